Context: an optimization exercise on an open-source flow, tuned for small area, a short achievable clock period and few clock cycles per item. The choices shown serve that exercise and are no tape-out recipe. RTL that was checked went through simulation tests only; none was proved equivalent to the original. Runs are listed by start time; runs that overlapped did not see each other's results, and the first one shown may already differ from the original design. The series may have gaps, and a smaller design here may also do less where the tests do not look. Function not checked in runs 2 to 7 and 9: the RTL went through the layout flow alone. No activity file was given, so power comes from the tool's default toggle rates.

==> run.sh <==
#!/bin/bash
# synth_recipe.tcl (not shown) runs the flow's synth.tcl, then flattens the netlist and writes it again
# the make line also repeats each setting of config.mk as NAME=value (left out here)
make -C /OpenROAD-flow-scripts/flow DESIGN_CONFIG=/design/flow/config.mk WORK_HOME=/design/flow/orfs CLKGATE_MAP_FILE= SYNTH_SCRIPT=/design/flow/synth_recipe.tcl finish
==> constraint.sdc <==
create_clock -name core_clock -period 7.0 [get_ports {aclk}]
set_input_delay 1.4000 -clock core_clock [delete_from_list [all_inputs] [get_ports {aclk}]]
set_output_delay 1.4000 -clock core_clock [all_outputs]
set_load 0.01 [all_outputs]
==> config.mk <==
export PLATFORM = sky130hd
export DESIGN_NAME = chip8_instruction_execute_top
export DESIGN_NICKNAME = chip8_instruction_execute_top
export VERILOG_FILES = /design/flow/design.v
export SDC_FILE = /design/flow/constraint.sdc
export NUM_CORES = 4
export LEC_CHECK = 0
export CAP_MARGIN = 20
export CORE_MARGIN = 2
export CORE_UTILIZATION = 30
export SLEW_MARGIN = 20
==> design.v <==
`timescale 1ns / 1ps
`default_nettype none
package c8ie_pkg;
    localparam int unsigned PC_W   = 12;
    localparam int unsigned VREG_W = 8;
    localparam int unsigned VIDX_W = 4;
    localparam int unsigned VREG_N = 16;
    localparam logic [PC_W-1:0]   RESET_START_ADDR = 12'h200;
    localparam logic [VIDX_W-1:0] FLAG_REG         = 4'hF;
    localparam logic [11:0]       NNN_RETURN       = 12'h0EE;
    localparam logic [3:0] OP_SYS        = 4'h0;
    localparam logic [3:0] OP_JUMP       = 4'h1;
    localparam logic [3:0] OP_CALL       = 4'h2;
    localparam logic [3:0] OP_SKEQ_IMM   = 4'h3;
    localparam logic [3:0] OP_SKNE_IMM   = 4'h4;
    localparam logic [3:0] OP_SKEQ_REG   = 4'h5;
    localparam logic [3:0] OP_LOAD_IMM   = 4'h6;
    localparam logic [3:0] OP_ADD_IMM    = 4'h7;
    localparam logic [3:0] OP_ALU        = 4'h8;
    localparam logic [3:0] OP_SKNE_REG   = 4'h9;
    localparam logic [3:0] OP_LOAD_INDEX = 4'hA;
    localparam logic [3:0] FN_MOV = 4'h0;
    localparam logic [3:0] FN_OR  = 4'h1;
    localparam logic [3:0] FN_AND = 4'h2;
    localparam logic [3:0] FN_XOR = 4'h3;
    localparam logic [3:0] FN_ADD = 4'h4;
    localparam logic [3:0] FN_SUB = 4'h5;
    localparam logic [3:0] FN_SHR = 4'h6;
    localparam logic [3:0] FN_RSB = 4'h7;
    localparam logic [3:0] FN_SHL = 4'hE;
    typedef enum logic [1:0] {
        ST_OK        = 2'd0,
        ST_OVERFLOW  = 2'd1,
        ST_UNDERFLOW = 2'd2,
        ST_UNHANDLED = 2'd3
    } status_t;
    typedef struct packed {
        logic              rw;
        logic [VIDX_W-1:0] num;
        logic [VREG_W-1:0] val;
        logic              fw;
        logic              fval;
    } vwrite_t;
endpackage
`default_nettype wire
`timescale 1ns / 1ps
`default_nettype none
module c8ie_stack #(
    parameter int unsigned STACK_DEPTH = 16,
    parameter int unsigned AW          = 4
) (
    input  wire logic                        aclk,
    input  wire logic                        wr_en,
    input  wire logic [AW-1:0]               wr_addr,
    input  wire logic [c8ie_pkg::PC_W-1:0]   wr_data,
    input  wire logic                        rd_en,
    input  wire logic [AW-1:0]               rd_addr,
    output logic      [c8ie_pkg::PC_W-1:0]   rd_data
);
    logic [c8ie_pkg::PC_W-1:0] mem [STACK_DEPTH];
    logic [c8ie_pkg::PC_W-1:0] rd_reg;
    logic [c8ie_pkg::PC_W-1:0] byp_data_reg;
    logic            byp_reg;
    always_ff @(posedge aclk) begin
        if (wr_en) begin
            mem[wr_addr] <= wr_data;
        end
        if (rd_en) begin
            rd_reg       <= mem[rd_addr];
            byp_reg      <= wr_en;
            byp_data_reg <= wr_data;
        end
    end
    assign rd_data = byp_reg ? byp_data_reg : rd_reg;
endmodule
`default_nettype wire
`timescale 1ns / 1ps
`default_nettype none
module c8ie_vreg_file (
    input  wire logic                          aclk,
    input  wire logic                          aresetn,
    input  wire logic                          rd_en,
    input  wire logic [c8ie_pkg::VIDX_W-1:0]   rd_x,
    input  wire logic [c8ie_pkg::VIDX_W-1:0]   rd_y,
    input  c8ie_pkg::vwrite_t                  wr,
    output logic      [c8ie_pkg::VREG_W-1:0]   vx,
    output logic      [c8ie_pkg::VREG_W-1:0]   vy
);
    logic [c8ie_pkg::VREG_W-1:0] mem [c8ie_pkg::VREG_N];
    logic [c8ie_pkg::VREG_N-1:0] vld_reg;
    logic [c8ie_pkg::VREG_W-1:0] vf_reg;
    logic [c8ie_pkg::VREG_W-1:0] rdx_reg, rdy_reg;
    logic              vldx_reg, vldy_reg;
    logic [c8ie_pkg::VIDX_W-1:0] x_reg, y_reg;
    c8ie_pkg::vwrite_t           byp_reg;
    logic              mem_we;
    assign mem_we = wr.rw && (wr.num != c8ie_pkg::FLAG_REG);
    always_ff @(posedge aclk) begin
        if (mem_we) begin
            mem[wr.num] <= wr.val;
        end
        if (rd_en) begin
            rdx_reg <= mem[rd_x];
            rdy_reg <= mem[rd_y];
            x_reg   <= rd_x;
            y_reg   <= rd_y;
            byp_reg <= wr;
        end
    end
    always_ff @(posedge aclk) begin
        if (!aresetn) begin
            vld_reg  <= '0;
            vldx_reg <= 1'b0;
            vldy_reg <= 1'b0;
            vf_reg   <= '0;
        end else begin
            if (mem_we) begin
                vld_reg[wr.num] <= 1'b1;
            end
            if (rd_en) begin
                vldx_reg <= vld_reg[rd_x];
                vldy_reg <= vld_reg[rd_y];
            end
            if (wr.fw) begin
                vf_reg <= {{(c8ie_pkg::VREG_W-1){1'b0}}, wr.fval};
            end else if (wr.rw && (wr.num == c8ie_pkg::FLAG_REG)) begin
                vf_reg <= wr.val;
            end
        end
    end
    always_comb begin
        priority if (x_reg == c8ie_pkg::FLAG_REG) begin
            vx = vf_reg;
        end else if (byp_reg.rw && (byp_reg.num == x_reg)) begin
            vx = byp_reg.val;
        end else if (vldx_reg) begin
            vx = rdx_reg;
        end else begin
            vx = '0;
        end
    end
    always_comb begin
        priority if (y_reg == c8ie_pkg::FLAG_REG) begin
            vy = vf_reg;
        end else if (byp_reg.rw && (byp_reg.num == y_reg)) begin
            vy = byp_reg.val;
        end else if (vldy_reg) begin
            vy = rdy_reg;
        end else begin
            vy = '0;
        end
    end
endmodule
`default_nettype wire
`timescale 1ns / 1ps
`default_nettype none
module c8ie_exec #(
    parameter int unsigned STACK_DEPTH = 16,
    parameter int unsigned CW          = 5,
    parameter int unsigned AW          = 4
) (
    input  wire logic [15:0]                   ins,
    input  wire logic [c8ie_pkg::PC_W-1:0]     pc,
    input  wire logic [c8ie_pkg::PC_W-1:0]     idx,
    input  wire logic [CW-1:0]                 cnt,
    input  wire logic [c8ie_pkg::VREG_W-1:0]   vx,
    input  wire logic [c8ie_pkg::VREG_W-1:0]   vy,
    input  wire logic [c8ie_pkg::PC_W-1:0]     stack_top,
    output logic      [c8ie_pkg::PC_W-1:0]     pc_next,
    output logic      [c8ie_pkg::PC_W-1:0]     idx_next,
    output logic      [CW-1:0]                 cnt_next,
    output logic                               push,
    output logic      [AW-1:0]                 push_addr,
    output logic      [c8ie_pkg::PC_W-1:0]     push_data,
    output c8ie_pkg::vwrite_t                  wr,
    output c8ie_pkg::status_t                  status
);
    localparam logic [CW-1:0] CNT_FULL = CW'(STACK_DEPTH);
    logic [3:0]        op, x, n;
    logic [7:0]        nn;
    logic [c8ie_pkg::PC_W-1:0]   nnn, pc_inc, pc_skip;
    logic [c8ie_pkg::VREG_W:0]   sum, dif, rdif;
    assign op      = ins[15:12];
    assign x       = ins[11:8];
    assign n       = ins[3:0];
    assign nn      = ins[7:0];
    assign nnn     = ins[11:0];
    assign pc_inc  = pc + c8ie_pkg::PC_W'(2);
    assign pc_skip = pc + c8ie_pkg::PC_W'(4);
    assign sum     = {1'b0, vx} + {1'b0, vy};
    assign dif     = {1'b0, vx} - {1'b0, vy};
    assign rdif    = {1'b0, vy} - {1'b0, vx};
    assign push_addr = cnt[AW-1:0];
    assign push_data = pc_inc;
    always_comb begin
        pc_next  = pc_inc;
        idx_next = idx;
        cnt_next = cnt;
        push     = 1'b0;
        wr       = '0;
        status   = c8ie_pkg::ST_OK;
        unique case (op)
            c8ie_pkg::OP_SYS: begin
                if (nnn == c8ie_pkg::NNN_RETURN) begin
                    if (cnt == '0) begin
                        status = c8ie_pkg::ST_UNDERFLOW;
                    end else begin
                        cnt_next = cnt - CW'(1);
                        pc_next  = stack_top;
                    end
                end else begin
                    status = c8ie_pkg::ST_UNHANDLED;
                end
            end
            c8ie_pkg::OP_JUMP: pc_next = nnn;
            c8ie_pkg::OP_CALL: begin
                if (cnt >= CNT_FULL) begin
                    status = c8ie_pkg::ST_OVERFLOW;
                end else begin
                    push     = 1'b1;
                    cnt_next = cnt + CW'(1);
                    pc_next  = nnn;
                end
            end
            c8ie_pkg::OP_SKEQ_IMM: if (vx == nn) pc_next = pc_skip;
            c8ie_pkg::OP_SKNE_IMM: if (vx != nn) pc_next = pc_skip;
            c8ie_pkg::OP_SKEQ_REG: if (vx == vy) pc_next = pc_skip;
            c8ie_pkg::OP_SKNE_REG: if (vx != vy) pc_next = pc_skip;
            c8ie_pkg::OP_LOAD_IMM: begin
                wr.rw = 1'b1;
                wr.val = nn;
            end
            c8ie_pkg::OP_ADD_IMM: begin
                wr.rw = 1'b1;
                wr.val = vx + nn;
            end
            c8ie_pkg::OP_ALU: begin
                wr.rw = 1'b1;
                unique case (n)
                    c8ie_pkg::FN_MOV: wr.val = vy;
                    c8ie_pkg::FN_OR:  wr.val = vx | vy;
                    c8ie_pkg::FN_AND: wr.val = vx & vy;
                    c8ie_pkg::FN_XOR: wr.val = vx ^ vy;
                    c8ie_pkg::FN_ADD: begin
                        wr.val = sum[c8ie_pkg::VREG_W-1:0];
                        wr.fw = 1'b1;
                        wr.fval = sum[c8ie_pkg::VREG_W];
                    end
                    c8ie_pkg::FN_SUB: begin
                        wr.val = dif[c8ie_pkg::VREG_W-1:0];
                        wr.fw = 1'b1;
                        wr.fval = ~dif[c8ie_pkg::VREG_W];
                    end
                    c8ie_pkg::FN_SHR: begin
                        wr.val = {1'b0, vx[c8ie_pkg::VREG_W-1:1]};
                        wr.fw = 1'b1;
                        wr.fval = vx[0];
                    end
                    c8ie_pkg::FN_RSB: begin
                        wr.val = rdif[c8ie_pkg::VREG_W-1:0];
                        wr.fw = 1'b1;
                        wr.fval = ~rdif[c8ie_pkg::VREG_W];
                    end
                    c8ie_pkg::FN_SHL: begin
                        wr.val = {vx[c8ie_pkg::VREG_W-2:0], 1'b0};
                        wr.fw = 1'b1;
                        wr.fval = vx[c8ie_pkg::VREG_W-1];
                    end
                    default: begin
                        wr.rw = 1'b0;
                        status = c8ie_pkg::ST_UNHANDLED;
                    end
                endcase
            end
            c8ie_pkg::OP_LOAD_INDEX: idx_next = nnn;
            default: status = c8ie_pkg::ST_UNHANDLED;
        endcase
        if (wr.rw) begin
            wr.num = x;
        end
    end
endmodule
`default_nettype wire
`timescale 1ns / 1ps
`default_nettype none
module chip8_instruction_execute_top #(
    parameter int unsigned STACK_DEPTH = 16
) (
    input  wire logic        aclk,
    input  wire logic        aresetn,
    input  wire logic        cfg_valid,
    output logic             cfg_ready,
    input  wire logic [11:0] cfg_start_address,
    input  wire logic        s_valid,
    output logic             s_ready,
    input  wire logic [15:0] s_instruction,
    output logic             m_valid,
    input  wire logic        m_ready,
    output logic [11:0]      m_pc_value,
    output logic [11:0]      m_index_value,
    output logic             m_reg_written,
    output logic [3:0]       m_reg_number,
    output logic [7:0]       m_vreg_data,
    output logic             m_flag_written,
    output logic             m_flag_value,
    output logic [1:0]       m_status
);
    localparam int unsigned CW = $clog2(STACK_DEPTH + 1);
    localparam int unsigned AW = (STACK_DEPTH > 1) ? $clog2(STACK_DEPTH) : 1;
    logic            accept, ex_fire;
    logic            ex_valid_reg, m_valid_reg;
    logic [15:0]     ins_reg;
    logic [c8ie_pkg::PC_W-1:0] pc_reg, idx_reg;
    logic [CW-1:0]   cnt_reg, cnt_after;
    logic [c8ie_pkg::VREG_W-1:0] vx, vy;
    logic [c8ie_pkg::PC_W-1:0]   stack_top;
    logic [c8ie_pkg::PC_W-1:0]   pc_next, idx_next, push_data;
    logic [CW-1:0]     cnt_next;
    logic              push;
    logic [AW-1:0]     push_addr, pop_addr;
    c8ie_pkg::vwrite_t           ex_wr, vwr;
    c8ie_pkg::status_t           ex_status;
    logic [c8ie_pkg::PC_W-1:0]   out_pc_reg, out_idx_reg;
    c8ie_pkg::vwrite_t           out_wr_reg;
    c8ie_pkg::status_t           out_status_reg;
    assign cfg_ready = 1'b1;
    assign ex_fire   = ex_valid_reg && (!m_valid_reg || m_ready);
    assign s_ready   = !ex_valid_reg || ex_fire;
    assign accept    = s_valid && s_ready;
    assign vwr       = ex_fire ? ex_wr : '0;
    assign cnt_after = ex_fire ? cnt_next : cnt_reg;
    assign pop_addr  = AW'(cnt_after - CW'(1));
    c8ie_vreg_file u_vregs (
        .aclk    (aclk),
        .aresetn (aresetn),
        .rd_en   (accept),
        .rd_x    (s_instruction[11:8]),
        .rd_y    (s_instruction[7:4]),
        .wr      (vwr),
        .vx      (vx),
        .vy      (vy)
    );
    c8ie_stack #(
        .STACK_DEPTH (STACK_DEPTH),
        .AW          (AW)
    ) u_stack (
        .aclk    (aclk),
        .wr_en   (ex_fire && push),
        .wr_addr (push_addr),
        .wr_data (push_data),
        .rd_en   (accept),
        .rd_addr (pop_addr),
        .rd_data (stack_top)
    );
    c8ie_exec #(
        .STACK_DEPTH (STACK_DEPTH),
        .CW          (CW),
        .AW          (AW)
    ) u_exec (
        .ins       (ins_reg),
        .pc        (pc_reg),
        .idx       (idx_reg),
        .cnt       (cnt_reg),
        .vx        (vx),
        .vy        (vy),
        .stack_top (stack_top),
        .pc_next   (pc_next),
        .idx_next  (idx_next),
        .cnt_next  (cnt_next),
        .push      (push),
        .push_addr (push_addr),
        .push_data (push_data),
        .wr        (ex_wr),
        .status    (ex_status)
    );
    always_ff @(posedge aclk) begin
        if (!aresetn) begin
            ex_valid_reg <= 1'b0;
            m_valid_reg  <= 1'b0;
            pc_reg       <= c8ie_pkg::RESET_START_ADDR;
            idx_reg      <= '0;
            cnt_reg      <= '0;
        end else begin
            if (accept) begin
                ex_valid_reg <= 1'b1;
            end else if (ex_fire) begin
                ex_valid_reg <= 1'b0;
            end
            if (ex_fire) begin
                m_valid_reg <= 1'b1;
            end else if (m_ready) begin
                m_valid_reg <= 1'b0;
            end
            if (cfg_valid) begin
                pc_reg <= cfg_start_address;
            end else if (ex_fire) begin
                pc_reg <= pc_next;
            end
            if (ex_fire) begin
                idx_reg <= idx_next;
                cnt_reg <= cnt_next;
            end
        end
    end
    always_ff @(posedge aclk) begin
        if (accept) begin
            ins_reg <= s_instruction;
        end
        if (ex_fire) begin
            out_pc_reg     <= pc_next;
            out_idx_reg    <= idx_next;
            out_wr_reg     <= ex_wr;
            out_status_reg <= ex_status;
        end
    end
    assign m_valid        = m_valid_reg;
    assign m_pc_value     = out_pc_reg;
    assign m_index_value  = out_idx_reg;
    assign m_reg_written  = out_wr_reg.rw;
    assign m_reg_number   = out_wr_reg.num;
    assign m_vreg_data    = out_wr_reg.val;
    assign m_flag_written = out_wr_reg.fw;
    assign m_flag_value   = out_wr_reg.fval;
    assign m_status       = out_status_reg;
endmodule
`default_nettype wire
==> metrics.md, run 1 <==
| Metric | Value |
|---|---|
| Final wirelength | around 63000 µm |
| Fin Setup TNS | 0 ns |
| Fmax | about 170 MHz |
| RD Place Congestion | roughly 0.87 |
| Final setup violation count | 0 |
| # fillers | 7445 |
| Post-CTS Hold Fix Bufs | 0 |
| Initial core utilization | about 30% |
| Endpoint class of the critical path | register |
| Routed wire per std cell | about 23 µm |
| Syn-to-layout area delta | 13.4% |
| Outcome | no timing/DRC/antenna violations |
| Vias | roughly 15000 |
| Clock skew | between 0.015 and 0.02 ns |
| Number of synthesized flops with an enable pin | between 400 and 500 |
| Num Clock Sinks | 488 |
| First-pass GRT wire length | 93200 µm |
| # rows | a little over 100 |
| Core ar. | slightly below 80000 µm² |
| Reg with most FFs | u_stack.mem |
| WP data required | approximately 7.4 ns |
| Final nets | between 1500 and 2000 |
| First-pass iteration count of the detailed router | 5 |
| Antenna cells | 0 |
| Setup Buffers After CTS | 0 |
| Crit Path Class | reg2reg |
| Clock Latency Late Sink | 0.59 ns |
| Detail Route Antenna Nets | 0 |
| CTS tree | done |
| Synth Area per Inst | roughly 15 µm² |
| Final hold vios | 0 |
| Crit path launch | ins_reg[11] |
| Global Route Usage Sum | between 15 and 20% |
| Slowest-stage cell, CP | edfxtp_1 |
| Post-Syn Area | 23900 µm² |
| Final max-slew violation count | 0 |
| Max cap viols | 0 |
| Largest register FFs | approximately 190 |
| Initial antenna violation count | 3 |
| RSZ-0062 raised after global routing | false |
| Yosys cell types | 89 |
| Seq. cell area | 14100 µm² |
| Root Buffer | clkbuf_16 |
| Clk pin slew, worst setup/hold paths | roughly 0.07 ns |
| Slew headroom | a little over a quarter |
| Syn Inst Count | approximately 1600 |
| DRC | 0 |
| Sequential fraction of the synthesis area | approximately 59% |
| Crit path largest cell delay | 0.84 ns |
| Final period utilization | between 80% and 90% |
| Async S/R FF share, synth | 0% |
| Area occupied by multi-input gates | a little over 9000 µm² |
| Period minus WS final | ~5.7 ns |
| Worst-case clock buffer depth | 3 |
| CTS Buf Count | 46 |
| IO Pins | 77 |
| Final design utilization | between 30% and 40% |
| R2R cell count | 15 |
| Largest net degree at the start of global routing | 67 |
| Gr ovfl total | 0 |
| Post-CTS Resized | 0 |
| Worst Setup Start Kind | register |
| P_leak | approximately 9.5 nW |
| Hold WC Path Type | reg2reg |
| H-tree depth | 2 |
| FF+latch count, synth | between 400 and 500 |
| Die ar. | between 80000 and 90000 µm² |
| Worst setup path endpoint | pc_reg[9] |
| Vias per inst | between 5 and 6 |
| Synth warn | 4 |
| Top FF cell, synth | edfxtp_1 |
| Dpl hpwl | between 40000 and 50000 µm |
| Hold Startpoint | idx_reg[1] |
| Worst R2R Setup Slack | 1.26 ns |
| Port bufs | 75 |
| Vias in the first global route | between 10000 and 15000 |
| Worst reg2reg startpoint | ins_reg[11] |
| PwrDens | between 200 and 250 nW/µm² |
| Worst R2R End | pc_reg[9] |
| Layout cell share with drive strength beyond 1 | between 10% and 20% |
| Initial drt markers | approximately 1500 |
| Crit path cell chain | xor2_1 > nor3_4 > and2_2 > nand2_1 > a31oi_1 > ha_1 > nor4_1 > nand2_1 > mux2i_1 > o211a_1 > and3_4 > or4_1 > a221o_1 > mux2i_1 > o211ai_1 |
| Worst slew pin tran | about 1.1 ns |
| WP data arrival | between 6 and 7 ns |
| Die extent in y | approximately 290 µm |
| Die Wd | 287 µm |
| CP max FO | 21 |
| Peak supply drop | between 0.15 and 0.2 mV |
==> stage by stage <==
stage               instance area [µm²]  power, W  worst slack (ns)  std cells  hold slack [ns]
floorplan                         24000   0.00363              2.27       1610            0.439
global placement                  25700   0.00379              1.44       2675            0.448
detailed placement                25700   0.00380              1.33       2675            0.459
CTS                               27100   0.00616              1.34       2757            0.467
global route                      27100   0.00631              1.04       2757            0.499
finish                            27100   0.00610              1.26       2757            0.466
==> cell usage in the layout (no fill, tap or decap), types with 10 or more instances in the layout <==
master,instances
o21ai_0,50
xor2_1,19
o22ai_1,11
a21oi_1,72
and2_1,11
o21a_1,12
edfxtp_1,431
nand3b_1,12
nor2b_1,30
nand2b_1,18
mux4_2,97
clkdlybuf4s50_1,70
ha_1,53
nor3_1,26
a211oi_1,11
a22oi_1,12
and3_1,10
nand3_1,19
a31oi_1,21
xnor2_1,11
clkbuf_16,46
o21bai_1,10
mux2i_1,21
nor2_1,66
buf_4,38
inv_1,61
clkbuf_1,20
mux4_1,53
nand2_1,115
a21boi_0,15
nor2_2,16
dfxtp_1,57
mux2_2,17
o211ai_1,10
==> worst max-delay path, delay by kind of cell, from the launching register on <==
| family | cells | cell delay (ns) |
|---|---|---|
| and+or+nand+nor | 7 | 2.41 |
| AOI/OAI and AO/OA | 4 | 1.34 |
| DFF | 1 | 0.84 |
| adders and majority gates | 1 | 0.42 |
| muxes | 2 | 0.36 |
| xor gates and xnor gates | 1 | 0.21 |
==> cells in the mapped netlist (all sizes together), types with 13 or more instances <==
cell,number,area (µm²)
a21boi,15,113
a21oi,73,369
a31oi,21,131
and2,13,83.8
and3,13,88.8
buf,26,198
clkbuf,72,440
dfxtp,57,1140
edfxtp,431,12900
ha,53,663
inv,62,233
mux2,17,191
mux2i,21,210
mux4,150,3580
nand2,115,432
nand2b,19,119
nand3,20,113
nor2,83,319
nor2b,30,188
nor3,32,171
o21ai,51,267
xnor2,14,149
xor2,22,208
==> per-layer routing <==
metal | global-route usage [%] | vias up | wire length [µm]
met5 | 0 | - | 40
met4 | 4.87 | 6 | 1730
met3 | 2.45 | 107 | 3990
met2 | 24.3 | 521 | 29700
met1 | 20.6 | 7543 | 27200
li1 | - | 6434 | -
==> area by class of cell <==
class                      instances  area share (%)
clock buffer                      71            4.72
clock inverter                    11           0.452
inverter                          63           0.871
multi-input combinational        961            33.5
sequential                       488            51.9
tap                             1050            4.84
timing repair buffer             113            3.72
==> where the power goes <==
part	internal, W	switching, W
clock network	0.00130	0.00106
logic	0.000188	0.000290
registers	0.00322	0.0000429
total	0.00471	0.00139
==> cell families (layout without fill, tap and decap cells) <==
kind of cell               after synthesis  count (layout)  synth area share [%]
DFF                                    488             488                  58.8
and+or+nand+nor                        388             388                  8.29
AOI/OAI and AO/OA                      283             283                  8.01
muxes                                  188             188                  16.6
buffers and inverters                  161             258                  3.65
adders and majority gates               57              57                  3.10
xor gates and xnor gates                36              36                  1.49
other                                    2               9                0.0314
==> how the worst min path moves through the flow <==
| stage | endpoint | slack (ns) | cells past startpoint |
|---|---|---|---|
| global placement | idx_reg[2] | 0.45 | 2 |
| global route | idx_reg[6] | 0.50 | 2 |
| CTS | idx_reg[1] | 0.47 | 2 |
| finish | idx_reg[1] | 0.47 | 2 |
| floorplan | u_vregs.vf_reg[5] | 0.44 | 2 |
| detailed placement | idx_reg[1] | 0.46 | 2 |
Testbench counts, summed over its fixed seeds: cycles 12,016, items 12,000.
==> inputs of run 2 (changes only) <==
==> design.v (replaced) <==
`timescale 1ns / 1ps
`default_nettype none
package c8ie_pkg;
    localparam int unsigned PC_W   = 12;
    localparam int unsigned VREG_W = 8;
    localparam int unsigned VIDX_W = 4;
    localparam int unsigned VREG_N = 16;
    localparam logic [PC_W-1:0]   RESET_START_ADDR = 12'h200;
    localparam logic [VIDX_W-1:0] FLAG_REG         = 4'hF;
    localparam logic [11:0]       NNN_RETURN       = 12'h0EE;
    localparam logic [1:0] ST_OK        = 2'd0;
    localparam logic [1:0] ST_OVERFLOW  = 2'd1;
    localparam logic [1:0] ST_UNDERFLOW = 2'd2;
    localparam logic [1:0] ST_UNHANDLED = 2'd3;
endpackage
`default_nettype wire
`timescale 1ns / 1ps
`default_nettype none
module c8ie_stack #(
    parameter int unsigned STACK_DEPTH = 16,
    parameter int unsigned AW          = 4
) (
    input  wire logic                        aclk,
    input  wire logic                        wr_en,
    input  wire logic [AW-1:0]               wr_addr,
    input  wire logic [c8ie_pkg::PC_W-1:0]   wr_data,
    input  wire logic [AW-1:0]               rd_addr,
    output logic      [c8ie_pkg::PC_W-1:0]   rd_data
);
    logic [c8ie_pkg::PC_W-1:0] mem [STACK_DEPTH];
    always_ff @(posedge aclk) begin
        if (wr_en) begin
            mem[wr_addr] <= wr_data;
        end
    end
    assign rd_data = mem[rd_addr];
endmodule
`default_nettype wire
`timescale 1ns / 1ps
`default_nettype none
module c8ie_vreg_file (
    input  wire logic                          aclk,
    input  wire logic                          clr,
    input  wire logic                          rw,
    input  wire logic [c8ie_pkg::VIDX_W-1:0]   num,
    input  wire logic [c8ie_pkg::VREG_W-1:0]   val,
    input  wire logic                          fw,
    input  wire logic                          fval,
    input  wire logic [c8ie_pkg::VIDX_W-1:0]   rd_x,
    input  wire logic [c8ie_pkg::VIDX_W-1:0]   rd_y,
    output logic      [c8ie_pkg::VREG_W-1:0]   vx,
    output logic      [c8ie_pkg::VREG_W-1:0]   vy
);
    logic [c8ie_pkg::VREG_W-1:0] mem [c8ie_pkg::VREG_N];
    logic [c8ie_pkg::VREG_W-1:0] wval, fwval;
    assign wval  = clr ? '0 : val;
    assign fwval = clr ? '0 : (fw ? {{(c8ie_pkg::VREG_W-1){1'b0}}, fval} : val);
    always_ff @(posedge aclk) begin
        for (int k = 0; k < c8ie_pkg::VREG_N - 1; k++) begin
            if (clr || (rw && num == c8ie_pkg::VIDX_W'(k))) begin
                mem[k] <= wval;
            end
        end
        if (clr || fw || (rw && num == c8ie_pkg::FLAG_REG)) begin
            mem[c8ie_pkg::VREG_N-1] <= fwval;
        end
    end
    assign vx = mem[rd_x];
    assign vy = mem[rd_y];
endmodule
`default_nettype wire
`timescale 1ns / 1ps
`default_nettype none
module c8ie_exec (
    input  wire logic [15:0]                   ins,
    input  wire logic [c8ie_pkg::PC_W-1:0]     pc,
    input  wire logic [c8ie_pkg::PC_W-1:0]     idx,
    input  wire logic                          empty,
    input  wire logic                          full,
    input  wire logic [c8ie_pkg::VREG_W-1:0]   vx,
    input  wire logic [c8ie_pkg::VREG_W-1:0]   vy,
    input  wire logic [c8ie_pkg::PC_W-1:0]     stack_top,
    output logic      [c8ie_pkg::PC_W-1:0]     pc_next,
    output logic      [c8ie_pkg::PC_W-1:0]     pc_inc,
    output logic      [c8ie_pkg::PC_W-1:0]     idx_next,
    output logic                               push,
    output logic                               pop,
    output logic                               rw,
    output logic      [c8ie_pkg::VREG_W-1:0]   val,
    output logic                               fw,
    output logic                               fval,
    output logic      [1:0]                    status
);
    logic [3:0]  op, n;
    logic [7:0]  nn;
    logic [11:0] nnn, pc_skip;
    logic        is_ret, is_sys, is_jmp, is_call, is_skeqi, is_sknei, is_skeqr, is_skner;
    logic        is_ld, is_addi, is_alu, is_ldi;
    logic        fn_arith, fn_known, skip;
    logic [7:0]  a, b;
    logic [8:0]  s;
    logic        cin;
    assign op  = ins[15:12];
    assign n   = ins[3:0];
    assign nn  = ins[7:0];
    assign nnn = ins[11:0];
    assign is_sys   = (op == 4'h0);
    assign is_ret   = is_sys && (nnn == c8ie_pkg::NNN_RETURN);
    assign is_jmp   = (op == 4'h1);
    assign is_call  = (op == 4'h2);
    assign is_skeqi = (op == 4'h3);
    assign is_sknei = (op == 4'h4);
    assign is_skeqr = (op == 4'h5);
    assign is_ld    = (op == 4'h6);
    assign is_addi  = (op == 4'h7);
    assign is_alu   = (op == 4'h8);
    assign is_skner = (op == 4'h9);
    assign is_ldi   = (op == 4'hA);
    assign fn_known = (n[3] == 1'b0) || (n == 4'hE);
    assign fn_arith = (n == 4'h4) || (n == 4'h5) || (n == 4'h7);
    assign a   = (is_alu && n == 4'h7) ? ~vx : vx;
    assign b   = is_addi ? nn : ((n == 4'h5) ? ~vy : vy);
    assign cin = (n == 4'h5) || (n == 4'h7);
    assign s   = {1'b0, a} + {1'b0, b} + {8'd0, is_alu & cin};
    assign pc_inc  = pc + 12'd2;
    assign pc_skip = pc + 12'd4;
    assign skip = (is_skeqi && (vx == nn)) || (is_sknei && (vx != nn)) ||
                  (is_skeqr && (vx == vy)) || (is_skner && (vx != vy));
    assign push = is_call && !full;
    assign pop  = is_ret && !empty;
    always_comb begin
        if (pop) begin
            pc_next = stack_top;
        end else if (is_jmp || push) begin
            pc_next = nnn;
        end else if (skip) begin
            pc_next = pc_skip;
        end else begin
            pc_next = pc_inc;
        end
    end
    assign idx_next = is_ldi ? nnn : idx;
    always_comb begin
        status = c8ie_pkg::ST_OK;
        if (is_ret && empty) begin
            status = c8ie_pkg::ST_UNDERFLOW;
        end else if (is_call && full) begin
            status = c8ie_pkg::ST_OVERFLOW;
        end else if ((is_sys && !is_ret) || (op > 4'hA) || (is_alu && !fn_known)) begin
            status = c8ie_pkg::ST_UNHANDLED;
        end
    end
    assign rw = is_ld || is_addi || (is_alu && fn_known);
    assign fw = is_alu && (fn_arith || n == 4'h6 || n == 4'hE);
    always_comb begin
        if (is_ld) begin
            val = nn;
        end else if (is_addi) begin
            val = s[7:0];
        end else begin
            case (n)
                4'h0:    val = vy;
                4'h1:    val = vx | vy;
                4'h2:    val = vx & vy;
                4'h3:    val = vx ^ vy;
                4'h6:    val = {1'b0, vx[7:1]};
                4'hE:    val = {vx[6:0], 1'b0};
                default: val = s[7:0];
            endcase
        end
    end
    always_comb begin
        case (n)
            4'h6:    fval = vx[0];
            4'hE:    fval = vx[7];
            default: fval = s[8];
        endcase
    end
endmodule
`default_nettype wire
`timescale 1ns / 1ps
`default_nettype none
module chip8_instruction_execute_top #(
    parameter int unsigned STACK_DEPTH = 16
) (
    input  wire logic        aclk,
    input  wire logic        aresetn,
    input  wire logic        cfg_valid,
    output logic             cfg_ready,
    input  wire logic [11:0] cfg_start_address,
    input  wire logic        s_valid,
    output logic             s_ready,
    input  wire logic [15:0] s_instruction,
    output logic             m_valid,
    input  wire logic        m_ready,
    output logic [11:0]      m_pc_value,
    output logic [11:0]      m_index_value,
    output logic             m_reg_written,
    output logic [3:0]       m_reg_number,
    output logic [7:0]       m_vreg_data,
    output logic             m_flag_written,
    output logic             m_flag_value,
    output logic [1:0]       m_status
);
    localparam int unsigned CW = $clog2(STACK_DEPTH + 1);
    localparam int unsigned AW = (STACK_DEPTH > 1) ? $clog2(STACK_DEPTH) : 1;
    localparam int unsigned RW = 17;    
    logic        s_ready_reg, rst_reg;
    logic        r_valid_reg, e_valid_reg, h_valid_reg, k_valid_reg;
    logic        r_valid_nxt, e_valid_nxt, h_valid_nxt, k_valid_nxt;
    logic        blocked, e_fire, r_adv, accept, h_en;
    logic [15:0] r_ins_reg;
    logic [7:0]  rd_x, rd_y, fwd_x, fwd_y;
    logic [15:0] e_ins_reg;
    logic [7:0]  opx_reg, opy_reg;
    logic [11:0]   pc_reg, idx_reg;
    logic [CW-1:0] cnt_reg;
    logic [AW-1:0] tp_reg;
    logic [11:0] pc_next, pc_inc, idx_next, stack_top;
    logic        push, pop, e_rw, e_fw, e_fval, w_rw, w_fw;
    logic [7:0]  e_val;
    logic [1:0]  e_status;
    logic [3:0]  e_num;
    logic [RW-1:0] e_res;
    logic [11:0]   h_pc_reg, h_idx_reg;
    logic [RW-1:0] h_res_reg, k_res_reg;
    assign cfg_ready = 1'b1;
    assign s_ready   = s_ready_reg;
    assign blocked = h_valid_reg && k_valid_reg;
    assign e_fire  = e_valid_reg && !blocked;
    assign r_adv   = !e_valid_reg || !blocked;
    assign accept  = s_valid && s_ready_reg;
    assign h_en    = !h_valid_reg || m_ready;
    assign e_num = e_ins_reg[11:8];
    assign w_rw  = e_fire && e_rw;
    assign w_fw  = e_fire && e_fw;
    c8ie_vreg_file u_vregs (
        .aclk  (aclk),
        .clr   (rst_reg),
        .rw    (w_rw),
        .num   (e_num),
        .val   (e_val),
        .fw    (w_fw),
        .fval  (e_fval),
        .rd_x  (r_ins_reg[11:8]),
        .rd_y  (r_ins_reg[7:4]),
        .vx    (rd_x),
        .vy    (rd_y)
    );
    always_comb begin
        fwd_x = rd_x;
        if (w_fw && r_ins_reg[11:8] == c8ie_pkg::FLAG_REG) begin
            fwd_x = {7'd0, e_fval};
        end else if (w_rw && r_ins_reg[11:8] == e_num) begin
            fwd_x = e_val;
        end
        fwd_y = rd_y;
        if (w_fw && r_ins_reg[7:4] == c8ie_pkg::FLAG_REG) begin
            fwd_y = {7'd0, e_fval};
        end else if (w_rw && r_ins_reg[7:4] == e_num) begin
            fwd_y = e_val;
        end
    end
    c8ie_stack #(
        .STACK_DEPTH (STACK_DEPTH),
        .AW          (AW)
    ) u_stack (
        .aclk    (aclk),
        .wr_en   (e_fire && push),
        .wr_addr (cnt_reg[AW-1:0]),
        .wr_data (pc_inc),
        .rd_addr (tp_reg),
        .rd_data (stack_top)
    );
    c8ie_exec u_exec (
        .ins       (e_ins_reg),
        .pc        (pc_reg),
        .idx       (idx_reg),
        .empty     (cnt_reg == '0),
        .full      (cnt_reg >= CW'(STACK_DEPTH)),
        .vx        (opx_reg),
        .vy        (opy_reg),
        .stack_top (stack_top),
        .pc_next   (pc_next),
        .pc_inc    (pc_inc),
        .idx_next  (idx_next),
        .push      (push),
        .pop       (pop),
        .rw        (e_rw),
        .val       (e_val),
        .fw        (e_fw),
        .fval      (e_fval),
        .status    (e_status)
    );
    assign e_res = {e_rw, e_num, e_val, e_fw, e_fval, e_status};
    always_comb begin
        r_valid_nxt = s_ready_reg ? accept : r_valid_reg;
        e_valid_nxt = r_adv ? r_valid_reg : e_valid_reg;
        h_valid_nxt = h_en ? (k_valid_reg || e_fire) : 1'b1;
        k_valid_nxt = k_valid_reg ? !m_ready : (e_fire && h_valid_reg && !m_ready);
    end
    always_ff @(posedge aclk) begin
        rst_reg <= !aresetn;
        if (!aresetn) begin
            s_ready_reg <= 1'b1;
            r_valid_reg <= 1'b0;
            e_valid_reg <= 1'b0;
            h_valid_reg <= 1'b0;
            k_valid_reg <= 1'b0;
        end else begin
            s_ready_reg <= !r_valid_nxt || !e_valid_nxt || !(h_valid_nxt && k_valid_nxt);
            r_valid_reg <= r_valid_nxt;
            e_valid_reg <= e_valid_nxt;
            h_valid_reg <= h_valid_nxt;
            k_valid_reg <= k_valid_nxt;
        end
    end
    always_ff @(posedge aclk) begin
        if (aresetn && cfg_valid) begin
            pc_reg <= cfg_start_address;
        end else if (rst_reg) begin
            pc_reg <= c8ie_pkg::RESET_START_ADDR;
        end else if (e_fire) begin
            pc_reg <= pc_next;
        end
        if (rst_reg) begin
            idx_reg <= '0;
            cnt_reg <= '0;
            tp_reg  <= '1;
        end else if (e_fire) begin
            idx_reg <= idx_next;
            if (push) begin
                cnt_reg <= cnt_reg + CW'(1);
                tp_reg  <= tp_reg + AW'(1);
            end else if (pop) begin
                cnt_reg <= cnt_reg - CW'(1);
                tp_reg  <= tp_reg - AW'(1);
            end
        end
    end
    always_ff @(posedge aclk) begin
        if (s_ready_reg) begin
            r_ins_reg <= s_instruction;
        end
        if (r_adv) begin
            e_ins_reg <= r_ins_reg;
            opx_reg   <= fwd_x;
            opy_reg   <= fwd_y;
        end
        if (h_en) begin
            h_res_reg <= k_valid_reg ? k_res_reg : e_res;
            h_pc_reg  <= k_valid_reg ? pc_reg : pc_next;
            h_idx_reg <= k_valid_reg ? idx_reg : idx_next;
        end
        if (!k_valid_reg) begin
            k_res_reg <= e_res;
        end
    end
    assign m_valid = h_valid_reg;
    assign {m_reg_written, m_reg_number, m_vreg_data, m_flag_written, m_flag_value,
            m_status} = h_res_reg;
    assign m_pc_value    = h_pc_reg;
    assign m_index_value = h_idx_reg;
endmodule
`default_nettype wire
--- a/config.mk
+++ b/config.mk
@@ -5,7 +5,9 @@
 export SDC_FILE = /design/flow/constraint.sdc
 export NUM_CORES = 4
 export LEC_CHECK = 0
+export ABC_CLOCK_PERIOD_IN_PS = 2000
 export CAP_MARGIN = 20
 export CORE_MARGIN = 2
-export CORE_UTILIZATION = 30
+export CORE_UTILIZATION = 40
+export SETUP_SLACK_MARGIN = 4.8
 export SLEW_MARGIN = 20
==> metrics.md, run 2 <==
| Metric | Value |
|---|---|
| CP max FO | 5 (-76%) |
| # fillers | 4412 (-41%) |
| Layout cell share with drive strength beyond 1 | 31.9% (+16 points) |
| Most common cell after layout, fill and taps aside | edfxtp_1 |
| Syn Inst Count | 1595 (-0.50%) |
| Clock Latency Late Sink | 0.61 ns (+0.02 ns) |
| Dpl hpwl | 41500 µm (+1.8%) |
| Slew headroom | 25.4% (-2.0 points) |
| Most frequent cells in the layout | edfxtp_1, buf_4, nand2_1, nor2_1, mux4_2 |
| Syn-to-layout area delta | 27.6% |
| Hold WC Path Type | reg2reg |
| Routed wire per std cell | 27.0 µm (+19%) |
| Clk pin slew, worst setup/hold paths | 0.06 ns (about the same) |
| Core ar. | 53900 µm² (-32%) |
| Dominant cell by count in the synthesized netlist | edfxtp_1 |
| Number of synthesized flops with an enable pin | 421 (-2.3%) |
| WP data arrival | 3.78 ns (-2.40 ns) |
| # rows | 85 (-17%) |
| Async S/R FF share, synth | 0% (unchanged) |
| Die Wd | 238 µm (-17%) |
| Sequential fraction of the synthesis area | 62.3% (+3.5 points) |
| Crit path cell chain | nand2b_4 > nor3_4 > nand4_1 > xnor2_2 > fa_2 > fa_2 > nor2b_2 > o21ai_2 > nor3b_2 > or3_1 > o211ai_1 > o21ai_2 > or2_0 > a21oi_1 |
| Global Route Usage Sum | 24.1% (+9.1 points) |
| First-pass iteration count of the detailed router | 6 (+1) |
| Final hold vios | 0 (unchanged) |
| Vias in the first global route | 15200 (+4.5%) |
| DRC | 0 (unchanged) |
| Largest net degree at the start of global routing | 51 (-24%) |
| Peak supply drop | 0.240 mV (+32%) |
| Post-Layout Cell Count | 2559 (-7.2%) |
| Post-CTS Hold Fix Bufs | 0 (unchanged) |
| Die extent in y | 238 µm (-17%) |
| Crit Path Class | reg2reg |
| Final wirelength | 69200 µm (+10%) |
| Top FF cell, synth | edfxtp_1 |
| Yosys cell types | 76 (-15%) |
| Endpoint class of the critical path | register |
| PwrDens | 269 nW/µm² (+20%) |
| Vias | 15500 (+6.1%) |
| WP data required | 7.44 ns (about the same) |
| Final period utilization | 47.7% (-34 points) |
| Worst Setup Start Kind | register |
| Final design utilization | 51.7% (+17 points) |
| Initial antenna violation count | 0 (-3) |
| Final nets | 1888 (+7.1%) |
| Placed cells | 2290 (-14%) |
| H-tree depth | 2 (unchanged) |
| Worst-case clock buffer depth | 3 (unchanged) |
| Period minus WS final | 3.34 ns (-2.40 ns) |
| RD Place Congestion | 0.911 (+4.5%) |
| Max cap viols | 0 (unchanged) |
| Fin Setup TNS | 0 ns (unchanged) |
| Root Buffer | clkbuf_16 |
| Die ar. | 56500 µm² (-31%) |
| Post-synth top area share | 57.9% (+3.9 points) |
| Largest area contributor in the netlist | edfxtp_1 |
| CTS Buf Count | 50 (+8.7%) |
| Synth Area per Inst | 13.7 µm² (-8.4%) |
| P_leak | 10.1 nW (+6.5%) |
| Detail Route Antenna Nets | 0 (unchanged) |
| Fmax | 300 MHz (+72%) |
| RSZ-0062 raised after global routing | true |
| Worst slew pin tran | 1.12 ns (+0.0304 ns) |
| CTS tree | done |
| Largest register FFs | 192 (unchanged) |
| Final setup violation count | 0 (unchanged) |
| Outcome | no timing/DRC/antenna violations |
| Reg with most FFs | u_stack.mem |
| First-pass GRT wire length | 100000 µm (+7.8%) |
| Gr ovfl total | 0 (unchanged) |
| Port bufs | 75 (unchanged) |
| Crit path largest cell delay | 0.41 ns (-0.43 ns) |
| Crit path max-delay family | simple AND/OR/NAND/NOR gates |
| Slowest-stage cell, CP | fa_2 |
| FF+latch count, synth | 469 (-3.9%) |
| Worst path buffer plus inverter count | 0 (unchanged) |
| Initial drt markers | 1903 (+25%) |
| Initial core utilization | 40.5% (+10 points) |
| Post-Syn Area | 21800 µm² (-8.8%) |
| Area contributors post-synth | edfxtp_1, mux4_2, dfxtp_1 |
| IO Pins | 77 (unchanged) |
| Num Clock Sinks | 469 (-3.9%) |
| Final max-slew violation count | 0 (unchanged) |
| Post-synth top cells | edfxtp_1, nand2_1, nor2_1, o21ai_0, a21oi_1 |
| Vias per inst | 6.06 (+14%) |
| Clock skew | 0.0305 ns (+0.0136 ns) |
| Synth warn | 5 (+1) |
[run 2: final cells by class]
cell class / count / area [µm²] / area share, %
Sequential cell: 469 / 13600 / 48.9
Multi-Input combinational cell: 994 / 8900 / 31.9
Antenna cell: 1 / 2.50 / 0.00898
Inverter: 41 / 163 / 0.584
Clock buffer: 60 / 1310 / 4.70
Tap cell: 696 / 871 / 3.13
Clock inverter: 33 / 407 / 1.46
Timing Repair Buffer: 265 / 2590 / 9.30
[run 2: worst paths after layout]
check                              startpoint      endpoint  slack (ns)  cells past startpoint
worst max-delay path            e_ins_reg[14]    opy_reg[4]        3.66                     14
worst min-delay path             r_ins_reg[0]  e_ins_reg[0]        0.43                      0
worst max register to register  e_ins_reg[14]    opy_reg[4]        3.66                     14
worst min register to register   r_ins_reg[0]  e_ins_reg[0]        0.43                      0
[run 2: timing repair]
action | CTS | global route
gates cloned | 7 | 4
setup buffers | 117 | 47
setup endpoints to repair | 706 | 562
gates resized for setup | 289 | 75
pin swaps | 58 | 41
[run 2: metrics by stage]
stage / hold slack (ns) / setup slack, ns / cell area [µm²] / total power [W]
2_1_floorplan: 0.400 / 3.47 / 22400 / 0.00413
3_3_place_gp: 0.416 / 2.91 / 23700 / 0.00452
3_5_place_dp: 0.411 / 2.85 / 23700 / 0.00453
4_1_cts: 0.425 / 3.70 / 27100 / 0.00740
5_1_grt: 0.441 / 3.55 / 27900 / 0.00774
6_report: 0.425 / 3.66 / 27900 / 0.00750
[run 2: power breakdown]
part	total [W]	internal, W	switching [W]	leakage (nW)
sequential	0.00353	0.00337	0.000161	4.53
clock	0.00278	0.00167	0.00111	0.836
combinational	0.00119	0.000519	0.000675	4.71
total	0.00750	0.00555	0.00195	10.1
[run 2: layer usage]
metal | GRT usage [%] | share of wire, %
met1 | 31.9 | 41
met3 | 3.22 | 6.4
met2 | 40.4 | 49
met4 | 9.32 | 3.6
met5 | 0 | 0
[run 2: cells by family (layout without fill, tap and decap cells)]
family                     Yosys count  in the layout  synth area share [%]
DFF                                469            469                  62.3
muxes                              161            161                  11.2
other                                1              2                0.0172
AOI/OAI and AO/OA                  350            350                  10.7
and+or+nand+nor                    386            393                  8.66
xor gates and xnor gates            55             55                  2.21
adders and majority gates           34             34                  2.09
buffers and inverters              139            399                  2.78
==> inputs of run 3 (changes only) <==
--- a/design.v
+++ b/design.v
@@ -53,8 +53,8 @@
 );
     logic [c8ie_pkg::VREG_W-1:0] mem [c8ie_pkg::VREG_N];
     logic [c8ie_pkg::VREG_W-1:0] wval, fwval;
-    assign wval  = clr ? '0 : val;
-    assign fwval = clr ? '0 : (fw ? {{(c8ie_pkg::VREG_W-1){1'b0}}, fval} : val);
+    assign wval  = val;
+    assign fwval = fw ? {{(c8ie_pkg::VREG_W-1){1'b0}}, fval} : val;
     always_ff @(posedge aclk) begin
         for (int k = 0; k < c8ie_pkg::VREG_N - 1; k++) begin
             if (clr || (rw && num == c8ie_pkg::VIDX_W'(k))) begin
@@ -73,6 +73,8 @@
 `default_nettype none
 module c8ie_exec (
     input  wire logic [15:0]                   ins,
+    input  wire logic [7:0]                    ctl,
+    input  wire logic                          clr,
     input  wire logic [c8ie_pkg::PC_W-1:0]     pc,
     input  wire logic [c8ie_pkg::PC_W-1:0]     idx,
     input  wire logic                          empty,
@@ -85,45 +87,80 @@
     output logic      [c8ie_pkg::PC_W-1:0]     idx_next,
     output logic                               push,
     output logic                               pop,
-    output logic                               rw,
     output logic      [c8ie_pkg::VREG_W-1:0]   val,
-    output logic                               fw,
     output logic                               fval,
     output logic      [1:0]                    status
 );
     logic [3:0]  op, n;
     logic [7:0]  nn;
     logic [11:0] nnn, pc_skip;
-    logic        is_ret, is_sys, is_jmp, is_call, is_skeqi, is_sknei, is_skeqr, is_skner;
-    logic        is_ld, is_addi, is_alu, is_ldi;
-    logic        fn_arith, fn_known, skip;
-    logic [7:0]  a, b;
-    logic [8:0]  s;
-    logic        cin;
+    logic        a_inv, b_inv, b_nn, cin, sel_sum, is_ret;
+    logic        is_sys, is_jmp, is_call, is_skeqi, is_sknei, is_skeqr, is_skner;
+    logic        is_ld, is_alu, is_ldi, fn_known, skip;
+    logic [7:0]  a, b, s, other;
+    logic        cout;
     assign op  = ins[15:12];
     assign n   = ins[3:0];
     assign nn  = ins[7:0];
     assign nnn = ins[11:0];
+    assign {a_inv, b_inv, b_nn, cin, sel_sum, is_ret} = ctl[7:2];
     assign is_sys   = (op == 4'h0);
-    assign is_ret   = is_sys && (nnn == c8ie_pkg::NNN_RETURN);
     assign is_jmp   = (op == 4'h1);
     assign is_call  = (op == 4'h2);
     assign is_skeqi = (op == 4'h3);
     assign is_sknei = (op == 4'h4);
     assign is_skeqr = (op == 4'h5);
     assign is_ld    = (op == 4'h6);
-    assign is_addi  = (op == 4'h7);
     assign is_alu   = (op == 4'h8);
     assign is_skner = (op == 4'h9);
     assign is_ldi   = (op == 4'hA);
     assign fn_known = (n[3] == 1'b0) || (n == 4'hE);
-    assign fn_arith = (n == 4'h4) || (n == 4'h5) || (n == 4'h7);
-    assign a   = (is_alu && n == 4'h7) ? ~vx : vx;
-    assign b   = is_addi ? nn : ((n == 4'h5) ? ~vy : vy);
-    assign cin = (n == 4'h5) || (n == 4'h7);
-    assign s   = {1'b0, a} + {1'b0, b} + {8'd0, is_alu & cin};
-    assign pc_inc  = pc + 12'd2;
-    assign pc_skip = pc + 12'd4;
+    assign a = vx ^ {8{a_inv}};
+    assign b = b_nn ? nn : (vy ^ {8{b_inv}});
+    c8ie_add8 u_add (
+        .a    (a),
+        .b    (b),
+        .cin  (cin),
+        .s    (s),
+        .cout (cout)
+    );
+    always_comb begin
+        other = '0;
+        if (!clr) begin
+            if (is_ld) begin
+                other = nn;
+            end else begin
+                case (n)
+                    4'h0:    other = vy;
+                    4'h1:    other = vx | vy;
+                    4'h2:    other = vx & vy;
+                    4'h3:    other = vx ^ vy;
+                    4'h6:    other = {1'b0, vx[7:1]};
+                    4'hE:    other = {vx[6:0], 1'b0};
+                    default: other = '0;
+                endcase
+            end
+        end
+    end
+    assign val = (sel_sum && !clr) ? s : other;
+    always_comb begin
+        case (n)
+            4'h6:    fval = vx[0];
+            4'hE:    fval = vx[7];
+            default: fval = cout;
+        endcase
+    end
+    always_comb begin
+        pc_inc[0]  = pc[0];
+        pc_skip[0] = pc[0];
+        pc_skip[1] = pc[1];
+        for (int k = 1; k < 12; k++) begin
+            pc_inc[k] = pc[k] ^ (&(pc | (12'hFFF << k) | 12'h001));
+        end
+        for (int k = 2; k < 12; k++) begin
+            pc_skip[k] = pc[k] ^ (&(pc | (12'hFFF << k) | 12'h003));
+        end
+    end
     assign skip = (is_skeqi && (vx == nn)) || (is_sknei && (vx != nn)) ||
                   (is_skeqr && (vx == vy)) || (is_skner && (vx != vy));
     assign push = is_call && !full;
@@ -150,31 +187,58 @@
             status = c8ie_pkg::ST_UNHANDLED;
         end
     end
-    assign rw = is_ld || is_addi || (is_alu && fn_known);
-    assign fw = is_alu && (fn_arith || n == 4'h6 || n == 4'hE);
+endmodule
+module c8ie_predec (
+    input  wire logic [15:0] ins,
+    output logic      [7:0]  ctl
+);
+    logic [3:0] op, n;
+    logic       is_alu, is_addi, fn_known, fn_arith;
+    assign op       = ins[15:12];
+    assign n        = ins[3:0];
+    assign is_alu   = (op == 4'h8);
+    assign is_addi  = (op == 4'h7);
+    assign fn_known = (n[3] == 1'b0) || (n == 4'hE);
+    assign fn_arith = (n == 4'h4) || (n == 4'h5) || (n == 4'h7);
+    assign ctl[7] = is_alu && (n == 4'h7);                         
+    assign ctl[6] = (n == 4'h5);                                   
+    assign ctl[5] = is_addi;                                       
+    assign ctl[4] = is_alu && ((n == 4'h5) || (n == 4'h7));        
+    assign ctl[3] = is_addi || (is_alu && fn_arith);               
+    assign ctl[2] = (ins == {4'h0, c8ie_pkg::NNN_RETURN});         
+    assign ctl[1] = (op == 4'h6) || is_addi || (is_alu && fn_known);    
+    assign ctl[0] = is_alu && (fn_arith || n == 4'h6 || n == 4'hE);     
+endmodule
+module c8ie_add8 (
+    input  wire logic [7:0] a,
+    input  wire logic [7:0] b,
+    input  wire logic       cin,
+    output logic      [7:0] s,
+    output logic            cout
+);
+    logic [8:0] g0, p0, g1, p1, g2, p2, g3;
     always_comb begin
-        if (is_ld) begin
-            val = nn;
-        end else if (is_addi) begin
-            val = s[7:0];
-        end else begin
-            case (n)
-                4'h0:    val = vy;
-                4'h1:    val = vx | vy;
-                4'h2:    val = vx & vy;
-                4'h3:    val = vx ^ vy;
-                4'h6:    val = {1'b0, vx[7:1]};
-                4'hE:    val = {vx[6:0], 1'b0};
-                default: val = s[7:0];
-            endcase
+        g0[0] = cin;
+        p0[0] = 1'b0;
+        for (int k = 0; k < 8; k++) begin
+            g0[k+1] = a[k] & b[k];
+            p0[k+1] = a[k] ^ b[k];
+        end
+        for (int k = 0; k < 9; k++) begin
+            g1[k] = (k >= 1) ? (g0[k] | (p0[k] & g0[k-1])) : g0[k];
+            p1[k] = (k >= 1) ? (p0[k] & p0[k-1]) : p0[k];
+        end
+        for (int k = 0; k < 9; k++) begin
+            g2[k] = (k >= 2) ? (g1[k] | (p1[k] & g1[k-2])) : g1[k];
+            p2[k] = (k >= 2) ? (p1[k] & p1[k-2]) : p1[k];
         end
-    end
-    always_comb begin
-        case (n)
-            4'h6:    fval = vx[0];
-            4'hE:    fval = vx[7];
-            default: fval = s[8];
-        endcase
+        for (int k = 0; k < 9; k++) begin
+            g3[k] = (k >= 4) ? (g2[k] | (p2[k] & g2[k-4])) : g2[k];
+        end
+        for (int k = 0; k < 8; k++) begin
+            s[k] = p0[k+1] ^ g3[k];
+        end
+        cout = g2[8] | (p2[8] & g3[4]);
     end
 endmodule
 `default_nettype wire
@@ -206,13 +270,14 @@
     localparam int unsigned AW = (STACK_DEPTH > 1) ? $clog2(STACK_DEPTH) : 1;
     localparam int unsigned RW = 17;    
     logic        s_ready_reg, rst_reg;
-    logic        r_valid_reg, e_valid_reg, h_valid_reg, k_valid_reg;
-    logic        r_valid_nxt, e_valid_nxt, h_valid_nxt, k_valid_nxt;
-    logic        blocked, e_fire, r_adv, accept, h_en;
-    logic [15:0] r_ins_reg;
+    logic        r_valid_reg, r2_valid_reg, e_valid_reg, h_valid_reg;
+    logic        r_valid_nxt, r2_valid_nxt, e_valid_nxt, h_valid_nxt;
+    logic        e_fire, r_adv, r_load, accept, h_en;
+    logic [15:0] r_ins_reg, r2_ins_reg;
     logic [7:0]  rd_x, rd_y, fwd_x, fwd_y;
     logic [15:0] e_ins_reg;
     logic [7:0]  opx_reg, opy_reg;
+    logic [7:0]  r_ctl, e_ctl_reg;
     logic [11:0]   pc_reg, idx_reg;
     logic [CW-1:0] cnt_reg;
     logic [AW-1:0] tp_reg;
@@ -222,18 +287,23 @@
     logic [1:0]  e_status;
     logic [3:0]  e_num;
     logic [RW-1:0] e_res;
-    logic [11:0]   h_pc_reg, h_idx_reg;
-    logic [RW-1:0] h_res_reg, k_res_reg;
+    logic [RW-1:0] h_res_reg;
     assign cfg_ready = 1'b1;
     assign s_ready   = s_ready_reg;
-    assign blocked = h_valid_reg && k_valid_reg;
-    assign e_fire  = e_valid_reg && !blocked;
-    assign r_adv   = !e_valid_reg || !blocked;
-    assign accept  = s_valid && s_ready_reg;
     assign h_en    = !h_valid_reg || m_ready;
+    assign e_fire  = e_valid_reg && h_en;
+    assign r_adv   = !e_valid_reg || h_en;
+    assign r_load  = r_adv || !r_valid_reg;
+    assign accept  = s_valid && s_ready_reg;
     assign e_num = e_ins_reg[11:8];
+    assign e_rw  = e_ctl_reg[1];
+    assign e_fw  = e_ctl_reg[0];
     assign w_rw  = e_fire && e_rw;
     assign w_fw  = e_fire && e_fw;
+    c8ie_predec u_predec (
+        .ins (r_ins_reg),
+        .ctl (r_ctl)
+    );
     c8ie_vreg_file u_vregs (
         .aclk  (aclk),
         .clr   (rst_reg),
@@ -249,15 +319,15 @@
     );
     always_comb begin
         fwd_x = rd_x;
-        if (w_fw && r_ins_reg[11:8] == c8ie_pkg::FLAG_REG) begin
+        if (e_valid_reg && e_fw && r_ins_reg[11:8] == c8ie_pkg::FLAG_REG) begin
             fwd_x = {7'd0, e_fval};
-        end else if (w_rw && r_ins_reg[11:8] == e_num) begin
+        end else if (e_valid_reg && e_rw && r_ins_reg[11:8] == e_num) begin
             fwd_x = e_val;
         end
         fwd_y = rd_y;
-        if (w_fw && r_ins_reg[7:4] == c8ie_pkg::FLAG_REG) begin
+        if (e_valid_reg && e_fw && r_ins_reg[7:4] == c8ie_pkg::FLAG_REG) begin
             fwd_y = {7'd0, e_fval};
-        end else if (w_rw && r_ins_reg[7:4] == e_num) begin
+        end else if (e_valid_reg && e_rw && r_ins_reg[7:4] == e_num) begin
             fwd_y = e_val;
         end
     end
@@ -274,6 +344,8 @@
     );
     c8ie_exec u_exec (
         .ins       (e_ins_reg),
+        .ctl       (e_ctl_reg),
+        .clr       (rst_reg),
         .pc        (pc_reg),
         .idx       (idx_reg),
         .empty     (cnt_reg == '0),
@@ -286,33 +358,31 @@
         .idx_next  (idx_next),
         .push      (push),
         .pop       (pop),
-        .rw        (e_rw),
         .val       (e_val),
-        .fw        (e_fw),
         .fval      (e_fval),
         .status    (e_status)
     );
     assign e_res = {e_rw, e_num, e_val, e_fw, e_fval, e_status};
     always_comb begin
-        r_valid_nxt = s_ready_reg ? accept : r_valid_reg;
-        e_valid_nxt = r_adv ? r_valid_reg : e_valid_reg;
-        h_valid_nxt = h_en ? (k_valid_reg || e_fire) : 1'b1;
-        k_valid_nxt = k_valid_reg ? !m_ready : (e_fire && h_valid_reg && !m_ready);
+        r_valid_nxt  = r_load ? (r2_valid_reg || accept) : 1'b1;
+        r2_valid_nxt = r2_valid_reg ? !r_adv : (accept && r_valid_reg && !r_adv);
+        e_valid_nxt  = r_adv ? r_valid_reg : 1'b1;
+        h_valid_nxt  = h_en ? e_valid_reg : 1'b1;
     end
     always_ff @(posedge aclk) begin
         rst_reg <= !aresetn;
         if (!aresetn) begin
-            s_ready_reg <= 1'b1;
-            r_valid_reg <= 1'b0;
-            e_valid_reg <= 1'b0;
-            h_valid_reg <= 1'b0;
-            k_valid_reg <= 1'b0;
+            s_ready_reg  <= 1'b1;
+            r_valid_reg  <= 1'b0;
+            r2_valid_reg <= 1'b0;
+            e_valid_reg  <= 1'b0;
+            h_valid_reg  <= 1'b0;
         end else begin
-            s_ready_reg <= !r_valid_nxt || !e_valid_nxt || !(h_valid_nxt && k_valid_nxt);
-            r_valid_reg <= r_valid_nxt;
-            e_valid_reg <= e_valid_nxt;
-            h_valid_reg <= h_valid_nxt;
-            k_valid_reg <= k_valid_nxt;
+            s_ready_reg  <= !r2_valid_nxt;
+            r_valid_reg  <= r_valid_nxt;
+            r2_valid_reg <= r2_valid_nxt;
+            e_valid_reg  <= e_valid_nxt;
+            h_valid_reg  <= h_valid_nxt;
         end
     end
     always_ff @(posedge aclk) begin
@@ -339,27 +409,26 @@
         end
     end
     always_ff @(posedge aclk) begin
-        if (s_ready_reg) begin
-            r_ins_reg <= s_instruction;
+        if (r_load) begin
+            r_ins_reg <= r2_valid_reg ? r2_ins_reg : s_instruction;
+        end
+        if (!r2_valid_reg) begin
+            r2_ins_reg <= s_instruction;
         end
         if (r_adv) begin
             e_ins_reg <= r_ins_reg;
+            e_ctl_reg <= r_ctl;
             opx_reg   <= fwd_x;
             opy_reg   <= fwd_y;
         end
         if (h_en) begin
-            h_res_reg <= k_valid_reg ? k_res_reg : e_res;
-            h_pc_reg  <= k_valid_reg ? pc_reg : pc_next;
-            h_idx_reg <= k_valid_reg ? idx_reg : idx_next;
-        end
-        if (!k_valid_reg) begin
-            k_res_reg <= e_res;
+            h_res_reg <= e_res;
         end
     end
     assign m_valid = h_valid_reg;
     assign {m_reg_written, m_reg_number, m_vreg_data, m_flag_written, m_flag_value,
             m_status} = h_res_reg;
-    assign m_pc_value    = h_pc_reg;
-    assign m_index_value = h_idx_reg;
+    assign m_pc_value    = pc_reg;
+    assign m_index_value = idx_reg;
 endmodule
 `default_nettype wire
--- a/config.mk
+++ b/config.mk
@@ -5,9 +5,7 @@
 export SDC_FILE = /design/flow/constraint.sdc
 export NUM_CORES = 4
 export LEC_CHECK = 0
-export ABC_CLOCK_PERIOD_IN_PS = 2000
 export CAP_MARGIN = 20
 export CORE_MARGIN = 2
 export CORE_UTILIZATION = 40
-export SETUP_SLACK_MARGIN = 4.8
 export SLEW_MARGIN = 20
==> metrics.md, run 3 <==
| Metric | Value |
|---|---|
| Clk pin slew, worst setup/hold paths | 0.06 ns (about the same) |
| Initial antenna violation count | 0 (unchanged) |
| Routed wire per std cell | 27.0 µm (about the same) |
| Worst slew pin tran | 1.17 ns (+0.0531 ns) |
| Gr ovfl total | 0 (unchanged) |
| RD Place Congestion | 0.916 (+0.56%) |
| Number of synthesized flops with an enable pin | 405 (-3.8%) |
| # fillers | 4601 (+4.3%) |
| Die extent in y | 234 µm (-1.5%) |
| Final hold vios | 0 (unchanged) |
| Largest area contributor in the netlist | edfxtp_1 |
| Num Clock Sinks | 452 (-3.6%) |
| Post-synth top area share | 57.5% (-0.43 points) |
| Vias | 14000 (-9.4%) |
| Endpoint class of the critical path | register |
| First-pass iteration count of the detailed router | 6 (unchanged) |
| Sequential fraction of the synthesis area | 61.9% (-0.39 points) |
| Area contributors post-synth | edfxtp_1, mux4_2, dfxtp_1 |
| Clock Latency Late Sink | 0.61 ns (about the same) |
| H-tree depth | 2 (unchanged) |
| Layout cell share with drive strength beyond 1 | 14.4% (-17 points) |
| IO Pins | 77 (unchanged) |
| Final setup violation count | 0 (unchanged) |
| Final max-slew violation count | 0 (unchanged) |
| Initial drt markers | 1979 (+4.0%) |
| Async S/R FF share, synth | 0% (unchanged) |
| Most common cell after layout, fill and taps aside | edfxtp_1 |
| CTS Buf Count | 47 (-6.0%) |
| Global-route met1 utilization | 32.7% (+0.82 points) |
| # rows | 84 (-1.2%) |
| Placed cells | 2219 (-3.1%) |
| Post-CTS Resized | 0 (-100%) |
| WP data required | 7.19 ns (-0.25 ns) |
| CTS tree | done |
| Core ar. | 52400 µm² (-2.7%) |
| Fmax | 253 MHz (-16%) |
| Vias per inst | 6.09 (+0.54%) |
| RSZ-0062 raised after global routing | false |
| PwrDens | 267 nW/µm² (-1.0%) |
| Global routing's busiest layer | met2 |
| Total power | 0.00643 W (-14%) |
| Port bufs | 75 (unchanged) |
| Post-Layout Cell Count | 2305 (-9.9%) |
| Setup Buffers After CTS | 0 (-100%) |
| Root Buffer | clkbuf_16 |
| Final period utilization | 56.4% (+8.8 points) |
| Vias in the first global route | 13600 (-11%) |
| Top FF cell, synth | edfxtp_1 |
| Peak supply drop | 0.184 mV (-23%) |
| Final wirelength | 62300 µm (-9.9%) |
| Final worst slack | 3.05 ns (-0.615 ns) |
| Max cap viols | 0 (unchanged) |
| Initial core utilization | 40.3% (-0.14 points) |
| Global Route Usage Sum | 22.7% (-1.3 points) |
| Final nets | 1653 (-12%) |
| Worst Setup Start Kind | input pin |
| P_leak | 8.50 nW (-16%) |
| Outcome | no timing/DRC/antenna violations |
| Hold WC Path Type | reg2reg |
| Crit Path Class | in2reg |
| Clock skew | 0.0444 ns (+0.0138 ns) |
| Detail Route Antenna Nets | 0 (unchanged) |
| Dominant cell by count in the synthesized netlist | edfxtp_1 |
| Most frequent cells in the layout | edfxtp_1, nand2_1, nor2_1, clkdlybuf4s50_1, a21oi_1 |
| Die Wd | 234 µm (-1.5%) |
| Period minus WS final | 3.95 ns (+0.615 ns) |
| Worst-case clock buffer depth | 3 (unchanged) |
| CP max FO | 19 (+14) |
| Fin Setup TNS | 0 ns (unchanged) |
| FF+latch count, synth | 452 (-3.6%) |
| Post-Syn Area | 21200 µm² (-3.1%) |
| GRT met2 Usage | 32.7% (-7.7 points) |
| Yosys cell types | 81 (+6.6%) |
| Syn Inst Count | 1533 (-3.9%) |
| Setup WS pre-CTS | 2.46 ns (-0.394 ns) |
| Largest net degree at the start of global routing | 49 (-3.9%) |
| Synth Area per Inst | 13.8 µm² (+0.84%) |
| Met3 Usage GRT | 6.31% (+3.1 points) |
| First-pass GRT wire length | 90900 µm (-9.4%) |
| WP data arrival | 4.14 ns (+0.36 ns) |
| Antenna cells | 0 (-1) |
| Largest register FFs | 192 (unchanged) |
| DRC | 0 (unchanged) |
| Dpl hpwl | 41900 µm (+1.1%) |
| Synth warn | 6 (+1) |
| Final design utilization | 46.0% (-5.6 points) |
| Post-synth top cells | edfxtp_1, nand2_1, nor2_1, a21oi_1, mux4_2 |
| Slew headroom | 22.0% (-3.5 points) |
| Die ar. | 54700 µm² (-3.0%) |
| Syn-to-layout area delta | 14.1% |
| Post-CTS Hold Fix Bufs | 0 (unchanged) |
==> run 3: changes by cell type in the layout (fill, tap and decap cells not counted), moves of 18 or more <==
cell             before  now
nor2_1               80   98
buf_4               128   22
buf_6                27    0
buf_2                39    0
clkdlybuf4s50_1      32   75
buf_12               33    0
nor2_4               28    0
==> run 3: kinds of logic after synthesis <==
logic type / Yosys count / share of synthesized area (%)
and+or+nand+nor: 375 / 8.61
other: 1 / 0.0177
buffers and inverters: 141 / 2.99
AOI/OAI and AO/OA: 317 / 10.3
xor gates and xnor gates: 52 / 2.15
DFF: 452 / 61.9
adders and majority gates: 40 / 2.47
muxes: 155 / 11.6
==> run 3: path summary, 6_finish.rpt <==
kind                               startpoint            endpoint  slack (ns)  depth (start not counted)
worst max register to register   e_ctl_reg[6]  u_vregs.mem[14][6]        3.29                         10
worst min-delay path            r2_ins_reg[2]       r2_ins_reg[2]        0.47                          1
worst max-delay path                  m_ready  u_stack.mem[6][11]        3.05                          7
worst min register to register  r2_ins_reg[2]       r2_ins_reg[2]        0.47                          1
==> run 3: stage by stage <==
| step | area (µm²) | hold slack, ns |
|---|---|---|
| after floorplan | 21200 | 0.421 |
| after global placement | 22500 | 0.456 |
| after detailed placement | 22500 | 0.456 |
| after CTS | 24100 | 0.475 |
| after global routing | 24100 | 0.490 |
| final | 24100 | 0.472 |
==> run 3: layout make-up <==
class	instances	area, µm²	area share (%)
tap	688	861	3.57
timing repair buffer	97	916	3.79
sequential	452	13100	54.3
clock buffer	60	1300	5.37
clock inverter	26	269	1.11
multi-input combinational	940	7530	31.2
inverter	42	158	0.653
==> run 3: per-layer routing <==
metal  wire length (µm)  vias up
met5                 48        -
met4               2350        2
met3               6510      146
met2              26400      848
met1              27000     7018
li1                   -     6022
==> run 3: report_power, final <==
part | internal (W) | total [W] | switching [W] | leakage (nW)
registers | 0.00310 | 0.00322 | 0.000119 | 4.37
logic | 0.000255 | 0.000673 | 0.000417 | 3.37
clock network | 0.00147 | 0.00254 | 0.00108 | 0.759
total | 0.00482 | 0.00643 | 0.00161 | 8.50
==> run 3: worst max-delay path, stage by stage <==
cell             delay, ns
clkdlybuf4s50_1       0.53
nor2b_1               0.16
inv_1                 0.12
buf_4                 0.30
and2_0                0.45
nand4b_1              0.28
nor2_1                0.89
==> inputs of run 4 (changes only) <==
--- a/config.mk
+++ b/config.mk
@@ -5,7 +5,10 @@
 export SDC_FILE = /design/flow/constraint.sdc
 export NUM_CORES = 4
 export LEC_CHECK = 0
+export ABC_CLOCK_PERIOD_IN_PS = 2500
 export CAP_MARGIN = 20
 export CORE_MARGIN = 2
 export CORE_UTILIZATION = 40
+export SETUP_SLACK_MARGIN = 4.5
 export SLEW_MARGIN = 20
+export TNS_END_PERCENT = 5
==> metrics.md, run 4 <==
| Metric | Value |
|---|---|
| Outcome | no timing/DRC/antenna violations |
| CP Depth | 1 (-6) |
| RSZ-0062 raised after global routing | true |
| Vias in the first global route | 14200 (+4.7%) |
| Hold WC Path Type | reg2reg |
| Post-synth top area share | 57.5% (unchanged) |
| Yosys cell types | 81 (unchanged) |
| Global Route Usage Sum | 23.1% (+0.38 points) |
| Total power | 0.00674 W (+4.8%) |
| Routed wire per std cell | 26.1 µm (-3.4%) |
| Crit Path Class | reg2out |
| H-tree depth | 2 (unchanged) |
| Slew headroom | 26.4% (+4.5 points) |
| Final hold vios | 0 (unchanged) |
| Die ar. | 54700 µm² (unchanged) |
| Post-synth top cells | edfxtp_1, nand2_1, nor2_1, a21oi_1, mux4_2 |
| Endpoint class of the critical path | output pin |
| Synth warn | 6 (unchanged) |
| Worst slew pin tran | 1.10 ns (-0.0672 ns) |
| PwrDens | 258 nW/µm² (-3.1%) |
| Slowest-stage cell, CP | edfxtp_1 |
| Final setup violation count | 0 (unchanged) |
| Num Clock Sinks | 452 (unchanged) |
| Clk pin slew, worst setup/hold paths | 0.06 ns (about the same) |
| Final period utilization | 38.8% (-18 points) |
| Vias | 14700 (+4.6%) |
| Period minus WS final | 2.72 ns (-1.23 ns) |
| Max cap viols | 0 (unchanged) |
| Dpl hpwl | 41600 µm (-0.81%) |
| Post-CTS Hold Fix Bufs | 0 (unchanged) |
| Die Wd | 234 µm (unchanged) |
| First-pass GRT wire length | 93300 µm (+2.6%) |
| Clock skew | 0.0400 ns (-0.00433 ns) |
| First-pass iteration count of the detailed router | 6 (unchanged) |
| Worst Setup Start Kind | register |
| Core ar. | 52400 µm² (unchanged) |
| P_leak | 9.54 nW (+12%) |
| Post-Syn Area | 21200 µm² (unchanged) |
| Peak supply drop | 0.193 mV (+4.6%) |
| DRC | 0 (unchanged) |
| Async S/R FF share, synth | 0% (unchanged) |
| Hold Path Depth | 1 (unchanged) |
| Clock Latency Late Sink | 0.61 ns (about the same) |
| Syn-to-layout area delta | 23.4% |
| Layout cell share with drive strength beyond 1 | 25.5% (+11 points) |
| Top FF cell, synth | edfxtp_1 |
| Antenna cells | 0 (unchanged) |
| Crit path max-delay family | flip-flops |
| Final max-slew violation count | 0 (unchanged) |
| Synth Area per Inst | 13.8 µm² (unchanged) |
| Gr ovfl total | 0 (unchanged) |
| Initial core utilization | 40.3% (unchanged) |
| Worst-case clock buffer depth | 3 (unchanged) |
| CP max FO | 1 (-18) |
| Largest area contributor in the netlist | edfxtp_1 |
| Initial drt markers | 1809 (-8.6%) |
| Root Buffer | clkbuf_16 |
| FF+latch count, synth | 452 (unchanged) |
| Dominant cell by count in the synthesized netlist | edfxtp_1 |
| Final nets | 1789 (+8.2%) |
| Fmax | 368 MHz (+45%) |
| Final wirelength | 63800 µm (+2.4%) |
| Sequential fraction of the synthesis area | 61.9% (unchanged) |
| Largest net degree at the start of global routing | 49 (unchanged) |
| Initial antenna violation count | 1 (+1) |
| RD Place Congestion | 0.931 (+1.6%) |
| Syn Inst Count | 1533 (unchanged) |
| Fin Setup TNS | 0 ns (unchanged) |
| # rows | 84 (unchanged) |
| Setup WS pre-CTS | 2.10 ns (-0.355 ns) |
| CTS Buf Count | 48 (+2.1%) |
| Most common cell after layout, fill and taps aside | edfxtp_1 |
| Crit path largest cell delay | 0.41 ns (-0.48 ns) |
| Final design utilization | 49.8% (+3.8 points) |
| Worst path buffer plus inverter count | 1 (-2) |
| Detail Route Antenna Nets | 0 (unchanged) |
| Largest register FFs | 192 (unchanged) |
| R2R cell count | 11 (+1) |
| Area contributors post-synth | edfxtp_1, mux4_2, dfxtp_1 |
| Vias per inst | 6.01 (-1.3%) |
| WP data required | 5.60 ns (-1.59 ns) |
| Crit path cell chain | dlygate4sd2_1 |
| Number of synthesized flops with an enable pin | 405 (unchanged) |
| Final worst slack | 4.28 ns (+1.23 ns) |
| IO Pins | 77 (unchanged) |
| CTS tree | done |
| WP data arrival | 1.32 ns (-2.82 ns) |
| Port bufs | 75 (unchanged) |
| Most frequent cells in the layout | edfxtp_1, buf_4, nand2_1, nor2_1, a21oi_1 |
| Die extent in y | 234 µm (unchanged) |
run 4: cell counts after synthesis:
No cell type changed its count.
run 4: worst paths after layout:
check	endpoint	startpoint	slack, ns
worst min register to register	r2_ins_reg[0]	r2_ins_reg[0]	0.47
worst max register to register	u_vregs.mem[12][5]	e_ctl_reg[6]	4.29
worst min-delay path	r2_ins_reg[0]	r2_ins_reg[0]	0.47
worst max-delay path	m_reg_number[2]	h_res_reg[14]	4.28
run 4: final cells by class:
| cell class | instances | area (µm²) |
|---|---|---|
| inverters | 42 | 181 |
| fillers | 4417 | 26300 |
| clock inverters | 36 | 448 |
| well taps | 688 | 861 |
| repair inverters | 1 | 5.00 |
| flip-flops and latches | 452 | 13100 |
| multi-input cells | 941 | 8000 |
| clock buffers | 54 | 1240 |
| repair buffers | 230 | 2260 |
run 4: routing by layer:
metal  vias to the layer above  GRT usage [%]  part of all wire (%)
met3                       146           4.35                   9.1
li1                       6327              -                     -
met1                      7372           33.1                    43
met2                       837           35.6                    45
met5                         -              0                 0.013
met4                         2           7.58                   3.2
run 4: logic make-up after synthesis:
logic type      after synthesis  synth area share [%]
flops                       452                  61.9
simple gates                375                  8.61
compound gates              317                  10.3
mux                         155                  11.6
buf+inv                     141                  2.99
xor+xnor                     52                  2.15
fa+ha+maj                    40                  2.47
other cells                   1                0.0177
run 4: through the flow:
step,hold WS [ns],area [µm²],instances
3_3_place_gp,0.455,22600,2217
3_5_place_dp,0.460,22600,2217
6_report,0.471,26100,2444
2_1_floorplan,0.421,21300,1533
5_1_grt,0.485,26100,2444
4_1_cts,0.474,25600,2408
run 4: repair_timing:
action,in CTS,in global routing
setup buffers,98,35
resized for setup,138,53
endpoints found under the hold margin,0,0
cloned,3,1
setup endpoints to repair,645,473
pin swaps,27,17
run 4: report_power, final:
group | leakage, nW | switching, W | internal, W | total, W
clock network | 0.827 | 0.00110 | 0.00162 | 0.00272
registers | 4.37 | 0.000101 | 0.00310 | 0.00320
logic | 4.34 | 0.000481 | 0.000339 | 0.000820
==> inputs of run 5 (changes only) <==
--- a/design.v
+++ b/design.v
@@ -270,14 +270,14 @@
     localparam int unsigned AW = (STACK_DEPTH > 1) ? $clog2(STACK_DEPTH) : 1;
     localparam int unsigned RW = 17;    
     logic        s_ready_reg, rst_reg;
-    logic        r_valid_reg, r2_valid_reg, e_valid_reg, h_valid_reg;
-    logic        r_valid_nxt, r2_valid_nxt, e_valid_nxt, h_valid_nxt;
-    logic        e_fire, r_adv, r_load, accept, h_en;
-    logic [15:0] r_ins_reg, r2_ins_reg;
+    logic        k_valid_reg, e_valid_reg, h_valid_reg;
+    logic        k_valid_nxt, e_valid_nxt, h_valid_nxt;
+    logic        e_fire, e_load, accept, h_en;
+    logic [15:0] k_ins_reg, src_ins;
     logic [7:0]  rd_x, rd_y, fwd_x, fwd_y;
     logic [15:0] e_ins_reg;
     logic [7:0]  opx_reg, opy_reg;
-    logic [7:0]  r_ctl, e_ctl_reg;
+    logic [7:0]  src_ctl, e_ctl_reg;
     logic [11:0]   pc_reg, idx_reg;
     logic [CW-1:0] cnt_reg;
     logic [AW-1:0] tp_reg;
@@ -292,17 +292,17 @@
     assign s_ready   = s_ready_reg;
     assign h_en    = !h_valid_reg || m_ready;
     assign e_fire  = e_valid_reg && h_en;
-    assign r_adv   = !e_valid_reg || h_en;
-    assign r_load  = r_adv || !r_valid_reg;
+    assign e_load  = !e_valid_reg || h_en;
     assign accept  = s_valid && s_ready_reg;
+    assign src_ins = k_valid_reg ? k_ins_reg : s_instruction;
     assign e_num = e_ins_reg[11:8];
     assign e_rw  = e_ctl_reg[1];
     assign e_fw  = e_ctl_reg[0];
     assign w_rw  = e_fire && e_rw;
     assign w_fw  = e_fire && e_fw;
     c8ie_predec u_predec (
-        .ins (r_ins_reg),
-        .ctl (r_ctl)
+        .ins (src_ins),
+        .ctl (src_ctl)
     );
     c8ie_vreg_file u_vregs (
         .aclk  (aclk),
@@ -312,22 +312,22 @@
         .val   (e_val),
         .fw    (w_fw),
         .fval  (e_fval),
-        .rd_x  (r_ins_reg[11:8]),
-        .rd_y  (r_ins_reg[7:4]),
+        .rd_x  (src_ins[11:8]),
+        .rd_y  (src_ins[7:4]),
         .vx    (rd_x),
         .vy    (rd_y)
     );
     always_comb begin
-        fwd_x = rd_x;
-        if (e_valid_reg && e_fw && r_ins_reg[11:8] == c8ie_pkg::FLAG_REG) begin
+        fwd_x = rst_reg ? '0 : rd_x;
+        if (e_valid_reg && e_fw && src_ins[11:8] == c8ie_pkg::FLAG_REG) begin
             fwd_x = {7'd0, e_fval};
-        end else if (e_valid_reg && e_rw && r_ins_reg[11:8] == e_num) begin
+        end else if (e_valid_reg && e_rw && src_ins[11:8] == e_num) begin
             fwd_x = e_val;
         end
-        fwd_y = rd_y;
-        if (e_valid_reg && e_fw && r_ins_reg[7:4] == c8ie_pkg::FLAG_REG) begin
+        fwd_y = rst_reg ? '0 : rd_y;
+        if (e_valid_reg && e_fw && src_ins[7:4] == c8ie_pkg::FLAG_REG) begin
             fwd_y = {7'd0, e_fval};
-        end else if (e_valid_reg && e_rw && r_ins_reg[7:4] == e_num) begin
+        end else if (e_valid_reg && e_rw && src_ins[7:4] == e_num) begin
             fwd_y = e_val;
         end
     end
@@ -364,25 +364,22 @@
     );
     assign e_res = {e_rw, e_num, e_val, e_fw, e_fval, e_status};
     always_comb begin
-        r_valid_nxt  = r_load ? (r2_valid_reg || accept) : 1'b1;
-        r2_valid_nxt = r2_valid_reg ? !r_adv : (accept && r_valid_reg && !r_adv);
-        e_valid_nxt  = r_adv ? r_valid_reg : 1'b1;
-        h_valid_nxt  = h_en ? e_valid_reg : 1'b1;
+        k_valid_nxt = k_valid_reg ? !e_load : (accept && !e_load);
+        e_valid_nxt = e_load ? (k_valid_reg || accept) : 1'b1;
+        h_valid_nxt = h_en ? e_valid_reg : 1'b1;
     end
     always_ff @(posedge aclk) begin
         rst_reg <= !aresetn;
         if (!aresetn) begin
-            s_ready_reg  <= 1'b1;
-            r_valid_reg  <= 1'b0;
-            r2_valid_reg <= 1'b0;
-            e_valid_reg  <= 1'b0;
-            h_valid_reg  <= 1'b0;
+            s_ready_reg <= 1'b1;
+            k_valid_reg <= 1'b0;
+            e_valid_reg <= 1'b0;
+            h_valid_reg <= 1'b0;
         end else begin
-            s_ready_reg  <= !r2_valid_nxt;
-            r_valid_reg  <= r_valid_nxt;
-            r2_valid_reg <= r2_valid_nxt;
-            e_valid_reg  <= e_valid_nxt;
-            h_valid_reg  <= h_valid_nxt;
+            s_ready_reg <= !k_valid_nxt;
+            k_valid_reg <= k_valid_nxt;
+            e_valid_reg <= e_valid_nxt;
+            h_valid_reg <= h_valid_nxt;
         end
     end
     always_ff @(posedge aclk) begin
@@ -409,15 +406,12 @@
         end
     end
     always_ff @(posedge aclk) begin
-        if (r_load) begin
-            r_ins_reg <= r2_valid_reg ? r2_ins_reg : s_instruction;
+        if (!k_valid_reg) begin
+            k_ins_reg <= s_instruction;
         end
-        if (!r2_valid_reg) begin
-            r2_ins_reg <= s_instruction;
-        end
-        if (r_adv) begin
-            e_ins_reg <= r_ins_reg;
-            e_ctl_reg <= r_ctl;
+        if (e_load) begin
+            e_ins_reg <= src_ins;
+            e_ctl_reg <= src_ctl;
             opx_reg   <= fwd_x;
             opy_reg   <= fwd_y;
         end
==> metrics.md, run 5 <==
| Metric | Value |
|---|---|
| Core ar. | 50000 µm² (-4.7%) |
| First-pass iteration count of the detailed router | 8 (+2) |
| Comb pwr share | 12.2% (about the same) |
| Crit Path Class | in2reg |
| Worst slew pin tran | 1.10 ns (+0.00245 ns) |
| RSZ-0062 raised after global routing | true |
| Largest net degree at the start of global routing | 68 (+39%) |
| Post-synth top cells | edfxtp_1, nor2_1, mux4_2, a22oi_1, clkbuf_1 |
| Hold WC Path Type | reg2reg |
| Detail Route Antenna Nets | 0 (unchanged) |
| P_leak | 9.08 nW (-4.9%) |
| Async S/R FF share, synth | 0% (unchanged) |
| Period minus WS final | 3.00 ns (+0.283 ns) |
| Int Pwr | 0.00473 W (-6.6%) |
| Clk pin slew, worst setup/hold paths | 0.06 ns (about the same) |
| Most frequent cells in the layout | edfxtp_1, buf_4, nor2_1, mux4_2, a22oi_1 |
| Vias in the first global route | 13800 (-3.0%) |
| Peak supply drop | 0.202 mV (+5.1%) |
| GRT met2 Usage | 37.4% (+1.8 points) |
| WP data arrival | 3.34 ns (+2.02 ns) |
| H-tree depth | 2 (unchanged) |
| Worst path buffer plus inverter count | 2 (+1) |
| Top FF cell, synth | edfxtp_1 |
| Vias | 14300 (-2.6%) |
| Largest register FFs | 192 (unchanged) |
| Post-synth top area share | 58.0% (+0.50 points) |
| Clock Latency Late Sink | 0.59 ns (-0.02 ns) |
| Final nets | 1715 (-4.1%) |
| Fin Setup TNS | 0 ns (unchanged) |
| CTS Buf Count | 47 (-2.1%) |
| Final wirelength | 62800 µm (-1.6%) |
| First-pass GRT wire length | 90700 µm (-2.8%) |
| Global-route met1 utilization | 31.4% (-1.7 points) |
| Post-Layout Cell Count | 2354 (-3.7%) |
| Yosys cell types | 81 (unchanged) |
| Vias per inst | 6.08 (+1.1%) |
| Most common cell after layout, fill and taps aside | edfxtp_1 |
| Die ar. | 52200 µm² (-4.7%) |
| Placed cells | 2127 (-4.1%) |
| Design area | 25100 µm² (-3.7%) |
| Synth warn | 6 (unchanged) |
| Placed Area | 21600 µm² (-4.1%) |
| CTS tree | done |
| Final setup violation count | 0 (unchanged) |
| Global Route Usage Sum | 23.4% (+0.27 points) |
| Setup WS pre-CTS | 2.59 ns (+0.486 ns) |
| Gr ovfl total | 0 (unchanged) |
| WP data required | 7.34 ns (+1.74 ns) |
| Met3 Usage GRT | 4.43% (+0.076 points) |
| Crit path cell chain | buf_4 > o32ai_2 > buf_6 > a22o_1 > a222oi_1 > or4b_4 > o211a_1 > a221o_1 |
| Area contributors post-synth | edfxtp_1, mux4_2, dfxtp_1 |
| Number of synthesized flops with an enable pin | 389 (-4.0%) |
| Global routing's busiest layer | met2 |
| Clock skew | 0.0202 ns (-0.0199 ns) |
| Sw Ratio | 25.3% (+0.38 points) |
| Layout cell share with drive strength beyond 1 | 27.6% (+2.2 points) |
| Final hold vios | 0 (unchanged) |
| Die extent in y | 228 µm (-2.4%) |
| Final worst slack | 4.00 ns (-0.283 ns) |
| Num Clock Sinks | 435 (-3.8%) |
| Die Wd | 228 µm (-2.4%) |
| PwrDens | 252 nW/µm² (-2.4%) |
| Crit path largest cell delay | 0.51 ns (+0.10 ns) |
| Final design utilization | 50.3% (+0.53 points) |
| Endpoint class of the critical path | register |
| Synth Area per Inst | 14.0 µm² (+1.2%) |
| Slowest-stage cell, CP | or4b_4 |
| Port bufs | 75 (unchanged) |
| Routed wire per std cell | 26.7 µm (+2.2%) |
| CP max FO | 22 (+21) |
| Psw | 0.00160 W (-4.6%) |
| FF+latch count, synth | 435 (-3.8%) |
| RD Place Congestion | 0.964 (+3.6%) |
| Slew headroom | 26.1% (-0.34 points) |
| Sequential fraction of the synthesis area | 62.6% (+0.62 points) |
| Largest area contributor in the netlist | edfxtp_1 |
| # rows | 82 (-2.4%) |
| DRC | 0 (unchanged) |
| Final max-slew violation count | 0 (unchanged) |
| Fmax | 333 MHz (-9.4%) |
| IO Pins | 77 (unchanged) |
| Final period utilization | 42.9% (+4.0 points) |
| Clock share of power | 38.9% (-1.5 points) |
| Post-Syn Area | 20100 µm² (-4.8%) |
| Worst Setup Start Kind | input pin |
| Root Buffer | clkbuf_16 |
| Syn-to-layout area delta | 24.8% |
| Dpl hpwl | 39800 µm (-4.2%) |
| Worst R2R Setup Slack | 4.08 ns (-0.21 ns) |
| Outcome | no timing/DRC/antenna violations |
| Sequential share of power | 49.0% (+1.5 points) |
| Initial core utilization | 40.3% (about the same) |
| Initial drt markers | 1931 (+6.7%) |
| Worst-case clock buffer depth | 3 (unchanged) |
| Syn Inst Count | 1443 (-5.9%) |
| Post-CTS Hold Fix Bufs | 0 (unchanged) |
| Initial antenna violation count | 2 (+1) |
| Crit path max-delay family | compound AO/OA/AOI/OAI gates |
| Max cap viols | 0 (unchanged) |
| Dominant cell by count in the synthesized netlist | edfxtp_1 |
[run 5: cells by family after synthesis]
| kind of cell | synth area share (%) |
|---|---|
| muxes | 9.06 |
| buffers and inverters | 2.93 |
| adders and majority gates | 2.60 |
| other | 0.0186 |
| xor gates and xnor gates | 2.39 |
| and+or+nand+nor | 7.78 |
| AOI/OAI and AO/OA | 12.7 |
| DFF | 62.6 |
[run 5: cell type report]
cell class,count,area (µm²)
Timing Repair inverter,1,8.76
Timing Repair Buffer,239,2220
Fill cell,4284,24800
Sequential cell,435,12600
Clock buffer,58,1240
Multi-Input combinational cell,868,7730
Clock inverter,29,278
Antenna cell,2,5.00
Tap cell,672,841
Inverter,50,204
[run 5: power by group through the flow]
stage / combinational [W] / sequential [W] / clock [W]
6_report: 0.000771 / 0.00310 / 0.00246
5_1_grt: 0.000824 / 0.00311 / 0.00260
4_1_cts: 0.000698 / 0.00310 / 0.00249
3_5_place_dp: 0.000584 / 0.00317 / 0
3_3_place_gp: 0.000576 / 0.00317 / 0
2_1_floorplan: 0.000370 / 0.00310 / 0
[run 5: worst paths after layout]
path	startpoint	to	cells past startpoint
worst max-delay path	s_instruction[7]	opy_reg[0]	8
worst min-delay path	idx_reg[3]	idx_reg[3]	2
worst max register to register	opy_reg[0]	u_vregs.mem[2][7]	11
worst min register to register	idx_reg[3]	idx_reg[3]	2
[run 5: stage by stage]
stage               hold WS, ns  power [W]
detailed placement        0.482    0.00375
CTS                       0.500    0.00629
floorplan                 0.424    0.00347
global placement          0.476    0.00374
global route              0.526    0.00653
finish                    0.496    0.00633
[run 5: worst min-delay path: stages, from the launching register on]
cell and delay (ns):
dfxtp_1 0.32, mux2i_1 0.07, nor2_1 0.07
[run 5: repair_timing]
action | in CTS | in global routing
resized for setup | 198 | 51
pin swaps | 47 | 17
hold endpoints to repair | 0 | 0
setup endpoints to repair | 606 | 627
gates cloned | 3 | 4
setup buffers | 81 | 50
[run 5: routing by layer]
metal,routed length (µm),up-vias
met1,25500,7228
met3,5070,168
met5,11,-
met2,29600,753
met4,2660,2
li1,-,6151
==> inputs of run 6 (changes only) <==
--- a/config.mk
+++ b/config.mk
@@ -9,6 +9,7 @@
 export CAP_MARGIN = 20
 export CORE_MARGIN = 2
 export CORE_UTILIZATION = 40
+export CTS_BUF_LIST = sky130_fd_sc_hd__clkbuf_8
 export SETUP_SLACK_MARGIN = 4.5
 export SLEW_MARGIN = 20
 export TNS_END_PERCENT = 5
==> metrics.md, run 6 <==
| Metric | Value |
|---|---|
| Outcome | no timing/DRC/antenna violations |
| Core ar. | 50000 µm² (unchanged) |
| Area contributors post-synth | edfxtp_1, mux4_2, dfxtp_1 |
| Vias per inst | 6.07 (about the same) |
| Most frequent cells in the layout | edfxtp_1, buf_4, nor2_1, clkbuf_8, inv_1 |
| Endpoint class of the critical path | register |
| Sw Ratio | 26.6% (+1.3 points) |
| Hold WC Path Type | reg2reg |
| Worst slew pin tran | 1.08 ns (-0.0222 ns) |
| P_leak | 9.22 nW (+1.6%) |
| Final design utilization | 50.1% (-0.18 points) |
| Final nets | 1734 (+1.1%) |
| CP max FO | 3 (-86%) |
| Largest area contributor in the netlist | edfxtp_1 |
| RSZ-0062 raised after global routing | true |
| Syn-to-layout area delta | 24.3% |
| First-pass iteration count of the detailed router | 7 (-1) |
| Top FF cell, synth | edfxtp_1 |
| Final wirelength | 65400 µm (+4.1%) |
| Sequential share of power | 50.4% (+1.4 points) |
| First-pass GRT wire length | 92400 µm (+1.9%) |
| WP data required | 7.41 ns (+0.07 ns) |
| Crit path largest cell delay | 0.49 ns (-0.02 ns) |
| CTS Buf Count | 74 (+57%) |
| Period minus WS final | 3.00 ns (+0.00308 ns) |
| Gr ovfl total | 0 (unchanged) |
| Post-synth top cells | edfxtp_1, nor2_1, mux4_2, a22oi_1, clkbuf_1 |
| Yosys cell types | 81 (unchanged) |
| Fmax | 333 MHz (-0.10%) |
| Synth Area per Inst | 14.0 µm² (unchanged) |
| Post-synthesis simple-gate area fraction | 7.78% (unchanged) |
| # rows | 82 (unchanged) |
| Design area | 25100 µm² (-0.36%) |
| Initial core utilization | 40.3% (unchanged) |
| H-tree depth | 3 (+1) |
| Clock share of power | 37.3% (-1.6 points) |
| Most common cell after layout, fill and taps aside | edfxtp_1 |
| Vias in the first global route | 14000 (+1.8%) |
| Final period utilization | 42.9% (+0.044 points) |
| Peak supply drop | 0.157 mV (-22%) |
| Xor/xnor cell area share of the yosys netlist | 2.39% (unchanged) |
| Fin Setup TNS | 0 ns (unchanged) |
| Clock skew | 0.0298 ns (+0.00966 ns) |
| Layout cell share with drive strength beyond 1 | 28.0% (+0.38 points) |
| Proportion of synthesized area in mux cells | 9.06% (unchanged) |
| DRC | 0 (unchanged) |
| CTS tree | done |
| Clock Latency Late Sink | 0.67 ns (+0.08 ns) |
| Initial drt markers | 2207 (+14%) |
| FF+latch count, synth | 435 (unchanged) |
| Placed Area | 21600 µm² (unchanged) |
| Number of synthesized flops with an enable pin | 389 (unchanged) |
| Initial antenna violation count | 2 (unchanged) |
| Final setup violation count | 0 (unchanged) |
| Hold Startpoint | idx_reg[9] |
| R2R cell count | 11 (unchanged) |
| RD Place Congestion | 0.964 (unchanged) |
| Die ar. | 52200 µm² (unchanged) |
| Worst R2R End | opy_reg[7] |
| Port bufs | 75 (unchanged) |
| Final worst slack | 4.00 ns (-0.00308 ns) |
| Synth warn | 6 (unchanged) |
| PwrDens | 246 nW/µm² (-2.3%) |
| Adder-cell share of the synthesized area | 2.60% (unchanged) |
| Max cap viols | 0 (unchanged) |
| Die extent in y | 228 µm (unchanged) |
| Worst Hold End | idx_reg[9] |
| Area occupied by multi-input gates | 7750 µm² (+0.21%) |
| Final max-slew violation count | 0 (unchanged) |
| Dpl hpwl | 39800 µm (unchanged) |
| Global Route Usage Sum | 24.0% (+0.61 points) |
| Post-Syn Area | 20100 µm² (unchanged) |
| Async S/R FF share, synth | 0% (unchanged) |
| Psw | 0.00164 W (+2.2%) |
| Root Buffer | clkbuf_8 |
| Worst Setup Start Kind | register |
| Dominant cell by count in the synthesized netlist | edfxtp_1 |
| Int Pwr | 0.00453 W (-4.3%) |
| IO Pins | 77 (unchanged) |
| Setup WS pre-CTS | 2.59 ns (unchanged) |
| Compound-Gate Fraction of Synth Area | 12.7% (unchanged) |
| Post-synth top area share | 58.0% (unchanged) |
| Num Clock Sinks | 435 (unchanged) |
| Largest register FFs | 192 (unchanged) |
| Hold Path Depth | 2 (unchanged) |
| Crit path cell chain | xnor2_1 > o21ai_2 > fa_2 > a21oi_4 > o21ai_2 > a2111o_1 > a31oi_2 > xnor2_1 > a21oi_2 > buf_4 > o22ai_2 |
| Largest net degree at the start of global routing | 68 (unchanged) |
| Crit Path Class | reg2reg |
| Largest family of logic cells by synthesized area | compound AO/OA/AOI/OAI gates |
| Syn Inst Count | 1443 (unchanged) |
| # fillers | 4344 (+1.4%) |
| Seq. cell area | 12600 µm² (unchanged) |
| Final hold vios | 0 (unchanged) |
| Detail Route Antenna Nets | 0 (unchanged) |
| Comb pwr share | 12.3% (about the same) |
| Post-CTS Hold Fix Bufs | 0 (unchanged) |
| Slew headroom | 27.6% (+1.5 points) |
| WP data arrival | 3.41 ns (+0.07 ns) |
| Sequential fraction of the synthesis area | 62.6% (unchanged) |
| Worst reg2reg startpoint | opy_reg[0] |
| Worst R2R Setup Slack | 4.00 ns (-0.08 ns) |
| Vias | 14500 (+1.6%) |
| Worst-case clock buffer depth | 3 (unchanged) |
| Die Wd | 228 µm (unchanged) |
| Routed wire per std cell | 27.3 µm (+2.4%) |
| Clk pin slew, worst setup/hold paths | 0.06 ns (about the same) |
| Slowest-stage cell, CP | edfxtp_1 |
## run 6: worst max-delay path by stage
| stage | slack (ns) | end | cells after the start | startpoint |
|---|---|---|---|---|
| after floorplan | 3.67 | opy_reg[0] | 8 | s_instruction[7] |
| after global placement | 2.66 | opy_reg[0] | 8 | s_instruction[6] |
| after detailed placement | 2.59 | opy_reg[0] | 8 | s_instruction[6] |
| after CTS | 4.08 | m_pc_value[1] | 1 | pc_reg[1] |
| after global routing | 3.90 | opy_reg[7] | 12 | e_ctl_reg[6] |
| final | 4.00 | opy_reg[7] | 11 | opy_reg[0] |
## run 6: cells by family after synthesis
group | after synthesis
flops | 435
other cells | 1
simple gates | 319
buf+inv | 142
mux | 98
compound gates | 353
xor+xnor | 55
fa+ha+maj | 40
## run 6: timing repair
item                       4_1_cts  5_1_grt
gates cloned                     4        6
setup endpoints to repair      613      624
pin swaps                       43       20
setup buffers                   74       46
resized for setup              208       82
## run 6: power by group through the flow
stage	logic, W	registers (W)	clock network (W)
finish	0.000756	0.00311	0.00230
global route	0.000804	0.00311	0.00245
CTS	0.000696	0.00310	0.00234
detailed placement	0.000584	0.00317	0
floorplan	0.000370	0.00310	0
global placement	0.000576	0.00317	0
## run 6: cell type report
cell class | count | share of cell area (%)
Antenna cell | 4 | 0.0400
Multi-Input combinational cell | 870 | 30.9
Tap cell | 672 | 3.36
Timing Repair Buffer | 229 | 8.65
Clock buffer | 78 | 4.29
Sequential cell | 435 | 50.3
Inverter | 50 | 0.814
Clock inverter | 55 | 1.55
Timing Repair inverter | 1 | 0.0350
## run 6: metal layers
| layer | global-route usage, % | wire, µm | vias up |
|---|---|---|---|
| met5 | 0 | 5 | - |
| met4 | 10.9 | 3420 | 2 |
| met3 | 5.15 | 5810 | 228 |
| met2 | 37.6 | 30200 | 869 |
| met1 | 32.1 | 26000 | 7228 |
| li1 | - | - | 6207 |
## run 6: stage by stage
step                std cells  power, W  hold WS [ns]
floorplan                1443   0.00347         0.424
global placement         2127   0.00374         0.476
finish                   2394   0.00617         0.494
detailed placement       2127   0.00375         0.482
global route             2392   0.00637         0.517
CTS                      2338   0.00614         0.499
## run 6: worst max-delay path, delay by kind of cell (launching register included)
family	cells	cell delay [ns]
AOI/OAI and AO/OA	7	1.28
xor gates and xnor gates	2	0.35
adders and majority gates	1	0.42
buffers and inverters	1	0.20
DFF	1	0.49
==> inputs of run 7 (changes only) <==
==> design.v: back to that of run 3 <==
--- a/config.mk
+++ b/config.mk
@@ -9,7 +9,6 @@
 export CAP_MARGIN = 20
 export CORE_MARGIN = 2
 export CORE_UTILIZATION = 40
-export CTS_BUF_LIST = sky130_fd_sc_hd__clkbuf_8
-export SETUP_SLACK_MARGIN = 4.5
+export SETUP_SLACK_MARGIN = 4.3
 export SLEW_MARGIN = 20
 export TNS_END_PERCENT = 5
==> metrics.md, run 7 <==
| Metric | Value |
|---|---|
| Sequential fraction of the synthesis area | 61.9% (-0.62 points) |
| First-pass iteration count of the detailed router | 8 (+1) |
| CTS tree | done |
| Final design utilization | 48.6% (-1.6 points) |
| CP max FO | 2 (-1) |
| Largest net degree at the start of global routing | 47 (-31%) |
| RSZ-0062 raised after global routing | true |
| Vias in the first global route | 13900 (-0.84%) |
| Layout cell share with drive strength beyond 1 | 22.3% (-5.7 points) |
| Worst slew pin tran | 1.14 ns (+0.0586 ns) |
| Die extent in y | 234 µm (+2.4%) |
| Post-synth top cells | edfxtp_1, nand2_1, nor2_1, a21oi_1, mux4_2 |
| Num Clock Sinks | 452 (+3.9%) |
| PwrDens | 252 nW/µm² (+2.5%) |
| Top FF cell, synth | edfxtp_1 |
| Core ar. | 52400 µm² (+5.0%) |
| Die Wd | 234 µm (+2.4%) |
| Port bufs | 75 (unchanged) |
| Global Route Usage Sum | 22.9% (-1.1 points) |
| Area contributors post-synth | edfxtp_1, mux4_2, dfxtp_1 |
| Design area | 25500 µm² (+1.7%) |
| CTS Buf Count | 49 (-34%) |
| Slew headroom | 23.9% (-3.7 points) |
| Syn Inst Count | 1533 (+6.2%) |
| P_leak | 9.14 nW (-0.79%) |
| Crit path max-delay family | buffers and inverters |
| Fmax | 338 MHz (+1.5%) |
| H-tree depth | 2 (-1) |
| WP data arrival | 1.56 ns (-1.85 ns) |
| Routed wire per std cell | 26.2 µm (-4.2%) |
| Final wirelength | 63200 µm (-3.4%) |
| Endpoint class of the critical path | output pin |
| Yosys cell types | 81 (unchanged) |
| Total power | 0.00642 W (+4.2%) |
| Hold WC Path Type | reg2reg |
| Vias per inst | 6.06 (-0.12%) |
| Gr ovfl total | 0 (unchanged) |
| Initial antenna violation count | 1 (-1) |
| Die ar. | 54700 µm² (+4.9%) |
| Initial drt markers | 1710 (-23%) |
| Crit Path Class | reg2out |
| Detail Route Antenna Nets | 0 (unchanged) |
| Vias | 14600 (+0.72%) |
| Dominant cell by count in the synthesized netlist | edfxtp_1 |
| Largest register FFs | 192 (unchanged) |
| First-pass GRT wire length | 92300 µm (-0.10%) |
| Synth Area per Inst | 13.8 µm² (-1.2%) |
| Number of synthesized flops with an enable pin | 405 (+4.1%) |
| Period minus WS final | 2.96 ns (-0.0451 ns) |
| Post-CTS Hold Fix Bufs | 0 (unchanged) |
| Async S/R FF share, synth | 0% (unchanged) |
| IO Pins | 77 (unchanged) |
| Crit path cell chain | clkdlybuf4s50_1 |
| Slowest-stage cell, CP | clkdlybuf4s50_1 |
| Worst path buffer plus inverter count | 1 (unchanged) |
| Final max-slew violation count | 0 (unchanged) |
| # rows | 84 (+2.4%) |
| RD Place Congestion | 0.971 (+0.78%) |
| Final setup violation count | 0 (unchanged) |
| Initial core utilization | 40.3% (about the same) |
| Clock skew | 0.0493 ns (+0.0195 ns) |
| Antenna cells | 0 (-4) |
| Crit path largest cell delay | 0.55 ns (+0.06 ns) |
| FF+latch count, synth | 452 (+3.9%) |
| Fin Setup TNS | 0 ns (unchanged) |
| Post-Syn Area | 21200 µm² (+5.0%) |
| Max cap viols | 0 (unchanged) |
| Post-synth top area share | 57.5% (-0.50 points) |
| WP data required | 5.60 ns (-1.81 ns) |
| Clock Latency Late Sink | 0.62 ns (-0.05 ns) |
| Worst-case clock buffer depth | 3 (unchanged) |
| Final hold vios | 0 (unchanged) |
| Most frequent cells in the layout | edfxtp_1, nand2_1, buf_4, nor2_1, a21oi_1 |
| Peak supply drop | 0.198 mV (+26%) |
| Worst Setup Start Kind | register |
| Worst R2R Setup Slack | 4.13 ns (+0.13 ns) |
| Final nets | 1761 (+1.6%) |
| Placed Area | 22600 µm² (+4.5%) |
| Synth warn | 6 (unchanged) |
| Dpl hpwl | 41800 µm (+5.0%) |
| Most common cell after layout, fill and taps aside | edfxtp_1 |
| Largest area contributor in the netlist | edfxtp_1 |
| Syn-to-layout area delta | 20.4% |
| DRC | 0 (unchanged) |
| Outcome | no timing/DRC/antenna violations |
| Root Buffer | clkbuf_16 |
| Clk pin slew, worst setup/hold paths | 0.06 ns (about the same) |
| Final period utilization | 42.3% (-0.64 points) |
run 7: changes by cell type in the layout (fill, tap and decap cells not counted), sizes merged, moves of 15 or more:
cell,previous run,this run
a222oi,37,1
clkbuf,82,67
a22oi,63,22
dlygate4sd2,39,14
inv,75,40
nor2,128,105
clkdlybuf4s50,24,60
edfxtp,389,405
mux2,12,35
nand2,49,114
mux2i,20,52
buf,159,125
run 7: repair_timing:
action / in CTS / in global routing
gates resized for setup: 52 / 42
pin swaps: 18 / 19
setup endpoints to repair: 527 / 284
setup buffers: 65 / 37
gates cloned: 2 / 1
run 7: per-stage QoR:
step	cells	worst slack (ns)	hold WS, ns
3_3_place_gp	2220	2.80	0.454
3_5_place_dp	2220	2.74	0.457
6_report	2414	4.04	0.456
2_1_floorplan	1533	3.91	0.421
4_1_cts	2376	4.03	0.452
5_1_grt	2414	4.00	0.470
run 7: worst paths after layout:
check                                    from             to  cells past startpoint
worst max-delay path                pc_reg[5]  m_pc_value[5]                      1
worst min-delay path            r_ins_reg[13]  e_ins_reg[13]                      0
worst max register to register     opx_reg[5]      pc_reg[1]                      9
worst min register to register  r_ins_reg[13]  e_ins_reg[13]                      0
run 7: routing by layer:
metal	share of wire, %	vias up	GRT usage, %
met4	2.9	0	6.43
met1	44	7340	33.5
met3	9.3	139	4.89
li1	-	6267	-
met5	0	-	0
met2	44	892	34.6
run 7: area by class of cell:
class,count,area (µm²)
Fill cell,4445,27000
Inverter,42,179
Clock inverter,23,214
Multi-Input combinational cell,940,7830
Tap cell,688,861
Timing Repair Buffer,202,1980
Sequential cell,452,13100
Clock buffer,66,1300
Timing Repair inverter,1,5.00
run 7: where the power goes:
group / switching [W] / total, W / leakage, nW / internal (W)
Sequential: 0.000109 / 0.00321 / 4.37 / 0.00310
Combinational: 0.000452 / 0.000767 / 4.04 / 0.000314
Clock: 0.00109 / 0.00245 / 0.731 / 0.00136
Total: 0.00165 / 0.00642 / 9.14 / 0.00477
run 7: logic make-up (layout without fill, tap and decap cells):
kind of cell               count (synthesis)  after routing  share of synthesized area (%)
other                                      1              1                         0.0177
buffers and inverters                    141            334                           2.99
adders and majority gates                 40             40                           2.47
xor gates and xnor gates                  52             52                           2.15
DFF                                      452            452                           61.9
muxes                                    155            155                           11.6
and+or+nand+nor                          375            375                           8.61
AOI/OAI and AO/OA                        317            317                           10.3
==> inputs of run 8 (changes only) <==
--- a/design.v
+++ b/design.v
@@ -266,7 +266,6 @@
     output logic             m_flag_value,
     output logic [1:0]       m_status
 );
-    localparam int unsigned CW = $clog2(STACK_DEPTH + 1);
     localparam int unsigned AW = (STACK_DEPTH > 1) ? $clog2(STACK_DEPTH) : 1;
     localparam int unsigned RW = 17;    
     logic        s_ready_reg, rst_reg;
@@ -279,8 +278,8 @@
     logic [7:0]  opx_reg, opy_reg;
     logic [7:0]  r_ctl, e_ctl_reg;
     logic [11:0]   pc_reg, idx_reg;
-    logic [CW-1:0] cnt_reg;
-    logic [AW-1:0] tp_reg;
+    logic [AW-1:0] tp_reg;      
+    logic          ne_reg;      
     logic [11:0] pc_next, pc_inc, idx_next, stack_top;
     logic        push, pop, e_rw, e_fw, e_fval, w_rw, w_fw;
     logic [7:0]  e_val;
@@ -337,7 +336,7 @@
     ) u_stack (
         .aclk    (aclk),
         .wr_en   (e_fire && push),
-        .wr_addr (cnt_reg[AW-1:0]),
+        .wr_addr (AW'(tp_reg + AW'(1))),
         .wr_data (pc_inc),
         .rd_addr (tp_reg),
         .rd_data (stack_top)
@@ -348,8 +347,8 @@
         .clr       (rst_reg),
         .pc        (pc_reg),
         .idx       (idx_reg),
-        .empty     (cnt_reg == '0),
-        .full      (cnt_reg >= CW'(STACK_DEPTH)),
+        .empty     (!ne_reg),
+        .full      (ne_reg && tp_reg == AW'(STACK_DEPTH - 1)),
         .vx        (opx_reg),
         .vy        (opy_reg),
         .stack_top (stack_top),
@@ -386,7 +385,7 @@
         end
     end
     always_ff @(posedge aclk) begin
-        if (aresetn && cfg_valid) begin
+        if (cfg_valid) begin
             pc_reg <= cfg_start_address;
         end else if (rst_reg) begin
             pc_reg <= c8ie_pkg::RESET_START_ADDR;
@@ -395,16 +394,16 @@
         end
         if (rst_reg) begin
             idx_reg <= '0;
-            cnt_reg <= '0;
-            tp_reg  <= '1;
+            ne_reg  <= 1'b0;
+            tp_reg  <= AW'(STACK_DEPTH - 1);
         end else if (e_fire) begin
             idx_reg <= idx_next;
             if (push) begin
-                cnt_reg <= cnt_reg + CW'(1);
-                tp_reg  <= tp_reg + AW'(1);
+                ne_reg  <= 1'b1;
+                tp_reg  <= AW'(tp_reg + AW'(1));
             end else if (pop) begin
-                cnt_reg <= cnt_reg - CW'(1);
-                tp_reg  <= tp_reg - AW'(1);
+                ne_reg  <= (tp_reg != '0);
+                tp_reg  <= AW'(tp_reg - AW'(1));
             end
         end
     end
--- a/config.mk
+++ b/config.mk
@@ -9,6 +9,8 @@
 export CAP_MARGIN = 20
 export CORE_MARGIN = 2
 export CORE_UTILIZATION = 40
-export SETUP_SLACK_MARGIN = 4.3
+export CTS_CLUSTER_DIAMETER = 100
+export CTS_CLUSTER_SIZE = 20
+export SETUP_SLACK_MARGIN = 4.5
 export SLEW_MARGIN = 20
 export TNS_END_PERCENT = 5
==> metrics.md, run 8 <==
| Metric | Value |
|---|---|
| Outcome | no timing/DRC/antenna violations |
| Global Route Usage Sum | 22.6% (-0.36 points) |
| Area contributors post-synth | edfxtp_1, mux4_2, dfxtp_1 |
| Slowest-stage cell, CP | a2111oi_1 |
| Syn-to-layout area delta | 18.5% |
| Clock skew | 0.0341 ns (-0.0152 ns) |
| Yosys cell types | 74 (-8.6%) |
| PwrDens | 228 nW/µm² (-9.5%) |
| Async S/R FF share, synth | 0% (unchanged) |
| Final period utilization | 40.6% (-1.7 points) |
| Final max-slew violation count | 0 (unchanged) |
| Worst-case clock buffer depth | 3 (unchanged) |
| Die ar. | 54700 µm² (about the same) |
| Vias | 14200 (-2.9%) |
| DRC | 0 (unchanged) |
| CTS tree | done |
| Die extent in y | 234 µm (about the same) |
| WP data arrival | 3.21 ns (+1.65 ns) |
| Largest register FFs | 192 (unchanged) |
| Peak supply drop | 0.173 mV (-13%) |
| WP data required | 7.37 ns (+1.77 ns) |
| Adder-cell share of the synthesized area | 2.34% (-0.13 points) |
| Post-Layout Cell Count | 2369 (-1.9%) |
| Worst slew pin tran | 1.04 ns (-0.0984 ns) |
| Xor/xnor cell area share of the yosys netlist | 2.07% (-0.082 points) |
| Endpoint class of the critical path | register |
| Vias per inst | 6.00 (-1.1%) |
| Core ar. | 52400 µm² (unchanged) |
| Max cap viols | 0 (unchanged) |
| P_leak | 9.13 nW (-0.16%) |
| Sequential fraction of the synthesis area | 61.6% (-0.37 points) |
| Initial drt markers | 1798 (+5.1%) |
| Dpl hpwl | 39700 µm (-5.0%) |
| Num Clock Sinks | 448 (-0.88%) |
| Gr ovfl total | 0 (unchanged) |
| IO Pins | 77 (unchanged) |
| Post-synth top cells | edfxtp_1, nor2_1, nand2_1, a21oi_1, inv_1 |
| Largest family of logic cells by synthesized area | multiplexers |
| Final hold vios | 0 (unchanged) |
| Routed wire per std cell | 26.4 µm (+0.91%) |
| Fin Setup TNS | 0 ns (unchanged) |
| First-pass iteration count of the detailed router | 5 (-3) |
| Post-synthesis simple-gate area fraction | 9.04% (+0.43 points) |
| Crit path cell chain | buf_4 > and2_0 > o2bb2ai_1 > a221o_1 > a2111oi_1 > or4_1 > o21ai_0 |
| Placed cells | 2207 (-0.59%) |
| CP max FO | 47 (+45) |
| Most common cell after layout, fill and taps aside | edfxtp_1 |
| Fmax | 352 MHz (+4.2%) |
| Dominant cell by count in the synthesized netlist | edfxtp_1 |
| Hold WC Path Type | reg2reg |
| RD Place Congestion | 0.953 (-1.9%) |
| Vias in the first global route | 13400 (-3.6%) |
| Initial core utilization | 40.3% (about the same) |
| # rows | 84 (unchanged) |
| Post-Syn Area | 21200 µm² (about the same) |
| Largest net degree at the start of global routing | 52 (+11%) |
| CTS Buf Count | 27 (-45%) |
| Syn Inst Count | 1522 (-0.72%) |
| Final nets | 1728 (-1.9%) |
| Clk pin slew, worst setup/hold paths | 0.09 ns (+0.03 ns) |
| Initial antenna violation count | 5 (+4) |
| Clock Latency Late Sink | 0.62 ns (about the same) |
| Die Wd | 234 µm (about the same) |
| Compound-Gate Fraction of Synth Area | 9.97% (-0.29 points) |
| Period minus WS final | 2.84 ns (-0.120 ns) |
| Final wirelength | 62600 µm (-0.97%) |
| RSZ-0062 raised after global routing | true |
| Total power | 0.00572 W (-11%) |
| Synth warn | 6 (unchanged) |
| Root Buffer | clkbuf_16 |
| Port bufs | 75 (unchanged) |
| Detail Route Antenna Nets | 0 (unchanged) |
| First-pass GRT wire length | 90500 µm (-2.0%) |
| Post-synth top area share | 57.5% (about the same) |
| H-tree depth | 1 (-1) |
| FF+latch count, synth | 448 (-0.88%) |
| Number of synthesized flops with an enable pin | 405 (unchanged) |
| Final hold slack | 0.458 ns (+0.00256 ns) |
| Most frequent cells in the layout | edfxtp_1, buf_4, nor2_1, nand2_1, a21oi_1 |
| Largest area contributor in the netlist | edfxtp_1 |
| Final setup violation count | 0 (unchanged) |
| Synth Area per Inst | 13.9 µm² (+0.70%) |
| Worst Setup Start Kind | register |
| Proportion of synthesized area in mux cells | 11.9% (+0.38 points) |
| Slew headroom | 30.2% (+6.4 points) |
| Top FF cell, synth | edfxtp_1 |
| Layout cell share with drive strength beyond 1 | 20.5% (-1.8 points) |
| Crit Path Class | reg2reg |
| Crit path largest cell delay | 0.55 ns (about the same) |
==> run 8: cell types whose count changed in the layout (fill, tap and decap cells not counted), moves of 11 or more <==
cell             before  now
nand2_1             107   74
a21oi_1              70   53
nor3_1               11   28
nor2_1               88   75
xor2_1               27   16
mux4_2               68   50
inv_1                35   47
clkdlybuf4s50_1      60   30
mux4_1                0   17
clkbuf_16            50   27
buf_4               101   85
dlygate4sd2_1        14   42
==> run 8: cell families after synthesis <==
group           Yosys count
mux                     157
xor+xnor                 50
simple gates            377
other cells               1
buf+inv                 149
flops                   448
fa+ha+maj                39
compound gates          301
==> run 8: cell type report <==
class	count	area, µm²
tap	688	861
timing repair buffer	200	2060
clock buffer	45	743
sequential	448	13000
clock inverter	5	83.8
fill	4460	27400
inverter	53	221
timing repair inverter	1	5.00
antenna	4	10.0
multi-input combinational	925	8040
==> run 8: through the flow <==
stage	area, µm²	setup slack, ns	utilization [%]
floorplan	21300	3.99	-
global placement	22700	2.32	43.2
detailed placement	22700	2.22	43.2
CTS	24500	4.15	46.7
global route	25100	4.09	47.8
finish	25100	4.16	47.8
==> run 8: metal layers <==
metal  global-route usage [%]  vias up  share of wire, %
met1                     32.5     7184                43
li1                         -     6217                 -
met5                        0        -             0.053
met4                     5.95        4               2.5
met3                     4.75       97               8.9
met2                     34.8      709                46
==> run 8: repair_timing <==
action,4_1_cts,5_1_grt
resized for setup,95,64
endpoints found under the setup margin,654,547
cloned,3,1
hold buffers,0,0
setup buffers,70,33
pin swaps,22,21
==> run 8: final timing paths <==
kind	start	end	slack (ns)	depth (start not counted)
min reg2reg	e_ctl_reg[1]	h_res_reg[16]	0.46	0
max reg2reg	r_ins_reg[10]	opx_reg[6]	4.16	7
max	r_ins_reg[10]	opx_reg[6]	4.16	7
min	e_ctl_reg[1]	h_res_reg[16]	0.46	0
==> run 8: power by group <==
group	internal (W)	switching (W)	leakage (nW)
Combinational	0.000355	0.000519	4.39
Clock	0.000779	0.000897	0.395
Sequential	0.00307	0.0000928	4.34
==> run 8: worst max-delay path: cells and delay by family, from the launching register on <==
| family | cells | cell delay, ns |
|---|---|---|
| AND/OR/NAND/NOR | 2 | 0.68 |
| AO/OA/AOI/OAI | 4 | 1.23 |
| buffers and inverters | 1 | 0.31 |
| flip-flops | 1 | 0.36 |
Testbench counts for the RTL of run 8, summed over its fixed seeds: cycles 12,024, items 12,000.
==> inputs of run 9 (changes only) <==
--- a/design.v
+++ b/design.v
@@ -266,6 +266,7 @@
     output logic             m_flag_value,
     output logic [1:0]       m_status
 );
+    localparam int unsigned CW = $clog2(STACK_DEPTH + 1);
     localparam int unsigned AW = (STACK_DEPTH > 1) ? $clog2(STACK_DEPTH) : 1;
     localparam int unsigned RW = 17;    
     logic        s_ready_reg, rst_reg;
@@ -278,8 +279,8 @@
     logic [7:0]  opx_reg, opy_reg;
     logic [7:0]  r_ctl, e_ctl_reg;
     logic [11:0]   pc_reg, idx_reg;
-    logic [AW-1:0] tp_reg;      
-    logic          ne_reg;      
+    logic [CW-1:0] cnt_reg;
+    logic [AW-1:0] tp_reg;
     logic [11:0] pc_next, pc_inc, idx_next, stack_top;
     logic        push, pop, e_rw, e_fw, e_fval, w_rw, w_fw;
     logic [7:0]  e_val;
@@ -336,7 +337,7 @@
     ) u_stack (
         .aclk    (aclk),
         .wr_en   (e_fire && push),
-        .wr_addr (AW'(tp_reg + AW'(1))),
+        .wr_addr (cnt_reg[AW-1:0]),
         .wr_data (pc_inc),
         .rd_addr (tp_reg),
         .rd_data (stack_top)
@@ -347,8 +348,8 @@
         .clr       (rst_reg),
         .pc        (pc_reg),
         .idx       (idx_reg),
-        .empty     (!ne_reg),
-        .full      (ne_reg && tp_reg == AW'(STACK_DEPTH - 1)),
+        .empty     (cnt_reg == '0),
+        .full      (cnt_reg >= CW'(STACK_DEPTH)),
         .vx        (opx_reg),
         .vy        (opy_reg),
         .stack_top (stack_top),
@@ -385,7 +386,7 @@
         end
     end
     always_ff @(posedge aclk) begin
-        if (cfg_valid) begin
+        if (aresetn && cfg_valid) begin
             pc_reg <= cfg_start_address;
         end else if (rst_reg) begin
             pc_reg <= c8ie_pkg::RESET_START_ADDR;
@@ -394,16 +395,16 @@
         end
         if (rst_reg) begin
             idx_reg <= '0;
-            ne_reg  <= 1'b0;
-            tp_reg  <= AW'(STACK_DEPTH - 1);
+            cnt_reg <= '0;
+            tp_reg  <= '1;
         end else if (e_fire) begin
             idx_reg <= idx_next;
             if (push) begin
-                ne_reg  <= 1'b1;
-                tp_reg  <= AW'(tp_reg + AW'(1));
+                cnt_reg <= cnt_reg + CW'(1);
+                tp_reg  <= tp_reg + AW'(1);
             end else if (pop) begin
-                ne_reg  <= (tp_reg != '0);
-                tp_reg  <= AW'(tp_reg - AW'(1));
+                cnt_reg <= cnt_reg - CW'(1);
+                tp_reg  <= tp_reg - AW'(1);
             end
         end
     end
==> flow/run.sh (new file) <==
#!/bin/bash
# The standard layout, with plain buffers (instead of the delay cells the
# resizer picks by default) on the input and output ports.
set -euo pipefail
bash standard.sh BUFFER_PORTS_ARGS="-buffer_cell sky130_fd_sc_hd__buf_2" finish > standard_flow.log 2>&1
==> standard.sh (new file) <==
#!/bin/bash
# synth_recipe.tcl (not shown) runs the flow's synth.tcl, then flattens the netlist and writes it again
# the make line also repeats each setting of config.mk as NAME=value (left out here)
make -C /OpenROAD-flow-scripts/flow DESIGN_CONFIG=/design/flow/config.mk WORK_HOME=/design/flow/orfs CLKGATE_MAP_FILE= SYNTH_SCRIPT=/design/flow/synth_recipe.tcl "${@:-finish}"
--- a/config.mk
+++ b/config.mk
@@ -9,8 +9,6 @@
 export CAP_MARGIN = 20
 export CORE_MARGIN = 2
 export CORE_UTILIZATION = 40
-export CTS_CLUSTER_DIAMETER = 100
-export CTS_CLUSTER_SIZE = 20
 export SETUP_SLACK_MARGIN = 4.5
 export SLEW_MARGIN = 20
 export TNS_END_PERCENT = 5
removed: run.sh
==> metrics.md, run 9 <==
| Metric | Value |
|---|---|
| Dpl hpwl | 40400 µm (+1.7%) |
| Number of synthesized flops with an enable pin | 405 (unchanged) |
| Worst slew pin tran | 1.08 ns (+0.0354 ns) |
| Fin Setup TNS | 0 ns (unchanged) |
| Sw Ratio | 25.9% (-0.46 points) |
| PwrDens | 260 nW/µm² (+14%) |
| First-pass iteration count of the detailed router | 6 (+1) |
| P_leak | 9.08 nW (-0.54%) |
| Sequential share of power | 49.2% (-6.2 points) |
| Compound-Gate Fraction of Synth Area | 10.3% (+0.29 points) |
| Gr ovfl total | 0 (unchanged) |
| Int Pwr | 0.00483 W (+15%) |
| Die ar. | 54700 µm² (about the same) |
| Global Route Usage Sum | 22.6% (+0.074 points) |
| Core ar. | 52400 µm² (unchanged) |
| Setup WS pre-CTS | 2.67 ns (+0.446 ns) |
| Antenna cells | 0 (-4) |
| Async S/R FF share, synth | 0% (unchanged) |
| Post-Layout Cell Count | 2396 (+1.1%) |
| Final max-slew violation count | 0 (unchanged) |
| Top FF cell, synth | edfxtp_1 |
| Synth warn | 6 (unchanged) |
| DRC | 0 (unchanged) |
| Initial core utilization | 40.3% (about the same) |
| Worst Setup Start Kind | input pin |
| Largest family of logic cells by synthesized area | multiplexers |
| Initial drt markers | 1928 (+7.2%) |
| First-pass GRT wire length | 91200 µm (+0.83%) |
| Post-CTS Hold Fix Bufs | 0 (unchanged) |
| Endpoint class of the critical path | register |
| Final nets | 1742 (+0.81%) |
| Max cap viols | 0 (unchanged) |
| Hold WC Path Type | reg2reg |
| Largest net degree at the start of global routing | 47 (-9.6%) |
| Area occupied by multi-input gates | 7880 µm² (-2.0%) |
| RSZ-0062 raised after global routing | true |
| CTS Buf Count | 47 (+74%) |
| Sequential fraction of the synthesis area | 61.9% (+0.37 points) |
| Post-synth top cells | edfxtp_1, nand2_1, nor2_1, a21oi_1, mux4_2 |
| Final wirelength | 62700 µm (+0.19%) |
| Final hold slack | 0.473 ns (+0.0149 ns) |
| # rows | 84 (unchanged) |
| Port bufs | 75 (unchanged) |
| Worst-case clock buffer depth | 3 (unchanged) |
| Post-Syn Area | 21200 µm² (about the same) |
| Seq. cell area | 13100 µm² (+0.61%) |
| Detail Route Antenna Nets | 0 (unchanged) |
| Adder-cell share of the synthesized area | 2.47% (+0.13 points) |
| Clk pin slew, worst setup/hold paths | 0.06 ns (-0.03 ns) |
| Syn-to-layout area delta | 18.4% (about the same) |
| CTS tree | done |
| Num Clock Sinks | 452 (+0.89%) |
| Dominant cell by count in the synthesized netlist | edfxtp_1 |
| Die extent in y | 234 µm (about the same) |
| Fmax | 358 MHz (+1.7%) |
| Total power | 0.00652 W (+14%) |
| Yosys cell types | 81 (+9.5%) |
| WP data arrival | 3.02 ns (-0.19 ns) |
| Clock Latency Late Sink | 0.60 ns (-0.02 ns) |
| Outcome | no timing/DRC/antenna violations |
| Crit Path Class | in2reg |
| Final setup violation count | 0 (unchanged) |
| Die Wd | 234 µm (about the same) |
| Slew headroom | 27.5% (-2.8 points) |
| Routed wire per std cell | 26.2 µm (-0.94%) |
| Clock skew | 0.0334 ns (-0.000698 ns) |
| WP data required | 7.23 ns (-0.14 ns) |
| Vias in the first global route | 13600 (+1.5%) |
| Root Buffer | clkbuf_16 |
| Peak supply drop | 0.198 mV (+14%) |
| Largest register FFs | 192 (unchanged) |
| Period minus WS final | 2.79 ns (-0.0477 ns) |
| Proportion of synthesized area in mux cells | 11.6% (-0.38 points) |
| Synth Area per Inst | 13.8 µm² (-0.70%) |
| Syn Inst Count | 1533 (+0.72%) |
| Area contributors post-synth | edfxtp_1, mux4_2, dfxtp_1 |
| Final period utilization | 39.9% (-0.68 points) |
| # fillers | 4508 (+1.1%) |
| H-tree depth | 2 (+1) |
| Layout cell share with drive strength beyond 1 | 26.8% (+6.2 points) |
| Post-synth top area share | 57.5% (about the same) |
| RD Place Congestion | 0.957 (+0.41%) |
| Psw | 0.00169 W (+12%) |
| FF+latch count, synth | 452 (+0.89%) |
| Vias | 14400 (+1.2%) |
| CP max FO | 8 (-83%) |
| IO Pins | 77 (unchanged) |
| Largest area contributor in the netlist | edfxtp_1 |
| Placed cells | 2218 (+0.50%) |
| Comb pwr share | 12.2% (-3.1 points) |
| Final hold vios | 0 (unchanged) |
| Initial antenna violation count | 0 (-5) |
| Clock share of power | 38.6% (+9.3 points) |
| Vias per inst | 6.00 (about the same) |
| Most frequent cells in the layout | edfxtp_1, nand2_1, nor2_1, buf_4, buf_2 |
| Post-synthesis simple-gate area fraction | 8.61% (-0.43 points) |
| Xor/xnor cell area share of the yosys netlist | 2.15% (+0.082 points) |
| Most common cell after layout, fill and taps aside | edfxtp_1 |
| Final worst slack | 4.21 ns (+0.0477 ns) |
-- run 9: through the flow --
stage	utilization (%)	cell area, µm²
2_1_floorplan	-	21300
3_3_place_gp	42.4	22200
3_5_place_dp	42.4	22200
4_1_cts	46.9	24600
5_1_grt	47.8	25000
6_report	47.8	25000
-- run 9: area by class of cell --
cell class	count	area share [%]
Sequential cell	452	52.3
Multi-Input combinational cell	940	31.5
Timing Repair Buffer	185	5.88
Clock buffer	57	4.97
Tap cell	688	3.44
Clock inverter	31	1.20
Inverter	42	0.704
Timing Repair inverter	1	0.0200
-- run 9: final timing paths --
| path | slack (ns) | startpoint | to | cells after the start |
|---|---|---|---|---|
| setup / recovery | 4.21 | m_ready | u_vregs.mem[4][4] | 5 |
| hold / removal | 0.47 | r2_ins_reg[2] | r2_ins_reg[2] | 1 |
| setup reg to reg | 4.21 | e_ctl_reg[6] | h_res_reg[10] | 14 |
| hold reg to reg | 0.47 | r2_ins_reg[2] | r2_ins_reg[2] | 1 |
-- run 9: layer usage --
metal | part of all wire [%] | GRT usage, % | up-vias
met1 | 43 | 32.9 | 7180
met4 | 2.7 | 6.07 | 0
li1 | - | - | 6215
met3 | 9.3 | 4.33 | 130
met5 | 0 | 0 | -
met2 | 45 | 34.9 | 861
-- run 9: power by group through the flow --
stage / Clock [W] / Combinational [W] / Sequential (W)
floorplan: 0 / 0.000415 / 0.00322
CTS: 0.00254 / 0.000708 / 0.00321
global placement: 0 / 0.000598 / 0.00328
detailed placement: 0 / 0.000607 / 0.00328
finish: 0.00251 / 0.000796 / 0.00321
global route: 0.00264 / 0.000850 / 0.00322
-- run 9: cell families (layout without fill, tap and decap cells) --
group | after synthesis | after routing
AOI/OAI and AO/OA | 317 | 317
and+or+nand+nor | 375 | 375
muxes | 155 | 155
DFF | 452 | 452
other | 1 | 1
xor gates and xnor gates | 52 | 52
buffers and inverters | 141 | 316
adders and majority gates | 40 | 40
-- run 9: repair_timing --
action	in CTS	in global routing
setup endpoints to repair	642	503
cloned	2	0
setup buffers	63	25
pin swaps	17	20
resized for setup	42	38
-- run 9: critical path, cell delays in order --
cell	delay [ns]
buf_2	0.14
nor2b_4	0.07
nor4_1	0.82
nand2_1	0.12
nand2_1	0.45
==> inputs of run 10 (changes only) <==
--- a/design.v
+++ b/design.v
@@ -266,7 +266,6 @@
     output logic             m_flag_value,
     output logic [1:0]       m_status
 );
-    localparam int unsigned CW = $clog2(STACK_DEPTH + 1);
     localparam int unsigned AW = (STACK_DEPTH > 1) ? $clog2(STACK_DEPTH) : 1;
     localparam int unsigned RW = 17;    
     logic        s_ready_reg, rst_reg;
@@ -279,8 +278,8 @@
     logic [7:0]  opx_reg, opy_reg;
     logic [7:0]  r_ctl, e_ctl_reg;
     logic [11:0]   pc_reg, idx_reg;
-    logic [CW-1:0] cnt_reg;
-    logic [AW-1:0] tp_reg;
+    logic [AW-1:0] tp_reg;      
+    logic          ne_reg;      
     logic [11:0] pc_next, pc_inc, idx_next, stack_top;
     logic        push, pop, e_rw, e_fw, e_fval, w_rw, w_fw;
     logic [7:0]  e_val;
@@ -337,7 +336,7 @@
     ) u_stack (
         .aclk    (aclk),
         .wr_en   (e_fire && push),
-        .wr_addr (cnt_reg[AW-1:0]),
+        .wr_addr (AW'(tp_reg + AW'(1))),
         .wr_data (pc_inc),
         .rd_addr (tp_reg),
         .rd_data (stack_top)
@@ -348,8 +347,8 @@
         .clr       (rst_reg),
         .pc        (pc_reg),
         .idx       (idx_reg),
-        .empty     (cnt_reg == '0),
-        .full      (cnt_reg >= CW'(STACK_DEPTH)),
+        .empty     (!ne_reg),
+        .full      (ne_reg && tp_reg == AW'(STACK_DEPTH - 1)),
         .vx        (opx_reg),
         .vy        (opy_reg),
         .stack_top (stack_top),
@@ -386,7 +385,7 @@
         end
     end
     always_ff @(posedge aclk) begin
-        if (aresetn && cfg_valid) begin
+        if (cfg_valid) begin
             pc_reg <= cfg_start_address;
         end else if (rst_reg) begin
             pc_reg <= c8ie_pkg::RESET_START_ADDR;
@@ -395,16 +394,16 @@
         end
         if (rst_reg) begin
             idx_reg <= '0;
-            cnt_reg <= '0;
-            tp_reg  <= '1;
+            ne_reg  <= 1'b0;
+            tp_reg  <= AW'(STACK_DEPTH - 1);
         end else if (e_fire) begin
             idx_reg <= idx_next;
             if (push) begin
-                cnt_reg <= cnt_reg + CW'(1);
-                tp_reg  <= tp_reg + AW'(1);
+                ne_reg  <= 1'b1;
+                tp_reg  <= AW'(tp_reg + AW'(1));
             end else if (pop) begin
-                cnt_reg <= cnt_reg - CW'(1);
-                tp_reg  <= tp_reg - AW'(1);
+                ne_reg  <= (tp_reg != '0);
+                tp_reg  <= AW'(tp_reg - AW'(1));
             end
         end
     end
--- a/config.mk
+++ b/config.mk
@@ -9,6 +9,8 @@
 export CAP_MARGIN = 20
 export CORE_MARGIN = 2
 export CORE_UTILIZATION = 40
+export CTS_CLUSTER_DIAMETER = 100
+export CTS_CLUSTER_SIZE = 20
 export SETUP_SLACK_MARGIN = 4.5
 export SLEW_MARGIN = 20
 export TNS_END_PERCENT = 5
==> metrics.md, run 10 <==
| Metric | Value |
|---|---|
| Outcome | no timing/DRC/antenna violations |
| Root Buffer | clkbuf_16 |
| Post-Layout Cell Count | 2321 (-3.1%) |
| Largest register FFs | 192 (unchanged) |
| FF+latch count, synth | 448 (-0.88%) |
| Most common cell after layout, fill and taps aside | edfxtp_1 |
| Crit Path Class | reg2reg |
| H-tree depth | 1 (-1) |
| Endpoint class of the critical path | register |
| Peak supply drop | 0.186 mV (-5.9%) |
| Final setup violation count | 0 (unchanged) |
| Port bufs | 75 (unchanged) |
| Final max-slew violation count | 0 (unchanged) |
| Synth Area per Inst | 13.9 µm² (+0.70%) |
| Post-Syn Area | 21200 µm² (about the same) |
| Placed cells | 2210 (-0.36%) |
| Worst path buffer plus inverter count | 3 (+2) |
| First-pass GRT wire length | 89700 µm (-1.6%) |
| Worst Setup Start Kind | register |
| CP Depth | 11 (+6) |
| Top FF cell, synth | edfxtp_1 |
| Final design utilization | 45.7% (-2.1 points) |
| Final period utilization | 39.4% (-0.43 points) |
| Num Clock Sinks | 448 (-0.88%) |
| Syn-to-layout area delta | 13.3% |
| Largest net degree at the start of global routing | 52 (+11%) |
| Die ar. | 54700 µm² (about the same) |
| Dpl hpwl | 39400 µm (-2.3%) |
| Max cap viols | 0 (unchanged) |
| PwrDens | 234 nW/µm² (-10%) |
| Worst slew pin tran | 1.18 ns (+0.106 ns) |
| CTS tree | done |
| IO Pins | 77 (unchanged) |
| RSZ-0062 raised after global routing | true |
| Area contributors post-synth | edfxtp_1, mux4_2, dfxtp_1 |
| Clock skew | 0.0252 ns (-0.00816 ns) |
| Detail Route Antenna Nets | 0 (unchanged) |
| Post-synth top cells | edfxtp_1, nor2_1, nand2_1, a21oi_1, inv_1 |
| Crit path cell chain | buf_6 > buf_4 > xnor2_1 > o21ai_1 > ha_2 > o21a_1 > o21a_1 > nand4b_1 > nor3b_4 > nor2_4 > buf_12 |
| Fin Setup TNS | 0 ns (unchanged) |
| Worst-case clock buffer depth | 3 (unchanged) |
| Hold Path Depth | 1 (unchanged) |
| Async S/R FF share, synth | 0% (unchanged) |
| WP data arrival | 3.10 ns (+0.08 ns) |
| Clk pin slew, worst setup/hold paths | 0.09 ns (+0.03 ns) |
| Final nets | 1685 (-3.3%) |
| Vias | 14200 (-1.4%) |
| Clock Latency Late Sink | 0.60 ns (about the same) |
| Yosys cell types | 74 (-8.6%) |
| Global Route Usage Sum | 22.2% (-0.42 points) |
| CTS Buf Count | 26 (-45%) |
| Most frequent cells in the layout | edfxtp_1, nor2_1, nand2_1, buf_2, buf_4 |
| Initial antenna violation count | 5 (+5) |
| Die Wd | 234 µm (about the same) |
| # rows | 84 (unchanged) |
| Fmax | 362 MHz (+1.1%) |
| Comb pwr share | 14.5% (+2.3 points) |
| Initial core utilization | 40.3% (about the same) |
| Final hold slack | 0.477 ns (+0.00405 ns) |
| Core ar. | 52400 µm² (unchanged) |
| Routed wire per std cell | 26.6 µm (+1.7%) |
| Gr ovfl total | 0 (unchanged) |
| Initial drt markers | 1998 (+3.6%) |
| Final wirelength | 61800 µm (-1.5%) |
| Int Pwr | 0.00416 W (-14%) |
| Psw | 0.00145 W (-14%) |
| Dominant cell by count in the synthesized netlist | edfxtp_1 |
| RD Place Congestion | 0.924 (-3.5%) |
| Largest area contributor in the netlist | edfxtp_1 |
| Post-synth top area share | 57.5% (about the same) |
| Number of synthesized flops with an enable pin | 405 (unchanged) |
| Layout cell share with drive strength beyond 1 | 22.7% (-4.1 points) |
| Crit-path most repeated cell | o21a_1 |
| Sequential fraction of the synthesis area | 61.6% (-0.37 points) |
| Die extent in y | 234 µm (about the same) |
| Sequential share of power | 56.5% (+7.3 points) |
| Clock share of power | 29.1% (-9.5 points) |
| Sw Ratio | 25.9% (about the same) |
| Hold WC Path Type | reg2reg |
| Period minus WS final | 2.76 ns (-0.0301 ns) |
| R2R cell count | 11 (-3) |
| Final hold vios | 0 (unchanged) |
| P_leak | 8.70 nW (-4.2%) |
| Synth warn | 6 (unchanged) |
| CP max FO | 16 (+8) |
| Vias per inst | 6.11 (+1.8%) |
| First-pass iteration count of the detailed router | 6 (unchanged) |
| Vias in the first global route | 13400 (-1.8%) |
| WP data required | 7.34 ns (+0.11 ns) |
| Antenna cells | 0 (unchanged) |
| Crit path largest cell delay | 0.48 ns (-0.34 ns) |
| Slew headroom | 20.7% (-6.7 points) |
| Slowest-stage cell, CP | edfxtp_1 |
| Syn Inst Count | 1522 (-0.72%) |
| DRC | 0 (unchanged) |
| Crit path max-delay family | compound AO/OA/AOI/OAI gates |
[run 10: per-layer routing]
layer	global-route usage [%]	wire (µm)	part of all wire, %	up-vias
li1	-	-	-	6110
met2	33.8	27600	45	749
met4	6.35	1930	3.1	8
met1	32.1	26400	43	7189
met3	4.82	5880	9.5	129
met5	0	44	0.071	-
[run 10: cells by family (layout without fill, tap and decap cells)]
group                      Yosys count  in the layout  share of synthesized area [%]
buffers and inverters              149            260                           3.05
AOI/OAI and AO/OA                  301            301                           9.97
DFF                                448            448                           61.6
other                                1              1                         0.0177
and+or+nand+nor                    377            377                           9.04
muxes                              157            157                           11.9
adders and majority gates           39             39                           2.34
xor gates and xnor gates            50             50                           2.07
[run 10: worst paths after layout]
check                     start                  to  slack (ns)
setup / recovery   e_ctl_reg[6]  u_vregs.mem[14][6]        4.24
hold / removal    r2_ins_reg[6]       r2_ins_reg[6]        0.48
setup reg to reg   e_ctl_reg[6]  u_vregs.mem[14][6]        4.24
hold reg to reg   r2_ins_reg[6]       r2_ins_reg[6]        0.48
[run 10: worst register-to-register path, cell delays in order (launching register included)]
cell      delay, ns
edfxtp_1       0.48
buf_6          0.18
buf_4          0.16
xnor2_1        0.13
o21ai_1        0.16
ha_2           0.30
o21a_1         0.19
o21a_1         0.20
nand4b_1       0.11
nor3b_4        0.35
nor2_4         0.08
buf_12         0.17
[run 10: final cells by class]
type,instances,area [µm²]
Multi-Input combinational cell,925,7890
Tap cell,688,861
Fill cell,4565,28500
Inverter,53,226
Sequential cell,448,13000
Clock inverter,3,51.3
Timing Repair Buffer,159,1160
Clock buffer,45,743
[run 10: what timing repair did]
| action | 4_1_cts | 5_1_grt |
|---|---|---|
| endpoints found under the setup margin | 583 | 467 |
| cloned | 0 | 2 |
| pin swaps | 10 | 15 |
| setup buffers | 35 | 25 |
| hold buffers | 0 | 0 |
| resized for setup | 44 | 41 |
[run 10: through the flow]
stage / setup slack [ns] / power (W) / cell area, µm²
after floorplan: 3.99 / 0.00365 / 21300
after global placement: 2.70 / 0.00391 / 22300
after detailed placement: 2.53 / 0.00392 / 22300
after CTS: 4.29 / 0.00557 / 23500
after global routing: 4.15 / 0.00580 / 24000
final: 4.24 / 0.00561 / 24000
[run 10: power groups by stage]
| stage | sequential (W) | clock (W) | combinational (W) |
|---|---|---|---|
| detailed placement | 0.00324 | 0 | 0.000677 |
| CTS | 0.00317 | 0.00166 | 0.000746 |
| finish | 0.00317 | 0.00163 | 0.000812 |
| floorplan | 0.00320 | 0 | 0.000450 |
| global route | 0.00318 | 0.00174 | 0.000873 |
| global placement | 0.00324 | 0 | 0.000668 |
Testbench counts for the RTL of run 10, summed over its fixed seeds: cycles 12,024, items 12,000.
==> inputs of run 11 (changes only) <==
--- a/config.mk
+++ b/config.mk
@@ -5,6 +5,7 @@
 export SDC_FILE = /design/flow/constraint.sdc
 export NUM_CORES = 4
 export LEC_CHECK = 0
+export ABC_AREA = 1
 export ABC_CLOCK_PERIOD_IN_PS = 2500
 export CAP_MARGIN = 20
 export CORE_MARGIN = 2
==> metrics.md, run 11 <==
| Metric | Value |
|---|---|
| Outcome | no timing/DRC/antenna violations |
| Crit path cell chain | buf_2 > nor2_4 > nor2_1 > nand3_1 > o21ai_1 |
| Final wirelength | 64500 µm (+4.3%) |
| Synth Area per Inst | 9.86 µm² (-29%) |
| Clk pin slew, worst setup/hold paths | 0.08 ns (about the same) |
| Met1 wire length | 31000 µm (+18%) |
| Number of synthesized flops with an enable pin | 405 (unchanged) |
| Max cap viols | 0 (unchanged) |
| Area contributors post-synth | edfxtp_1, nand2_1, nor2_1 |
| Routed wire per std cell | 22.1 µm (-17%) |
| Dominant cell by count in the synthesized netlist | nand2_1 |
| WP data required | 7.21 ns (-0.13 ns) |
| Sequential share of power | 57.8% (+1.3 points) |
| CTS tree | done |
| Total power | 0.00555 W (-1.2%) |
| Hold WC Path Type | reg2reg |
| Layout cell share with drive strength beyond 1 | 12.5% (-10 points) |
| Endpoint class of the critical path | register |
| Period minus WS final | 2.73 ns (-0.0276 ns) |
| Most common cell after layout, fill and taps aside | nand2_1 |
| Synth warn | 6 (unchanged) |
| P_leak | 9.37 nW (+7.7%) |
| Met3 WL post-DR | 6430 µm (+9.4%) |
| Die Wd | 231 µm (-1.1%) |
| Peak supply drop | 0.170 mV (-8.8%) |
| Final worst slack | 4.27 ns (+0.0276 ns) |
| Syn-to-layout area delta | 15.1% |
| Die extent in y | 231 µm (-1.1%) |
| Worst R2R Setup Slack | 4.27 ns (+0.03 ns) |
| Die ar. | 53500 µm² (-2.2%) |
| # rows | 83 (-1.2%) |
| Clock skew | 0.0374 ns (+0.0122 ns) |
| First-pass iteration count of the detailed router | 6 (unchanged) |
| Crit Path Class | in2reg |
| Clock share of power | 29.0% (about the same) |
| R2R cell count | 13 (+2) |
| CTS Buf Count | 27 (+3.8%) |
| Vias per inst | 5.53 (-9.6%) |
| Final hold slack | 0.460 ns (-0.0175 ns) |
| Yosys cell types | 47 (-36%) |
| Hold Startpoint | r2_ins_reg[14] |
| Crit path largest cell delay | 0.72 ns (+0.24 ns) |
| Final nets | 2291 (+36%) |
| Core ar. | 51200 µm² (-2.4%) |
| Clock Latency Late Sink | 0.60 ns (about the same) |
| Final setup violation count | 0 (unchanged) |
| Dpl hpwl | 44200 µm (+12%) |
| Sw Ratio | 26.5% (+0.61 points) |
| WP data arrival | 2.94 ns (-0.16 ns) |
| Vias in the first global route | 14800 (+11%) |
| Post-synth top cells | nand2_1, edfxtp_1, nor2_1, inv_1, nand3_1 |
| Psw | 0.00147 W (+1.2%) |
| Seq. cell area | 13000 µm² (about the same) |
| Fin Setup TNS | 0 ns (unchanged) |
| Worst-case clock buffer depth | 3 (unchanged) |
| Antenna cells | 0 (unchanged) |
| Syn Inst Count | 2098 (+38%) |
| Most frequent cells in the layout | nand2_1, edfxtp_1, nor2_1, inv_1, nand3_1 |
| Async S/R FF share, synth | 0% (unchanged) |
| Initial core utilization | 40.4% (+0.056 points) |
| Largest net degree at the start of global routing | 97 (+87%) |
| Uppermost routed layer | met4 |
| RSZ-0062 raised after global routing | true |
| Port bufs | 75 (unchanged) |
| Design area | 23800 µm² (-0.67%) |
| DRC | 0 (unchanged) |
| Initial antenna violation count | 1 (-4) |
| IO Pins | 77 (unchanged) |
| Sequential fraction of the synthesis area | 63.0% (+1.4 points) |
| Top FF cell, synth | edfxtp_1 |
| Final period utilization | 39.1% (-0.39 points) |
| FF+latch count, synth | 448 (unchanged) |
| Comb pwr share | 13.1% (-1.4 points) |
| Initial drt markers | 2173 (+8.8%) |
| Detail Route Antenna Nets | 0 (unchanged) |
| # fillers | 4735 (+3.7%) |
| Met2 wire length | 25900 µm (-6.0%) |
| Slowest-stage cell, CP | o21ai_1 |
| Num Clock Sinks | 448 (unchanged) |
| Post-Syn Area | 20700 µm² (-2.2%) |
| Post-synth top area share | 58.8% (+1.3 points) |
| Final hold vios | 0 (unchanged) |
| Final max-slew violation count | 0 (unchanged) |
| H-tree depth | 1 (unchanged) |
| Gr ovfl total | 0 (unchanged) |
| Placed Area | 21900 µm² (-1.9%) |
| RD Place Congestion | 0.960 (+3.9%) |
| Hold Path Depth | 2 (+1) |
| Area occupied by multi-input gates | 7190 µm² (-8.9%) |
| First-pass GRT wire length | 94900 µm (+5.7%) |
| Setup WS pre-CTS | 3.52 ns (+0.991 ns) |
| Fmax | 366 MHz (+1.0%) |
| Vias | 16100 (+14%) |
| Worst reg2reg startpoint | e_ctl_reg[6] |
| Root Buffer | clkbuf_16 |
| PwrDens | 233 nW/µm² (-0.51%) |
| Worst slew pin tran | 1.02 ns (-0.163 ns) |
| Largest area contributor in the netlist | edfxtp_1 |
| Worst Setup Start Kind | input pin |
| Largest register FFs | 192 (unchanged) |
| Crit path launch | m_ready |
| Int Pwr | 0.00408 W (-2.0%) |
| CP max FO | 8 (-8) |
| Global Route Usage Sum | 23.7% (+1.5 points) |
| Slew headroom | 31.9% (+11 points) |
-- run 11: final timing paths --
kind | end
max | u_vregs.mem[1][0]
min | r2_ins_reg[14]
max reg2reg | u_vregs.mem[9][7]
min reg2reg | r2_ins_reg[14]
-- run 11: per-stage QoR --
step	cells	util (%)
final	2919	46.5
after global routing	2919	46.5
after CTS	2895	45.7
after detailed placement	2803	42.7
after global placement	2803	42.7
after floorplan	2098	-
-- run 11: cells by family after synthesis --
kind of cell / synth area share (%)
flip-flops: 63.0
adder cells (fa/ha/maj): 2.40
AND/OR/NAND/NOR: 21.2
buffers and inverters: 4.25
other: 0.0181
AO/OA/AOI/OAI: 7.68
XOR/XNOR: 1.48
-- run 11: per-layer routing --
metal / GRT usage, % / vias up
li1: - / 7402
met1: 38.9 / 7818
met2: 32.5 / 836
met3: 3.84 / 73
met4: 4.78 / 0
met5: 0 / -
-- run 11: what timing repair did --
item	4_1_cts	5_1_grt
pin swaps	21	15
gates cloned	0	3
setup buffers	43	21
gates resized for setup	25	44
endpoints found under the setup margin	554	561
hold buffers	0	0
-- run 11: critical path: cells and delay by family --
kind,cells,cell delay [ns]
AO/OA/AOI/OAI,1,0.72
buffers and inverters,1,0.10
AND/OR/NAND/NOR,3,0.71
-- run 11: layout make-up --
class | count | area share, %
flip-flops and latches | 448 | 54.7
multi-input cells | 1428 | 30.2
clock inverters | 6 | 0.226
clock buffers | 43 | 3.09
repair inverters | 2 | 0.0526
inverters | 164 | 2.64
repair buffers | 148 | 5.48
well taps | 680 | 3.57
-- run 11: power groups by stage --
stage,logic [W],registers [W],clock network [W]
2_1_floorplan,0.000349,0.00322,0
6_report,0.000728,0.00321,0.00161
3_5_place_dp,0.000592,0.00326,0
4_1_cts,0.000645,0.00320,0.00164
3_3_place_gp,0.000587,0.00326,0
5_1_grt,0.000787,0.00322,0.00173
==> inputs of run 12 (changes only) <==
--- a/config.mk
+++ b/config.mk
@@ -9,7 +9,7 @@
 export ABC_CLOCK_PERIOD_IN_PS = 2500
 export CAP_MARGIN = 20
 export CORE_MARGIN = 2
-export CORE_UTILIZATION = 40
+export CORE_UTILIZATION = 55
 export CTS_CLUSTER_DIAMETER = 100
 export CTS_CLUSTER_SIZE = 20
 export SETUP_SLACK_MARGIN = 4.5
==> metrics.md, run 12 <==
| Metric | Value |
|---|---|
| Dominant cell by count in the synthesized netlist | nand2_1 |
| Number of synthesized flops with an enable pin | 405 (unchanged) |
| # rows | 71 (-14%) |
| Die extent in y | 198 µm (-14%) |
| Synth warn | 6 (unchanged) |
| Clock skew | 0.0185 ns (-0.0189 ns) |
| H-tree depth | 1 (unchanged) |
| Peak supply drop | 0.244 mV (+43%) |
| Compound-Gate Fraction of Synth Area | 7.68% (unchanged) |
| First-pass iteration count of the detailed router | 6 (unchanged) |
| Proportion of synthesized area in mux cells | 0% (unchanged) |
| Gr ovfl total | 0 (unchanged) |
| Core ar. | 37300 µm² (-27%) |
| Fin Setup TNS | 0 ns (unchanged) |
| Crit path largest cell delay | 0.74 ns (+0.02 ns) |
| Yosys cell types | 47 (unchanged) |
| # fillers | 3058 (-35%) |
| Outcome | no timing/DRC/antenna violations |
| Detail Route Antenna Nets | 0 (unchanged) |
| Endpoint class of the critical path | register |
| Die Wd | 198 µm (-14%) |
| DRC | 0 (unchanged) |
| Synth Area per Inst | 9.86 µm² (unchanged) |
| Crit path max-delay family | compound AO/OA/AOI/OAI gates |
| P_leak | 9.36 nW (-0.10%) |
| Async S/R FF share, synth | 0% (unchanged) |
| Most common cell after layout, fill and taps aside | nand2_1 |
| Root Buffer | clkbuf_16 |
| Routed wire per std cell | 22.9 µm (+3.6%) |
| Layout cell share with drive strength beyond 1 | 12.2% (-0.26 points) |
| Port bufs | 75 (unchanged) |
| WP data arrival | 2.93 ns (about the same) |
| Syn Inst Count | 2098 (unchanged) |
| Clk pin slew, worst setup/hold paths | 0.08 ns (about the same) |
| Final max-slew violation count | 0 (unchanged) |
| Worst-case clock buffer depth | 3 (unchanged) |
| Final wirelength | 62200 µm (-3.5%) |
| Period minus WS final | 2.71 ns (-0.0195 ns) |
| Global Route Usage Sum | 31.7% (+8.0 points) |
| Area contributors post-synth | edfxtp_1, nand2_1, nor2_1 |
| Post-CTS Hold Fix Bufs | 0 (unchanged) |
| Largest register FFs | 192 (unchanged) |
| Final period utilization | 38.8% (-0.28 points) |
| Fmax | 368 MHz (+0.72%) |
| Most frequent cells in the layout | nand2_1, edfxtp_1, nor2_1, inv_1, nand3_1 |
| CTS tree | done |
| IO Pins | 77 (unchanged) |
| CTS Buf Count | 26 (-3.7%) |
| Initial core utilization | 55.4% (+15 points) |
| Dpl hpwl | 42900 µm (-3.0%) |
| Final design utilization | 62.8% (+16 points) |
| Die ar. | 39200 µm² (-27%) |
| RD Place Congestion | 0.948 (-1.2%) |
| Vias per inst | 5.90 (+6.7%) |
| Final hold vios | 0 (unchanged) |
| Vias | 16000 (-0.59%) |
| Max cap viols | 0 (unchanged) |
| Crit path cell chain | buf_2 > nor2_4 > nor2_1 > nand3_1 > o21ai_1 |
| Slew headroom | 36.2% (+4.3 points) |
| Xor/xnor cell area share of the yosys netlist | 1.48% (unchanged) |
| Largest family of logic cells by synthesized area | simple AND/OR/NAND/NOR gates |
| First-pass GRT wire length | 91900 µm (-3.1%) |
| Syn-to-layout area delta | 13.4% |
| CP max FO | 8 (unchanged) |
| Slowest-stage cell, CP | o21ai_1 |
| Top FF cell, synth | edfxtp_1 |
| WP data required | 7.21 ns (about the same) |
| Num Clock Sinks | 448 (unchanged) |
| Largest area contributor in the netlist | edfxtp_1 |
| Post-synthesis simple-gate area fraction | 21.2% (unchanged) |
| Adder-cell share of the synthesized area | 2.40% (unchanged) |
| Post-synth top area share | 58.8% (unchanged) |
| Vias in the first global route | 15300 (+3.2%) |
| Hold WC Path Type | reg2reg |
| RSZ-0062 raised after global routing | true |
| Post-Syn Area | 20700 µm² (unchanged) |
| Antenna cells | 0 (unchanged) |
| Worst path buffer plus inverter count | 1 (unchanged) |
| PwrDens | 233 nW/µm² (about the same) |
| Crit Path Class | in2reg |
| Final setup violation count | 0 (unchanged) |
| Worst Setup Start Kind | input pin |
| Worst slew pin tran | 0.953 ns (-0.0672 ns) |
| Post-synth top cells | nand2_1, edfxtp_1, nor2_1, inv_1, nand3_1 |
| Final nets | 2297 (+0.26%) |
| Clock Latency Late Sink | 0.59 ns (about the same) |
| Sequential fraction of the synthesis area | 63.0% (unchanged) |
| Initial antenna violation count | 0 (-1) |
| Initial drt markers | 1763 (-19%) |
| FF+latch count, synth | 448 (unchanged) |
| Largest net degree at the start of global routing | 95 (-2.1%) |
run 12: cells by family (layout without fill, tap and decap cells):
group                      after synthesis  in the layout
buffers and inverters                  223            370
and+or+nand+nor                       1063           1063
DFF                                    448            448
AOI/OAI and AO/OA                      289            289
xor gates and xnor gates                35             35
adders and majority gates               39             39
other                                    1              1
run 12: worst paths after layout:
| path | start | endpoint | slack, ns | cells past startpoint |
|---|---|---|---|---|
| setup / recovery | m_ready | u_vregs.mem[5][5] | 4.29 | 5 |
| setup reg to reg | e_ins_reg[3] | u_vregs.mem[15][0] | 4.34 | 10 |
| hold reg to reg | r2_ins_reg[14] | r2_ins_reg[14] | 0.46 | 2 |
| hold / removal | r2_ins_reg[14] | r2_ins_reg[14] | 0.46 | 2 |
run 12: final cells by class:
class	count	area, µm²	share of cell area (%)
clock inverters	3	32.5	0.139
clock buffers	45	722	3.08
repair buffers	156	1310	5.59
inverters	164	631	2.69
multi-input cells	1427	7110	30.3
flip-flops and latches	448	13000	55.6
well taps	474	593	2.53
repair inverters	2	15.0	0.0641
run 12: worst register-to-register path: stages, from the launching register on:
cell	delay, ns
edfxtp_1	0.56
nor2_1	0.28
nand3_1	0.34
inv_2	0.20
nand2_1	0.06
o21ai_0	0.06
nand3b_1	0.13
nand3_1	0.21
nand2_2	0.51
nand2_1	0.10
nand2_1	0.09
run 12: power breakdown:
part / switching (W) / internal (W)
Sequential: 0.000108 / 0.00309
Clock: 0.000851 / 0.000710
Combinational: 0.000460 / 0.000242
Total: 0.00142 / 0.00404
run 12: metal layers:
| metal | GRT usage (%) | wire length (µm) | vias to the layer above |
|---|---|---|---|
| met1 | 41.2 | 24500 | 7717 |
| met4 | 13.3 | 2750 | 0 |
| met3 | 3.37 | 4350 | 132 |
| met2 | 54.4 | 30700 | 765 |
| met5 | 0 | 0 | - |
| li1 | - | - | 7420 |
run 12: metrics by stage:
stage	setup slack, ns	total power, W	cell area, µm²	std cells	hold WS (ns)
floorplan	4.24	0.00357	20800	2098	0.414
global placement	3.54	0.00383	21600	2598	0.427
detailed placement	3.50	0.00384	21600	2598	0.437
CTS	4.31	0.00543	23200	2703	0.459
global route	4.24	0.00564	23400	2719	0.477
finish	4.29	0.00546	23400	2719	0.456
run 12: timing repair:
item                                    in CTS  in global routing
setup buffers                               57                 14
gates cloned                                 0                  2
resized for setup                           25                 32
pin swaps                                   25                 13
endpoints found under the setup margin     544                549
==> inputs of run 13 (changes only) <==
--- a/config.mk
+++ b/config.mk
@@ -12,6 +12,6 @@
 export CORE_UTILIZATION = 55
 export CTS_CLUSTER_DIAMETER = 100
 export CTS_CLUSTER_SIZE = 20
-export SETUP_SLACK_MARGIN = 4.5
+export SETUP_SLACK_MARGIN = 4.8
 export SLEW_MARGIN = 20
 export TNS_END_PERCENT = 5
==> metrics.md, run 13 <==
| Metric | Value |
|---|---|
| Max cap viols | 0 (unchanged) |
| Post-synth top area share | 58.8% (unchanged) |
| Async S/R FF share, synth | 0% (unchanged) |
| Gr ovfl total | 0 (unchanged) |
| Dominant cell by count in the synthesized netlist | nand2_1 |
| Post-Layout Cell Count | 2744 (+0.92%) |
| Endpoint class of the critical path | register |
| FF+latch count, synth | 448 (unchanged) |
| Compound-Gate Fraction of Synth Area | 7.68% (unchanged) |
| Num Clock Sinks | 448 (unchanged) |
| DRC | 0 (unchanged) |
| Slowest-stage cell, CP | nor2_1 |
| Period minus WS final | 2.69 ns (-0.0231 ns) |
| Fmax | 372 MHz (+0.86%) |
| IO Pins | 77 (unchanged) |
| Yosys cell types | 47 (unchanged) |
| Final nets | 2322 (+1.1%) |
| Routed wire per std cell | 23.2 µm (+1.4%) |
| WP data required | 7.30 ns (+0.09 ns) |
| Synth warn | 6 (unchanged) |
| WP data arrival | 2.99 ns (+0.06 ns) |
| Worst slew pin tran | 0.889 ns (-0.0641 ns) |
| Outcome | no timing/DRC/antenna violations |
| Fin Setup TNS | 0 ns (unchanged) |
| Largest register FFs | 192 (unchanged) |
| Vias | 16300 (+1.3%) |
| Initial antenna violation count | 0 (unchanged) |
| Number of synthesized flops with an enable pin | 405 (unchanged) |
| Slew headroom | 40.7% (+4.5 points) |
| Hold Startpoint | r2_ins_reg[7] |
| CTS tree | done |
| Most frequent cells in the layout | nand2_1, edfxtp_1, nor2_1, nand3_1, inv_1 |
| Crit-path most repeated cell | nor2_4 |
| Final period utilization | 38.4% (-0.33 points) |
| Final max-slew violation count | 0 (unchanged) |
| Proportion of synthesized area in mux cells | 0% (unchanged) |
| Dpl hpwl | 42900 µm (unchanged) |
| Crit Path Class | in2reg |
| Worst-case clock buffer depth | 3 (unchanged) |
| PwrDens | 231 nW/µm² (-0.83%) |
| Die ar. | 39200 µm² (unchanged) |
| Detail Route Antenna Nets | 0 (unchanged) |
| RD Place Congestion | 0.948 (unchanged) |
| Core ar. | 37300 µm² (unchanged) |
| Layout cell share with drive strength beyond 1 | 15.3% (+3.1 points) |
| Worst Setup Start Kind | input pin |
| Final hold vios | 0 (unchanged) |
| First-pass GRT wire length | 92200 µm (+0.36%) |
| Worst reg2reg startpoint | e_ctl_reg[6] |
| Vias per inst | 5.92 (+0.42%) |
| # fillers | 2988 (-2.3%) |
| Clock Latency Late Sink | 0.59 ns (about the same) |
| Port bufs | 75 (unchanged) |
| Placed cells | 2598 (unchanged) |
| Adder-cell share of the synthesized area | 2.40% (unchanged) |
| Most common cell after layout, fill and taps aside | nand2_1 |
| Crit path cell chain | buf_2 > nor2_4 > nor2_1 > inv_1 > nor2_2 > nand2_2 > nor2_4 > buf_12 |
| Peak supply drop | 0.244 mV (+0.27%) |
| Post-synth top cells | nand2_1, edfxtp_1, nor2_1, inv_1, nand3_1 |
| H-tree depth | 1 (unchanged) |
| Post-synthesis simple-gate area fraction | 21.2% (unchanged) |
| First-pass iteration count of the detailed router | 6 (unchanged) |
| # rows | 71 (unchanged) |
| CP max FO | 12 (+4) |
| RSZ-0062 raised after global routing | true |
| Root Buffer | clkbuf_16 |
| Post-Syn Area | 20700 µm² (unchanged) |
| Largest area contributor in the netlist | edfxtp_1 |
| Initial drt markers | 1796 (+1.9%) |
| Sequential fraction of the synthesis area | 63.0% (unchanged) |
| Top FF cell, synth | edfxtp_1 |
| Post-CTS Hold Fix Bufs | 0 (unchanged) |
| Antenna cells | 0 (unchanged) |
| Die extent in y | 198 µm (unchanged) |
| Xor/xnor cell area share of the yosys netlist | 1.48% (unchanged) |
| Clock skew | 0.0166 ns (-0.00188 ns) |
| P_leak | 9.55 nW (+1.9%) |
| Synth Area per Inst | 9.86 µm² (unchanged) |
| Syn Inst Count | 2098 (unchanged) |
| Initial core utilization | 55.4% (unchanged) |
| Clk pin slew, worst setup/hold paths | 0.08 ns (about the same) |
| Largest family of logic cells by synthesized area | simple AND/OR/NAND/NOR gates |
| Area contributors post-synth | edfxtp_1, nand2_1, nor2_1 |
| Hold WC Path Type | reg2reg |
| CTS Buf Count | 26 (unchanged) |
| Final wirelength | 63700 µm (+2.3%) |
| Worst R2R Setup Slack | 4.41 ns (+0.07 ns) |
| Vias in the first global route | 15400 (+0.64%) |
| Crit path launch | m_ready |
| Largest net degree at the start of global routing | 95 (unchanged) |
| Syn-to-layout area delta | 16.0% |
| Global Route Usage Sum | 31.8% (+0.12 points) |
| Final setup violation count | 0 (unchanged) |
| Die Wd | 198 µm (unchanged) |
| Crit path largest cell delay | 0.36 ns (-0.38 ns) |
[run 13: final timing paths]
kind                             end  cells past startpoint
setup / recovery   u_stack.mem[0][5]                      8
hold / removal         r2_ins_reg[7]                      2
hold reg to reg        r2_ins_reg[7]                      2
setup reg to reg  u_vregs.mem[11][7]                     12
[run 13: kinds of logic after synthesis]
| kind of cell | after synthesis |
|---|---|
| xor gates and xnor gates | 35 |
| AOI/OAI and AO/OA | 289 |
| buffers and inverters | 223 |
| and+or+nand+nor | 1063 |
| DFF | 448 |
| adders and majority gates | 39 |
| other | 1 |
[run 13: repair_timing]
action | 4_1_cts | 5_1_grt
pin swaps | 32 | 20
setup buffers | 65 | 25
cloned | 0 | 8
endpoints found under the setup margin | 605 | 698
resized for setup | 58 | 77
[run 13: where the power goes]
part           leakage (nW)  switching (W)  internal [W]
Combinational          4.84       0.000500      0.000284
Sequential             4.34       0.000106       0.00309
Clock                 0.360       0.000854      0.000710
[run 13: layout make-up]
class | instances | area, µm² | share of cell area, %
repair buffers | 177 | 1590 | 6.62
inverters | 164 | 641 | 2.67
flip-flops and latches | 448 | 13000 | 54.3
multi-input cells | 1428 | 7350 | 30.7
clock inverters | 3 | 32.5 | 0.136
well taps | 474 | 593 | 2.47
repair inverters | 5 | 35.0 | 0.146
clock buffers | 45 | 722 | 3.01
[run 13: per-stage QoR]
stage	instance area, µm²	util, %	setup WS (ns)	total power, W	hold slack (ns)
global placement	21600	58.0	3.54	0.00383	0.427
floorplan	20800	-	4.24	0.00357	0.414
CTS	23400	62.7	4.31	0.00546	0.459
finish	24000	64.3	4.31	0.00554	0.455
global route	24000	64.3	4.27	0.00573	0.477
detailed placement	21600	58.0	3.50	0.00384	0.437
[run 13: layer usage]
layer | GRT usage [%] | wire length [µm] | part of all wire (%)
met2 | 54.4 | 31300 | 49
met4 | 13.9 | 2880 | 4.5
met5 | 0 | 0 | 0
met3 | 3.56 | 4560 | 7.2
met1 | 41.3 | 24900 | 39
[run 13: worst max-delay path, delay by kind of cell]
family | cells | cell delay [ns]
AND/OR/NAND/NOR | 5 | 1.18
buffers and inverters | 3 | 0.40
==> inputs of run 14 (changes only) <==
--- a/config.mk
+++ b/config.mk
@@ -12,6 +12,6 @@
 export CORE_UTILIZATION = 55
 export CTS_CLUSTER_DIAMETER = 100
 export CTS_CLUSTER_SIZE = 20
-export SETUP_SLACK_MARGIN = 4.8
+export SETUP_SLACK_MARGIN = 4.5
 export SLEW_MARGIN = 20
-export TNS_END_PERCENT = 5
+export TNS_END_PERCENT = 20
==> metrics.md, run 14 <==
| Metric | Value |
|---|---|
| Worst slew pin tran | 1.07 ns (+0.179 ns) |
| Period minus WS final | 2.74 ns (+0.0452 ns) |
| Post-synth top cells | nand2_1, edfxtp_1, nor2_1, inv_1, nand3_1 |
| Slowest-stage cell, CP | edfxtp_1 |
| Worst-case clock buffer depth | 3 (unchanged) |
| Initial drt markers | 1959 (+9.1%) |
| Global Route Usage Sum | 31.7% (-0.067 points) |
| Vias per inst | 5.94 (+0.35%) |
| Outcome | no timing/DRC/antenna violations |
| Most frequent cells in the layout | nand2_1, edfxtp_1, nor2_1, inv_1, nand3_1 |
| Worst Setup Start Kind | register |
| PwrDens | 236 nW/µm² (+2.0%) |
| Slew headroom | 28.7% (-12 points) |
| Worst path buffer plus inverter count | 1 (-2) |
| Dpl hpwl | 43200 µm (+0.76%) |
| Root Buffer | clkbuf_16 |
| Final nets | 2272 (-2.2%) |
| Clock skew | 0.0176 ns (+0.000942 ns) |
| Endpoint class of the critical path | output pin |
| Detail Route Antenna Nets | 0 (unchanged) |
| Initial core utilization | 55.4% (unchanged) |
| Sw Ratio | 26.0% (-0.32 points) |
| Final hold vios | 0 (unchanged) |
| First-pass iteration count of the detailed router | 6 (unchanged) |
| FF+latch count, synth | 448 (unchanged) |
| Die Wd | 198 µm (unchanged) |
| Number of synthesized flops with an enable pin | 405 (unchanged) |
| Sequential share of power | 58.5% (+0.8 points) |
| Int Pwr | 0.00405 W (-0.74%) |
| Compound-Gate Fraction of Synth Area | 7.68% (unchanged) |
| Hold WC Path Type | reg2reg |
| Final period utilization | 39.1% (+0.65 points) |
| WP data required | 5.60 ns (-1.70 ns) |
| Initial antenna violation count | 1 (+1) |
| Synth Area per Inst | 9.86 µm² (unchanged) |
| Post-synthesis simple-gate area fraction | 21.2% (unchanged) |
| Clk pin slew, worst setup/hold paths | 0.09 ns (about the same) |
| Gr ovfl total | 0 (unchanged) |
| DRC | 0 (unchanged) |
| First-pass GRT wire length | 91800 µm (-0.48%) |
| Yosys cell types | 47 (unchanged) |
| Largest net degree at the start of global routing | 97 (+2.1%) |
| Xor/xnor cell area share of the yosys netlist | 1.48% (unchanged) |
| Fmax | 365 MHz (-1.7%) |
| CP max FO | 1 (-11) |
| Dominant cell by count in the synthesized netlist | nand2_1 |
| Clock Latency Late Sink | 0.58 ns (about the same) |
| # rows | 71 (unchanged) |
| Final hold slack | 0.449 ns (-0.00543 ns) |
| Vias | 16000 (-1.5%) |
| Post-Layout Cell Count | 2694 (-1.8%) |
| Comb pwr share | 12.7% (-1.4 points) |
| Crit path cell chain | buf_2 |
| Async S/R FF share, synth | 0% (unchanged) |
| Max cap viols | 0 (unchanged) |
| H-tree depth | 1 (unchanged) |
| Fin Setup TNS | 0 ns (unchanged) |
| Port bufs | 75 (unchanged) |
| Sequential fraction of the synthesis area | 63.0% (unchanged) |
| Num Clock Sinks | 448 (unchanged) |
| Largest area contributor in the netlist | edfxtp_1 |
| Crit path largest cell delay | 0.55 ns (+0.19 ns) |
| CP Depth | 1 (-7) |
| RD Place Congestion | 0.971 (+2.4%) |
| R2R cell count | 9 (-3) |
| CTS Buf Count | 26 (unchanged) |
| Synth warn | 6 (unchanged) |
| Area contributors post-synth | edfxtp_1, nand2_1, nor2_1 |
| Crit Path Class | reg2out |
| WP data arrival | 1.34 ns (-1.65 ns) |
| Final max-slew violation count | 0 (unchanged) |
| Largest family of logic cells by synthesized area | simple AND/OR/NAND/NOR gates |
| Psw | 0.00142 W (-2.4%) |
| Most common cell after layout, fill and taps aside | nand2_1 |
| Adder-cell share of the synthesized area | 2.40% (unchanged) |
| Placed cells | 2597 (-0.038%) |
| Core ar. | 37300 µm² (unchanged) |
| Die ar. | 39200 µm² (unchanged) |
| IO Pins | 77 (unchanged) |
| Post-CTS Hold Fix Bufs | 0 (unchanged) |
| Syn Inst Count | 2098 (unchanged) |
| Final wirelength | 62800 µm (-1.4%) |
| CTS tree | done |
| Final setup violation count | 0 (unchanged) |
| Vias in the first global route | 15000 (-2.7%) |
| Die extent in y | 198 µm (unchanged) |
| Syn-to-layout area delta | 12.4% |
| Routed wire per std cell | 23.3 µm (+0.43%) |
| RSZ-0062 raised after global routing | true |
| Post-Syn Area | 20700 µm² (unchanged) |
| Proportion of synthesized area in mux cells | 0% (unchanged) |
| Top FF cell, synth | edfxtp_1 |
| Largest register FFs | 192 (unchanged) |
| Crit path max-delay family | flip-flops |
| P_leak | 9.27 nW (-2.9%) |
| Clock share of power | 28.9% (+0.7 points) |
| Antenna cells | 0 (unchanged) |
| Peak supply drop | 0.247 mV (+1.3%) |
| Post-synth top area share | 58.8% (unchanged) |
| Hold Path Depth | 2 (unchanged) |
| Layout cell share with drive strength beyond 1 | 11.8% (-3.5 points) |
| Worst R2R Setup Slack | 4.34 ns (-0.07 ns) |
[run 14: cell counts after synthesis]
Identical to the previous run, type by type.
[run 14: cell families after synthesis]
logic type	count (synthesis)
other	1
adder cells (fa/ha/maj)	39
XOR/XNOR	35
buffers and inverters	223
AND/OR/NAND/NOR	1063
flip-flops	448
AO/OA/AOI/OAI	289
[run 14: final timing paths]
check | endpoint | startpoint
setup / recovery | m_reg_number[1] | h_res_reg[13]
hold / removal | r2_ins_reg[6] | r2_ins_reg[6]
setup reg to reg | opy_reg[1] | e_ctl_reg[6]
hold reg to reg | r2_ins_reg[6] | r2_ins_reg[6]
[run 14: area by class of cell]
type                    count  area (µm²)
well taps                 474         593
multi-input cells        1428        7200
flip-flops and latches    448       13000
clock buffers              46         751
fillers                  3110       14100
repair buffers            131        1000
inverters                 164         636
repair inverters            1        7.51
clock inverters             2        16.3
[run 14: what timing repair did]
item                                   4_1_cts  5_1_grt
pin swaps                                    5       13
setup buffers                               23       24
gates resized for setup                     26       38
gates cloned                                 0        2
endpoints found under the hold margin        0        0
setup endpoints to repair                  532      555
[run 14: worst reg2reg max path: stages, from the launching register on]
cell      delay (ns)
edfxtp_1        0.41
buf_4           0.20
xnor2_2         0.17
a21oi_2         0.07
ha_1            0.31
buf_4           0.16
o21ai_0         0.41
nand2_2         0.42
nor2_1          0.19
nor2_1          0.07
[run 14: metrics by stage]
step / util (%) / power (W) / cell area (µm²) / setup WS [ns]
2_1_floorplan: - / 0.00357 / 20900 / 4.24
3_3_place_gp: 58.0 / 0.00384 / 21700 / 3.74
3_5_place_dp: 58.0 / 0.00384 / 21700 / 3.67
4_1_cts: 61.1 / 0.00542 / 22800 / 4.29
5_1_grt: 62.3 / 0.00565 / 23200 / 4.17
6_report: 62.3 / 0.00548 / 23200 / 4.26
[run 14: power groups by stage]
stage,Clock (W),Sequential [W],Combinational [W]
global route,0.00169,0.00321,0.000750
floorplan,0,0.00322,0.000350
finish,0.00158,0.00320,0.000693
CTS,0.00159,0.00320,0.000627
global placement,0,0.00327,0.000572
detailed placement,0,0.00327,0.000578
[run 14: layer usage]
metal,vias to the layer above,share of wire (%),track usage (%)
met3,143,7.7,4.10
li1,7378,-,-
met1,7632,40,42.5
met5,-,0,0
met4,0,3.9,11.6
met2,856,48,53.5
==> inputs of run 15 (changes only) <==
--- a/config.mk
+++ b/config.mk
@@ -9,7 +9,7 @@
 export ABC_CLOCK_PERIOD_IN_PS = 2500
 export CAP_MARGIN = 20
 export CORE_MARGIN = 2
-export CORE_UTILIZATION = 55
+export CORE_UTILIZATION = 65
 export CTS_CLUSTER_DIAMETER = 100
 export CTS_CLUSTER_SIZE = 20
 export SETUP_SLACK_MARGIN = 4.5
==> metrics.md, run 15 <==
| Metric | Value |
|---|---|
| Outcome | no timing/DRC/antenna violations |
| Final setup violation count | 0 (unchanged) |
| Sequential fraction of the synthesis area | 63.0% (unchanged) |
| Yosys cell types | 47 (unchanged) |
| Crit path max-delay family | flip-flops |
| Period minus WS final | 2.67 ns (-0.0639 ns) |
| Vias in the first global route | 15000 (+0.33%) |
| Root Buffer | clkbuf_16 |
| Design area | 23400 µm² (+0.71%) |
| CP max FO | 5 (+4) |
| H-tree depth | 1 (unchanged) |
| RSZ-0062 raised after global routing | true |
| Initial core utilization | 65.7% (+10 points) |
| First-pass GRT wire length | 86200 µm (-6.1%) |
| Sequential share of power | 58.2% (-0.3 points) |
| Core ar. | 31500 µm² (-16%) |
| Most frequent cells in the layout | nand2_1, edfxtp_1, nor2_1, inv_1, nand3_1 |
| Slew headroom | 28.4% (-0.31 points) |
| Worst path buffer plus inverter count | 1 (unchanged) |
| Vias | 16300 (+1.5%) |
| Fin Setup TNS | 0 ns (unchanged) |
| Total power | 0.00550 W (+0.38%) |
| PwrDens | 235 nW/µm² (-0.33%) |
| Dominant cell by count in the synthesized netlist | nand2_1 |
| Detail Route Antenna Nets | 0 (unchanged) |
| # rows | 65 (-8.5%) |
| Comb pwr share | 13.4% (+0.7 points) |
| Crit path cell chain | buf_6 |
| Die Wd | 182 µm (-7.9%) |
| Final period utilization | 38.2% (-0.91 points) |
| Fmax | 374 MHz (+2.4%) |
| Area contributors post-synth | edfxtp_1, nand2_1, nor2_1 |
| WP data arrival | 1.27 ns (-0.07 ns) |
| Synth Area per Inst | 9.86 µm² (unchanged) |
| Final hold vios | 0 (unchanged) |
| Die extent in y | 182 µm (-7.9%) |
| FF+latch count, synth | 448 (unchanged) |
| Final wirelength | 58600 µm (-6.6%) |
| Setup WS pre-CTS | 3.63 ns (-0.0462 ns) |
| Number of synthesized flops with an enable pin | 405 (unchanged) |
| Top FF cell, synth | edfxtp_1 |
| Port bufs | 75 (unchanged) |
| Synth warn | 6 (unchanged) |
| Routed wire per std cell | 22.3 µm (-4.3%) |
| Most common cell after layout, fill and taps aside | nand2_1 |
| Final max-slew violation count | 0 (unchanged) |
| Largest area contributor in the netlist | edfxtp_1 |
| Final nets | 2282 (+0.44%) |
| Worst Setup Start Kind | register |
| Slowest-stage cell, CP | edfxtp_1 |
| Largest register FFs | 192 (unchanged) |
| Worst-case clock buffer depth | 3 (unchanged) |
| Peak supply drop | 0.221 mV (-11%) |
| Syn-to-layout area delta | 13.2% |
| CTS tree | done |
| WP data required | 5.60 ns (about the same) |
| RD Place Congestion | 1.00 (+3.0%) |
| Dpl hpwl | 39500 µm (-8.6%) |
| CTS Buf Count | 26 (unchanged) |
| Global Route Usage Sum | 34.4% (+2.6 points) |
| Max cap viols | 0 (unchanged) |
| P_leak | 9.33 nW (+0.73%) |
| Syn Inst Count | 2098 (unchanged) |
| Endpoint class of the critical path | output pin |
| Gr ovfl total | 0 (unchanged) |
| Vias per inst | 6.18 (+4.0%) |
| Post-synth top cells | nand2_1, edfxtp_1, nor2_1, inv_1, nand3_1 |
| Post-synth top area share | 58.8% (unchanged) |
| Clock share of power | 28.4% (-0.5 points) |
| Post-CTS Hold Fix Bufs | 0 (unchanged) |
| Hold WC Path Type | reg2reg |
| Psw | 0.00142 W (-0.52%) |
| Async S/R FF share, synth | 0% (unchanged) |
| Final design utilization | 74.4% (+12 points) |
| IO Pins | 77 (unchanged) |
| Clk pin slew, worst setup/hold paths | 0.09 ns (about the same) |
| Initial antenna violation count | 0 (-1) |
| Int Pwr | 0.00408 W (+0.70%) |
| Die ar. | 33300 µm² (-15%) |
| Antenna cells | 0 (unchanged) |
| Crit Path Class | reg2out |
| Clock skew | 0.0253 ns (+0.00769 ns) |
| First-pass iteration count of the detailed router | 6 (unchanged) |
| Initial drt markers | 2209 (+13%) |
| Crit path largest cell delay | 0.52 ns (-0.03 ns) |
| Largest net degree at the start of global routing | 97 (unchanged) |
| Num Clock Sinks | 448 (unchanged) |
| Clock Latency Late Sink | 0.57 ns (about the same) |
| Post-Syn Area | 20700 µm² (unchanged) |
| Worst slew pin tran | 1.07 ns (+0.00464 ns) |
| Sw Ratio | 25.8% (-0.23 points) |
| Placed Area | 21500 µm² (-0.50%) |
| Final worst slack | 4.33 ns (+0.0639 ns) |
| Layout cell share with drive strength beyond 1 | 12.8% (+0.98 points) |
| DRC | 0 (unchanged) |
run 15: layout make-up:
type	count	area, µm²
well taps	402	503
clock inverters	2	16.3
multi-input cells	1427	7340
flip-flops and latches	448	13000
repair buffers	139	1120
fillers	2190	8070
inverters	164	632
repair inverters	4	25.0
clock buffers	45	743
run 15: final timing paths:
path | to | start | slack [ns] | cells after the start
worst min-delay path | r2_ins_reg[2] | r2_ins_reg[2] | 0.46 | 2
worst max register to register | u_vregs.mem[12][6] | e_ctl_reg[6] | 4.43 | 13
worst min register to register | r2_ins_reg[2] | r2_ins_reg[2] | 0.46 | 2
worst max-delay path | m_pc_value[5] | pc_reg[5] | 4.33 | 1
run 15: cells by family (layout without fill, tap and decap cells):
group | Yosys count | after routing | synth area share, %
xor gates and xnor gates | 35 | 35 | 1.48
adders and majority gates | 39 | 39 | 2.40
and+or+nand+nor | 1063 | 1063 | 21.2
DFF | 448 | 448 | 63.0
AOI/OAI and AO/OA | 289 | 289 | 7.68
buffers and inverters | 223 | 354 | 4.25
other | 1 | 1 | 0.0181
run 15: per-layer routing:
layer  up-vias  global-route usage (%)  part of all wire, %
li1       7385                       -                    -
met5         -                       0                    0
met2       959                    58.0                   48
met3       210                    3.93                  8.9
met1      7700                    44.6                   37
met4         0                    17.6                  5.8
run 15: worst min-delay path, cell delays in order, from the launching register on:
cell,delay [ns]
dfxtp_1,0.31
nand2_1,0.05
nand2_1,0.07
run 15: power groups by stage:
stage	logic (W)	clock network (W)	registers (W)
after floorplan	0.000350	0	0.00322
after global placement	0.000544	0	0.00326
after detailed placement	0.000555	0	0.00326
after CTS	0.000608	0.00156	0.00319
after global routing	0.000789	0.00165	0.00321
final	0.000737	0.00156	0.00320
run 15: per-stage QoR:
stage | hold WS (ns) | std cells
after global routing | 0.475 | 2631
after CTS | 0.457 | 2595
after detailed placement | 0.437 | 2523
after floorplan | 0.414 | 2098
final | 0.456 | 2631
after global placement | 0.432 | 2523
run 15: what timing repair did:
item                       4_1_cts  5_1_grt
setup endpoints to repair      502      536
setup buffers                   21       36
gates resized for setup         25       72
gates cloned                     4        0
pin swaps                        6       45
==> inputs of run 16 (changes only) <==
--- a/config.mk
+++ b/config.mk
@@ -9,9 +9,9 @@
 export ABC_CLOCK_PERIOD_IN_PS = 2500
 export CAP_MARGIN = 20
 export CORE_MARGIN = 2
-export CORE_UTILIZATION = 65
-export CTS_CLUSTER_DIAMETER = 100
-export CTS_CLUSTER_SIZE = 20
+export CORE_UTILIZATION = 55
+export CTS_CLUSTER_DIAMETER = 60
+export CTS_CLUSTER_SIZE = 30
 export SETUP_SLACK_MARGIN = 4.5
 export SLEW_MARGIN = 20
 export TNS_END_PERCENT = 20
==> metrics.md, run 16 <==
| Metric | Value |
|---|---|
| Detail Route Antenna Nets | 0 (unchanged) |
| Global-route met1 utilization | 42.8% (-1.8 points) |
| CTS tree | done |
| Vias | 16000 (-1.7%) |
| Seq. cell area | 13000 µm² (about the same) |
| Final design utilization | 63.3% (-11 points) |
| Synth Area per Inst | 9.86 µm² (unchanged) |
| Die extent in y | 198 µm (+8.5%) |
| Initial core utilization | 55.4% (-10 points) |
| Worst-case clock buffer depth | 3 (unchanged) |
| Outcome | no timing/DRC/antenna violations |
| Period minus WS final | 2.71 ns (+0.0333 ns) |
| Met3 Usage GRT | 4.17% (+0.24 points) |
| Global routing's busiest layer | met2 |
| Post-CTS Hold Fix Bufs | 0 (unchanged) |
| Final wirelength | 62500 µm (+6.6%) |
| Number of synthesized flops with an enable pin | 405 (unchanged) |
| Clock Latency Late Sink | 0.57 ns (about the same) |
| Dominant cell by count in the synthesized netlist | nand2_1 |
| Root Buffer | clkbuf_16 |
| H-tree depth | 2 (+1) |
| Comb pwr share | 10.8% (-2.6 points) |
| Worst Setup Start Kind | register |
| Dpl hpwl | 43200 µm (+9.4%) |
| Area occupied by multi-input gates | 7140 µm² (-2.7%) |
| RD Place Congestion | 0.971 (-2.9%) |
| Peak supply drop | 0.246 mV (+11%) |
| Clock share of power | 36.5% (+8.1 points) |
| Placed Area | 21700 µm² (+0.51%) |
| Psw | 0.00162 W (+14%) |
| Int Pwr | 0.00446 W (+9.3%) |
| # rows | 71 (+9.2%) |
| RSZ-0062 raised after global routing | true |
| Post-synth top area share | 58.8% (unchanged) |
| Syn Inst Count | 2098 (unchanged) |
| CP max FO | 1 (-4) |
| Final hold vios | 0 (unchanged) |
| Clock skew | 0.0328 ns (+0.00754 ns) |
| Slew headroom | 29.1% (+0.65 points) |
| Num Clock Sinks | 448 (unchanged) |
| Crit path cell chain | buf_2 |
| Sequential share of power | 52.7% (-5.5 points) |
| Core ar. | 37300 µm² (+19%) |
| Crit Path Class | reg2out |
| CTS Buf Count | 37 (+42%) |
| Initial drt markers | 1971 (-11%) |
| DRC | 0 (unchanged) |
| Top FF cell, synth | edfxtp_1 |
| Clk pin slew, worst setup/hold paths | 0.08 ns (about the same) |
| Layout cell share with drive strength beyond 1 | 12.2% (-0.57 points) |
| Die Wd | 198 µm (+8.5%) |
| WP data required | 5.60 ns (about the same) |
| Routed wire per std cell | 23.2 µm (+3.9%) |
| Worst slew pin tran | 1.06 ns (-0.0127 ns) |
| Endpoint class of the critical path | output pin |
| Final period utilization | 38.7% (+0.48 points) |
| Post-synth top cells | nand2_1, edfxtp_1, nor2_1, inv_1, nand3_1 |
| Syn-to-layout area delta | 14.3% |
| Fin Setup TNS | 0 ns (unchanged) |
| Crit path largest cell delay | 0.53 ns (about the same) |
| Sw Ratio | 26.6% (+0.86 points) |
| Die ar. | 39200 µm² (+18%) |
| Gr ovfl total | 0 (unchanged) |
| Largest net degree at the start of global routing | 97 (unchanged) |
| FF+latch count, synth | 448 (unchanged) |
| Most common cell after layout, fill and taps aside | nand2_1 |
| Final max-slew violation count | 0 (unchanged) |
| Final setup violation count | 0 (unchanged) |
| PwrDens | 257 nW/µm² (+9.5%) |
| WP data arrival | 1.31 ns (+0.04 ns) |
| Design area | 23600 µm² (+0.98%) |
| Sequential fraction of the synthesis area | 63.0% (unchanged) |
| Initial antenna violation count | 0 (unchanged) |
| Area contributors post-synth | edfxtp_1, nand2_1, nor2_1 |
| First-pass iteration count of the detailed router | 7 (+1) |
| First-pass GRT wire length | 92200 µm (+7.0%) |
| IO Pins | 77 (unchanged) |
| Antenna cells | 0 (unchanged) |
| Final nets | 2269 (-0.57%) |
| Vias per inst | 5.92 (-4.2%) |
| Slowest-stage cell, CP | edfxtp_1 |
| Crit path max-delay family | flip-flops |
| Post-Syn Area | 20700 µm² (unchanged) |
| Most frequent cells in the layout | nand2_1, edfxtp_1, nor2_1, inv_1, nand3_1 |
| Hold WC Path Type | reg2reg |
| Vias in the first global route | 15100 (+0.31%) |
| # fillers | 3067 (+40%) |
| Port bufs | 75 (unchanged) |
| Worst path buffer plus inverter count | 1 (unchanged) |
| Largest area contributor in the netlist | edfxtp_1 |
| Max cap viols | 0 (unchanged) |
| P_leak | 9.45 nW (+1.3%) |
| Fmax | 370 MHz (-1.2%) |
| Synth warn | 6 (unchanged) |
| Async S/R FF share, synth | 0% (unchanged) |
| Global Route Usage Sum | 32.1% (-2.3 points) |
| Largest register FFs | 192 (unchanged) |
| GRT met2 Usage | 53.5% (-4.4 points) |
| Yosys cell types | 47 (unchanged) |
## run 16: final timing paths
path	cells past startpoint	from	slack [ns]	to
worst max-delay path	1	h_res_reg[15]	4.29	m_reg_number[3]
worst min-delay path	2	r2_ins_reg[6]	0.45	r2_ins_reg[6]
worst max register to register	13	e_ctl_reg[6]	4.38	opy_reg[0]
worst min register to register	2	r2_ins_reg[6]	0.45	r2_ins_reg[6]
## run 16: cell families after synthesis
kind of cell | share of synthesized area [%]
other cells | 0.0181
xor+xnor | 1.48
compound gates | 7.68
simple gates | 21.2
buf+inv | 4.25
flops | 63.0
fa+ha+maj | 2.40
## run 16: metal layers
metal  up-vias  share of wire, %  wire length (µm)
li1       7393                 -                 -
met1      7622                41             25400
met2       813                48             29900
met3       156               7.4              4630
met4         0               4.2              2650
met5         -                 0                 0
## run 16: repair_timing
item	CTS	global route
resized for setup	28	24
cloned	0	1
setup buffers	21	13
endpoints found under the setup margin	524	556
pin swaps	5	5
## run 16: stage by stage
stage / total power [W] / setup WS, ns / instances / hold slack (ns)
floorplan: 0.00357 / 4.24 / 2098 / 0.414
global placement: 0.00384 / 3.74 / 2597 / 0.427
detailed placement: 0.00384 / 3.67 / 2597 / 0.434
CTS: 0.00608 / 4.30 / 2686 / 0.453
global route: 0.00627 / 4.18 / 2700 / 0.474
finish: 0.00608 / 4.29 / 2700 / 0.450
## run 16: layout make-up
type,instances,area share (%)
repair buffers,118,3.88
clock buffers,41,4.20
inverters,164,2.67
repair inverters,1,0.0318
well taps,474,2.51
multi-input cells,1427,30.2
clock inverters,27,1.36
flip-flops and latches,448,55.1
## run 16: power groups by stage
stage / registers (W) / logic [W] / clock network, W
CTS: 0.00320 / 0.000628 / 0.00225
detailed placement: 0.00327 / 0.000578 / 0
global route: 0.00321 / 0.000711 / 0.00235
floorplan: 0.00322 / 0.000350 / 0
finish: 0.00321 / 0.000655 / 0.00222
global placement: 0.00327 / 0.000572 / 0
==> inputs of run 17 (changes only) <==
--- a/config.mk
+++ b/config.mk
@@ -7,11 +7,11 @@
 export LEC_CHECK = 0
 export ABC_AREA = 1
 export ABC_CLOCK_PERIOD_IN_PS = 2500
-export CAP_MARGIN = 20
+export CAP_MARGIN = 0
 export CORE_MARGIN = 2
 export CORE_UTILIZATION = 55
-export CTS_CLUSTER_DIAMETER = 60
-export CTS_CLUSTER_SIZE = 30
+export CTS_CLUSTER_DIAMETER = 100
+export CTS_CLUSTER_SIZE = 25
 export SETUP_SLACK_MARGIN = 4.5
-export SLEW_MARGIN = 20
+export SLEW_MARGIN = 0
 export TNS_END_PERCENT = 20
==> metrics.md, run 17 <==
| Metric | Value |
|---|---|
| Outcome | no timing/DRC/antenna violations |
| Dominant cell by count in the synthesized netlist | nand2_1 |
| Area contributors post-synth | edfxtp_1, nand2_1, nor2_1 |
| CTS Buf Count | 22 (-41%) |
| Crit path largest cell delay | 0.54 ns (about the same) |
| First-pass GRT wire length | 91400 µm (-0.95%) |
| Largest register FFs | 192 (unchanged) |
| Slowest-stage cell, CP | edfxtp_1 |
| Initial drt markers | 1891 (-4.1%) |
| Clock skew | 0.0256 ns (-0.00722 ns) |
| Die extent in y | 198 µm (unchanged) |
| Most frequent cells in the layout | nand2_1, edfxtp_1, nor2_1, inv_1, nand3_1 |
| Core ar. | 37300 µm² (unchanged) |
| Worst Setup Start Kind | register |
| Syn-to-layout area delta | 10.6% |
| Initial antenna violation count | 0 (unchanged) |
| Detail Route Antenna Nets | 0 (unchanged) |
| Gr ovfl total | 0 (unchanged) |
| Area occupied by multi-input gates | 7090 µm² (-0.79%) |
| Global Route Usage Sum | 31.6% (-0.48 points) |
| Antenna cells | 0 (unchanged) |
| RSZ-0062 raised after global routing | true |
| Placed Area | 21700 µm² (unchanged) |
| Die Wd | 198 µm (unchanged) |
| H-tree depth | 1 (-1) |
| Top FF cell, synth | edfxtp_1 |
| Vias in the first global route | 15000 (-0.78%) |
| Yosys cell types | 47 (unchanged) |
| FF+latch count, synth | 448 (unchanged) |
| Period minus WS final | 2.72 ns (+0.0155 ns) |
| Sequential fraction of the synthesis area | 63.0% (unchanged) |
| # rows | 71 (unchanged) |
| Layout cell share with drive strength beyond 1 | 10.2% (-2.0 points) |
| WP data required | 5.60 ns (about the same) |
| Endpoint class of the critical path | output pin |
| Async S/R FF share, synth | 0% (unchanged) |
| Most common cell after layout, fill and taps aside | nand2_1 |
| Seq. cell area | 13000 µm² (unchanged) |
| Clk pin slew, worst setup/hold paths | 0.10 ns (+0.02 ns) |
| Crit path max-delay family | flip-flops |
| Vias | 15900 (-0.64%) |
| CP max FO | 1 (unchanged) |
| First-pass iteration count of the detailed router | 8 (+1) |
| Number of synthesized flops with an enable pin | 405 (unchanged) |
| Slew headroom | 32.1% (+3.0 points) |
| Root Buffer | clkbuf_16 |
| Final period utilization | 38.9% (+0.22 points) |
| Final hold vios | 0 (unchanged) |
| Post-synth top area share | 58.8% (unchanged) |
| Fmax | 367 MHz (-0.57%) |
| Largest net degree at the start of global routing | 97 (unchanged) |
| Final wirelength | 62200 µm (-0.55%) |
| Synth warn | 6 (unchanged) |
| Initial core utilization | 55.4% (unchanged) |
| P_leak | 9.10 nW (-3.7%) |
| Setup WS pre-CTS | 3.67 ns (unchanged) |
| Worst path buffer plus inverter count | 1 (unchanged) |
| Worst-case clock buffer depth | 3 (unchanged) |
| CTS tree | done |
| Post-Syn Area | 20700 µm² (unchanged) |
| WP data arrival | 1.32 ns (about the same) |
| Die ar. | 39200 µm² (unchanged) |
| Final setup violation count | 0 (unchanged) |
| Design area | 22900 µm² (-3.2%) |
| Final worst slack | 4.28 ns (-0.0155 ns) |
| Routed wire per std cell | 23.3 µm (+0.56%) |
| Hold WC Path Type | reg2reg |
| Vias per inst | 5.95 (+0.47%) |
| Max cap viols | 0 (unchanged) |
| Crit path cell chain | buf_2 |
| DRC | 0 (unchanged) |
| Dpl hpwl | 43200 µm (unchanged) |
| Syn Inst Count | 2098 (unchanged) |
| Final max-slew violation count | 0 (unchanged) |
| Synth Area per Inst | 9.86 µm² (unchanged) |
| RD Place Congestion | 0.971 (unchanged) |
| # fillers | 3157 (+2.9%) |
| Clock Latency Late Sink | 0.57 ns (about the same) |
| Final nets | 2253 (-0.71%) |
| Peak supply drop | 0.202 mV (-18%) |
| Worst slew pin tran | 1.02 ns (-0.0425 ns) |
| Largest area contributor in the netlist | edfxtp_1 |
| PwrDens | 232 nW/µm² (-9.8%) |
| Num Clock Sinks | 448 (unchanged) |
| Crit Path Class | reg2out |
| Post-synth top cells | nand2_1, edfxtp_1, nor2_1, inv_1, nand3_1 |
| IO Pins | 77 (unchanged) |
| Port bufs | 75 (unchanged) |
| Fin Setup TNS | 0 ns (unchanged) |
==> run 17: what timing repair did <==
item,4_1_cts,5_1_grt
endpoints found under the setup margin,530,554
setup buffers,19,13
pin swaps,4,6
hold buffers,0,0
cloned,0,2
gates resized for setup,26,16
==> run 17: path summary, 6_finish.rpt <==
check / slack, ns / cells after the start / start / to
worst min register to register: 0.45 / 2 / r2_ins_reg[14] / r2_ins_reg[14]
worst max register to register: 4.35 / 13 / e_ctl_reg[6] / opy_reg[0]
worst max-delay path: 4.28 / 1 / h_res_reg[15] / m_reg_number[3]
worst min-delay path: 0.45 / 2 / r2_ins_reg[14] / r2_ins_reg[14]
==> run 17: final cells by class <==
| type | count | share of cell area, % |
|---|---|---|
| well taps | 474 | 2.59 |
| multi-input cells | 1427 | 31.0 |
| flip-flops and latches | 448 | 57.0 |
| inverters | 164 | 2.78 |
| repair buffers | 116 | 3.71 |
| clock buffers | 36 | 2.73 |
| clock inverters | 3 | 0.164 |
| repair inverters | 2 | 0.0657 |
==> run 17: metrics by stage <==
stage                     hold slack, ns  power (W)  instances  utilization, %
after floorplan                    0.414    0.00357       2098               -
after global placement             0.427    0.00384       2597            58.0
after detailed placement           0.434    0.00384       2597            58.0
after CTS                          0.456    0.00530       2655            60.7
after global routing               0.476    0.00548       2670            61.3
final                              0.453    0.00531       2670            61.3
==> run 17: logic make-up after synthesis <==
kind of cell               synth area share (%)
AOI/OAI and AO/OA                          7.68
xor gates and xnor gates                   1.48
adders and majority gates                  2.40
buffers and inverters                      4.25
DFF                                        63.0
other                                    0.0181
and+or+nand+nor                            21.2
==> run 17: report_power, final <==
group	switching [W]	total (W)	internal, W
registers	0.000113	0.00320	0.00309
logic	0.000442	0.000644	0.000201
clock network	0.000833	0.00146	0.000627
==> run 17: routing by layer <==
layer | track usage [%] | wire (µm)
met1 | 42.3 | 24900
met2 | 53.0 | 29700
met3 | 3.54 | 4910
met4 | 12.5 | 2610
met5 | 0 | 0
==> inputs of run 18 (changes only) <==
--- a/design.v
+++ b/design.v
@@ -297,8 +297,8 @@
     assign e_num = e_ins_reg[11:8];
     assign e_rw  = e_ctl_reg[1];
     assign e_fw  = e_ctl_reg[0];
-    assign w_rw  = e_fire && e_rw;
-    assign w_fw  = e_fire && e_fw;
+    assign w_rw  = e_valid_reg && e_rw;
+    assign w_fw  = e_valid_reg && e_fw;
     c8ie_predec u_predec (
         .ins (r_ins_reg),
         .ctl (r_ctl)
@@ -335,7 +335,7 @@
         .AW          (AW)
     ) u_stack (
         .aclk    (aclk),
-        .wr_en   (e_fire && push),
+        .wr_en   (e_valid_reg && push),
         .wr_addr (AW'(tp_reg + AW'(1))),
         .wr_data (pc_inc),
         .rd_addr (tp_reg),
--- a/config.mk
+++ b/config.mk
@@ -7,11 +7,11 @@
 export LEC_CHECK = 0
 export ABC_AREA = 1
 export ABC_CLOCK_PERIOD_IN_PS = 2500
-export CAP_MARGIN = 0
+export CAP_MARGIN = 20
 export CORE_MARGIN = 2
 export CORE_UTILIZATION = 55
 export CTS_CLUSTER_DIAMETER = 100
 export CTS_CLUSTER_SIZE = 25
 export SETUP_SLACK_MARGIN = 4.5
-export SLEW_MARGIN = 0
+export SLEW_MARGIN = 20
 export TNS_END_PERCENT = 20
==> metrics.md, run 18 <==
| Metric | Value |
|---|---|
| Outcome | no timing/DRC/antenna violations |
| Dpl hpwl | 41000 µm (-5.0%) |
| WP data arrival | 1.34 ns (+0.02 ns) |
| Largest register FFs | 192 (unchanged) |
| Synth Area per Inst | 9.89 µm² (+0.33%) |
| Global routing's busiest layer | met2 |
| Slowest-stage cell, CP | edfxtp_1 |
| Area contributors post-synth | edfxtp_1, nand2_1, nor2_1 |
| CP max FO | 4 (+3) |
| Post-synth top area share | 58.4% (-0.45 points) |
| Met3 Usage GRT | 3.42% (-0.12 points) |
| Antenna cells | 0 (unchanged) |
| Worst R2R End | opx_reg[7] |
| Clock skew | 0.0239 ns (-0.00165 ns) |
| Most common cell after layout, fill and taps aside | nand2_1 |
| GRT met2 Usage | 52.1% (-0.89 points) |
| Fin Setup TNS | 0 ns (unchanged) |
| Initial core utilization | 55.6% (+0.16 points) |
| Die extent in y | 199 µm (+0.37%) |
| Clock Latency Late Sink | 0.56 ns (about the same) |
| Final setup violation count | 0 (unchanged) |
| Synth warn | 6 (unchanged) |
| Fmax | 364 MHz (-0.86%) |
| Worst reg2reg startpoint | e_ins_reg[8] |
| Worst R2R Setup Slack | 4.45 ns (+0.10 ns) |
| # rows | 71 (unchanged) |
| Initial antenna violation count | 0 (unchanged) |
| # fillers | 3199 (+1.3%) |
| Top FF cell, synth | edfxtp_1 |
| IO Pins | 77 (unchanged) |
| Global-route met1 utilization | 39.3% (-3.0 points) |
| Die ar. | 39500 µm² (+0.74%) |
| H-tree depth | 1 (unchanged) |
| PwrDens | 225 nW/µm² (-3.1%) |
| Global Route Usage Sum | 30.2% (-1.4 points) |
| Dominant cell by count in the synthesized netlist | nand2_1 |
| Num Clock Sinks | 448 (unchanged) |
| Endpoint class of the critical path | output pin |
| Final hold vios | 0 (unchanged) |
| Yosys cell types | 47 (unchanged) |
| Largest net degree at the start of global routing | 97 (unchanged) |
| Final nets | 2296 (+1.9%) |
| CTS tree | done |
| RD Place Congestion | 0.905 (-6.8%) |
| Async S/R FF share, synth | 0% (unchanged) |
| Hold WC Path Type | reg2reg |
| Layout cell share with drive strength beyond 1 | 12.0% (+1.7 points) |
| Detail Route Antenna Nets | 0 (unchanged) |
| First-pass GRT wire length | 88900 µm (-2.7%) |
| Final period utilization | 39.2% (+0.34 points) |
| DRC | 0 (unchanged) |
| WP data required | 5.60 ns (about the same) |
| Worst Setup Start Kind | register |
| Post-synth top cells | nand2_1, edfxtp_1, nor2_1, inv_1, nand3_1 |
| Syn Inst Count | 2107 (+0.43%) |
| Routed wire per std cell | 21.8 µm (-6.3%) |
| RSZ-0062 raised after global routing | true |
| FF+latch count, synth | 448 (unchanged) |
| Crit path largest cell delay | 0.58 ns (+0.04 ns) |
| Final max-slew violation count | 0 (unchanged) |
| Crit path max-delay family | flip-flops |
| Period minus WS final | 2.74 ns (+0.0235 ns) |
| Syn-to-layout area delta | 11.3% |
| Core ar. | 37500 µm² (+0.48%) |
| Die Wd | 199 µm (+0.37%) |
| Largest area contributor in the netlist | edfxtp_1 |
| Clk pin slew, worst setup/hold paths | 0.10 ns (about the same) |
| Vias in the first global route | 15000 (+0.21%) |
| Crit Path Class | reg2out |
| Peak supply drop | 0.233 mV (+16%) |
| Vias per inst | 5.73 (-3.6%) |
| Hold Path Depth | 2 (unchanged) |
| Hold Startpoint | r2_ins_reg[14] |
| Max cap viols | 0 (unchanged) |
| Number of synthesized flops with an enable pin | 405 (unchanged) |
| Worst-case clock buffer depth | 3 (unchanged) |
| Final wirelength | 60000 µm (-3.5%) |
| Initial drt markers | 1605 (-15%) |
| Root Buffer | clkbuf_16 |
| Most frequent cells in the layout | nand2_1, edfxtp_1, nor2_1, inv_1, nand3_1 |
| Port bufs | 75 (unchanged) |
| Worst Hold End | r2_ins_reg[14] |
| Slew headroom | 42.2% (+10 points) |
| R2R cell count | 9 (-4) |
| Post-Syn Area | 20800 µm² (+0.76%) |
| Final hold slack | 0.450 ns (-0.00355 ns) |
| Crit path cell chain | buf_2 |
| Vias | 15800 (-0.72%) |
| P_leak | 9.28 nW (+1.9%) |
| Worst slew pin tran | 0.867 ns (-0.151 ns) |
| Gr ovfl total | 0 (unchanged) |
| CTS Buf Count | 21 (-4.5%) |
| Sequential fraction of the synthesis area | 62.5% (-0.48 points) |
| First-pass iteration count of the detailed router | 5 (-3) |
| Worst path buffer plus inverter count | 1 (unchanged) |
[run 18: changes by cell type in the layout (fill, tap and decap cells not counted), sizes merged, moves of 3 or more]
| cell | previous run | this run |
|---|---|---|
| a21oi | 59 | 62 |
| o31ai | 0 | 3 |
| nand2 | 572 | 559 |
| inv | 159 | 173 |
| buf | 115 | 152 |
| nand4 | 30 | 27 |
| o211ai | 7 | 12 |
| o22ai | 47 | 53 |
| o21ai | 152 | 143 |
[run 18: final cells by class]
cell class / instances / area (µm²) / share of cell area, %
clock inverter: 2 / 12.5 / 0.0540
clock buffer: 36 / 582 / 2.51
multi-input combinational: 1418 / 7080 / 30.6
inverter: 178 / 699 / 3.02
timing repair inverter: 4 / 25.0 / 0.108
sequential: 448 / 13000 / 56.2
tap: 511 / 639 / 2.76
timing repair buffer: 153 / 1110 / 4.80
[run 18: logic make-up after synthesis]
group | count (synthesis) | share of synthesized area (%)
AND/OR/NAND/NOR | 1044 | 21.0
XOR/XNOR | 35 | 1.47
flip-flops | 448 | 62.5
other | 1 | 0.0180
adder cells (fa/ha/maj) | 39 | 2.38
AO/OA/AOI/OAI | 299 | 8.10
buffers and inverters | 241 | 4.55
[run 18: worst max-delay path by stage]
| stage | start | cells after the start | end |
|---|---|---|---|
| final | pc_reg[10] | 1 | m_pc_value[10] |
| after CTS | pc_reg[0] | 2 | m_pc_value[0] |
| after floorplan | m_ready | 6 | s_ready_reg |
| after global routing | pc_reg[10] | 1 | m_pc_value[10] |
| after detailed placement | m_ready | 7 | s_ready_reg |
| after global placement | m_ready | 7 | s_ready_reg |
[run 18: per-layer routing]
| metal | vias up | wire, µm |
|---|---|---|
| li1 | 7416 | - |
| met1 | 7620 | 24400 |
| met2 | 601 | 29600 |
| met3 | 130 | 3600 |
| met4 | 0 | 2430 |
| met5 | - | 0 |
[run 18: report_power, final]
part / total, W / internal [W] / switching [W]
logic: 0.000640 / 0.000221 / 0.000419
clock network: 0.00139 / 0.000576 / 0.000809
registers: 0.00319 / 0.00309 / 0.000106
total: 0.00522 / 0.00388 / 0.00133
[run 18: per-stage QoR]
stage | instance area [µm²] | instances | power [W] | utilization (%) | worst slack (ns)
detailed placement | 21900 | 2666 | 0.00381 | 58.5 | 3.72
floorplan | 20900 | 2107 | 0.00357 | - | 4.31
global placement | 21900 | 2666 | 0.00380 | 58.4 | 3.77
global route | 23200 | 2750 | 0.00539 | 61.8 | 4.21
CTS | 22700 | 2716 | 0.00518 | 60.6 | 4.22
finish | 23200 | 2750 | 0.00522 | 61.8 | 4.26
[run 18: repair_timing]
item	CTS	global route
hold buffers	0	0
resized for setup	17	40
pin swaps	4	9
setup buffers	12	30
endpoints found under the setup margin	249	301
cloned	0	4
Testbench counts for the RTL of run 18, summed over its fixed seeds: cycles 12,024, items 12,000.
==> inputs of run 19 (changes only) <==
--- a/design.v
+++ b/design.v
@@ -297,8 +297,8 @@
     assign e_num = e_ins_reg[11:8];
     assign e_rw  = e_ctl_reg[1];
     assign e_fw  = e_ctl_reg[0];
-    assign w_rw  = e_valid_reg && e_rw;
-    assign w_fw  = e_valid_reg && e_fw;
+    assign w_rw  = e_fire && e_rw;
+    assign w_fw  = e_fire && e_fw;
     c8ie_predec u_predec (
         .ins (r_ins_reg),
         .ctl (r_ctl)
@@ -335,7 +335,7 @@
         .AW          (AW)
     ) u_stack (
         .aclk    (aclk),
-        .wr_en   (e_valid_reg && push),
+        .wr_en   (e_fire && push),
         .wr_addr (AW'(tp_reg + AW'(1))),
         .wr_data (pc_inc),
         .rd_addr (tp_reg),
==> metrics.md, run 19 <==
| Metric | Value |
|---|---|
| Outcome | no timing/DRC/antenna violations |
| Crit path max-delay family | flip-flops |
| Vias per inst | 5.95 (+3.7%) |
| Syn-to-layout area delta | 10.6% |
| Peak supply drop | 0.202 mV (-14%) |
| Yosys cell types | 47 (unchanged) |
| Syn Inst Count | 2098 (-0.43%) |
| Final nets | 2253 (-1.9%) |
| First-pass iteration count of the detailed router | 8 (+3) |
| # fillers | 3157 (-1.3%) |
| Int Pwr | 0.00392 W (+0.96%) |
| Post-Syn Area | 20700 µm² (-0.76%) |
| Max cap viols | 0 (unchanged) |
| Crit path cell chain | buf_2 |
| Crit path largest cell delay | 0.54 ns (-0.04 ns) |
| Post-synth top area share | 58.8% (+0.45 points) |
| IO Pins | 77 (unchanged) |
| Largest family of logic cells by synthesized area | simple AND/OR/NAND/NOR gates |
| Dpl hpwl | 43200 µm (+5.3%) |
| H-tree depth | 1 (unchanged) |
| Largest area contributor in the netlist | edfxtp_1 |
| Post-CTS Hold Fix Bufs | 0 (unchanged) |
| Most frequent cells in the layout | nand2_1, edfxtp_1, nor2_1, inv_1, nand3_1 |
| Fmax | 367 MHz (+0.86%) |
| Worst slew pin tran | 1.02 ns (+0.151 ns) |
| WP data arrival | 1.32 ns (-0.02 ns) |
| Final period utilization | 38.9% (-0.34 points) |
| Largest register FFs | 192 (unchanged) |
| Sequential share of power | 60.4% (-0.8 points) |
| Routed wire per std cell | 23.3 µm (+6.7%) |
| Most common cell after layout, fill and taps aside | nand2_1 |
| Antenna cells | 0 (unchanged) |
| Gr ovfl total | 0 (unchanged) |
| Detail Route Antenna Nets | 0 (unchanged) |
| FF+latch count, synth | 448 (unchanged) |
| Port bufs | 75 (unchanged) |
| Area occupied by multi-input gates | 7090 µm² (about the same) |
| Endpoint class of the critical path | output pin |
| Global Route Usage Sum | 31.6% (+1.4 points) |
| Sequential fraction of the synthesis area | 63.0% (+0.48 points) |
| Worst-case clock buffer depth | 3 (unchanged) |
| Post-synthesis simple-gate area fraction | 21.2% (+0.20 points) |
| Synth Area per Inst | 9.86 µm² (-0.33%) |
| Adder-cell share of the synthesized area | 2.40% (+0.018 points) |
| Psw | 0.00139 W (+4.0%) |
| Area contributors post-synth | edfxtp_1, nand2_1, nor2_1 |
| Die extent in y | 198 µm (-0.37%) |
| Core ar. | 37300 µm² (-0.47%) |
| Top FF cell, synth | edfxtp_1 |
| Final worst slack | 4.28 ns (+0.0235 ns) |
| Async S/R FF share, synth | 0% (unchanged) |
| PwrDens | 232 nW/µm² (+3.1%) |
| Number of synthesized flops with an enable pin | 405 (unchanged) |
| Xor/xnor cell area share of the yosys netlist | 1.48% (+0.011 points) |
| Crit Path Class | reg2out |
| First-pass GRT wire length | 91400 µm (+2.7%) |
| Synth warn | 6 (unchanged) |
| Seq. cell area | 13000 µm² (unchanged) |
| Vias in the first global route | 15000 (-0.21%) |
| Period minus WS final | 2.72 ns (-0.0235 ns) |
| Fin Setup TNS | 0 ns (unchanged) |
| Layout cell share with drive strength beyond 1 | 10.2% (-1.7 points) |
| Die Wd | 198 µm (-0.37%) |
| Slew headroom | 32.1% (-10 points) |
| Dominant cell by count in the synthesized netlist | nand2_1 |
| # rows | 71 (unchanged) |
| Final hold vios | 0 (unchanged) |
| DRC | 0 (unchanged) |
| Worst Setup Start Kind | register |
| CP max FO | 1 (-3) |
| Root Buffer | clkbuf_16 |
| CTS tree | done |
| Worst path buffer plus inverter count | 1 (unchanged) |
| P_leak | 9.10 nW (-1.9%) |
| Post-synth top cells | nand2_1, edfxtp_1, nor2_1, inv_1, nand3_1 |
| Largest net degree at the start of global routing | 97 (unchanged) |
| Clock skew | 0.0256 ns (+0.00165 ns) |
| Setup WS pre-CTS | 3.67 ns (-0.0476 ns) |
| Hold WC Path Type | reg2reg |
| Initial antenna violation count | 0 (unchanged) |
| Die ar. | 39200 µm² (-0.74%) |
| Final max-slew violation count | 0 (unchanged) |
| Clk pin slew, worst setup/hold paths | 0.10 ns (about the same) |
| CTS Buf Count | 22 (+4.8%) |
| Sw Ratio | 26.2% (+0.58 points) |
| RSZ-0062 raised after global routing | true |
| Final wirelength | 62200 µm (+3.6%) |
| Vias | 15900 (+0.72%) |
| Num Clock Sinks | 448 (unchanged) |
| Initial drt markers | 1891 (+18%) |
| WP data required | 5.60 ns (about the same) |
| Initial core utilization | 55.4% (-0.16 points) |
| Clock Latency Late Sink | 0.57 ns (about the same) |
| Proportion of synthesized area in mux cells | 0% (unchanged) |
| Comb pwr share | 12.1% (-0.2 points) |
| Slowest-stage cell, CP | edfxtp_1 |
| Compound-Gate Fraction of Synth Area | 7.68% (-0.41 points) |
| Final setup violation count | 0 (unchanged) |
| Clock share of power | 27.5% (+0.9 points) |
| RD Place Congestion | 0.971 (+7.3%) |
-- run 19: cell types whose count changed in the layout (fill, tap and decap cells not counted), moves of 7 or more --
| cell | before | now |
|---|---|---|
| o21ai_1 | 7 | 19 |
| inv_2 | 16 | 9 |
| nor2_4 | 12 | 20 |
| nand2_1 | 543 | 558 |
| buf_4 | 65 | 26 |
| nor2_2 | 18 | 9 |
-- run 19: final cells by class --
class	count	share of cell area, %
sequential	448	57.0
multi-input combinational	1427	31.0
timing repair buffer	116	3.71
inverter	164	2.78
clock buffer	36	2.73
tap	474	2.59
clock inverter	3	0.164
timing repair inverter	2	0.0657
-- run 19: path summary, 6_finish.rpt --
check / start / endpoint / slack [ns] / cells after the start
max: h_res_reg[15] / m_reg_number[3] / 4.28 / 1
min: r2_ins_reg[14] / r2_ins_reg[14] / 0.45 / 2
max reg2reg: e_ctl_reg[6] / opy_reg[0] / 4.35 / 13
min reg2reg: r2_ins_reg[14] / r2_ins_reg[14] / 0.45 / 2
-- run 19: logic make-up after synthesis --
logic type | after synthesis
and+or+nand+nor | 1063
other | 1
AOI/OAI and AO/OA | 289
adders and majority gates | 39
buffers and inverters | 223
DFF | 448
xor gates and xnor gates | 35
-- run 19: metrics by stage --
stage                     total power, W  hold WS, ns  cell area, µm²  util (%)  cells
final                            0.00531        0.453           22900      61.3   2670
after global routing             0.00548        0.476           22900      61.3   2670
after CTS                        0.00530        0.456           22600      60.7   2655
after detailed placement         0.00384        0.434           21700      58.0   2597
after global placement           0.00384        0.427           21700      58.0   2597
after floorplan                  0.00357        0.414           20900         -   2098
-- run 19: power groups by stage --
stage | Combinational (W) | Sequential [W] | Clock (W)
2_1_floorplan | 0.000350 | 0.00322 | 0
3_3_place_gp | 0.000572 | 0.00327 | 0
6_report | 0.000644 | 0.00320 | 0.00146
3_5_place_dp | 0.000578 | 0.00327 | 0
5_1_grt | 0.000700 | 0.00321 | 0.00156
4_1_cts | 0.000619 | 0.00320 | 0.00147
-- run 19: worst register-to-register path: stages (launching register included) --
cell and delay [ns]:
edfxtp_1 0.40, buf_4 0.18, xnor2_1 0.16, a21oi_1 0.09, ha_1 0.37, a21o_1 0.22, nand2_1 0.06, nand3_1 0.13
nand2_1 0.12, nand2_1 0.08, a21oi_1 0.20, o21bai_2 0.16, nand2_1 0.10, nand2_1 0.12
-- run 19: metal layers --
layer / vias to the layer above / global-route usage [%] / wire length, µm
met4: 0 / 12.5 / 2610
met2: 853 / 53.0 / 29700
met5: - / 0 / 0
li1: 7335 / - / -
met3: 144 / 3.54 / 4910
met1: 7549 / 42.3 / 24900
-- run 19: what timing repair did --
| action | in CTS | in global routing |
|---|---|---|
| setup buffers | 19 | 13 |
| pin swaps | 4 | 6 |
| gates resized for setup | 26 | 16 |
| cloned | 0 | 2 |
| setup endpoints to repair | 530 | 554 |
Testbench counts for the RTL of run 19, summed over its fixed seeds: cycles 12,024, items 12,000.
==> inputs of run 20 (changes only) <==
--- a/design.v
+++ b/design.v
@@ -297,8 +297,8 @@
     assign e_num = e_ins_reg[11:8];
     assign e_rw  = e_ctl_reg[1];
     assign e_fw  = e_ctl_reg[0];
-    assign w_rw  = e_fire && e_rw;
-    assign w_fw  = e_fire && e_fw;
+    assign w_rw  = e_valid_reg && e_rw;
+    assign w_fw  = e_valid_reg && e_fw;
     c8ie_predec u_predec (
         .ins (r_ins_reg),
         .ctl (r_ctl)
@@ -335,7 +335,7 @@
         .AW          (AW)
     ) u_stack (
         .aclk    (aclk),
-        .wr_en   (e_fire && push),
+        .wr_en   (e_valid_reg && push),
         .wr_addr (AW'(tp_reg + AW'(1))),
         .wr_data (pc_inc),
         .rd_addr (tp_reg),
--- a/config.mk
+++ b/config.mk
@@ -9,9 +9,9 @@
 export ABC_CLOCK_PERIOD_IN_PS = 2500
 export CAP_MARGIN = 20
 export CORE_MARGIN = 2
-export CORE_UTILIZATION = 55
+export CORE_UTILIZATION = 62
 export CTS_CLUSTER_DIAMETER = 100
 export CTS_CLUSTER_SIZE = 25
-export SETUP_SLACK_MARGIN = 4.5
+export SETUP_SLACK_MARGIN = 4.35
 export SLEW_MARGIN = 20
 export TNS_END_PERCENT = 20
==> metrics.md, run 20 <==
| Metric | Value |
|---|---|
| Die ar. | 35100 µm² (-10%) |
| Compound-Gate Fraction of Synth Area | 8.10% (+0.41 points) |
| Vias in the first global route | 14700 (-1.8%) |
| Largest register FFs | 192 (unchanged) |
| Sequential fraction of the synthesis area | 62.5% (-0.48 points) |
| CTS tree | done |
| Post-synth top cells | nand2_1, edfxtp_1, nor2_1, inv_1, nand3_1 |
| Die Wd | 187 µm (-5.3%) |
| Post-synthesis simple-gate area fraction | 21.0% (-0.20 points) |
| Crit Path Class | reg2reg |
| Port bufs | 75 (unchanged) |
| Crit path largest cell delay | 0.60 ns (+0.06 ns) |
| CTS Buf Count | 21 (-4.5%) |
| Vias per inst | 5.91 (-0.70%) |
| Final hold vios | 0 (unchanged) |
| Area contributors post-synth | edfxtp_1, nand2_1, nor2_1 |
| Vias | 15600 (-1.8%) |
| Initial core utilization | 62.6% (+7.2 points) |
| Xor/xnor cell area share of the yosys netlist | 1.47% (-0.011 points) |
| WP data required | 7.26 ns (+1.66 ns) |
| Final max-slew violation count | 0 (unchanged) |
| Final nets | 2259 (+0.27%) |
| Largest family of logic cells by synthesized area | simple AND/OR/NAND/NOR gates |
| Clock skew | 0.0134 ns (-0.0122 ns) |
| Outcome | no timing/DRC/antenna violations |
| Layout cell share with drive strength beyond 1 | 9.71% (-0.53 points) |
| Worst-case clock buffer depth | 3 (unchanged) |
| P_leak | 9.07 nW (-0.34%) |
| First-pass GRT wire length | 85800 µm (-6.1%) |
| First-pass iteration count of the detailed router | 5 (-3) |
| Synth Area per Inst | 9.89 µm² (+0.33%) |
| Adder-cell share of the synthesized area | 2.38% (-0.018 points) |
| # rows | 67 (-5.6%) |
| Slew headroom | 31.4% (-0.65 points) |
| Top FF cell, synth | edfxtp_1 |
| Proportion of synthesized area in mux cells | 0% (unchanged) |
| Root Buffer | clkbuf_16 |
| Max cap viols | 0 (unchanged) |
| Syn-to-layout area delta | 8.30% |
| Syn Inst Count | 2107 (+0.43%) |
| Fin Setup TNS | 0 ns (unchanged) |
| Synth warn | 6 (unchanged) |
| # fillers | 2623 (-17%) |
| Clk pin slew, worst setup/hold paths | 0.10 ns (about the same) |
| Core ar. | 33300 µm² (-11%) |
| Crit path max-delay family | simple AND/OR/NAND/NOR gates |
| Num Clock Sinks | 448 (unchanged) |
| Crit-path most repeated cell | nor2_1 |
| Final setup violation count | 0 (unchanged) |
| Global Route Usage Sum | 32.2% (+0.59 points) |
| Dominant cell by count in the synthesized netlist | nand2_1 |
| Final period utilization | 39.1% (+0.19 points) |
| Routed wire per std cell | 21.3 µm (-8.6%) |
| Async S/R FF share, synth | 0% (unchanged) |
| FF+latch count, synth | 448 (unchanged) |
| Initial antenna violation count | 0 (unchanged) |
| Initial drt markers | 1523 (-19%) |
| Largest area contributor in the netlist | edfxtp_1 |
| Most common cell after layout, fill and taps aside | nand2_1 |
| Post-Layout Cell Count | 2641 (-1.1%) |
| Largest net degree at the start of global routing | 89 (-8.2%) |
| CP max FO | 8 (+7) |
| Endpoint class of the critical path | register |
| Die extent in y | 187 µm (-5.3%) |
| Worst path buffer plus inverter count | 2 (+1) |
| Slowest-stage cell, CP | nor2_1 |
| Antenna cells | 0 (unchanged) |
| Number of synthesized flops with an enable pin | 405 (unchanged) |
| Post-synth top area share | 58.4% (-0.45 points) |
| Final wirelength | 56200 µm (-9.6%) |
| Clock Latency Late Sink | 0.54 ns (-0.03 ns) |
| H-tree depth | 1 (unchanged) |
| WP data arrival | 2.99 ns (+1.67 ns) |
| Period minus WS final | 2.73 ns (+0.0133 ns) |
| DRC | 0 (unchanged) |
| Worst slew pin tran | 1.03 ns (+0.00954 ns) |
| Dpl hpwl | 39000 µm (-9.8%) |
| Most frequent cells in the layout | nand2_1, edfxtp_1, nor2_1, inv_1, nand3_1 |
| Crit path cell chain | nor2_1 > inv_1 > nor2_1 > nand2_2 > nor2_1 > nand2_1 > nor2_1 > buf_4 |
| Post-Syn Area | 20800 µm² (+0.76%) |
| Hold WC Path Type | reg2reg |
| Worst Setup Start Kind | register |
| Yosys cell types | 47 (unchanged) |
| RSZ-0062 raised after global routing | true |
| RD Place Congestion | 0.963 (-0.84%) |
| Post-CTS Hold Fix Bufs | 0 (unchanged) |
| PwrDens | 226 nW/µm² (-2.6%) |
| Peak supply drop | 0.206 mV (+2.4%) |
| IO Pins | 77 (unchanged) |
| Placed cells | 2605 (+0.31%) |
| Gr ovfl total | 0 (unchanged) |
| Detail Route Antenna Nets | 0 (unchanged) |
| Fmax | 366 MHz (-0.49%) |
[run 20: path summary, 6_finish.rpt]
path / cells after the start / endpoint / from / slack (ns)
setup / recovery: 8 / u_stack.mem[12][9] / e_ins_reg[14] / 4.27
setup reg to reg: 8 / u_stack.mem[12][9] / e_ins_reg[14] / 4.27
hold / removal: 2 / r2_ins_reg[3] / r2_ins_reg[3] / 0.46
hold reg to reg: 2 / r2_ins_reg[3] / r2_ins_reg[3] / 0.46
[run 20: tightest hold or removal path, delay by kind of cell (launching register included)]
kind | cells | cell delay, ns
flops | 1 | 0.32
simple gates | 2 | 0.11
[run 20: cell type report]
class | count | area, µm² | area share (%)
inverter | 178 | 692 | 3.07
timing repair buffer | 120 | 748 | 3.32
tap | 448 | 561 | 2.48
multi-input combinational | 1418 | 6970 | 30.9
sequential | 448 | 13000 | 57.7
clock buffer | 29 | 566 | 2.51
[run 20: layer usage]
| metal | part of all wire (%) | global-route usage [%] | routed length [µm] | vias to the layer above |
|---|---|---|---|---|
| li1 | - | - | - | 7348 |
| met1 | 39 | 42.1 | 22000 | 7419 |
| met2 | 50 | 55.7 | 27800 | 715 |
| met3 | 7.2 | 3.34 | 4050 | 116 |
| met4 | 4.1 | 12.3 | 2320 | 0 |
| met5 | 0 | 0 | 0 | - |
[run 20: through the flow]
stage,instance area [µm²],setup slack (ns),util [%],total power [W],hold slack (ns)
after floorplan,20900,4.31,-,0.00357,0.414
after global placement,21800,3.74,65.6,0.00378,0.431
after detailed placement,21800,3.60,65.6,0.00380,0.437
after CTS,22500,4.19,67.6,0.00511,0.465
after global routing,22600,4.11,67.8,0.00528,0.477
final,22600,4.27,67.8,0.00510,0.459
[run 20: report_power, final]
group | total, W | switching (W) | leakage, nW | internal [W]
registers | 0.00319 | 0.000108 | 4.34 | 0.00309
logic | 0.000567 | 0.000386 | 4.46 | 0.000181
clock network | 0.00134 | 0.000776 | 0.274 | 0.000566
[run 20: repair_timing]
item,in CTS,in global routing
endpoints found under the hold margin,0,0
pin swaps,2,1
resized for setup,12,12
setup buffers,6,1
endpoints found under the setup margin,184,211
[run 20: kinds of logic after synthesis]
group | Yosys count
simple gates | 1044
flops | 448
compound gates | 299
buf+inv | 241
fa+ha+maj | 39
xor+xnor | 35
other cells | 1
Testbench counts for the RTL of run 20, summed over its fixed seeds: cycles 12,024, items 12,000.
==> inputs of run 21 (changes only) <==
--- a/config.mk
+++ b/config.mk
@@ -9,9 +9,9 @@
 export ABC_CLOCK_PERIOD_IN_PS = 2500
 export CAP_MARGIN = 20
 export CORE_MARGIN = 2
-export CORE_UTILIZATION = 62
+export CORE_UTILIZATION = 70
 export CTS_CLUSTER_DIAMETER = 100
 export CTS_CLUSTER_SIZE = 25
-export SETUP_SLACK_MARGIN = 4.35
+export SETUP_SLACK_MARGIN = 4.5
 export SLEW_MARGIN = 20
 export TNS_END_PERCENT = 20
==> metrics.md, run 21 <==
| Metric | Value |
|---|---|
| Root Buffer | clkbuf_16 |
| Crit Path Class | reg2out |
| CTS tree | done |
| Worst-case clock buffer depth | 3 (unchanged) |
| Worst path buffer plus inverter count | 1 (-1) |
| Synth Area per Inst | 9.89 µm² (unchanged) |
| Layout cell share with drive strength beyond 1 | 11.1% (+1.4 points) |
| P_leak | 9.19 nW (+1.3%) |
| Clock Latency Late Sink | 0.56 ns (+0.02 ns) |
| Largest net degree at the start of global routing | 97 (+9.0%) |
| Clock skew | 0.0237 ns (+0.0103 ns) |
| Syn-to-layout area delta | 9.72% |
| IO Pins | 77 (unchanged) |
| RSZ-0062 raised after global routing | true |
| Vias per inst | 6.21 (+5.2%) |
| Fmax | 369 MHz (+0.98%) |
| Most frequent cells in the layout | nand2_1, edfxtp_1, nor2_1, inv_1, nand3_1 |
| RD Place Congestion | 0.992 (+3.1%) |
| Initial core utilization | 70.7% (+8.1 points) |
| Yosys cell types | 47 (unchanged) |
| Port bufs | 75 (unchanged) |
| CP Depth | 1 (-7) |
| WP data arrival | 1.31 ns (-1.68 ns) |
| Worst slew pin tran | 0.917 ns (-0.110 ns) |
| Vias in the first global route | 15300 (+4.0%) |
| Worst setup path endpoint | m_pc_value[6] |
| Core ar. | 29500 µm² (-11%) |
| Post-synth top area share | 58.4% (unchanged) |
| Crit path largest cell delay | 0.55 ns (-0.05 ns) |
| First-pass iteration count of the detailed router | 6 (+1) |
| DRC | 0 (unchanged) |
| WP data required | 5.60 ns (-1.66 ns) |
| Final period utilization | 38.7% (-0.38 points) |
| Async S/R FF share, synth | 0% (unchanged) |
| Gr ovfl total | 0 (unchanged) |
| Slew headroom | 38.8% (+7.4 points) |
| Top FF cell, synth | edfxtp_1 |
| Detail Route Antenna Nets | 0 (unchanged) |
| Routed wire per std cell | 21.7 µm (+2.1%) |
| Endpoint class of the critical path | output pin |
| CTS Buf Count | 21 (unchanged) |
| Dominant cell by count in the synthesized netlist | nand2_1 |
| Final nets | 2273 (+0.62%) |
| Most common cell after layout, fill and taps aside | nand2_1 |
| Crit path launch | pc_reg[6] |
| Final wirelength | 56700 µm (+0.94%) |
| Placed Area | 21700 µm² (-0.54%) |
| R2R cell count | 7 (-1) |
| Worst R2R End | u_stack.mem[11][0] |
| Crit path cell chain | buf_2 |
| Vias | 16200 (+4.0%) |
| Initial drt markers | 1910 (+25%) |
| Largest register FFs | 192 (unchanged) |
| Fin Setup TNS | 0 ns (unchanged) |
| Global Route Usage Sum | 36.4% (+4.3 points) |
| Outcome | no timing/DRC/antenna violations |
| Worst reg2reg startpoint | e_ins_reg[15] |
| Post-synth top cells | nand2_1, edfxtp_1, nor2_1, inv_1, nand3_1 |
| Num Clock Sinks | 448 (unchanged) |
| Slowest-stage cell, CP | edfxtp_1 |
| Clk pin slew, worst setup/hold paths | 0.10 ns (about the same) |
| Synth warn | 6 (unchanged) |
| First-pass GRT wire length | 85100 µm (-0.77%) |
| FF+latch count, synth | 448 (unchanged) |
| Max cap viols | 0 (unchanged) |
| Sequential fraction of the synthesis area | 62.5% (unchanged) |
| PwrDens | 227 nW/µm² (+0.35%) |
| CP max FO | 6 (-2) |
| Die Wd | 177 µm (-5.8%) |
| Post-Syn Area | 20800 µm² (unchanged) |
| Worst Setup Start Kind | register |
| Hold WC Path Type | reg2reg |
| Largest area contributor in the netlist | edfxtp_1 |
| H-tree depth | 1 (unchanged) |
| Worst R2R Setup Slack | 4.38 ns (+0.11 ns) |
| Die ar. | 31200 µm² (-11%) |
| Initial antenna violation count | 4 (+4) |
| Post-CTS Hold Fix Bufs | 0 (unchanged) |
| Final setup violation count | 0 (unchanged) |
| Design area | 22900 µm² (+1.3%) |
| Final hold vios | 0 (unchanged) |
| Period minus WS final | 2.71 ns (-0.0264 ns) |
| Peak supply drop | 0.261 mV (+26%) |
| Syn Inst Count | 2107 (unchanged) |
| Dpl hpwl | 38400 µm (-1.5%) |
| Die extent in y | 177 µm (-5.8%) |
| # rows | 63 (-6.0%) |
| Crit path max-delay family | flip-flops |
| Number of synthesized flops with an enable pin | 405 (unchanged) |
| Final max-slew violation count | 0 (unchanged) |
| Area contributors post-synth | edfxtp_1, nand2_1, nor2_1 |
==> run 21: cell count changes in the layout (fill, tap and decap cells not counted), moves of 4 or more <==
cell | before | now
buf_6 | 1 | 7
o21ai_1 | 6 | 10
clkbuf_1 | 7 | 15
nor2_2 | 14 | 23
nor2_1 | 252 | 242
o21ai_0 | 137 | 133
buf_12 | 2 | 8
diode_2 | 0 | 4
==> run 21: area by class of cell <==
class,instances,area (µm²)
well taps,390,488
repair inverters,1,7.51
clock buffers,36,582
multi-input cells,1418,7110
clock inverters,2,12.5
fillers,1946,6620
flip-flops and latches,448,13000
inverters,178,696
diodes,4,10.0
repair buffers,133,935
==> run 21: how the worst min path moves through the flow <==
stage | depth (start not counted) | startpoint | slack, ns | end
final | 0 | e_ctl_reg[1] | 0.46 | h_res_reg[16]
after CTS | 0 | e_ctl_reg[1] | 0.46 | h_res_reg[16]
after global routing | 0 | e_ctl_reg[1] | 0.48 | h_res_reg[16]
after detailed placement | 0 | e_ctl_reg[1] | 0.43 | h_res_reg[16]
after global placement | 2 | r2_ins_reg[14] | 0.43 | r2_ins_reg[14]
after floorplan | 2 | r2_ins_reg[14] | 0.41 | r2_ins_reg[14]
==> run 21: report_power, final <==
part | switching (W) | internal [W]
sequential | 0.000110 | 0.00309
combinational | 0.000410 | 0.000210
clock | 0.000795 | 0.000576
==> run 21: logic make-up (layout without fill, tap and decap cells) <==
kind of cell    Yosys count  after routing  share of synthesized area, %
simple gates           1044           1044                          21.0
xor+xnor                 35             35                          1.47
compound gates          299            299                          8.10
fa+ha+maj                39             39                          2.38
other cells               1              5                        0.0180
flops                   448            448                          62.5
buf+inv                 241            350                          4.55
==> run 21: what timing repair did <==
item | CTS | global route
pin swaps | 13 | 6
gates resized for setup | 30 | 28
setup buffers | 18 | 9
endpoints found under the setup margin | 310 | 298
gates cloned | 1 | 0
==> run 21: stage by stage <==
step           hold slack, ns  power (W)  utilization, %  setup slack [ns]  std cells
4_1_cts                 0.459    0.00514            76.8              4.20       2597
2_1_floorplan           0.414    0.00357               -              4.31       2107
3_5_place_dp            0.435    0.00379            73.6              3.75       2540
5_1_grt                 0.476    0.00532            77.5              4.16       2609
3_3_place_gp            0.425    0.00377            73.6              3.73       2538
6_report                0.459    0.00519            77.5              4.29       2610
==> run 21: metal layers <==
metal | GRT usage (%) | up-vias | part of all wire [%]
met5 | 0 | - | 0
met4 | 16.9 | 0 | 5.5
li1 | - | 7401 | -
met3 | 5.15 | 212 | 9.2
met1 | 45.6 | 7580 | 36
met2 | 63.2 | 1023 | 50
==> inputs of run 22 (changes only) <==
--- a/config.mk
+++ b/config.mk
@@ -9,9 +9,9 @@
 export ABC_CLOCK_PERIOD_IN_PS = 2500
 export CAP_MARGIN = 20
 export CORE_MARGIN = 2
-export CORE_UTILIZATION = 70
+export CORE_UTILIZATION = 62
 export CTS_CLUSTER_DIAMETER = 100
 export CTS_CLUSTER_SIZE = 25
 export SETUP_SLACK_MARGIN = 4.5
 export SLEW_MARGIN = 20
-export TNS_END_PERCENT = 20
+export TNS_END_PERCENT = 100
==> metrics.md, run 22 <==
| Metric | Value |
|---|---|
| Outcome | no timing/DRC/antenna violations |
| PwrDens | 224 nW/µm² (-1.5%) |
| Adder-cell share of the synthesized area | 2.38% (unchanged) |
| Hold Startpoint | r2_ins_reg[14] |
| Number of synthesized flops with an enable pin | 405 (unchanged) |
| Final nets | 2325 (+2.3%) |
| Vias in the first global route | 15000 (-1.9%) |
| Peak supply drop | 0.221 mV (-15%) |
| Crit path max-delay family | flip-flops |
| Dpl hpwl | 39100 µm (+1.9%) |
| Hold Path Depth | 2 (+2) |
| Yosys cell types | 47 (unchanged) |
| Worst reg2reg startpoint | e_ctl_reg[5] |
| Most common cell after layout, fill and taps aside | nand2_1 |
| Layout cell share with drive strength beyond 1 | 14.4% (+3.3 points) |
| Endpoint class of the critical path | output pin |
| Crit path largest cell delay | 0.52 ns (-0.03 ns) |
| Post-synthesis simple-gate area fraction | 21.0% (unchanged) |
| Die extent in y | 187 µm (+6.1%) |
| Compound-Gate Fraction of Synth Area | 8.10% (unchanged) |
| Gr ovfl total | 0 (unchanged) |
| Worst Setup Start Kind | register |
| RD Place Congestion | 0.966 (-2.6%) |
| Final setup violation count | 0 (unchanged) |
| Fmax | 375 MHz (+1.6%) |
| Largest family of logic cells by synthesized area | simple AND/OR/NAND/NOR gates |
| CTS tree | done |
| Top FF cell, synth | edfxtp_1 |
| Fin Setup TNS | 0 ns (unchanged) |
| Die Wd | 187 µm (+6.1%) |
| Worst R2R End | u_vregs.mem[9][7] |
| Die ar. | 35100 µm² (+13%) |
| Vias | 16300 (+0.79%) |
| Largest register FFs | 192 (unchanged) |
| Root Buffer | clkbuf_16 |
| Num Clock Sinks | 448 (unchanged) |
| R2R cell count | 12 (+5) |
| Syn Inst Count | 2107 (unchanged) |
| CP max FO | 2 (-4) |
| Antenna cells | 0 (-4) |
| Post-synth top cells | nand2_1, edfxtp_1, nor2_1, inv_1, nand3_1 |
| Placed cells | 2602 (+2.4%) |
| Async S/R FF share, synth | 0% (unchanged) |
| Final hold vios | 0 (unchanged) |
| Crit path cell chain | buf_2 |
| WP data arrival | 1.26 ns (-0.05 ns) |
| First-pass iteration count of the detailed router | 6 (unchanged) |
| Final worst slack | 4.34 ns (+0.0436 ns) |
| Proportion of synthesized area in mux cells | 0% (unchanged) |
| Sequential fraction of the synthesis area | 62.5% (unchanged) |
| Clock skew | 0.0259 ns (+0.00224 ns) |
| WP data required | 5.60 ns (about the same) |
| Clock Latency Late Sink | 0.55 ns (about the same) |
| Initial antenna violation count | 0 (-4) |
| Routed wire per std cell | 21.8 µm (+0.31%) |
| Placed Area | 21800 µm² (+0.46%) |
| DRC | 0 (unchanged) |
| CP Depth | 1 (unchanged) |
| CTS Buf Count | 21 (unchanged) |
| Final design utilization | 70.5% (-7.0 points) |
| Worst slew pin tran | 1.01 ns (+0.0938 ns) |
| Worst Hold End | r2_ins_reg[14] |
| Global Route Usage Sum | 32.5% (-3.9 points) |
| Post-Syn Area | 20800 µm² (unchanged) |
| Period minus WS final | 2.66 ns (-0.0436 ns) |
| Slew headroom | 32.5% (-6.3 points) |
| Initial core utilization | 62.6% (-8.1 points) |
| Worst-case clock buffer depth | 3 (unchanged) |
| Hold WC Path Type | reg2reg |
| Post-CTS Hold Fix Bufs | 0 (unchanged) |
| Synth warn | 6 (unchanged) |
| Final max-slew violation count | 0 (unchanged) |
| Post-synth top area share | 58.4% (unchanged) |
| Post-Layout Cell Count | 2705 (+3.6%) |
| Dominant cell by count in the synthesized netlist | nand2_1 |
| Largest area contributor in the netlist | edfxtp_1 |
| FF+latch count, synth | 448 (unchanged) |
| Xor/xnor cell area share of the yosys netlist | 1.47% (unchanged) |
| Most frequent cells in the layout | nand2_1, edfxtp_1, nor2_1, inv_1, nand3_1 |
| Syn-to-layout area delta | 12.7% |
| Initial drt markers | 1878 (-1.7%) |
| P_leak | 9.45 nW (+2.8%) |
| Core ar. | 33300 µm² (+13%) |
| Area contributors post-synth | edfxtp_1, nand2_1, nor2_1 |
| Worst R2R Setup Slack | 4.34 ns (-0.04 ns) |
| Max cap viols | 0 (unchanged) |
| Setup WS pre-CTS | 3.73 ns (-0.0195 ns) |
| IO Pins | 77 (unchanged) |
| Design area | 23500 µm² (+2.7%) |
| Synth Area per Inst | 9.89 µm² (unchanged) |
| Port bufs | 75 (unchanged) |
| Largest net degree at the start of global routing | 97 (unchanged) |
| First-pass GRT wire length | 86800 µm (+2.0%) |
| Final wirelength | 59000 µm (+4.0%) |
| Slowest-stage cell, CP | edfxtp_1 |
| Detail Route Antenna Nets | 0 (unchanged) |
| H-tree depth | 1 (unchanged) |
| Worst path buffer plus inverter count | 1 (unchanged) |
| RSZ-0062 raised after global routing | true |
| Crit Path Class | reg2out |
| Final period utilization | 38.1% (-0.62 points) |
| Clk pin slew, worst setup/hold paths | 0.11 ns (about the same) |
| # fillers | 2538 (+30%) |
| Vias per inst | 6.04 (-2.8%) |
| # rows | 67 (+6.3%) |
-- run 22: cell counts after synthesis --
Identical to the previous run, type by type.
-- run 22: metal layers --
metal / vias up / GRT usage, % / part of all wire, %
met2: 903 / 56.8 / 50
met4: 0 / 13.2 / 4.9
met3: 179 / 3.23 / 8.3
met1: 7782 / 42.0 / 37
li1: 7480 / - / -
met5: - / 0 / 0
-- run 22: area by class of cell --
class	instances	area (µm²)	share of cell area, %
clock buffer	27	548	2.33
multi-input combinational	1419	7240	30.8
tap	448	561	2.39
timing repair inverter	2	12.5	0.0533
inverter	178	703	3.00
sequential	448	13000	55.5
timing repair buffer	183	1380	5.86
-- run 22: worst max-delay path by stage --
stage,to,slack [ns],startpoint
floorplan,s_ready_reg,4.31,m_ready
global placement,idx_reg[9],3.71,m_ready
detailed placement,s_ready_reg,3.73,m_ready
CTS,m_pc_value[0],4.34,pc_reg[0]
global route,opy_reg[7],4.26,e_ctl_reg[5]
finish,m_pc_value[0],4.34,pc_reg[0]
-- run 22: cells by family (layout without fill, tap and decap cells) --
| logic type | after synthesis | in the layout |
|---|---|---|
| xor gates and xnor gates | 35 | 35 |
| DFF | 448 | 448 |
| other | 1 | 1 |
| buffers and inverters | 241 | 390 |
| AOI/OAI and AO/OA | 299 | 299 |
| and+or+nand+nor | 1044 | 1045 |
| adders and majority gates | 39 | 39 |
-- run 22: power by group --
| part | total (W) | switching [W] | leakage (nW) | internal [W] |
|---|---|---|---|---|
| clock network | 0.00134 | 0.000788 | 0.266 | 0.000553 |
| logic | 0.000722 | 0.000460 | 4.84 | 0.000262 |
| registers | 0.00318 | 0.0000984 | 4.34 | 0.00309 |
| total | 0.00525 | 0.00135 | 9.45 | 0.00390 |
-- run 22: stage by stage --
step,hold WS (ns),total power [W]
floorplan,0.414,0.00357
global placement,0.433,0.00378
detailed placement,0.433,0.00380
CTS,0.456,0.00513
global route,0.482,0.00539
finish,0.455,0.00525
-- run 22: timing repair --
action,in CTS,in global routing
resized for setup,33,68
endpoints found under the hold margin,0,0
setup endpoints to repair,263,170
gates cloned,1,3
setup buffers,37,35
pin swaps,8,22
==> inputs of run 23 (changes only) <==
--- a/config.mk
+++ b/config.mk
@@ -12,6 +12,6 @@
 export CORE_UTILIZATION = 62
 export CTS_CLUSTER_DIAMETER = 100
 export CTS_CLUSTER_SIZE = 25
-export SETUP_SLACK_MARGIN = 4.5
+export SETUP_SLACK_MARGIN = 4.6
 export SLEW_MARGIN = 20
-export TNS_END_PERCENT = 100
+export TNS_END_PERCENT = 50
==> metrics.md, run 23 <==
| Metric | Value |
|---|---|
| Clock share of power | 25.9% (+0.3 points) |
| Vias | 16300 (-0.32%) |
| Post-synth top cells | nand2_1, edfxtp_1, nor2_1, inv_1, nand3_1 |
| First-pass iteration count of the detailed router | 6 (unchanged) |
| Most frequent cells in the layout | nand2_1, edfxtp_1, nor2_1, inv_1, nand3_1 |
| Die ar. | 35100 µm² (unchanged) |
| Dpl hpwl | 38700 µm (-1.2%) |
| Initial drt markers | 1956 (+4.2%) |
| FF+latch count, synth | 448 (unchanged) |
| Seq. cell area | 13100 µm² (+0.14%) |
| Peak supply drop | 0.237 mV (+7.3%) |
| Sw Ratio | 25.9% (+0.20 points) |
| Dominant cell by count in the synthesized netlist | nand2_1 |
| Vias in the first global route | 14800 (-1.3%) |
| Core ar. | 33300 µm² (unchanged) |
| Syn-to-layout area delta | 15.0% |
| Outcome | no timing/DRC/antenna violations |
| Gr ovfl total | 0 (unchanged) |
| H-tree depth | 1 (unchanged) |
| Die Wd | 187 µm (unchanged) |
| # rows | 67 (unchanged) |
| PwrDens | 223 nW/µm² (-0.28%) |
| Die extent in y | 187 µm (unchanged) |
| P_leak | 9.62 nW (+1.8%) |
| Crit path largest cell delay | 0.49 ns (-0.03 ns) |
| Root Buffer | clkbuf_16 |
| CTS Buf Count | 21 (unchanged) |
| Port bufs | 75 (unchanged) |
| Slew headroom | 46.1% (+14 points) |
| Most common cell after layout, fill and taps aside | nand2_1 |
| Number of synthesized flops with an enable pin | 405 (unchanged) |
| Clock skew | 0.0251 ns (-0.000812 ns) |
| Initial antenna violation count | 0 (unchanged) |
| Comb pwr share | 14.7% (+0.9 points) |
| Global Route Usage Sum | 32.5% (-0.068 points) |
| Post-Syn Area | 20800 µm² (unchanged) |
| Layout cell share with drive strength beyond 1 | 16.4% (+2.0 points) |
| Fmax | 380 MHz (+1.3%) |
| Worst slew pin tran | 0.804 ns (-0.206 ns) |
| Largest register FFs | 192 (unchanged) |
| Routed wire per std cell | 21.8 µm (about the same) |
| Final max-slew violation count | 0 (unchanged) |
| Int Pwr | 0.00396 W (+1.5%) |
| Syn Inst Count | 2107 (unchanged) |
| Antenna cells | 0 (unchanged) |
| Final nets | 2346 (+0.90%) |
| Sequential fraction of the synthesis area | 62.5% (unchanged) |
| # fillers | 2380 (-6.2%) |
| Synth Area per Inst | 9.89 µm² (unchanged) |
| WP data arrival | 1.23 ns (-0.03 ns) |
| Final hold vios | 0 (unchanged) |
| Synth warn | 6 (unchanged) |
| Yosys cell types | 47 (unchanged) |
| IO Pins | 77 (unchanged) |
| Sequential share of power | 59.5% (-1.2 points) |
| CP max FO | 2 (unchanged) |
| Largest area contributor in the netlist | edfxtp_1 |
| Async S/R FF share, synth | 0% (unchanged) |
| Post-CTS Hold Fix Bufs | 0 (unchanged) |
| Max cap viols | 0 (unchanged) |
| CTS tree | done |
| Worst path buffer plus inverter count | 1 (unchanged) |
| Crit path max-delay family | flip-flops |
| Clock Latency Late Sink | 0.56 ns (about the same) |
| Detail Route Antenna Nets | 0 (unchanged) |
| DRC | 0 (unchanged) |
| RSZ-0062 raised after global routing | true |
| Endpoint class of the critical path | output pin |
| Total power | 0.00534 W (+1.8%) |
| Area occupied by multi-input gates | 7380 µm² (+1.9%) |
| Clk pin slew, worst setup/hold paths | 0.10 ns (about the same) |
| WP data required | 5.60 ns (about the same) |
| Vias per inst | 5.95 (-1.5%) |
| Final wirelength | 59600 µm (+1.1%) |
| Psw | 0.00138 W (+2.6%) |
| Largest net degree at the start of global routing | 97 (unchanged) |
| Top FF cell, synth | edfxtp_1 |
| RD Place Congestion | 0.968 (+0.22%) |
| Worst Setup Start Kind | register |
| Period minus WS final | 2.63 ns (-0.0337 ns) |
| Hold WC Path Type | reg2reg |
| Final period utilization | 37.6% (-0.48 points) |
| Slowest-stage cell, CP | edfxtp_1 |
| Post-Layout Cell Count | 2737 (+1.2%) |
| Worst-case clock buffer depth | 3 (unchanged) |
| First-pass GRT wire length | 86500 µm (-0.40%) |
| Fin Setup TNS | 0 ns (unchanged) |
| Crit path cell chain | buf_2 |
| Crit Path Class | reg2out |
| Area contributors post-synth | edfxtp_1, nand2_1, nor2_1 |
| Final setup violation count | 0 (unchanged) |
| Post-synth top area share | 58.4% (unchanged) |
| Num Clock Sinks | 448 (unchanged) |
| Initial core utilization | 62.6% (unchanged) |
| Placed cells | 2604 (+0.077%) |
-- run 23: changes by cell type in the layout (fill, tap and decap cells not counted), sizes merged --
cell | before | now
buf | 182 | 201
clkbuf | 28 | 36
clkinv | 2 | 3
clkinvlp | 7 | 8
inv | 171 | 173
nand3 | 151 | 152
-- run 23: cells by family (layout without fill, tap and decap cells) --
kind of cell | after synthesis | in the layout | synth area share, %
AOI/OAI and AO/OA | 299 | 299 | 8.10
xor gates and xnor gates | 35 | 35 | 1.47
adders and majority gates | 39 | 39 | 2.38
buffers and inverters | 241 | 421 | 4.55
DFF | 448 | 448 | 62.5
other | 1 | 1 | 0.0180
and+or+nand+nor | 1044 | 1046 | 21.0
-- run 23: final timing paths --
kind	startpoint	endpoint	slack [ns]	cells after the start
setup / recovery	pc_reg[0]	m_pc_value[0]	4.37	1
hold / removal	r2_ins_reg[14]	r2_ins_reg[14]	0.45	2
setup reg to reg	e_ctl_reg[5]	u_vregs.mem[13][7]	4.37	12
hold reg to reg	r2_ins_reg[14]	r2_ins_reg[14]	0.45	2
-- run 23: repair_timing --
action | CTS | global route
hold endpoints to repair | 0 | 0
setup endpoints to repair | 270 | 434
resized for setup | 47 | 117
gates cloned | 2 | 5
pin swaps | 23 | 45
setup buffers | 37 | 51
-- run 23: power by group through the flow --
stage	Clock (W)	Combinational (W)	Sequential, W
after floorplan	0	0.000351	0.00322
after global placement	0	0.000534	0.00325
after detailed placement	0	0.000543	0.00325
after CTS	0.00140	0.000621	0.00318
after global routing	0.00148	0.000842	0.00319
final	0.00138	0.000783	0.00318
-- run 23: per-stage QoR --
stage | utilization, % | cell area [µm²] | hold WS, ns | worst slack (ns)
2_1_floorplan | - | 20900 | 0.414 | 4.31
3_3_place_gp | 65.6 | 21800 | 0.430 | 3.72
3_5_place_dp | 65.6 | 21800 | 0.435 | 3.64
4_1_cts | 69.1 | 23000 | 0.454 | 4.34
5_1_grt | 72.0 | 24000 | 0.463 | 4.29
6_report | 72.0 | 24000 | 0.451 | 4.37
-- run 23: layout make-up --
type                    instances  share of cell area (%)
flip-flops and latches        448                    54.5
repair buffers                201                    6.91
multi-input cells            1420                    30.8
clock buffers                  36                    2.43
inverters                     178                    2.92
well taps                     448                    2.34
clock inverters                 2                  0.0522
repair inverters                4                   0.115
-- run 23: layer usage --
metal | up-vias | wire length [µm] | global-route usage, %
li1 | 7527 | - | -
met1 | 7724 | 22600 | 42.8
met2 | 866 | 28900 | 54.7
met3 | 175 | 5020 | 4.43
met4 | 0 | 3100 | 13.5
met5 | - | 0 | 0
==> inputs of run 24 (changes only) <==
--- a/config.mk
+++ b/config.mk
@@ -12,6 +12,6 @@
 export CORE_UTILIZATION = 62
 export CTS_CLUSTER_DIAMETER = 100
 export CTS_CLUSTER_SIZE = 25
-export SETUP_SLACK_MARGIN = 4.6
+export SETUP_SLACK_MARGIN = 4.5
 export SLEW_MARGIN = 20
-export TNS_END_PERCENT = 50
+export TNS_END_PERCENT = 20
==> metrics.md, run 24 <==
| Metric | Value |
|---|---|
| Die ar. | 35100 µm² (unchanged) |
| Die extent in y | 187 µm (unchanged) |
| Num Clock Sinks | 448 (unchanged) |
| Largest register FFs | 192 (unchanged) |
| Async S/R FF share, synth | 0% (unchanged) |
| Slowest-stage cell, CP | edfxtp_1 |
| Crit path max-delay family | flip-flops |
| Final design utilization | 69.2% (-2.8 points) |
| Post-synth top cells | nand2_1, edfxtp_1, nor2_1, inv_1, nand3_1 |
| CTS tree | done |
| DRC | 0 (unchanged) |
| Post-synth top area share | 58.4% (unchanged) |
| Layout cell share with drive strength beyond 1 | 11.8% (-4.6 points) |
| Gr ovfl total | 0 (unchanged) |
| Max cap viols | 0 (unchanged) |
| Number of synthesized flops with an enable pin | 405 (unchanged) |
| Synth warn | 6 (unchanged) |
| Final hold slack | 0.459 ns (+0.00763 ns) |
| Syn-to-layout area delta | 10.5% |
| Fmax | 374 MHz (-1.5%) |
| Endpoint class of the critical path | output pin |
| Slew headroom | 32.4% (-14 points) |
| Worst Hold End | r2_ins_reg[3] |
| CTS Buf Count | 21 (unchanged) |
| FF+latch count, synth | 448 (unchanged) |
| Largest area contributor in the netlist | edfxtp_1 |
| Initial core utilization | 62.6% (unchanged) |
| Antenna cells | 0 (unchanged) |
| Crit path cell chain | buf_2 |
| Vias per inst | 5.92 (-0.51%) |
| Final max-slew violation count | 0 (unchanged) |
| Sequential fraction of the synthesis area | 62.5% (unchanged) |
| Proportion of synthesized area in mux cells | 0% (unchanged) |
| WP data arrival | 1.27 ns (+0.04 ns) |
| Worst reg2reg startpoint | e_ctl_reg[7] |
| P_leak | 9.25 nW (-3.8%) |
| Hold Path Depth | 2 (unchanged) |
| Hold Startpoint | r2_ins_reg[3] |
| CP max FO | 6 (+4) |
| IO Pins | 77 (unchanged) |
| Core ar. | 33300 µm² (unchanged) |
| First-pass GRT wire length | 86100 µm (-0.36%) |
| # fillers | 2567 (+7.9%) |
| Initial drt markers | 1585 (-19%) |
| # rows | 67 (unchanged) |
| Clk pin slew, worst setup/hold paths | 0.09 ns (about the same) |
| Worst R2R End | opx_reg[1] |
| Clock skew | 0.0131 ns (-0.0120 ns) |
| Most common cell after layout, fill and taps aside | nand2_1 |
| Worst-case clock buffer depth | 3 (unchanged) |
| Detail Route Antenna Nets | 0 (unchanged) |
| Root Buffer | clkbuf_16 |
| RD Place Congestion | 0.963 (-0.55%) |
| H-tree depth | 1 (unchanged) |
| Worst Setup Start Kind | register |
| Synth Area per Inst | 9.89 µm² (unchanged) |
| Final nets | 2287 (-2.5%) |
| Global Route Usage Sum | 32.3% (-0.18 points) |
| Design area | 23000 µm² (-3.9%) |
| Worst path buffer plus inverter count | 1 (unchanged) |
| Crit path largest cell delay | 0.53 ns (+0.04 ns) |
| Xor/xnor cell area share of the yosys netlist | 1.47% (unchanged) |
| Final wirelength | 57000 µm (-4.4%) |
| RSZ-0062 raised after global routing | true |
| Die Wd | 187 µm (unchanged) |
| WP data required | 5.60 ns (about the same) |
| Final hold vios | 0 (unchanged) |
| Routed wire per std cell | 21.4 µm (-2.0%) |
| Hold WC Path Type | reg2reg |
| Period minus WS final | 2.67 ns (+0.0414 ns) |
| First-pass iteration count of the detailed router | 7 (+1) |
| Yosys cell types | 47 (unchanged) |
| Largest net degree at the start of global routing | 89 (-8.2%) |
| Post-synthesis simple-gate area fraction | 21.0% (unchanged) |
| Post-Syn Area | 20800 µm² (unchanged) |
| Clock Latency Late Sink | 0.54 ns (-0.02 ns) |
| Initial antenna violation count | 0 (unchanged) |
| Compound-Gate Fraction of Synth Area | 8.10% (unchanged) |
| Top FF cell, synth | edfxtp_1 |
| Most frequent cells in the layout | nand2_1, edfxtp_1, nor2_1, inv_1, nand3_1 |
| Syn Inst Count | 2107 (unchanged) |
| Adder-cell share of the synthesized area | 2.38% (unchanged) |
| R2R cell count | 6 (-6) |
| Peak supply drop | 0.205 mV (-13%) |
| Worst slew pin tran | 1.01 ns (+0.208 ns) |
| Dpl hpwl | 39000 µm (+0.83%) |
| Area contributors post-synth | edfxtp_1, nand2_1, nor2_1 |
| Fin Setup TNS | 0 ns (unchanged) |
| Final setup violation count | 0 (unchanged) |
| Vias | 15800 (-3.0%) |
| Placed Area | 21800 µm² (about the same) |
| Final period utilization | 38.2% (+0.59 points) |
| Port bufs | 75 (unchanged) |
| Dominant cell by count in the synthesized netlist | nand2_1 |
| Crit Path Class | reg2out |
| Largest family of logic cells by synthesized area | simple AND/OR/NAND/NOR gates |
| Worst R2R Setup Slack | 4.39 ns (+0.02 ns) |
| Total power | 0.00516 W (-3.4%) |
| PwrDens | 224 nW/µm² (+0.52%) |
| Vias in the first global route | 14800 (-0.24%) |
| Outcome | no timing/DRC/antenna violations |
run 24: cell count changes in the layout (fill, tap and decap cells not counted), sizes merged:
cell      previous run  this run
buf                201       146
clkbuf              36        29
clkinvlp             8         4
clkinv               3         2
nand3              152       151
run 24: cells by family after synthesis:
family                     Yosys count
DFF                                448
buffers and inverters              241
and+or+nand+nor                   1044
other                                1
AOI/OAI and AO/OA                  299
adders and majority gates           39
xor gates and xnor gates            35
run 24: metal layers:
metal	routed length (µm)	track usage (%)	vias to the layer above
li1	-	-	7395
met2	28300	56.3	726
met4	2430	11.9	0
met5	0	0	-
met3	4170	3.23	132
met1	22100	42.2	7553
run 24: layout make-up:
type,instances,area (µm²),area share (%)
tap,448,561,2.43
timing repair buffer,146,1060,4.61
sequential,448,13000,56.6
timing repair inverter,1,7.51,0.0326
clock buffer,29,566,2.46
multi-input combinational,1419,7120,30.9
inverter,178,696,3.02
run 24: worst max-delay path by stage:
stage | startpoint | to | slack, ns | depth (start not counted)
6_report | pc_reg[8] | m_pc_value[8] | 4.33 | 1
5_1_grt | m_ready | s_ready_reg | 4.21 | 7
4_1_cts | opx_reg[6] | pc_reg[4] | 4.20 | 12
3_5_place_dp | m_ready | idx_reg[1] | 3.60 | 7
3_3_place_gp | m_ready | idx_reg[11] | 3.74 | 7
2_1_floorplan | m_ready | s_ready_reg | 4.31 | 6
run 24: where the power goes:
part / total, W / leakage (nW) / switching [W] / internal [W]
clock network: 0.00134 / 0.274 / 0.000774 / 0.000566
registers: 0.00319 / 4.34 / 0.000106 / 0.00309
logic: 0.000629 / 4.64 / 0.000413 / 0.000217
total: 0.00516 / 9.25 / 0.00129 / 0.00387
run 24: repair_timing:
action	in CTS	in global routing
setup endpoints to repair	270	317
pin swaps	5	9
setup buffers	15	18
endpoints found under the hold margin	0	0
hold buffers	0	0
gates resized for setup	19	43
gates cloned	1	1
run 24: per-stage QoR:
step / worst slack (ns) / instances
after floorplan: 4.31 / 2107
after global placement: 3.74 / 2605
after detailed placement: 3.60 / 2605
after CTS: 4.20 / 2650
after global routing: 4.21 / 2669
final: 4.33 / 2669
==> inputs of run 25 (changes only) <==
==> flow/run.sh (replaced) <==
#!/bin/bash
# The standard synthesis; then only its combinational logic is mapped
# again, with ABC's default script (flip-flops keep their cells and names);
# then the standard layout from that netlist, with plain buffers
# (buf_2) on the input and output ports.
set -euo pipefail
R="$PWD/orfs/results/$FLOW_PLATFORM/chip8_instruction_execute_top/base"
LIB="$FLOW_HOME/platforms/$FLOW_PLATFORM/lib/sky130_fd_sc_hd__tt_025C_1v80.lib"
YOSYS="${YOSYS_EXE:-$(command -v yosys)}"

bash standard.sh synth > standard_synth.log 2>&1

# the platform's combinational cells as Verilog, from their liberty functions
python3 flow/genmodels.py "$LIB" > cell_models.v 2> genmodels.log
cp "$R/1_2_yosys.v" synth_standard.v
REMAP_LIB="$LIB" REMAP_IN=synth_standard.v REMAP_OUT="$R/1_2_yosys.v" \
REMAP_TOP="$FLOW_TOP" REMAP_MODELS=cell_models.v \
REMAP_DONT_USE="sky130_fd_sc_hd__probe_p_8 sky130_fd_sc_hd__probec_p_8 sky130_fd_sc_hd__lpflow_*" \
  "$YOSYS" -c flow/remap.tcl > remap.log 2>&1

bash standard.sh BUFFER_PORTS_ARGS="-buffer_cell sky130_fd_sc_hd__buf_2" finish > standard_flow.log 2>&1
==> flow/genmodels.py (new file) <==
import re,sys
lib=open(sys.argv[1]).read()
out=[]
# split into cells
for m in re.finditer(r'\n\s*cell\s*\(\s*"?(\w+)"?\s*\)\s*\{',lib):
    name=m.group(1)
    start=m.end(); depth=1; i=start
    while depth:
        c=lib[i]
        if c=='{': depth+=1
        elif c=='}': depth-=1
        i+=1
    body=lib[start:i]
    if re.search(r'\b(ff|latch|statetable)\s*\(',body): continue
    pins=[]
    for pm in re.finditer(r'\n\s*pin\s*\(\s*"?(\w+)"?\s*\)\s*\{',body):
        s=pm.end(); d=1; j=s
        while d:
            c=body[j]
            if c=='{': d+=1
            elif c=='}': d-=1
            j+=1
        pb=body[s:j]
        dm=re.search(r'direction\s*:\s*"?(\w+)"?',pb)
        fm=re.search(r'\bfunction\s*:\s*"([^"]*)"',pb)
        pins.append((pm.group(1),dm.group(1) if dm else None,fm.group(1) if fm else None))
    outs=[p for p in pins if p[1]=='output']
    ins=[p for p in pins if p[1]=='input']
    if not outs or any(p[2] is None for p in outs): continue
    if any(p[1] not in ('input','output') for p in pins): continue
    ports=[f"input {p[0]}" for p in ins]+[f"output {p[0]}" for p in outs]
    lines=[f"module {name}({', '.join(ports)});"]
    for p in outs:
        f=p[2].replace('!','~').replace('*','&').replace('+','|')
        f=re.sub(r"(\w+)'",r"~\1",f)
        lines.append(f"  assign {p[0]} = {f};")
    lines.append("endmodule")
    out.append("\n".join(lines))
print("\n".join(out))
==> flow/remap.tcl (new file) <==
# Re-map the combinational logic of a synthesized netlist with ABC's default
# script; flip-flops keep their cells and instance names.
yosys -import
set lib $::env(REMAP_LIB)
read_liberty -lib $lib
read_verilog $::env(REMAP_IN)
hierarchy -top $::env(REMAP_TOP)
techmap -map $::env(REMAP_MODELS)
opt -purge
techmap
opt -fast -purge
set du {}
foreach c $::env(REMAP_DONT_USE) { lappend du -dont_use $c }
abc -liberty $lib {*}$du
opt_clean -purge
setundef -zero
splitnets
opt_clean -purge
hilomap -singleton -hicell sky130_fd_sc_hd__conb_1 HI -locell sky130_fd_sc_hd__conb_1 LO
insbuf -buf sky130_fd_sc_hd__buf_4 A X
check
stat -liberty $lib
write_verilog -noattr -noexpr -nohex -nodec $::env(REMAP_OUT)
==> metrics.md, run 25 <==
| Metric | Value |
|---|---|
| Largest register FFs | 192 (unchanged) |
| Gr ovfl total | 0 (unchanged) |
| Design area | 22200 µm² (-3.6%) |
| Vias in the first global route | 13200 (-11%) |
| IO Pins | 77 (unchanged) |
| Syn Inst Count | 1326 (-37%) |
| First-pass iteration count of the detailed router | 9 (+2) |
| Detail Route Antenna Nets | 0 (unchanged) |
| Crit path largest cell delay | 0.86 ns (+0.33 ns) |
| Met3 Usage GRT | 9.20% (+6.0 points) |
| WP data required | 7.38 ns (+1.78 ns) |
| Antenna cells | 0 (unchanged) |
| Hold WC Path Type | reg2reg |
| Area occupied by multi-input gates | 6450 µm² (-9.4%) |
| Post-Layout Cell Count | 1963 (-26%) |
| Synth warn | 6 (unchanged) |
| Worst path buffer plus inverter count | 0 (-1) |
| Outcome | no timing/DRC/antenna violations |
| Global-route met1 utilization | 53.1% (+11 points) |
| Clock skew | 0.0212 ns (+0.00815 ns) |
| Peak supply drop | 0.312 mV (+52%) |
| Max cap viols | 0 (unchanged) |
| Core ar. | 30400 µm² (-8.6%) |
| Final nets | 1585 (-31%) |
| Psw | 0.00139 W (+7.6%) |
| Slew headroom | 20.3% (-12 points) |
| Seq. cell area | 13000 µm² (about the same) |
| Comb pwr share | 14.1% (+1.9 points) |
| Post-Syn Area | 19100 µm² (-8.3%) |
| Worst-case clock buffer depth | 3 (unchanged) |
| Setup WS pre-CTS | 3.54 ns (-0.0532 ns) |
| Die ar. | 32200 µm² (-8.2%) |
| Final design utilization | 73.0% (+3.8 points) |
| Die extent in y | 180 µm (-4.2%) |
| Slowest-stage cell, CP | nor2_1 |
| Initial antenna violation count | 0 (unchanged) |
| Fin Setup TNS | 0 ns (unchanged) |
| Routed wire per std cell | 29.7 µm (+39%) |
| Port bufs | 75 (unchanged) |
| Sw Ratio | 25.9% (+0.90 points) |
| Period minus WS final | 2.76 ns (+0.0891 ns) |
| Global routing's busiest layer | met1 |
| Worst Setup Start Kind | register |
| Most frequent cells in the layout | edfxtp_1, buf_4, nand2_1, a21oi_1, buf_2 |
| Final max-slew violation count | 0 (unchanged) |
| Clk pin slew, worst setup/hold paths | 0.11 ns (+0.02 ns) |
| Endpoint class of the critical path | register |
| Global Route Usage Sum | 35.1% (+2.8 points) |
| Crit Path Class | reg2reg |
| Placed cells | 1831 (-30%) |
| Most common cell after layout, fill and taps aside | edfxtp_1 |
| GRT met2 Usage | 49.4% (-6.9 points) |
| RD Place Congestion | 1.01 (+5.0%) |
| Initial core utilization | 62.8% (+0.16 points) |
| WP data arrival | 3.14 ns (+1.87 ns) |
| Final period utilization | 39.5% (+1.3 points) |
| Crit path cell chain | nand2b_1 > nor2_1 > a222oi_1 > nand4_1 > o21ai_0 > a21oi_1 |
| Syn-to-layout area delta | 16.3% |
| Largest net degree at the start of global routing | 41 (-54%) |
| Num Clock Sinks | 448 (unchanged) |
| Worst slew pin tran | 1.19 ns (+0.175 ns) |
| Int Pwr | 0.00397 W (+2.6%) |
| Dpl hpwl | 37100 µm (-4.9%) |
| Vias | 14100 (-11%) |
| RSZ-0062 raised after global routing | true |
| CP max FO | 10 (+4) |
| Die Wd | 180 µm (-4.2%) |
| Final hold vios | 0 (unchanged) |
| Fmax | 362 MHz (-3.2%) |
| Vias per inst | 7.20 (+21%) |
| CTS tree | done |
| Clock share of power | 25.9% (about the same) |
| Final wirelength | 58300 µm (+2.2%) |
| First-pass GRT wire length | 83900 µm (-2.6%) |
| Placed Area | 20400 µm² (-6.6%) |
| Initial drt markers | 2596 (+64%) |
| Clock Latency Late Sink | 0.56 ns (+0.02 ns) |
| H-tree depth | 1 (unchanged) |
| CTS Buf Count | 21 (unchanged) |
| Synth Area per Inst | 14.4 µm² (+46%) |
| DRC | 0 (unchanged) |
| # fillers | 2008 (-22%) |
| P_leak | 7.89 nW (-15%) |
| Final setup violation count | 0 (unchanged) |
| Sequential share of power | 60.0% (-1.8 points) |
| Final worst slack | 4.24 ns (-0.0891 ns) |
| Root Buffer | clkbuf_16 |
| PwrDens | 241 nW/µm² (+7.8%) |
| # rows | 64 (-4.5%) |
| Layout cell share with drive strength beyond 1 | 23.7% (+12 points) |
| Crit path max-delay family | simple AND/OR/NAND/NOR gates |
## run 25: path summary, 6_finish.rpt
check / start / end / slack [ns] / cells past startpoint
setup / recovery: r_ins_reg[10] / opx_reg[7] / 4.24 / 6
setup reg to reg: r_ins_reg[10] / opx_reg[7] / 4.24 / 6
hold reg to reg: idx_reg[11] / idx_reg[11] / 0.46 / 2
hold / removal: idx_reg[11] / idx_reg[11] / 0.46 / 2
## run 25: cell type report
| cell class | count | area share, % |
|---|---|---|
| clock buffers | 37 | 2.68 |
| clock inverters | 1 | 0.0394 |
| inverters | 33 | 0.766 |
| multi-input cells | 843 | 29.0 |
| flip-flops and latches | 448 | 58.7 |
| well taps | 396 | 2.23 |
| repair buffers | 205 | 6.53 |
## run 25: repair_timing
item	CTS	global route
hold buffers	0	0
setup buffers	53	41
hold endpoints to repair	0	0
setup endpoints to repair	460	404
gates resized for setup	61	50
pin swaps	11	18
## run 25: worst register-to-register path, delay by kind of cell (launching register included)
kind | cells | cell delay [ns]
compound gates | 3 | 0.75
simple gates | 3 | 1.30
flops | 1 | 0.54
## run 25: per-layer routing
metal  routed length, µm  vias to the layer above
met5                   0                        -
met4                2620                        0
met3                8570                      211
met2               24500                     1168
met1               22500                     6905
li1                    -                     5840
## run 25: stage by stage
step | hold WS, ns | power [W]
2_1_floorplan | 0.420 | 0.00361
3_3_place_gp | 0.442 | 0.00385
3_5_place_dp | 0.446 | 0.00386
4_1_cts | 0.461 | 0.00528
5_1_grt | 0.483 | 0.00551
6_report | 0.460 | 0.00536
## run 25: power by group through the flow
stage          sequential (W)  combinational, W  clock (W)
2_1_floorplan         0.00325          0.000353          0
3_3_place_gp          0.00332          0.000539          0
3_5_place_dp          0.00331          0.000545          0
4_1_cts               0.00321          0.000673    0.00140
5_1_grt               0.00323          0.000797    0.00149
6_report              0.00322          0.000756    0.00139
==> inputs of run 26 (changes only) <==
--- a/config.mk
+++ b/config.mk
@@ -9,7 +9,7 @@
 export ABC_CLOCK_PERIOD_IN_PS = 2500
 export CAP_MARGIN = 20
 export CORE_MARGIN = 2
-export CORE_UTILIZATION = 62
+export CORE_UTILIZATION = 55
 export CTS_CLUSTER_DIAMETER = 100
 export CTS_CLUSTER_SIZE = 25
 export SETUP_SLACK_MARGIN = 4.5
==> metrics.md, run 26 <==
| Metric | Value |
|---|---|
| Met1 wire length | 24900 µm (+10%) |
| Fin Setup TNS | 0 ns (unchanged) |
| Peak supply drop | 0.215 mV (-31%) |
| Final nets | 1626 (+2.6%) |
| Outcome | no timing/DRC/antenna violations |
| Crit path launch | pc_reg[8] |
| Hold Startpoint | idx_reg[2] |
| Synth Area per Inst | 14.4 µm² (unchanged) |
| Vias per inst | 6.90 (-4.1%) |
| Gr ovfl total | 0 (unchanged) |
| Placed cells | 1897 (+3.6%) |
| Crit Path Class | reg2out |
| Initial core utilization | 55.6% (-7.2 points) |
| Final hold slack | 0.463 ns (+0.00302 ns) |
| Worst slew pin tran | 1.03 ns (-0.157 ns) |
| Clock Latency Late Sink | 0.56 ns (about the same) |
| Design area | 22900 µm² (+3.1%) |
| PwrDens | 239 nW/µm² (-1.0%) |
| Vias in the first global route | 12800 (-2.6%) |
| RD Place Congestion | 0.986 (-2.5%) |
| # rows | 68 (+6.3%) |
| Port bufs | 75 (unchanged) |
| Final setup violation count | 0 (unchanged) |
| First-pass iteration count of the detailed router | 10 (+1) |
| Hold WC Path Type | reg2reg |
| Vias | 14200 (+0.82%) |
| Num Clock Sinks | 448 (unchanged) |
| WP data arrival | 1.34 ns (-1.80 ns) |
| Worst Setup Start Kind | register |
| Uppermost routed layer | met4 |
| Most common cell after layout, fill and taps aside | edfxtp_1 |
| Final max-slew violation count | 0 (unchanged) |
| Antenna cells | 0 (unchanged) |
| Core ar. | 34400 µm² (+13%) |
| Die Wd | 190 µm (+6.0%) |
| Die ar. | 36200 µm² (+12%) |
| Layout cell share with drive strength beyond 1 | 27.2% (+3.6 points) |
| Fmax | 364 MHz (+0.65%) |
| WP data required | 5.60 ns (-1.78 ns) |
| Dpl hpwl | 37300 µm (+0.64%) |
| Largest net degree at the start of global routing | 48 (+17%) |
| Die extent in y | 190 µm (+6.0%) |
| Final hold vios | 0 (unchanged) |
| R2R cell count | 10 (+4) |
| Most frequent cells in the layout | edfxtp_1, buf_4, nand2_1, a21oi_1, buf_2 |
| Largest register FFs | 192 (unchanged) |
| RSZ-0062 raised after global routing | true |
| Global Route Usage Sum | 32.3% (-2.8 points) |
| Slowest-stage cell, CP | edfxtp_1 |
| Worst R2R End | opx_reg[5] |
| Root Buffer | clkbuf_16 |
| Synth warn | 6 (unchanged) |
| Clk pin slew, worst setup/hold paths | 0.10 ns (about the same) |
| Met3 WL post-DR | 7620 µm (-11%) |
| IO Pins | 77 (unchanged) |
| Post-Syn Area | 19100 µm² (unchanged) |
| Final design utilization | 66.6% (-6.4 points) |
| First-pass GRT wire length | 84800 µm (+1.1%) |
| Max cap viols | 0 (unchanged) |
| Detail Route Antenna Nets | 0 (unchanged) |
| Worst reg2reg startpoint | opx_reg[0] |
| Syn Inst Count | 1326 (unchanged) |
| Met2 wire length | 25700 µm (+4.7%) |
| Initial antenna violation count | 1 (+1) |
| Final wirelength | 60700 µm (+4.2%) |
| Crit path cell chain | buf_2 |
| Routed wire per std cell | 29.4 µm (-0.81%) |
| H-tree depth | 1 (unchanged) |
| Clock skew | 0.0205 ns (-0.000693 ns) |
| Crit path max-delay family | flip-flops |
| Worst setup path endpoint | m_pc_value[8] |
| Placed Area | 20500 µm² (+0.58%) |
| Syn-to-layout area delta | 19.9% |
| Post-Layout Cell Count | 2063 (+5.1%) |
| Worst-case clock buffer depth | 3 (unchanged) |
| Worst R2R Setup Slack | 4.28 ns (+0.04 ns) |
| DRC | 0 (unchanged) |
| Worst path buffer plus inverter count | 1 (+1) |
| CP max FO | 6 (-4) |
| Slew headroom | 31.1% (+11 points) |
| CTS Buf Count | 21 (unchanged) |
| P_leak | 8.15 nW (+3.3%) |
| Initial drt markers | 2635 (+1.5%) |
| Final period utilization | 39.2% (-0.25 points) |
| Crit path largest cell delay | 0.57 ns (-0.29 ns) |
| CP Depth | 1 (-5) |
| Post-CTS Hold Fix Bufs | 0 (unchanged) |
| Period minus WS final | 2.74 ns (-0.0179 ns) |
| CTS tree | done |
| Endpoint class of the critical path | output pin |
==> run 26: cell types whose count changed in the layout (fill, tap and decap cells not counted), moves of 6 or more <==
cell	previous run	this run
buf_4	116	144
a21oi_1	87	78
buf_6	7	14
a21oi_2	5	13
nor2_1	60	54
nor2_2	13	19
==> run 26: per-layer routing <==
metal | global-route usage (%) | vias up
met1 | 48.5 | 7035
met5 | 0 | -
met3 | 8.10 | 205
li1 | - | 5918
met2 | 46.3 | 1082
met4 | 10.6 | 0
==> run 26: area by class of cell <==
class / instances / area [µm²]
Fill cell: 2540 / 11500
Sequential cell: 448 / 13000
Inverter: 33 / 181
Clock inverter: 1 / 8.76
Clock buffer: 37 / 596
Multi-Input combinational cell: 844 / 6660
Timing Repair inverter: 1 / 6.26
Tap cell: 455 / 569
Timing Repair Buffer: 244 / 1840
==> run 26: worst min path at each step <==
stage | to | slack (ns) | cells after the start
floorplan | h_res_reg[3] | 0.42 | 0
CTS | idx_reg[2] | 0.46 | 2
finish | idx_reg[2] | 0.46 | 2
detailed placement | idx_reg[2] | 0.45 | 2
global route | r2_ins_reg[11] | 0.49 | 1
global placement | idx_reg[1] | 0.44 | 2
==> run 26: where the power goes <==
group | leakage, nW | internal (W) | total [W] | switching [W]
registers | 4.34 | 0.00308 | 0.00321 | 0.000126
logic | 3.52 | 0.000363 | 0.000872 | 0.000509
clock network | 0.288 | 0.000586 | 0.00139 | 0.000804
==> run 26: worst reg2reg max path, delay by kind of cell (launching register included) <==
kind / cells / cell delay [ns]
xor gates and xnor gates: 1 / 0.23
AOI/OAI and AO/OA: 7 / 1.47
buffers and inverters: 1 / 0.15
and+or+nand+nor: 1 / 0.10
DFF: 1 / 0.53
==> run 26: repair_timing <==
item / in CTS / in global routing
endpoints found under the hold margin: 0 / 0
pin swaps: 11 / 39
setup buffers: 43 / 80
setup endpoints to repair: 408 / 382
resized for setup: 51 / 126
cloned: 0 / 5
==> run 26: through the flow <==
stage          total power, W  setup WS [ns]
2_1_floorplan         0.00361           4.29
5_1_grt               0.00563           4.18
3_5_place_dp          0.00387           3.50
3_3_place_gp          0.00387           3.58
4_1_cts               0.00529           4.22
6_report              0.00547           4.26
==> inputs of run 27 (changes only) <==
--- a/config.mk
+++ b/config.mk
@@ -9,9 +9,9 @@
 export ABC_CLOCK_PERIOD_IN_PS = 2500
 export CAP_MARGIN = 20
 export CORE_MARGIN = 2
-export CORE_UTILIZATION = 55
+export CORE_UTILIZATION = 62
 export CTS_CLUSTER_DIAMETER = 100
 export CTS_CLUSTER_SIZE = 25
-export SETUP_SLACK_MARGIN = 4.5
+export SETUP_SLACK_MARGIN = 4.8
 export SLEW_MARGIN = 20
-export TNS_END_PERCENT = 20
+export TNS_END_PERCENT = 40
==> metrics.md, run 27 <==
| Metric | Value |
|---|---|
| Post-Syn Area | 19100 µm² (unchanged) |
| Synth warn | 6 (unchanged) |
| Total power | 0.00557 W (+1.7%) |
| Most frequent cells in the layout | edfxtp_1, buf_4, nand2_1, buf_2, a21oi_1 |
| Final nets | 1641 (+0.92%) |
| CP max FO | 6 (unchanged) |
| Final wirelength | 61400 µm (+1.0%) |
| Num Clock Sinks | 448 (unchanged) |
| IO Pins | 77 (unchanged) |
| Period minus WS final | 2.79 ns (+0.0455 ns) |
| Dpl hpwl | 36100 µm (-3.4%) |
| P_leak | 8.37 nW (+2.7%) |
| Initial core utilization | 62.8% (+7.2 points) |
| Final hold vios | 0 (unchanged) |
| Vias per inst | 7.19 (+4.1%) |
| RSZ-0062 raised after global routing | true |
| Final max-slew violation count | 0 (unchanged) |
| Final period utilization | 39.8% (+0.65 points) |
| Die Wd | 180 µm (-5.7%) |
| Int Pwr | 0.00409 W (+1.3%) |
| Comb pwr share | 16.3% (+0.4 points) |
| Endpoint class of the critical path | register |
| Fmax | 359 MHz (-1.6%) |
| Syn-to-layout area delta | 22.8% |
| Syn Inst Count | 1326 (unchanged) |
| Detail Route Antenna Nets | 0 (unchanged) |
| Clock Latency Late Sink | 0.56 ns (about the same) |
| Vias in the first global route | 13600 (+6.2%) |
| Clock skew | 0.0248 ns (+0.00423 ns) |
| Vias | 14500 (+2.0%) |
| Gr ovfl total | 0 (unchanged) |
| Worst slew pin tran | 1.04 ns (+0.00691 ns) |
| PwrDens | 237 nW/µm² (-0.72%) |
| Hold WC Path Type | reg2reg |
| Final design utilization | 77.1% (+10 points) |
| Psw | 0.00148 W (+2.9%) |
| Global Route Usage Sum | 36.7% (+4.4 points) |
| First-pass GRT wire length | 88000 µm (+3.8%) |
| WP data arrival | 3.12 ns (+1.78 ns) |
| Layout cell share with drive strength beyond 1 | 30.4% (+3.2 points) |
| Fin Setup TNS | 0 ns (unchanged) |
| Core ar. | 30400 µm² (-11%) |
| First-pass iteration count of the detailed router | 12 (+2) |
| Worst-case clock buffer depth | 3 (unchanged) |
| Largest net degree at the start of global routing | 41 (-15%) |
| Port bufs | 75 (unchanged) |
| RD Place Congestion | 0.987 (+0.11%) |
| Synth Area per Inst | 14.4 µm² (unchanged) |
| Worst R2R Setup Slack | 4.21 ns (-0.07 ns) |
| Crit Path Class | reg2reg |
| Post-Layout Cell Count | 2020 (-2.1%) |
| Clock share of power | 26.2% (+0.8 points) |
| Most common cell after layout, fill and taps aside | edfxtp_1 |
| CTS Buf Count | 22 (+4.8%) |
| Final setup violation count | 0 (unchanged) |
| Initial antenna violation count | 0 (-1) |
| CTS tree | done |
| Sw Ratio | 26.6% (+0.29 points) |
| Sequential share of power | 57.5% (-1.1 points) |
| Final hold slack | 0.468 ns (+0.00517 ns) |
| Max cap viols | 0 (unchanged) |
| Outcome | no timing/DRC/antenna violations |
| Die ar. | 32200 µm² (-11%) |
| # rows | 64 (-5.9%) |
| Routed wire per std cell | 30.4 µm (+3.2%) |
| Largest register FFs | 192 (unchanged) |
| Die extent in y | 180 µm (-5.7%) |
| H-tree depth | 1 (unchanged) |
| WP data required | 7.33 ns (+1.73 ns) |
| Worst Setup Start Kind | register |
| Placed cells | 1824 (-3.8%) |
| Slew headroom | 30.8% (-0.32 points) |
| # fillers | 1762 (-31%) |
| DRC | 0 (unchanged) |
| Initial drt markers | 2993 (+14%) |
| Root Buffer | clkbuf_16 |
| Clk pin slew, worst setup/hold paths | 0.11 ns (about the same) |
| Peak supply drop | 0.274 mV (+28%) |
| Antenna cells | 0 (unchanged) |
## run 27: final cells by class
cell class | instances | area [µm²] | share of cell area (%)
flip-flops and latches | 448 | 13000 | 55.6
repair inverters | 1 | 8.76 | 0.0373
clock inverters | 2 | 32.5 | 0.139
multi-input cells | 844 | 6930 | 29.5
well taps | 396 | 495 | 2.11
inverters | 33 | 193 | 0.822
clock buffers | 38 | 633 | 2.70
repair buffers | 258 | 2130 | 9.07
## run 27: power groups by stage
stage	registers (W)	clock network [W]	logic [W]
floorplan	0.00325	0	0.000368
global placement	0.00331	0	0.000553
detailed placement	0.00331	0	0.000562
CTS	0.00319	0.00146	0.000803
global route	0.00321	0.00156	0.000950
finish	0.00320	0.00146	0.000909
## run 27: final timing paths
kind / endpoint / from / depth (start not counted)
worst min-delay path: idx_reg[7] / idx_reg[7] / 2
worst max-delay path: opx_reg[5] / e_ctl_reg[6] / 11
worst min register to register: idx_reg[7] / idx_reg[7] / 2
worst max register to register: opx_reg[5] / e_ctl_reg[6] / 11
## run 27: through the flow
step | instance area (µm²) | setup WS [ns]
final | 23500 | 4.21
after global routing | 23500 | 4.17
after CTS | 22900 | 4.33
after detailed placement | 20500 | 3.88
after global placement | 20500 | 3.88
after floorplan | 19400 | 4.43
## run 27: critical path, cell delays in order, from the launching register on
cell and delay (ns):
edfxtp_1 0.52, buf_4 0.19, xnor2_2 0.13, a211oi_2 0.37, a211oi_4 0.10, nor3_4 0.28, o21bai_4 0.12, a31oi_4 0.23
and2_4 0.18, o21ai_4 0.06, buf_12 0.17, o211a_1 0.21
## run 27: routing by layer
metal	vias up	global-route usage (%)	part of all wire (%)
met3	253	11.3	15
met2	1319	52.0	42
li1	5952	-	-
met1	6994	54.2	38
met4	0	13.8	4.9
met5	-	0	0
## run 27: repair_timing
item / 4_1_cts / 5_1_grt
gates resized for setup: 150 / 48
setup endpoints to repair: 543 / 449
pin swaps: 46 / 25
setup buffers: 117 / 35
hold endpoints to repair: 0 / 0
hold buffers: 0 / 0
cloned: 3 / 1
==> inputs of run 28 (changes only) <==
==> flow/run.sh (replaced) <==
#!/bin/bash
# The standard layout, with plain buffers (instead of the delay cells the
# resizer picks by default) on the input and output ports.
set -euo pipefail
bash standard.sh BUFFER_PORTS_ARGS="-buffer_cell sky130_fd_sc_hd__buf_2" finish > standard_flow.log 2>&1
--- a/config.mk
+++ b/config.mk
@@ -11,7 +11,7 @@
 export CORE_MARGIN = 2
 export CORE_UTILIZATION = 62
 export CTS_CLUSTER_DIAMETER = 100
-export CTS_CLUSTER_SIZE = 25
-export SETUP_SLACK_MARGIN = 4.8
+export CTS_CLUSTER_SIZE = 28
+export SETUP_SLACK_MARGIN = 4.5
 export SLEW_MARGIN = 20
-export TNS_END_PERCENT = 40
+export TNS_END_PERCENT = 20
removed: flow/genmodels.py
removed: flow/remap.tcl
==> metrics.md, run 28 <==
| Metric | Value |
|---|---|
| Outcome | no timing/DRC/antenna violations |
| Slowest-stage cell, CP | edfxtp_1 |
| Most frequent cells in the layout | nand2_1, edfxtp_1, nor2_1, inv_1, nand3_1 |
| Die Wd | 187 µm (+4.4%) |
| Crit path cell chain | buf_2 |
| Root Buffer | clkbuf_16 |
| Clock Latency Late Sink | 0.56 ns (about the same) |
| Comb pwr share | 12.1% (-4.2 points) |
| RSZ-0062 raised after global routing | true |
| Antenna cells | 0 (unchanged) |
| Total power | 0.00527 W (-5.4%) |
| R2R cell count | 8 (-3) |
| Async S/R FF share, synth | 0% |
| Detail Route Antenna Nets | 0 (unchanged) |
| Dominant cell by count in the synthesized netlist | nand2_1 |
| Period minus WS final | 2.71 ns (-0.0778 ns) |
| First-pass iteration count of the detailed router | 5 (-7) |
| Clock share of power | 27.3% (+1.1 points) |
| Placed Area | 21800 µm² (+6.3%) |
| Yosys cell types | 47 |
| P_leak | 9.30 nW (+11%) |
| Most common cell after layout, fill and taps aside | nand2_1 |
| Largest register FFs | 192 (unchanged) |
| Final nets | 2291 (+40%) |
| Core ar. | 33300 µm² (+9.4%) |
| Met1 wire length | 22500 µm (-2.6%) |
| Top FF cell, synth | edfxtp_1 |
| Die ar. | 35100 µm² (+8.9%) |
| DRC | 0 (unchanged) |
| Met2 wire length | 28500 µm (+9.8%) |
| Endpoint class of the critical path | output pin |
| Largest area contributor in the netlist | edfxtp_1 |
| CTS Buf Count | 20 (-9.1%) |
| Synth warn | 6 (unchanged) |
| Crit path largest cell delay | 0.55 ns (+0.03 ns) |
| Post-synth top area share | 58.4% |
| IO Pins | 77 (unchanged) |
| Global Route Usage Sum | 32.5% (-4.2 points) |
| WP data required | 5.60 ns (-1.73 ns) |
| Worst R2R Setup Slack | 4.42 ns (+0.21 ns) |
| PwrDens | 228 nW/µm² (-4.0%) |
| CTS tree | done |
| Worst Setup Start Kind | register |
| Sequential fraction of the synthesis area | 62.5% |
| Vias | 15900 (+9.3%) |
| Worst setup path endpoint | m_pc_value[8] |
| Slew headroom | 34.0% (+3.2 points) |
| Worst path buffer plus inverter count | 1 (-1) |
| Final wirelength | 57600 µm (-6.2%) |
| RD Place Congestion | 0.963 (-2.4%) |
| Dpl hpwl | 39000 µm (+8.1%) |
| Crit path max-delay family | flip-flops |
| Post-synth top cells | nand2_1, edfxtp_1, nor2_1, inv_1, nand3_1 |
| Sw Ratio | 25.3% (-1.3 points) |
| Routed wire per std cell | 21.5 µm (-29%) |
| CP Depth | 1 (-10) |
| First-pass GRT wire length | 86600 µm (-1.6%) |
| Fin Setup TNS | 0 ns (unchanged) |
| Synth Area per Inst | 9.89 µm² (-31%) |
| Port bufs | 75 (unchanged) |
| H-tree depth | 1 (unchanged) |
| Initial drt markers | 1736 (-42%) |
| Max cap viols | 0 (unchanged) |
| Initial antenna violation count | 1 (+1) |
| Post-Syn Area | 20800 µm² (+9.1%) |
| FF+latch count, synth | between 400 and 500 |
| Worst R2R End | opx_reg[1] |
| Area occupied by multi-input gates | 7090 µm² (+2.4%) |
| Clock skew | 0.0193 ns (-0.00548 ns) |
| Area contributors post-synth | edfxtp_1, nand2_1, nor2_1 |
| Final setup violation count | 0 (unchanged) |
| Syn Inst Count | 2107 (+59%) |
| Largest net degree at the start of global routing | 89 (+120%) |
| Crit Path Class | reg2out |
| Post-Layout Cell Count | 2681 (+33%) |
| Fmax | 369 MHz (+2.9%) |
| Initial core utilization | 62.6% (-0.16 points) |
| Design area | 23100 µm² (-1.4%) |
| Hold Path Depth | 2 (unchanged) |
| Uppermost routed layer | met5 |
| Gr ovfl total | 0 (unchanged) |
| Worst-case clock buffer depth | 3 (unchanged) |
| Final max-slew violation count | 0 (unchanged) |
| Worst slew pin tran | 0.990 ns (-0.0477 ns) |
| Sequential share of power | 60.6% (+3.1 points) |
| # fillers | 2548 (+45%) |
| Clk pin slew, worst setup/hold paths | 0.11 ns (about the same) |
| CP max FO | 6 (unchanged) |
| Crit path launch | pc_reg[8] |
| Post-CTS Hold Fix Bufs | 0 (unchanged) |
| Int Pwr | 0.00393 W (-3.7%) |
| Worst reg2reg startpoint | e_ctl_reg[5] |
| Num Clock Sinks | 448 (unchanged) |
| Peak supply drop | 0.290 mV (+5.6%) |
| Hold WC Path Type | reg2reg |
| # rows | 67 (+4.7%) |
| Placed cells | 2605 (+43%) |
| Die extent in y | 187 µm (+4.4%) |
| Final period utilization | 38.7% (-1.1 points) |
| Final hold vios | 0 (unchanged) |
| Number of synthesized flops with an enable pin | roughly 400 |
| Seq. cell area | 13000 µm² (-0.11%) |
| WP data arrival | 1.31 ns (-1.81 ns) |
| Vias per inst | 5.92 (-18%) |
| Vias in the first global route | 14900 (+9.6%) |
| Met3 WL post-DR | 4130 µm (-56%) |
| Layout cell share with drive strength beyond 1 | 12.0% (-18 points) |
| Psw | 0.00133 W (-10%) |
| Syn-to-layout area delta | 11.0% |
## run 28: cells by family (layout without fill, tap and decap cells)
kind of cell	Yosys count	count (layout)	synth area share [%]
xor+xnor	35	35	1.47
other cells	1	1	0.0180
fa+ha+maj	39	39	2.38
simple gates	1044	1044	21.0
compound gates	299	299	8.10
buf+inv	241	367	4.55
flops	448	448	62.5
## run 28: routing by layer
layer / global-route usage [%] / vias up
li1: - / 7421
met1: 42.3 / 7580
met2: 56.5 / 733
met3: 3.41 / 126
met4: 12.7 / 2
met5: 0 / -
## run 28: per-stage QoR
stage | util [%] | hold WS [ns] | worst slack, ns
finish | 69.5 | 0.456 | 4.29
global route | 69.5 | 0.480 | 4.24
CTS | 68.4 | 0.463 | 4.20
detailed placement | 65.6 | 0.437 | 3.60
global placement | 65.6 | 0.431 | 3.74
floorplan | - | 0.414 | 4.31
## run 28: how the worst min path moves through the flow
stage,from,to,slack (ns)
global placement,r2_ins_reg[3],r2_ins_reg[3],0.43
CTS,r2_ins_reg[3],r2_ins_reg[3],0.46
detailed placement,r2_ins_reg[15],r2_ins_reg[15],0.44
global route,r2_ins_reg[10],r2_ins_reg[10],0.48
floorplan,r2_ins_reg[14],r2_ins_reg[14],0.41
finish,r2_ins_reg[3],r2_ins_reg[3],0.46
## run 28: cell type report
cell class                      count  share of cell area [%]
Sequential cell                   448                    56.3
Multi-Input combinational cell   1418                    30.7
Timing Repair Buffer              150                    4.73
Inverter                          178                    3.01
Clock buffer                       34                    2.53
Tap cell                          448                    2.42
Clock inverter                      2                   0.260
Timing Repair inverter              3                  0.0866
## run 28: what timing repair did
action                                  4_1_cts  5_1_grt
endpoints found under the setup margin      273      321
setup buffers                                16       21
gates resized for setup                      19       41
pin swaps                                     5        9
cloned                                        1        2
## run 28: power groups by stage
stage | clock (W) | combinational, W | sequential, W
floorplan | 0 | 0.000351 | 0.00322
global placement | 0 | 0.000532 | 0.00325
detailed placement | 0 | 0.000543 | 0.00325
CTS | 0.00144 | 0.000581 | 0.00319
global route | 0.00153 | 0.000694 | 0.00320
finish | 0.00144 | 0.000636 | 0.00319
==> inputs of run 29 (changes only) <==
--- a/config.mk
+++ b/config.mk
@@ -9,9 +9,9 @@
 export ABC_CLOCK_PERIOD_IN_PS = 2500
 export CAP_MARGIN = 20
 export CORE_MARGIN = 2
-export CORE_UTILIZATION = 62
+export CORE_UTILIZATION = 58
 export CTS_CLUSTER_DIAMETER = 100
-export CTS_CLUSTER_SIZE = 28
+export CTS_CLUSTER_SIZE = 25
 export SETUP_SLACK_MARGIN = 4.5
 export SLEW_MARGIN = 20
 export TNS_END_PERCENT = 20
==> metrics.md, run 29 <==
| Metric | Value |
|---|---|
| Sw Ratio | 25.5% (+0.24 points) |
| RSZ-0062 raised after global routing | true |
| Area contributors post-synth | edfxtp_1, nand2_1, nor2_1 |
| First-pass iteration count of the detailed router | 5 (unchanged) |
| Yosys cell types | 47 (unchanged) |
| Final setup violation count | 0 (unchanged) |
| Vias | 15900 (+0.076%) |
| Routed wire per std cell | 21.8 µm (+1.6%) |
| Syn-to-layout area delta | 10.4% |
| Die Wd | 194 µm (+3.3%) |
| Number of synthesized flops with an enable pin | 405 (unchanged) |
| Initial core utilization | 58.7% (-3.9 points) |
| Async S/R FF share, synth | 0% (unchanged) |
| Final hold vios | 0 (unchanged) |
| Placed cells | 2619 (+0.54%) |
| Fin Setup TNS | 0 ns (unchanged) |
| Core ar. | 35500 µm² (+6.6%) |
| Psw | 0.00133 W (about the same) |
| Worst slew pin tran | 0.857 ns (-0.132 ns) |
| Dpl hpwl | 40700 µm (+4.4%) |
| Post-synth top area share | 58.4% (unchanged) |
| CTS tree | done |
| Detail Route Antenna Nets | 0 (unchanged) |
| Initial antenna violation count | 1 (unchanged) |
| Top FF cell, synth | edfxtp_1 |
| Comb pwr share | 12.2% (about the same) |
| Crit path max-delay family | flip-flops |
| Design area | 23000 µm² (-0.51%) |
| Final period utilization | 38.8% (+0.088 points) |
| Crit path largest cell delay | 0.55 ns (about the same) |
| IO Pins | 77 (unchanged) |
| Clock skew | 0.0185 ns (-0.000786 ns) |
| Worst path buffer plus inverter count | 1 (unchanged) |
| Layout cell share with drive strength beyond 1 | 11.6% (-0.35 points) |
| DRC | 0 (unchanged) |
| H-tree depth | 1 (unchanged) |
| Clock share of power | 26.6% (-0.7 points) |
| Global Route Usage Sum | 30.9% (-1.6 points) |
| # rows | 69 (+3.0%) |
| Vias per inst | 5.89 (-0.37%) |
| WP data required | 5.60 ns (about the same) |
| WP data arrival | 1.32 ns (about the same) |
| Gr ovfl total | 0 (unchanged) |
| Clock Latency Late Sink | 0.57 ns (about the same) |
| Period minus WS final | 2.72 ns (+0.00619 ns) |
| Crit path cell chain | buf_2 |
| PwrDens | 227 nW/µm² (-0.44%) |
| Syn Inst Count | 2107 (unchanged) |
| Worst-case clock buffer depth | 3 (unchanged) |
| Fmax | 368 MHz (-0.23%) |
| Post-synth top cells | nand2_1, edfxtp_1, nor2_1, inv_1, nand3_1 |
| Hold WC Path Type | reg2reg |
| Die extent in y | 194 µm (+3.3%) |
| Outcome | no timing/DRC/antenna violations |
| Max cap viols | 0 (unchanged) |
| Synth warn | 6 (unchanged) |
| Endpoint class of the critical path | output pin |
| Final wirelength | 58700 µm (+2.0%) |
| Final max-slew violation count | 0 (unchanged) |
| Initial drt markers | 1426 (-18%) |
| Post-Layout Cell Count | 2693 (+0.45%) |
| Int Pwr | 0.00388 W (-1.3%) |
| Port bufs | 75 (unchanged) |
| Slew headroom | 42.8% (+8.8 points) |
| FF+latch count, synth | 448 (unchanged) |
| First-pass GRT wire length | 88500 µm (+2.2%) |
| CP max FO | 6 (unchanged) |
| Post-CTS Hold Fix Bufs | 0 (unchanged) |
| RD Place Congestion | 0.948 (-1.6%) |
| Worst Setup Start Kind | register |
| Largest area contributor in the netlist | edfxtp_1 |
| Largest register FFs | 192 (unchanged) |
| Synth Area per Inst | 9.89 µm² (unchanged) |
| Final nets | 2288 (-0.13%) |
| CTS Buf Count | 21 (+5.0%) |
| Most frequent cells in the layout | nand2_1, edfxtp_1, nor2_1, inv_1, nand3_1 |
| Sequential fraction of the synthesis area | 62.5% (unchanged) |
| Root Buffer | clkbuf_16 |
| Sequential share of power | 61.2% (+0.6 points) |
| Largest net degree at the start of global routing | 69 (-22%) |
| Die ar. | 37500 µm² (+6.7%) |
| P_leak | 9.24 nW (-0.62%) |
| Crit Path Class | reg2out |
| Most common cell after layout, fill and taps aside | nand2_1 |
| Peak supply drop | 0.216 mV (-26%) |
| Slowest-stage cell, CP | edfxtp_1 |
| Vias in the first global route | 15100 (+0.88%) |
| Num Clock Sinks | 448 (unchanged) |
| Clk pin slew, worst setup/hold paths | 0.10 ns (about the same) |
| Post-Syn Area | 20800 µm² (unchanged) |
| Placed Area | 21900 µm² (+0.13%) |
| Dominant cell by count in the synthesized netlist | nand2_1 |
==> run 29: cell counts after synthesis <==
Identical to the previous run, type by type.
==> run 29: timing repair <==
| action | 4_1_cts | 5_1_grt |
|---|---|---|
| endpoints found under the setup margin | 238 | 258 |
| cloned | 0 | 3 |
| pin swaps | 5 | 11 |
| gates resized for setup | 20 | 37 |
| setup buffers | 17 | 15 |
==> run 29: worst paths after layout <==
| path | startpoint | endpoint | slack [ns] | cells past startpoint |
|---|---|---|---|---|
| hold / removal | r2_ins_reg[14] | r2_ins_reg[14] | 0.45 | 2 |
| setup / recovery | pc_reg[8] | m_pc_value[8] | 4.28 | 1 |
| setup reg to reg | e_ctl_reg[5] | u_vregs.mem[3][7] | 4.39 | 12 |
| hold reg to reg | r2_ins_reg[14] | r2_ins_reg[14] | 0.45 | 2 |
==> run 29: logic make-up (layout without fill, tap and decap cells) <==
group,count (synthesis),in the layout,synth area share [%]
compound gates,299,299,8.10
xor+xnor,35,35,1.47
fa+ha+maj,39,39,2.38
buf+inv,241,365,4.55
flops,448,448,62.5
other cells,1,2,0.0180
simple gates,1044,1044,21.0
==> run 29: power groups by stage <==
stage / Clock, W / Combinational (W) / Sequential (W)
CTS: 0.00140 / 0.000586 / 0.00319
detailed placement: 0 / 0.000548 / 0.00325
floorplan: 0 / 0.000351 / 0.00322
finish: 0.00139 / 0.000637 / 0.00319
global placement: 0 / 0.000540 / 0.00325
global route: 0.00149 / 0.000698 / 0.00321
==> run 29: layout make-up <==
| cell class | instances | area, µm² |
|---|---|---|
| flip-flops and latches | 448 | 13000 |
| clock inverters | 2 | 12.5 |
| diodes | 1 | 2.50 |
| clock buffers | 36 | 582 |
| inverters | 178 | 702 |
| well taps | 461 | 577 |
| fillers | 2912 | 12500 |
| multi-input cells | 1418 | 7080 |
| repair buffers | 146 | 1010 |
| repair inverters | 3 | 20.0 |
==> run 29: per-stage QoR <==
step	total power, W	hold WS (ns)	utilization, %	setup WS [ns]
after floorplan	0.00357	0.414	-	4.31
after global placement	0.00379	0.432	61.6	3.69
after detailed placement	0.00380	0.438	61.6	3.77
after CTS	0.00518	0.460	64.0	4.28
after global routing	0.00539	0.475	64.8	4.23
final	0.00522	0.453	64.9	4.28
==> run 29: per-layer routing <==
metal | part of all wire, % | vias to the layer above | wire [µm] | global-route usage, %
li1 | - | 7414 | - | -
met1 | 40 | 7671 | 23400 | 41.0
met2 | 49 | 671 | 28900 | 53.1
met3 | 6.7 | 118 | 3930 | 2.49
met4 | 4.2 | 0 | 2460 | 12.0
met5 | 0 | - | 0 | 0
==> inputs of run 30 (changes only) <==
--- a/config.mk
+++ b/config.mk
@@ -9,9 +9,10 @@
 export ABC_CLOCK_PERIOD_IN_PS = 2500
 export CAP_MARGIN = 20
 export CORE_MARGIN = 2
-export CORE_UTILIZATION = 58
+export CORE_UTILIZATION = 62
 export CTS_CLUSTER_DIAMETER = 100
 export CTS_CLUSTER_SIZE = 25
+export GPL_ROUTABILITY_DRIVEN = 0
 export SETUP_SLACK_MARGIN = 4.5
 export SLEW_MARGIN = 20
 export TNS_END_PERCENT = 20
==> metrics.md, run 30 <==
| Metric | Value |
|---|---|
| Final nets | 2290 (+0.087%) |
| First-pass GRT wire length | 85900 µm (-3.0%) |
| Largest area contributor in the netlist | edfxtp_1 |
| Peak supply drop | 0.214 mV (-0.82%) |
| FF+latch count, synth | 448 (unchanged) |
| Worst path buffer plus inverter count | 1 (unchanged) |
| Sequential share of power | 61.5% (+0.3 points) |
| Top FF cell, synth | edfxtp_1 |
| Most frequent cells in the layout | nand2_1, edfxtp_1, nor2_1, inv_1, nand3_1 |
| Core ar. | 33300 µm² (-6.2%) |
| Final period utilization | 38.6% (-0.27 points) |
| Die extent in y | 187 µm (-3.2%) |
| Routed wire per std cell | 21.3 µm (-2.2%) |
| Int Pwr | 0.00388 W (about the same) |
| Number of synthesized flops with an enable pin | 405 (unchanged) |
| Vias per inst | 5.96 (+1.1%) |
| Die ar. | 35100 µm² (-6.3%) |
| Final hold slack | 0.458 ns (+0.00530 ns) |
| Vias | 16000 (+0.60%) |
| Dominant cell by count in the synthesized netlist | nand2_1 |
| Max cap viols | 0 (unchanged) |
| Post-Syn Area | 20800 µm² (unchanged) |
| Initial antenna violation count | 1 (unchanged) |
| Final max-slew violation count | 0 (unchanged) |
| Num Clock Sinks | 448 (unchanged) |
| Syn Inst Count | 2107 (unchanged) |
| Die Wd | 187 µm (-3.2%) |
| Slowest-stage cell, CP | edfxtp_1 |
| Syn-to-layout area delta | 10.5% (about the same) |
| Vias in the first global route | 15100 (+0.52%) |
| Most common cell after layout, fill and taps aside | nand2_1 |
| Antenna cells | 0 (-1) |
| Area contributors post-synth | edfxtp_1, nand2_1, nor2_1 |
| Worst R2R Setup Slack | 4.39 ns (about the same) |
| Hold WC Path Type | reg2reg |
| P_leak | 9.26 nW (+0.27%) |
| Largest register FFs | 192 (unchanged) |
| CTS Buf Count | 21 (unchanged) |
| WP data arrival | 1.30 ns (-0.02 ns) |
| Port bufs | 75 (unchanged) |
| Largest net degree at the start of global routing | 69 (unchanged) |
| Clock Latency Late Sink | 0.55 ns (-0.02 ns) |
| Final wirelength | 57200 µm (-2.6%) |
| Sw Ratio | 25.2% (-0.36 points) |
| H-tree depth | 1 (unchanged) |
| Worst reg2reg startpoint | e_ctl_reg[5] |
| Endpoint class of the critical path | output pin |
| Slew headroom | 29.4% (-13 points) |
| Period minus WS final | 2.70 ns (-0.0187 ns) |
| Fmax | 371 MHz (+0.69%) |
| Placed Area | 21800 µm² (-0.15%) |
| Psw | 0.00131 W (-1.9%) |
| Detail Route Antenna Nets | 0 (unchanged) |
| Async S/R FF share, synth | 0% (unchanged) |
| RSZ-0062 raised after global routing | true |
| Initial drt markers | 1758 (+23%) |
| Placed cells | 2604 (-0.57%) |
| Post-CTS Hold Fix Bufs | 0 (unchanged) |
| CP Depth | 1 (unchanged) |
| Root Buffer | clkbuf_16 |
| Worst slew pin tran | 1.06 ns (+0.201 ns) |
| CP max FO | 6 (unchanged) |
| Final hold vios | 0 (unchanged) |
| Crit path launch | pc_reg[8] |
| R2R cell count | 11 (-1) |
| Layout cell share with drive strength beyond 1 | 11.6% (-0.055 points) |
| First-pass iteration count of the detailed router | 6 (+1) |
| WP data required | 5.60 ns (about the same) |
| Worst R2R End | opx_reg[3] |
| Fin Setup TNS | 0 ns (unchanged) |
| PwrDens | 225 nW/µm² (-0.61%) |
| Crit path largest cell delay | 0.54 ns (about the same) |
| Design area | 23000 µm² (about the same) |
| Initial core utilization | 62.6% (+3.9 points) |
| Global Route Usage Sum | 32.0% (+1.1 points) |
| Comb pwr share | 11.9% (-0.3 points) |
| Yosys cell types | 47 (unchanged) |
| Clock skew | 0.0275 ns (+0.00897 ns) |
| Dpl hpwl | 39300 µm (-3.5%) |
| Post-synth top area share | 58.4% (unchanged) |
| Clk pin slew, worst setup/hold paths | 0.10 ns (about the same) |
| DRC | 0 (unchanged) |
| IO Pins | 77 (unchanged) |
| Clock share of power | 26.6% (about the same) |
| Synth Area per Inst | 9.89 µm² (unchanged) |
| Worst setup path endpoint | m_pc_value[8] |
| Final setup violation count | 0 (unchanged) |
| Crit path max-delay family | flip-flops |
| Worst Setup Start Kind | register |
| # rows | 67 (-2.9%) |
| Crit path cell chain | buf_2 |
| Post-Layout Cell Count | 2681 (-0.45%) |
| Worst-case clock buffer depth | 3 (unchanged) |
| Sequential fraction of the synthesis area | 62.5% (unchanged) |
| CTS tree | done |
| Crit Path Class | reg2out |
| Gr ovfl total | 0 (unchanged) |
| Synth warn | 6 (unchanged) |
| Outcome | no timing/DRC/antenna violations |
| Post-synth top cells | nand2_1, edfxtp_1, nor2_1, inv_1, nand3_1 |
run 30: cell counts after synthesis:
No cell type changed its count.
run 30: repair_timing:
action                     4_1_cts  5_1_grt
setup buffers                   12       25
pin swaps                        2        9
hold endpoints to repair         0        0
setup endpoints to repair      269      316
cloned                           0        2
gates resized for setup         18       38
run 30: cell type report:
| type | instances | area [µm²] |
|---|---|---|
| Timing Repair inverter | 1 | 7.51 |
| Clock buffer | 37 | 596 |
| Timing Repair Buffer | 149 | 1040 |
| Sequential cell | 448 | 13000 |
| Multi-Input combinational cell | 1419 | 7080 |
| Clock inverter | 1 | 8.76 |
| Tap cell | 448 | 561 |
| Fill cell | 2566 | 10300 |
| Inverter | 178 | 704 |
run 30: worst min path at each step:
stage               slack, ns  cells past startpoint        endpoint      startpoint
CTS                      0.46                      2  r2_ins_reg[11]  r2_ins_reg[11]
floorplan                0.41                      2  r2_ins_reg[14]  r2_ins_reg[14]
global route             0.47                      2  r2_ins_reg[11]  r2_ins_reg[11]
detailed placement       0.44                      2  r2_ins_reg[11]  r2_ins_reg[11]
global placement         0.43                      2  r2_ins_reg[14]  r2_ins_reg[14]
finish                   0.46                      2  r2_ins_reg[11]  r2_ins_reg[11]
run 30: logic make-up (layout without fill, tap and decap cells):
| family | Yosys count | after routing | synth area share (%) |
|---|---|---|---|
| adders and majority gates | 39 | 39 | 2.38 |
| and+or+nand+nor | 1044 | 1045 | 21.0 |
| AOI/OAI and AO/OA | 299 | 299 | 8.10 |
| buffers and inverters | 241 | 366 | 4.55 |
| DFF | 448 | 448 | 62.5 |
| other | 1 | 1 | 0.0180 |
| xor gates and xnor gates | 35 | 35 | 1.47 |
run 30: power groups by stage:
stage / clock (W) / sequential [W] / combinational [W]
after floorplan: 0 / 0.00322 / 0.000351
after global placement: 0 / 0.00325 / 0.000529
after detailed placement: 0 / 0.00325 / 0.000541
after CTS: 0.00139 / 0.00319 / 0.000574
after global routing: 0.00147 / 0.00320 / 0.000674
final: 0.00138 / 0.00319 / 0.000617
run 30: through the flow:
stage	setup slack (ns)	power, W	util (%)
final	4.30	0.00519	69.2
after global routing	4.24	0.00535	69.2
after CTS	4.25	0.00516	68.1
after detailed placement	3.66	0.00379	65.6
after global placement	3.75	0.00378	65.6
after floorplan	4.31	0.00357	-
run 30: layer usage:
layer / share of wire, % / vias to the layer above / global-route usage, %
met5: 0 / - / 0
met4: 5.0 / 0 / 14.2
met3: 7.6 / 175 / 3.90
met2: 49 / 765 / 54.7
met1: 38 / 7594 / 41.3
li1: - / 7436 / -
==> inputs of run 31 (changes only) <==
--- a/config.mk
+++ b/config.mk
@@ -12,7 +12,6 @@
 export CORE_UTILIZATION = 62
 export CTS_CLUSTER_DIAMETER = 100
 export CTS_CLUSTER_SIZE = 25
-export GPL_ROUTABILITY_DRIVEN = 0
-export SETUP_SLACK_MARGIN = 4.5
+export SETUP_SLACK_MARGIN = 4.6
 export SLEW_MARGIN = 20
 export TNS_END_PERCENT = 20
==> metrics.md, run 31 <==
| Metric | Value |
|---|---|
| Outcome | no timing/DRC/antenna violations |
| RD Place Congestion | roughly 0.96 |
| Total power | 0.00526 W (+1.4%) |
| P_leak | 9.44 nW (+1.9%) |
| Detail Route Antenna Nets | 0 (unchanged) |
| Global Route Usage Sum | 32.4% (+0.45 points) |
| Worst slew pin tran | 0.932 ns (-0.126 ns) |
| Seq. cell area | 13000 µm² (unchanged) |
| # rows | 67 (unchanged) |
| Die extent in y | 187 µm (unchanged) |
| IO Pins | 77 (unchanged) |
| Vias in the first global route | 14900 (-1.5%) |
| Async S/R FF share, synth | 0% (unchanged) |
| Syn-to-layout area delta | 12.8% |
| Final period utilization | 38.3% (-0.21 points) |
| Crit path cell chain | buf_6 > xnor2_1 > a21oi_1 > ha_1 > a21oi_1 > nand2_2 > buf_4 > a21oi_2 > xor2_1 > or2_4 > nand2_8 > buf_12 |
| First-pass iteration count of the detailed router | 6 (unchanged) |
| Sequential share of power | 60.6% (-0.9 points) |
| Num Clock Sinks | 448 (unchanged) |
| Largest net degree at the start of global routing | 89 (+29%) |
| Antenna cells | 0 (unchanged) |
| PwrDens | 224 nW/µm² (-0.65%) |
| Comb pwr share | 13.9% (+2.0 points) |
| Fmax | 373 MHz (+0.56%) |
| Worst-case clock buffer depth | 3 (unchanged) |
| Area contributors post-synth | edfxtp_1, nand2_1, nor2_1 |
| Proportion of synthesized area in mux cells | 0% (unchanged) |
| Post-synthesis simple-gate area fraction | 21.0% (unchanged) |
| Layout cell share with drive strength beyond 1 | 14.1% (+2.6 points) |
| Number of synthesized flops with an enable pin | 405 (unchanged) |
| Worst R2R Setup Slack | 4.32 ns (-0.07 ns) |
| Die Wd | 187 µm (unchanged) |
| Final setup violation count | 0 (unchanged) |
| CP max FO | 8 (+2) |
| DRC | 0 (unchanged) |
| Xor/xnor cell area share of the yosys netlist | 1.47% (unchanged) |
| Max cap viols | 0 (unchanged) |
| # fillers | 2494 (-2.8%) |
| Area occupied by multi-input gates | 7260 µm² (+2.5%) |
| Design area | 23500 µm² (+2.0%) |
| Slew headroom | 37.8% (+8.4 points) |
| Global-route met1 utilization | 42.3% (+1.0 points) |
| Dpl hpwl | 39000 µm (-0.78%) |
| Syn Inst Count | 2107 (unchanged) |
| Worst R2R End | u_vregs.mem[11][5] |
| Period minus WS final | 2.68 ns (-0.0150 ns) |
| Int Pwr | 0.00393 W (+1.3%) |
| Vias per inst | 5.92 (-0.57%) |
| Adder-cell share of the synthesized area | 2.38% (unchanged) |
| Clock share of power | 25.6% (-1.0 points) |
| Final hold slack | 0.459 ns (+0.00148 ns) |
| Routed wire per std cell | 21.5 µm (+0.90%) |
| Clk pin slew, worst setup/hold paths | 0.10 ns (about the same) |
| Global routing's busiest layer | met2 |
| Final wirelength | 58200 µm (+1.8%) |
| CTS tree | done |
| Psw | 0.00133 W (+1.7%) |
| WP data arrival | 2.98 ns (+1.68 ns) |
| Synth Area per Inst | 9.89 µm² (unchanged) |
| Gr ovfl total | 0 (unchanged) |
| Die ar. | 35100 µm² (unchanged) |
| Slowest-stage cell, CP | edfxtp_1 |
| Vias | 16000 (+0.32%) |
| Worst reg2reg startpoint | e_ctl_reg[6] |
| Sw Ratio | 25.3% (+0.088 points) |
| Initial drt markers | 1580 (-10%) |
| Hold Startpoint | r2_ins_reg[8] |
| Largest register FFs | 192 (unchanged) |
| Initial core utilization | 62.6% (unchanged) |
| Most common cell after layout, fill and taps aside | nand2_1 |
| Dominant cell by count in the synthesized netlist | nand2_1 |
| Final hold vios | 0 (unchanged) |
| Crit-path most repeated cell | a21oi_1 |
| Post-CTS Hold Fix Bufs | 0 (unchanged) |
| Top FF cell, synth | edfxtp_1 |
| FF+latch count, synth | 448 (unchanged) |
| Worst Setup Start Kind | register |
| Hold WC Path Type | reg2reg |
| Met3 Usage GRT | 3.00% (-0.90 points) |
| Clock skew | 0.0277 ns (+0.000180 ns) |
| Largest family of logic cells by synthesized area | simple AND/OR/NAND/NOR gates |
| Post-synth top area share | 58.4% (unchanged) |
| Fin Setup TNS | 0 ns (unchanged) |
| H-tree depth | 1 (unchanged) |
| Endpoint class of the critical path | register |
| Crit Path Class | reg2reg |
| Worst Hold End | r2_ins_reg[8] |
| Synth warn | 6 (unchanged) |
| Peak supply drop | 0.206 mV (-3.6%) |
| Initial antenna violation count | 0 (-1) |
| Crit path largest cell delay | 0.46 ns (-0.08 ns) |
| GRT met2 Usage | 56.5% (+1.8 points) |
| Most frequent cells in the layout | nand2_1, edfxtp_1, nor2_1, inv_1, nand3_1 |
| Core ar. | 33300 µm² (unchanged) |
| Root Buffer | clkbuf_16 |
| CTS Buf Count | 21 (unchanged) |
| Yosys cell types | 47 (unchanged) |
| Sequential fraction of the synthesis area | 62.5% (unchanged) |
| Placed Area | 21800 µm² (about the same) |
| Compound-Gate Fraction of Synth Area | 8.10% (unchanged) |
| Post-Syn Area | 20800 µm² (unchanged) |
| R2R cell count | 12 (+1) |
| Port bufs | 75 (unchanged) |
| Largest area contributor in the netlist | edfxtp_1 |
| First-pass GRT wire length | 86500 µm (+0.71%) |
| Post-synth top cells | nand2_1, edfxtp_1, nor2_1, inv_1, nand3_1 |
| RSZ-0062 raised after global routing | true |
| Final max-slew violation count | 0 (unchanged) |
| Final nets | 2323 (+1.4%) |
| WP data required | 7.30 ns (+1.70 ns) |
| Clock Latency Late Sink | 0.56 ns (about the same) |
| Hold Path Depth | 2 (unchanged) |
==> run 31: changes by cell type in the layout (fill, tap and decap cells not counted), moves of 6 or more <==
cell      delta
buf_4       +16
buf_6        +8
clkbuf_1     -8
nor2_2       +7
a21oi_1      -6
nor2_1       -6
o21ai_1      -6
==> run 31: layout make-up <==
| class | instances | share of cell area, % |
|---|---|---|
| flip-flops and latches | 448 | 55.4 |
| multi-input cells | 1419 | 30.9 |
| repair buffers | 178 | 5.76 |
| inverters | 178 | 2.98 |
| clock buffers | 29 | 2.41 |
| well taps | 448 | 2.39 |
| repair inverters | 5 | 0.149 |
==> run 31: cells by family after synthesis <==
family                   count (synthesis)
XOR/XNOR                                35
buffers and inverters                  241
other                                    1
adder cells (fa/ha/maj)                 39
AND/OR/NAND/NOR                       1044
AO/OA/AOI/OAI                          299
flip-flops                             448
==> run 31: per-layer routing <==
layer,up-vias,part of all wire (%)
li1,7477,-
met1,7618,39
met2,786,50
met3,140,6.9
met4,0,4.5
met5,-,0
==> run 31: worst max-delay path, delay by kind of cell (launching register included) <==
kind	cells	cell delay, ns
simple gates	3	0.37
flops	1	0.46
compound gates	3	0.43
buf+inv	3	0.49
xor+xnor	2	0.33
fa+ha+maj	1	0.37
==> run 31: how the worst max path moves through the flow <==
stage,start,to,slack (ns)
floorplan,m_ready,s_ready_reg,4.31
finish,e_ctl_reg[6],u_vregs.mem[11][5],4.32
global placement,m_ready,idx_reg[11],3.74
global route,e_ctl_reg[6],opx_reg[5],4.24
CTS,pc_reg[0],m_pc_value[0],4.34
detailed placement,m_ready,idx_reg[1],3.60
==> run 31: power groups by stage <==
stage | Clock (W) | Combinational (W) | Sequential [W]
after floorplan | 0 | 0.000351 | 0.00322
after global placement | 0 | 0.000532 | 0.00325
after global routing | 0.00144 | 0.000787 | 0.00320
final | 0.00134 | 0.000729 | 0.00319
after detailed placement | 0 | 0.000543 | 0.00325
after CTS | 0.00136 | 0.000613 | 0.00319
==> run 31: metrics by stage <==
stage	utilization (%)	setup slack, ns	cells
after global routing	70.6	4.24	2705
final	70.6	4.32	2705
after global placement	65.6	3.74	2605
after detailed placement	65.6	3.60	2605
after CTS	68.8	4.34	2667
after floorplan	-	4.31	2107
==> run 31: timing repair <==
| item | in CTS | in global routing |
|---|---|---|
| cloned | 1 | 5 |
| pin swaps | 14 | 19 |
| gates resized for setup | 38 | 65 |
| endpoints found under the hold margin | 0 | 0 |
| setup buffers | 32 | 33 |
| endpoints found under the setup margin | 333 | 403 |
==> inputs of run 32 (changes only) <==
--- a/config.mk
+++ b/config.mk
@@ -12,6 +12,6 @@
 export CORE_UTILIZATION = 62
 export CTS_CLUSTER_DIAMETER = 100
 export CTS_CLUSTER_SIZE = 25
-export SETUP_SLACK_MARGIN = 4.6
+export SETUP_SLACK_MARGIN = 4.4
 export SLEW_MARGIN = 20
 export TNS_END_PERCENT = 20
==> metrics.md, run 32 <==
| Metric | Value |
|---|---|
| RD Place Congestion | 0.963 (unchanged) |
| Crit path cell chain | buf_2 |
| Post-CTS Hold Fix Bufs | 0 (unchanged) |
| Most frequent cells in the layout | nand2_1, edfxtp_1, nor2_1, inv_1, nand3_1 |
| Final setup violation count | 0 (unchanged) |
| Most common cell after layout, fill and taps aside | nand2_1 |
| Yosys cell types | 47 (unchanged) |
| Slew headroom | 31.4% (-6.4 points) |
| DRC | 0 (unchanged) |
| Routed wire per std cell | 21.4 µm (-0.79%) |
| # rows | 67 (unchanged) |
| Num Clock Sinks | 448 (unchanged) |
| Worst reg2reg startpoint | e_ctl_reg[6] |
| Sequential fraction of the synthesis area | 62.5% (unchanged) |
| Die extent in y | 187 µm (unchanged) |
| Final nets | 2265 (-2.5%) |
| Fin Setup TNS | 0 ns (unchanged) |
| First-pass GRT wire length | 86000 µm (-0.58%) |
| Outcome | no timing/DRC/antenna violations |
| Area contributors post-synth | edfxtp_1, nand2_1, nor2_1 |
| CTS Buf Count | 21 (unchanged) |
| Post-synth top area share | 58.4% (unchanged) |
| P_leak | 9.11 nW (-3.5%) |
| Design area | 22700 µm² (-3.4%) |
| Dpl hpwl | 39000 µm (unchanged) |
| Syn Inst Count | 2107 (unchanged) |
| WP data required | 5.60 ns (-1.70 ns) |
| Top FF cell, synth | edfxtp_1 |
| Final max-slew violation count | 0 (unchanged) |
| Detail Route Antenna Nets | 0 (unchanged) |
| Synth Area per Inst | 9.89 µm² (unchanged) |
| Root Buffer | clkbuf_16 |
| IO Pins | 77 (unchanged) |
| Post-synth top cells | nand2_1, edfxtp_1, nor2_1, inv_1, nand3_1 |
| WP data arrival | 1.27 ns (-1.71 ns) |
| H-tree depth | 1 (unchanged) |
| Hold Startpoint | r2_ins_reg[7] |
| Clk pin slew, worst setup/hold paths | 0.10 ns (about the same) |
| CP max FO | 6 (-2) |
| Placed cells | 2605 (unchanged) |
| Vias | 15600 (-2.4%) |
| Clock Latency Late Sink | 0.54 ns (-0.02 ns) |
| Worst path buffer plus inverter count | 1 (-2) |
| Crit path max-delay family | flip-flops |
| Worst slew pin tran | 1.03 ns (+0.0961 ns) |
| RSZ-0062 raised after global routing | true |
| Period minus WS final | 2.67 ns (-0.00936 ns) |
| PwrDens | 226 nW/µm² (+0.80%) |
| Post-Layout Cell Count | 2647 (-2.1%) |
| Final period utilization | 38.2% (-0.13 points) |
| Largest register FFs | 192 (unchanged) |
| Post-Syn Area | 20800 µm² (unchanged) |
| Final hold vios | 0 (unchanged) |
| Core ar. | 33300 µm² (unchanged) |
| Endpoint class of the critical path | output pin |
| Crit path largest cell delay | 0.53 ns (+0.07 ns) |
| Clock skew | 0.0130 ns (-0.0146 ns) |
| Crit path launch | pc_reg[8] |
| Slowest-stage cell, CP | edfxtp_1 |
| Largest net degree at the start of global routing | 89 (unchanged) |
| Fmax | 374 MHz (+0.35%) |
| FF+latch count, synth | 448 (unchanged) |
| Vias per inst | 5.91 (-0.26%) |
| Die Wd | 187 µm (unchanged) |
| Die ar. | 35100 µm² (unchanged) |
| Worst-case clock buffer depth | 3 (unchanged) |
| Final wirelength | 56500 µm (-2.9%) |
| Dominant cell by count in the synthesized netlist | nand2_1 |
| Max cap viols | 0 (unchanged) |
| CTS tree | done |
| Layout cell share with drive strength beyond 1 | 10.3% (-3.9 points) |
| Crit Path Class | reg2out |
| Hold WC Path Type | reg2reg |
| Placed Area | 21800 µm² (unchanged) |
| Initial drt markers | 1638 (+3.7%) |
| Worst Setup Start Kind | register |
| Number of synthesized flops with an enable pin | 405 (unchanged) |
| Syn-to-layout area delta | 8.89% |
| Final design utilization | 68.2% (-2.4 points) |
| Port bufs | 75 (unchanged) |
| Initial antenna violation count | 1 (+1) |
| Async S/R FF share, synth | 0% (unchanged) |
| Global Route Usage Sum | 32.2% (-0.20 points) |
| Antenna cells | 0 (unchanged) |
| Synth warn | 6 (unchanged) |
| Initial core utilization | 62.6% (unchanged) |
| Peak supply drop | 0.207 mV (+0.49%) |
| Total power | 0.00512 W (-2.7%) |
| Vias in the first global route | 14800 (-0.82%) |
| First-pass iteration count of the detailed router | 7 (+1) |
| Largest area contributor in the netlist | edfxtp_1 |
| Gr ovfl total | 0 (unchanged) |
## run 32: cell counts after synthesis
Identical to the previous run, type by type.
## run 32: final timing paths
path | endpoint | cells after the start | slack [ns]
hold reg to reg | r2_ins_reg[7] | 2 | 0.46
setup reg to reg | opy_reg[7] | 13 | 4.37
setup / recovery | m_pc_value[8] | 1 | 4.33
hold / removal | r2_ins_reg[7] | 2 | 0.46
## run 32: cell families (layout without fill, tap and decap cells)
| kind of cell | Yosys count | in the layout | synth area share (%) |
|---|---|---|---|
| other cells | 1 | 1 | 0.0180 |
| buf+inv | 241 | 332 | 4.55 |
| compound gates | 299 | 299 | 8.10 |
| fa+ha+maj | 39 | 39 | 2.38 |
| xor+xnor | 35 | 35 | 1.47 |
| flops | 448 | 448 | 62.5 |
| simple gates | 1044 | 1045 | 21.0 |
## run 32: cell type report
class,count,area (µm²)
clock buffers,29,566
inverters,178,696
repair inverters,1,7.51
fillers,2611,10600
well taps,448,561
flip-flops and latches,448,13000
repair buffers,124,803
multi-input cells,1419,7030
## run 32: repair_timing
action | 4_1_cts | 5_1_grt
pin swaps | 2 | 2
gates resized for setup | 18 | 21
cloned | 1 | 1
setup buffers | 9 | 2
endpoints found under the setup margin | 247 | 289
## run 32: where the power goes
part | internal, W | switching (W)
clock | 0.000566 | 0.000777
combinational | 0.000188 | 0.000393
sequential | 0.00309 | 0.000108
## run 32: layer usage
layer  vias to the layer above  track usage (%)  wire, µm
li1                       7360                -         -
met1                      7454             42.0     22300
met2                       688             56.1     28000
met3                       133             3.45      3860
met4                         2             12.3      2340
met5                         -                0        13
## run 32: per-stage QoR
stage	setup WS, ns	hold WS (ns)
3_3_place_gp	3.74	0.431
5_1_grt	4.20	0.477
4_1_cts	4.20	0.465
3_5_place_dp	3.60	0.437
6_report	4.33	0.460
2_1_floorplan	4.31	0.414
==> inputs of run 33 (changes only) <==
--- a/config.mk
+++ b/config.mk
@@ -10,7 +10,7 @@
 export CAP_MARGIN = 20
 export CORE_MARGIN = 2
 export CORE_UTILIZATION = 62
-export CTS_CLUSTER_DIAMETER = 100
+export CTS_CLUSTER_DIAMETER = 150
 export CTS_CLUSTER_SIZE = 25
 export SETUP_SLACK_MARGIN = 4.4
 export SLEW_MARGIN = 20
==> metrics.md, run 33 <==
| Metric | Value |
|---|---|
| # fillers | 2603 (-0.31%) |
| Most frequent cells in the layout | nand2_1, edfxtp_1, nor2_1, inv_1, nand3_1 |
| Worst R2R Setup Slack | 4.42 ns (+0.05 ns) |
| Post-CTS Hold Fix Bufs | 0 (unchanged) |
| Area contributors post-synth | edfxtp_1, nand2_1, nor2_1 |
| Final worst slack | 4.32 ns (-0.00501 ns) |
| Dominant cell by count in the synthesized netlist | nand2_1 |
| Num Clock Sinks | 448 (unchanged) |
| Core ar. | 33300 µm² (unchanged) |
| Peak supply drop | 0.206 mV (-0.88%) |
| Vias per inst | 5.93 (+0.31%) |
| WP data arrival | 1.28 ns (about the same) |
| Seq. cell area | 13000 µm² (unchanged) |
| RD Place Congestion | 0.963 (unchanged) |
| Worst slew pin tran | 1.02 ns (-0.00473 ns) |
| Yosys cell types | 47 (unchanged) |
| Antenna cells | 0 (unchanged) |
| Clock Latency Late Sink | 0.55 ns (about the same) |
| Vias | 15700 (+0.39%) |
| Worst Setup Start Kind | register |
| # rows | 67 (unchanged) |
| Fin Setup TNS | 0 ns (unchanged) |
| Sequential fraction of the synthesis area | 62.5% (unchanged) |
| Crit path cell chain | buf_2 |
| Slowest-stage cell, CP | edfxtp_1 |
| Slew headroom | 31.7% (+0.32 points) |
| Fmax | 373 MHz (-0.19%) |
| CTS tree | done |
| CP max FO | 6 (unchanged) |
| Top FF cell, synth | edfxtp_1 |
| Die Wd | 187 µm (unchanged) |
| Setup WS pre-CTS | 3.60 ns (unchanged) |
| Die ar. | 35100 µm² (unchanged) |
| RSZ-0062 raised after global routing | true |
| Largest area contributor in the netlist | edfxtp_1 |
| Clock skew | 0.0143 ns (+0.00126 ns) |
| Final period utilization | 38.3% (+0.072 points) |
| Final hold vios | 0 (unchanged) |
| Clk pin slew, worst setup/hold paths | 0.10 ns (about the same) |
| Synth Area per Inst | 9.89 µm² (unchanged) |
| Layout cell share with drive strength beyond 1 | 10.4% (+0.13 points) |
| Die extent in y | 187 µm (unchanged) |
| P_leak | 9.12 nW (+0.14%) |
| Routed wire per std cell | 21.4 µm (+0.29%) |
| Endpoint class of the critical path | output pin |
| Root Buffer | clkbuf_16 |
| Most common cell after layout, fill and taps aside | nand2_1 |
| Worst path buffer plus inverter count | 1 (unchanged) |
| Placed cells | 2605 (unchanged) |
| Final wirelength | 56700 µm (+0.37%) |
| Max cap viols | 0 (unchanged) |
| Outcome | no timing/DRC/antenna violations |
| Async S/R FF share, synth | 0% (unchanged) |
| Hold WC Path Type | reg2reg |
| Port bufs | 75 (unchanged) |
| Total power | 0.00511 W (-0.19%) |
| DRC | 0 (unchanged) |
| WP data required | 5.60 ns (about the same) |
| Syn Inst Count | 2107 (unchanged) |
| Crit path largest cell delay | 0.54 ns (about the same) |
| Post-synth top area share | 58.4% (unchanged) |
| Crit Path Class | reg2out |
| Number of synthesized flops with an enable pin | 405 (unchanged) |
| H-tree depth | 1 (unchanged) |
| Dpl hpwl | 39000 µm (unchanged) |
| Vias in the first global route | 14800 (-0.18%) |
| Final max-slew violation count | 0 (unchanged) |
| Period minus WS final | 2.68 ns (+0.00501 ns) |
| PwrDens | 225 nW/µm² (-0.28%) |
| Initial drt markers | 1757 (+7.3%) |
| Initial core utilization | 62.6% (unchanged) |
| Post-Layout Cell Count | 2649 (+0.076%) |
| Final setup violation count | 0 (unchanged) |
| Syn-to-layout area delta | 8.99% (about the same) |
| FF+latch count, synth | 448 (unchanged) |
| Detail Route Antenna Nets | 0 (unchanged) |
| Final nets | 2267 (+0.088%) |
| Global Route Usage Sum | 32.2% (about the same) |
| Largest net degree at the start of global routing | 89 (unchanged) |
| Worst-case clock buffer depth | 3 (unchanged) |
| CTS Buf Count | 21 (unchanged) |
| First-pass iteration count of the detailed router | 6 (-1) |
| Initial antenna violation count | 1 (unchanged) |
| Gr ovfl total | 0 (unchanged) |
| Post-Syn Area | 20800 µm² (unchanged) |
| First-pass GRT wire length | 86000 µm (about the same) |
| Crit path max-delay family | flip-flops |
| Post-synth top cells | nand2_1, edfxtp_1, nor2_1, inv_1, nand3_1 |
| IO Pins | 77 (unchanged) |
| Synth warn | 6 (unchanged) |
| Largest register FFs | 192 (unchanged) |
| Area occupied by multi-input gates | 7040 µm² (about the same) |
## run 33: cell families (layout without fill, tap and decap cells)
group | Yosys count | count (layout) | synth area share, %
DFF | 448 | 448 | 62.5
buffers and inverters | 241 | 334 | 4.55
AOI/OAI and AO/OA | 299 | 299 | 8.10
and+or+nand+nor | 1044 | 1045 | 21.0
xor gates and xnor gates | 35 | 35 | 1.47
adders and majority gates | 39 | 39 | 2.38
other | 1 | 1 | 0.0180
## run 33: layout make-up
| class | instances | share of cell area (%) |
|---|---|---|
| Inverter | 178 | 3.06 |
| Sequential cell | 448 | 57.4 |
| Timing Repair inverter | 1 | 0.0331 |
| Tap cell | 448 | 2.47 |
| Clock buffer | 28 | 2.43 |
| Clock inverter | 1 | 0.0165 |
| Multi-Input combinational cell | 1419 | 31.0 |
| Timing Repair Buffer | 126 | 3.65 |
## run 33: report_power, final
part / switching, W / leakage, nW / internal, W / total, W
combinational: 0.000395 / 4.51 / 0.000189 / 0.000584
clock: 0.000777 / 0.269 / 0.000555 / 0.00133
sequential: 0.000108 / 4.34 / 0.00309 / 0.00319
## run 33: per-stage QoR
step | hold WS, ns | cell area (µm²) | util (%)
3_3_place_gp | 0.431 | 21800 | 65.6
4_1_cts | 0.465 | 22500 | 67.7
5_1_grt | 0.477 | 22700 | 68.2
2_1_floorplan | 0.414 | 20900 | -
6_report | 0.459 | 22700 | 68.2
3_5_place_dp | 0.437 | 21800 | 65.6
## run 33: path summary, 6_finish.rpt
path,endpoint,cells past startpoint,start
setup / recovery,m_pc_value[8],1,pc_reg[8]
hold / removal,r2_ins_reg[3],2,r2_ins_reg[3]
setup reg to reg,opy_reg[7],13,e_ctl_reg[5]
hold reg to reg,r2_ins_reg[3],2,r2_ins_reg[3]
## run 33: metal layers
metal / global-route usage (%) / wire length [µm] / vias to the layer above / part of all wire, %
li1: - / - / 7367 / -
met1: 42.1 / 22300 / 7470 / 39
met2: 55.8 / 28100 / 731 / 49
met3: 3.58 / 4080 / 128 / 7.2
met4: 12.1 / 2330 / 2 / 4.1
met5: 0 / 13 / - / 0.023
## run 33: repair_timing
action | CTS | global route
setup buffers | 6 | 7
pin swaps | 2 | 4
setup endpoints to repair | 246 | 264
gates cloned | 1 | 1
resized for setup | 17 | 24
==> inputs of run 34 (changes only) <==
--- a/config.mk
+++ b/config.mk
@@ -10,8 +10,8 @@
 export CAP_MARGIN = 20
 export CORE_MARGIN = 2
 export CORE_UTILIZATION = 62
-export CTS_CLUSTER_DIAMETER = 150
+export CTS_CLUSTER_DIAMETER = 100
 export CTS_CLUSTER_SIZE = 25
 export SETUP_SLACK_MARGIN = 4.4
 export SLEW_MARGIN = 20
-export TNS_END_PERCENT = 20
+export TNS_END_PERCENT = 10
==> metrics.md, run 34 <==
| Metric | Value |
|---|---|
| Layout cell share with drive strength beyond 1 | 10.4% (-0.050 points) |
| Yosys cell types | 47 (unchanged) |
| Global Route Usage Sum | 32.2% (about the same) |
| Worst-case clock buffer depth | 3 (unchanged) |
| Most frequent cells in the layout | nand2_1, edfxtp_1, nor2_1, inv_1, nand3_1 |
| Seq. cell area | 13000 µm² (unchanged) |
| Crit path largest cell delay | 0.54 ns (about the same) |
| Synth warn | 6 (unchanged) |
| Comb pwr share | 11.4% (about the same) |
| Sequential share of power | 62.4% (about the same) |
| Setup WS pre-CTS | 3.60 ns (unchanged) |
| Area contributors post-synth | edfxtp_1, nand2_1, nor2_1 |
| FF+latch count, synth | 448 (unchanged) |
| Final period utilization | 38.3% (+0.041 points) |
| Largest net degree at the start of global routing | 89 (unchanged) |
| Clock skew | 0.0150 ns (+0.000699 ns) |
| Total power | 0.00512 W (+0.21%) |
| Worst Setup Start Kind | register |
| Largest area contributor in the netlist | edfxtp_1 |
| P_leak | 9.13 nW (+0.10%) |
| RSZ-0062 raised after global routing | true |
| Vias | 15600 (-0.55%) |
| Max cap viols | 0 (unchanged) |
| Initial core utilization | 62.6% (unchanged) |
| Antenna cells | 0 (unchanged) |
| Slowest-stage cell, CP | edfxtp_1 |
| Dominant cell by count in the synthesized netlist | nand2_1 |
| Period minus WS final | 2.68 ns (+0.00287 ns) |
| # fillers | 2596 (-0.27%) |
| Dpl hpwl | 39000 µm (unchanged) |
| Die ar. | 35100 µm² (unchanged) |
| Post-Layout Cell Count | 2650 (+0.038%) |
| Routed wire per std cell | 21.3 µm (-0.45%) |
| Final worst slack | 4.32 ns (-0.00287 ns) |
| Peak supply drop | 0.206 mV (+0.48%) |
| Fmax | 373 MHz (-0.11%) |
| Endpoint class of the critical path | output pin |
| Final setup violation count | 0 (unchanged) |
| Clock share of power | 26.2% (about the same) |
| DRC | 0 (unchanged) |
| Initial antenna violation count | 1 (unchanged) |
| # rows | 67 (unchanged) |
| Syn-to-layout area delta | 9.06% (about the same) |
| Sw Ratio | 24.9% (-0.12 points) |
| Final hold vios | 0 (unchanged) |
| CTS Buf Count | 21 (unchanged) |
| Most common cell after layout, fill and taps aside | nand2_1 |
| Root Buffer | clkbuf_16 |
| Final max-slew violation count | 0 (unchanged) |
| Crit Path Class | reg2out |
| Vias per inst | 5.89 (-0.59%) |
| Post-Syn Area | 20800 µm² (unchanged) |
| Slew headroom | 32.8% (+1.1 points) |
| Fin Setup TNS | 0 ns (unchanged) |
| Post-synth top area share | 58.4% (unchanged) |
| Worst path buffer plus inverter count | 1 (unchanged) |
| Psw | 0.00128 W (-0.26%) |
| WP data arrival | 1.28 ns (about the same) |
| First-pass GRT wire length | 86000 µm (about the same) |
| Crit path cell chain | buf_2 |
| RD Place Congestion | 0.963 (unchanged) |
| Area occupied by multi-input gates | 7000 µm² (-0.53%) |
| Synth Area per Inst | 9.89 µm² (unchanged) |
| Number of synthesized flops with an enable pin | 405 (unchanged) |
| IO Pins | 77 (unchanged) |
| Post-CTS Hold Fix Bufs | 0 (unchanged) |
| CP max FO | 6 (unchanged) |
| PwrDens | 225 nW/µm² (+0.14%) |
| Die Wd | 187 µm (unchanged) |
| Post-synth top cells | nand2_1, edfxtp_1, nor2_1, inv_1, nand3_1 |
| Clock Latency Late Sink | 0.54 ns (about the same) |
| Clk pin slew, worst setup/hold paths | 0.10 ns (about the same) |
| Core ar. | 33300 µm² (unchanged) |
| Final wirelength | 56500 µm (-0.41%) |
| Die extent in y | 187 µm (unchanged) |
| Largest register FFs | 192 (unchanged) |
| Placed cells | 2605 (unchanged) |
| WP data required | 5.60 ns (about the same) |
| H-tree depth | 1 (unchanged) |
| CTS tree | done |
| Worst slew pin tran | 1.01 ns (-0.0164 ns) |
| Sequential fraction of the synthesis area | 62.5% (unchanged) |
| Outcome | no timing/DRC/antenna violations |
| Int Pwr | 0.00384 W (+0.36%) |
| Top FF cell, synth | edfxtp_1 |
| Final nets | 2268 (+0.044%) |
| Num Clock Sinks | 448 (unchanged) |
| Crit path max-delay family | flip-flops |
| Initial drt markers | 1638 (-6.8%) |
| Hold WC Path Type | reg2reg |
| First-pass iteration count of the detailed router | 7 (+1) |
| Gr ovfl total | 0 (unchanged) |
| Async S/R FF share, synth | 0% (unchanged) |
| Vias in the first global route | 14800 (+0.18%) |
| Detail Route Antenna Nets | 0 (unchanged) |
| Final design utilization | 68.3% (about the same) |
| Syn Inst Count | 2107 (unchanged) |
| Port bufs | 75 (unchanged) |
run 34: layout make-up:
cell class | instances | share of cell area, %
clock buffer | 29 | 2.49
tap | 448 | 2.47
inverter | 178 | 3.06
timing repair buffer | 128 | 3.83
sequential | 448 | 57.3
multi-input combinational | 1418 | 30.8
timing repair inverter | 1 | 0.0330
run 34: kinds of logic after synthesis:
logic type,count (synthesis),synth area share (%)
AND/OR/NAND/NOR,1044,21.0
flip-flops,448,62.5
AO/OA/AOI/OAI,299,8.10
buffers and inverters,241,4.55
adder cells (fa/ha/maj),39,2.38
XOR/XNOR,35,1.47
other,1,0.0180
run 34: metal layers:
metal  routed length [µm]  vias up  global-route usage [%]
li1                     -     7364                       -
met1                22200     7440                    42.0
met2                28100      687                    56.1
met3                 3910      118                    3.45
met4                 2240        2                    12.3
met5                   13        -                       0
run 34: tightest hold or removal path, cell delays in order (launching register included):
cell,delay [ns]
dfxtp_1,0.32
nand2_1,0.05
nand2_1,0.06
run 34: final timing paths:
check,from,end,cells past startpoint,slack (ns)
max,pc_reg[8],m_pc_value[8],1,4.32
min,r2_ins_reg[3],r2_ins_reg[3],2,0.46
min reg2reg,r2_ins_reg[3],r2_ins_reg[3],2,0.46
max reg2reg,e_ctl_reg[6],opy_reg[7],13,4.39
run 34: power groups by stage:
stage | registers [W] | clock network [W] | logic (W)
detailed placement | 0.00325 | 0 | 0.000543
CTS | 0.00319 | 0.00136 | 0.000566
global route | 0.00321 | 0.00145 | 0.000642
floorplan | 0.00322 | 0 | 0.000351
finish | 0.00319 | 0.00134 | 0.000584
global placement | 0.00325 | 0 | 0.000532
run 34: stage by stage:
step	hold WS, ns	area (µm²)
2_1_floorplan	0.414	20900
5_1_grt	0.477	22700
3_3_place_gp	0.431	21800
6_report	0.459	22700
4_1_cts	0.465	22600
3_5_place_dp	0.437	21800
run 34: what timing repair did:
item                                    CTS  global route
pin swaps                                 2             3
endpoints found under the setup margin  247           289
resized for setup                        17            17
setup buffers                             9             6
cloned                                    1             0
==> inputs of run 35 (changes only) <==
--- a/config.mk
+++ b/config.mk
@@ -9,9 +9,9 @@
 export ABC_CLOCK_PERIOD_IN_PS = 2500
 export CAP_MARGIN = 20
 export CORE_MARGIN = 2
-export CORE_UTILIZATION = 62
+export CORE_UTILIZATION = 66
 export CTS_CLUSTER_DIAMETER = 100
 export CTS_CLUSTER_SIZE = 25
 export SETUP_SLACK_MARGIN = 4.4
 export SLEW_MARGIN = 20
-export TNS_END_PERCENT = 10
+export TNS_END_PERCENT = 20
==> metrics.md, run 35 <==
| Metric | Value |
|---|---|
| Post-CTS Hold Fix Bufs | 0 (unchanged) |
| H-tree depth | 1 (unchanged) |
| Num Clock Sinks | 448 (unchanged) |
| Vias | 16000 (+2.6%) |
| Slew headroom | 39.1% (+6.3 points) |
| First-pass iteration count of the detailed router | 6 (-1) |
| Routed wire per std cell | 21.8 µm (+2.2%) |
| Largest net degree at the start of global routing | 97 (+9.0%) |
| Fin Setup TNS | 0 ns (unchanged) |
| Initial core utilization | 66.5% (+3.9 points) |
| Area occupied by multi-input gates | 7040 µm² (+0.59%) |
| Core ar. | 31300 µm² (-5.9%) |
| Hold Path Depth | 2 (unchanged) |
| DRC | 0 (unchanged) |
| Synth Area per Inst | 9.89 µm² (unchanged) |
| Antenna cells | 0 (unchanged) |
| Detail Route Antenna Nets | 0 (unchanged) |
| Crit path launch | pc_reg[6] |
| Final design utilization | 72.5% (+4.2 points) |
| Vias in the first global route | 15000 (+1.3%) |
| Syn-to-layout area delta | 8.93% |
| R2R cell count | 10 (-3) |
| Post-Layout Cell Count | 2611 (-1.5%) |
| Worst reg2reg startpoint | e_ctl_reg[6] |
| Hold WC Path Type | reg2reg |
| Max cap viols | 0 (unchanged) |
| Die ar. | 33000 µm² (-5.9%) |
| Yosys cell types | 47 (unchanged) |
| # rows | 65 (-3.0%) |
| Vias per inst | 6.13 (+4.1%) |
| PwrDens | 227 nW/µm² (+0.83%) |
| Largest register FFs | 192 (unchanged) |
| RD Place Congestion | 0.956 (-0.71%) |
| Worst setup path endpoint | m_pc_value[6] |
| Die Wd | 182 µm (-3.0%) |
| Layout cell share with drive strength beyond 1 | 10.2% (-0.12 points) |
| Peak supply drop | 0.270 mV (+31%) |
| CP Depth | 1 (unchanged) |
| FF+latch count, synth | 448 (unchanged) |
| Final hold vios | 0 (unchanged) |
| Initial antenna violation count | 0 (-1) |
| Crit path largest cell delay | 0.54 ns (about the same) |
| Seq. cell area | 13000 µm² (about the same) |
| Port bufs | 75 (unchanged) |
| Most frequent cells in the layout | nand2_1, edfxtp_1, nor2_1, inv_1, nand3_1 |
| Hold Startpoint | r2_ins_reg[13] |
| Period minus WS final | 2.70 ns (+0.0191 ns) |
| Outcome | no timing/DRC/antenna violations |
| Fmax | 370 MHz (-0.71%) |
| Clock skew | 0.0348 ns (+0.0198 ns) |
| Number of synthesized flops with an enable pin | 405 (unchanged) |
| Dominant cell by count in the synthesized netlist | nand2_1 |
| WP data arrival | 1.30 ns (+0.02 ns) |
| RSZ-0062 raised after global routing | true |
| Worst Setup Start Kind | register |
| Crit path max-delay family | flip-flops |
| CP max FO | 6 (unchanged) |
| Final max-slew violation count | 0 (unchanged) |
| Crit Path Class | reg2out |
| Final period utilization | 38.6% (+0.27 points) |
| # fillers | 2273 (-12%) |
| Largest area contributor in the netlist | edfxtp_1 |
| Post-synth top cells | nand2_1, edfxtp_1, nor2_1, inv_1, nand3_1 |
| Initial drt markers | 2023 (+24%) |
| Crit path cell chain | buf_2 |
| Async S/R FF share, synth | 0% (unchanged) |
| P_leak | 9.14 nW (about the same) |
| Total power | 0.00516 W (+0.71%) |
| CTS tree | done |
| IO Pins | 77 (unchanged) |
| Worst-case clock buffer depth | 3 (unchanged) |
| Area contributors post-synth | edfxtp_1, nand2_1, nor2_1 |
| Final setup violation count | 0 (unchanged) |
| First-pass GRT wire length | 85600 µm (-0.44%) |
| CTS Buf Count | 21 (unchanged) |
| Global Route Usage Sum | 34.3% (+2.1 points) |
| Synth warn | 6 (unchanged) |
| Top FF cell, synth | edfxtp_1 |
| Gr ovfl total | 0 (unchanged) |
| Worst R2R End | u_vregs.mem[11][2] |
| Post-Syn Area | 20800 µm² (unchanged) |
| Dpl hpwl | 39400 µm (+1.1%) |
| Syn Inst Count | 2107 (unchanged) |
| Sequential fraction of the synthesis area | 62.5% (unchanged) |
| Worst slew pin tran | 0.912 ns (-0.0948 ns) |
| Worst R2R Setup Slack | 4.34 ns (-0.05 ns) |
| Final nets | 2266 (-0.088%) |
| Die extent in y | 182 µm (-3.0%) |
| Placed cells | 2557 (-1.8%) |
| Slowest-stage cell, CP | edfxtp_1 |
| Final wirelength | 56900 µm (+0.71%) |
| Final hold slack | 0.455 ns (-0.00379 ns) |
| Most common cell after layout, fill and taps aside | nand2_1 |
| Clock Latency Late Sink | 0.57 ns (+0.03 ns) |
| Endpoint class of the critical path | output pin |
| Root Buffer | clkbuf_16 |
| Post-synth top area share | 58.4% (unchanged) |
| WP data required | 5.60 ns (about the same) |
| Clk pin slew, worst setup/hold paths | 0.10 ns (about the same) |
| Worst path buffer plus inverter count | 1 (unchanged) |
[run 35: cell counts after synthesis]
Identical to the previous run, type by type.
[run 35: logic make-up (layout without fill, tap and decap cells)]
group	count (synthesis)	count (layout)	synth area share (%)
xor+xnor	35	35	1.47
compound gates	299	299	8.10
other cells	1	1	0.0180
fa+ha+maj	39	39	2.38
flops	448	448	62.5
buf+inv	241	343	4.55
simple gates	1044	1044	21.0
[run 35: cell type report]
class                           instances  share of cell area, %
Clock buffer                           36                   2.56
Multi-Input combinational cell       1418                   31.0
Clock inverter                          2                 0.0551
Inverter                              178                   3.07
Timing Repair Buffer                  127                   3.68
Tap cell                              402                   2.22
Sequential cell                       448                   57.4
[run 35: through the flow]
step / instance area [µm²] / setup slack (ns)
2_1_floorplan: 20900 / 4.31
3_3_place_gp: 21700 / 3.70
3_5_place_dp: 21800 / 3.79
4_1_cts: 22500 / 4.25
5_1_grt: 22700 / 4.20
6_report: 22700 / 4.30
[run 35: report_power, final]
| part | total, W | internal (W) | switching, W |
|---|---|---|---|
| Combinational | 0.000593 | 0.000192 | 0.000401 |
| Clock | 0.00137 | 0.000576 | 0.000794 |
| Sequential | 0.00319 | 0.00309 | 0.000109 |
| Total | 0.00516 | 0.00385 | 0.00130 |
[run 35: layer usage]
metal | up-vias | wire length [µm] | GRT usage, %
met4 | 0 | 2750 | 14.6
met1 | 7551 | 21500 | 45.2
li1 | 7369 | - | -
met2 | 926 | 27600 | 58.3
met3 | 165 | 5050 | 4.21
met5 | - | 0 | 0
[run 35: worst min path at each step]
stage	to	slack, ns
floorplan	r2_ins_reg[14]	0.41
global placement	r2_ins_reg[14]	0.43
detailed placement	r2_ins_reg[14]	0.43
CTS	r2_ins_reg[13]	0.46
global route	r2_ins_reg[1]	0.48
finish	r2_ins_reg[13]	0.45
[run 35: what timing repair did]
item / CTS / global route
setup buffers: 11 / 5
pin swaps: 2 / 3
hold endpoints to repair: 0 / 0
gates resized for setup: 12 / 23
endpoints found under the setup margin: 240 / 230

## re-timing with driven ports
In the flow no input, the clock included, has a driving cell. The finished layouts below were timed again as built, in two steps.
Step 1, drivers: a clkbuf_16 drives aclk and a buf_2 each remaining input, both assumed.
Step 2 also shifts input and output timing later by t, the mid clock arrival at the registers, as if the neighbouring blocks saw the same clock.
Three values: ideal, step 1, step 2; two values: the first two.
run	shift t [ns]	slack for setup (ns)	clock arrival spread, ns
run 1	0.644	1.262 / 1.262 / 1.262	0.018 / 0.018
run 2	0.645	3.664 / 3.664 / 3.664	0.037 / 0.037
run 3	0.649	3.049 / 3.086 / 2.437	0.045 / 0.044
run 4	0.646	4.281 / 4.221 / 3.704	0.040 / 0.040
run 5	0.636	3.998 / 4.022 / 3.386	0.022 / 0.022
run 6	0.710	3.995 / 3.995 / 3.306	0.033 / 0.033
run 7	0.658	4.040 / 3.979 / 3.625	0.049 / 0.050
run 8	0.659	4.161 / 4.107 / 3.763	0.036 / 0.036
run 9	0.647	4.208 / 4.210 / 3.600	0.034 / 0.034
run 10	0.647	4.239 / 4.239 / 3.743	0.029 / 0.029
run 11	0.637	4.266 / 4.224 / 3.662	0.041 / 0.041
run 12	0.635	4.286 / 4.256 / 3.688	0.018 / 0.019
run 13	0.635	4.309 / 4.253 / 3.709	0.017 / 0.017
run 14	0.630	4.264 / 4.205 / 3.692	0.018 / 0.018
run 15	0.615	4.327 / 4.274 / 3.744	0.025 / 0.025
run 16	0.612	4.294 / 4.239 / 3.750	0.037 / 0.036
run 17	0.615	4.279 / 4.222 / 3.732	0.029 / 0.029
run 18	0.605	4.255 / 4.198 / 3.970	0.025 / 0.025
run 19	0.615	4.279 / 4.222 / 3.732	0.029 / 0.029
run 20	0.592	4.265 / 4.265 / 3.814	0.017 / 0.018
run 21	0.603	4.292 / 4.237 / 3.781	0.025 / 0.025
run 22	0.594	4.335 / 4.279 / 3.989	0.029 / 0.028
run 23	0.606	4.369 / 4.314 / 3.997	0.026 / 0.026
run 24	0.597	4.328 / 4.269 / 3.815	0.017 / 0.017
run 25	0.603	4.238 / 4.221 / 3.907	0.023 / 0.022
run 26	0.611	4.256 / 4.199 / 3.820	0.022 / 0.022
run 27	0.607	4.211 / 4.211 / 3.909	0.028 / 0.028
run 28	0.605	4.289 / 4.231 / 3.960	0.025 / 0.025
run 29	0.609	4.282 / 4.229 / 3.920	0.024 / 0.024
run 30	0.595	4.301 / 4.246 / 3.890	0.028 / 0.027
run 31	0.599	4.316 / 4.276 / 3.894	0.030 / 0.030
run 32	0.591	4.325 / 4.271 / 3.805	0.015 / 0.015
run 33	0.597	4.320 / 4.262 / 3.795	0.016 / 0.016
run 34	0.593	4.318 / 4.262 / 3.808	0.019 / 0.019
run 35	0.599	4.299 / 4.246 / 3.778	0.035 / 0.035
After both steps every run listed still meets setup and hold. For run 6, which loses most, drivers alone change the setup slack by 0.000 ns; drivers and shift together by -0.689 ns.
